Context: an optimization exercise on an open-source flow, tuned for small area and a short achievable clock period. The choices shown serve that exercise and are no tape-out recipe.
At most, simulation tests tie the RTL to the original design; equivalence was not proved.
Runs are listed by start time; runs that overlapped did not see each other's results, and the first one shown may already differ from the original design.
The series may have gaps, and a smaller design here may also do less where the tests do not look.
The RTL of runs 1 to 5, 9, 21, 29 to 31 and 33 was laid out without a check of its function.
Power and IR drop assume default switching activity.

### flow/config.mk
export PLATFORM = sky130hd
export DESIGN_NAME = xgmii_rx_stats_top
export DESIGN_NICKNAME = xgmii_rx_stats_top
export VERILOG_FILES = /design/flow/design.v
export SDC_FILE = /design/flow/constraint.sdc
export NUM_CORES = 4
export LEC_CHECK = 0
export CAP_MARGIN = 20
export CORE_MARGIN = 2
export CORE_UTILIZATION = 40
export SLEW_MARGIN = 20
### flow/constraint.sdc
create_clock -name core_clock -period 20.0 [get_ports {sys_clk}]
set_input_delay 4.0000 -clock core_clock [delete_from_list [all_inputs] [get_ports {sys_clk}]]
set_output_delay 4.0000 -clock core_clock [all_outputs]
set_load 0.01 [all_outputs]
### flow/design.v
module xgmii_rx_stats #(
    parameter int NCH           = 4,
    parameter int CNT_W         = 16,
    parameter int TICKS_PER_SEC = 50000,
    parameter int MAX_LEN       = 1518
) (
    input  logic                 sys_clk,
    input  logic                 sys_rst,
    input  logic [64*NCH-1:0]    xgmii_rxd,
    input  logic [8*NCH-1:0]     xgmii_rxc,
    input  logic                 clear,
    output logic                 sec_tick,
    output logic [CNT_W*NCH-1:0] rx_pps,
    output logic [CNT_W*NCH-1:0] rx_throughput,
    output logic [CNT_W*NCH-1:0] rx_errors
);
    localparam int TW = (TICKS_PER_SEC > 1) ?
                        $clog2(TICKS_PER_SEC) : 1;
    localparam logic [TW-1:0] TC = TW'(TICKS_PER_SEC - 1);
    localparam int LW = 12;
    localparam logic signed [LW-1:0] LMAX = {1'b0, {(LW-1){1'b1}}};
    logic [TW-1:0] win_q;
    logic          tick_q;
    logic          win_end;
    assign win_end = (win_q == TC);
    always_ff @(posedge sys_clk or posedge sys_rst) begin
        if (sys_rst) begin
            win_q  <= '0;
            tick_q <= 1'b0;
        end else begin
            win_q  <= (clear || win_end) ? '0 : win_q + 1'b1;
            tick_q <= !clear && win_end;
        end
    end
    assign sec_tick = tick_q;
    for (genvar k = 0; k < NCH; k++) begin : g_ch
        logic                 st_q;
        logic signed [LW-1:0] lm_q, lm_d;
        logic                 bad_q, bad_d;
        logic [CNT_W-1:0]     pps_q, byt_q, err_q;
        logic [CNT_W-1:0]     opps_q, obyt_q, oerr_q;
        logic [CNT_W-1:0]     p, b, e;
        logic [7:0] ctl, dat, trm, erl, bnd;
        logic       s0, s4;
        logic [8:0] nb;              
        logic [3:0] pc [9];          
        logic [8:0] pe;              
        logic [7:0] ft;              
        logic [2:0] dt;              
        logic       et;              
        logic       any_b, any_ft, last_s, good;
        logic [1:0] err_n;
        logic [7:0] rng;             
        logic [CNT_W:0] bx, by;
        always_comb begin
            for (int i = 0; i < 8; i++) begin
                logic [7:0] byt;
                logic       hi;
                byt    = xgmii_rxd[64*k + 8*i +: 8];
                hi     = &byt[7:3];
                ctl[i] = xgmii_rxc[8*k + i];
                dat[i] = !ctl[i];
                trm[i] = ctl[i] && hi && byt[2:0] == 3'b101;
                erl[i] = ctl[i] && hi && byt[2:0] == 3'b110;
            end
            s0 = ctl[0] && xgmii_rxd[64*k +: 8] == 8'hFB;
            s4 = ctl[4] && xgmii_rxd[64*k + 32 +: 8] == 8'hFB;
            bnd = trm | {3'b000, s4, 3'b000, s0};
            nb[0] = 1'b1;
            pc[0] = 4'd0;
            pe[0] = 1'b0;
            for (int i = 0; i < 8; i++) begin
                nb[i+1] = nb[i] && !bnd[i];
                pc[i+1] = pc[i] + {3'b000, dat[i]};
                pe[i+1] = pe[i] || erl[i];
            end
            ft = trm & nb[7:0];
            any_b  = !nb[8];
            any_ft = |ft;
            dt = 3'd0;
            et = 1'b0;
            for (int i = 0; i < 8; i++) begin
                if (ft[i]) begin
                    dt = pc[i][2:0];
                    et = pe[i];
                end
            end
            for (int j = 0; j < 8; j++)
                rng[j] = ($signed(lm_q) >= $signed(LW'(64 - j))) &&
                         ($signed(lm_q) <= $signed(LW'(MAX_LEN - j)));
            good = st_q && !bad_q && any_ft && !et && rng[dt];
            err_n = {1'b0, st_q && any_b && !good}
                  + {1'b0, s0 && |bnd[7:1]}
                  + {1'b0, s4 && |trm[7:5]};
            bx = {1'b0, byt_q} + {{(CNT_W+1-(LW-1)){1'b0}}, lm_q[LW-2:0]};
            by = bx + {{(CNT_W-2){1'b0}}, dt};
            p = (pps_q == '1) ? pps_q : pps_q + {{(CNT_W-1){1'b0}}, good};
            b = !good ? byt_q : (by[CNT_W] ? '1 : by[CNT_W-1:0]);
            begin
                logic [CNT_W:0] es;
                es = {1'b0, err_q} + {{(CNT_W-1){1'b0}}, err_n};
                e  = es[CNT_W] ? '1 : es[CNT_W-1:0];
            end
            last_s = (s4 && !(|trm[7:5])) || (s0 && !(|bnd[7:1]));
            if (!any_b) begin
                logic signed [LW:0] ls;
                ls    = {lm_q[LW-1], lm_q} + {{(LW-3){1'b0}}, pc[8]};
                lm_d  = (!lm_q[LW-1] && ls[LW-1]) ? LMAX : ls[LW-1:0];
                bad_d = bad_q || pe[8];
            end else if (s4) begin
                lm_d  = LW'(pc[8] - pc[5]) - LW'(7);
                bad_d = |erl[7:5];
            end else begin
                lm_d  = LW'(pc[8] - pc[1]) - LW'(7);
                bad_d = |erl[7:1];
            end
        end
        always_ff @(posedge sys_clk or posedge sys_rst) begin
            if (sys_rst) begin
                st_q   <= 1'b0;
                pps_q  <= '0;
                byt_q  <= '0;
                err_q  <= '0;
                opps_q <= '0;
                obyt_q <= '0;
                oerr_q <= '0;
            end else begin
                if (any_b) st_q <= last_s;
                if (clear) begin
                    pps_q  <= '0;
                    byt_q  <= '0;
                    err_q  <= '0;
                    opps_q <= '0;
                    obyt_q <= '0;
                    oerr_q <= '0;
                end else if (win_end) begin
                    pps_q  <= '0;
                    byt_q  <= '0;
                    err_q  <= '0;
                    opps_q <= p;
                    obyt_q <= b;
                    oerr_q <= e;
                end else begin
                    pps_q  <= p;
                    byt_q  <= b;
                    err_q  <= e;
                end
            end
        end
        always_ff @(posedge sys_clk) begin
            lm_q  <= lm_d;
            bad_q <= bad_d;
        end
        assign rx_pps[CNT_W*k +: CNT_W]        = opps_q;
        assign rx_throughput[CNT_W*k +: CNT_W] = obyt_q;
        assign rx_errors[CNT_W*k +: CNT_W]     = oerr_q;
    end
endmodule
module xgmii_rx_stats_top (
    input  logic          sys_clk,
    input  logic          sys_rst,
    input  logic [255:0]  xgmii_rxd,
    input  logic [31:0]   xgmii_rxc,
    input  logic          clear,
    output logic          sec_tick,
    output logic [63:0]   rx_pps,
    output logic [63:0]   rx_throughput,
    output logic [63:0]   rx_errors
);
    xgmii_rx_stats #(
        .NCH          (4),
        .CNT_W        (16),
        .TICKS_PER_SEC(50000),
        .MAX_LEN      (1518)
    ) u_stats (
        .sys_clk      (sys_clk),
        .sys_rst      (sys_rst),
        .xgmii_rxd    (xgmii_rxd),
        .xgmii_rxc    (xgmii_rxc),
        .clear        (clear),
        .sec_tick     (sec_tick),
        .rx_pps       (rx_pps),
        .rx_throughput(rx_throughput),
        .rx_errors    (rx_errors)
    );
endmodule
### flow/run.sh
#!/bin/bash
# synth_recipe.tcl (not shown) runs the flow's synth.tcl, then flattens the netlist and writes it again
# the make line also repeats each setting of config.mk as NAME=value (left out here)
make -C /OpenROAD-flow-scripts/flow DESIGN_CONFIG=/design/flow/config.mk WORK_HOME=/design/flow/orfs CLKGATE_MAP_FILE= SYNTH_SCRIPT=/design/flow/synth_recipe.tcl finish
==> results_dict.tcl, run 1 <==
set metrics [dict create \
    final_common_cell "nor2_1" \
    status "complete, no violations" \
    clock_skew_ns 0.04108 \
    ir_drop_mv 0.07150 \
    areaGrowthSynthToFinish_pct 25.35 \
    worstPathMaxFanout 13 \
    root_buffer "clkbuf_16" \
    worstPathArrival_ns 11.11 \
    cts.sinks 457 \
    regToRegSetupSlack_ns 14.27 \
    max_freq_ghz 0.09414 \
    grt_pass1_vias 25790 \
    drv_slew 0 \
    clk_pin_slew_ns 0.06 \
    fp.dieArea_um2 76630 \
    yosys_warnings 5 \
    async_flop_share_pct 88.62 \
    placed_area_um2 35490 \
    hold_violations 0 \
    viasPerCell 5.402 \
    final_area_um2 37320 \
    cts_repair_resize_count 0 \
    synth-seq-cells 457 \
    setup_viol 0 \
    powerDensity_nw_per_um2 85.80 \
    antenna_found_initial 3 \
    start_util_pct 40.19 \
    drt_iter0_drc 1584 \
    start_kind "input pin" \
    ios 484 \
    multiInputGateArea_um2 17470 \
    yosys.area.top_type_share_pct 34.04 \
    timing.rr.start "u_stats.g_ch[2].lm_q[9]" \
    min_from "u_stats.win_q[0]" \
    synth_ff_type "dfrtp_1" \
    hold_buffers 0 \
    overflow 0 \
    criticalPathCategory "input pin to flip-flop" \
    ant_nets 0 \
    reg2regPathDepth 18 \
    dpl.hpwl_mm 65.47 \
    r2r_end "u_stats.g_ch[2].oerr_q[11]" \
    synth_cells 3465 \
    synth-edff-count 0 \
    cp.required_ns 20.49 \
    fin_nets 4403 \
    setup_tns_ns 0 \
    routed_wirelength_mm 88.07 \
    period_needed_ns 10.62 \
    mostFrequentLayoutCells "nor2_1, clkdlybuf4s50_1, dfrtp_1, nand2_1, ha_1" \
    grt_max_degree 141 \
    hold_end "u_stats.win_q[0]" \
    ys_seq_area_share_pct 37.54 \
    utilization_pct 50.38 \
    fillers 7069 \
    tightest_slew_ns 1.103 \
    coreArea_um2 74070 \
    vias 26490 \
    antenna_cells 0 \
    clockBufferDepth 3 \
    hold_path_class "flip-flop to flip-flop" \
    cts_buffers 55 \
    wl_per_cell_um 17.96 \
    p_leak_nw 16.20 \
    yosys-top-cells-area "dfrtp_1, ha_1, nor2_1, xor2_1, nand2_1" \
    ys_types 89 \
    drcViolationCount 0 \
    worst_hold_path.num_cells 1 \
    min_period_over_period_pct 53.11 \
    num_rows 100 \
    hold_slack_ns 0.4483 \
    rsz0062_at_grt "false" \
    seqCellArea_um2 11180 \
    setup.worst_path.end_class "flip-flop" \
    portBuffers 483 \
    gp_congestion 0.9347 \
    post_cts_buffers 0 \
    cts_tree "done" \
    pre_cts_slack_ns 8.758 \
    htree_levels 2 \
    drv_cap 0 \
    grt_pass1_wl_mm 141.8 \
    syn_area_um2 29770 \
    insertion_delay_ns 0.63 \
    slew_headroom_pct 25.77 \
    fp.dieH_um 276.8 \
    track_usage_pct 22.64 \
    fin_ws_ns 9.377 \
    synth_area_leader_cell "dfrtp_1" \
    syn-mean-instance-area_um2 8.592 \
    detail_route.first_pass.iterations 5 \
    die_x_um 276.8 \
    drive_gt1_share_pct 4.422 \
]
[final cells by class]
cell class | instances | share of cell area [%]
timing repair buffer | 503 | 13.39
inverter | 173 | 1.760
clock inverter | 24 | 0.7275
clock buffer | 77 | 4.124
tap | 969 | 3.249
multi-input combinational | 2701 | 46.80
sequential | 457 | 29.95
[flip-flops by register name, indices dropped and copies added (netlist names), 16 cells and up]
signal / count
u_stats.win_q: 16
u_stats.g_ch.pps_q: 64
u_stats.g_ch.err_q: 64
u_stats.g_ch.opps_q: 64
u_stats.g_ch.obyt_q: 64
u_stats.g_ch.lm_q: 48
u_stats.g_ch.oerr_q: 64
u_stats.g_ch.byt_q: 64
[metrics by stage]
stage	std cells	total power [mW]
after floorplan	3465	1.922
after global placement	4803	2.190
after detailed placement	4803	2.201
after CTS	4904	3.238
after global routing	4904	3.445
final	4904	3.202
[Yosys cell counts (40+ instances only)]
library cell and n:
xor2_1 130, ha_1 181, dfxtp_1 52, a21oi_1 177, and3_1 63, dfrtp_1 405, nor3_1 80, o21ai_0 125
a211oi_1 123, clkbuf_1 121, fa_1 40, nand4_1 76, inv_1 172, nor2_1 576, xnor2_1 104, nand3_1 134
nand2_1 295
[worst max-delay path by stage]
stage,startpoint,endpoint,depth (start not counted)
6_report,xgmii_rxc[24],u_stats.g_ch[3].obyt_q[7],25
5_1_grt,xgmii_rxc[0],u_stats.g_ch[0].obyt_q[13],25
4_1_cts,xgmii_rxc[16],u_stats.g_ch[2].oerr_q[11],22
3_5_place_dp,xgmii_rxc[16],u_stats.g_ch[2].oerr_q[8],22
3_3_place_gp,xgmii_rxc[16],u_stats.g_ch[2].oerr_q[4],22
2_1_floorplan,sys_rst,u_stats.g_ch[0].byt_q[0],1
[logic make-up (layout without fill, tap and decap cells)]
| family | count (synthesis) | count (layout) | synth area share (%) |
|---|---|---|---|
| AND/OR/NAND/NOR | 1526 | 1526 | 24.78 |
| flip-flops | 457 | 457 | 37.54 |
| buffers and inverters | 307 | 777 | 3.938 |
| AO/OA/AOI/OAI | 673 | 673 | 14.89 |
| multiplexers | 47 | 47 | 1.664 |
| adder cells (fa/ha/maj) | 221 | 221 | 10.30 |
| XOR/XNOR | 234 | 234 | 6.884 |
[report_power, final]
part	internal [mW]	switching [mW]	leakage (nW)	total, mW
sequential	0.989	0.124	6.09	1.11
clock	0.589	0.423	0.889	1.01
combinational	0.499	0.578	9.22	1.08
[metal layers]
metal	vias to the layer above	wire length, µm	track usage (%)
li1	13150	-	-
met1	12650	40670	31.49
met2	566	39240	35.21
met3	124	5841	5.256
met4	2	2313	6.368
met5	-	7	0
[worst max-delay path, stage by stage]
cell,delay (ns)
clkdlybuf4s50_1,0.52
fa_1,0.59
inv_1,0.06
ha_1,0.20
fa_1,0.49
ha_1,0.40
ha_1,0.37
ha_1,0.35
a311oi_1,0.24
nor4bb_1,0.09
a311oi_1,0.60
fa_1,0.30
inv_1,0.07
ha_1,0.27
a21o_1,0.18
a21oi_1,0.21
nor2b_1,0.09
nor4_1,0.26
o31ai_1,0.17
o41ai_1,0.56
nand3b_1,0.52
nand2_1,0.10
mux2i_1,0.19
o21ai_0,0.10
nor2b_1,0.16
==> inputs of run 2 (changes only) <==
--- a/flow/design.v
+++ b/flow/design.v
@@ -20,3 +20,5 @@
     localparam int LW = 12;
-    localparam logic signed [LW-1:0] LMAX = {1'b0, {(LW-1){1'b1}}};
+    localparam logic [LW-1:0] LMAX = {1'b0, {(LW-1){1'b1}}};
+    localparam int PW0 = $clog2(8 * TICKS_PER_SEC / 73 + 2);
+    localparam int PW  = (PW0 < CNT_W) ? PW0 : CNT_W;
     logic [TW-1:0] win_q;
@@ -36,8 +38,8 @@
     for (genvar k = 0; k < NCH; k++) begin : g_ch
-        logic                 st_q;
-        logic signed [LW-1:0] lm_q, lm_d;
-        logic                 bad_q, bad_d;
-        logic [CNT_W-1:0]     pps_q, byt_q, err_q;
-        logic [CNT_W-1:0]     opps_q, obyt_q, oerr_q;
-        logic [CNT_W-1:0]     p, b, e;
+        logic             st_q;
+        logic [LW-1:0]    lm_q, lm_d;
+        logic [PW-1:0]    pps_q, opps_q, p;
+        logic [CNT_W-1:0] byt_q, err_q;
+        logic [CNT_W-1:0] obyt_q, oerr_q;
+        logic [CNT_W-1:0] b, e;
         logic [7:0] ctl, dat, trm, erl, bnd;
@@ -45,8 +47,7 @@
         logic [8:0] nb;              
+        logic [8:0] fst;             
         logic [3:0] pc [9];          
-        logic [8:0] pe;              
-        logic [7:0] ft;              
-        logic [2:0] dt;              
-        logic       et;              
-        logic       any_b, any_ft, last_s, good;
+        logic [3:0] ds;              
+        logic       eb;              
+        logic       any_b, any_ft, good;
         logic [1:0] err_n;
@@ -69,24 +70,27 @@
             nb[0] = 1'b1;
+            for (int i = 0; i < 8; i++)
+                nb[i+1] = nb[i] && !bnd[i];
+            fst = {nb[8], bnd & nb[7:0]};
+            any_b  = !nb[8];
+            any_ft = |(trm & nb[7:0]);
+            eb     = |(erl & nb[7:0]);
             pc[0] = 4'd0;
-            pe[0] = 1'b0;
-            for (int i = 0; i < 8; i++) begin
-                nb[i+1] = nb[i] && !bnd[i];
-                pc[i+1] = pc[i] + {3'b000, dat[i]};
-                pe[i+1] = pe[i] || erl[i];
-            end
-            ft = trm & nb[7:0];
-            any_b  = !nb[8];
-            any_ft = |ft;
-            dt = 3'd0;
-            et = 1'b0;
-            for (int i = 0; i < 8; i++) begin
-                if (ft[i]) begin
-                    dt = pc[i][2:0];
-                    et = pe[i];
-                end
-            end
+            pc[1] = {3'd0, dat[0]};
+            pc[2] = {3'd0, dat[0]} + {3'd0, dat[1]};
+            pc[3] = pc[2] + {3'd0, dat[2]};
+            pc[4] = pc[2] + ({3'd0, dat[2]} + {3'd0, dat[3]});
+            pc[5] = pc[4] + {3'd0, dat[4]};
+            pc[6] = pc[4] + ({3'd0, dat[4]} + {3'd0, dat[5]});
+            pc[7] = pc[4] + ({3'd0, dat[4]} + {3'd0, dat[5]} +
+                             {3'd0, dat[6]});
+            pc[8] = pc[4] + ({3'd0, dat[4]} + {3'd0, dat[5]} +
+                             {3'd0, dat[6]} + {3'd0, dat[7]});
+            ds = 4'd0;
+            for (int i = 0; i < 9; i++)
+                ds = ds | (fst[i] ? pc[i] : 4'd0);
             for (int j = 0; j < 8; j++)
-                rng[j] = ($signed(lm_q) >= $signed(LW'(64 - j))) &&
-                         ($signed(lm_q) <= $signed(LW'(MAX_LEN - j)));
-            good = st_q && !bad_q && any_ft && !et && rng[dt];
+                rng[j] = !lm_q[LW-1] &&
+                         (lm_q >= LW'(64 - j)) &&
+                         (lm_q <= LW'(MAX_LEN - j));
+            good = st_q && any_ft && !eb && rng[ds[2:0]];
             err_n = {1'b0, st_q && any_b && !good}
@@ -94,5 +98,5 @@
                   + {1'b0, s4 && |trm[7:5]};
-            bx = {1'b0, byt_q} + {{(CNT_W+1-(LW-1)){1'b0}}, lm_q[LW-2:0]};
-            by = bx + {{(CNT_W-2){1'b0}}, dt};
-            p = (pps_q == '1) ? pps_q : pps_q + {{(CNT_W-1){1'b0}}, good};
+            bx = {1'b0, byt_q} + {{(CNT_W+2-LW){1'b0}}, lm_q[LW-2:0]};
+            by = bx + {{(CNT_W-2){1'b0}}, ds[2:0]};
+            p = pps_q + {{(PW-1){1'b0}}, good};
             b = !good ? byt_q : (by[CNT_W] ? '1 : by[CNT_W-1:0]);
@@ -103,14 +107,13 @@
             end
-            last_s = (s4 && !(|trm[7:5])) || (s0 && !(|bnd[7:1]));
             if (!any_b) begin
-                logic signed [LW:0] ls;
-                ls    = {lm_q[LW-1], lm_q} + {{(LW-3){1'b0}}, pc[8]};
-                lm_d  = (!lm_q[LW-1] && ls[LW-1]) ? LMAX : ls[LW-1:0];
-                bad_d = bad_q || pe[8];
+                logic [LW:0] ls;
+                ls   = {lm_q[LW-1], lm_q} + {{(LW-3){1'b0}}, ds};
+                lm_d = (eb || (!lm_q[LW-1] && ls[LW-1])) ?
+                       LMAX : ls[LW-1:0];
             end else if (s4) begin
-                lm_d  = LW'(pc[8] - pc[5]) - LW'(7);
-                bad_d = |erl[7:5];
+                lm_d = (|erl[7:5]) ? LMAX :
+                       LW'(pc[8] - pc[5]) - LW'(7);
             end else begin
-                lm_d  = LW'(pc[8] - pc[1]) - LW'(7);
-                bad_d = |erl[7:1];
+                lm_d = (|erl[7:1]) ? LMAX :
+                       LW'(pc[8] - pc[1]) - LW'(7);
             end
@@ -127,3 +130,4 @@
             end else begin
-                if (any_b) st_q <= last_s;
+                if (any_b)
+                    st_q <= (s4 && !(|trm[7:5])) || (s0 && !(|bnd[7:1]));
                 if (clear) begin
@@ -149,7 +153,5 @@
         end
-        always_ff @(posedge sys_clk) begin
-            lm_q  <= lm_d;
-            bad_q <= bad_d;
-        end
-        assign rx_pps[CNT_W*k +: CNT_W]        = opps_q;
+        always_ff @(posedge sys_clk)
+            lm_q <= lm_d;
+        assign rx_pps[CNT_W*k +: CNT_W]        = CNT_W'(opps_q);
         assign rx_throughput[CNT_W*k +: CNT_W] = obyt_q;
==> run 2 against run 1 <==
Net effect: still clean; setup slack got worse by 0.13 ns; cell count decreased by 1.3%; area after synthesis grew 0.65%; global-route usage fell by 0.93 points; sequential share of layout area is 1.8 points lower; clock-buffer cell count down 7; first-iteration DRC count shrank 2.0%; die area increased by 0.64%; critical endpoint is now u_stats.g_ch[1].oerr_q[2]; largest cell class unchanged; largest power group is now combinational logic.
==> results_dict.tcl, run 2 <==
set metrics [dict create \
    pwr-share-comb_pct 38.6 \
    num_rows 100 \
    grt_pass1_wl_mm 138.7 \
    synth-edff-count 0 \
    ios 484 \
    p_leak_nw 16.50 \
    synth_cells 3425 \
    die_x_um 277.7 \
    cts_repair_resize_count 0 \
    final_common_cell "nor2_1" \
    slew_headroom_pct 32.17 \
    cts_buffers 50 \
    fp.dieH_um 277.7 \
    wl_per_cell_um 17.52 \
    drv_slew 0 \
    yosys.area.top_type_share_pct 31.82 \
    synth-seq-cells 429 \
    htree_levels 2 \
    min_period_over_period_pct 53.78 \
    fin_nets 4394 \
    cts_tree "done" \
    max_freq_ghz 0.09297 \
    antenna_found_initial 0 \
    setup_tns_ns 0 \
    slowest_delay_ns 0.74 \
    post_cts_buffers 0 \
    power_frac_clock_pct 29.9 \
    p_seq_share_pct 31.5 \
    post-synth-top-count-cell "nor2_1" \
    start_kind "input pin" \
    insertion_delay_ns 0.60 \
    root_buffer "clkbuf_16" \
    async_flop_share_pct 88.81 \
    drive_gt1_share_pct 4.753 \
    setup_viol 0 \
    ys_types 97 \
    hold_path_class "flip-flop to flip-flop" \
    syn_area_um2 29960 \
    grt_pass1_vias 25690 \
    coreArea_um2 74320 \
    slowest_stage "fa_1" \
    reg2regPathDepth 19 \
    cts.sinks 429 \
    yosys-top-cells-area "dfrtp_1, ha_1, nor2_1, fa_1, nand2_1" \
    drcViolationCount 0 \
    overflow 0 \
    ant_nets 0 \
    viasPerCell 5.412 \
    switchingPower_mw 1.198 \
    tightest_slew_ns 1.018 \
    gp_congestion 0.9081 \
    grt_max_degree 151 \
    powerDensity_nw_per_um2 88.41 \
    synth_area_leader_cell "dfrtp_1" \
    status "complete, no violations" \
    cp.required_ns 20.50 \
    fp.dieArea_um2 77110 \
    switching_share_pct 36.30 \
    period_needed_ns 10.76 \
    hold_violations 0 \
    syn-mean-instance-area_um2 8.749 \
    ys_seq_area_share_pct 35.03 \
    worstPathArrival_ns 11.26 \
    worst_hold_path.num_cells 1 \
    detail_route.first_pass.iterations 6 \
    clock_skew_ns 0.03717 \
    drv_cap 0 \
    internal-power_mw 2.102 \
    setup.worst_path.end_class "flip-flop" \
    utilization_pct 50.21 \
    rsz0062_at_grt "false" \
    mostFrequentLayoutCells "nor2_1, clkdlybuf4s50_1, dfrtp_1, nand2_1, ha_1" \
    criticalPathCategory "input pin to flip-flop" \
    drt_iter0_drc 1552 \
    ir_drop_mv 0.07749 \
    vias 26190 \
    dpl.hpwl_mm 63.44 \
    yosys_warnings 5 \
    routed_wirelength_mm 84.80 \
    synth.top_cells.by_count "nor2_1, dfrtp_1, nand2_1" \
    areaGrowthSynthToFinish_pct 24.55 \
    clockBufferDepth 3 \
    portBuffers 471 \
    synth_ff_type "dfrtp_1" \
    clk_pin_slew_ns 0.06 \
    antenna_cells 0 \
    track_usage_pct 21.71 \
    worstPathMaxFanout 22 \
    hold_buffers 0 \
    start_util_pct 40.32 \
]
==> run 2: cell types whose count changed in the layout (fill, tap and decap cells not counted), sizes merged, moves of 24 or more <==
cell and delta:
ha +32, nand2 -38, nor2 -94, a21oi -41, dfrtp -24, nand3 +24
mux2i +28
==> run 2: worst max-delay path: cells and delay by family <==
| kind | cells | cell delay (ns) |
|---|---|---|
| simple gates | 6 | 1.71 |
| buf+inv | 5 | 1.16 |
| mux | 3 | 0.53 |
| compound gates | 5 | 1.44 |
| fa+ha+maj | 6 | 2.40 |
==> run 2: cell type report <==
type	count	area, µm²
Clock buffer	70	1466
Clock inverter	23	325.3
Fill cell	7095	37000
Inverter	192	728.2
Multi-Input combinational cell	2664	18200
Sequential cell	429	10500
Tap cell	969	1212
Timing Repair Buffer	493	4893
==> run 2: final timing paths <==
kind                                              end                     from  slack [ns]
max reg2reg                 u_stats.g_ch[1].oerr_q[2]  u_stats.g_ch[1].lm_q[5]       14.37
max in group asynchronous   u_stats.g_ch[2].oerr_q[0]                  sys_rst       13.94
max                         u_stats.g_ch[1].oerr_q[2]             xgmii_rxc[8]        9.24
min                                  u_stats.win_q[0]         u_stats.win_q[0]        0.46
min reg2reg                          u_stats.win_q[0]         u_stats.win_q[0]        0.46
min in group asynchronous  u_stats.g_ch[3].opps_q[10]                  sys_rst        3.89
==> run 2: through the flow <==
stage               hold WS (ns)  total power [mW]  area, µm²  worst slack (ns)  instances
floorplan                 0.4244             1.997      30010             5.414       3436
global route              0.4865             3.561      37320             8.697       4840
CTS                       0.4610             3.329      37320             9.226       4840
detailed placement        0.4532             2.318      35530             8.590       4747
finish                    0.4629             3.299      37320             9.244       4840
global placement          0.4450             2.312      35530             8.712       4747
==> run 2: kinds of logic (layout without fill, tap and decap cells) <==
family / Yosys count / in the layout / share of synthesized area [%]
simple gates: 1411 / 1411 / 23.34
compound gates: 680 / 680 / 15.31
flops: 429 / 429 / 35.03
buf+inv: 343 / 778 / 4.581
fa+ha+maj: 273 / 273 / 12.90
xor+xnor: 216 / 216 / 6.314
mux: 72 / 72 / 2.514
other cells: 1 / 12 / 0.01252
==> run 2: per-layer routing <==
layer | up-vias | global-route usage, % | share of wire (%)
met1 | 12620 | 30.98 | 48
met2 | 478 | 35.41 | 47
met3 | 79 | 2.805 | 3.8
met5 | - | 0 | 0
li1 | 13020 | - | -
met4 | 0 | 4.089 | 1.4
==> run 2: power by group through the flow <==
| stage | sequential (mW) | clock (mW) | combinational (mW) |
|---|---|---|---|
| after CTS | 1.04 | 1.01 | 1.28 |
| after global routing | 1.05 | 1.05 | 1.46 |
| after floorplan | 1.00 | 0 | 0.996 |
| after global placement | 1.05 | 0 | 1.26 |
| final | 1.04 | 0.986 | 1.27 |
| after detailed placement | 1.05 | 0 | 1.26 |
==> inputs of run 3 (changes only) <==
==> flow/flow/run.sh (new file) <==
#!/bin/bash
set -euo pipefail
export BUFFER_PORTS_ARGS="-buffer_cell sky130_fd_sc_hd__buf_1"
bash standard.sh > flow_make.log 2>&1
==> flow/standard.sh (new file) <==
#!/bin/bash
# synth_recipe.tcl (not shown) runs the flow's synth.tcl, then flattens the netlist and writes it again
# the make line also repeats each setting of config.mk as NAME=value (left out here)
make -C /OpenROAD-flow-scripts/flow DESIGN_CONFIG=/design/flow/config.mk WORK_HOME=/design/flow/orfs CLKGATE_MAP_FILE= SYNTH_SCRIPT=/design/flow/synth_recipe.tcl "${@:-finish}"
removed: flow/run.sh
==> run 3 against run 2 <==
Net effect: cell count about the same; flip-flop and latch count unchanged; global-route usage fell by 0.79 points; via count about the same; worst hold slack better by 0.0011 ns; final area fell by 7.8%; core utilization down 3.9 points; non-clock buffer count rose by 2; clock skew grew 0.0077 ns; clock-buffer cell count up 3.
==> results_dict.tcl, run 3 <==
set metrics [dict create \
    status "complete, no violations" \
    cts.sinks 429 \
    switchingPower_mw 1.198 \
    p_leak_nw 15.32 \
    viasPerCell 5.409 \
    setup_viol 0 \
    coreArea_um2 74320 \
    worstPathMaxFanout 22 \
    hold_slack_ns 0.4640 \
    p_seq_share_pct 31.8 \
    crit_end "u_stats.g_ch[1].oerr_q[13]" \
    cts_tree "done" \
    wl_met2_mm 37.32 \
    crit_start "xgmii_rxc[8]" \
    routed_wirelength_mm 81.98 \
    slew_headroom_pct 34.11 \
    yosys-top-cells-area "dfrtp_1, ha_1, nor2_1, fa_1, nand2_1" \
    htree_levels 2 \
    setup.worst_path.end_class "flip-flop" \
    clk_pin_slew_ns 0.06 \
    syn-mean-instance-area_um2 8.749 \
    setup_tns_ns 0 \
    ios 484 \
    ys_types 97 \
    num_rows 100 \
    syn_area_um2 29960 \
    start_util_pct 40.32 \
    die_x_um 277.7 \
    drv_slew 0 \
    start_kind "input pin" \
    fin_cells 4843 \
    post-synth-top-count-cell "nor2_1" \
    drv_cap 0 \
    period_needed_ns 10.27 \
    final_area_um2 34390 \
    synth_area_leader_cell "dfrtp_1" \
    switching_share_pct 36.63 \
    yosys.area.top_type_share_pct 31.82 \
    insertion_delay_ns 0.61 \
    hold_buffers 0 \
    placed_area_um2 32580 \
    fp.dieH_um 277.7 \
    cts_repair_resize_count 0 \
    wl_per_cell_um 16.93 \
    ir_drop_mv 0.06233 \
    rsz0062_at_grt "false" \
    worst-path-stages 25 \
    fin_nets 4396 \
    crit_buf_inv 5 \
    tightest_slew_ns 0.9824 \
    grt_pass1_vias 25100 \
    powerDensity_nw_per_um2 95.07 \
    synth-edff-count 0 \
    timing.rr.start "u_stats.g_ch[1].lm_q[5]" \
    criticalPathCategory "input pin to flip-flop" \
    gp_congestion 0.8799 \
    drive_gt1_share_pct 4.698 \
    worstPathArrival_ns 10.79 \
    fp.dieArea_um2 77110 \
    overflow 0 \
    r2r_end "u_stats.g_ch[1].oerr_q[13]" \
    hold_path_class "flip-flop to flip-flop" \
    slowest_delay_ns 0.75 \
    wl_met3_mm 4.035 \
    cp.required_ns 20.52 \
    yosys_warnings 5 \
    antenna_cells 0 \
    utilization_pct 46.28 \
    detail_route.first_pass.iterations 5 \
    grt_max_degree 111 \
    highest_layer "met4" \
    post_cts_buffers 0 \
    reg2regPathDepth 19 \
    internal-power_mw 2.072 \
    power_frac_clock_pct 30.4 \
    clockBufferDepth 3 \
    ant_nets 0 \
    grt_pass1_wl_mm 133.5 \
    cp_top_family "adder cells" \
    clock_skew_ns 0.04489 \
    synth_ff_type "dfrtp_1" \
    root_buffer "clkbuf_16" \
    async_flop_share_pct 88.81 \
    synth-seq-cells 429 \
    cts_buffers 50 \
    dpl.hpwl_mm 61.07 \
    ys_seq_area_share_pct 35.03 \
    vias 26200 \
    drt_iter0_drc 1791 \
    mostFrequentLayoutCells "nor2_1, buf_1, dfrtp_1, nand2_1, ha_1" \
    synth.top_cells.by_count "nor2_1, dfrtp_1, nand2_1" \
    hold_violations 0 \
    fin_ws_ns 9.732 \
    track_usage_pct 20.92 \
    portBuffers 471 \
    drcViolationCount 0 \
    pre_cts_slack_ns 9.107 \
    slowest_stage "fa_1" \
    dp_cells 4748 \
    areaGrowthSynthToFinish_pct 14.78 \
    finalPower_mw 3.270 \
    synth_cells 3425 \
    final_common_cell "nor2_1" \
    pwr-share-comb_pct 37.8 \
    regToRegSetupSlack_ns 14.47 \
    min_period_over_period_pct 51.34 \
    antenna_found_initial 1 \
    max_freq_ghz 0.09739 \
    wl_met1_mm 38.84 \
]
==> run 3: cell counts after synthesis <==
No cell type changed its count.
==> run 3: cell families after synthesis <==
family	after synthesis	synth area share [%]
mux	72	2.514
other cells	1	0.01252
xor+xnor	216	6.314
fa+ha+maj	273	12.90
compound gates	680	15.31
buf+inv	343	4.581
simple gates	1411	23.34
flops	429	35.03
==> run 3: how the worst min path moves through the flow <==
stage,to,slack (ns),cells after the start,from
after floorplan,u_stats.win_q[0],0.42,1,u_stats.win_q[0]
after global placement,u_stats.win_q[0],0.45,1,u_stats.win_q[0]
after detailed placement,u_stats.win_q[0],0.45,1,u_stats.win_q[0]
after CTS,u_stats.win_q[0],0.46,1,u_stats.win_q[0]
after global routing,u_stats.win_q[0],0.48,1,u_stats.win_q[0]
final,u_stats.win_q[0],0.46,1,u_stats.win_q[0]
==> run 3: per-layer routing <==
| metal | vias to the layer above | track usage (%) |
|---|---|---|
| met2 | 546 | 33.53 |
| li1 | 13020 | - |
| met5 | - | 0 |
| met3 | 107 | 3.571 |
| met4 | 0 | 5.253 |
| met1 | 12530 | 29.27 |
==> run 3: power groups by stage <==
stage,Combinational (mW),Clock (mW),Sequential [mW]
final,1.24,0.995,1.04
after global routing,1.42,1.05,1.05
after CTS,1.24,1.02,1.04
after detailed placement,1.23,0,1.05
after global placement,1.21,0,1.05
after floorplan,0.996,0,1.00
==> run 3: final cells by class <==
type | instances | area, µm²
fill | 7388 | 39930
clock inverter | 21 | 345.3
sequential | 429 | 10500
clock buffer | 73 | 1449
tap | 969 | 1212
inverter | 192 | 728.2
timing repair buffer | 495 | 1964
multi-input combinational | 2664 | 18200
==> inputs of run 4 (changes only) <==
--- a/flow/config.mk
+++ b/flow/config.mk
@@ -9,3 +9,4 @@
 export CORE_MARGIN = 2
-export CORE_UTILIZATION = 40
+export CORE_UTILIZATION = 60
+export CTS_BUF_LIST = sky130_fd_sc_hd__clkbuf_4 sky130_fd_sc_hd__clkbuf_8
 export SLEW_MARGIN = 20
==> run 4 against run 3 <==
Net effect: flip-flop and latch count stayed put; worst hold slack gained 0.0038 ns; non-clock buffer count fell by 3; core utilization is 22 points higher; area after synthesis is the same; setup slack improved by 0.060 ns; largest power group unchanged.
==> results_dict.tcl, run 4 <==
set metrics [dict create \
    status "complete, no violations" \
    setup_tns_ns 0 \
    yosys_warnings 5 \
    final_area_um2 33790 \
    clk_pin_slew_ns 0.06 \
    ys_types 97 \
    ant_nets 0 \
    multiInputGateArea_um2 18190 \
    cts_buffers 73 \
    cp.required_ns 20.52 \
    grt_max_degree 183 \
    root_buffer "clkbuf_8" \
    period_needed_ns 10.21 \
    finalPower_mw 3.151 \
    synth_ff_type "dfrtp_1" \
    insertion_delay_ns 0.64 \
    grt_pass1_wl_mm 129.1 \
    fp.dieH_um 227.5 \
    synth_area_leader_cell "dfrtp_1" \
    slowest_delay_ns 0.74 \
    antenna_found_initial 1 \
    synth_cells 3425 \
    hold_violations 0 \
    min_from "u_stats.win_q[0]" \
    tightest_slew_ns 1.113 \
    ys_seq_area_share_pct 35.03 \
    grt_pass1_vias 26360 \
    slew_headroom_pct 25.80 \
    post-synth-top-count-cell "nor2_1" \
    gp_congestion 0.9411 \
    dpl.hpwl_mm 59.02 \
    drive_gt1_share_pct 5.762 \
    yosys.area.top_type_share_pct 31.82 \
    seqCellArea_um2 10500 \
    drt_iter0_drc 1767 \
    crit_start "xgmii_rxc[8]" \
    coreArea_um2 49150 \
    criticalPathCategory "input pin to flip-flop" \
    p_leak_nw 15.29 \
    fin_nets 4416 \
    areaGrowthSynthToFinish_pct 12.77 \
    die_x_um 227.5 \
    cts_repair_resize_count 0 \
    dp_cells 4441 \
    hold_path_class "flip-flop to flip-flop" \
    placed_area_um2 32190 \
    drcViolationCount 0 \
    min_period_over_period_pct 51.04 \
    mostFrequentLayoutCells "nor2_1, buf_1, dfrtp_1, nand2_1, ha_1" \
    synth-seq-cells 429 \
    syn_area_um2 29960 \
    clock_skew_ns 0.02550 \
    clockBufferDepth 3 \
    yosys-top-cells-area "dfrtp_1, ha_1, nor2_1, fa_1, nand2_1" \
    vias 27070 \
    detail_route.first_pass.iterations 5 \
    worstPathArrival_ns 10.72 \
    drv_cap 0 \
    async_flop_share_pct 88.81 \
    cts_tree "done" \
    start_util_pct 60.96 \
    htree_levels 3 \
    track_usage_pct 30.52 \
    cts.sinks 429 \
    slowest_stage "fa_1" \
    viasPerCell 5.923 \
    wl_per_cell_um 17.27 \
    final_common_cell "nor2_1" \
    powerDensity_nw_per_um2 93.24 \
    drv_slew 0 \
    timing.rr.start "u_stats.g_ch[1].lm_q[6]" \
    worstPathMaxFanout 22 \
    ir_drop_mv 0.08329 \
    overflow 0 \
    ios 484 \
    fillers 4046 \
    start_kind "input pin" \
    num_rows 81 \
    portBuffers 471 \
    rsz0062_at_grt "false" \
    fp.dieArea_um2 51740 \
    routed_wirelength_mm 78.90 \
    max_freq_ghz 0.09797 \
    setup.worst_path.end_class "flip-flop" \
    syn-mean-instance-area_um2 8.749 \
    post_cts_buffers 0 \
    setup_viol 0 \
    hold_buffers 0 \
    synth-edff-count 0 \
    synth.top_cells.by_count "nor2_1, dfrtp_1, nand2_1" \
    fin_cells 4570 \
]
## run 4: kinds of logic after synthesis
family / Yosys count / synth area share (%)
buffers and inverters: 343 / 4.581
other: 1 / 0.01252
adder cells (fa/ha/maj): 273 / 12.90
AND/OR/NAND/NOR: 1411 / 23.34
AO/OA/AOI/OAI: 680 / 15.31
flip-flops: 429 / 35.03
multiplexers: 72 / 2.514
XOR/XNOR: 216 / 6.314
## run 4: metrics by stage
stage	util [%]	hold WS [ns]	setup WS, ns
after floorplan	-	0.4244	5.414
after global placement	65.49	0.4390	9.484
after detailed placement	65.49	0.4619	9.235
after CTS	68.73	0.4700	9.901
after global routing	68.75	0.5006	9.280
final	68.75	0.4678	9.792
## run 4: cell type report
cell class / instances / area share (%)
inverter: 192 / 2.155
clock buffer: 109 / 4.143
tap: 664 / 2.459
timing repair buffer: 492 / 5.758
sequential: 429 / 31.06
clock inverter: 19 / 0.5776
antenna: 1 / 0.007405
multi-input combinational: 2664 / 53.84
## run 4: worst paths after layout
check | endpoint | cells past startpoint | slack, ns
setup / recovery | u_stats.g_ch[1].oerr_q[7] | 26 | 9.79
hold / removal | u_stats.win_q[0] | 1 | 0.47
setup reg to reg | u_stats.g_ch[1].oerr_q[7] | 20 | 14.75
hold reg to reg | u_stats.win_q[0] | 1 | 0.47
max in group asynchronous | u_stats.g_ch[1].obyt_q[6] | 4 | 13.95
min in group asynchronous | u_stats.g_ch[1].oerr_q[3] | 2 | 3.59
## run 4: metal layers
layer  global-route usage (%)  share of wire (%)
met5                        0                  0
met4                    11.45                3.2
met2                    50.53                 47
met1                    40.61                 44
met3                    4.569                5.9
## run 4: critical path: cells and delay by family
family / cells / cell delay, ns
and+or+nand+nor: 7 / 1.20
muxes: 3 / 0.59
AOI/OAI and AO/OA: 4 / 1.53
adders and majority gates: 6 / 2.41
buffers and inverters: 6 / 0.97
## run 4: power by group
group	switching [mW]	internal, mW	leakage, nW
registers	0.111	0.926	5.72
clock network	0.367	0.489	0.848
logic	0.706	0.552	8.72
==> inputs of run 5 (changes only) <==
--- a/flow/config.mk
+++ b/flow/config.mk
@@ -7,6 +7,6 @@
 export LEC_CHECK = 0
+export ABC_CLOCK_PERIOD_IN_PS = 3000
 export CAP_MARGIN = 20
 export CORE_MARGIN = 2
-export CORE_UTILIZATION = 60
-export CTS_BUF_LIST = sky130_fd_sc_hd__clkbuf_4 sky130_fd_sc_hd__clkbuf_8
+export CORE_UTILIZATION = 40
 export SLEW_MARGIN = 20
==> run 5 against run 4 <==
Net effect: clock-buffer cell count down 36; total power up 3.8%; setup slack worse by 0.060 ns; flip-flop and latch count unchanged; combinational power about the same; sequential share of layout area down 0.54 points; final area up 1.8%; highest routed layer unchanged; core utilization down 22 points; clock skew up 0.019 ns; sequential power about the same; critical endpoint is now u_stats.g_ch[1].oerr_q[13]; still clean on timing, DRC and antenna.
==> results_dict.tcl, run 5 <==
set metrics [dict create \
    status "complete, no violations" \
    cts_buffers 50 \
    fp.dieH_um 277.7 \
    dp_cells 4748 \
    htree_levels 2 \
    synth_cells 3425 \
    timing.rr.start "u_stats.g_ch[1].lm_q[5]" \
    finalPower_mw 3.270 \
    synth_compound_area_share_pct 15.31 \
    worstPathMaxFanout 22 \
    hold_end "u_stats.win_q[0]" \
    post_cts_buffers 0 \
    synthXorXnorAreaFrac_pct 6.314 \
    synth_ff_type "dfrtp_1" \
    vias 26200 \
    synth_comb_area_leader "simple AND/OR/NAND/NOR gates" \
    drv_slew 0 \
    grt_pass1_wl_mm 133.5 \
    slowest_delay_ns 0.75 \
    hold_path_class "flip-flop to flip-flop" \
    cp.required_ns 20.52 \
    fp.dieArea_um2 77110 \
    synth_area_leader_cell "dfrtp_1" \
    portBuffers 471 \
    max_freq_ghz 0.09739 \
    grt_max_degree 111 \
    crit_buf_inv 5 \
    utilization_pct 46.28 \
    antenna_cells 0 \
    detail_route.first_pass.iterations 5 \
    pre_cts_slack_ns 9.107 \
    post-synth-top-count-cell "nor2_1" \
    setup_tns_ns 0 \
    async_flop_share_pct 88.81 \
    synth.area.mux_share_pct 2.514 \
    criticalPathCategory "input pin to flip-flop" \
    die_x_um 277.7 \
    ios 484 \
    hold_violations 0 \
    areaGrowthSynthToFinish_pct 14.78 \
    synth.top_cells.by_count "nor2_1, dfrtp_1, nand2_1" \
    ant_nets 0 \
    gp_congestion 0.8799 \
    worstPathArrival_ns 10.79 \
    syn_area_um2 29960 \
    reg2regPathDepth 19 \
    root_buffer "clkbuf_16" \
    viasPerCell 5.409 \
    slowest_stage "fa_1" \
    final_common_cell "nor2_1" \
    syn-mean-instance-area_um2 8.749 \
    drcViolationCount 0 \
    cts.sinks 429 \
    drv_cap 0 \
    track_usage_pct 20.92 \
    synth-seq-cells 429 \
    drive_gt1_share_pct 4.698 \
    ys_types 97 \
    cp_top_family "adder cells" \
    fillers 7388 \
    fin_ws_ns 9.732 \
    fin_cells 4843 \
    yosys_warnings 5 \
    wl_per_cell_um 16.93 \
    r2r_end "u_stats.g_ch[1].oerr_q[13]" \
    clockBufferDepth 3 \
    synth-simple-area-share_pct 23.34 \
    mostFrequentLayoutCells "nor2_1, buf_1, dfrtp_1, nand2_1, ha_1" \
    start_util_pct 40.32 \
    ys_seq_area_share_pct 35.03 \
    regToRegSetupSlack_ns 14.47 \
    slew_headroom_pct 34.11 \
    p_leak_nw 15.32 \
    rsz0062_at_grt "false" \
    drt_iter0_drc 1791 \
    min_period_over_period_pct 51.34 \
    fin_nets 4396 \
    ir_drop_mv 0.06233 \
    routed_wirelength_mm 81.98 \
    overflow 0 \
    insertion_delay_ns 0.61 \
    yosys.area.top_type_share_pct 31.82 \
    start_kind "input pin" \
    clk_pin_slew_ns 0.06 \
    coreArea_um2 74320 \
    setup_viol 0 \
    yosys-top-cells-area "dfrtp_1, ha_1, nor2_1, fa_1, nand2_1" \
    cts_tree "done" \
    tightest_slew_ns 0.9824 \
    antenna_found_initial 1 \
    num_rows 100 \
    synth-edff-count 0 \
    clock_skew_ns 0.04489 \
    min_from "u_stats.win_q[0]" \
    worst_hold_path.num_cells 1 \
    grt_pass1_vias 25100 \
    dpl.hpwl_mm 61.07 \
    hold_buffers 0 \
    powerDensity_nw_per_um2 95.07 \
    cts_repair_resize_count 0 \
    setup.worst_path.end_class "flip-flop" \
    period_needed_ns 10.27 \
    synth_fa_ha_area_share_pct 12.90 \
]
-- run 5: power by group --
part	switching, mW	total, mW	internal (mW)
clock network	0.397	0.995	0.598
registers	0.112	1.04	0.926
logic	0.688	1.24	0.548
-- run 5: worst register-to-register path, cell delays in order (launching register included) --
cell and delay, ns:
dfxtp_1 0.53, and4_1 0.33, nand4_1 0.29, or3_1 0.42, a21oi_1 0.14, or3_1 0.12
mux2i_1 0.07, mux2i_1 0.23, o22a_1 0.66, nor2_1 0.16, nor3_1 0.28, ha_1 0.26
fa_1 0.24, nand2_1 0.09, nor2_1 0.25, nand3_1 0.15, nor3_1 0.64, buf_4 0.28
nor2_1 0.08, a211oi_1 0.22
-- run 5: cell type report --
cell class | instances | area, µm² | share of cell area, %
clock inverters | 21 | 345.3 | 1.004
inverters | 192 | 728.2 | 2.117
well taps | 969 | 1212 | 3.525
clock buffers | 73 | 1449 | 4.213
repair buffers | 495 | 1964 | 5.712
flip-flops and latches | 429 | 10500 | 30.52
multi-input cells | 2664 | 18200 | 52.91
-- run 5: cells by family after synthesis --
logic type | after synthesis
simple gates | 1411
compound gates | 680
flops | 429
buf+inv | 343
fa+ha+maj | 273
xor+xnor | 216
mux | 72
other cells | 1
-- run 5: metal layers --
metal	vias up	track usage (%)	routed length, µm	share of wire [%]
li1	13020	-	-	-
met1	12530	29.27	38840	47
met2	546	33.53	37320	46
met3	107	3.571	4035	4.9
met4	0	5.253	1784	2.2
met5	-	0	0	0
-- run 5: worst max path at each step --
stage / slack (ns) / endpoint / from / cells past startpoint
floorplan: 5.41 / u_stats.g_ch[0].byt_q[0] / sys_rst / 1
global placement: 9.28 / u_stats.g_ch[1].oerr_q[13] / xgmii_rxc[8] / 25
detailed placement: 9.11 / u_stats.g_ch[1].oerr_q[13] / xgmii_rxc[8] / 25
CTS: 9.76 / u_stats.g_ch[1].oerr_q[13] / xgmii_rxc[8] / 25
global route: 9.10 / u_stats.g_ch[1].oerr_q[6] / xgmii_rxc[8] / 25
finish: 9.73 / u_stats.g_ch[1].oerr_q[13] / xgmii_rxc[8] / 25
-- run 5: metrics by stage --
| stage | hold slack (ns) | instance area [µm²] |
|---|---|---|
| floorplan | 0.4244 | 30010 |
| global placement | 0.4511 | 32580 |
| detailed placement | 0.4490 | 32580 |
| CTS | 0.4577 | 34370 |
| global route | 0.4809 | 34390 |
| finish | 0.4640 | 34390 |
==> inputs of run 6 (changes only) <==
--- a/flow/design.v
+++ b/flow/design.v
@@ -52,3 +52,8 @@
         logic       any_b, any_ft, good;
-        logic [1:0] err_n;
+        logic [1:0] ea;
+        logic [CNT_W:0] eu, ev;
+        logic [PW-1:0]  p1;
+        logic [CNT_W:3] bxi;
+        logic [3:0]     blo;
+        logic [LW-1:4]  lmi;
         logic [7:0] rng;             
@@ -90,2 +95,3 @@
                 ds = ds | (fst[i] ? pc[i] : 4'd0);
+            lmi = lm_q[LW-1:4] + 1'b1;
             for (int j = 0; j < 8; j++)
@@ -95,19 +101,21 @@
             good = st_q && any_ft && !eb && rng[ds[2:0]];
-            err_n = {1'b0, st_q && any_b && !good}
-                  + {1'b0, s0 && |bnd[7:1]}
-                  + {1'b0, s4 && |trm[7:5]};
-            bx = {1'b0, byt_q} + {{(CNT_W+2-LW){1'b0}}, lm_q[LW-2:0]};
-            by = bx + {{(CNT_W-2){1'b0}}, ds[2:0]};
-            p = pps_q + {{(PW-1){1'b0}}, good};
-            b = !good ? byt_q : (by[CNT_W] ? '1 : by[CNT_W-1:0]);
-            begin
-                logic [CNT_W:0] es;
-                es = {1'b0, err_q} + {{(CNT_W-1){1'b0}}, err_n};
-                e  = es[CNT_W] ? '1 : es[CNT_W-1:0];
-            end
+            ea = {1'b0, s0 && |bnd[7:1]} + {1'b0, s4 && |trm[7:5]};
+            eu = {1'b0, err_q} + {{(CNT_W-1){1'b0}}, ea};
+            ev = eu + {{CNT_W{1'b0}}, st_q && any_b};
+            e  = good ? (eu[CNT_W] ? '1 : eu[CNT_W-1:0])
+                      : (ev[CNT_W] ? '1 : ev[CNT_W-1:0]);
+            p1 = pps_q + 1'b1;
+            p  = good ? p1 : pps_q;
+            bx  = {1'b0, byt_q} + {{(CNT_W+2-LW){1'b0}}, lm_q[LW-2:0]};
+            bxi = bx[CNT_W:3] + 1'b1;
+            blo = {1'b0, bx[2:0]} + {1'b0, ds[2:0]};
+            by  = {blo[3] ? bxi : bx[CNT_W:3], blo[2:0]};
+            b   = !good ? byt_q : (by[CNT_W] ? '1 : by[CNT_W-1:0]);
             if (!any_b) begin
-                logic [LW:0] ls;
-                ls   = {lm_q[LW-1], lm_q} + {{(LW-3){1'b0}}, ds};
+                logic [4:0]    llo;
+                logic [LW-1:0] ls;
+                llo  = {1'b0, lm_q[3:0]} + {1'b0, ds};
+                ls   = {llo[4] ? lmi : lm_q[LW-1:4], llo[3:0]};
                 lm_d = (eb || (!lm_q[LW-1] && ls[LW-1])) ?
-                       LMAX : ls[LW-1:0];
+                       LMAX : ls;
             end else if (s4) begin
==> flow/flow/run.sh (replaced) <==
#!/bin/bash
set -euo pipefail
export BUFFER_PORTS_ARGS="-buffer_cell sky130_fd_sc_hd__buf_1"
export ADDER_MAP_FILE=
bash standard.sh > flow_make.log 2>&1
--- a/flow/config.mk
+++ b/flow/config.mk
@@ -7,3 +7,2 @@
 export LEC_CHECK = 0
-export ABC_CLOCK_PERIOD_IN_PS = 3000
 export CAP_MARGIN = 20
==> run 6 against run 5 <==
Net effect: register-to-register slack gained 0.11 ns; synthesized cell count grew 19%; clock power shrank 5.9%; core utilization shrank 1.1 points; combinational power shrank 23%.
==> results_dict.tcl, run 6 <==
set metrics [dict create \
    status "complete, no violations" \
    worstPathMaxFanout 24 \
    gp_congestion 0.9258 \
    ant_nets 0 \
    ys_seq_area_share_pct 33.10 \
    powerDensity_nw_per_um2 83.09 \
    ios 484 \
    synth_ff_type "dfrtp_1" \
    max_freq_ghz 0.1119 \
    slowest_stage "xnor2_1" \
    antenna_cells 0 \
    post_cts_buffers 0 \
    crit_start "xgmii_rxc[10]" \
    grt_pass1_wl_mm 161.1 \
    clockBufferDepth 3 \
    fin_ws_ns 11.07 \
    criticalPathCategory "input pin to flip-flop" \
    htree_levels 2 \
    worstPathArrival_ns 9.41 \
    synth-edff-count 28 \
    drv_slew 0 \
    track_usage_pct 23.80 \
    crit_end "u_stats.g_ch[1].obyt_q[13]" \
    fin_cells 5447 \
    regToRegSetupSlack_ns 14.58 \
    grt_max_degree 158 \
    start_util_pct 40.42 \
    reg2regPathDepth 13 \
    r2r_end "u_stats.g_ch[2].obyt_q[7]" \
    crit_buf_inv 2 \
    grt_pass1_vias 28800 \
    worst-path-stages 14 \
    clk_pin_slew_ns 0.06 \
    die_x_um 289.3 \
    detail_route.first_pass.iterations 5 \
    dp_cells 5355 \
    root_buffer "clkbuf_16" \
    final_area_um2 36380 \
    routed_wirelength_mm 103.0 \
    mostFrequentLayoutCells "nor2_1, buf_1, dfrtp_1, nand2_1, a21oi_1" \
    post-synth-top-count-cell "nor2_1" \
    crit_chain "buf_1, xnor2_2, xnor2_1, o21ai_0, a211oi_2, nor2_1, or3b_1, and2_4, a31oi_1, a32o_2, inv_1, nor4_2, a21oi_1, a22o_1" \
    viasPerCell 5.835 \
    min_period_over_period_pct 44.67 \
    async_flop_share_pct 88.81 \
    utilization_pct 45.16 \
    fp.dieArea_um2 83690 \
    yosys-top-cells-area "dfrtp_1, nor2_1, xnor2_1, nand2_1, a21oi_1" \
    setup.worst_path.end_class "flip-flop" \
    timing.rr.start "u_stats.g_ch[2].lm_q[1]" \
    vias 31780 \
    coreArea_um2 80550 \
    tightest_slew_ns 1.023 \
    slowest_delay_ns 0.83 \
    ys_types 124 \
    synth.top_cells.by_count "nor2_1, dfrtp_1, nand2_1" \
    yosys.area.top_type_share_pct 29.29 \
    hold_path_class "flip-flop to flip-flop" \
    rsz0062_at_grt "false" \
    synth_area_leader_cell "dfrtp_1" \
    fp.dieH_um 289.3 \
    yosys_warnings 5 \
    cp_top_family "compound AO/OA/AOI/OAI gates" \
    ir_drop_mv 0.07185 \
    finalPower_mw 3.023 \
    insertion_delay_ns 0.59 \
    cts_buffers 50 \
    hold_violations 0 \
    portBuffers 471 \
    fin_nets 4638 \
    wl_per_cell_um 18.91 \
    drt_iter0_drc 2384 \
    syn_area_um2 32560 \
    pre_cts_slack_ns 10.54 \
    dpl.hpwl_mm 74.68 \
    p_leak_nw 13.92 \
    hold_slack_ns 0.4820 \
    setup_tns_ns 0 \
    period_needed_ns 8.934 \
    cp.required_ns 20.47 \
    cts.sinks 429 \
    hold_buffers 0 \
    drcViolationCount 0 \
    areaGrowthSynthToFinish_pct 11.74 \
    start_kind "input pin" \
    drv_cap 0 \
    slew_headroom_pct 31.79 \
    placed_area_um2 34700 \
    cts_tree "done" \
    final_common_cell "nor2_1" \
    synth_cells 4078 \
    syn-mean-instance-area_um2 7.983 \
    drive_gt1_share_pct 6.177 \
    clock_skew_ns 0.01499 \
    num_rows 104 \
    cts_repair_resize_count 0 \
    setup_viol 0 \
    synth-seq-cells 429 \
    antenna_found_initial 2 \
    overflow 0 \
    fillers 8132 \
]
[run 6: changes by cell type after synthesis, sizes merged, moves of 50 or more]
cell,before,now
ha,213,0
a21oi,137,259
o21ai,131,247
nand2,257,365
xnor2,108,205
clkbuf,124,208
inv,192,125
fa,60,0
buf,27,81
maj3,0,51
nor3,74,124
[run 6: cell families (layout without fill, tap and decap cells)]
group	count (synthesis)	in the layout	synth area share (%)
buffers and inverters	414	712	5.238
muxes	29	29	0.8993
xor gates and xnor gates	310	310	8.912
adders and majority gates	51	51	1.591
and+or+nand+nor	1699	1699	26.21
DFF	429	429	33.10
other	1	12	0.01152
AOI/OAI and AO/OA	1145	1145	24.04
[run 6: worst min path at each step]
stage                                         start                   endpoint  slack, ns  cells past startpoint
final                     u_stats.g_ch[3].obyt_q[0]  u_stats.g_ch[3].obyt_q[0]       0.48                      2
after global routing      u_stats.g_ch[1].obyt_q[6]  u_stats.g_ch[1].obyt_q[6]       0.51                      1
after CTS                          u_stats.win_q[0]           u_stats.win_q[0]       0.49                      1
after detailed placement  u_stats.g_ch[3].obyt_q[0]  u_stats.g_ch[3].obyt_q[0]       0.48                      2
after global placement    u_stats.g_ch[3].obyt_q[0]  u_stats.g_ch[3].obyt_q[0]       0.47                      2
after floorplan                    u_stats.win_q[0]           u_stats.win_q[0]       0.46                      1
[run 6: cell type report]
cell class	count	area, µm²	share of cell area [%]
clock inverters	27	259.0	0.7120
repair buffers	495	1968	5.410
well taps	1060	1326	3.646
flip-flops and latches	429	10780	29.62
clock buffers	65	1409	3.873
multi-input cells	3246	20160	55.43
inverters	125	476.7	1.310
[run 6: power by group]
part / internal, mW / leakage [nW] / switching [mW] / total (mW)
combinational: 0.401 / 7.33 / 0.554 / 0.955
clock: 0.548 / 0.830 / 0.388 / 0.936
sequential: 0.954 / 5.76 / 0.177 / 1.13
total: 1.90 / 13.9 / 1.12 / 3.02
[run 6: metal layers]
layer / track usage, % / routed length [µm] / up-vias
met5: 0 / 0 / -
met4: 5.838 / 2337 / 0
met3: 3.504 / 6325 / 123
met2: 38.15 / 46960 / 1003
met1: 33.61 / 47400 / 15130
li1: - / - / 15530
[run 6: worst reg2reg max path, cell delays in order, from the launching register on]
cell and delay [ns]:
dfxtp_1 0.43, o211ai_1 0.28, a311oi_1 0.26, a2111oi_0 0.85, o221ai_1 0.23, nor3b_2 0.27, a21oi_1 0.16, nor2_1 0.06
maj3_1 0.49, a21boi_0 0.18, a31oi_1 0.74, nand3_1 0.71, o32a_1 0.54, o311a_1 0.12
==> inputs of run 7 (changes only) <==
--- a/flow/flow/run.sh
+++ b/flow/flow/run.sh
@@ -4,2 +4,3 @@
 export ADDER_MAP_FILE=
+export SETUP_SLACK_MARGIN=12.5
 bash standard.sh > flow_make.log 2>&1
==> run 7 against run 6 <==
Net effect: still clean; clock power up 9%; area after synthesis stayed put; cell count grew 2.3%; synthesized cell count unchanged; non-clock buffer count up 119; critical path type unchanged; highest routed layer unchanged.
==> results_dict.tcl, run 7 <==
set metrics [dict create \
    status "complete, no violations" \
    powerDensity_nw_per_um2 82.33 \
    insertion_delay_ns 0.61 \
    synth_ff_type "dfrtp_1" \
    regToRegSetupSlack_ns 15.35 \
    hold_path_class "flip-flop to flip-flop" \
    clk_pin_slew_ns 0.06 \
    min_from "u_stats.g_ch[1].opps_q[12]" \
    utilization_pct 48.76 \
    synth_compound_area_share_pct 24.04 \
    use_met3_pct 3.236 \
    syn_area_um2 32560 \
    synth-seq-cells 429 \
    fp.dieH_um 289.3 \
    root_buffer "clkbuf_16" \
    areaGrowthSynthToFinish_pct 20.64 \
    yosys.area.top_type_share_pct 29.29 \
    drcViolationCount 0 \
    tightest_slew_ns 1.028 \
    grt.met2_usage_pct 39.68 \
    clockBufferDepth 3 \
    slowest_delay_ns 0.50 \
    synth-edff-count 28 \
    overflow 0 \
    syn-mean-instance-area_um2 7.983 \
    crit_buf_inv 2 \
    worst-path-stages 16 \
    yosys_warnings 5 \
    die_x_um 289.3 \
    vias 32740 \
    setup.worst_path.end_class "flip-flop" \
    coreArea_um2 80550 \
    cts_buffers 51 \
    crit_chain "buf_12, xnor3_2, buf_4, xor2_2, or4_1, o311a_1, and3_4, o21ai_2, nand2_2, a31o_2, maj3_4, a31oi_2, nor3_4, o211a_1, o211ai_1, a21oi_1" \
    ys_types 124 \
    start_kind "input pin" \
    clock_skew_ns 0.02556 \
    track_usage_pct 24.29 \
    drv_cap 0 \
    crit_end "u_stats.g_ch[2].obyt_q[13]" \
    synth_fa_ha_area_share_pct 1.591 \
    antenna_found_initial 0 \
    detail_route.first_pass.iterations 6 \
    reg2regPathDepth 15 \
    synth.area.mux_share_pct 0.8993 \
    hold_violations 0 \
    fillers 7887 \
    synth.top_cells.by_count "nor2_1, dfrtp_1, nand2_1" \
    synth_comb_area_leader "simple AND/OR/NAND/NOR gates" \
    slew_headroom_pct 31.45 \
    cp.required_ns 20.47 \
    period_needed_ns 7.448 \
    routed_wirelength_mm 107.9 \
    synth-simple-area-share_pct 26.21 \
    grt_util_met1_pct 33.68 \
    ys_seq_area_share_pct 33.10 \
    worstPathMaxFanout 21 \
    grt.busiest_layer "met2" \
    grt_max_degree 161 \
    crit_start "xgmii_rxc[17]" \
    cts.sinks 429 \
    num_rows 104 \
    fp.dieArea_um2 83690 \
    drv_slew 0 \
    viasPerCell 5.873 \
    mostFrequentLayoutCells "nor2_1, buf_1, dfrtp_1, nand2_1, a21oi_1" \
    r2r_end "u_stats.g_ch[2].obyt_q[13]" \
    post-synth-top-count-cell "nor2_1" \
    rsz0062_at_grt "true" \
    start_util_pct 40.42 \
    p_leak_nw 15.23 \
    dpl.hpwl_mm 74.14 \
    hold_slack_ns 0.4836 \
    ios 484 \
    criticalPathCategory "input pin to flip-flop" \
    drive_gt1_share_pct 13.62 \
    gp_congestion 0.9293 \
    wl_per_cell_um 19.35 \
    hold_buffers 0 \
    setup_viol 0 \
    antenna_cells 0 \
    min_period_over_period_pct 37.24 \
    htree_levels 2 \
    timing.rr.start "u_stats.g_ch[2].lm_q[1]" \
    synthXorXnorAreaFrac_pct 8.912 \
    cp_top_family "compound AO/OA/AOI/OAI gates" \
    grt_pass1_wl_mm 164.4 \
    portBuffers 471 \
    setup_tns_ns 0 \
    synth_area_leader_cell "dfrtp_1" \
    final_common_cell "nor2_1" \
    ant_nets 0 \
    fin_nets 4766 \
    grt_pass1_vias 29610 \
    yosys-top-cells-area "dfrtp_1, nor2_1, xnor2_1, nand2_1, a21oi_1" \
    slowest_stage "xnor3_2" \
    worstPathArrival_ns 7.92 \
    finalPower_mw 3.233 \
    cts_tree "done" \
    ir_drop_mv 0.07286 \
    max_freq_ghz 0.1343 \
    synth_cells 4078 \
    async_flop_share_pct 88.81 \
    drt_iter0_drc 2317 \
]
## run 7: worst min-delay path, cell delays in order (launching register included)
cell and delay, ns:
dfrtp_1 0.33, nand2_1 0.05, o21ai_0 0.06
## run 7: cell type report
type                       instances  area [µm²]  share of cell area [%]
clock inverter                    20       300.3                  0.7646
timing repair buffer             614        3075                   7.831
multi-input combinational       3254       21810                   55.54
inverter                         125       476.7                   1.214
tap                             1060        1326                   3.377
clock buffer                      72        1509                   3.842
sequential                       429       10780                   27.44
## run 7: power breakdown
group	total [mW]	switching, mW	internal (mW)
Combinational	1.08	0.610	0.472
Sequential	1.14	0.181	0.954
Clock	1.02	0.400	0.616
## run 7: metal layers
| metal | wire length [µm] | share of wire (%) |
|---|---|---|
| met2 | 50220 | 47 |
| met3 | 6182 | 5.7 |
| met5 | 0 | 0 |
| met1 | 48710 | 45 |
| met4 | 2747 | 2.5 |
## run 7: how the worst min path moves through the flow
stage,to,slack (ns),cells past startpoint
6_report,u_stats.g_ch[1].opps_q[12],0.48,2
3_3_place_gp,u_stats.g_ch[0].obyt_q[10],0.47,2
2_1_floorplan,u_stats.win_q[0],0.46,1
4_1_cts,u_stats.g_ch[1].opps_q[12],0.48,2
3_5_place_dp,u_stats.g_ch[1].opps_q[12],0.47,2
5_1_grt,u_stats.g_ch[3].opps_q[11],0.51,2
## run 7: cell families (layout without fill, tap and decap cells)
kind of cell / count (synthesis) / after routing
buf+inv: 414 / 831
xor+xnor: 310 / 313
fa+ha+maj: 51 / 51
simple gates: 1699 / 1700
compound gates: 1145 / 1149
flops: 429 / 429
mux: 29 / 29
other cells: 1 / 12
## run 7: metrics by stage
stage                     setup slack [ns]  area [µm²]  instances
final                                12.55       39280       5574
after global routing                 12.43       39280       5574
after CTS                            12.44       37810       5487
after detailed placement             10.42       34980       5352
after global placement               10.56       34980       5352
after floorplan                      10.88       32990       4089
## run 7: repair_timing
item,CTS,global route
setup buffers,41,79
pin swaps,29,76
resized for setup,174,153
gates cloned,2,7
endpoints found under the setup margin,435,340
==> inputs of run 8 (changes only) <==
==> flow/flow/run.sh (replaced) <==
#!/bin/bash
set -euo pipefail
export BUFFER_PORTS_ARGS="-buffer_cell sky130_fd_sc_hd__buf_1"
export ADDER_MAP_FILE=
export SETUP_SLACK_MARGIN=14
bash standard.sh > flow_make.log 2>&1
--- a/flow/config.mk
+++ b/flow/config.mk
@@ -9,3 +9,4 @@
 export CORE_MARGIN = 2
-export CORE_UTILIZATION = 40
+export CORE_UTILIZATION = 60
+export CTS_BUF_LIST = sky130_fd_sc_hd__clkbuf_4 sky130_fd_sc_hd__clkbuf_8
 export SLEW_MARGIN = 20
==> run 8 against run 7 <==
Net effect: die area fell by 33%; still clean on timing, DRC and antenna; register-to-register slack got worse by 0.97 ns; maximum frequency fell by 6.2%; critical endpoint is now u_stats.g_ch[1].oerr_q[15].
==> results_dict.tcl, run 8 <==
set metrics [dict create \
    synth_ff_type "dfrtp_1" \
    rsz0062_at_grt "true" \
    start_util_pct 60.62 \
    antenna_found_initial 9 \
    wl_met1_mm 50.22 \
    ir_drop_mv 0.07541 \
    cts.sinks 429 \
    root_buffer "clkbuf_8" \
    grt_util_met1_pct 52.51 \
    htree_levels 3 \
    tightest_slew_ns 1.327 \
    clk_pin_slew_ns 0.06 \
    overflow 0 \
    setup.worst_path.end_class "flip-flop" \
    power_frac_clock_pct 24.0 \
    gp_congestion 0.9491 \
    async_flop_share_pct 88.81 \
    vias 41880 \
    num_rows 85 \
    final_common_cell "buf_1" \
    setup_tns_ns 0 \
    placed_area_um2 36340 \
    detail_route.first_pass.iterations 15 \
    grt_pass1_vias 35790 \
    synth_cells 4078 \
    wl_met2_mm 66.76 \
    track_usage_pct 40.95 \
    syn_area_um2 32560 \
    synth-seq-cells 429 \
    dpl.hpwl_mm 68.80 \
    grt.busiest_layer "met2" \
    powerDensity_nw_per_um2 76.70 \
    areaGrowthSynthToFinish_pct 51.50 \
    grt.met2_usage_pct 66.20 \
    p_leak_nw 19.51 \
    drv_cap 0 \
    portBuffers 471 \
    coreArea_um2 53710 \
    fin_nets 5263 \
    viasPerCell 7.312 \
    drv_slew 0 \
    slew_headroom_pct 11.26 \
    switchingPower_mw 1.572 \
    cts_buffers 76 \
    multiInputGateArea_um2 27440 \
    clock_skew_ns 0.04225 \
    mostFrequentLayoutCells "buf_1, nor2_1, dfrtp_1, buf_4, nand2_1" \
    internal-power_mw 2.211 \
    synth.top_cells.by_count "nor2_1, dfrtp_1, nand2_1" \
    p_seq_share_pct 31.0 \
    hold_violations 0 \
    worstPathArrival_ns 8.44 \
    insertion_delay_ns 0.69 \
    yosys_warnings 5 \
    start_kind "input pin" \
    fillers 2004 \
    drive_gt1_share_pct 36.60 \
    yosys.area.top_type_share_pct 29.29 \
    hold_buffers 0 \
    pwr-share-comb_pct 45.0 \
    ys_types 124 \
    min_period_over_period_pct 39.69 \
    ys_seq_area_share_pct 33.10 \
    reg2regPathDepth 16 \
    drt_iter0_drc 6224 \
    yosys-top-cells-area "dfrtp_1, nor2_1, xnor2_1, nand2_1, a21oi_1" \
    worstPathMaxFanout 18 \
    synth-edff-count 28 \
    highest_layer "met5" \
    fp.dieArea_um2 56140 \
    setup_viol 0 \
    ios 484 \
    syn-mean-instance-area_um2 7.983 \
    cp.required_ns 20.50 \
    fp.dieH_um 236.9 \
    routed_wirelength_mm 150.8 \
    max_freq_ghz 0.1260 \
    cts_tree "done" \
    seqCellArea_um2 10780 \
    die_x_um 236.9 \
    grt_pass1_wl_mm 187.8 \
    clockBufferDepth 3 \
    status "complete, no violations" \
    final_area_um2 49320 \
    synth_area_leader_cell "dfrtp_1" \
    ant_nets 0 \
    use_met3_pct 6.482 \
    hold_path_class "flip-flop to flip-flop" \
    wl_met3_mm 19.45 \
    period_needed_ns 7.938 \
    worst_hold_path.num_cells 2 \
    post-synth-top-count-cell "nor2_1" \
    wl_per_cell_um 26.33 \
    drcViolationCount 0 \
    criticalPathCategory "input pin to flip-flop" \
    grt_max_degree 88 \
    switching_share_pct 41.57 \
]
-- run 8: cells by family (layout without fill, tap and decap cells) --
logic type / Yosys count / after routing / synth area share, %
xor gates and xnor gates: 310 / 313 / 8.912
muxes: 29 / 29 / 0.8993
adders and majority gates: 51 / 52 / 1.591
other: 1 / 19 / 0.01152
buffers and inverters: 414 / 1339 / 5.238
and+or+nand+nor: 1699 / 1700 / 26.21
DFF: 429 / 429 / 33.10
AOI/OAI and AO/OA: 1145 / 1150 / 24.04
-- run 8: repair_timing --
action	in CTS	in global routing
setup endpoints to repair	521	514
pin swaps	407	285
setup buffers	398	180
gates cloned	21	2
gates resized for setup	814	464
endpoints found under the hold margin	0	0
-- run 8: metrics by stage --
stage	utilization [%]	cells	power, mW	hold WS [ns]	worst slack (ns)
floorplan	-	4089	1.994	0.4583	10.88
global placement	67.67	4989	2.165	0.4578	10.73
detailed placement	67.67	4989	2.177	0.4781	10.63
CTS	84.57	5538	3.365	0.4905	12.95
global route	91.81	5722	3.880	0.5216	11.08
finish	91.83	5727	3.783	0.4956	12.06
-- run 8: power groups by stage --
stage	clock network (mW)	logic, mW	registers (mW)
6_report	0.908	1.70	1.17
5_1_grt	0.940	1.77	1.17
4_1_cts	0.888	1.34	1.13
3_5_place_dp	0	1.03	1.14
3_3_place_gp	0	1.02	1.14
2_1_floorplan	0	0.997	0.998
-- run 8: worst paths after layout --
check / from / end / slack (ns)
worst min register to register: u_stats.g_ch[2].obyt_q[8] / u_stats.g_ch[2].obyt_q[8] / 0.50
max in group asynchronous: sys_rst / u_stats.g_ch[3].oerr_q[2] / 14.47
min in group asynchronous: sys_rst / u_stats.g_ch[0].byt_q[1] / 3.48
worst max-delay path: xgmii_rxc[8] / u_stats.g_ch[1].oerr_q[15] / 12.06
worst min-delay path: u_stats.g_ch[2].obyt_q[8] / u_stats.g_ch[2].obyt_q[8] / 0.50
worst max register to register: u_stats.g_ch[0].lm_q[1] / u_stats.g_ch[0].byt_q[5] / 14.38
-- run 8: layout make-up --
| class | instances | share of cell area (%) |
|---|---|---|
| multi-input cells | 3256 | 55.64 |
| clock inverters | 12 | 0.2867 |
| well taps | 696 | 1.766 |
| flip-flops and latches | 429 | 21.85 |
| clock buffers | 118 | 2.976 |
| repair buffers | 1084 | 16.44 |
| diodes | 7 | 0.03552 |
| inverters | 125 | 1.015 |
-- run 8: critical path, stage by stage --
cell	delay, ns
buf_8	0.18
nand4_1	0.24
nor3_1	0.46
nand3b_1	0.61
a31oi_4	0.43
o21ai_4	0.11
a2111oi_4	0.39
buf_4	0.19
buf_6	0.12
xnor2_4	0.07
nor4_4	0.29
or2_4	0.22
nand4_1	0.33
xnor2_2	0.28
o211ai_1	0.39
a21oi_1	0.11
==> inputs of run 9 (changes only) <==
--- a/flow/design.v
+++ b/flow/design.v
@@ -47,4 +47,2 @@
         logic [8:0] nb;              
-        logic [8:0] fst;             
-        logic [3:0] pc [9];          
         logic [3:0] ds;              
@@ -52,10 +50,5 @@
         logic       any_b, any_ft, good;
-        logic [1:0] ea;
-        logic [CNT_W:0] eu, ev;
-        logic [PW-1:0]  p1;
-        logic [CNT_W:3] bxi;
-        logic [3:0]     blo;
-        logic [LW-1:4]  lmi;
-        logic [7:0] rng;             
-        logic [CNT_W:0] bx, by;
+        logic [1:0] err_n;
+        logic [LW:0] ls;
+        logic        lsat;
         always_comb begin
@@ -77,3 +70,2 @@
                 nb[i+1] = nb[i] && !bnd[i];
-            fst = {nb[8], bnd & nb[7:0]};
             any_b  = !nb[8];
@@ -81,48 +73,24 @@
             eb     = |(erl & nb[7:0]);
-            pc[0] = 4'd0;
-            pc[1] = {3'd0, dat[0]};
-            pc[2] = {3'd0, dat[0]} + {3'd0, dat[1]};
-            pc[3] = pc[2] + {3'd0, dat[2]};
-            pc[4] = pc[2] + ({3'd0, dat[2]} + {3'd0, dat[3]});
-            pc[5] = pc[4] + {3'd0, dat[4]};
-            pc[6] = pc[4] + ({3'd0, dat[4]} + {3'd0, dat[5]});
-            pc[7] = pc[4] + ({3'd0, dat[4]} + {3'd0, dat[5]} +
-                             {3'd0, dat[6]});
-            pc[8] = pc[4] + ({3'd0, dat[4]} + {3'd0, dat[5]} +
-                             {3'd0, dat[6]} + {3'd0, dat[7]});
-            ds = 4'd0;
-            for (int i = 0; i < 9; i++)
-                ds = ds | (fst[i] ? pc[i] : 4'd0);
-            lmi = lm_q[LW-1:4] + 1'b1;
-            for (int j = 0; j < 8; j++)
-                rng[j] = !lm_q[LW-1] &&
-                         (lm_q >= LW'(64 - j)) &&
-                         (lm_q <= LW'(MAX_LEN - j));
-            good = st_q && any_ft && !eb && rng[ds[2:0]];
-            ea = {1'b0, s0 && |bnd[7:1]} + {1'b0, s4 && |trm[7:5]};
-            eu = {1'b0, err_q} + {{(CNT_W-1){1'b0}}, ea};
-            ev = eu + {{CNT_W{1'b0}}, st_q && any_b};
-            e  = good ? (eu[CNT_W] ? '1 : eu[CNT_W-1:0])
-                      : (ev[CNT_W] ? '1 : ev[CNT_W-1:0]);
-            p1 = pps_q + 1'b1;
-            p  = good ? p1 : pps_q;
-            bx  = {1'b0, byt_q} + {{(CNT_W+2-LW){1'b0}}, lm_q[LW-2:0]};
-            bxi = bx[CNT_W:3] + 1'b1;
-            blo = {1'b0, bx[2:0]} + {1'b0, ds[2:0]};
-            by  = {blo[3] ? bxi : bx[CNT_W:3], blo[2:0]};
-            b   = !good ? byt_q : (by[CNT_W] ? '1 : by[CNT_W-1:0]);
-            if (!any_b) begin
-                logic [4:0]    llo;
-                logic [LW-1:0] ls;
-                llo  = {1'b0, lm_q[3:0]} + {1'b0, ds};
-                ls   = {llo[4] ? lmi : lm_q[LW-1:4], llo[3:0]};
-                lm_d = (eb || (!lm_q[LW-1] && ls[LW-1])) ?
-                       LMAX : ls;
-            end else if (s4) begin
-                lm_d = (|erl[7:5]) ? LMAX :
-                       LW'(pc[8] - pc[5]) - LW'(7);
-            end else begin
-                lm_d = (|erl[7:1]) ? LMAX :
-                       LW'(pc[8] - pc[1]) - LW'(7);
+            ds = 4'($countones(dat & nb[7:0]));
+            ls = {lm_q[LW-1], lm_q} + {{(LW-3){1'b0}}, ds};
+            lsat = !lm_q[LW-1] && ls[LW-1];
+            good = st_q && any_ft && !eb && !ls[LW-1] &&
+                   (ls[LW-1:0] >= LW'(64)) && (ls[LW-1:0] <= LW'(MAX_LEN));
+            err_n = {1'b0, st_q && any_b && !good}
+                  + {1'b0, s0 && |bnd[7:1]}
+                  + {1'b0, s4 && |trm[7:5]};
+            p = pps_q + {{(PW-1){1'b0}}, good};
+            begin
+                logic [CNT_W:0] bs, es;
+                bs = {1'b0, byt_q} + {{(CNT_W+2-LW){1'b0}}, ls[LW-2:0]};
+                b  = !good ? byt_q : (bs[CNT_W] ? '1 : bs[CNT_W-1:0]);
+                es = {1'b0, err_q} + {{(CNT_W-1){1'b0}}, err_n};
+                e  = es[CNT_W] ? '1 : es[CNT_W-1:0];
             end
+            if (!any_b)
+                lm_d = (eb || lsat) ? LMAX : ls[LW-1:0];
+            else if (s4)
+                lm_d = (|erl[7:5]) ? LMAX : LW'($countones(dat[7:5])) - LW'(7);
+            else
+                lm_d = (|erl[7:1]) ? LMAX : LW'($countones(dat[7:1])) - LW'(7);
         end
==> flow/flow/run.sh (replaced) <==
#!/bin/bash
# The standard layout (standard.sh) with these changes:
#  - synthesis: the standard script (synth_recipe.tcl) with ABC run on
#    flow/map.abc instead of ORFS's speed script, and adders left to ABC
#    (no full-adder cell mapping); registers are mapped exactly as before;
#  - port buffers are plain buf_1 cells;
#  - timing repair aims SETUP_SLACK_MARGIN ns beyond the constraint.
set -euo pipefail
here=$(pwd)
export MY_ABC_SCRIPT=$here/flow/map.abc
export ADDER_MAP_FILE=
export BUFFER_PORTS_ARGS="-buffer_cell sky130_fd_sc_hd__buf_1"
export SETUP_SLACK_MARGIN=${SETUP_SLACK_MARGIN:-12.5}
sed "s#SYNTH_SCRIPT=[^ ]*#SYNTH_SCRIPT=$here/flow/synth.tcl#" standard.sh > standard_own.sh
grep -q "SYNTH_SCRIPT=$here/flow/synth.tcl" standard_own.sh
bash standard_own.sh > flow_make.log 2>&1
==> flow/flow/map.abc (new file) <==
strash
dc2
strash
&get -n
&dch -f
&nf
&put
buffer -c
upsize -c
dnsize -c
==> flow/flow/synth.tcl (new file) <==
proc synth {args} { yosys synth -nofsm -noshare {*}$args }
proc abc {args} {
  set i [lsearch -exact $args -script]
  if { $i >= 0 && [info exists ::env(MY_ABC_SCRIPT)] && $::env(MY_ABC_SCRIPT) ne "" } {
    lset args [expr { $i + 1 }] $::env(MY_ABC_SCRIPT)
  }
  yosys abc {*}$args
}
source $::env(SCRIPTS_DIR)/synth.tcl
# left out here: clear keep_hierarchy, flatten, clean up, hide names made inside functions, write 1_2_yosys.v
--- a/flow/config.mk
+++ b/flow/config.mk
@@ -9,4 +9,3 @@
 export CORE_MARGIN = 2
-export CORE_UTILIZATION = 60
-export CTS_BUF_LIST = sky130_fd_sc_hd__clkbuf_4 sky130_fd_sc_hd__clkbuf_8
+export CORE_UTILIZATION = 40
 export SLEW_MARGIN = 20
==> run 9 against run 8 <==
Net effect: maximum frequency down 21%; largest power group unchanged; clock-buffer cell count is 53 lower; register-to-register slack better by 0.87 ns; worst hold slack worse by 0.020 ns; core utilization shrank 31 points; global-route usage shrank 18 points; still clean; wire length fell by 52%; setup slack got worse by 2.1 ns.
==> results_dict.tcl, run 9 <==
set metrics [dict create \
    worstPathMaxFanout 6 \
    p_leak_nw 14.90 \
    hold_violations 0 \
    gp_congestion 0.8598 \
    ys_types 100 \
    clockBufferDepth 3 \
    clock_skew_ns 0.01421 \
    setup_viol 0 \
    fin_ws_ns 9.942 \
    synthXorXnorAreaFrac_pct 10.80 \
    placed_area_um2 26880 \
    root_buffer "clkbuf_16" \
    synth_comb_area_leader "simple AND/OR/NAND/NOR gates" \
    post-synth-top-count-cell "dfrtp_1" \
    ir_drop_mv 0.06722 \
    dpl.hpwl_mm 45.34 \
    insertion_delay_ns 0.59 \
    drcViolationCount 0 \
    track_usage_pct 23.02 \
    drv_cap 0 \
    synth-seq-cells 429 \
    yosys_warnings 1 \
    synth_fa_ha_area_share_pct 1.943 \
    fin_nets 3736 \
    synth.area.mux_share_pct 0.2706 \
    final_common_cell "buf_1" \
    syn-mean-instance-area_um2 8.764 \
    powerDensity_nw_per_um2 88.16 \
    fp.dieH_um 244.4 \
    yosys.area.top_type_share_pct 41.24 \
    cts_buffers 49 \
    start_util_pct 40.30 \
    viasPerCell 5.247 \
    grt_max_degree 172 \
    vias 22310 \
    hold_slack_ns 0.4760 \
    synth.top_cells.by_count "dfrtp_1, nor2_1, nand2_1" \
    period_needed_ns 10.06 \
    ys_seq_area_share_pct 45.39 \
    max_freq_ghz 0.09942 \
    worst_hold_path.num_cells 2 \
    grt_pass1_vias 22330 \
    async_flop_share_pct 88.81 \
    areaGrowthSynthToFinish_pct 49.84 \
    drv_slew 0 \
    final_area_um2 34640 \
    pre_cts_slack_ns 8.080 \
    drive_gt1_share_pct 30.67 \
    synth_compound_area_share_pct 12.91 \
    min_period_over_period_pct 50.29 \
    ios 484 \
    portBuffers 471 \
    antenna_found_initial 0 \
    wl_per_cell_um 17.20 \
    overflow 0 \
    fp.dieArea_um2 59740 \
    coreArea_um2 57370 \
    ant_nets 0 \
    start_kind "input pin" \
    worstPathArrival_ns 10.56 \
    die_x_um 244.4 \
    synth_cells 2638 \
    htree_levels 2 \
    drt_iter0_drc 1171 \
    routed_wirelength_mm 73.12 \
    slowest_stage "or4_4" \
    hold_path_class "flip-flop to flip-flop" \
    status "complete, no violations" \
    tightest_slew_ns 1.048 \
    slew_headroom_pct 29.87 \
    setup_tns_ns 0 \
    reg2regPathDepth 22 \
    cp.required_ns 20.50 \
    syn_area_um2 23120 \
    synth-simple-area-share_pct 25.13 \
    antenna_cells 0 \
    synth_area_leader_cell "dfrtp_1" \
    setup.worst_path.end_class "flip-flop" \
    mostFrequentLayoutCells "buf_1, dfrtp_1, nand2_1, nor2_1, buf_4" \
    cts.sinks 429 \
    slowest_delay_ns 0.46 \
    rsz0062_at_grt "true" \
    synth_ff_type "dfrtp_1" \
    criticalPathCategory "input pin to flip-flop" \
    detail_route.first_pass.iterations 5 \
    clk_pin_slew_ns 0.06 \
    yosys-top-cells-area "dfrtp_1, xnor2_1, nor2_1, nand2_1, o21ai_0" \
    num_rows 88 \
    grt_pass1_wl_mm 113.2 \
    synth-edff-count 0 \
    cts_tree "done" \
]
run 9: metal layers:
metal  vias to the layer above  wire length (µm)  GRT usage (%)
met5                         -                 0              0
met4                         0              1998          7.783
met3                       135              3492          3.578
met2                       500             37340          40.70
met1                     10940             30290          28.58
li1                      10740                 -              -
run 9: report_power, final:
part           switching (mW)  internal, mW
logic                   0.574         0.549
clock network           0.380         0.564
registers              0.0626         0.924
run 9: stage by stage:
stage                     total power, mW  cells  util (%)
after global placement              1.718   3797     46.85
after global routing                3.205   4251     60.39
after CTS                           2.938   4156     56.94
final                               3.054   4251     60.39
after floorplan                     1.592   2649         -
after detailed placement            1.736   3797     46.85
run 9: worst paths after layout:
path	start	endpoint	slack [ns]
min in group asynchronous	sys_rst	u_stats.g_ch[1].err_q[6]	3.45
worst max-delay path	xgmii_rxc[12]	u_stats.g_ch[1].oerr_q[8]	9.94
worst min-delay path	u_stats.g_ch[2].oerr_q[12]	u_stats.g_ch[2].oerr_q[12]	0.48
max in group asynchronous	sys_rst	u_stats.g_ch[3].obyt_q[3]	15.01
worst min register to register	u_stats.g_ch[2].oerr_q[12]	u_stats.g_ch[2].oerr_q[12]	0.48
worst max register to register	u_stats.g_ch[0].lm_q[0]	u_stats.g_ch[0].opps_q[12]	15.25
run 9: layout make-up:
class / instances / area [µm²]
sequential: 429 / 10500
tap: 765 / 957.2
clock buffer: 65 / 1376
multi-input combinational: 2027 / 15710
timing repair buffer: 843 / 5411
fill: 4686 / 22720
inverter: 95 / 365.4
clock inverter: 27 / 322.8
run 9: logic make-up after synthesis:
| family | Yosys count |
|---|---|
| muxes | 6 |
| AOI/OAI and AO/OA | 504 |
| and+or+nand+nor | 1192 |
| adders and majority gates | 43 |
| buffers and inverters | 195 |
| other | 1 |
| xor gates and xnor gates | 268 |
| DFF | 429 |
run 9: critical path, delay by kind of cell:
kind	cells	cell delay, ns
AND/OR/NAND/NOR	15	3.30
adder cells (fa/ha/maj)	4	1.08
XOR/XNOR	3	0.83
buffers and inverters	5	0.80
AO/OA/AOI/OAI	3	0.51
run 9: repair_timing:
action	CTS	global route
cloned	7	0
hold buffers	0	0
pin swaps	194	145
setup buffers	260	94
endpoints found under the setup margin	407	408
gates resized for setup	413	265
==> inputs of run 10 (changes only) <==
==> flow/design.v: back to that of run 6 <==
==> run 10 against run 9 <==
Net effect: critical endpoint is now u_stats.g_ch[3].pps_q[8]; largest power group is now registers; via count increased by 20%; setup slack gained 2.5 ns; still clean; core utilization down 7.2 points.
==> results_dict.tcl, run 10 <==
set metrics [dict create \
    status "complete, no violations" \
    synth-seq-cells 429 \
    fp.dieArea_um2 73070 \
    grt_pass1_vias 25450 \
    yosys.area.top_type_share_pct 33.61 \
    detail_route.first_pass.iterations 7 \
    syn_area_um2 28370 \
    syn-mean-instance-area_um2 8.344 \
    yosys_warnings 5 \
    synth_cells 3400 \
    overflow 0 \
    cts_buffers 52 \
    synth_area_leader_cell "dfrtp_1" \
    worstPathArrival_ns 8.06 \
    async_flop_share_pct 88.81 \
    clockBufferDepth 3 \
    p_leak_nw 15.49 \
    antenna_found_initial 0 \
    start_kind "input pin" \
    gp_congestion 0.9016 \
    drt_iter0_drc 1582 \
    fillers 6678 \
    setup_tns_ns 0 \
    track_usage_pct 21.30 \
    worstPathMaxFanout 3 \
    cp.required_ns 20.45 \
    routed_wirelength_mm 83.31 \
    drv_cap 0 \
    coreArea_um2 70150 \
    min_period_over_period_pct 38.03 \
    mostFrequentLayoutCells "buf_1, nand2_1, dfrtp_1, nor2_1, xnor2_1" \
    slew_headroom_pct 33.96 \
    setup.worst_path.end_class "flip-flop" \
    switching_share_pct 35.33 \
    root_buffer "clkbuf_16" \
    synth_ff_type "dfrtp_1" \
    tightest_slew_ns 0.9906 \
    dpl.hpwl_mm 57.45 \
    rsz0062_at_grt "true" \
    grt_max_degree 169 \
    hold_slack_ns 0.4730 \
    cts_tree "done" \
    hold_buffers 0 \
    min_from "u_stats.g_ch[1].opps_q[0]" \
    crit_start "xgmii_rxd[202]" \
    wl_met1_mm 37.99 \
    final_common_cell "buf_1" \
    power_frac_clock_pct 31.9 \
    switchingPower_mw 1.120 \
    num_rows 97 \
    drv_slew 0 \
    clock_skew_ns 0.02333 \
    period_needed_ns 7.607 \
    placed_area_um2 32080 \
    drcViolationCount 0 \
    cts.sinks 429 \
    die_x_um 270.3 \
    synth.top_cells.by_count "nand2_1, dfrtp_1, nor2_1" \
    pwr-share-comb_pct 33.7 \
    insertion_delay_ns 0.60 \
    criticalPathCategory "input pin to flip-flop" \
    post-synth-top-count-cell "nand2_1" \
    wl_met3_mm 3.384 \
    clk_pin_slew_ns 0.05 \
    synth-edff-count 28 \
    grt_pass1_wl_mm 131.1 \
    yosys-top-cells-area "dfrtp_1, xnor2_1, nand2_1, o21ai_0, nor2_1" \
    fp.dieH_um 270.3 \
    ys_types 127 \
    final_area_um2 37290 \
    wl_per_cell_um 16.81 \
    internal-power_mw 2.050 \
    fin_nets 4265 \
    powerDensity_nw_per_um2 84.98 \
    highest_layer "met4" \
    hold_path_class "flip-flop to flip-flop" \
    hold_violations 0 \
    areaGrowthSynthToFinish_pct 31.44 \
    htree_levels 2 \
    wl_met2_mm 40.24 \
    ir_drop_mv 0.06676 \
    start_util_pct 40.44 \
    ant_nets 0 \
    antenna_cells 0 \
    timing.rr.start "u_stats.g_ch[1].lm_q[1]" \
    portBuffers 471 \
    ys_seq_area_share_pct 37.98 \
    drive_gt1_share_pct 19.67 \
    vias 26840 \
    p_seq_share_pct 34.4 \
    max_freq_ghz 0.1315 \
    finalPower_mw 3.169 \
    ios 484 \
    setup_viol 0 \
    viasPerCell 5.415 \
]
-- run 10: changes by cell type after synthesis, sizes merged, moves of 33 or more --
cell / delta
xor2: +62
nand2: +83
xnor2: +53
clkbuf: +46
o21ai: +90
nor4: +33
nand4: +41
o22ai: +39
-- run 10: power by group through the flow --
stage	combinational (mW)	clock (mW)	sequential, mW
3_5_place_dp	0.948	0	1.10
4_1_cts	0.990	1.04	1.09
5_1_grt	1.18	1.07	1.11
2_1_floorplan	0.879	0	0.998
3_3_place_gp	0.948	0	1.10
6_report	1.07	1.01	1.09
-- run 10: logic make-up after synthesis --
group / count (synthesis) / synth area share [%]
buffers and inverters: 267 / 4.004
other: 1 / 0.01322
muxes: 11 / 0.3925
xor gates and xnor gates: 375 / 12.02
and+or+nand+nor: 1524 / 27.51
AOI/OAI and AO/OA: 766 / 17.12
adders and majority gates: 27 / 0.9658
DFF: 429 / 37.98
-- run 10: final cells by class --
cell class / instances / area (µm²) / area share [%]
clock inverter: 31 / 402.9 / 1.080
timing repair buffer: 678 / 3766 / 10.10
multi-input combinational: 2718 / 19370 / 51.94
tap: 940 / 1176 / 3.154
sequential: 429 / 10780 / 28.89
clock buffer: 65 / 1433 / 3.842
inverter: 95 / 367.9 / 0.9864
-- run 10: worst paths after layout --
kind | endpoint | slack (ns) | cells after the start
max in group asynchronous | u_stats.g_ch[3].byt_q[14] | 14.47 | 5
hold reg to reg | u_stats.g_ch[1].opps_q[0] | 0.47 | 2
min in group asynchronous | u_stats.g_ch[1].oerr_q[2] | 3.44 | 2
setup / recovery | u_stats.g_ch[3].pps_q[8] | 12.39 | 18
setup reg to reg | u_stats.g_ch[1].obyt_q[8] | 14.94 | 16
hold / removal | u_stats.g_ch[1].opps_q[0] | 0.47 | 2
-- run 10: per-stage QoR --
stage                     utilization (%)  setup WS [ns]  std cells
final                               53.16          12.39       4956
after global routing                53.16          12.24       4956
after CTS                           50.27          12.48       4843
after detailed placement            45.73          10.40       4669
after global placement              45.67          10.62       4667
after floorplan                         -          10.88       3411
-- run 10: layer usage --
layer / vias to the layer above / GRT usage [%]
met3: 123 / 2.818
met4: 0 / 5.001
met1: 12930 / 29.14
li1: 13210 / -
met2: 580 / 35.74
met5: - / 0
-- run 10: critical path, cell delays in order --
cell	delay [ns]
buf_1	0.07
nand4_1	0.20
or4b_4	0.60
nand4b_1	0.21
nor3_1	0.13
or4_4	0.53
nor3_1	0.21
a311oi_1	0.10
a31o_4	0.26
a2111oi_4	0.27
buf_4	0.19
and4_4	0.21
nand4_1	0.18
buf_4	0.21
buf_6	0.11
or3_4	0.35
xnor2_2	0.19
nor2_1	0.05
-- run 10: repair_timing --
item	CTS	global route
pin swaps	66	148
cloned	3	5
endpoints found under the setup margin	414	332
setup buffers	75	107
resized for setup	144	216
==> inputs of run 11 (changes only) <==
--- a/flow/flow/run.sh
+++ b/flow/flow/run.sh
@@ -12,3 +12,3 @@
 export BUFFER_PORTS_ARGS="-buffer_cell sky130_fd_sc_hd__buf_1"
-export SETUP_SLACK_MARGIN=${SETUP_SLACK_MARGIN:-12.5}
+export SETUP_SLACK_MARGIN=${SETUP_SLACK_MARGIN:-11}
 sed "s#SYNTH_SCRIPT=[^ ]*#SYNTH_SCRIPT=$here/flow/synth.tcl#" standard.sh > standard_own.sh
==> run 11 against run 10 <==
Net effect: die area is the same; register-to-register slack gained 0.04 ns; sequential share of layout area grew 4.0 points; largest cell class unchanged; largest power group unchanged.
==> results_dict.tcl, run 11 <==
set metrics [dict create \
    ys_types 127 \
    fp.dieH_um 270.3 \
    ys_seq_area_share_pct 37.98 \
    htree_levels 2 \
    post-synth-top-count-cell "nand2_1" \
    ant_nets 0 \
    synth.top_cells.by_count "nand2_1, dfrtp_1, nor2_1" \
    cts_tree "done" \
    fp.dieArea_um2 73070 \
    largestClassByArea "multi-input combinational cells" \
    yosys-top-cells-area "dfrtp_1, xnor2_1, nand2_1, o21ai_0, nor2_1" \
    worstPathMaxFanout 12 \
    hold_buffers 0 \
    clock_skew_ns 0.02675 \
    synth_fa_ha_area_share_pct 0.9658 \
    signal_buffers 497 \
    rsz0062_at_grt "true" \
    coreArea_um2 70150 \
    drcViolationCount 0 \
    cts.sinks 429 \
    clock_buffers 68 \
    synth-simple-area-share_pct 27.51 \
    synth_compound_area_share_pct 17.12 \
    hold_violations 0 \
    utilization_pct 46.64 \
    syn-mean-instance-area_um2 8.344 \
    areaGrowthSynthToFinish_pct 15.32 \
    period_needed_ns 8.623 \
    worst_hold_path.num_cells 2 \
    max_freq_ghz 0.1160 \
    dp_cells 4667 \
    cp.required_ns 20.51 \
    ios 484 \
    crit_chain "buf_1, or4_1, a22oi_4, xnor2_1, xor2_1, a221oi_2, nand3_1, xor2_1, a32oi_1, a21oi_1, maj3_1, or3b_2, o21ai_1, nor2_1, a22oi_1" \
    start_kind "input pin" \
    multiInputGateArea_um2 16660 \
    synth-seq-cells 429 \
    yosys.area.top_type_share_pct 33.61 \
    slew_headroom_pct 27.41 \
    grt_max_degree 150 \
    async_flop_share_pct 88.81 \
    setup.worst_path.end_class "flip-flop" \
    grt_pass1_vias 24540 \
    detail_route.first_pass.iterations 5 \
    final_common_cell "buf_1" \
    synth-edff-count 28 \
    viasPerCell 5.408 \
    hold_path_class "flip-flop to flip-flop" \
    clk_pin_slew_ns 0.06 \
    track_usage_pct 20.98 \
    criticalPathCategory "input pin to flip-flop" \
    slowest_stage "or4_1" \
    portBuffers 471 \
    drv_slew 0 \
    inverters 95 \
    cp_common_cell "xor2_1" \
    nFlopsAndLatches 429 \
    synthXorXnorAreaFrac_pct 12.02 \
    tightest_slew_ns 1.081 \
    dpl.hpwl_mm 57.65 \
    pre_cts_slack_ns 10.30 \
    fin_ws_ns 11.38 \
    drv_cap 0 \
    cp_top_family "compound AO/OA/AOI/OAI gates" \
    sh_seq_area_pct 32.94 \
    wl_per_cell_um 16.62 \
    status "complete, no violations" \
    multi_input_gates 2717 \
    crit_buf_inv 1 \
    drive_gt1_share_pct 6.792 \
    reg2regPathDepth 16 \
    vias 25790 \
    seqCellArea_um2 10780 \
    antenna_cells 0 \
    taps 940 \
    clock_area_share_pct 5.312 \
    worst-path-stages 15 \
    ir_drop_mv 0.06478 \
    root_buffer "clkbuf_16" \
    die_x_um 270.3 \
    antenna_found_initial 0 \
    num_rows 97 \
    insertion_delay_ns 0.59 \
    bufAreaShareNonClock_pct 6.119 \
    mostFrequentLayoutCells "buf_1, nand2_1, dfrtp_1, nor2_1, o21ai_0" \
    fin_cells 4768 \
    clockBufferDepth 3 \
    yosys_warnings 5 \
    fin_nets 4081 \
    routed_wirelength_mm 79.27 \
    setup_viol 0 \
    min_period_over_period_pct 43.11 \
    synth_cells 3400 \
    worstPathArrival_ns 9.13 \
    synth_comb_area_leader "simple AND/OR/NAND/NOR gates" \
    synth_area_leader_cell "dfrtp_1" \
    fillers 7031 \
    regToRegSetupSlack_ns 14.98 \
    p_leak_nw 13.27 \
    synth.area.mux_share_pct 0.3925 \
    multi_input_area_share_pct 50.94 \
    gp_congestion 0.9213 \
    powerDensity_nw_per_um2 90.03 \
    overflow 0 \
    start_util_pct 40.44 \
    grt_pass1_wl_mm 127.9 \
    drt_iter0_drc 1632 \
    cts_buffers 50 \
    synth_ff_type "dfrtp_1" \
    slowest_delay_ns 0.73 \
    setup_tns_ns 0 \
    syn_area_um2 28370 \
]
-- run 11: cell count changes in the layout (fill, tap and decap cells not counted), sizes merged, moves of 2 or more --
cell and delta:
buf -173, clkbuf -4, clkinv -2, clkinvlp -4, inv -2
-- run 11: power breakdown --
part | internal, mW | switching [mW]
clock | 0.591 | 0.379
sequential | 0.952 | 0.137
combinational | 0.382 | 0.504
total | 1.92 | 1.02
-- run 11: per-layer routing --
metal  share of wire [%]  track usage (%)  wire (µm)  vias up
li1                    -                -          -    12840
met1                  46            28.13      36420    12220
met2                  47            35.76      37510      640
met3                 5.1            3.174       4016       89
met4                 1.7            4.565       1325        0
met5                   0                0          0        -
-- run 11: worst reg2reg max path: stages, from the launching register on --
cell      delay (ns)
dfxtp_1         0.66
xnor2_1         0.22
o21ai_1         0.13
maj3_1          0.41
maj3_1          0.42
a211oi_1        0.50
o311ai_1        0.17
a31oi_1         0.31
o21ai_1         0.15
maj3_1          0.40
and2_1          0.21
nand3_1         0.14
xor2_1          0.37
o311ai_4        0.15
buf_12          0.21
o21ai_0         0.26
o21ai_0         0.12
-- run 11: repair_timing --
| item | CTS | global route |
|---|---|---|
| pin swaps | 1 | 3 |
| endpoints found under the hold margin | 0 | 0 |
| setup buffers | 0 | 8 |
| gates cloned | 2 | 0 |
| endpoints found under the setup margin | 16 | 232 |
| resized for setup | 1 | 18 |
-- run 11: worst paths after layout --
| path | endpoint | startpoint |
|---|---|---|
| setup / recovery | u_stats.g_ch[3].lm_q[2] | xgmii_rxc[24] |
| hold / removal | u_stats.g_ch[2].obyt_q[12] | u_stats.g_ch[2].obyt_q[12] |
| setup reg to reg | u_stats.g_ch[0].obyt_q[0] | u_stats.g_ch[0].lm_q[1] |
| hold reg to reg | u_stats.g_ch[2].obyt_q[12] | u_stats.g_ch[2].obyt_q[12] |
| max in group asynchronous | u_stats.g_ch[2].byt_q[2] | sys_rst |
| min in group asynchronous | u_stats.g_ch[1].opps_q[1] | sys_rst |
-- run 11: per-stage QoR --
step	total power, mW	hold WS, ns	cell area (µm²)
2_1_floorplan	1.796	0.4473	28420
3_3_place_gp	1.975	0.4604	30760
3_5_place_dp	1.980	0.4679	30760
4_1_cts	2.972	0.4818	32520
5_1_grt	3.137	0.4936	32720
6_report	2.945	0.4721	32720
-- run 11: logic make-up after synthesis --
| group | Yosys count |
|---|---|
| other | 1 |
| buffers and inverters | 267 |
| XOR/XNOR | 375 |
| adder cells (fa/ha/maj) | 27 |
| AO/OA/AOI/OAI | 766 |
| flip-flops | 429 |
| multiplexers | 11 |
| AND/OR/NAND/NOR | 1524 |
==> inputs of run 12 (changes only) <==
--- a/flow/flow/run.sh
+++ b/flow/flow/run.sh
@@ -12,3 +12,3 @@
 export BUFFER_PORTS_ARGS="-buffer_cell sky130_fd_sc_hd__buf_1"
-export SETUP_SLACK_MARGIN=${SETUP_SLACK_MARGIN:-11}
+export SETUP_SLACK_MARGIN=${SETUP_SLACK_MARGIN:-12}
 sed "s#SYNTH_SCRIPT=[^ ]*#SYNTH_SCRIPT=$here/flow/synth.tcl#" standard.sh > standard_own.sh
==> flow/flow/map.abc (replaced) <==
strash
&get -n
&syn2
&dch -f
&nf
&put
buffer -c
upsize -c
dnsize -c
==> run 12 against run 11 <==
Net effect: clock skew shrank 0.0035 ns; maximum frequency rose by 11%; sequential share of layout area down 1.2 points; flip-flop and latch count unchanged; critical path depth rose by 1; largest cell class unchanged; die area is 3.6% higher; sequential power hardly changed; clock power down 2%.
==> results_dict.tcl, run 12 <==
set metrics [dict create \
    cp_common_cell "o21ai_1" \
    yosys.area.top_type_share_pct 32.41 \
    period_needed_ns 7.799 \
    ant_nets 0 \
    cp.required_ns 20.50 \
    hold_path_class "flip-flop to flip-flop" \
    status "complete, no violations" \
    drive_gt1_share_pct 7.323 \
    num_rows 99 \
    synth.area.mux_share_pct 0.7273 \
    synth_comb_area_leader "simple AND/OR/NAND/NOR gates" \
    yosys_warnings 5 \
    gp_congestion 0.8964 \
    synth_fa_ha_area_share_pct 0.7868 \
    setup.worst_path.end_class "flip-flop" \
    coreArea_um2 72830 \
    ys_types 124 \
    slowest_delay_ns 0.55 \
    vias 27740 \
    hold_buffers 0 \
    tightest_slew_ns 1.057 \
    synth_compound_area_share_pct 20.15 \
    synth_ff_type "dfrtp_1" \
    p_leak_nw 13.50 \
    fin_nets 4254 \
    post-synth-top-count-cell "nand2_1" \
    track_usage_pct 21.80 \
    crit_chain "buf_2, xnor3_1, xor2_1, maj3_1, o21ai_1, xnor2_1, o211ai_1, buf_4, or2_2, a21boi_2, and3b_1, nor2_2, a211oi_1, a311oi_1, a21oi_1, o21ai_1" \
    yosys-top-cells-area "dfrtp_1, xnor2_1, nand2_1, nor2_1, xor2_1" \
    ys_seq_area_share_pct 36.63 \
    ios 484 \
    grt_max_degree 155 \
    clockBufferDepth 3 \
    detail_route.first_pass.iterations 5 \
    start_kind "input pin" \
    mostFrequentLayoutCells "nand2_1, buf_1, nor2_1, dfrtp_1, o21ai_0" \
    fillers 7320 \
    seqCellArea_um2 10780 \
    wl_per_cell_um 17.29 \
    synth-edff-count 28 \
    synth-simple-area-share_pct 26.43 \
    clock_skew_ns 0.02321 \
    final_area_um2 33970 \
    placed_area_um2 31750 \
    antenna_found_initial 1 \
    cts_buffers 50 \
    routed_wirelength_mm 85.78 \
    grt_pass1_wl_mm 136.2 \
    drv_cap 0 \
    ir_drop_mv 0.08865 \
    start_util_pct 40.39 \
    cts_tree "done" \
    grt_pass1_vias 25760 \
    die_x_um 275.2 \
    powerDensity_nw_per_um2 90.14 \
    areaGrowthSynthToFinish_pct 15.47 \
    final_common_cell "nand2_1" \
    root_buffer "clkbuf_16" \
    syn_area_um2 29420 \
    viasPerCell 5.591 \
    criticalPathCategory "input pin to flip-flop" \
    clk_pin_slew_ns 0.06 \
    synth-seq-cells 429 \
    rsz0062_at_grt "true" \
    dpl.hpwl_mm 62.28 \
    syn-mean-instance-area_um2 8.204 \
    cp_top_family "compound AO/OA/AOI/OAI gates" \
    slew_headroom_pct 29.55 \
    finalPower_mw 3.062 \
    max_freq_ghz 0.1282 \
    overflow 0 \
    drv_slew 0 \
    hold_slack_ns 0.4765 \
    drt_iter0_drc 1694 \
    async_flop_share_pct 88.81 \
    crit_buf_inv 2 \
    setup_tns_ns 0 \
    min_period_over_period_pct 38.99 \
    insertion_delay_ns 0.60 \
    setup_viol 0 \
    slowest_stage "xnor3_1" \
    worstPathArrival_ns 8.30 \
    worstPathMaxFanout 12 \
    cts.sinks 429 \
    synthXorXnorAreaFrac_pct 11.57 \
    drcViolationCount 0 \
    synth_cells 3586 \
    fp.dieH_um 275.2 \
    synth_area_leader_cell "dfrtp_1" \
    multiInputGateArea_um2 18000 \
    portBuffers 471 \
    dp_cells 4856 \
    htree_levels 2 \
    synth.top_cells.by_count "nand2_1, nor2_1, dfrtp_1" \
    fp.dieArea_um2 75740 \
    fin_cells 4961 \
    hold_violations 0 \
]
==> run 12: changes by cell type in the layout (fill, tap and decap cells not counted), sizes merged, moves of 25 or more <==
cell   change
a21oi     +93
nor3      -28
nand2     +33
o22ai     -31
and3      +25
inv       -28
==> run 12: path summary, 6_finish.rpt <==
check                                           startpoint                    endpoint  slack (ns)  depth (start not counted)
worst max-delay path                         xgmii_rxc[24]  u_stats.g_ch[3].obyt_q[12]       12.20                         16
worst min-delay path            u_stats.g_ch[1].oerr_q[15]  u_stats.g_ch[1].oerr_q[15]        0.48                          2
max in group asynchronous                          sys_rst  u_stats.g_ch[3].obyt_q[12]       14.15                          4
worst max register to register     u_stats.g_ch[2].lm_q[1]  u_stats.g_ch[2].obyt_q[10]       15.28                         14
worst min register to register  u_stats.g_ch[1].oerr_q[15]  u_stats.g_ch[1].oerr_q[15]        0.48                          2
min in group asynchronous                          sys_rst   u_stats.g_ch[1].opps_q[8]        3.55                          2
==> run 12: worst reg2reg max path, cell delays in order (launching register included) <==
cell and delay [ns]:
dfxtp_1 0.57, o211ai_1 0.27, a311o_1 0.46, a2111oi_0 0.40
nor2_1 0.15, o21ai_1 0.35, xor2_1 0.23, nand2_1 0.06
or3_1 0.37, or3_1 0.35, o211ai_1 0.42, nand2_2 0.32
a221oi_1 0.36, a21oi_1 0.10, o21ai_0 0.21
==> run 12: cell type report <==
type / count / share of cell area [%]
Clock inverter: 18 / 0.6409
Inverter: 67 / 0.7514
Multi-Input combinational cell: 2914 / 52.99
Sequential cell: 429 / 31.72
Tap cell: 959 / 3.532
Antenna cell: 1 / 0.007366
Timing Repair Buffer: 501 / 5.956
Clock buffer: 72 / 4.401
==> run 12: kinds of logic after synthesis <==
kind of cell	Yosys count
muxes	21
other	1
AOI/OAI and AO/OA	936
xor gates and xnor gates	372
buffers and inverters	254
and+or+nand+nor	1551
adders and majority gates	22
DFF	429
==> run 12: per-stage QoR <==
step	util [%]	worst slack (ns)
6_report	46.64	12.20
5_1_grt	46.64	11.96
4_1_cts	46.19	11.96
3_5_place_dp	43.59	10.28
3_3_place_gp	43.59	10.41
2_1_floorplan	-	10.88
==> run 12: metal layers <==
layer | wire length [µm] | share of wire (%) | vias up | global-route usage, %
li1 | - | - | 13640 | -
met4 | 1557 | 1.8 | 0 | 4.780
met1 | 40070 | 47 | 13330 | 30.48
met2 | 39490 | 46 | 673 | 35.26
met5 | 0 | 0 | - | 0
met3 | 4664 | 5.4 | 99 | 3.762
==> run 12: power by group <==
group          switching (mW)  total, mW  internal, mW
sequential              0.141       1.09         0.952
clock                   0.385      0.955         0.569
combinational           0.596       1.01         0.417
==> run 12: repair_timing <==
action                                  CTS  global route
setup buffers                             1            13
pin swaps                                 1            12
resized for setup                        34            43
endpoints found under the setup margin  230           245
==> inputs of run 13 (changes only) <==
--- a/flow/flow/run.sh
+++ b/flow/flow/run.sh
@@ -12,3 +12,3 @@
 export BUFFER_PORTS_ARGS="-buffer_cell sky130_fd_sc_hd__buf_1"
-export SETUP_SLACK_MARGIN=${SETUP_SLACK_MARGIN:-12}
+export SETUP_SLACK_MARGIN=${SETUP_SLACK_MARGIN:-11}
 sed "s#SYNTH_SCRIPT=[^ ]*#SYNTH_SCRIPT=$here/flow/synth.tcl#" standard.sh > standard_own.sh
==> run 13 against run 12 <==
Net effect: cell count fell by 0.28%; via count fell by 0.45%; core utilization fell by 0.65 points; sequential power barely moved; area after synthesis did not move; non-clock buffer count fell by 14; total power fell by 0.80%; largest cell class unchanged.
==> results_dict.tcl, run 13 <==
set metrics [dict create \
    status "complete, no violations" \
    yosys_warnings 5 \
    hold_end "u_stats.g_ch[1].oerr_q[15]" \
    track_usage_pct 21.71 \
    min_from "u_stats.g_ch[1].oerr_q[15]" \
    worstPathMaxFanout 13 \
    yosys.area.top_type_share_pct 32.41 \
    htree_levels 2 \
    reg2regPathDepth 14 \
    ant_nets 0 \
    ir_drop_mv 0.08757 \
    antenna_found_initial 1 \
    start_kind "input pin" \
    coreArea_um2 72830 \
    ios 484 \
    routed_wirelength_mm 84.93 \
    insertion_delay_ns 0.60 \
    hold_buffers 0 \
    cts_repair_resize_count 1 \
    setup.worst_path.end_class "flip-flop" \
    p_leak_nw 13.23 \
    finalPower_mw 3.037 \
    synth-seq-cells 429 \
    utilization_pct 45.99 \
    syn_area_um2 29420 \
    drcViolationCount 0 \
    syn-mean-instance-area_um2 8.204 \
    timing.rr.start "u_stats.g_ch[2].lm_q[1]" \
    worst_hold_path.num_cells 2 \
    ys_types 124 \
    cp.required_ns 20.43 \
    setup_tns_ns 0 \
    overflow 0 \
    clk_pin_slew_ns 0.06 \
    hold_path_class "flip-flop to flip-flop" \
    worstPathArrival_ns 9.01 \
    drive_gt1_share_pct 5.794 \
    tightest_slew_ns 1.052 \
    hold_slack_ns 0.4764 \
    vias 27610 \
    synth_cells 3586 \
    start_util_pct 40.39 \
    hold_violations 0 \
    viasPerCell 5.581 \
    period_needed_ns 8.576 \
    fin_nets 4240 \
    dpl.hpwl_mm 62.28 \
    criticalPathCategory "input pin to flip-flop" \
    final_common_cell "buf_1" \
    synth-edff-count 28 \
    drv_slew 0 \
    max_freq_ghz 0.1166 \
    num_rows 99 \
    cts_buffers 50 \
    final_area_um2 33490 \
    fp.dieArea_um2 75740 \
    drt_iter0_drc 1773 \
    min_period_over_period_pct 42.88 \
    yosys-top-cells-area "dfrtp_1, xnor2_1, nand2_1, nor2_1, xor2_1" \
    powerDensity_nw_per_um2 90.69 \
    gp_congestion 0.8964 \
    rsz0062_at_grt "false" \
    areaGrowthSynthToFinish_pct 13.85 \
    detail_route.first_pass.iterations 5 \
    synth.top_cells.by_count "nand2_1, nor2_1, dfrtp_1" \
    fp.dieH_um 275.2 \
    placed_area_um2 31750 \
    async_flop_share_pct 88.81 \
    clock_skew_ns 0.02575 \
    fillers 7349 \
    ys_seq_area_share_pct 36.63 \
    post-synth-top-count-cell "nand2_1" \
    post_cts_buffers 0 \
    mostFrequentLayoutCells "buf_1, nand2_1, nor2_1, dfrtp_1" \
    slew_headroom_pct 29.90 \
    grt_max_degree 155 \
    portBuffers 471 \
    grt_pass1_vias 25650 \
    clockBufferDepth 3 \
    grt_pass1_wl_mm 135.6 \
    synth_ff_type "dfrtp_1" \
    setup_viol 0 \
    cts.sinks 429 \
    wl_per_cell_um 17.17 \
    r2r_end "u_stats.g_ch[2].obyt_q[10]" \
    root_buffer "clkbuf_16" \
    cts_tree "done" \
    synth_area_leader_cell "dfrtp_1" \
    drv_cap 0 \
    die_x_um 275.2 \
    regToRegSetupSlack_ns 15.09 \
]
==> run 13: logic make-up after synthesis <==
kind of cell / after synthesis / synth area share [%]
AO/OA/AOI/OAI: 936 / 20.15
XOR/XNOR: 372 / 11.57
adder cells (fa/ha/maj): 22 / 0.7868
buffers and inverters: 254 / 3.692
flip-flops: 429 / 36.63
multiplexers: 21 / 0.7272
other: 1 / 0.01275
AND/OR/NAND/NOR: 1551 / 26.43
==> run 13: worst max-delay path, cell delays in order <==
cell and delay, ns:
buf_1 0.37, xnor3_1 0.61, xor2_1 0.50, maj3_1 0.32, o21ai_0 0.09, a221oi_1 0.39
nand3b_1 0.36, inv_1 0.22, nor2_1 0.08, o32ai_2 0.51, nand2_1 0.29, nor2_1 0.83
o21ai_0 0.21, nand2b_1 0.14, o21ai_0 0.08
==> run 13: where the power goes <==
part / leakage (nW) / switching [mW] / total, mW / internal, mW
logic: 6.62 / 0.583 / 0.988 / 0.406
registers: 5.76 / 0.141 / 1.09 / 0.952
clock network: 0.847 / 0.386 / 0.956 / 0.569
total: 13.2 / 1.11 / 3.04 / 1.93
==> run 13: worst max-delay path by stage <==
stage                              from                    endpoint  cells past startpoint
final                      xgmii_rxc[8]  u_stats.g_ch[1].oerr_q[11]                     15
after floorplan                 sys_rst    u_stats.g_ch[0].byt_q[0]                      1
after detailed placement   xgmii_rxc[8]     u_stats.g_ch[1].lm_q[7]                     15
after global routing      xgmii_rxc[24]     u_stats.g_ch[3].lm_q[5]                     14
after CTS                  xgmii_rxc[8]     u_stats.g_ch[1].lm_q[7]                     15
after global placement     xgmii_rxc[8]     u_stats.g_ch[1].lm_q[7]                     15
==> run 13: metrics by stage <==
step	worst slack (ns)	cells
after floorplan	10.88	3597
after global placement	10.41	4856
after detailed placement	10.28	4856
after CTS	11.28	4946
after global routing	11.07	4946
final	11.42	4947
==> run 13: layer usage <==
layer	share of wire (%)	track usage [%]
met5	0	0
met4	1.8	4.723
met3	5.3	3.744
met1	47	30.45
met2	46	35.02
==> run 13: cell type report <==
type | instances | area (µm²) | area share (%)
clock buffers | 72 | 1495 | 4.464
inverters | 67 | 255.2 | 0.7621
clock inverters | 18 | 217.7 | 0.6500
flip-flops and latches | 429 | 10780 | 32.17
well taps | 959 | 1200 | 3.582
diodes | 1 | 2.502 | 0.007471
multi-input cells | 2914 | 17650 | 52.69
repair buffers | 487 | 1901 | 5.674
==> inputs of run 14 (changes only) <==
--- a/flow/design.v
+++ b/flow/design.v
@@ -52,10 +52,5 @@
         logic       any_b, any_ft, good;
-        logic [1:0] ea;
-        logic [CNT_W:0] eu, ev;
-        logic [PW-1:0]  p1;
-        logic [CNT_W:3] bxi;
-        logic [3:0]     blo;
-        logic [LW-1:4]  lmi;
+        logic [1:0]     err_n;
+        logic [CNT_W:0] es, bx, by;
         logic [7:0] rng;             
-        logic [CNT_W:0] bx, by;
         always_comb begin
@@ -95,3 +90,2 @@
                 ds = ds | (fst[i] ? pc[i] : 4'd0);
-            lmi = lm_q[LW-1:4] + 1'b1;
             for (int j = 0; j < 8; j++)
@@ -101,19 +95,14 @@
             good = st_q && any_ft && !eb && rng[ds[2:0]];
-            ea = {1'b0, s0 && |bnd[7:1]} + {1'b0, s4 && |trm[7:5]};
-            eu = {1'b0, err_q} + {{(CNT_W-1){1'b0}}, ea};
-            ev = eu + {{CNT_W{1'b0}}, st_q && any_b};
-            e  = good ? (eu[CNT_W] ? '1 : eu[CNT_W-1:0])
-                      : (ev[CNT_W] ? '1 : ev[CNT_W-1:0]);
-            p1 = pps_q + 1'b1;
-            p  = good ? p1 : pps_q;
-            bx  = {1'b0, byt_q} + {{(CNT_W+2-LW){1'b0}}, lm_q[LW-2:0]};
-            bxi = bx[CNT_W:3] + 1'b1;
-            blo = {1'b0, bx[2:0]} + {1'b0, ds[2:0]};
-            by  = {blo[3] ? bxi : bx[CNT_W:3], blo[2:0]};
-            b   = !good ? byt_q : (by[CNT_W] ? '1 : by[CNT_W-1:0]);
+            err_n = {1'b0, st_q && any_b && !good}
+                  + {1'b0, s0 && |bnd[7:1]}
+                  + {1'b0, s4 && |trm[7:5]};
+            es = {1'b0, err_q} + {{(CNT_W-1){1'b0}}, err_n};
+            e  = es[CNT_W] ? '1 : es[CNT_W-1:0];
+            p = pps_q + {{(PW-1){1'b0}}, good};
+            bx = {1'b0, byt_q} + {{(CNT_W+2-LW){1'b0}}, lm_q[LW-2:0]};
+            by = bx + {{(CNT_W-2){1'b0}}, ds[2:0]};
+            b  = !good ? byt_q : (by[CNT_W] ? '1 : by[CNT_W-1:0]);
             if (!any_b) begin
-                logic [4:0]    llo;
                 logic [LW-1:0] ls;
-                llo  = {1'b0, lm_q[3:0]} + {1'b0, ds};
-                ls   = {llo[4] ? lmi : lm_q[LW-1:4], llo[3:0]};
+                ls   = lm_q + {{(LW-4){1'b0}}, ds};
                 lm_d = (eb || (!lm_q[LW-1] && ls[LW-1])) ?
--- a/flow/flow/run.sh
+++ b/flow/flow/run.sh
@@ -12,3 +12,3 @@
 export BUFFER_PORTS_ARGS="-buffer_cell sky130_fd_sc_hd__buf_1"
-export SETUP_SLACK_MARGIN=${SETUP_SLACK_MARGIN:-11}
+export SETUP_SLACK_MARGIN=${SETUP_SLACK_MARGIN:-12.5}
 sed "s#SYNTH_SCRIPT=[^ ]*#SYNTH_SCRIPT=$here/flow/synth.tcl#" standard.sh > standard_own.sh
==> run 14 against run 13 <==
Net effect: maximum frequency is 13% higher; core utilization is 7.8 points higher; critical path type unchanged; global-route usage is 1.3 points higher; critical path depth is 4 higher; still clean; register-to-register slack better by 0.53 ns; sequential share of layout area is 3.1 points lower; wire length is 0.13% lower; setup slack better by 0.97 ns.
==> results_dict.tcl, run 14 <==
set metrics [dict create \
    status "complete, no violations" \
    fin_nets 4141 \
    hold_end "u_stats.g_ch[1].oerr_q[4]" \
    slowest_stage "or4_4" \
    die_x_um 264.3 \
    min_from "u_stats.g_ch[1].oerr_q[4]" \
    start_kind "input pin" \
    drv_cap 0 \
    rsz0062_at_grt "true" \
    slew_headroom_pct 31.14 \
    worstPathMaxFanout 7 \
    crit_chain "buf_4, maj3_2, a211oi_4, buf_4, o211a_1, nor3_2, or4_4, and2_4, a311o_1, o2bb2ai_4, o2111a_2, buf_6, o41ai_4, buf_4, nand3_4, nor2_4, buf_8, nor2_4, o21ai_1" \
    worst_hold_path.num_cells 2 \
    min_period_over_period_pct 38.04 \
    fp.dieArea_um2 69850 \
    p_leak_nw 14.87 \
    drcViolationCount 0 \
    insertion_delay_ns 0.60 \
    mostFrequentLayoutCells "buf_1, nand2_1, dfrtp_1, nor2_1, xnor2_1" \
    routed_wirelength_mm 84.82 \
    syn_area_um2 27100 \
    ir_drop_mv 0.05753 \
    clk_pin_slew_ns 0.06 \
    setup_viol 0 \
    cp.required_ns 20.51 \
    yosys_warnings 5 \
    dp_cells 4464 \
    setup.worst_path.end_class "flip-flop" \
    fin_cells 4763 \
    slowest_delay_ns 0.53 \
    criticalPathCategory "input pin to flip-flop" \
    worstPathArrival_ns 8.12 \
    synth_comb_area_leader "simple AND/OR/NAND/NOR gates" \
    period_needed_ns 7.609 \
    clock_skew_ns 0.02410 \
    cts.sinks 429 \
    hold_path_class "flip-flop to flip-flop" \
    grt_pass1_wl_mm 132.4 \
    fillers 6348 \
    synth-simple-area-share_pct 26.02 \
    ant_nets 0 \
    gp_congestion 0.9311 \
    grt_max_degree 159 \
    fp.dieH_um 264.3 \
    syn-mean-instance-area_um2 8.295 \
    vias 26250 \
    timing.rr.start "u_stats.g_ch[2].lm_q[10]" \
    cp_common_cell "buf_4" \
    setup_tns_ns 0 \
    max_freq_ghz 0.1314 \
    synth_cells 3267 \
    yosys.area.top_type_share_pct 35.18 \
    overflow 0 \
    ys_seq_area_share_pct 38.73 \
    coreArea_um2 67160 \
    synth-seq-cells 429 \
    synthXorXnorAreaFrac_pct 12.00 \
    track_usage_pct 22.98 \
    detail_route.first_pass.iterations 5 \
    regToRegSetupSlack_ns 15.62 \
    clockBufferDepth 3 \
    post-synth-top-count-cell "nand2_1" \
    hold_violations 0 \
    drt_iter0_drc 1946 \
    r2r_end "u_stats.g_ch[2].oerr_q[1]" \
    synth.area.mux_share_pct 0.1939 \
    htree_levels 2 \
    areaGrowthSynthToFinish_pct 33.25 \
    cts_tree "done" \
    final_common_cell "buf_1" \
    synth_fa_ha_area_share_pct 1.131 \
    drive_gt1_share_pct 19.86 \
    viasPerCell 5.511 \
    antenna_found_initial 2 \
    drv_slew 0 \
    async_flop_share_pct 88.81 \
    dpl.hpwl_mm 58.72 \
    start_util_pct 40.35 \
    yosys-top-cells-area "dfrtp_1, xnor2_1, nand2_1, nor2_1, o21ai_0" \
    grt_pass1_vias 24700 \
    root_buffer "clkbuf_16" \
    cts_buffers 48 \
    num_rows 95 \
    ios 484 \
    wl_per_cell_um 17.81 \
    portBuffers 471 \
    synth_compound_area_share_pct 17.96 \
    synth.top_cells.by_count "nand2_1, nor2_1, dfrtp_1" \
    synth_area_leader_cell "dfrtp_1" \
    synth_ff_type "dfrtp_1" \
    tightest_slew_ns 1.024 \
    synth-edff-count 0 \
    powerDensity_nw_per_um2 87.56 \
    ys_types 103 \
    reg2regPathDepth 16 \
]
## run 14: cell families after synthesis
kind of cell / count (synthesis)
AND/OR/NAND/NOR: 1439
adder cells (fa/ha/maj): 30
flip-flops: 429
AO/OA/AOI/OAI: 749
multiplexers: 5
XOR/XNOR: 353
other: 1
buffers and inverters: 261
## run 14: worst max-delay path by stage
stage | depth (start not counted) | startpoint | endpoint | slack [ns]
3_5_place_dp | 17 | xgmii_rxc[24] | u_stats.g_ch[3].oerr_q[5] | 10.53
6_report | 19 | xgmii_rxc[18] | u_stats.g_ch[2].oerr_q[1] | 12.39
3_3_place_gp | 17 | xgmii_rxc[24] | u_stats.g_ch[3].oerr_q[5] | 10.64
5_1_grt | 19 | xgmii_rxc[18] | u_stats.g_ch[2].oerr_q[1] | 12.25
2_1_floorplan | 1 | sys_rst | u_stats.g_ch[0].byt_q[0] | 10.88
4_1_cts | 16 | xgmii_rxc[0] | u_stats.g_ch[0].obyt_q[1] | 12.40
## run 14: routing by layer
metal / global-route usage, % / wire [µm]
met5: 0 / 0
met4: 6.112 / 2017
met3: 3.346 / 3746
met2: 37.83 / 40340
met1: 31.60 / 38710
## run 14: area by class of cell
class	count	area, µm²	area share, %
antenna	2	5.005	0.01386
clock buffer	70	1425	3.947
clock inverter	18	188.9	0.5232
inverter	82	311.5	0.8628
multi-input combinational	2592	18630	51.58
sequential	429	10500	29.06
tap	873	1092	3.025
timing repair buffer	697	3968	10.99
## run 14: metrics by stage
step / utilization (%) / setup slack, ns / cell area, µm² / hold slack (ns) / power (mW)
after floorplan: - / 10.88 / 28530 / 0.4514 / 1.855
after global placement: 45.63 / 10.64 / 30650 / 0.4614 / 2.026
after detailed placement: 45.64 / 10.53 / 30650 / 0.4687 / 2.026
after CTS: 50.66 / 12.40 / 34020 / 0.4833 / 3.057
after global routing: 53.77 / 12.25 / 36110 / 0.5009 / 3.349
final: 53.77 / 12.39 / 36110 / 0.4756 / 3.162
## run 14: critical path: cells and delay by family
family / cells / cell delay, ns
compound gates: 7 / 1.78
fa+ha+maj: 1 / 0.35
simple gates: 6 / 1.13
buf+inv: 5 / 0.83
## run 14: timing repair
action                                 in CTS  in global routing
pin swaps                                  86                153
setup endpoints to repair                 391                363
hold buffers                                0                  0
setup buffers                             114                 87
gates cloned                                5                  3
gates resized for setup                   174                266
endpoints found under the hold margin       0                  0
## run 14: power breakdown
group	total, mW	switching, mW	internal (mW)
sequential	1.07	0.143	0.923
combinational	1.18	0.621	0.564
clock	0.910	0.377	0.533
total	3.16	1.14	2.02
==> inputs of run 15 (changes only) <==
--- a/flow/flow/run.sh
+++ b/flow/flow/run.sh
@@ -12,3 +12,3 @@
 export BUFFER_PORTS_ARGS="-buffer_cell sky130_fd_sc_hd__buf_1"
-export SETUP_SLACK_MARGIN=${SETUP_SLACK_MARGIN:-12.5}
+export SETUP_SLACK_MARGIN=${SETUP_SLACK_MARGIN:-12}
 sed "s#SYNTH_SCRIPT=[^ ]*#SYNTH_SCRIPT=$here/flow/synth.tcl#" standard.sh > standard_own.sh
==> run 15 against run 14 <==
Net effect: still clean; worst hold slack lost 0.0012 ns; critical path depth shrank 3; via count is 4.2% lower; total power decreased by 4.2%; clock-buffer cell count shrank 5; final area down 9.5%; area after synthesis unchanged; wire length decreased by 5.6%; sequential share of layout area up 3.1 points; core utilization is 5.1 points lower; maximum frequency shrank 4.5%; combinational power decreased by 17%; largest cell class unchanged.
==> results_dict.tcl, run 15 <==
set metrics [dict create \
    cp_top_family "adder cells" \
    clockBufferDepth 3 \
    setup_tns_ns 0 \
    cts_tree "done" \
    crit_chain "clkbuf_4, xnor3_2, xor2_4, maj3_2, xnor2_4, a211o_1, or2_4, maj3_2, maj3_2, maj3_2, a31o_4, a31oi_4, o31ai_4, buf_4, o22a_1, a22o_1" \
    mostFrequentLayoutCells "buf_1, nand2_1, nor2_1, dfrtp_1, o21ai_0" \
    insertion_delay_ns 0.59 \
    routed_wirelength_mm 80.10 \
    clk_pin_slew_ns 0.06 \
    tightest_slew_ns 1.007 \
    grt_pass1_wl_mm 127.9 \
    status "complete, no violations" \
    clock_skew_ns 0.01374 \
    cp_common_cell "maj3_2" \
    drt_iter0_drc 1552 \
    ir_drop_mv 0.06831 \
    synth-seq-cells 429 \
    cp.required_ns 20.48 \
    post-synth-top-count-cell "nand2_1" \
    fp.dieH_um 264.3 \
    criticalPathCategory "input pin to flip-flop" \
    min_period_over_period_pct 39.83 \
    coreArea_um2 67160 \
    vias 25140 \
    final_area_um2 32660 \
    drv_slew 0 \
    synth.top_cells.by_count "nand2_1, nor2_1, dfrtp_1" \
    placed_area_um2 29600 \
    fp.dieArea_um2 69850 \
    syn-mean-instance-area_um2 8.295 \
    p_leak_nw 13.32 \
    ios 484 \
    crit_buf_inv 2 \
    ant_nets 0 \
    max_freq_ghz 0.1255 \
    synth_ff_type "dfrtp_1" \
    async_flop_share_pct 88.81 \
    setup.worst_path.end_class "flip-flop" \
    rsz0062_at_grt "true" \
    drv_cap 0 \
    antenna_found_initial 0 \
    viasPerCell 5.465 \
    slew_headroom_pct 32.85 \
    start_kind "input pin" \
    num_rows 95 \
    drive_gt1_share_pct 9.769 \
    root_buffer "clkbuf_16" \
    setup_viol 0 \
    ys_types 103 \
    worstPathMaxFanout 8 \
    htree_levels 2 \
    hold_buffers 0 \
    yosys.area.top_type_share_pct 35.18 \
    slowest_delay_ns 0.56 \
    track_usage_pct 22.34 \
    slowest_stage "xnor3_2" \
    portBuffers 471 \
    fin_nets 3978 \
    grt_max_degree 174 \
    dpl.hpwl_mm 57.49 \
    detail_route.first_pass.iterations 5 \
    synth_cells 3267 \
    yosys_warnings 5 \
    gp_congestion 0.8891 \
    areaGrowthSynthToFinish_pct 20.53 \
    cts_buffers 50 \
    grt_pass1_vias 24290 \
    syn_area_um2 27100 \
    drcViolationCount 0 \
    synth-edff-count 0 \
    overflow 0 \
    wl_per_cell_um 17.41 \
    final_common_cell "buf_1" \
    hold_violations 0 \
    worstPathArrival_ns 8.44 \
    hold_path_class "flip-flop to flip-flop" \
    ys_seq_area_share_pct 38.73 \
    synth_area_leader_cell "dfrtp_1" \
    period_needed_ns 7.966 \
    die_x_um 264.3 \
    powerDensity_nw_per_um2 92.73 \
    yosys-top-cells-area "dfrtp_1, xnor2_1, nand2_1, nor2_1, o21ai_0" \
    start_util_pct 40.35 \
    cts.sinks 429 \
]
[run 15: cell counts after synthesis]
No cell type changed its count.
[run 15: repair_timing]
| item | 4_1_cts | 5_1_grt |
|---|---|---|
| hold endpoints to repair | 0 | 0 |
| gates cloned | 1 | 3 |
| setup buffers | 21 | 22 |
| pin swaps | 12 | 24 |
| endpoints found under the setup margin | 354 | 352 |
| gates resized for setup | 66 | 98 |
[run 15: area by class of cell]
| class | count | area, µm² |
|---|---|---|
| antenna | 2 | 5.005 |
| fill | 6543 | 34490 |
| sequential | 429 | 10500 |
| clock inverter | 26 | 336.6 |
| timing repair buffer | 532 | 2315 |
| multi-input combinational | 2592 | 16650 |
| inverter | 82 | 311.5 |
| clock buffer | 65 | 1461 |
| tap | 873 | 1092 |
[run 15: layer usage]
metal / routed length [µm] / global-route usage (%) / vias to the layer above
li1: - / - / 12400
met1: 36420 / 29.51 / 12040
met4: 2066 / 6.680 / 0
met3: 4458 / 4.167 / 124
met5: 0 / 0 / -
met2: 37160 / 37.18 / 581
[run 15: per-stage QoR]
stage / worst slack (ns) / hold slack, ns / power (mW) / std cells / utilization, %
global placement: 10.46 / 0.4607 / 1.985 / 4459 / 44.03
CTS: 11.97 / 0.4810 / 3.005 / 4573 / 47.46
detailed placement: 10.45 / 0.4681 / 1.984 / 4460 / 44.07
floorplan: 10.88 / 0.4514 / 1.811 / 3278 / -
global route: 11.92 / 0.4917 / 3.214 / 4599 / 48.63
finish: 12.03 / 0.4744 / 3.029 / 4601 / 48.64
[run 15: cells by family (layout without fill, tap and decap cells)]
group,after synthesis,count (layout),share of synthesized area (%)
and+or+nand+nor,1439,1441,26.02
AOI/OAI and AO/OA,749,750,17.96
DFF,429,429,38.73
xor gates and xnor gates,353,354,11.99
buffers and inverters,261,705,3.957
adders and majority gates,30,30,1.131
muxes,5,5,0.1939
other,1,14,0.01384
[run 15: power by group]
part | leakage, nW | switching, mW | internal [mW]
Sequential | 5.72 | 0.138 | 0.924
Combinational | 6.71 | 0.533 | 0.443
Clock | 0.883 | 0.385 | 0.606
Total | 13.3 | 1.06 | 1.97
[run 15: path summary, 6_finish.rpt]
path,startpoint,end,slack (ns),depth (start not counted)
max,xgmii_rxc[2],u_stats.g_ch[0].obyt_q[1],12.03,16
max in group asynchronous,sys_rst,u_stats.g_ch[1].byt_q[0],14.01,5
min reg2reg,u_stats.g_ch[1].oerr_q[3],u_stats.g_ch[1].oerr_q[3],0.47,2
min in group asynchronous,sys_rst,u_stats.g_ch[3].obyt_q[13],3.69,3
min,u_stats.g_ch[1].oerr_q[3],u_stats.g_ch[1].oerr_q[3],0.47,2
max reg2reg,u_stats.g_ch[3].lm_q[5],u_stats.g_ch[3].opps_q[12],15.69,16
==> inputs of run 16 (changes only) <==
--- a/flow/flow/run.sh
+++ b/flow/flow/run.sh
@@ -12,3 +12,3 @@
 export BUFFER_PORTS_ARGS="-buffer_cell sky130_fd_sc_hd__buf_1"
-export SETUP_SLACK_MARGIN=${SETUP_SLACK_MARGIN:-12}
+export SETUP_SLACK_MARGIN=${SETUP_SLACK_MARGIN:-11.5}
 sed "s#SYNTH_SCRIPT=[^ ]*#SYNTH_SCRIPT=$here/flow/synth.tcl#" standard.sh > standard_own.sh
==> run 16 against run 15 <==
Net effect: clock-buffer cell count decreased by 1; cell count decreased by 0.54%; synthesized cell count unchanged; worst hold slack got worse by 0.0015 ns; critical path type unchanged; largest cell class unchanged; highest routed layer is now met5.
==> results_dict.tcl, run 16 <==
set metrics [dict create \
    detail_route.first_pass.iterations 6 \
    utilization_pct 47.37 \
    pwr-share-comb_pct 30.9 \
    track_usage_pct 22.67 \
    synth_area_leader_cell "dfrtp_1" \
    routed_wirelength_mm 80.75 \
    slowest_stage "xnor3_1" \
    hold_slack_ns 0.4729 \
    cts_repair_resize_count 21 \
    grt_max_degree 153 \
    coreArea_um2 67160 \
    ant_nets 0 \
    grt_pass1_vias 23950 \
    status "complete, no violations" \
    cts_buffers 50 \
    fin_nets 3953 \
    min_period_over_period_pct 41.21 \
    synth.top_cells.by_count "nand2_1, nor2_1, dfrtp_1" \
    drt_iter0_drc 1768 \
    portBuffers 471 \
    syn_area_um2 27100 \
    drv_cap 0 \
    fin_cells 4576 \
    dp_cells 4467 \
    synth_ff_type "dfrtp_1" \
    overflow 0 \
    insertion_delay_ns 0.61 \
    setup.worst_path.end_class "flip-flop" \
    drcViolationCount 0 \
    internal-power_mw 1.958 \
    die_x_um 264.3 \
    post_cts_buffers 3 \
    drive_gt1_share_pct 7.214 \
    dpl.hpwl_mm 59.54 \
    yosys.area.top_type_share_pct 35.18 \
    start_kind "input pin" \
    viasPerCell 5.494 \
    criticalPathCategory "input pin to flip-flop" \
    grt_pass1_wl_mm 129.2 \
    yosys-top-cells-area "dfrtp_1, xnor2_1, nand2_1, nor2_1, o21ai_0" \
    worstPathArrival_ns 8.69 \
    slew_headroom_pct 36.73 \
    regToRegSetupSlack_ns 15.56 \
    htree_levels 2 \
    gp_congestion 0.9303 \
    yosys_warnings 5 \
    clockBufferDepth 3 \
    drv_slew 0 \
    min_from "u_stats.g_ch[0].oerr_q[6]" \
    p_seq_share_pct 35.3 \
    num_rows 95 \
    async_flop_share_pct 88.81 \
    crit_chain "clkbuf_2, xnor3_1, xor2_1, maj3_1, o21ai_0, xor2_1, a211o_1, nor2_1, xnor2_1, maj3_2, maj3_2, a31o_2, a31oi_4, o31ai_4, o31ai_1, o21ai_1" \
    hold_path_class "flip-flop to flip-flop" \
    ios 484 \
    fp.dieArea_um2 69850 \
    switching_share_pct 34.68 \
    post-synth-top-count-cell "nand2_1" \
    clk_pin_slew_ns 0.06 \
    root_buffer "clkbuf_16" \
    synth-edff-count 0 \
    max_freq_ghz 0.1213 \
    crit_start "xgmii_rxc[2]" \
    slowest_delay_ns 0.51 \
    period_needed_ns 8.241 \
    p_leak_nw 12.94 \
    final_common_cell "buf_1" \
    hold_violations 0 \
    antenna_found_initial 2 \
    syn-mean-instance-area_um2 8.295 \
    cts_tree "done" \
    wl_per_cell_um 17.65 \
    worstPathMaxFanout 12 \
    setup_viol 0 \
    areaGrowthSynthToFinish_pct 17.39 \
    clock_skew_ns 0.01897 \
    hold_buffers 0 \
    start_util_pct 40.35 \
    ys_types 103 \
    timing.rr.start "u_stats.g_ch[3].lm_q[10]" \
    fp.dieH_um 264.3 \
    cts.sinks 429 \
    setup_tns_ns 0 \
    synth-seq-cells 429 \
    tightest_slew_ns 0.9491 \
    cp.required_ns 20.45 \
    ir_drop_mv 0.06160 \
    synth_cells 3267 \
    vias 25140 \
    rsz0062_at_grt "false" \
    power_frac_clock_pct 33.8 \
    powerDensity_nw_per_um2 94.21 \
    ys_seq_area_share_pct 38.73 \
    switchingPower_mw 1.039 \
    mostFrequentLayoutCells "buf_1, nand2_1, nor2_1, dfrtp_1, o21ai_0" \
]
[run 16: cell types whose count changed in the layout (fill, tap and decap cells not counted), moves of 6 or more]
cell,previous run,this run
buf_4,56,38
nor4_1,42,51
xnor2_1,211,217
buf_2,12,3
nor2_4,8,2
nor4_4,10,4
o31ai_1,15,21
buf_1,452,460
[run 16: worst max-delay path, delay by kind of cell]
family	cells	cell delay [ns]
buf+inv	1	0.21
compound gates	7	1.93
xor+xnor	4	1.09
fa+ha+maj	3	1.14
simple gates	1	0.30
[run 16: final timing paths]
kind | to | depth (start not counted)
worst min-delay path | u_stats.g_ch[0].oerr_q[6] | 2
worst max register to register | u_stats.g_ch[3].opps_q[12] | 16
max in group asynchronous | u_stats.g_ch[0].byt_q[1] | 5
worst min register to register | u_stats.g_ch[0].oerr_q[6] | 2
min in group asynchronous | u_stats.g_ch[3].oerr_q[4] | 3
worst max-delay path | u_stats.g_ch[0].obyt_q[13] | 16
[run 16: kinds of logic (layout without fill, tap and decap cells)]
| family | count (synthesis) | count (layout) | synth area share (%) |
|---|---|---|---|
| AO/OA/AOI/OAI | 749 | 750 | 17.96 |
| adder cells (fa/ha/maj) | 30 | 30 | 1.131 |
| buffers and inverters | 261 | 683 | 3.957 |
| other | 1 | 14 | 0.01384 |
| multiplexers | 5 | 5 | 0.1939 |
| flip-flops | 429 | 429 | 38.73 |
| XOR/XNOR | 353 | 353 | 11.99 |
| AND/OR/NAND/NOR | 1439 | 1439 | 26.02 |
[run 16: layout make-up]
class                   count  area [µm²]
fillers                  6580       35350
multi-input cells        2589       16020
flip-flops and latches    429       10500
repair buffers            510        2087
clock buffers              64        1385
well taps                 873        1092
clock inverters            27       420.4
inverters                  82       311.5
diodes                      2       5.005
[run 16: stage by stage]
stage	total power, mW	cell area (µm²)	setup WS, ns
3_5_place_dp	1.975	29460	10.24
5_1_grt	3.186	31810	11.50
3_3_place_gp	1.980	29450	10.33
4_1_cts	3.004	31400	11.50
2_1_floorplan	1.800	27140	10.88
6_report	2.997	31810	11.76
[run 16: power groups by stage]
| stage | clock network (mW) | logic [mW] | registers [mW] |
|---|---|---|---|
| CTS | 1.04 | 0.912 | 1.06 |
| global placement | 0 | 0.907 | 1.07 |
| finish | 1.01 | 0.926 | 1.06 |
| floorplan | 0 | 0.839 | 0.961 |
| detailed placement | 0 | 0.903 | 1.07 |
| global route | 1.07 | 1.04 | 1.07 |
[run 16: per-layer routing]
metal / global-route usage, % / routed length (µm) / up-vias
met5: 0 / 12 / -
met1: 31.31 / 37180 / 12020
met4: 7.033 / 2138 / 2
met3: 4.456 / 5028 / 112
met2: 35.83 / 36390 / 652
li1: - / - / 12350
==> inputs of run 17 (changes only) <==
--- a/flow/flow/run.sh
+++ b/flow/flow/run.sh
@@ -12,3 +12,3 @@
 export BUFFER_PORTS_ARGS="-buffer_cell sky130_fd_sc_hd__buf_1"
-export SETUP_SLACK_MARGIN=${SETUP_SLACK_MARGIN:-11.5}
+export SETUP_SLACK_MARGIN=${SETUP_SLACK_MARGIN:-12}
 sed "s#SYNTH_SCRIPT=[^ ]*#SYNTH_SCRIPT=$here/flow/synth.tcl#" standard.sh > standard_own.sh
--- a/flow/config.mk
+++ b/flow/config.mk
@@ -9,3 +9,3 @@
 export CORE_MARGIN = 2
-export CORE_UTILIZATION = 40
+export CORE_UTILIZATION = 55
 export SLEW_MARGIN = 20
==> run 17 against run 16 <==
Net effect: via count up 4.3%; setup slack gained 0.30 ns; core utilization up 19 points; sequential share of layout area is 0.60 points lower; largest power group unchanged; total power is 1.5% lower; still clean; non-clock buffer count increased by 34; critical path type unchanged; cell count is 4.0% lower.
==> results_dict.tcl, run 17 <==
set metrics [dict create \
    ys_types 103 \
    powerDensity_nw_per_um2 91.12 \
    clockBufferDepth 3 \
    start_kind "input pin" \
    criticalPathCategory "input pin to flip-flop" \
    portBuffers 471 \
    dp_cells 4249 \
    seqCellArea_um2 10500 \
    final_common_cell "buf_1" \
    antenna_found_initial 1 \
    cts.sinks 429 \
    tightest_slew_ns 1.036 \
    ir_drop_mv 0.06123 \
    cts_buffers 45 \
    root_buffer "clkbuf_16" \
    areaGrowthSynthToFinish_pct 19.57 \
    syn_area_um2 27100 \
    viasPerCell 5.967 \
    routed_wirelength_mm 80.85 \
    fin_cells 4394 \
    async_flop_share_pct 88.81 \
    hold_path_class "flip-flop to flip-flop" \
    fin_ws_ns 12.06 \
    ant_nets 0 \
    start_util_pct 55.59 \
    pre_cts_slack_ns 10.21 \
    cp.required_ns 20.48 \
    wl_met2_mm 38.01 \
    grt_max_degree 169 \
    period_needed_ns 7.939 \
    synth.top_cells.by_count "nand2_1, nor2_1, dfrtp_1" \
    synth-seq-cells 429 \
    mostFrequentLayoutCells "buf_1, nand2_1, nor2_1, dfrtp_1, o21ai_0" \
    hold_slack_ns 0.4746 \
    highest_layer "met4" \
    multiInputGateArea_um2 16780 \
    vias 26220 \
    drcViolationCount 0 \
    yosys-top-cells-area "dfrtp_1, xnor2_1, nand2_1, nor2_1, o21ai_0" \
    drt_iter0_drc 2261 \
    placed_area_um2 29300 \
    grt_pass1_wl_mm 128.2 \
    drive_gt1_share_pct 10.32 \
    wl_met1_mm 34.91 \
    post-synth-top-count-cell "nand2_1" \
    slew_headroom_pct 30.94 \
    utilization_pct 66.47 \
    fin_nets 3988 \
    drv_slew 0 \
    fillers 4116 \
    track_usage_pct 30.74 \
    antenna_cells 0 \
    fp.dieH_um 226.0 \
    clock_skew_ns 0.04414 \
    ys_seq_area_share_pct 38.73 \
    synth_area_leader_cell "dfrtp_1" \
    fp.dieArea_um2 51060 \
    wl_met3_mm 5.487 \
    setup_viol 0 \
    overflow 0 \
    num_rows 81 \
    insertion_delay_ns 0.61 \
    die_x_um 226.0 \
    clk_pin_slew_ns 0.06 \
    yosys.area.top_type_share_pct 35.18 \
    rsz0062_at_grt "true" \
    hold_violations 0 \
    p_leak_nw 13.25 \
    final_area_um2 32400 \
    wl_per_cell_um 18.40 \
    grt_pass1_vias 25030 \
    worstPathMaxFanout 11 \
    synth_cells 3267 \
    syn-mean-instance-area_um2 8.295 \
    ios 484 \
    setup_tns_ns 0 \
    min_period_over_period_pct 39.70 \
    htree_levels 2 \
    coreArea_um2 48750 \
    synth_ff_type "dfrtp_1" \
    gp_congestion 0.9647 \
    dpl.hpwl_mm 58.12 \
    max_freq_ghz 0.1260 \
    detail_route.first_pass.iterations 7 \
    status "complete, no violations" \
    cts_tree "done" \
    worstPathArrival_ns 8.42 \
    setup.worst_path.end_class "flip-flop" \
    finalPower_mw 2.952 \
    drv_cap 0 \
    synth-edff-count 0 \
    yosys_warnings 5 \
]
[run 17: cell counts after synthesis]
Identical to the previous run, type by type.
[run 17: cell type report]
cell class / instances / share of cell area [%]
clock buffers: 61 / 3.908
clock inverters: 19 / 0.8495
inverters: 82 / 0.9615
multi-input cells: 2595 / 51.80
flip-flops and latches: 429 / 32.39
well taps: 664 / 2.564
repair buffers: 544 / 7.530
[run 17: cells by family after synthesis]
| group | after synthesis | share of synthesized area [%] |
|---|---|---|
| AOI/OAI and AO/OA | 749 | 17.96 |
| xor gates and xnor gates | 353 | 11.99 |
| adders and majority gates | 30 | 1.131 |
| buffers and inverters | 261 | 3.957 |
| DFF | 429 | 38.73 |
| muxes | 5 | 0.1939 |
| other | 1 | 0.01384 |
| and+or+nand+nor | 1439 | 26.02 |
[run 17: worst max-delay path, stage by stage]
cell and delay, ns:
buf_6 0.14, xnor3_2 0.55, xor2_4 0.22, maj3_2 0.39, xnor2_4 0.18, a211o_1 0.36
or2_4 0.27, maj3_2 0.33, maj3_2 0.35, maj3_2 0.36, a31o_4 0.26, a31oi_4 0.30
o31ai_4 0.09, buf_4 0.17, o22a_1 0.24, a22o_1 0.22
[run 17: path summary, 6_finish.rpt]
check                                          startpoint                          to  slack, ns  cells past startpoint
worst max-delay path                         xgmii_rxc[0]   u_stats.g_ch[0].obyt_q[4]      12.06                     16
worst min-delay path            u_stats.g_ch[2].oerr_q[5]   u_stats.g_ch[2].oerr_q[5]       0.47                      2
worst max register to register    u_stats.g_ch[3].lm_q[5]  u_stats.g_ch[3].opps_q[12]      15.53                     15
worst min register to register  u_stats.g_ch[2].oerr_q[5]   u_stats.g_ch[2].oerr_q[5]       0.47                      2
max in group asynchronous                         sys_rst   u_stats.g_ch[1].oerr_q[1]      14.00                      5
min in group asynchronous                         sys_rst   u_stats.g_ch[3].obyt_q[9]       3.56                      3
[run 17: what timing repair did]
| item | in CTS | in global routing |
|---|---|---|
| endpoints found under the setup margin | 359 | 329 |
| setup buffers | 19 | 39 |
| hold buffers | 0 | 0 |
| gates cloned | 2 | 5 |
| pin swaps | 16 | 40 |
| gates resized for setup | 93 | 96 |
[run 17: power breakdown]
group / switching (mW) / total, mW / internal (mW)
Clock: 0.369 / 0.871 / 0.501
Combinational: 0.559 / 1.02 / 0.458
Sequential: 0.142 / 1.07 / 0.923
[run 17: per-layer routing]
metal	up-vias	track usage (%)
met5	-	0
li1	12450	-
met4	0	10.15
met1	12770	41.85
met2	845	49.44
met3	158	5.764
==> inputs of run 18 (changes only) <==
--- a/flow/config.mk
+++ b/flow/config.mk
@@ -9,3 +9,5 @@
 export CORE_MARGIN = 2
-export CORE_UTILIZATION = 55
+export CORE_UTILIZATION = 40
+export CTS_CLUSTER_DIAMETER = 120
+export CTS_CLUSTER_SIZE = 30
 export SLEW_MARGIN = 20
==> run 18 against run 17 <==
Net effect: clock skew decreased by 0.018 ns; highest routed layer unchanged; largest cell class unchanged; first-iteration DRC count decreased by 25%; critical path type unchanged; final area decreased by 2.3%; maximum frequency decreased by 0.50%; critical endpoint is now u_stats.g_ch[0].obyt_q[1].
==> results_dict.tcl, run 18 <==
set metrics [dict create \
    drv_slew 0 \
    dpl.hpwl_mm 57.49 \
    tightest_slew_ns 1.006 \
    gp_congestion 0.8891 \
    worstPathMaxFanout 8 \
    viasPerCell 5.483 \
    synth_fa_ha_area_share_pct 1.131 \
    internal-power_mw 1.555 \
    clock_skew_ns 0.02568 \
    synth-seq-cells 429 \
    setup_tns_ns 0 \
    synth_comb_area_leader "simple AND/OR/NAND/NOR gates" \
    wl_per_cell_um 17.42 \
    cts_tree "done" \
    power_frac_clock_pct 19.0 \
    rsz0062_at_grt "true" \
    grt_pass1_wl_mm 126.5 \
    drt_iter0_drc 1686 \
    pwr-share-comb_pct 39.0 \
    seqCellArea_um2 10500 \
    ir_drop_mv 0.08322 \
    switchingPower_mw 0.9699 \
    worstPathArrival_ns 8.45 \
    synth_ff_type "dfrtp_1" \
    ant_nets 0 \
    die_x_um 264.3 \
    clk_pin_slew_ns 0.12 \
    period_needed_ns 7.979 \
    min_period_over_period_pct 39.89 \
    drcViolationCount 0 \
    grt_max_degree 174 \
    fin_ws_ns 12.02 \
    pre_cts_slack_ns 10.45 \
    insertion_delay_ns 0.57 \
    post-synth-top-count-cell "nand2_1" \
    hold_violations 0 \
    vias 24930 \
    final_common_cell "buf_1" \
    p_leak_nw 12.73 \
    synth.top_cells.by_count "nand2_1, nor2_1, dfrtp_1" \
    synth_area_leader_cell "dfrtp_1" \
    drv_cap 0 \
    cp.required_ns 20.47 \
    switching_share_pct 38.42 \
    crit_start "xgmii_rxc[2]" \
    ys_seq_area_share_pct 38.73 \
    areaGrowthSynthToFinish_pct 16.80 \
    syn_area_um2 27100 \
    fin_nets 3955 \
    portBuffers 471 \
    grt_pass1_vias 23920 \
    detail_route.first_pass.iterations 6 \
    antenna_found_initial 0 \
    yosys.area.top_type_share_pct 35.18 \
    timing.rr.start "u_stats.g_ch[3].lm_q[5]" \
    min_from "u_stats.g_ch[1].oerr_q[3]" \
    async_flop_share_pct 88.81 \
    synth_cells 3267 \
    slew_headroom_pct 32.93 \
    htree_levels 1 \
    setup.worst_path.end_class "flip-flop" \
    cts.sinks 429 \
    synthXorXnorAreaFrac_pct 12.00 \
    clockBufferDepth 3 \
    fp.dieH_um 264.3 \
    synth.area.mux_share_pct 0.1939 \
    syn-mean-instance-area_um2 8.295 \
    status "complete, no violations" \
    yosys_warnings 5 \
    hold_slack_ns 0.4879 \
    ios 484 \
    num_rows 95 \
    overflow 0 \
    coreArea_um2 67160 \
    start_kind "input pin" \
    fillers 6622 \
    synth-simple-area-share_pct 26.02 \
    powerDensity_nw_per_um2 79.76 \
    synth-edff-count 0 \
    criticalPathCategory "input pin to flip-flop" \
    start_util_pct 40.35 \
    fp.dieArea_um2 69850 \
    drive_gt1_share_pct 8.824 \
    multiInputGateArea_um2 16800 \
    cts_buffers 19 \
    routed_wirelength_mm 79.21 \
    hold_buffers 0 \
    ys_types 103 \
    track_usage_pct 21.96 \
    root_buffer "clkbuf_16" \
    max_freq_ghz 0.1253 \
    p_seq_share_pct 42.0 \
    mostFrequentLayoutCells "buf_1, nand2_1, nor2_1, dfrtp_1, o21ai_0" \
    hold_path_class "flip-flop to flip-flop" \
    yosys-top-cells-area "dfrtp_1, xnor2_1, nand2_1, nor2_1, o21ai_0" \
    synth_compound_area_share_pct 17.96 \
    setup_viol 0 \
]
[run 18: cell counts after synthesis]
No cell type changed its count.
[run 18: what timing repair did]
item / 4_1_cts / 5_1_grt
setup endpoints to repair: 358 / 350
resized for setup: 71 / 118
hold endpoints to repair: 0 / 0
cloned: 3 / 1
setup buffers: 20 / 31
pin swaps: 14 / 24
[run 18: worst max-delay path: stages]
cell and delay [ns]:
clkbuf_4 0.17, xnor3_2 0.56, xor2_4 0.25, maj3_2 0.40, xnor2_4 0.18, a211o_1 0.33, or2_4 0.28, maj3_2 0.32
maj3_2 0.35, maj3_2 0.36, a31o_4 0.26, a31oi_4 0.18, buf_12 0.15, o31ai_4 0.05, buf_4 0.19, o22a_1 0.22
a22o_1 0.20
[run 18: power groups by stage]
stage	Sequential [mW]	Clock, mW	Combinational [mW]
after floorplan	0.961	0	0.850
after global placement	1.08	0	0.910
after detailed placement	1.07	0	0.910
after CTS	1.06	0.501	0.929
after global routing	1.08	0.525	1.10
final	1.06	0.480	0.984
[run 18: final timing paths]
| path | end | slack, ns | depth (start not counted) |
|---|---|---|---|
| max in group asynchronous | u_stats.g_ch[1].byt_q[12] | 14.00 | 5 |
| worst min-delay path | u_stats.g_ch[1].oerr_q[3] | 0.49 | 2 |
| worst max register to register | u_stats.g_ch[3].opps_q[12] | 15.78 | 16 |
| worst max-delay path | u_stats.g_ch[0].obyt_q[1] | 12.02 | 17 |
| worst min register to register | u_stats.g_ch[1].oerr_q[3] | 0.49 | 2 |
| min in group asynchronous | u_stats.g_ch[3].obyt_q[13] | 3.70 | 3 |
[run 18: area by class of cell]
| cell class | instances | area share [%] |
|---|---|---|
| clock inverter | 6 | 0.1937 |
| clock buffer | 23 | 1.550 |
| tap | 873 | 3.451 |
| timing repair buffer | 540 | 7.590 |
| multi-input combinational | 2592 | 53.07 |
| antenna | 1 | 0.007906 |
| inverter | 82 | 0.9843 |
| sequential | 429 | 33.16 |
[run 18: per-layer routing]
metal | global-route usage (%) | part of all wire [%] | vias to the layer above
li1 | - | - | 12320
met3 | 3.598 | 5.0 | 84
met5 | 0 | 0 | -
met4 | 5.190 | 2.3 | 0
met1 | 29.50 | 46 | 12000
met2 | 37.01 | 47 | 525
[run 18: cells by family after synthesis]
group,Yosys count
muxes,5
and+or+nand+nor,1439
other,1
buffers and inverters,261
xor gates and xnor gates,353
DFF,429
AOI/OAI and AO/OA,749
adders and majority gates,30
[run 18: metrics by stage]
stage / power, mW / cell area [µm²] / cells / util [%]
final: 2.524 / 31650 / 4546 / 47.13
after global routing: 2.697 / 31650 / 4545 / 47.13
after CTS: 2.487 / 30670 / 4512 / 45.67
after global placement: 1.985 / 29570 / 4459 / 44.03
after floorplan: 1.811 / 27340 / 3278 / -
after detailed placement: 1.984 / 29600 / 4460 / 44.07
==> inputs of run 19 (changes only) <==
--- a/flow/design.v
+++ b/flow/design.v
@@ -54,2 +54,4 @@
         logic [CNT_W:0] es, bx, by;
+        logic [3:0]     esj;
+        logic [7:0]     bsj;
         logic [7:0] rng;             
@@ -98,8 +100,12 @@
                   + {1'b0, s4 && |trm[7:5]};
+            for (int j = 0; j < 4; j++)
+                esj[j] = ({1'b0, err_q} + (CNT_W+1)'(j)) >> CNT_W;
             es = {1'b0, err_q} + {{(CNT_W-1){1'b0}}, err_n};
-            e  = es[CNT_W] ? '1 : es[CNT_W-1:0];
+            e  = esj[err_n] ? '1 : es[CNT_W-1:0];
             p = pps_q + {{(PW-1){1'b0}}, good};
             bx = {1'b0, byt_q} + {{(CNT_W+2-LW){1'b0}}, lm_q[LW-2:0]};
+            for (int j = 0; j < 8; j++)
+                bsj[j] = (bx + (CNT_W+1)'(j)) >> CNT_W;
             by = bx + {{(CNT_W-2){1'b0}}, ds[2:0]};
-            b  = !good ? byt_q : (by[CNT_W] ? '1 : by[CNT_W-1:0]);
+            b  = !good ? byt_q : (bsj[ds[2:0]] ? '1 : by[CNT_W-1:0]);
             if (!any_b) begin
--- a/flow/config.mk
+++ b/flow/config.mk
@@ -10,4 +10,2 @@
 export CORE_UTILIZATION = 40
-export CTS_CLUSTER_DIAMETER = 120
-export CTS_CLUSTER_SIZE = 30
 export SLEW_MARGIN = 20
==> run 19 against run 18 <==
Net effect: synthesized cell count up 0.49%; final area up 0.94%; critical path type unchanged; highest routed layer is now met5; combinational power down 7.4%; sequential power about the same; critical endpoint is now u_stats.g_ch[2].oerr_q[11]; sequential share of layout area down 0.31 points; wire length down 2.2%; clock power up 84%.
==> results_dict.tcl, run 19 <==
set metrics [dict create \
    status "complete, no violations" \
    fp.dieArea_um2 69580 \
    antenna_found_initial 4 \
    hold_slack_ns 0.4781 \
    min_period_over_period_pct 39.41 \
    max_freq_ghz 0.1269 \
    grt_pass1_wl_mm 123.5 \
    wl_per_cell_um 16.79 \
    fin_ws_ns 12.12 \
    utilization_pct 47.66 \
    drv_cap 0 \
    ys_types 109 \
    syn_area_um2 26990 \
    drt_iter0_drc 1294 \
    synth_cells 3283 \
    setup.worst_path.end_class "flip-flop" \
    cp.required_ns 20.45 \
    cts_tree "done" \
    rsz0062_at_grt "true" \
    timing.rr.start "u_stats.g_ch[3].lm_q[10]" \
    final_common_cell "buf_1" \
    root_buffer "clkbuf_16" \
    async_flop_share_pct 88.81 \
    cts_buffers 49 \
    hold_violations 0 \
    dp_cells 4481 \
    worstPathArrival_ns 8.33 \
    ys_seq_area_share_pct 38.88 \
    viasPerCell 5.411 \
    drive_gt1_share_pct 8.590 \
    criticalPathCategory "input pin to flip-flop" \
    num_rows 95 \
    routed_wirelength_mm 77.45 \
    htree_levels 2 \
    grt_pass1_vias 23630 \
    die_x_um 263.8 \
    insertion_delay_ns 0.61 \
    yosys.area.top_type_share_pct 35.32 \
    yosys_warnings 5 \
    final_area_um2 31950 \
    worstPathMaxFanout 7 \
    synth_area_leader_cell "dfrtp_1" \
    setup_tns_ns 0 \
    clk_pin_slew_ns 0.06 \
    track_usage_pct 21.33 \
    detail_route.first_pass.iterations 5 \
    syn-mean-instance-area_um2 8.222 \
    min_from "u_stats.g_ch[3].opps_q[4]" \
    synth_ff_type "dfrtp_1" \
    finalPower_mw 2.865 \
    drv_slew 0 \
    clockBufferDepth 3 \
    fin_cells 4612 \
    mostFrequentLayoutCells "buf_1, nand2_1, nor2_1, dfrtp_1, o21ai_0" \
    powerDensity_nw_per_um2 89.69 \
    fp.dieH_um 263.8 \
    ant_nets 0 \
    p_leak_nw 12.99 \
    tightest_slew_ns 1.034 \
    gp_congestion 0.8671 \
    start_util_pct 40.27 \
    placed_area_um2 29460 \
    cts.sinks 429 \
    dpl.hpwl_mm 55.90 \
    pre_cts_slack_ns 10.32 \
    ir_drop_mv 0.06306 \
    yosys-top-cells-area "dfrtp_1, xnor2_1, nand2_1, nor2_1, o21ai_0" \
    areaGrowthSynthToFinish_pct 18.36 \
    slew_headroom_pct 31.07 \
    setup_viol 0 \
    synth-edff-count 0 \
    synth.top_cells.by_count "nand2_1, nor2_1, dfrtp_1" \
    crit_start "xgmii_rxc[18]" \
    hold_path_class "flip-flop to flip-flop" \
    period_needed_ns 7.882 \
    grt_max_degree 162 \
    portBuffers 471 \
    fin_nets 3988 \
    ios 484 \
    synth-seq-cells 429 \
    drcViolationCount 0 \
    coreArea_um2 67040 \
    vias 24960 \
    overflow 0 \
    clock_skew_ns 0.02885 \
    start_kind "input pin" \
]
run 19: final timing paths:
| check | endpoint | slack, ns | cells after the start |
|---|---|---|---|
| setup reg to reg | u_stats.g_ch[3].oerr_q[11] | 15.52 | 16 |
| hold reg to reg | u_stats.g_ch[3].opps_q[4] | 0.48 | 2 |
| hold / removal | u_stats.g_ch[3].opps_q[4] | 0.48 | 2 |
| max in group asynchronous | u_stats.g_ch[1].byt_q[13] | 14.63 | 4 |
| min in group asynchronous | u_stats.win_q[7] | 3.42 | 2 |
| setup / recovery | u_stats.g_ch[2].oerr_q[11] | 12.12 | 17 |
run 19: kinds of logic after synthesis:
logic type / after synthesis / share of synthesized area [%]
other: 1 / 0.01389
buffers and inverters: 247 / 3.801
adder cells (fa/ha/maj): 28 / 1.043
AO/OA/AOI/OAI: 736 / 17.14
AND/OR/NAND/NOR: 1467 / 26.37
multiplexers: 18 / 0.6767
XOR/XNOR: 357 / 12.07
flip-flops: 429 / 38.88
run 19: worst max-delay path, cell delays in order:
cell       delay [ns]
clkbuf_2         0.15
xnor3_2          0.54
xnor2_4          0.21
maj3_2           0.37
o32a_1           0.22
xor2_2           0.18
nand2_1          0.16
nand3_4          0.15
a311o_1          0.30
a22o_1           0.26
and4_4           0.20
or3b_4           0.40
a21oi_4          0.22
o2111ai_2        0.21
or3_1            0.39
a211oi_2         0.27
o21ai_1          0.09
run 19: report_power, final:
| group | internal [mW] | total, mW | leakage, nW | switching (mW) |
|---|---|---|---|---|
| Clock | 0.506 | 0.884 | 0.778 | 0.378 |
| Sequential | 0.925 | 1.07 | 5.72 | 0.145 |
| Combinational | 0.417 | 0.911 | 6.48 | 0.494 |
| Total | 1.85 | 2.87 | 13.0 | 1.02 |
run 19: cell type report:
| cell class | count | area [µm²] |
|---|---|---|
| multi-input combinational | 2619 | 16230 |
| fill | 6619 | 35090 |
| clock buffer | 72 | 1413 |
| antenna | 2 | 5.005 |
| timing repair buffer | 528 | 2271 |
| clock inverter | 19 | 177.7 |
| inverter | 70 | 266.5 |
| sequential | 429 | 10500 |
| tap | 873 | 1092 |
run 19: timing repair:
item,in CTS,in global routing
setup buffers,14,23
hold buffers,0,0
gates resized for setup,49,80
gates cloned,0,1
endpoints found under the setup margin,347,285
pin swaps,9,26
run 19: layer usage:
metal / up-vias / part of all wire (%) / global-route usage, %
li1: 12410 / - / -
met1: 11830 / 45 / 28.05
met2: 604 / 47 / 35.91
met3: 110 / 5.4 / 4.176
met4: 4 / 2.4 / 5.574
met5: - / 0.035 / 0
==> inputs of run 20 (changes only) <==
--- a/flow/config.mk
+++ b/flow/config.mk
@@ -10,2 +10,4 @@
 export CORE_UTILIZATION = 40
+export CTS_CLUSTER_DIAMETER = 120
+export CTS_CLUSTER_SIZE = 30
 export SLEW_MARGIN = 20
==> run 20 against run 19 <==
Net effect: still clean; total power down 14%; core utilization down 1.4 points; die area unchanged; wire length down 1.2%; clock power down 45%; maximum frequency up 0.15%; combinational power about the same; critical path depth unchanged; largest power group unchanged.
==> results_dict.tcl, run 20 <==
set metrics [dict create \
    status "complete, no violations" \
    ios 484 \
    overflow 0 \
    synth.top_cells.by_count "nand2_1, nor2_1, dfrtp_1" \
    detail_route.first_pass.iterations 7 \
    clockBufferDepth 3 \
    ys_seq_area_share_pct 38.88 \
    drive_gt1_share_pct 7.459 \
    start_util_pct 40.27 \
    slowest_stage "xnor3_2" \
    synth_comb_area_leader "simple AND/OR/NAND/NOR gates" \
    synth.area.mux_share_pct 0.6767 \
    wl_met2_mm 35.93 \
    synthXorXnorAreaFrac_pct 12.07 \
    yosys.area.top_type_share_pct 35.32 \
    num_rows 95 \
    highest_layer "met5" \
    synth_area_leader_cell "dfrtp_1" \
    seqCellArea_um2 10500 \
    finalPower_mw 2.465 \
    synth_ff_type "dfrtp_1" \
    htree_levels 1 \
    grt_max_degree 162 \
    wl_per_cell_um 16.78 \
    syn_area_um2 26990 \
    hold_violations 0 \
    drv_slew 0 \
    ant_nets 0 \
    clk_pin_slew_ns 0.11 \
    fp.dieArea_um2 69580 \
    drcViolationCount 0 \
    ir_drop_mv 0.06673 \
    synth-edff-count 0 \
    synth_fa_ha_area_share_pct 1.043 \
    cts_tree "done" \
    rsz0062_at_grt "true" \
    worst_hold_path.num_cells 2 \
    worstPathArrival_ns 8.30 \
    routed_wirelength_mm 76.55 \
    vias 24770 \
    fin_nets 3966 \
    track_usage_pct 20.94 \
    cts_buffers 19 \
    cp.required_ns 20.43 \
    viasPerCell 5.431 \
    worstPathMaxFanout 7 \
    p_leak_nw 12.53 \
    worst-path-stages 17 \
    reg2regPathDepth 16 \
    syn-mean-instance-area_um2 8.222 \
    wl_met3_mm 3.699 \
    fillers 6695 \
    die_x_um 263.8 \
    grt_pass1_vias 23350 \
    yosys_warnings 5 \
    coreArea_um2 67040 \
    synth_compound_area_share_pct 17.14 \
    synth-simple-area-share_pct 26.37 \
    mostFrequentLayoutCells "buf_1, nand2_1, nor2_1, dfrtp_1, o21ai_0" \
    max_freq_ghz 0.1271 \
    multiInputGateArea_um2 16260 \
    wl_met1_mm 35.14 \
    portBuffers 471 \
    synth-seq-cells 429 \
    ys_types 109 \
    gp_congestion 0.8671 \
    setup.worst_path.end_class "flip-flop" \
    antenna_found_initial 2 \
    period_needed_ns 7.870 \
    dpl.hpwl_mm 55.90 \
    grt_pass1_wl_mm 122.1 \
    yosys-top-cells-area "dfrtp_1, xnor2_1, nand2_1, nor2_1, o21ai_0" \
    areaGrowthSynthToFinish_pct 14.84 \
    final_area_um2 31000 \
    slew_headroom_pct 29.33 \
    drv_cap 0 \
    criticalPathCategory "input pin to flip-flop" \
    placed_area_um2 29460 \
    async_flop_share_pct 88.81 \
    synth_cells 3283 \
    clock_skew_ns 0.03799 \
    crit_buf_inv 1 \
    slowest_delay_ns 0.54 \
    hold_path_class "flip-flop to flip-flop" \
    crit_chain "clkbuf_2, xnor3_2, xnor2_4, maj3_2, o32a_1, xor2_2, nand2_2, nand3_4, a311o_1, a22o_1, and4_4, or3b_4, a21oi_4, o2111ai_4, or3_4, a211oi_4, o21ai_1" \
    min_period_over_period_pct 39.35 \
    root_buffer "clkbuf_16" \
    start_kind "input pin" \
    cts.sinks 429 \
    setup_viol 0 \
    final_common_cell "buf_1" \
    insertion_delay_ns 0.57 \
    powerDensity_nw_per_um2 79.53 \
    setup_tns_ns 0 \
    fp.dieH_um 263.8 \
    cp_top_family "compound AO/OA/AOI/OAI gates" \
    drt_iter0_drc 1331 \
    tightest_slew_ns 1.060 \
]
-- run 20: cell counts after synthesis --
Identical to the previous run, type by type.
-- run 20: metrics by stage --
| step | util (%) | setup WS [ns] | instances | hold slack (ns) |
|---|---|---|---|---|
| 3_5_place_dp | 43.94 | 10.32 | 4481 | 0.4683 |
| 2_1_floorplan | - | 10.88 | 3294 | 0.4513 |
| 4_1_cts | 45.30 | 11.98 | 4528 | 0.4948 |
| 5_1_grt | 46.24 | 11.93 | 4561 | 0.5176 |
| 3_3_place_gp | 43.92 | 10.43 | 4480 | 0.4596 |
| 6_report | 46.24 | 12.13 | 4562 | 0.4882 |
-- run 20: path summary, 6_finish.rpt --
| path | start | end | slack, ns |
|---|---|---|---|
| max reg2reg | u_stats.g_ch[3].lm_q[10] | u_stats.g_ch[3].oerr_q[13] | 15.50 |
| max in group asynchronous | sys_rst | u_stats.g_ch[0].err_q[7] | 14.61 |
| min reg2reg | u_stats.g_ch[0].obyt_q[0] | u_stats.g_ch[0].obyt_q[0] | 0.49 |
| min | u_stats.g_ch[0].obyt_q[0] | u_stats.g_ch[0].obyt_q[0] | 0.49 |
| max | xgmii_rxc[18] | u_stats.g_ch[2].oerr_q[13] | 12.13 |
| min in group asynchronous | sys_rst | u_stats.g_ch[1].oerr_q[2] | 3.45 |
-- run 20: worst reg2reg max path: stages, from the launching register on --
cell	delay, ns
dfxtp_1	0.58
or3b_2	0.48
o31ai_1	0.62
a31o_2	0.21
o21ai_0	0.08
nand2_1	0.09
nor4b_1	0.06
a211oi_1	0.21
a311oi_1	0.08
o2111a_2	0.33
nor3_2	0.29
o21ai_2	0.16
nor2_2	0.17
o2111ai_4	0.19
or4_4	0.53
a21oi_2	0.19
o21ai_0	0.09
-- run 20: logic make-up after synthesis --
group,Yosys count
AO/OA/AOI/OAI,736
XOR/XNOR,357
adder cells (fa/ha/maj),28
buffers and inverters,247
flip-flops,429
multiplexers,18
other,1
AND/OR/NAND/NOR,1467
-- run 20: repair_timing --
action                     in CTS  in global routing
pin swaps                      10                 31
hold buffers                    0                  0
cloned                          0                  3
setup buffers                  14                 29
gates resized for setup        53                 79
setup endpoints to repair     361                282
-- run 20: area by class of cell --
cell class | count | area share [%]
clock inverters | 5 | 0.2180
diodes | 2 | 0.01614
inverters | 70 | 0.8597
clock buffers | 28 | 1.643
flip-flops and latches | 429 | 33.86
repair buffers | 534 | 7.427
multi-input cells | 2621 | 52.46
well taps | 873 | 3.524
-- run 20: power by group --
part           leakage [nW]  internal (mW)  switching, mW
registers              5.72          0.924          0.145
logic                  6.53          0.418          0.492
clock network         0.278          0.189          0.298
-- run 20: layer usage --
metal / GRT usage (%) / up-vias
li1: - / 12330
met5: 0 / -
met4: 4.822 / 2
met2: 35.84 / 577
met1: 27.96 / 11760
met3: 3.057 / 102
==> inputs of run 21 (changes only) <==
--- a/flow/design.v
+++ b/flow/design.v
@@ -16,5 +16,2 @@
 );
-    localparam int TW = (TICKS_PER_SEC > 1) ?
-                        $clog2(TICKS_PER_SEC) : 1;
-    localparam logic [TW-1:0] TC = TW'(TICKS_PER_SEC - 1);
     localparam int LW = 12;
@@ -23,5 +20,9 @@
     localparam int PW  = (PW0 < CNT_W) ? PW0 : CNT_W;
-    logic [TW-1:0] win_q;
-    logic          tick_q;
-    logic          win_end;
+    function automatic logic [15:0] lfsr_next(input logic [15:0] v);
+        lfsr_next = {v[14:0], ~(v[15] ^ v[13] ^ v[12] ^ v[10])};
+    endfunction
+    localparam logic [15:0] TC = 16'hB782;
+    logic [15:0] win_q;
+    logic        tick_q;
+    logic        win_end;
     assign win_end = (win_q == TC);
@@ -32,3 +33,3 @@
         end else begin
-            win_q  <= (clear || win_end) ? '0 : win_q + 1'b1;
+            win_q  <= (clear || win_end) ? '0 : lfsr_next(win_q);
             tick_q <= !clear && win_end;
--- a/flow/config.mk
+++ b/flow/config.mk
@@ -10,4 +10,4 @@
 export CORE_UTILIZATION = 40
-export CTS_CLUSTER_DIAMETER = 120
-export CTS_CLUSTER_SIZE = 30
+export CTS_CLUSTER_DIAMETER = 100
+export CTS_CLUSTER_SIZE = 24
 export SLEW_MARGIN = 20
==> run 21 against run 20 <==
Net effect: wire length hardly changed; core utilization is 0.24 points higher; synthesized cell count is 0.58% lower; die area is 1.0% higher; combinational power is 1% higher; area after synthesis is 1.0% higher; maximum frequency hardly changed; via count is 0.11% higher; total power is 4.7% higher; sequential power hardly changed; critical path type unchanged; largest power group unchanged.
==> results_dict.tcl, run 21 <==
set metrics [dict create \
    fin_nets 3939 \
    max_freq_ghz 0.1270 \
    hold_path_class "flip-flop to flip-flop" \
    multiInputGateArea_um2 16400 \
    synth_cells 3264 \
    hold_violations 0 \
    syn-mean-instance-area_um2 8.356 \
    viasPerCell 5.461 \
    slowest_stage "or4b_1" \
    ant_nets 0 \
    clockBufferDepth 3 \
    num_rows 95 \
    track_usage_pct 20.91 \
    hold_buffers 0 \
    drcViolationCount 0 \
    cp_common_cell "buf_4" \
    ys_seq_area_share_pct 38.48 \
    areaGrowthSynthToFinish_pct 14.85 \
    utilization_pct 46.48 \
    status "complete, no violations" \
    start_kind "input pin" \
    cts_tree "done" \
    wl_met2_mm 35.74 \
    tightest_slew_ns 1.067 \
    setup.worst_path.end_class "flip-flop" \
    mostFrequentLayoutCells "buf_1, nand2_1, dfrtp_1, nor2_1, xnor2_1" \
    root_buffer "clkbuf_16" \
    seqCellArea_um2 10500 \
    crit_buf_inv 5 \
    grt_max_degree 176 \
    drv_slew 0 \
    wl_met3_mm 2.973 \
    synth-seq-cells 429 \
    antenna_found_initial 1 \
    synth_area_leader_cell "dfrtp_1" \
    clock_skew_ns 0.03313 \
    period_needed_ns 7.873 \
    routed_wirelength_mm 76.62 \
    yosys_warnings 5 \
    drv_cap 0 \
    clk_pin_slew_ns 0.09 \
    synth-edff-count 0 \
    syn_area_um2 27270 \
    cp_top_family "simple AND/OR/NAND/NOR gates" \
    slowest_delay_ns 0.64 \
    cts_buffers 26 \
    setup_viol 0 \
    wl_met1_mm 36.46 \
    yosys.area.top_type_share_pct 34.96 \
    fp.dieH_um 265.1 \
    htree_levels 1 \
    grt_pass1_vias 23020 \
    ys_types 112 \
    slew_headroom_pct 28.18 \
    post-synth-top-count-cell "nand2_1" \
    drt_iter0_drc 1736 \
    portBuffers 471 \
    p_leak_nw 12.99 \
    fillers 6714 \
    start_util_pct 40.47 \
    die_x_um 265.1 \
    worstPathMaxFanout 11 \
    insertion_delay_ns 0.61 \
    crit_chain "buf_2, nand3_1, or4b_1, nand4_1, buf_4, nor4_1, a222oi_1, o211ai_1, buf_4, buf_4, a311o_1, a21oi_4, buf_12, nor2_1, maj3_2, maj3_2, nand3_2, nor2_2, nor3_2, o21ai_1" \
    rsz0062_at_grt "true" \
    async_flop_share_pct 88.81 \
    vias 24800 \
    synth_ff_type "dfrtp_1" \
    highest_layer "met4" \
    ir_drop_mv 0.05641 \
    min_period_over_period_pct 39.37 \
    cp.required_ns 20.46 \
    detail_route.first_pass.iterations 6 \
    coreArea_um2 67400 \
    worstPathArrival_ns 8.34 \
    gp_congestion 0.8952 \
    yosys-top-cells-area "dfrtp_1, xnor2_1, nand2_1, nor2_1, dfxtp_1" \
    grt_pass1_wl_mm 122.8 \
    overflow 0 \
    powerDensity_nw_per_um2 82.38 \
    synth.top_cells.by_count "nand2_1, dfrtp_1, nor2_1" \
    criticalPathCategory "input pin to flip-flop" \
    setup_tns_ns 0 \
    cts.sinks 429 \
    drive_gt1_share_pct 7.225 \
    dpl.hpwl_mm 56.71 \
    final_common_cell "buf_1" \
    ios 484 \
    fp.dieArea_um2 70290 \
    wl_per_cell_um 16.87 \
]
-- run 21: cell types whose count changed after synthesis, sizes merged, moves of 31 or more --
cell / before / now
o21ai: 279 / 230
a21oi: 143 / 193
o22ai: 70 / 37
xor2: 147 / 107
xnor2: 205 / 236
a22o: 3 / 36
nand2: 422 / 384
nor2: 423 / 380
and2: 40 / 94
-- run 21: repair_timing --
action	in CTS	in global routing
endpoints found under the setup margin	302	332
pin swaps	9	22
resized for setup	36	82
gates cloned	0	2
setup buffers	9	13
-- run 21: worst paths after layout --
path                                           start                         end  slack (ns)  depth (start not counted)
max in group asynchronous                    sys_rst  u_stats.g_ch[3].obyt_q[15]       13.83                          5
hold reg to reg            u_stats.g_ch[2].oerr_q[5]   u_stats.g_ch[2].oerr_q[5]        0.48                          1
hold / removal             u_stats.g_ch[2].oerr_q[5]   u_stats.g_ch[2].oerr_q[5]        0.48                          1
min in group asynchronous                    sys_rst   u_stats.g_ch[0].err_q[11]        3.50                          2
setup reg to reg             u_stats.g_ch[0].lm_q[0]  u_stats.g_ch[0].obyt_q[10]       15.14                         16
setup / recovery                       xgmii_rxc[17]   u_stats.g_ch[2].oerr_q[8]       12.13                         20
-- run 21: area by class of cell --
class | count | area share (%)
Tap cell | 873 | 3.487
Multi-Input combinational cell | 2607 | 52.35
Inverter | 71 | 0.8627
Sequential cell | 429 | 33.50
Clock buffer | 34 | 2.173
Timing Repair Buffer | 513 | 7.002
Antenna cell | 1 | 0.007988
Clock inverter | 14 | 0.6111
-- run 21: per-layer routing --
metal	global-route usage, %	vias up
li1	-	12300
met1	30.21	11920
met2	34.18	504
met3	2.194	77
met4	3.848	0
met5	0	-
-- run 21: cells by family after synthesis --
| logic type | synth area share [%] |
|---|---|
| and+or+nand+nor | 26.62 |
| AOI/OAI and AO/OA | 17.46 |
| DFF | 38.48 |
| xor gates and xnor gates | 11.87 |
| buffers and inverters | 3.720 |
| adders and majority gates | 1.165 |
| muxes | 0.6743 |
| other | 0.01375 |
-- run 21: worst register-to-register path: cells and delay by family, from the launching register on --
family,cells,cell delay (ns)
flops,1,0.57
compound gates,10,2.51
xor+xnor,1,0.23
simple gates,4,1.25
buf+inv,1,0.21
-- run 21: through the flow --
step	std cells	hold WS, ns	cell area, µm²	total power, mW	setup WS [ns]
global placement	4468	0.4523	29630	1.960	10.74
CTS	4525	0.4798	30720	2.573	11.95
floorplan	3275	0.4435	27340	1.790	10.88
detailed placement	4468	0.4574	29640	1.962	10.70
global route	4542	0.4865	31330	2.764	11.93
finish	4542	0.4776	31330	2.581	12.13
-- run 21: where the power goes --
part           switching, mW  internal [mW]  leakage, nW
clock                  0.339          0.258        0.410
combinational          0.503          0.418         6.86
sequential             0.139          0.924         5.72
total                  0.981           1.60         13.0
==> inputs of run 22 (changes only) <==
--- a/flow/design.v
+++ b/flow/design.v
@@ -16,2 +16,5 @@
 );
+    localparam int TW = (TICKS_PER_SEC > 1) ?
+                        $clog2(TICKS_PER_SEC) : 1;
+    localparam logic [TW-1:0] TC = TW'(TICKS_PER_SEC - 1);
     localparam int LW = 12;
@@ -20,9 +23,5 @@
     localparam int PW  = (PW0 < CNT_W) ? PW0 : CNT_W;
-    function automatic logic [15:0] lfsr_next(input logic [15:0] v);
-        lfsr_next = {v[14:0], ~(v[15] ^ v[13] ^ v[12] ^ v[10])};
-    endfunction
-    localparam logic [15:0] TC = 16'hB782;
-    logic [15:0] win_q;
-    logic        tick_q;
-    logic        win_end;
+    logic [TW-1:0] win_q;
+    logic          tick_q;
+    logic          win_end;
     assign win_end = (win_q == TC);
@@ -33,3 +32,3 @@
         end else begin
-            win_q  <= (clear || win_end) ? '0 : lfsr_next(win_q);
+            win_q  <= (clear || win_end) ? '0 : win_q + 1'b1;
             tick_q <= !clear && win_end;
==> run 22 against run 21 <==
Net effect: area after synthesis is 1.0% lower; largest power group unchanged; combinational power is 0.9% lower; clock skew decreased by 0.0074 ns; still clean on timing, DRC and antenna; critical endpoint is now u_stats.g_ch[2].oerr_q[11]; highest routed layer is now met5; first-iteration DRC count fell by 18%; clock-buffer cell count is the same; wire length rose by 0.38%; critical path type unchanged; flip-flop and latch count unchanged; setup slack improved by 0.024 ns.
==> results_dict.tcl, run 22 <==
set metrics [dict create \
    drcViolationCount 0 \
    slowest_delay_ns 0.54 \
    cts.sinks 429 \
    min_from "u_stats.g_ch[0].obyt_q[0]" \
    synth_ff_type "dfrtp_1" \
    ant_nets 0 \
    hold_buffers 0 \
    internal-power_mw 1.582 \
    start_util_pct 40.27 \
    worst_hold_path.num_cells 2 \
    max_freq_ghz 0.1274 \
    fp.dieH_um 263.8 \
    timing.rr.start "u_stats.g_ch[3].lm_q[10]" \
    yosys.area.top_type_share_pct 35.32 \
    period_needed_ns 7.849 \
    crit_chain "clkbuf_2, xnor3_2, xnor2_4, maj3_2, o32a_1, xor2_2, nand2_2, nand3_4, a311o_1, a22o_1, and4_4, or3b_4, a21oi_4, o2111ai_2, or3_1, a211oi_2, o21ai_1" \
    ys_types 109 \
    hold_end "u_stats.g_ch[0].obyt_q[0]" \
    status "complete, no violations" \
    min_period_over_period_pct 39.25 \
    synth_area_leader_cell "dfrtp_1" \
    dpl.hpwl_mm 55.90 \
    utilization_pct 46.52 \
    switching_share_pct 37.69 \
    highest_layer "met5" \
    die_x_um 263.8 \
    hold_violations 0 \
    yosys-top-cells-area "dfrtp_1, xnor2_1, nand2_1, nor2_1, o21ai_0" \
    htree_levels 1 \
    tightest_slew_ns 1.061 \
    synth.top_cells.by_count "nand2_1, nor2_1, dfrtp_1" \
    detail_route.first_pass.iterations 5 \
    setup_viol 0 \
    drive_gt1_share_pct 7.817 \
    grt_pass1_vias 23450 \
    track_usage_pct 21.07 \
    r2r_end "u_stats.g_ch[3].oerr_q[11]" \
    setup_tns_ns 0 \
    powerDensity_nw_per_um2 81.39 \
    mostFrequentLayoutCells "buf_1, nand2_1, nor2_1, dfrtp_1, o21ai_0" \
    pwr-share-comb_pct 35.9 \
    grt_pass1_wl_mm 122.7 \
    clk_pin_slew_ns 0.10 \
    grt_max_degree 162 \
    slew_headroom_pct 29.26 \
    wl_met2_mm 36.33 \
    overflow 0 \
    drv_cap 0 \
    vias 24780 \
    syn_area_um2 26990 \
    root_buffer "clkbuf_16" \
    viasPerCell 5.421 \
    wl_met1_mm 35.30 \
    wl_met3_mm 3.702 \
    wl_per_cell_um 16.82 \
    start_kind "input pin" \
    switchingPower_mw 0.9567 \
    worstPathMaxFanout 7 \
    routed_wirelength_mm 76.91 \
    drv_slew 0 \
    insertion_delay_ns 0.60 \
    syn-mean-instance-area_um2 8.222 \
    num_rows 95 \
    clock_skew_ns 0.02575 \
    cts_buffers 24 \
    ios 484 \
    crit_buf_inv 1 \
    cp.required_ns 20.45 \
    clockBufferDepth 3 \
    areaGrowthSynthToFinish_pct 15.53 \
    power_frac_clock_pct 22.0 \
    setup.worst_path.end_class "flip-flop" \
    portBuffers 471 \
    p_seq_share_pct 42.1 \
    synth-seq-cells 429 \
    fin_nets 3970 \
    antenna_found_initial 3 \
    hold_path_class "flip-flop to flip-flop" \
    ys_seq_area_share_pct 38.88 \
    final_common_cell "buf_1" \
    fp.dieArea_um2 69580 \
    ir_drop_mv 0.06642 \
    rsz0062_at_grt "true" \
    reg2regPathDepth 16 \
    cts_tree "done" \
    async_flop_share_pct 88.81 \
    worstPathArrival_ns 8.30 \
    synth-edff-count 0 \
    p_leak_nw 12.61 \
    cp_top_family "compound AO/OA/AOI/OAI gates" \
    yosys_warnings 5 \
    criticalPathCategory "input pin to flip-flop" \
    gp_congestion 0.8671 \
    drt_iter0_drc 1425 \
    synth_cells 3283 \
    regToRegSetupSlack_ns 15.57 \
    slowest_stage "xnor3_2" \
    coreArea_um2 67040 \
]
## run 22: changes by cell type after synthesis, sizes merged, moves of 23 or more
| cell | delta |
|---|---|
| xnor2 | -31 |
| xor2 | +40 |
| and2 | -54 |
| a22o | -33 |
| o21ai | +49 |
| nand2 | +38 |
| o22ai | +33 |
| a21o | -23 |
| nor2 | +43 |
| a21oi | -50 |
## run 22: layout make-up
cell class	count	area (µm²)
multi-input combinational	2620	16260
antenna	1	2.502
tap	873	1092
inverter	70	266.5
clock buffer	34	658.1
clock inverter	10	103.9
timing repair buffer	534	2306
fill	6670	35850
sequential	429	10500
## run 22: worst min-delay path: cells and delay by family (launching register included)
family,cells,cell delay [ns]
AOI/OAI and AO/OA,1,0.06
DFF,1,0.35
and+or+nand+nor,1,0.04
## run 22: cell families after synthesis
logic type | Yosys count | share of synthesized area (%)
compound gates | 736 | 17.14
xor+xnor | 357 | 12.07
fa+ha+maj | 28 | 1.043
buf+inv | 247 | 3.801
flops | 429 | 38.88
mux | 18 | 0.6767
other cells | 1 | 0.01389
simple gates | 1467 | 26.37
## run 22: power groups by stage
stage | clock (mW) | sequential (mW) | combinational [mW]
after floorplan | 0 | 0.963 | 0.824
after global placement | 0 | 1.08 | 0.861
after detailed placement | 0 | 1.08 | 0.864
after CTS | 0.582 | 1.06 | 0.884
after global routing | 0.611 | 1.08 | 1.02
final | 0.559 | 1.07 | 0.912
## run 22: what timing repair did
| action | in CTS | in global routing |
|---|---|---|
| cloned | 0 | 2 |
| pin swaps | 10 | 28 |
| setup buffers | 14 | 29 |
| gates resized for setup | 50 | 84 |
| setup endpoints to repair | 358 | 284 |
## run 22: layer usage
metal / vias up / track usage, %
met2: 560 / 35.96
met3: 84 / 3.281
met1: 11790 / 28.11
met4: 2 / 4.791
met5: - / 0
li1: 12350 / -
## run 22: worst max path at each step
stage / startpoint / depth (start not counted) / end / slack (ns)
global route: xgmii_rxc[3] / 17 / u_stats.g_ch[0].opps_q[12] / 11.95
global placement: xgmii_rxc[8] / 17 / u_stats.g_ch[1].opps_q[12] / 10.43
detailed placement: xgmii_rxc[8] / 17 / u_stats.g_ch[1].opps_q[12] / 10.32
CTS: xgmii_rxc[9] / 17 / u_stats.g_ch[1].opps_q[12] / 11.99
floorplan: sys_rst / 1 / u_stats.g_ch[0].byt_q[0] / 10.88
finish: xgmii_rxc[18] / 17 / u_stats.g_ch[2].oerr_q[11] / 12.15
## run 22: metrics by stage
step	area [µm²]	hold WS [ns]	total power, mW	worst slack, ns	cells
after floorplan	27190	0.4513	1.787	10.88	3294
after global placement	29440	0.4596	1.944	10.43	4480
after detailed placement	29460	0.4683	1.946	10.32	4481
after CTS	30550	0.4896	2.530	11.99	4539
after global routing	31180	0.5145	2.714	11.95	4571
final	31180	0.4830	2.538	12.15	4571
==> inputs of run 23 (changes only) <==
--- a/flow/config.mk
+++ b/flow/config.mk
@@ -13 +13,2 @@
 export SLEW_MARGIN = 20
+export TNS_END_PERCENT = 50
==> run 23 against run 22 <==
Net effect: global-route usage is 0.84 points higher; die area stayed put; synthesized cell count stayed put; largest power group unchanged; highest routed layer is now met4.
==> results_dict.tcl, run 23 <==
set metrics [dict create \
    status "complete, no violations" \
    worstPathMaxFanout 7 \
    fillers 6733 \
    dpl.hpwl_mm 58.09 \
    vias 24910 \
    drv_slew 0 \
    drv_cap 0 \
    seqCellArea_um2 10500 \
    syn_area_um2 26990 \
    num_rows 95 \
    min_period_over_period_pct 39.28 \
    tightest_slew_ns 1.000 \
    ant_nets 0 \
    die_x_um 263.8 \
    final_area_um2 31400 \
    portBuffers 471 \
    root_buffer "clkbuf_16" \
    cts_tree "done" \
    yosys-top-cells-area "dfrtp_1, xnor2_1, nand2_1, nor2_1, o21ai_0" \
    hold_violations 0 \
    reg2regPathDepth 16 \
    start_util_pct 40.27 \
    clockBufferDepth 3 \
    grt_max_degree 101 \
    track_usage_pct 21.90 \
    synth-seq-cells 429 \
    ir_drop_mv 0.05214 \
    period_needed_ns 7.857 \
    insertion_delay_ns 0.59 \
    async_flop_share_pct 88.81 \
    grt_pass1_vias 23380 \
    overflow 0 \
    worstPathArrival_ns 8.31 \
    routed_wirelength_mm 79.48 \
    hold_path_class "flip-flop to flip-flop" \
    gp_congestion 0.9123 \
    setup_tns_ns 0 \
    criticalPathCategory "input pin to flip-flop" \
    areaGrowthSynthToFinish_pct 16.34 \
    antenna_found_initial 1 \
    rsz0062_at_grt "true" \
    hold_buffers 0 \
    synth_area_leader_cell "dfrtp_1" \
    start_kind "input pin" \
    detail_route.first_pass.iterations 5 \
    drt_iter0_drc 1467 \
    setup.worst_path.end_class "flip-flop" \
    ios 484 \
    multiInputGateArea_um2 16350 \
    yosys_warnings 5 \
    powerDensity_nw_per_um2 82.61 \
    ys_types 109 \
    drcViolationCount 0 \
    fp.dieH_um 263.8 \
    cp.required_ns 20.45 \
    synth_cells 3283 \
    utilization_pct 46.84 \
    syn-mean-instance-area_um2 8.222 \
    grt_pass1_wl_mm 126.1 \
    clk_pin_slew_ns 0.10 \
    cts_buffers 25 \
    viasPerCell 5.445 \
    final_common_cell "buf_1" \
    setup_viol 0 \
    clock_skew_ns 0.02581 \
    max_freq_ghz 0.1273 \
    wl_per_cell_um 17.37 \
    finalPower_mw 2.594 \
    yosys.area.top_type_share_pct 35.32 \
    slew_headroom_pct 32.71 \
    synth.top_cells.by_count "nand2_1, nor2_1, dfrtp_1" \
    mostFrequentLayoutCells "buf_1, nand2_1, nor2_1, dfrtp_1, o21ai_0" \
    synth_ff_type "dfrtp_1" \
    drive_gt1_share_pct 8.241 \
    worst_hold_path.num_cells 2 \
    placed_area_um2 29370 \
    coreArea_um2 67040 \
    fin_nets 3976 \
    p_leak_nw 12.71 \
    cts.sinks 429 \
    ys_seq_area_share_pct 38.88 \
    htree_levels 1 \
    fp.dieArea_um2 69580 \
    synth-edff-count 0 \
]
run 23: cell counts after synthesis:
No cell type changed its count.
run 23: power breakdown:
group / switching, mW / leakage (nW) / total, mW / internal [mW]
clock network: 0.326 / 0.417 / 0.610 / 0.284
registers: 0.144 / 5.72 / 1.07 / 0.923
logic: 0.498 / 6.57 / 0.917 / 0.419
total: 0.967 / 12.7 / 2.59 / 1.63
run 23: cell families after synthesis:
family,count (synthesis),share of synthesized area (%)
multiplexers,18,0.6767
AO/OA/AOI/OAI,736,17.14
buffers and inverters,247,3.801
adder cells (fa/ha/maj),28,1.043
AND/OR/NAND/NOR,1467,26.37
other,1,0.01389
flip-flops,429,38.88
XOR/XNOR,357,12.07
run 23: timing repair:
item	in CTS	in global routing
setup endpoints to repair	336	222
cloned	0	1
setup buffers	24	19
resized for setup	70	104
pin swaps	15	22
run 23: layout make-up:
| class | instances | share of cell area [%] |
|---|---|---|
| antenna | 1 | 0.007968 |
| clock buffer | 31 | 2.096 |
| clock inverter | 12 | 0.6494 |
| inverter | 70 | 0.8486 |
| multi-input combinational | 2619 | 52.05 |
| sequential | 429 | 33.42 |
| tap | 873 | 3.478 |
| timing repair buffer | 540 | 7.446 |
run 23: path summary, 6_finish.rpt:
kind / slack [ns] / start / end
hold / removal: 0.48 / u_stats.g_ch[3].opps_q[3] / u_stats.g_ch[3].opps_q[3]
hold reg to reg: 0.48 / u_stats.g_ch[3].opps_q[3] / u_stats.g_ch[3].opps_q[3]
setup / recovery: 12.14 / xgmii_rxc[17] / u_stats.g_ch[2].oerr_q[11]
min in group asynchronous: 3.65 / sys_rst / u_stats.g_ch[1].oerr_q[5]
max in group asynchronous: 14.07 / sys_rst / u_stats.g_ch[0].byt_q[3]
setup reg to reg: 15.50 / u_stats.g_ch[3].lm_q[10] / u_stats.g_ch[3].oerr_q[13]
run 23: critical path: stages:
cell	delay (ns)
clkbuf_4	0.17
xnor3_2	0.54
xnor2_4	0.20
maj3_2	0.35
o32a_1	0.20
xor2_1	0.18
nand2_1	0.14
nand3_4	0.12
a311o_1	0.29
a22o_1	0.22
and4_4	0.21
or3b_4	0.43
a21oi_4	0.19
buf_4	0.16
o2111ai_4	0.17
or3_4	0.40
a211oi_4	0.23
o21ai_1	0.08
run 23: metal layers:
metal  track usage [%]  routed length (µm)
met4             7.709                2873
met1             29.69               36630
met2             35.61               35830
met3             3.365                4140
met5                 0                   0
run 23: through the flow:
step	std cells	setup WS (ns)	hold slack (ns)
2_1_floorplan	3294	10.88	0.4513
3_3_place_gp	4487	10.31	0.4610
3_5_place_dp	4487	10.14	0.4686
4_1_cts	4554	11.98	0.4898
5_1_grt	4575	11.90	0.5072
6_report	4575	12.14	0.4828
==> inputs of run 24 (changes only) <==
==> flow/flow/map.abc (replaced) <==
strash
&get -n
&syn2
&dch -f
&nf
&put
--- a/flow/config.mk
+++ b/flow/config.mk
@@ -13,2 +13 @@
 export SLEW_MARGIN = 20
-export TNS_END_PERCENT = 50
==> run 24 against run 23 <==
Net effect: still clean; non-clock buffer count grew 8; flip-flop and latch count is the same; critical path depth decreased by 1; global-route usage down 0.48 points; combinational power grew 2.3%; setup slack worse by 0.056 ns; area after synthesis shrank 3.5%; final area barely moved; clock-buffer cell count increased by 3; synthesized cell count shrank 5.0%; die area decreased by 3.4%; clock power shrank 11%; largest cell class unchanged.
==> results_dict.tcl, run 24 <==
set metrics [dict create \
    ys_seq_area_share_pct 40.28 \
    fp.dieH_um 259.2 \
    finalPower_mw 2.551 \
    switchingPower_mw 0.9601 \
    yosys.area.top_type_share_pct 36.59 \
    switching_share_pct 37.64 \
    pre_cts_slack_ns 10.55 \
    portBuffers 471 \
    yosys_warnings 5 \
    clk_pin_slew_ns 0.10 \
    overflow 0 \
    power_leader "registers" \
    gp_congestion 0.9119 \
    r2r_end "u_stats.g_ch[3].obyt_q[3]" \
    cts_buffers 23 \
    slew_headroom_pct 27.87 \
    setup.worst_path.end_class "flip-flop" \
    async_flop_share_pct 88.81 \
    setup_tns_ns 0 \
    period_needed_ns 7.913 \
    rsz0062_at_grt "true" \
    drv_slew 0 \
    drive_gt1_share_pct 7.330 \
    fin_ws_ns 12.09 \
    antenna_cells 0 \
    p_seq_mw 1.07 \
    start_util_pct 40.42 \
    min_from "u_stats.g_ch[3].obyt_q[2]" \
    grt_pass1_wl_mm 119.9 \
    ys_types 76 \
    syn_area_um2 26060 \
    worstPathArrival_ns 8.33 \
    areaGrowthSynthToFinish_pct 20.45 \
    reg2regPathDepth 16 \
    regToRegSetupSlack_ns 15.47 \
    max_freq_ghz 0.1264 \
    timing.rr.start "u_stats.g_ch[3].lm_q[1]" \
    p_seq_share_pct 41.9 \
    internal-power_mw 1.591 \
    root_buffer "clkbuf_16" \
    coreArea_um2 64460 \
    powerDensity_nw_per_um2 81.29 \
    synth-edff-count 0 \
    synth_cells 3118 \
    final_common_cell "buf_1" \
    min_period_over_period_pct 39.56 \
    utilization_pct 48.68 \
    hold_path_class "flip-flop to flip-flop" \
    power_frac_clock_pct 21.3 \
    ios 484 \
    grt_max_degree 176 \
    dpl.hpwl_mm 53.08 \
    clockBufferDepth 3 \
    track_usage_pct 21.42 \
    worstPathMaxFanout 7 \
    pwr-share-comb_pct 36.8 \
    grt_pass1_vias 23140 \
    fin_nets 3986 \
    num_rows 93 \
    criticalPathCategory "input pin to flip-flop" \
    antenna_found_initial 0 \
    status "complete, no violations" \
    drv_cap 0 \
    p_comb_mw 0.938 \
    synth_ff_type "dfrtp_1" \
    worst_hold_path.num_cells 2 \
    cts.sinks 429 \
    post-synth-top-count-cell "nor2_1" \
    wl_per_cell_um 16.42 \
    routed_wirelength_mm 74.98 \
    pg_clk_mw 0.543 \
    detail_route.first_pass.iterations 5 \
    yosys-top-cells-area "dfrtp_1, xnor2_1, nor2_1, nand2_1, o21ai_0" \
    mostFrequentLayoutCells "buf_1, nand2_1, nor2_1, dfrtp_1, o21ai_0" \
    insertion_delay_ns 0.57 \
    drcViolationCount 0 \
    hold_buffers 0 \
    ant_nets 0 \
    die_x_um 259.2 \
    synth.top_cells.by_count "nor2_1, nand2_1, dfrtp_1" \
    hold_violations 0 \
    htree_levels 1 \
    p_leak_nw 12.47 \
    syn-mean-instance-area_um2 8.357 \
    cts_tree "done" \
    clock_skew_ns 0.01811 \
    synth-seq-cells 429 \
    setup_viol 0 \
    ir_drop_mv 0.04014 \
    start_kind "input pin" \
    viasPerCell 5.444 \
    tightest_slew_ns 1.082 \
    fp.dieArea_um2 67200 \
    cp.required_ns 20.42 \
    drt_iter0_drc 1330 \
    hold_slack_ns 0.4812 \
    hold_end "u_stats.g_ch[3].obyt_q[2]" \
    synth_area_leader_cell "dfrtp_1" \
    vias 24860 \
]
[run 24: cell count changes after synthesis, sizes merged]
cell	before	now
nand4bb	0	1
nor4bb	1	2
clkbuf	133	0
or4bb	1	0
inv	70	0
and4bb	1	0
buf	44	12
clkinv	0	70
[run 24: stage by stage]
stage,cell area [µm²],cells
after detailed placement,29480,4454
after global routing,31380,4566
after floorplan,26600,3129
after CTS,30720,4532
after global placement,29480,4454
final,31380,4566
[run 24: timing repair]
action | 4_1_cts | 5_1_grt
gates cloned | 3 | 2
pin swaps | 15 | 29
gates resized for setup | 43 | 83
setup buffers | 34 | 31
endpoints found under the setup margin | 243 | 231
[run 24: worst max-delay path by stage]
stage | startpoint | end | cells after the start | slack, ns
after global routing | xgmii_rxc[26] | u_stats.g_ch[3].oerr_q[13] | 20 | 11.93
final | xgmii_rxc[18] | u_stats.g_ch[2].oerr_q[13] | 17 | 12.09
after floorplan | xgmii_rxd[76] | u_stats.g_ch[1].err_q[13] | 15 | 11.81
after CTS | xgmii_rxc[1] | u_stats.g_ch[0].oerr_q[9] | 17 | 12.01
after detailed placement | xgmii_rxc[24] | u_stats.g_ch[3].oerr_q[8] | 17 | 10.55
after global placement | xgmii_rxc[24] | u_stats.g_ch[3].oerr_q[8] | 17 | 10.71
[run 24: critical path, cell delays in order]
cell and delay [ns]:
clkbuf_2 0.17, xnor3_2 0.55, xnor2_4 0.20, maj3_2 0.37
o32a_1 0.21, xor2_2 0.18, nand2_2 0.10, nand3_4 0.12
a311o_1 0.30, a22o_1 0.25, and4_4 0.19, or3b_4 0.40
a21oi_4 0.26, o2111ai_4 0.23, or3_4 0.45, a211oi_4 0.24
o21ai_0 0.10
[run 24: area by class of cell]
class / count / area, µm²
Fill cell: 6417 / 33080
Clock buffer: 34 / 626.9
Tap cell: 855 / 1070
Clock inverter: 7 / 90.09
Sequential cell: 429 / 10500
Multi-Input combinational cell: 2623 / 16400
Inverter: 70 / 289.0
Timing Repair Buffer: 548 / 2409
[run 24: per-layer routing]
metal / vias up / GRT usage (%) / routed length, µm
li1: 12410 / - / -
met1: 11810 / 29.04 / 34000
met2: 569 / 37.19 / 36360
met3: 64 / 2.226 / 3460
met4: 0 / 4.183 / 1156
met5: - / 0 / 0
[run 24: cells by family (layout without fill, tap and decap cells)]
family          after synthesis  in the layout  share of synthesized area, %
compound gates              736            737                         17.35
xor+xnor                    357            358                         12.27
fa+ha+maj                    28             28                         1.076
buf+inv                      82            659                         1.354
flops                       429            429                         40.28
mux                          18             18                        0.7011
other cells                   1             12                       0.01439
simple gates               1467           1470                         26.96
==> inputs of run 25 (changes only) <==
--- a/flow/flow/run.sh
+++ b/flow/flow/run.sh
@@ -12,3 +12,3 @@
 export BUFFER_PORTS_ARGS="-buffer_cell sky130_fd_sc_hd__buf_1"
-export SETUP_SLACK_MARGIN=${SETUP_SLACK_MARGIN:-12}
+export SETUP_SLACK_MARGIN=${SETUP_SLACK_MARGIN:-12.25}
 sed "s#SYNTH_SCRIPT=[^ ]*#SYNTH_SCRIPT=$here/flow/synth.tcl#" standard.sh > standard_own.sh
==> flow/flow/map.abc (replaced) <==
strash
&get -n
&syn2
&dch -f
&nf
&put
buffer -c
upsize -c
dnsize -c
==> run 25 against run 24 <==
Net effect: via count up 1.5%; final area up 3.8%; still clean on timing, DRC and antenna; worst hold slack worse by 0.0013 ns; synthesized cell count up 5.3%.
==> results_dict.tcl, run 25 <==
set metrics [dict create \
    syn-mean-instance-area_um2 8.222 \
    wl_per_cell_um 16.84 \
    fp.dieArea_um2 69580 \
    synth_cells 3283 \
    dpl.hpwl_mm 55.87 \
    reg2regPathDepth 17 \
    setup.worst_path.end_class "flip-flop" \
    powerDensity_nw_per_um2 80.91 \
    fillers 6629 \
    antenna_found_initial 0 \
    synth.top_cells.by_count "nand2_1, nor2_1, dfrtp_1" \
    final_common_cell "buf_1" \
    clockBufferDepth 3 \
    cp.required_ns 20.52 \
    clock_skew_ns 0.02075 \
    hold_end "u_stats.g_ch[0].opps_q[0]" \
    drcViolationCount 0 \
    portBuffers 471 \
    crit_end "u_stats.g_ch[3].oerr_q[3]" \
    ir_drop_mv 0.07023 \
    synth_area_leader_cell "dfrtp_1" \
    fin_nets 4036 \
    hold_violations 0 \
    status "complete, no violations" \
    regToRegSetupSlack_ns 15.50 \
    setup_tns_ns 0 \
    root_buffer "clkbuf_16" \
    setup_viol 0 \
    grt_max_degree 97 \
    ant_nets 0 \
    coreArea_um2 67040 \
    die_x_um 263.8 \
    hold_buffers 0 \
    crit_start "xgmii_rxc[24]" \
    synth-edff-count 0 \
    min_period_over_period_pct 38.48 \
    p_leak_nw 13.22 \
    areaGrowthSynthToFinish_pct 20.63 \
    detail_route.first_pass.iterations 5 \
    fp.dieH_um 263.8 \
    cts_tree "done" \
    routed_wirelength_mm 77.99 \
    drive_gt1_share_pct 11.97 \
    fin_cells 4631 \
    clk_pin_slew_ns 0.09 \
    num_rows 95 \
    max_freq_ghz 0.1299 \
    wl_met3_mm 3.662 \
    r2r_end "u_stats.g_ch[1].obyt_q[8]" \
    start_kind "input pin" \
    ys_seq_area_share_pct 38.88 \
    ios 484 \
    synth-seq-cells 429 \
    vias 25240 \
    synth_ff_type "dfrtp_1" \
    insertion_delay_ns 0.59 \
    async_flop_share_pct 88.81 \
    overflow 0 \
    period_needed_ns 7.697 \
    drv_cap 0 \
    grt_pass1_wl_mm 124.0 \
    antenna_cells 0 \
    worst_hold_path.num_cells 2 \
    htree_levels 1 \
    viasPerCell 5.450 \
    cts_buffers 25 \
    slew_headroom_pct 32.45 \
    rsz0062_at_grt "true" \
    hold_path_class "flip-flop to flip-flop" \
    tightest_slew_ns 1.013 \
    worstPathMaxFanout 11 \
    gp_congestion 0.9028 \
    highest_layer "met4" \
    drt_iter0_drc 1471 \
    track_usage_pct 21.29 \
    ys_types 109 \
    hold_slack_ns 0.4799 \
    yosys-top-cells-area "dfrtp_1, xnor2_1, nand2_1, nor2_1, o21ai_0" \
    drv_slew 0 \
    yosys_warnings 5 \
    dp_cells 4481 \
    yosys.area.top_type_share_pct 35.32 \
    start_util_pct 40.27 \
    syn_area_um2 26990 \
    timing.rr.start "u_stats.g_ch[1].lm_q[1]" \
    cts.sinks 429 \
    grt_pass1_vias 23620 \
    criticalPathCategory "input pin to flip-flop" \
    wl_met2_mm 37.42 \
    mostFrequentLayoutCells "buf_1, nand2_1, nor2_1, dfrtp_1, o21ai_0" \
    min_from "u_stats.g_ch[0].opps_q[0]" \
    wl_met1_mm 35.61 \
    worstPathArrival_ns 8.21 \
    utilization_pct 48.57 \
]
==> run 25: cell types whose count changed after synthesis, sizes merged <==
| cell | delta |
|---|---|
| clkbuf | +133 |
| clkinv | -70 |
| inv | +70 |
| buf | +32 |
| and4bb | +1 |
| nand4bb | -1 |
| nor4bb | -1 |
| or4bb | +1 |
==> run 25: kinds of logic (layout without fill, tap and decap cells) <==
kind of cell / count (synthesis) / in the layout / synth area share [%]
AOI/OAI and AO/OA: 736 / 737 / 17.14
xor gates and xnor gates: 357 / 357 / 12.07
adders and majority gates: 28 / 28 / 1.043
buffers and inverters: 247 / 709 / 3.801
DFF: 429 / 429 / 38.88
muxes: 18 / 18 / 0.6767
other: 1 / 12 / 0.01389
and+or+nand+nor: 1467 / 1468 / 26.37
==> run 25: area by class of cell <==
type                    instances  area [µm²]  area share, %
multi-input cells            2620       16990          52.18
clock inverters                12       178.9         0.5495
flip-flops and latches        429       10500          32.23
clock buffers                  28       636.9          1.956
inverters                      70       266.5         0.8184
well taps                     873        1092          3.354
repair buffers                599        2902          8.911
==> run 25: routing by layer <==
layer  GRT usage, %  up-vias
li1               -    12490
met1          29.05    12210
met2          36.09      472
met3          3.290       66
met4          3.808        0
met5              0        -
==> run 25: repair_timing <==
item,4_1_cts,5_1_grt
endpoints found under the setup margin,362,338
gates cloned,1,2
setup buffers,32,75
gates resized for setup,74,156
pin swaps,22,82
==> run 25: power breakdown <==
group / internal, mW / switching (mW)
Combinational: 0.456 / 0.517
Sequential: 0.923 / 0.148
Clock: 0.267 / 0.324
Total: 1.65 / 0.989
==> run 25: critical path, stage by stage <==
cell and delay, ns:
buf_6 0.14, xnor3_2 0.53, xor2_4 0.19, buf_6 0.15, xnor2_4 0.15, nand4_1 0.13, nand3_1 0.15, or3_4 0.45
mux2i_2 0.18, a221oi_2 0.28, o2111a_2 0.39, o21a_4 0.19, o21ai_4 0.08, nor2_2 0.14, o2111ai_4 0.20, nor4b_4 0.38
buf_6 0.20, buf_4 0.13, nor2_4 0.03, o21ai_1 0.11
==> run 25: per-stage QoR <==
stage | worst slack, ns | power, mW | area (µm²)
2_1_floorplan | 10.88 | 1.796 | 27590
3_3_place_gp | 10.41 | 1.954 | 29760
3_5_place_dp | 10.24 | 1.956 | 29760
4_1_cts | 12.24 | 2.588 | 31170
5_1_grt | 12.14 | 2.810 | 32560
6_report | 12.30 | 2.635 | 32560
==> inputs of run 26 (changes only) <==
--- a/flow/flow/run.sh
+++ b/flow/flow/run.sh
@@ -12,3 +12,3 @@
 export BUFFER_PORTS_ARGS="-buffer_cell sky130_fd_sc_hd__buf_1"
-export SETUP_SLACK_MARGIN=${SETUP_SLACK_MARGIN:-12.25}
+export SETUP_SLACK_MARGIN=${SETUP_SLACK_MARGIN:-12}
 sed "s#SYNTH_SCRIPT=[^ ]*#SYNTH_SCRIPT=$here/flow/synth.tcl#" standard.sh > standard_own.sh
==> flow/flow/map.abc (replaced) <==
strash
balance
rewrite
refactor
balance
rewrite
rewrite -z
balance
refactor -z
rewrite -z
balance
&get -n
&dch -f
&nf
&put
buffer -c
upsize -c
dnsize -c
==> run 26 against run 25 <==
Net effect: die area shrank 1.0%; sequential power is essentially flat; clock-buffer cell count grew 6; clock power shrank 2%; sequential share of layout area shrank 1.2 points; critical path depth is the same; first-iteration DRC count grew 11%; still clean; largest cell class unchanged; clock skew grew 0.0045 ns; critical endpoint is now u_stats.g_ch[1].obyt_q[2]; largest power group unchanged.
==> results_dict.tcl, run 26 <==
set metrics [dict create \
    grt_pass1_vias 24250 \
    cts_tree "done" \
    yosys-top-cells-area "dfrtp_1, xnor2_1, nand2_1, nor2_1, o21ai_0" \
    clockBufferDepth 3 \
    clk_pin_slew_ns 0.09 \
    final_area_um2 33870 \
    drcViolationCount 0 \
    syn_area_um2 26710 \
    drt_iter0_drc 1627 \
    hold_buffers 0 \
    status "complete, no violations" \
    clock_skew_ns 0.02524 \
    placed_area_um2 29890 \
    rsz0062_at_grt "true" \
    hold_path_class "flip-flop to flip-flop" \
    track_usage_pct 22.20 \
    antenna_found_initial 0 \
    min_from "u_stats.g_ch[1].oerr_q[9]" \
    tightest_slew_ns 1.267 \
    start_util_pct 40.48 \
    vias 25440 \
    multiInputGateArea_um2 17500 \
    areaGrowthSynthToFinish_pct 26.81 \
    final_common_cell "buf_1" \
    ys_seq_area_share_pct 39.29 \
    crit_chain "buf_8, xnor3_2, xor2_4, buf_6, maj3_2, xnor2_2, o22ai_4, nor4_4, maj3_2, a2111o_1, or3_4, or4_4, or3b_4, nor3_4, nand2b_4, o21ai_4, buf_12, buf_16, o22ai_4, o21ai_1" \
    fp.dieH_um 262.4 \
    insertion_delay_ns 0.58 \
    timing.rr.start "u_stats.g_ch[2].lm_q[1]" \
    hold_violations 0 \
    regToRegSetupSlack_ns 14.89 \
    cp_top_family "simple AND/OR/NAND/NOR gates" \
    root_buffer "clkbuf_16" \
    dpl.hpwl_mm 55.52 \
    max_freq_ghz 0.1204 \
    routed_wirelength_mm 81.00 \
    slowest_delay_ns 0.55 \
    dp_cells 4391 \
    synth_area_leader_cell "dfrtp_1" \
    crit_start "xgmii_rxc[9]" \
    grt_max_degree 198 \
    worst-path-stages 20 \
    cts.sinks 429 \
    portBuffers 471 \
    num_rows 94 \
    utilization_pct 51.33 \
    synth-edff-count 0 \
    detail_route.first_pass.iterations 6 \
    fillers 6287 \
    reg2regPathDepth 18 \
    synth_cells 3195 \
    post-synth-top-count-cell "nand2_1" \
    cp.required_ns 20.49 \
    yosys_warnings 5 \
    worstPathMaxFanout 7 \
    p_leak_nw 14.01 \
    drv_cap 0 \
    setup.worst_path.end_class "flip-flop" \
    ys_types 114 \
    yosys.area.top_type_share_pct 35.69 \
    drive_gt1_share_pct 17.79 \
    syn-mean-instance-area_um2 8.360 \
    start_kind "input pin" \
    period_needed_ns 8.308 \
    async_flop_share_pct 88.81 \
    viasPerCell 5.493 \
    criticalPathCategory "input pin to flip-flop" \
    antenna_cells 0 \
    synth_ff_type "dfrtp_1" \
    ios 484 \
    r2r_end "u_stats.g_ch[2].obyt_q[0]" \
    seqCellArea_um2 10500 \
    fp.dieArea_um2 68860 \
    setup_viol 0 \
    coreArea_um2 65980 \
    crit_buf_inv 4 \
    synth.top_cells.by_count "nand2_1, dfrtp_1, nor2_1" \
    cts_buffers 25 \
    fin_cells 4631 \
    ir_drop_mv 0.07453 \
    grt_pass1_wl_mm 128.0 \
    worstPathArrival_ns 8.80 \
    wl_per_cell_um 17.49 \
    drv_slew 0 \
    mostFrequentLayoutCells "buf_1, nand2_1, dfrtp_1, nor2_1, o21ai_0" \
    htree_levels 1 \
    slowest_stage "or4_4" \
    setup_tns_ns 0 \
    crit_end "u_stats.g_ch[1].obyt_q[2]" \
    overflow 0 \
    slew_headroom_pct 14.37 \
    die_x_um 262.4 \
    ant_nets 0 \
    powerDensity_nw_per_um2 79.49 \
    fin_nets 4040 \
    min_period_over_period_pct 41.54 \
    gp_congestion 0.9003 \
    synth-seq-cells 429 \
]
[run 26: changes by cell type in the layout (fill, tap and decap cells not counted), sizes merged, moves of 27 or more]
cell,delta
buf,+82
xor2,-51
nand3b,+27
nand3,-56
nor2,-46
or2,+30
and2,+31
[run 26: where the power goes]
group	total (mW)	switching, mW	internal (mW)
clock network	0.582	0.324	0.258
registers	1.07	0.145	0.924
logic	1.04	0.548	0.493
[run 26: layout make-up]
type	count	share of cell area [%]
clock buffers	34	1.947
repair buffers	681	11.17
inverters	54	0.6095
well taps	864	3.192
multi-input cells	2558	51.66
flip-flops and latches	429	30.99
clock inverters	11	0.4359
[run 26: per-layer routing]
metal,routed length (µm),part of all wire (%),vias to the layer above,track usage (%)
met4,2353,2.9,0,5.468
met2,38380,47,644,37.70
met1,36780,45,12240,30.38
met3,3484,4.3,109,2.296
li1,-,-,12450,-
met5,0,0,-,0
[run 26: timing repair]
item,in CTS,in global routing
resized for setup,129,211
gates cloned,4,2
endpoints found under the setup margin,355,314
setup buffers,107,82
pin swaps,77,105
[run 26: cells by family (layout without fill, tap and decap cells)]
group                      after synthesis  after routing  synth area share (%)
and+or+nand+nor                       1459           1459                 27.12
AOI/OAI and AO/OA                      753            754                 18.35
DFF                                    429            429                 39.29
xor gates and xnor gates               297            297                 10.44
buffers and inverters                  220            780                 3.429
adders and majority gates               29             29                 1.091
muxes                                    7              7                0.2670
other                                    1             12               0.01404
[run 26: how the worst min path moves through the flow]
stage / cells after the start / end / slack, ns
after floorplan: 1 / u_stats.win_q[1] / 0.45
after global placement: 2 / u_stats.g_ch[2].oerr_q[14] / 0.46
after detailed placement: 2 / u_stats.g_ch[1].oerr_q[9] / 0.46
after CTS: 2 / u_stats.g_ch[1].oerr_q[9] / 0.48
after global routing: 2 / u_stats.g_ch[0].oerr_q[15] / 0.50
final: 2 / u_stats.g_ch[1].oerr_q[9] / 0.47
[run 26: worst register-to-register path, delay by kind of cell (launching register included)]
| kind | cells | cell delay [ns] |
|---|---|---|
| AOI/OAI and AO/OA | 8 | 1.69 |
| adders and majority gates | 3 | 1.24 |
| and+or+nand+nor | 4 | 0.97 |
| DFF | 1 | 0.58 |
| buffers and inverters | 2 | 0.31 |
| xor gates and xnor gates | 1 | 0.24 |
[run 26: through the flow]
stage                     hold WS, ns  power [mW]  setup slack [ns]
final                          0.4714       2.692             11.69
after global routing           0.5008       2.872             11.59
after CTS                      0.4794       2.633             11.94
after detailed placement       0.4581       1.975             10.24
after global placement         0.4567       1.974             10.38
after floorplan                0.4512       1.803             10.88
==> inputs of run 27 (changes only) <==
--- a/flow/flow/run.sh
+++ b/flow/flow/run.sh
@@ -12,3 +12,3 @@
 export BUFFER_PORTS_ARGS="-buffer_cell sky130_fd_sc_hd__buf_1"
-export SETUP_SLACK_MARGIN=${SETUP_SLACK_MARGIN:-12}
+export SETUP_SLACK_MARGIN=${SETUP_SLACK_MARGIN:-11.75}
 sed "s#SYNTH_SCRIPT=[^ ]*#SYNTH_SCRIPT=$here/flow/synth.tcl#" standard.sh > standard_own.sh
==> flow/flow/map.abc (replaced) <==
strash
&get -n
&syn2
&dch -f
&nf
&put
buffer -c
upsize -c
dnsize -c
==> run 27 against run 26 <==
Net effect: setup slack improved by 0.17 ns; total power fell by 4.5%; worst hold slack improved by 0.010 ns; clock-buffer cell count fell by 3; area after synthesis rose by 1.1%; synthesized cell count rose by 2.8%; register-to-register slack improved by 0.50 ns; maximum frequency rose by 2.1%; wire length fell by 2.6%; via count fell by 2.6%; non-clock buffer count fell by 160; critical endpoint is now u_stats.g_ch[2].oerr_q[13]; largest cell class unchanged.
==> results_dict.tcl, run 27 <==
set metrics [dict create \
    areaGrowthSynthToFinish_pct 14.57 \
    synth_ff_type "dfrtp_1" \
    min_period_over_period_pct 40.68 \
    timing.rr.start "u_stats.g_ch[2].lm_q[5]" \
    reg2regPathDepth 15 \
    max_freq_ghz 0.1229 \
    cts.sinks 429 \
    ios 484 \
    regToRegSetupSlack_ns 15.39 \
    mostFrequentLayoutCells "buf_1, nand2_1, nor2_1, dfrtp_1, o21ai_0" \
    clk_pin_slew_ns 0.09 \
    insertion_delay_ns 0.59 \
    syn_area_um2 26990 \
    tightest_slew_ns 1.047 \
    overflow 0 \
    cp.required_ns 20.43 \
    htree_levels 1 \
    yosys.area.top_type_share_pct 35.32 \
    async_flop_share_pct 88.81 \
    powerDensity_nw_per_um2 83.16 \
    drcViolationCount 0 \
    setup.worst_path.end_class "flip-flop" \
    viasPerCell 5.436 \
    switching_share_pct 37.23 \
    switchingPower_mw 0.9575 \
    setup_viol 0 \
    cts_buffers 25 \
    clock_skew_ns 0.02220 \
    rsz0062_at_grt "true" \
    power_frac_clock_pct 23.7 \
    drt_iter0_drc 1549 \
    crit_chain "buf_1, and4_2, and3_1, nor4_4, and2_1, nand2_1, or3b_2, o21ai_2, a31oi_1, a22o_1, and4_2, or3b_4, a21oi_4, o2111ai_4, or3_4, a211oi_4, o21ai_1" \
    antenna_found_initial 1 \
    vias 24770 \
    cts_tree "done" \
    status "complete, no violations" \
    fillers 6782 \
    synth-edff-count 0 \
    ant_nets 0 \
    fp.dieH_um 263.8 \
    p_seq_share_pct 41.5 \
    slew_headroom_pct 29.59 \
    crit_start "xgmii_rxd[149]" \
    pwr-share-comb_pct 34.8 \
    start_util_pct 40.27 \
    grt_pass1_wl_mm 125.5 \
    ir_drop_mv 0.05173 \
    detail_route.first_pass.iterations 5 \
    crit_end "u_stats.g_ch[2].oerr_q[13]" \
    setup_tns_ns 0 \
    final_area_um2 30930 \
    worstPathArrival_ns 8.57 \
    ys_types 109 \
    portBuffers 471 \
    coreArea_um2 67040 \
    grt_max_degree 101 \
    hold_path_class "flip-flop to flip-flop" \
    fp.dieArea_um2 69580 \
    period_needed_ns 8.136 \
    cp_common_cell "and4_2" \
    yosys-top-cells-area "dfrtp_1, xnor2_1, nand2_1, nor2_1, o21ai_0" \
    final_common_cell "buf_1" \
    drv_cap 0 \
    wl_per_cell_um 17.32 \
    fin_nets 3957 \
    start_kind "input pin" \
    syn-mean-instance-area_um2 8.222 \
    hold_buffers 0 \
    hold_violations 0 \
    yosys_warnings 5 \
    die_x_um 263.8 \
    r2r_end "u_stats.g_ch[2].oerr_q[13]" \
    min_from "u_stats.g_ch[3].opps_q[3]" \
    p_leak_nw 12.51 \
    utilization_pct 46.13 \
    clockBufferDepth 3 \
    num_rows 95 \
    synth.top_cells.by_count "nand2_1, nor2_1, dfrtp_1" \
    root_buffer "clkbuf_16" \
    drive_gt1_share_pct 6.491 \
    routed_wirelength_mm 78.91 \
    synth-seq-cells 429 \
    slowest_delay_ns 0.50 \
    slowest_stage "or3b_2" \
    track_usage_pct 21.79 \
    dpl.hpwl_mm 58.09 \
    synth_area_leader_cell "dfrtp_1" \
    criticalPathCategory "input pin to flip-flop" \
    ys_seq_area_share_pct 38.88 \
    worstPathMaxFanout 8 \
    gp_congestion 0.9123 \
    grt_pass1_vias 23230 \
    drv_slew 0 \
    synth_cells 3283 \
    internal-power_mw 1.614 \
    placed_area_um2 29370 \
]
[run 27: worst min-delay path by stage]
stage,end,slack [ns],depth (start not counted)
final,u_stats.g_ch[3].opps_q[3],0.48,2
after global routing,u_stats.g_ch[3].opps_q[5],0.51,2
after CTS,u_stats.g_ch[3].obyt_q[15],0.49,2
after detailed placement,u_stats.g_ch[0].opps_q[5],0.47,2
after global placement,u_stats.g_ch[2].obyt_q[5],0.46,2
after floorplan,u_stats.win_q[1],0.45,1
[run 27: area by class of cell]
class                           instances  area (µm²)  area share [%]
Timing Repair Buffer                  521        2178           7.043
Clock buffer                           31       658.1           2.128
Sequential cell                       429       10500           33.93
Tap cell                              873        1092           3.532
Multi-Input combinational cell       2619       16030           51.83
Clock inverter                         12       203.9          0.6594
Inverter                               70       266.5          0.8617
Antenna cell                            1       2.502        0.008091
[run 27: cell families (layout without fill, tap and decap cells)]
logic type	Yosys count	in the layout	share of synthesized area (%)
muxes	18	18	0.6767
and+or+nand+nor	1467	1468	26.37
other	1	13	0.01389
adders and majority gates	28	28	1.043
xor gates and xnor gates	357	357	12.07
AOI/OAI and AO/OA	736	736	17.14
buffers and inverters	247	634	3.801
DFF	429	429	38.88
[run 27: stage by stage]
stage | setup slack, ns | instances | hold slack (ns) | total power, mW
floorplan | 10.88 | 3294 | 0.4513 | 1.782
global placement | 10.31 | 4487 | 0.4610 | 1.943
detailed placement | 10.14 | 4487 | 0.4686 | 1.946
CTS | 11.73 | 4535 | 0.4898 | 2.578
global route | 11.71 | 4556 | 0.5072 | 2.749
finish | 11.86 | 4556 | 0.4817 | 2.572
[run 27: layer usage]
metal  track usage [%]  routed length (µm)  vias up
met5                 0                   0        -
met3             3.449                4414      128
met4             7.816                2969        0
met1             29.61               36330    11680
met2             35.18               35200      634
li1                  -                   -    12330
[run 27: critical path, delay by kind of cell]
kind | cells | cell delay, ns
compound gates | 7 | 1.51
buf+inv | 1 | 0.17
simple gates | 9 | 2.88
[run 27: power by group through the flow]
stage | Clock [mW] | Combinational [mW] | Sequential [mW]
after global placement | 0 | 0.861 | 1.08
after detailed placement | 0 | 0.865 | 1.08
after CTS | 0.638 | 0.876 | 1.06
after floorplan | 0 | 0.819 | 0.963
final | 0.610 | 0.895 | 1.07
after global routing | 0.663 | 1.00 | 1.08
[run 27: timing repair]
| action | in CTS | in global routing |
|---|---|---|
| setup buffers | 5 | 19 |
| pin swaps | 5 | 9 |
| setup endpoints to repair | 231 | 210 |
| gates resized for setup | 30 | 72 |
| cloned | 0 | 1 |
==> inputs of run 28 (changes only) <==
--- a/flow/flow/run.sh
+++ b/flow/flow/run.sh
@@ -12,3 +12,4 @@
 export BUFFER_PORTS_ARGS="-buffer_cell sky130_fd_sc_hd__buf_1"
-export SETUP_SLACK_MARGIN=${SETUP_SLACK_MARGIN:-11.75}
+export REMOVE_ABC_BUFFERS=1
+export SETUP_SLACK_MARGIN=${SETUP_SLACK_MARGIN:-12}
 sed "s#SYNTH_SCRIPT=[^ ]*#SYNTH_SCRIPT=$here/flow/synth.tcl#" standard.sh > standard_own.sh
==> run 28 against run 27 <==
Net effect: still clean; register-to-register slack gained 0.18 ns; combinational power grew 2%; synthesized cell count is the same; area after synthesis is the same; cell count grew 0.26%; clock skew shrank 0.0055 ns; highest routed layer unchanged.
==> results_dict.tcl, run 28 <==
set metrics [dict create \
    status "complete, no violations" \
    powerDensity_nw_per_um2 80.66 \
    cp_common_cell "or3_4" \
    yosys.area.top_type_share_pct 35.32 \
    crit_buf_inv 1 \
    yosys_warnings 5 \
    clock_skew_ns 0.01672 \
    fillers 6773 \
    async_flop_share_pct 88.81 \
    ys_seq_area_share_pct 38.88 \
    grt_pass1_wl_mm 119.5 \
    detail_route.first_pass.iterations 5 \
    wl_per_cell_um 16.21 \
    hold_violations 0 \
    insertion_delay_ns 0.57 \
    antenna_found_initial 0 \
    synth_area_leader_cell "dfrtp_1" \
    slowest_stage "xnor3_2" \
    ir_drop_mv 0.05651 \
    gp_congestion 0.9120 \
    drcViolationCount 0 \
    num_rows 95 \
    portBuffers 471 \
    fp.dieH_um 263.8 \
    crit_chain "buf_4, xnor3_2, xnor2_4, xnor2_1, nand4_1, nand3_1, or3_4, mux2_2, mux2i_1, a22o_1, and4_4, or3b_4, a21oi_4, o2111ai_4, or3_4, a211oi_4, o21ai_1" \
    synth_cells 3283 \
    worstPathMaxFanout 10 \
    track_usage_pct 20.32 \
    setup.worst_path.end_class "flip-flop" \
    drv_slew 0 \
    max_freq_ghz 0.1262 \
    routed_wirelength_mm 74.03 \
    fp.dieArea_um2 69580 \
    final_common_cell "buf_1" \
    mostFrequentLayoutCells "buf_1, nand2_1, nor2_1, dfrtp_1, o21ai_0" \
    synth-edff-count 0 \
    ys_types 109 \
    worstPathArrival_ns 8.34 \
    start_kind "input pin" \
    cts_tree "done" \
    drv_cap 0 \
    slowest_delay_ns 0.53 \
    coreArea_um2 67040 \
    synth.top_cells.by_count "nand2_1, nor2_1, dfrtp_1" \
    fin_nets 3970 \
    yosys-top-cells-area "dfrtp_1, xnor2_1, nand2_1, nor2_1, o21ai_0" \
    viasPerCell 5.436 \
    ios 484 \
    syn_area_um2 26990 \
    period_needed_ns 7.921 \
    cp_top_family "simple AND/OR/NAND/NOR gates" \
    drt_iter0_drc 1413 \
    htree_levels 1 \
    dpl.hpwl_mm 53.88 \
    seqCellArea_um2 10500 \
    setup_tns_ns 0 \
    p_leak_nw 12.60 \
    grt_max_degree 147 \
    setup_viol 0 \
    finalPower_mw 2.525 \
    drive_gt1_share_pct 7.876 \
    hold_buffers 0 \
    die_x_um 263.8 \
    areaGrowthSynthToFinish_pct 15.96 \
    antenna_cells 0 \
    cts_buffers 23 \
    root_buffer "clkbuf_16" \
    multiInputGateArea_um2 16330 \
    start_util_pct 40.27 \
    tightest_slew_ns 0.9974 \
    clockBufferDepth 3 \
    synth_ff_type "dfrtp_1" \
    hold_path_class "flip-flop to flip-flop" \
    cts.sinks 429 \
    vias 24830 \
    grt_pass1_vias 23470 \
    ant_nets 0 \
    syn-mean-instance-area_um2 8.222 \
    criticalPathCategory "input pin to flip-flop" \
    cp.required_ns 20.42 \
    slew_headroom_pct 33.50 \
    rsz0062_at_grt "true" \
    min_period_over_period_pct 39.61 \
    clk_pin_slew_ns 0.10 \
    synth-seq-cells 429 \
    overflow 0 \
]
==> run 28: worst paths after layout <==
check | start | endpoint | slack, ns | cells past startpoint
max | xgmii_rxc[16] | u_stats.g_ch[2].oerr_q[13] | 12.08 | 17
min in group asynchronous | sys_rst | u_stats.g_ch[2].obyt_q[3] | 3.53 | 2
min reg2reg | u_stats.g_ch[2].oerr_q[4] | u_stats.g_ch[2].oerr_q[4] | 0.48 | 2
min | u_stats.g_ch[2].oerr_q[4] | u_stats.g_ch[2].oerr_q[4] | 0.48 | 2
max in group asynchronous | sys_rst | u_stats.g_ch[0].oerr_q[5] | 14.34 | 4
max reg2reg | u_stats.g_ch[1].lm_q[1] | u_stats.g_ch[1].obyt_q[7] | 15.57 | 17
==> run 28: routing by layer <==
metal  wire, µm  track usage (%)
met4       1076            3.332
met2      35420            35.29
met1      34370            27.49
met5          0                0
met3       3158            2.563
==> run 28: metrics by stage <==
step / setup slack [ns] / instances / cell area, µm² / hold WS (ns) / util, %
final: 12.08 / 4568 / 31300 / 0.4829 / 46.69
after global routing: 11.94 / 4568 / 31300 / 0.5076 / 46.69
after CTS: 12.00 / 4540 / 30560 / 0.4895 / 45.59
after detailed placement: 10.16 / 4480 / 29320 / 0.4685 / 43.74
after global placement: 10.36 / 4479 / 29320 / 0.4598 / 43.73
after floorplan: 5.414 / 3117 / 26270 / 0.4551 / -
==> run 28: kinds of logic after synthesis <==
logic type,synth area share (%)
compound gates,17.14
xor+xnor,12.07
fa+ha+maj,1.043
buf+inv,3.801
flops,38.88
mux,0.6767
other cells,0.01389
simple gates,26.37
==> run 28: what timing repair did <==
item | in CTS | in global routing
setup buffers | 19 | 24
gates cloned | 0 | 3
hold endpoints to repair | 0 | 0
pin swaps | 10 | 29
resized for setup | 72 | 102
setup endpoints to repair | 339 | 262
==> run 28: worst register-to-register path: stages, from the launching register on <==
cell and delay, ns:
dfxtp_1 0.64, o211ai_1 0.22, a311oi_1 0.31, a21oi_1 0.12, o21ba_2 0.28, o21ai_0 0.30
maj3_1 0.36, nand2_1 0.14, xnor2_1 0.23, nand2_1 0.13, nor3_1 0.23, nand4_1 0.19
nor3_1 0.20, a31oi_1 0.09, o211ai_1 0.34, buf_4 0.28, o22ai_1 0.12, o21ai_0 0.17
==> run 28: final cells by class <==
| class | count | share of cell area, % |
|---|---|---|
| timing repair buffer | 536 | 7.635 |
| inverter | 70 | 0.8634 |
| multi-input combinational | 2619 | 52.16 |
| tap | 873 | 3.490 |
| clock inverter | 5 | 0.2598 |
| clock buffer | 36 | 2.059 |
| sequential | 429 | 33.53 |
==> run 28: power by group <==
| group | internal [mW] | switching (mW) |
|---|---|---|
| clock | 0.241 | 0.304 |
| combinational | 0.423 | 0.488 |
| sequential | 0.924 | 0.144 |
| total | 1.59 | 0.937 |
==> inputs of run 29 (changes only) <==
--- a/flow/design.v
+++ b/flow/design.v
@@ -47,4 +47,2 @@
         logic [8:0] nb;              
-        logic [8:0] fst;             
-        logic [3:0] pc [9];          
         logic [3:0] ds;              
@@ -74,3 +72,2 @@
                 nb[i+1] = nb[i] && !bnd[i];
-            fst = {nb[8], bnd & nb[7:0]};
             any_b  = !nb[8];
@@ -78,16 +75,16 @@
             eb     = |(erl & nb[7:0]);
-            pc[0] = 4'd0;
-            pc[1] = {3'd0, dat[0]};
-            pc[2] = {3'd0, dat[0]} + {3'd0, dat[1]};
-            pc[3] = pc[2] + {3'd0, dat[2]};
-            pc[4] = pc[2] + ({3'd0, dat[2]} + {3'd0, dat[3]});
-            pc[5] = pc[4] + {3'd0, dat[4]};
-            pc[6] = pc[4] + ({3'd0, dat[4]} + {3'd0, dat[5]});
-            pc[7] = pc[4] + ({3'd0, dat[4]} + {3'd0, dat[5]} +
-                             {3'd0, dat[6]});
-            pc[8] = pc[4] + ({3'd0, dat[4]} + {3'd0, dat[5]} +
-                             {3'd0, dat[6]} + {3'd0, dat[7]});
-            ds = 4'd0;
-            for (int i = 0; i < 9; i++)
-                ds = ds | (fst[i] ? pc[i] : 4'd0);
+            begin
+                logic [2:0] da, db;
+                logic [4:0] nbb;     
+                nbb[0] = 1'b1;
+                for (int i = 0; i < 4; i++)
+                    nbb[i+1] = nbb[i] && !bnd[4+i];
+                da = 3'd0;
+                db = 3'd0;
+                for (int i = 0; i < 4; i++) begin
+                    if (dat[i] && nb[i]) da = da + 3'd1;
+                    if (dat[4+i] && nbb[i]) db = db + 3'd1;
+                end
+                ds = {1'b0, da} + (nb[4] ? {1'b0, db} : 4'd0);
+            end
             for (int j = 0; j < 8; j++)
@@ -117,6 +114,6 @@
                 lm_d = (|erl[7:5]) ? LMAX :
-                       LW'(pc[8] - pc[5]) - LW'(7);
+                       LW'($countones(dat[7:5])) - LW'(7);
             end else begin
                 lm_d = (|erl[7:1]) ? LMAX :
-                       LW'(pc[8] - pc[1]) - LW'(7);
+                       LW'($countones(dat[7:1])) - LW'(7);
             end
--- a/flow/flow/run.sh
+++ b/flow/flow/run.sh
@@ -12,3 +12,2 @@
 export BUFFER_PORTS_ARGS="-buffer_cell sky130_fd_sc_hd__buf_1"
-export REMOVE_ABC_BUFFERS=1
 export SETUP_SLACK_MARGIN=${SETUP_SLACK_MARGIN:-12}
==> run 29 against run 28 <==
Net effect: non-clock buffer count decreased by 4; first-iteration DRC count decreased by 1.8%; worst hold slack got worse by 0.0022 ns; core utilization about the same; critical path type unchanged; largest power group unchanged; highest routed layer unchanged.
==> results_dict.tcl, run 29 <==
set metrics [dict create \
    cts_buffers 26 \
    dpl.hpwl_mm 53.84 \
    yosys_warnings 1 \
    clockBufferDepth 3 \
    root_buffer "clkbuf_16" \
    post-synth-top-count-cell "nand2_1" \
    yosys.area.top_type_share_pct 35.69 \
    pwr-share-comb_pct 33.0 \
    switchingPower_mw 0.9350 \
    viasPerCell 5.438 \
    gp_congestion 0.8816 \
    rsz0062_at_grt "true" \
    synth.top_cells.by_count "nand2_1, nor2_1, dfrtp_1" \
    track_usage_pct 20.44 \
    wl_per_cell_um 16.37 \
    slowest_stage "o32a_2" \
    drt_iter0_drc 1387 \
    tightest_slew_ns 1.004 \
    post_cts_buffers 4 \
    drcViolationCount 0 \
    fp.dieH_um 262.4 \
    num_rows 94 \
    clock_skew_ns 0.01931 \
    insertion_delay_ns 0.59 \
    synth_cells 3230 \
    powerDensity_nw_per_um2 82.24 \
    drive_gt1_share_pct 7.608 \
    slowest_delay_ns 0.44 \
    portBuffers 471 \
    fp.dieArea_um2 68860 \
    grt_max_degree 160 \
    cts.sinks 429 \
    worstPathMaxFanout 24 \
    cts_repair_resize_count 29 \
    setup_tns_ns 0 \
    criticalPathCategory "input pin to flip-flop" \
    grt_pass1_wl_mm 118.6 \
    syn-mean-instance-area_um2 8.270 \
    areaGrowthSynthToFinish_pct 15.42 \
    synth_ff_type "dfrtp_1" \
    p_leak_nw 12.53 \
    utilization_pct 46.72 \
    drv_slew 0 \
    hold_violations 0 \
    yosys-top-cells-area "dfrtp_1, xnor2_1, nand2_1, nor2_1, o21ai_0" \
    crit_chain "buf_1, nand4_1, a2111oi_4, buf_4, nor3_1, maj3_1, o211ai_2, nand2_1, a211o_2, o32a_2, nor3_4, buf_8, and4_1, and4_4, and4_2, nand3_1, xor2_1, o21ai_1" \
    syn_area_um2 26710 \
    setup.worst_path.end_class "flip-flop" \
    mostFrequentLayoutCells "buf_1, nand2_1, nor2_1, dfrtp_1, o21ai_0" \
    hold_buffers 0 \
    regToRegSetupSlack_ns 15.08 \
    grt_pass1_vias 23000 \
    cp.required_ns 20.45 \
    worstPathArrival_ns 8.25 \
    synth_area_leader_cell "dfrtp_1" \
    clk_pin_slew_ns 0.09 \
    hold_path_class "flip-flop to flip-flop" \
    min_period_over_period_pct 38.98 \
    ios 484 \
    vias 24500 \
    fillers 6637 \
    fin_nets 3915 \
    start_kind "input pin" \
    fin_cells 4505 \
    internal-power_mw 1.600 \
    max_freq_ghz 0.1283 \
    die_x_um 262.4 \
    period_needed_ns 7.795 \
    routed_wirelength_mm 73.76 \
    synth-edff-count 0 \
    overflow 0 \
    ant_nets 0 \
    cp_top_family "simple AND/OR/NAND/NOR gates" \
    detail_route.first_pass.iterations 5 \
    drv_cap 0 \
    start_util_pct 40.48 \
    htree_levels 1 \
    p_seq_share_pct 42.0 \
    synth-seq-cells 429 \
    power_frac_clock_pct 25.0 \
    antenna_found_initial 0 \
    antenna_cells 0 \
    status "complete, no violations" \
    cts_tree "done" \
    ys_types 108 \
    ys_seq_area_share_pct 39.29 \
    slew_headroom_pct 33.06 \
    dp_cells 4418 \
    final_common_cell "buf_1" \
    ir_drop_mv 0.06705 \
    switching_share_pct 36.88 \
    crit_buf_inv 3 \
    async_flop_share_pct 88.81 \
    coreArea_um2 65980 \
    setup_viol 0 \
]
## run 29: cell types whose count changed after synthesis, sizes merged, moves of 11 or more
cell and change:
nand3 -21, a22oi -11, o21ai +34, xnor2 -12, xor2 -33, nor2 -20
or2 +12, nor4 -15, and2 +20, nand2 -17
## run 29: power groups by stage
stage	Sequential [mW]	Clock [mW]	Combinational [mW]
detailed placement	1.08	0	0.798
global route	1.08	0.691	0.942
global placement	1.08	0	0.796
floorplan	0.966	0	0.758
CTS	1.06	0.660	0.813
finish	1.07	0.634	0.836
## run 29: worst min-delay path: stages (launching register included)
cell and delay [ns]:
dfrtp_1 0.35, nand2_1 0.04, o21ai_0 0.06
## run 29: kinds of logic (layout without fill, tap and decap cells)
kind of cell / Yosys count / after routing / share of synthesized area, %
AOI/OAI and AO/OA: 800 / 800 / 19.22
xor gates and xnor gates: 307 / 307 / 10.25
adders and majority gates: 22 / 22 / 0.8338
buffers and inverters: 253 / 652 / 3.869
DFF: 429 / 429 / 39.29
muxes: 10 / 10 / 0.3841
other: 1 / 12 / 0.01404
and+or+nand+nor: 1408 / 1409 / 26.14
## run 29: metrics by stage
| stage | setup WS [ns] | hold slack [ns] | instance area [µm²] | total power, mW |
|---|---|---|---|---|
| final | 12.20 | 0.4806 | 30830 | 2.535 |
| after floorplan | 10.88 | 0.4514 | 26760 | 1.724 |
| after global placement | 10.85 | 0.4609 | 29040 | 1.877 |
| after global routing | 11.96 | 0.5125 | 30830 | 2.714 |
| after CTS | 12.00 | 0.4890 | 30180 | 2.536 |
| after detailed placement | 10.68 | 0.4680 | 29040 | 1.878 |
## run 29: final cells by class
type / instances / area [µm²] / share of cell area (%)
Multi-Input combinational cell: 2560 / 15710 / 50.94
Sequential cell: 429 / 10500 / 34.04
Timing Repair Buffer: 532 / 2328 / 7.553
Tap cell: 864 / 1081 / 3.507
Clock buffer: 32 / 704.4 / 2.285
Inverter: 75 / 285.3 / 0.9254
Clock inverter: 13 / 229.0 / 0.7427
## run 29: path summary, 6_finish.rpt
check	endpoint	cells after the start	from
worst max-delay path	u_stats.g_ch[1].opps_q[11]	18	xgmii_rxc[8]
worst min-delay path	u_stats.g_ch[3].opps_q[0]	2	u_stats.g_ch[3].opps_q[0]
worst max register to register	u_stats.g_ch[1].obyt_q[9]	16	u_stats.g_ch[1].lm_q[0]
worst min register to register	u_stats.g_ch[3].opps_q[0]	2	u_stats.g_ch[3].opps_q[0]
max in group asynchronous	u_stats.g_ch[2].err_q[1]	4	sys_rst
min in group asynchronous	u_stats.g_ch[0].err_q[5]	2	sys_rst
## run 29: metal layers
layer	track usage (%)	wire, µm	vias to the layer above
li1	-	-	12210
met1	26.93	33550	11600
met2	34.54	34560	583
met3	3.223	3567	107
met4	6.275	2082	0
met5	0	0	-
==> inputs of run 30 (changes only) <==
--- a/flow/flow/run.sh
+++ b/flow/flow/run.sh
@@ -12,3 +12,3 @@
 export BUFFER_PORTS_ARGS="-buffer_cell sky130_fd_sc_hd__buf_1"
-export SETUP_SLACK_MARGIN=${SETUP_SLACK_MARGIN:-12}
+export SETUP_SLACK_MARGIN=${SETUP_SLACK_MARGIN:-12.5}
 sed "s#SYNTH_SCRIPT=[^ ]*#SYNTH_SCRIPT=$here/flow/synth.tcl#" standard.sh > standard_own.sh
==> run 30 against run 29 <==
Net effect: still clean on timing, DRC and antenna; die area unchanged; combinational power up 11%; critical path depth up 2; maximum frequency up 3.8%; global-route usage up 1.0 points; core utilization up 3.3 points; clock power down 16%; sequential share of layout area down 2.3 points; non-clock buffer count up 103; first-iteration DRC count up 18%; wire length up 7.3%.
==> results_dict.tcl, run 30 <==
set metrics [dict create \
    syn-mean-instance-area_um2 8.270 \
    powerDensity_nw_per_um2 76.72 \
    seqCellArea_um2 10500 \
    switching_share_pct 37.60 \
    hold_buffers 0 \
    start_util_pct 40.48 \
    slowest_stage "nor4b_4" \
    ys_types 108 \
    ios 484 \
    die_x_um 262.4 \
    ys_seq_area_share_pct 39.29 \
    worstPathMaxFanout 5 \
    min_from "u_stats.g_ch[2].opps_q[7]" \
    cp_top_family "compound AO/OA/AOI/OAI gates" \
    switchingPower_mw 0.9525 \
    power_frac_clock_pct 21.1 \
    hold_violations 0 \
    drcViolationCount 0 \
    yosys_warnings 1 \
    crit_chain "buf_1, nand4_1, nor4b_4, buf_4, a211oi_4, a211oi_2, o21ai_4, buf_12, xnor2_4, a2111oi_1, o31ai_2, o32a_4, nor3_4, or3b_4, nand4_4, buf_12, a2111oi_4, xnor2_1, a21oi_1, a21o_1" \
    multiInputGateArea_um2 17050 \
    status "complete, no violations" \
    final_area_um2 33020 \
    min_period_over_period_pct 37.53 \
    ant_nets 0 \
    dp_cells 4415 \
    cts_tree "done" \
    fillers 6368 \
    synth_cells 3230 \
    slowest_delay_ns 0.47 \
    synth-edff-count 0 \
    yosys-top-cells-area "dfrtp_1, xnor2_1, nand2_1, nor2_1, o21ai_0" \
    clockBufferDepth 3 \
    p_leak_nw 13.56 \
    cts.sinks 429 \
    antenna_found_initial 1 \
    grt_pass1_vias 23460 \
    setup.worst_path.end_class "flip-flop" \
    coreArea_um2 65980 \
    p_seq_share_pct 42.2 \
    syn_area_um2 26710 \
    grt_pass1_wl_mm 123.8 \
    drive_gt1_share_pct 15.57 \
    gp_congestion 0.8851 \
    portBuffers 471 \
    root_buffer "clkbuf_16" \
    ir_drop_mv 0.07084 \
    areaGrowthSynthToFinish_pct 23.64 \
    routed_wirelength_mm 79.18 \
    dpl.hpwl_mm 55.22 \
    overflow 0 \
    viasPerCell 5.470 \
    drt_iter0_drc 1643 \
    insertion_delay_ns 0.58 \
    clock_skew_ns 0.01758 \
    htree_levels 1 \
    mostFrequentLayoutCells "buf_1, nand2_1, nor2_1, dfrtp_1, o21ai_0" \
    track_usage_pct 21.44 \
    num_rows 94 \
    start_kind "input pin" \
    detail_route.first_pass.iterations 5 \
    cp.required_ns 20.47 \
    clk_pin_slew_ns 0.09 \
    grt_max_degree 142 \
    synth-seq-cells 429 \
    pre_cts_slack_ns 10.91 \
    fin_ws_ns 12.49 \
    setup_viol 0 \
    final_common_cell "buf_1" \
    max_freq_ghz 0.1332 \
    crit_buf_inv 4 \
    vias 25210 \
    yosys.area.top_type_share_pct 35.69 \
    hold_path_class "flip-flop to flip-flop" \
    setup_tns_ns 0 \
    drv_cap 0 \
    criticalPathCategory "input pin to flip-flop" \
    post-synth-top-count-cell "nand2_1" \
    fin_cells 4609 \
    cp_common_cell "buf_12" \
    wl_per_cell_um 17.18 \
    fin_nets 4021 \
    period_needed_ns 7.506 \
    placed_area_um2 29630 \
    cts_buffers 23 \
    drv_slew 0 \
    synth.top_cells.by_count "nand2_1, nor2_1, dfrtp_1" \
    synth_ff_type "dfrtp_1" \
    slew_headroom_pct 33.77 \
    synth_area_leader_cell "dfrtp_1" \
    fp.dieH_um 262.4 \
    timing.rr.start "u_stats.g_ch[1].lm_q[0]" \
    fp.dieArea_um2 68860 \
    internal-power_mw 1.581 \
    crit_start "xgmii_rxd[99]" \
    async_flop_share_pct 88.81 \
    rsz0062_at_grt "true" \
    tightest_slew_ns 0.9934 \
    worstPathArrival_ns 7.97 \
    pwr-share-comb_pct 36.7 \
]
[run 30: layer usage]
metal	vias to the layer above	wire length [µm]	global-route usage, %	part of all wire [%]
li1	12420	-	-	-
met1	12110	35810	28.81	45
met2	593	38020	36.80	48
met3	96	3513	2.577	4.4
met4	0	1842	5.141	2.3
met5	-	0	0	0
[run 30: power by group through the flow]
stage / sequential [mW] / combinational (mW) / clock (mW)
2_1_floorplan: 0.966 / 0.786 / 0
3_3_place_gp: 1.08 / 0.823 / 0
3_5_place_dp: 1.08 / 0.826 / 0
4_1_cts: 1.06 / 0.867 / 0.557
6_report: 1.07 / 0.930 / 0.535
5_1_grt: 1.09 / 1.04 / 0.584
[run 30: cell families after synthesis]
kind of cell    synth area share [%]
compound gates                 19.22
xor+xnor                       10.25
fa+ha+maj                     0.8338
buf+inv                        3.869
flops                          39.29
mux                           0.3841
other cells                  0.01404
simple gates                   26.14
[run 30: worst min-delay path, stage by stage (launching register included)]
cell	delay (ns)
dfrtp_1	0.35
nand2_1	0.04
o21ai_0	0.06
[run 30: area by class of cell]
class	instances	area share [%]
multi-input combinational	2566	51.64
sequential	429	31.78
timing repair buffer	635	10.34
tap	864	3.273
clock buffer	33	1.917
inverter	75	0.8638
clock inverter	6	0.1781
antenna	1	0.007577
[run 30: final timing paths]
path                                               to  cells past startpoint  slack, ns
max in group asynchronous   u_stats.g_ch[0].obyt_q[4]                      6      13.60
min                         u_stats.g_ch[2].opps_q[7]                      2       0.48
max reg2reg                u_stats.g_ch[1].obyt_q[10]                     16      15.27
max                         u_stats.g_ch[1].oerr_q[7]                     20      12.49
min reg2reg                 u_stats.g_ch[2].opps_q[7]                      2       0.48
min in group asynchronous   u_stats.g_ch[1].oerr_q[6]                      3       3.65
[run 30: metrics by stage]
stage               power [mW]  hold WS (ns)  util, %
floorplan                1.753        0.4514        -
global placement         1.902        0.4607    44.90
detailed placement       1.906        0.4687    44.91
CTS                      2.488        0.4910    47.42
global route             2.709        0.5073    50.05
finish                   2.533        0.4841    50.05
[run 30: repair_timing]
item                                    4_1_cts  5_1_grt
pin swaps                                    46      128
gates cloned                                  1       11
setup buffers                                61       81
endpoints found under the setup margin      379      337
resized for setup                            96      250
==> inputs of run 31 (changes only) <==
--- a/flow/flow/run.sh
+++ b/flow/flow/run.sh
@@ -12,3 +12,3 @@
 export BUFFER_PORTS_ARGS="-buffer_cell sky130_fd_sc_hd__buf_1"
-export SETUP_SLACK_MARGIN=${SETUP_SLACK_MARGIN:-12.5}
+export SETUP_SLACK_MARGIN=${SETUP_SLACK_MARGIN:-12.25}
 sed "s#SYNTH_SCRIPT=[^ ]*#SYNTH_SCRIPT=$here/flow/synth.tcl#" standard.sh > standard_own.sh
==> run 31 against run 30 <==
Net effect: flip-flop and latch count did not move; area after synthesis did not move; setup slack got worse by 0.28 ns; critical path type unchanged; sequential power barely moved; combinational power fell by 7.1%; synthesized cell count did not move.
==> results_dict.tcl, run 31 <==
set metrics [dict create \
    yosys_warnings 1 \
    dpl.hpwl_mm 53.57 \
    antenna_found_initial 1 \
    cp_top_family "simple AND/OR/NAND/NOR gates" \
    drive_gt1_share_pct 9.648 \
    synth_ff_type "dfrtp_1" \
    root_buffer "clkbuf_16" \
    clock_skew_ns 0.02638 \
    hold_buffers 0 \
    fp.dieArea_um2 68860 \
    num_rows 94 \
    cts_tree "done" \
    min_period_over_period_pct 38.92 \
    crit_buf_inv 5 \
    post-synth-top-count-cell "nand2_1" \
    final_common_cell "buf_1" \
    fin_nets 3944 \
    wl_per_cell_um 16.58 \
    utilization_pct 47.38 \
    use_met3_pct 3.036 \
    drv_cap 0 \
    start_util_pct 40.48 \
    synth_cells 3230 \
    finalPower_mw 2.479 \
    drt_iter0_drc 1590 \
    rsz0062_at_grt "true" \
    detail_route.first_pass.iterations 6 \
    slowest_stage "or3b_4" \
    fin_cells 4534 \
    setup_viol 0 \
    mostFrequentLayoutCells "buf_1, nand2_1, nor2_1, dfrtp_1, o21ai_0" \
    grt_max_degree 162 \
    syn_area_um2 26710 \
    syn-mean-instance-area_um2 8.270 \
    max_freq_ghz 0.1285 \
    cts.sinks 429 \
    overflow 0 \
    synth-seq-cells 429 \
    synth.area.mux_share_pct 0.3841 \
    insertion_delay_ns 0.58 \
    ir_drop_mv 0.06240 \
    crit_chain "buf_2, nand2_1, nor4b_4, buf_4, nor2_1, nand3_1, nand4b_1, buf_4, xnor2_2, xnor2_2, o311a_1, o32a_2, nor3_4, buf_12, or3b_4, a31oi_4, buf_12, a21o_1, nor4_1, a211o_1, a22o_1" \
    start_kind "input pin" \
    hold_path_class "flip-flop to flip-flop" \
    worstPathArrival_ns 8.25 \
    ys_types 108 \
    setup_tns_ns 0 \
    routed_wirelength_mm 75.16 \
    grt_pass1_wl_mm 120.1 \
    portBuffers 471 \
    ios 484 \
    placed_area_um2 29090 \
    yosys-top-cells-area "dfrtp_1, xnor2_1, nand2_1, nor2_1, o21ai_0" \
    final_area_um2 31260 \
    die_x_um 262.4 \
    async_flop_share_pct 88.81 \
    synth_comb_area_leader "simple AND/OR/NAND/NOR gates" \
    powerDensity_nw_per_um2 79.31 \
    cp.required_ns 20.47 \
    gp_congestion 0.8801 \
    drv_slew 0 \
    areaGrowthSynthToFinish_pct 17.03 \
    htree_levels 1 \
    grt_pass1_vias 23200 \
    grt_util_met1_pct 27.18 \
    worstPathMaxFanout 10 \
    hold_violations 0 \
    synth-edff-count 0 \
    synth_fa_ha_area_share_pct 0.8338 \
    track_usage_pct 20.69 \
    coreArea_um2 65980 \
    viasPerCell 5.425 \
    setup.worst_path.end_class "flip-flop" \
    tightest_slew_ns 1.051 \
    status "complete, no violations" \
    synth-simple-area-share_pct 26.14 \
    slowest_delay_ns 0.43 \
    fp.dieH_um 262.4 \
    vias 24600 \
    grt.met2_usage_pct 35.30 \
    dp_cells 4417 \
    clk_pin_slew_ns 0.10 \
    yosys.area.top_type_share_pct 35.69 \
    clockBufferDepth 3 \
    ys_seq_area_share_pct 39.29 \
    regToRegSetupSlack_ns 15.20 \
    synth.top_cells.by_count "nand2_1, nor2_1, dfrtp_1" \
    criticalPathCategory "input pin to flip-flop" \
    period_needed_ns 7.784 \
    slew_headroom_pct 29.91 \
    synth_area_leader_cell "dfrtp_1" \
    ant_nets 0 \
    synthXorXnorAreaFrac_pct 10.25 \
    p_leak_nw 12.73 \
    drcViolationCount 0 \
    grt.busiest_layer "met2" \
    cts_buffers 23 \
    synth_compound_area_share_pct 19.22 \
]
[run 31: cell types whose count changed in the layout (fill, tap and decap cells not counted), moves of 10 or more]
cell	delta
maj3_2	-11
a21oi_1	+18
o21ai_2	-10
buf_4	-47
maj3_1	+11
a21oi_2	-16
o21ai_0	+34
o21ai_1	-24
buf_1	+23
nand3_1	+11
buf_6	-33
[run 31: worst paths after layout]
path | end | cells past startpoint | from
setup / recovery | u_stats.g_ch[1].oerr_q[14] | 21 | xgmii_rxc[12]
hold / removal | u_stats.g_ch[2].obyt_q[11] | 2 | u_stats.g_ch[2].obyt_q[11]
setup reg to reg | u_stats.g_ch[3].obyt_q[10] | 17 | u_stats.g_ch[3].lm_q[2]
hold reg to reg | u_stats.g_ch[2].obyt_q[11] | 2 | u_stats.g_ch[2].obyt_q[11]
max in group asynchronous | u_stats.g_ch[3].pps_q[8] | 5 | sys_rst
min in group asynchronous | u_stats.g_ch[0].oerr_q[6] | 2 | sys_rst
[run 31: metal layers]
layer / up-vias / share of wire (%) / wire, µm
met5: - / 0 / 0
met4: 0 / 3.4 / 2524
met3: 131 / 4.3 / 3255
met2: 554 / 47 / 35640
met1: 11660 / 45 / 33740
li1: 12260 / - / -
[run 31: logic make-up (layout without fill, tap and decap cells)]
| logic type | count (synthesis) | after routing |
|---|---|---|
| flip-flops | 429 | 429 |
| AND/OR/NAND/NOR | 1408 | 1409 |
| adder cells (fa/ha/maj) | 22 | 22 |
| multiplexers | 10 | 10 |
| other | 1 | 13 |
| buffers and inverters | 253 | 677 |
| XOR/XNOR | 307 | 308 |
| AO/OA/AOI/OAI | 800 | 802 |
[run 31: metrics by stage]
| step | setup slack [ns] | hold slack [ns] |
|---|---|---|
| 2_1_floorplan | 10.88 | 0.4514 |
| 3_3_place_gp | 10.99 | 0.4620 |
| 3_5_place_dp | 10.85 | 0.4685 |
| 4_1_cts | 12.25 | 0.4907 |
| 5_1_grt | 12.10 | 0.5083 |
| 6_report | 12.22 | 0.4839 |
[run 31: power by group]
group	switching, mW	leakage, nW	internal, mW	total (mW)
sequential	0.145	5.72	0.924	1.07
combinational	0.473	6.66	0.391	0.864
clock	0.305	0.351	0.241	0.546
total	0.923	12.7	1.56	2.48
[run 31: layout make-up]
type | count | area (µm²)
fillers | 6536 | 34720
multi-input cells | 2563 | 16080
flip-flops and latches | 429 | 10500
repair buffers | 561 | 2594
well taps | 864 | 1081
clock buffers | 35 | 640.6
inverters | 75 | 285.3
clock inverters | 6 | 78.83
diodes | 1 | 2.502
[run 31: what timing repair did]
| action | in CTS | in global routing |
|---|---|---|
| pin swaps | 14 | 45 |
| cloned | 0 | 6 |
| setup endpoints to repair | 264 | 271 |
| resized for setup | 50 | 125 |
| setup buffers | 26 | 42 |
==> inputs of run 32 (changes only) <==
--- a/flow/design.v
+++ b/flow/design.v
@@ -114,6 +114,8 @@
                 lm_d = (|erl[7:5]) ? LMAX :
-                       LW'($countones(dat[7:5])) - LW'(7);
+                       LW'({2'b00, dat[5]} + {2'b00, dat[6]} + {2'b00, dat[7]}) - LW'(7);
             end else begin
                 lm_d = (|erl[7:1]) ? LMAX :
-                       LW'($countones(dat[7:1])) - LW'(7);
+                       LW'({2'b00, dat[1]} + {2'b00, dat[2]} + {2'b00, dat[3]} +
+                           {2'b00, dat[4]} + {2'b00, dat[5]} + {2'b00, dat[6]} +
+                           {2'b00, dat[7]}) - LW'(7);
             end
--- a/flow/flow/run.sh
+++ b/flow/flow/run.sh
@@ -12,3 +12,3 @@
 export BUFFER_PORTS_ARGS="-buffer_cell sky130_fd_sc_hd__buf_1"
-export SETUP_SLACK_MARGIN=${SETUP_SLACK_MARGIN:-12.25}
+export SETUP_SLACK_MARGIN=${SETUP_SLACK_MARGIN:-12}
 sed "s#SYNTH_SCRIPT=[^ ]*#SYNTH_SCRIPT=$here/flow/synth.tcl#" standard.sh > standard_own.sh
==> run 32 against run 31 <==
Net effect: still clean; wire length fell by 1.1%; flip-flop and latch count did not move; maximum frequency fell by 0.48%; total power fell by 1.1%; clock skew fell by 0.0087 ns; global-route usage rose by 0.33 points; largest power group unchanged; highest routed layer unchanged.
==> results_dict.tcl, run 32 <==
set metrics [dict create \
    synth_ff_type "dfrtp_1" \
    yosys.area.top_type_share_pct 35.93 \
    post-synth-top-count-cell "nor2_1" \
    htree_levels 1 \
    setup_viol 0 \
    num_rows 94 \
    dpl.hpwl_mm 54.51 \
    pg_clk_mw 0.524 \
    ant_nets 0 \
    hold_buffers 0 \
    drcViolationCount 0 \
    ios 484 \
    hold_path_class "flip-flop to flip-flop" \
    start_kind "input pin" \
    drv_slew 0 \
    syn_area_um2 26530 \
    crit_buf_inv 4 \
    placed_area_um2 28850 \
    pwr-share-comb_pct 35.2 \
    drt_iter0_drc 1590 \
    finalPower_mw 2.452 \
    portBuffers 471 \
    multiInputGateArea_um2 15770 \
    power_leader "registers" \
    slew_headroom_pct 28.51 \
    synth.top_cells.by_count "nor2_1, nand2_1, dfrtp_1" \
    drive_gt1_share_pct 7.082 \
    hold_violations 0 \
    track_usage_pct 21.02 \
    die_x_um 261.6 \
    rsz0062_at_grt "true" \
    overflow 0 \
    yosys-top-cells-area "dfrtp_1, xnor2_1, nor2_1, nand2_1, o21ai_0" \
    synth-edff-count 0 \
    antenna_found_initial 0 \
    status "complete, no violations" \
    period_needed_ns 7.822 \
    p_seq_mw 1.07 \
    start_util_pct 40.36 \
    ir_drop_mv 0.05673 \
    yosys_warnings 1 \
    root_buffer "clkbuf_16" \
    setup_tns_ns 0 \
    grt_pass1_vias 22660 \
    final_common_cell "buf_1" \
    setup.worst_path.end_class "flip-flop" \
    coreArea_um2 65750 \
    cts_buffers 23 \
    switchingPower_mw 0.9206 \
    synth_cells 3242 \
    p_seq_share_pct 43.5 \
    utilization_pct 46.39 \
    fp.dieArea_um2 68410 \
    antenna_cells 0 \
    seqCellArea_um2 10500 \
    synth_area_leader_cell "dfrtp_1" \
    routed_wirelength_mm 74.30 \
    min_period_over_period_pct 39.11 \
    synth-seq-cells 429 \
    worstPathArrival_ns 8.30 \
    grt_pass1_wl_mm 118.5 \
    slowest_delay_ns 0.63 \
    tightest_slew_ns 1.072 \
    fillers 6620 \
    clockBufferDepth 3 \
    ys_types 97 \
    syn-mean-instance-area_um2 8.184 \
    criticalPathCategory "input pin to flip-flop" \
    fin_nets 3920 \
    powerDensity_nw_per_um2 80.40 \
    crit_chain "buf_1, nand4_1, or4b_1, and2_1, a21oi_2, nor4_4, buf_4, xor2_2, buf_4, xnor2_4, maj3_2, a2111oi_4, and3_4, and3b_2, nand2_2, o211ai_4, buf_12, o22ai_2, o21ai_1" \
    insertion_delay_ns 0.57 \
    worstPathMaxFanout 10 \
    p_leak_nw 12.47 \
    cts.sinks 429 \
    switching_share_pct 37.54 \
    p_comb_mw 0.863 \
    cp_top_family "simple AND/OR/NAND/NOR gates" \
    slowest_stage "or4b_1" \
    wl_per_cell_um 16.49 \
    areaGrowthSynthToFinish_pct 14.95 \
    cp_common_cell "buf_4" \
    gp_congestion 0.9014 \
    vias 24140 \
    fin_cells 4507 \
    detail_route.first_pass.iterations 5 \
    cts_tree "done" \
    internal-power_mw 1.532 \
    mostFrequentLayoutCells "buf_1, nand2_1, nor2_1, dfrtp_1, o21ai_0" \
    dp_cells 4427 \
    async_flop_share_pct 88.81 \
    fp.dieH_um 261.6 \
    viasPerCell 5.357 \
    clk_pin_slew_ns 0.10 \
    drv_cap 0 \
    power_frac_clock_pct 21.4 \
    clock_skew_ns 0.01768 \
    grt_max_degree 102 \
    final_area_um2 30500 \
    max_freq_ghz 0.1278 \
    ys_seq_area_share_pct 39.55 \
    cp.required_ns 20.48 \
]
[run 32: changes by cell type after synthesis, moves of 18 or more]
cell	before	now
o21ai_1	34	72
xor2_1	113	136
nor2_1	402	420
a21oi_1	146	120
o21ai_0	276	250
[run 32: stage by stage]
step	setup WS [ns]	hold slack [ns]
2_1_floorplan	10.88	0.4474
3_3_place_gp	10.65	0.4616
3_5_place_dp	10.57	0.4682
4_1_cts	12.01	0.4913
5_1_grt	11.94	0.5133
6_report	12.18	0.4829
[run 32: cell families (layout without fill, tap and decap cells)]
| family | after synthesis | after routing | synth area share, % |
|---|---|---|---|
| AOI/OAI and AO/OA | 741 | 741 | 17.40 |
| buffers and inverters | 245 | 633 | 3.777 |
| other | 1 | 12 | 0.01413 |
| adders and majority gates | 21 | 21 | 0.7969 |
| muxes | 16 | 16 | 0.6130 |
| xor gates and xnor gates | 332 | 333 | 11.10 |
| DFF | 429 | 429 | 39.55 |
| and+or+nand+nor | 1457 | 1458 | 26.74 |
[run 32: path summary, 6_finish.rpt]
check,slack [ns],startpoint,to,cells past startpoint
hold / removal,0.48,u_stats.g_ch[2].obyt_q[13],u_stats.g_ch[2].obyt_q[13],2
setup reg to reg,14.86,u_stats.g_ch[2].lm_q[1],u_stats.g_ch[2].obyt_q[8],16
hold reg to reg,0.48,u_stats.g_ch[2].obyt_q[13],u_stats.g_ch[2].obyt_q[13],2
min in group asynchronous,3.59,sys_rst,u_stats.g_ch[0].obyt_q[4],2
max in group asynchronous,13.73,sys_rst,u_stats.g_ch[3].byt_q[4],5
setup / recovery,12.18,xgmii_rxd[13],u_stats.g_ch[0].obyt_q[13],19
[run 32: worst register-to-register path, cell delays in order, from the launching register on]
cell and delay, ns:
dfxtp_1 0.61, o211ai_1 0.20, a31oi_1 0.34, maj3_1 0.29
a21oi_1 0.10, o311ai_1 0.25, o21a_1 0.20, a221o_1 0.16
a22oi_1 0.13, nor3b_1 0.43, xnor2_1 0.16, nor4b_1 0.56
o21ai_0 0.17, or4_1 0.46, nand3_1 0.49, o22ai_1 0.30
o21ai_0 0.22
[run 32: area by class of cell]
| class | count | share of cell area (%) |
|---|---|---|
| Multi-Input combinational cell | 2581 | 51.70 |
| Timing Repair Buffer | 528 | 7.310 |
| Tap cell | 864 | 3.544 |
| Clock buffer | 33 | 2.010 |
| Inverter | 66 | 0.8245 |
| Sequential cell | 429 | 34.41 |
| Clock inverter | 6 | 0.1969 |
[run 32: repair_timing]
item	4_1_cts	5_1_grt
setup buffers	6	32
cloned	1	2
setup endpoints to repair	353	284
gates resized for setup	47	75
pin swaps	8	26
[run 32: layer usage]
metal	up-vias	global-route usage, %	routed length [µm]
met3	70	2.429	3442
met1	11430	28.62	34220
met5	-	0	0
li1	12120	-	-
met4	0	4.577	1494
met2	525	35.94	35150
==> inputs of run 33 (changes only) <==
--- a/flow/design.v
+++ b/flow/design.v
@@ -50,4 +50,5 @@
         logic       any_b, any_ft, good;
-        logic [1:0]     err_n;
-        logic [CNT_W:0] es, bx, by;
+        logic [1:0]     ea;
+        logic           ex;
+        logic [CNT_W:0] eu, ev, bx, by;
         logic [3:0]     esj;
@@ -94,9 +95,11 @@
             good = st_q && any_ft && !eb && rng[ds[2:0]];
-            err_n = {1'b0, st_q && any_b && !good}
-                  + {1'b0, s0 && |bnd[7:1]}
-                  + {1'b0, s4 && |trm[7:5]};
+            ea = {1'b0, s0 && |bnd[7:1]} + {1'b0, s4 && |trm[7:5]};
+            ex = st_q && any_b;
             for (int j = 0; j < 4; j++)
                 esj[j] = ({1'b0, err_q} + (CNT_W+1)'(j)) >> CNT_W;
-            es = {1'b0, err_q} + {{(CNT_W-1){1'b0}}, err_n};
-            e  = esj[err_n] ? '1 : es[CNT_W-1:0];
+            eu = {1'b0, err_q} + {{(CNT_W-1){1'b0}}, ea};
+            ev = {1'b0, err_q} + {{(CNT_W-1){1'b0}}, ea} +
+                 {{CNT_W{1'b0}}, ex};
+            e  = good ? (esj[ea] ? '1 : eu[CNT_W-1:0])
+                      : (esj[ea + {1'b0, ex}] ? '1 : ev[CNT_W-1:0]);
             p = pps_q + {{(PW-1){1'b0}}, good};
==> run 33 against run 32 <==
Net effect: still clean; sequential share of layout area decreased by 2.2 points; worst hold slack got worse by 0.0018 ns; via count increased by 13%; setup slack improved by 0.096 ns; flip-flop and latch count unchanged; area after synthesis increased by 9.4%; first-iteration DRC count increased by 18%; clock-buffer cell count increased by 4; register-to-register slack improved by 0.53 ns; synthesized cell count increased by 11%.
==> results_dict.tcl, run 33 <==
set metrics [dict create \
    antenna_cells 0 \
    hold_violations 0 \
    fp.dieH_um 273.4 \
    fin_nets 4226 \
    syn-mean-instance-area_um2 8.092 \
    cts_tree "done" \
    fp.dieArea_um2 74740 \
    synth-edff-count 0 \
    grt_max_degree 165 \
    p_leak_nw 12.87 \
    start_kind "input pin" \
    antenna_found_initial 2 \
    min_from "u_stats.g_ch[2].obyt_q[0]" \
    max_freq_ghz 0.1294 \
    tightest_slew_ns 1.067 \
    post-synth-top-count-cell "nand2_1" \
    syn_area_um2 29030 \
    setup_viol 0 \
    grt_pass1_vias 25590 \
    clock_skew_ns 0.02053 \
    yosys.area.top_type_share_pct 32.85 \
    areaGrowthSynthToFinish_pct 12.18 \
    drive_gt1_share_pct 4.629 \
    start_util_pct 40.54 \
    synth_ff_type "dfrtp_1" \
    viasPerCell 5.545 \
    slew_headroom_pct 28.85 \
    drv_slew 0 \
    cts.sinks 429 \
    wl_per_cell_um 17.39 \
    die_x_um 273.4 \
    worstPathArrival_ns 8.16 \
    gp_congestion 0.9165 \
    cp.required_ns 20.43 \
    yosys_warnings 1 \
    cts_buffers 24 \
    crit_start "xgmii_rxc[10]" \
    ys_types 112 \
    criticalPathCategory "input pin to flip-flop" \
    portBuffers 471 \
    ys_seq_area_share_pct 36.16 \
    overflow 0 \
    dp_cells 4848 \
    clk_pin_slew_ns 0.10 \
    detail_route.first_pass.iterations 6 \
    clockBufferDepth 3 \
    drcViolationCount 0 \
    hold_path_class "flip-flop to flip-flop" \
    async_flop_share_pct 88.81 \
    insertion_delay_ns 0.59 \
    track_usage_pct 22.14 \
    synth_cells 3587 \
    ios 484 \
    root_buffer "clkbuf_16" \
    synth.top_cells.by_count "nand2_1, nor2_1, dfrtp_1" \
    grt_pass1_wl_mm 137.4 \
    yosys-top-cells-area "dfrtp_1, xnor2_1, nand2_1, nor2_1, xor2_1" \
    ant_nets 0 \
    status "complete, no violations" \
    setup_tns_ns 0 \
    drt_iter0_drc 1877 \
    rsz0062_at_grt "true" \
    dpl.hpwl_mm 62.97 \
    coreArea_um2 71610 \
    vias 27190 \
    drv_cap 0 \
    num_rows 98 \
    period_needed_ns 7.726 \
    final_common_cell "buf_1" \
    synth_area_leader_cell "dfrtp_1" \
    worstPathMaxFanout 21 \
    routed_wirelength_mm 85.28 \
    synth-seq-cells 429 \
    timing.rr.start "u_stats.g_ch[0].lm_q[4]" \
    mostFrequentLayoutCells "buf_1, nand2_1, nor2_1, dfrtp_1, xnor2_1" \
    hold_buffers 0 \
    fin_cells 4903 \
    setup.worst_path.end_class "flip-flop" \
    ir_drop_mv 0.08417 \
    powerDensity_nw_per_um2 79.81 \
    htree_levels 1 \
    min_period_over_period_pct 38.63 \
]
==> run 33: worst max-delay path: stages <==
cell,delay (ns)
buf_1,0.38
nand3_1,0.23
o31ai_2,0.41
xnor2_1,0.11
nor3_1,0.28
xnor2_2,0.21
xnor2_1,0.26
a2111oi_0,0.46
a311o_1,0.19
a32o_1,0.30
and2_1,0.21
buf_4,0.29
nand2_1,0.33
o22ai_1,0.36
o21ai_0,0.12
==> run 33: logic make-up (layout without fill, tap and decap cells) <==
| group | after synthesis | after routing | share of synthesized area (%) |
|---|---|---|---|
| other | 1 | 12 | 0.01292 |
| xor gates and xnor gates | 427 | 427 | 13.16 |
| and+or+nand+nor | 1569 | 1569 | 27.03 |
| buffers and inverters | 290 | 645 | 4.104 |
| AOI/OAI and AO/OA | 857 | 857 | 19.05 |
| DFF | 429 | 429 | 36.16 |
| adders and majority gates | 7 | 7 | 0.2457 |
| muxes | 7 | 7 | 0.2457 |
==> run 33: final cells by class <==
class	instances	area, µm²
Fill cell	7335	39050
Multi-Input combinational cell	2879	17710
Sequential cell	429	10500
Timing Repair Buffer	503	2036
Tap cell	950	1189
Clock buffer	37	670.6
Inverter	98	371.6
Clock inverter	7	92.59
==> run 33: metrics by stage <==
step	power, mW	utilization, %	hold slack, ns	cell area (µm²)	setup WS [ns]
floorplan	1.816	-	0.4475	29070	10.88
global placement	2.012	43.86	0.4633	31410	10.85
detailed placement	2.015	43.87	0.4682	31410	10.75
CTS	2.592	45.00	0.4878	32220	12.00
global route	2.786	45.47	0.5124	32560	11.95
finish	2.599	45.47	0.4812	32560	12.27
==> run 33: repair_timing <==
item / 4_1_cts / 5_1_grt
resized for setup: 10 / 39
setup buffers: 0 / 11
pin swaps: 0 / 5
endpoints found under the setup margin: 154 / 338
==> run 33: path summary, 6_finish.rpt <==
path / end / slack, ns / depth (start not counted)
min in group asynchronous: u_stats.g_ch[3].obyt_q[14] / 3.65 / 3
worst max register to register: u_stats.g_ch[0].obyt_q[14] / 15.39 / 13
worst min-delay path: u_stats.g_ch[2].obyt_q[0] / 0.48 / 2
max in group asynchronous: u_stats.g_ch[2].oerr_q[0] / 14.86 / 4
worst max-delay path: u_stats.g_ch[1].oerr_q[7] / 12.27 / 15
worst min register to register: u_stats.g_ch[2].obyt_q[0] / 0.48 / 2
==> run 33: layer usage <==
metal / global-route usage (%) / part of all wire [%] / up-vias
li1: - / - / 13490
met1: 31.80 / 48 / 12950
met2: 36.60 / 46 / 680
met3: 2.289 / 4.9 / 73
met4: 3.379 / 1.3 / 0
met5: 0 / 0 / -
==> run 33: power breakdown <==
group          internal [mW]  switching (mW)
clock                  0.243           0.322
sequential             0.926           0.159
combinational          0.394           0.555
==> inputs of run 34 (changes only) <==
--- a/flow/design.v
+++ b/flow/design.v
@@ -50,5 +50,4 @@
         logic       any_b, any_ft, good;
-        logic [1:0]     ea;
-        logic           ex;
-        logic [CNT_W:0] eu, ev, bx, by;
+        logic [1:0]     err_n;
+        logic [CNT_W:0] es, bx, by;
         logic [3:0]     esj;
@@ -95,11 +94,9 @@
             good = st_q && any_ft && !eb && rng[ds[2:0]];
-            ea = {1'b0, s0 && |bnd[7:1]} + {1'b0, s4 && |trm[7:5]};
-            ex = st_q && any_b;
+            err_n = {1'b0, st_q && any_b && !good}
+                  + {1'b0, s0 && |bnd[7:1]}
+                  + {1'b0, s4 && |trm[7:5]};
             for (int j = 0; j < 4; j++)
                 esj[j] = ({1'b0, err_q} + (CNT_W+1)'(j)) >> CNT_W;
-            eu = {1'b0, err_q} + {{(CNT_W-1){1'b0}}, ea};
-            ev = {1'b0, err_q} + {{(CNT_W-1){1'b0}}, ea} +
-                 {{CNT_W{1'b0}}, ex};
-            e  = good ? (esj[ea] ? '1 : eu[CNT_W-1:0])
-                      : (esj[ea + {1'b0, ex}] ? '1 : ev[CNT_W-1:0]);
+            es = {1'b0, err_q} + {{(CNT_W-1){1'b0}}, err_n};
+            e  = esj[err_n] ? '1 : es[CNT_W-1:0];
             p = pps_q + {{(PW-1){1'b0}}, good};
--- a/flow/config.mk
+++ b/flow/config.mk
@@ -10,4 +10,4 @@
 export CORE_UTILIZATION = 40
-export CTS_CLUSTER_DIAMETER = 100
-export CTS_CLUSTER_SIZE = 24
+export CTS_CLUSTER_DIAMETER = 110
+export CTS_CLUSTER_SIZE = 28
 export SLEW_MARGIN = 20
==> run 34 against run 33 <==
Net effect: setup slack lost 0.15 ns; synthesized cell count fell by 9.6%; wire length decreased by 13%; core utilization grew 0.91 points; critical path type unchanged; largest power group unchanged.
==> results_dict.tcl, run 34 <==
set metrics [dict create \
    viasPerCell 5.358 \
    synth-seq-cells 429 \
    root_buffer "clkbuf_16" \
    worstPathMaxFanout 9 \
    synth-edff-count 0 \
    antenna_found_initial 0 \
    status "complete, no violations" \
    hold_end "u_stats.g_ch[2].obyt_q[13]" \
    max_freq_ghz 0.1269 \
    clockBufferDepth 3 \
    start_util_pct 40.36 \
    drt_iter0_drc 1607 \
    pre_cts_slack_ns 10.57 \
    die_x_um 261.6 \
    yosys-top-cells-area "dfrtp_1, xnor2_1, nor2_1, nand2_1, o21ai_0" \
    grt_pass1_wl_mm 118.1 \
    drv_slew 0 \
    grt_max_degree 102 \
    hold_slack_ns 0.4854 \
    overflow 0 \
    cp_common_cell "buf_4" \
    wl_per_cell_um 16.43 \
    slew_headroom_pct 28.04 \
    ir_drop_mv 0.06088 \
    cts.sinks 429 \
    vias 24180 \
    cts_tree "done" \
    worst_hold_path.num_cells 2 \
    min_period_over_period_pct 39.39 \
    period_needed_ns 7.878 \
    utilization_pct 46.38 \
    async_flop_share_pct 88.81 \
    mostFrequentLayoutCells "buf_1, nand2_1, nor2_1, dfrtp_1, o21ai_0" \
    start_kind "input pin" \
    criticalPathCategory "input pin to flip-flop" \
    post-synth-top-count-cell "nor2_1" \
    cp.required_ns 20.42 \
    drcViolationCount 0 \
    min_from "u_stats.g_ch[2].obyt_q[13]" \
    timing.rr.start "u_stats.g_ch[2].lm_q[1]" \
    track_usage_pct 20.93 \
    synth_area_leader_cell "dfrtp_1" \
    p_leak_nw 12.51 \
    ys_seq_area_share_pct 39.55 \
    regToRegSetupSlack_ns 14.89 \
    slowest_delay_ns 0.53 \
    dpl.hpwl_mm 54.51 \
    reg2regPathDepth 16 \
    yosys_warnings 1 \
    areaGrowthSynthToFinish_pct 14.93 \
    drive_gt1_share_pct 7.182 \
    powerDensity_nw_per_um2 79.75 \
    syn_area_um2 26530 \
    fin_cells 4513 \
    coreArea_um2 65750 \
    drv_cap 0 \
    fp.dieH_um 261.6 \
    htree_levels 1 \
    cp_top_family "simple AND/OR/NAND/NOR gates" \
    dp_cells 4427 \
    ios 484 \
    hold_path_class "flip-flop to flip-flop" \
    hold_violations 0 \
    synth_ff_type "dfrtp_1" \
    insertion_delay_ns 0.57 \
    routed_wirelength_mm 74.13 \
    fp.dieArea_um2 68410 \
    clk_pin_slew_ns 0.11 \
    setup_tns_ns 0 \
    placed_area_um2 28850 \
    cts_buffers 20 \
    setup.worst_path.end_class "flip-flop" \
    tightest_slew_ns 1.079 \
    finalPower_mw 2.432 \
    synth.top_cells.by_count "nor2_1, nand2_1, dfrtp_1" \
    portBuffers 471 \
    detail_route.first_pass.iterations 5 \
    grt_pass1_vias 22580 \
    fin_ws_ns 12.12 \
    num_rows 94 \
    yosys.area.top_type_share_pct 35.93 \
    ys_types 97 \
    final_common_cell "buf_1" \
    slowest_stage "or4b_4" \
    syn-mean-instance-area_um2 8.184 \
    gp_congestion 0.9014 \
    setup_viol 0 \
    worstPathArrival_ns 8.30 \
    crit_chain "clkbuf_4, nand3_1, or4b_4, nor3b_1, xnor2_1, buf_4, nor4_4, buf_4, xor2_2, buf_4, xnor2_4, buf_4, maj3_2, a2111oi_4, and3_4, and3b_2, and3b_1, xor2_1, o2111ai_1, o21ai_1, o21ai_1" \
    rsz0062_at_grt "true" \
    final_area_um2 30500 \
    synth_cells 3242 \
    r2r_end "u_stats.g_ch[2].obyt_q[8]" \
    clock_skew_ns 0.01532 \
    ant_nets 0 \
    crit_buf_inv 5 \
    fin_nets 3925 \
]
==> run 34: logic make-up after synthesis <==
group	Yosys count	share of synthesized area (%)
AND/OR/NAND/NOR	1457	26.74
AO/OA/AOI/OAI	741	17.40
other	1	0.01413
adder cells (fa/ha/maj)	21	0.7969
multiplexers	16	0.6130
XOR/XNOR	332	11.10
buffers and inverters	245	3.777
flip-flops	429	39.55
==> run 34: cell type report <==
class | count | area [µm²]
fill | 6597 | 35250
multi-input combinational | 2581 | 15760
clock buffer | 32 | 566.8
inverter | 66 | 251.5
sequential | 429 | 10500
tap | 864 | 1081
antenna | 1 | 2.502
timing repair buffer | 536 | 2287
clock inverter | 4 | 56.30
==> run 34: metal layers <==
layer / track usage [%] / wire length (µm)
met5: 0 / 0
met4: 4.688 / 1562
met3: 2.236 / 3288
met2: 35.82 / 35090
met1: 28.50 / 34190
==> run 34: report_power, final <==
part	switching [mW]	internal [mW]	leakage [nW]
clock	0.294	0.204	0.299
combinational	0.475	0.392	6.49
sequential	0.143	0.924	5.72
total	0.912	1.52	12.5
==> run 34: worst reg2reg max path, cell delays in order, from the launching register on <==
cell and delay [ns]:
dfxtp_1 0.62, o211ai_1 0.20, a31oi_1 0.34, maj3_1 0.28
a21oi_1 0.10, o311ai_1 0.25, o21a_1 0.20, a221o_1 0.16
a22oi_1 0.13, nor3b_1 0.45, xnor2_1 0.16, nor4b_1 0.52
o21ai_0 0.16, or4_1 0.46, nand3_1 0.49, o22ai_1 0.29
o21ai_0 0.22
==> run 34: worst max-delay path by stage <==
stage | cells past startpoint | slack [ns] | startpoint | to
final | 21 | 12.12 | xgmii_rxc[5] | u_stats.g_ch[0].obyt_q[14]
after global routing | 20 | 11.93 | xgmii_rxc[5] | u_stats.g_ch[0].oerr_q[14]
after CTS | 19 | 12.00 | xgmii_rxc[10] | u_stats.g_ch[1].oerr_q[14]
after detailed placement | 17 | 10.57 | xgmii_rxc[1] | u_stats.g_ch[0].oerr_q[12]
after global placement | 17 | 10.65 | xgmii_rxc[1] | u_stats.g_ch[0].oerr_q[12]
after floorplan | 1 | 10.88 | sys_rst | u_stats.g_ch[0].byt_q[0]
==> run 34: repair_timing <==
item / CTS / global route
hold endpoints to repair: 0 / 0
setup buffers: 11 / 34
setup endpoints to repair: 352 / 282
gates resized for setup: 47 / 75
gates cloned: 1 / 3
hold buffers: 0 / 0
pin swaps: 9 / 31
==> inputs of run 35 (changes only) <==
==> flow/flow/map.abc (replaced) <==
strash
&get -n
&syn2
&dch -f
&nf
&put
--- a/flow/config.mk
+++ b/flow/config.mk
@@ -10,4 +10,4 @@
 export CORE_UTILIZATION = 40
-export CTS_CLUSTER_DIAMETER = 110
-export CTS_CLUSTER_SIZE = 28
+export CTS_CLUSTER_DIAMETER = 100
+export CTS_CLUSTER_SIZE = 24
 export SLEW_MARGIN = 20
==> run 35 against run 34 <==
Net effect: largest power group unchanged; cell count grew 0.27%; setup slack lost 0.0082 ns; highest routed layer unchanged; worst hold slack lost 0.0025 ns; register-to-register slack gained 0.18 ns; maximum frequency shrank 0.10%; synthesized cell count shrank 5.2%; final area grew 1.3%; critical path type unchanged.
==> results_dict.tcl, run 35 <==
set metrics [dict create \
    status "complete, no violations" \
    wl_per_cell_um 16.26 \
    crit_chain "clkbuf_4, nand3_1, or4b_4, nor3b_1, xnor2_1, buf_4, nor4_4, buf_4, xor2_4, xnor2_2, buf_4, maj3_2, a2111oi_4, and3_4, and3b_2, nand2_2, o211ai_1, buf_4, clkdlybuf4s15_2, o22ai_1, o21ai_0" \
    yosys_warnings 1 \
    viasPerCell 5.369 \
    worst_hold_path.num_cells 2 \
    fp.dieH_um 256.9 \
    grt_pass1_vias 23140 \
    clock_skew_ns 0.03249 \
    timing.rr.start "u_stats.g_ch[2].lm_q[1]" \
    insertion_delay_ns 0.60 \
    fp.dieArea_um2 66010 \
    vias 24290 \
    fin_nets 3944 \
    cp_top_family "simple AND/OR/NAND/NOR gates" \
    final_area_um2 30900 \
    powerDensity_nw_per_um2 83.60 \
    slowest_delay_ns 0.54 \
    cp_common_cell "buf_4" \
    worstPathArrival_ns 8.39 \
    grt_max_degree 191 \
    hold_buffers 0 \
    p_leak_nw 12.55 \
    ys_seq_area_share_pct 41.01 \
    gp_congestion 0.8726 \
    min_period_over_period_pct 39.43 \
    synth-seq-cells 429 \
    crit_buf_inv 6 \
    synth_area_leader_cell "dfrtp_1" \
    period_needed_ns 7.886 \
    r2r_end "u_stats.g_ch[2].obyt_q[11]" \
    hold_end "u_stats.g_ch[2].oerr_q[7]" \
    clk_pin_slew_ns 0.09 \
    setup_tns_ns 0 \
    drt_iter0_drc 1355 \
    min_from "u_stats.g_ch[2].oerr_q[7]" \
    cts.sinks 429 \
    dpl.hpwl_mm 51.84 \
    portBuffers 471 \
    cts_buffers 28 \
    setup_viol 0 \
    mostFrequentLayoutCells "buf_1, nand2_1, nor2_1, dfrtp_1, o21ai_0" \
    hold_path_class "flip-flop to flip-flop" \
    ios 484 \
    areaGrowthSynthToFinish_pct 20.74 \
    synth_ff_type "dfrtp_1" \
    drv_cap 0 \
    clockBufferDepth 3 \
    cts_tree "done" \
    ys_types 66 \
    yosys-top-cells-area "dfrtp_1, xnor2_1, o21ai_0, nor2_1, nand2_1" \
    synth-edff-count 0 \
    routed_wirelength_mm 73.59 \
    drv_slew 0 \
    max_freq_ghz 0.1268 \
    num_rows 92 \
    coreArea_um2 63200 \
    slew_headroom_pct 29.71 \
    worstPathMaxFanout 9 \
    yosys.area.top_type_share_pct 37.26 \
    final_common_cell "buf_1" \
    placed_area_um2 28880 \
    slowest_stage "or4b_4" \
    grt_pass1_wl_mm 119.5 \
    hold_violations 0 \
    synth.top_cells.by_count "nor2_1, nand2_1, dfrtp_1" \
    criticalPathCategory "input pin to flip-flop" \
    antenna_found_initial 3 \
    syn_area_um2 25590 \
    ir_drop_mv 0.08173 \
    reg2regPathDepth 16 \
    post-synth-top-count-cell "nor2_1" \
    overflow 0 \
    tightest_slew_ns 1.054 \
    synth_cells 3075 \
    async_flop_share_pct 88.81 \
    start_kind "input pin" \
    track_usage_pct 21.56 \
    drcViolationCount 0 \
    cp.required_ns 20.51 \
    drive_gt1_share_pct 6.694 \
    detail_route.first_pass.iterations 5 \
    syn-mean-instance-area_um2 8.322 \
    start_util_pct 40.49 \
    htree_levels 1 \
    rsz0062_at_grt "true" \
    root_buffer "clkbuf_16" \
    setup.worst_path.end_class "flip-flop" \
    die_x_um 256.9 \
    ant_nets 0 \
    regToRegSetupSlack_ns 15.07 \
]
## run 35: where the power goes
group          internal [mW]  switching (mW)
combinational          0.388           0.474
sequential             0.924           0.144
clock                  0.305           0.349
## run 35: worst max-delay path by stage
stage                        startpoint                          to  slack, ns  cells after the start
final                      xgmii_rxc[5]   u_stats.g_ch[0].obyt_q[0]      12.11                     21
after global routing      xgmii_rxd[45]  u_stats.g_ch[0].oerr_q[12]      11.87                     20
after CTS                 xgmii_rxc[16]  u_stats.g_ch[2].opps_q[12]      11.98                     18
after detailed placement  xgmii_rxc[18]  u_stats.g_ch[2].opps_q[12]      10.71                     17
after global placement    xgmii_rxc[18]  u_stats.g_ch[2].opps_q[12]      10.74                     17
after floorplan           xgmii_rxd[13]   u_stats.g_ch[0].obyt_q[0]      11.85                     15
## run 35: timing repair
| item | in CTS | in global routing |
|---|---|---|
| setup buffers | 24 | 41 |
| pin swaps | 13 | 36 |
| resized for setup | 34 | 72 |
| gates cloned | 2 | 1 |
| setup endpoints to repair | 249 | 287 |
## run 35: cell families (layout without fill, tap and decap cells)
group | Yosys count | in the layout | share of synthesized area [%]
and+or+nand+nor | 1457 | 1459 | 27.43
AOI/OAI and AO/OA | 741 | 741 | 17.40
DFF | 429 | 429 | 41.01
xor gates and xnor gates | 332 | 332 | 11.36
buffers and inverters | 78 | 665 | 1.320
adders and majority gates | 21 | 21 | 0.8214
muxes | 16 | 16 | 0.6356
other | 1 | 16 | 0.01465
## run 35: through the flow
stage | worst slack [ns] | std cells | hold slack (ns) | util [%] | total power, mW
finish | 12.11 | 4525 | 0.4829 | 48.89 | 2.583
CTS | 11.98 | 4479 | 0.4897 | 47.80 | 2.567
detailed placement | 10.71 | 4401 | 0.4679 | 45.69 | 1.881
global placement | 10.74 | 4401 | 0.4601 | 45.69 | 1.877
global route | 11.87 | 4523 | 0.5098 | 48.88 | 2.763
floorplan | 11.85 | 3086 | 0.4520 | - | 1.695
## run 35: cell type report
cell class | count | area (µm²)
Timing Repair Buffer | 547 | 2407
Fill cell | 6312 | 32300
Multi-Input combinational cell | 2581 | 15660
Tap cell | 846 | 1059
Sequential cell | 429 | 10500
Antenna cell | 4 | 10.01
Inverter | 66 | 274.0
Clock inverter | 15 | 224.0
Clock buffer | 37 | 765.7
## run 35: tightest hold or removal path: stages (launching register included)
cell     delay, ns
dfrtp_1       0.35
nand2_1       0.05
o21ai_0       0.06
## run 35: routing by layer
| metal | global-route usage [%] | vias up | share of wire [%] |
|---|---|---|---|
| met1 | 29.37 | 11510 | 46 |
| met4 | 5.426 | 0 | 2.4 |
| li1 | - | 12190 | - |
| met5 | 0 | - | 0 |
| met3 | 2.945 | 85 | 4.4 |
| met2 | 36.15 | 511 | 47 |
==> inputs of run 36 (changes only) <==
==> flow/flow/map.abc (replaced) <==
strash
dc2
strash
&get -n
&dch -f
&nf
&put
buffer -c
upsize -c
dnsize -c
==> run 36 against run 35 <==
Net effect: clock skew is 0.011 ns lower; global-route usage shrank 0.45 points; total power rose by 0.39%; sequential power about the same; clock power shrank 15%; via count shrank 0.62%; non-clock buffer count rose by 148; register-to-register slack got worse by 0.60 ns; critical endpoint is now u_stats.g_ch[0].oerr_q[9]; still clean on timing, DRC and antenna; wire length rose by 1.8%; setup slack worse by 0.48 ns; largest power group unchanged; combinational power grew 14%.
==> results_dict.tcl, run 36 <==
set metrics [dict create \
    synth_ff_type "dfrtp_1" \
    grt_pass1_vias 22610 \
    clock_skew_ns 0.02181 \
    yosys-top-cells-area "dfrtp_1, xnor2_1, nor2_1, nand2_1, o21ai_0" \
    clk_pin_slew_ns 0.10 \
    cts_buffers 24 \
    gp_congestion 0.8959 \
    final_area_um2 33560 \
    seqCellArea_um2 10500 \
    drt_iter0_drc 1443 \
    hold_path_class "flip-flop to flip-flop" \
    timing.rr.start "u_stats.g_ch[2].lm_q[1]" \
    ios 484 \
    min_from "u_stats.g_ch[1].obyt_q[2]" \
    worstPathArrival_ns 8.80 \
    tightest_slew_ns 1.030 \
    async_flop_share_pct 88.81 \
    dpl.hpwl_mm 51.03 \
    fillers 6025 \
    cts_tree "done" \
    worstPathMaxFanout 4 \
    rsz0062_at_grt "true" \
    grt_pass1_wl_mm 117.3 \
    start_kind "input pin" \
    crit_start "xgmii_rxc[4]" \
    ant_nets 0 \
    synthXorXnorAreaFrac_pct 11.26 \
    ys_types 102 \
    synth-seq-cells 429 \
    synth-simple-area-share_pct 26.28 \
    insertion_delay_ns 0.57 \
    track_usage_pct 21.11 \
    p_leak_nw 14.05 \
    drv_slew 0 \
    period_needed_ns 8.364 \
    overflow 0 \
    cts.sinks 429 \
    drive_gt1_share_pct 20.57 \
    finalPower_mw 2.593 \
    wl_per_cell_um 16.53 \
    htree_levels 1 \
    min_period_over_period_pct 41.82 \
    criticalPathCategory "input pin to flip-flop" \
    fp.dieH_um 258.1 \
    post-synth-top-count-cell "nor2_1" \
    yosys_warnings 1 \
    max_freq_ghz 0.1196 \
    synth_compound_area_share_pct 15.61 \
    placed_area_um2 29160 \
    synth-edff-count 0 \
    grt_max_degree 153 \
    start_util_pct 40.29 \
    routed_wirelength_mm 74.92 \
    die_x_um 258.1 \
    setup.worst_path.end_class "flip-flop" \
    areaGrowthSynthToFinish_pct 29.93 \
    portBuffers 471 \
    synth_comb_area_leader "simple AND/OR/NAND/NOR gates" \
    synth_fa_ha_area_share_pct 1.870 \
    hold_slack_ns 0.4821 \
    fp.dieArea_um2 66630 \
    hold_violations 0 \
    num_rows 93 \
    ys_seq_area_share_pct 40.63 \
    cp.required_ns 20.44 \
    vias 24140 \
    final_common_cell "buf_1" \
    synth_area_leader_cell "dfrtp_1" \
    slew_headroom_pct 31.34 \
    powerDensity_nw_per_um2 77.26 \
    yosys.area.top_type_share_pct 36.91 \
    hold_buffers 0 \
    antenna_found_initial 1 \
    multiInputGateArea_um2 17080 \
    synth.area.mux_share_pct 0.5909 \
    syn-mean-instance-area_um2 8.396 \
    synth_cells 3077 \
    clockBufferDepth 3 \
    setup_tns_ns 0 \
    mostFrequentLayoutCells "buf_1, dfrtp_1, nand2_1, nor2_1, xnor2_1" \
    detail_route.first_pass.iterations 5 \
    root_buffer "clkbuf_16" \
    syn_area_um2 25830 \
    ir_drop_mv 0.04698 \
    viasPerCell 5.327 \
    setup_viol 0 \
    drcViolationCount 0 \
    fin_nets 3949 \
    drv_cap 0 \
    synth.top_cells.by_count "nor2_1, nand2_1, dfrtp_1" \
    status "complete, no violations" \
    coreArea_um2 64120 \
]
==> run 36: cell count changes after synthesis, sizes merged, moves of 17 or more <==
cell    delta
maj3      +26
nor4      +17
or2       +24
a31oi     -22
buf       +25
inv       +73
clkinv    -66
o21ai     -48
nand2     -33
clkbuf   +121
xnor2     +21
and4      -22
nand3     -34
xor2      -46
==> run 36: final cells by class <==
class / count / area share (%)
clock buffers: 35 / 1.976
clock inverters: 9 / 0.2833
flip-flops and latches: 429 / 31.27
repair buffers: 695 / 11.56
inverters: 73 / 0.8276
well taps: 855 / 3.187
diodes: 1 / 0.007455
multi-input cells: 2435 / 50.89
==> run 36: worst paths after layout <==
kind	end	slack [ns]	cells after the start
max in group asynchronous	u_stats.g_ch[1].byt_q[1]	14.29	4
min	u_stats.g_ch[1].obyt_q[2]	0.48	2
max reg2reg	u_stats.g_ch[2].obyt_q[15]	14.47	20
min reg2reg	u_stats.g_ch[1].obyt_q[2]	0.48	2
max	u_stats.g_ch[0].oerr_q[9]	11.64	24
min in group asynchronous	u_stats.g_ch[2].obyt_q[12]	3.58	2
==> run 36: cells by family (layout without fill, tap and decap cells) <==
kind of cell,Yosys count,count (layout)
mux,10,10
fa+ha+maj,47,47
other cells,1,13
buf+inv,231,812
flops,429,429
compound gates,656,663
xor+xnor,316,316
simple gates,1387,1387
==> run 36: timing repair <==
| action | in CTS | in global routing |
|---|---|---|
| endpoints found under the setup margin | 364 | 325 |
| gates resized for setup | 143 | 288 |
| cloned | 7 | 2 |
| pin swaps | 95 | 143 |
| setup buffers | 98 | 111 |
==> run 36: worst max-delay path, cell delays in order <==
cell and delay, ns:
buf_8 0.09, nand4_1 0.10, buf_4 0.14, nor4_4 0.04, buf_4 0.16, buf_6 0.11, or2_4 0.23, or3_4 0.38
o21a_4 0.23, or4_4 0.57, a21oi_4 0.21, nor2_4 0.06, mux4_2 0.34, a2111oi_4 0.37, or3_4 0.20, nand4_1 0.15
and2_4 0.23, maj3_4 0.37, buf_12 0.14, nor3_4 0.21, nand2_1 0.10, xnor2_1 0.13, nor2_1 0.15, o21ai_1 0.08
==> run 36: stage by stage <==
stage / setup WS (ns) / util, % / instances
final: 11.64 / 52.35 / 4532
after global routing: 11.48 / 52.35 / 4531
after CTS: 11.72 / 48.94 / 4418
after detailed placement: 10.17 / 45.48 / 4269
after global placement: 10.35 / 45.48 / 4269
after floorplan: 10.88 / - / 3088
==> run 36: report_power, final <==
part,internal [mW],total (mW),switching [mW]
Combinational,0.487,0.984,0.497
Clock,0.242,0.553,0.311
Sequential,0.924,1.06,0.132
==> run 36: routing by layer <==
layer,share of wire (%),global-route usage (%)
met5,0,0
met4,2.2,4.929
met3,4.9,3.377
met2,48,36.03
met1,45,28.07
==> inputs of run 37 (changes only) <==
==> flow/flow/map.abc (replaced) <==
strash
dc2
dc2
strash
&get -n
&dch -f
&nf
&put
buffer -c
upsize -c
dnsize -c
==> run 37 against run 36 <==
Net effect: clock skew shrank 0.0026 ns; wire length decreased by 0.91%; still clean on timing, DRC and antenna; register-to-register slack got worse by 0.16 ns; critical endpoint is now u_stats.g_ch[2].oerr_q[11]; global-route usage decreased by 0.11 points; sequential share of layout area decreased by 0.70 points; worst hold slack better by 0.0027 ns; largest cell class unchanged; core utilization is 1.1 points higher; maximum frequency grew 2.6%; non-clock buffer count grew 3; cell count fell by 0.93%.
==> results_dict.tcl, run 37 <==
set metrics [dict create \
    cp.required_ns 20.42 \
    ir_drop_mv 0.07697 \
    synth.top_cells.by_count "nor2_1, dfrtp_1, nand2_1" \
    ios 484 \
    min_period_over_period_pct 40.74 \
    synth-seq-cells 429 \
    finalPower_mw 2.596 \
    rsz0062_at_grt "true" \
    yosys-top-cells-area "dfrtp_1, xnor2_1, nor2_1, nand2_1, o21ai_0" \
    worstPathArrival_ns 8.57 \
    htree_levels 1 \
    synth_comb_area_leader "simple AND/OR/NAND/NOR gates" \
    grt_pass1_wl_mm 117.4 \
    viasPerCell 5.315 \
    cts_buffers 25 \
    hold_path_class "flip-flop to flip-flop" \
    clock_skew_ns 0.01918 \
    synth-edff-count 0 \
    async_flop_share_pct 88.81 \
    regToRegSetupSlack_ns 14.31 \
    ys_types 111 \
    insertion_delay_ns 0.57 \
    routed_wirelength_mm 74.24 \
    synth_area_leader_cell "dfrtp_1" \
    drive_gt1_share_pct 22.51 \
    synth.area.mux_share_pct 0.1207 \
    overflow 0 \
    drt_iter0_drc 1479 \
    ant_nets 0 \
    setup_viol 0 \
    final_common_cell "buf_1" \
    synth_fa_ha_area_share_pct 2.332 \
    grt_max_degree 158 \
    yosys_warnings 1 \
    setup_tns_ns 0 \
    cts.sinks 429 \
    root_buffer "clkbuf_16" \
    fillers 5958 \
    cp_common_cell "buf_4" \
    post-synth-top-count-cell "nor2_1" \
    drv_cap 0 \
    syn_area_um2 25920 \
    utilization_pct 53.45 \
    powerDensity_nw_per_um2 75.62 \
    coreArea_um2 64230 \
    hold_buffers 0 \
    period_needed_ns 8.148 \
    start_kind "input pin" \
    slowest_delay_ns 0.47 \
    synth_ff_type "dfrtp_1" \
    start_util_pct 40.35 \
    tightest_slew_ns 1.032 \
    areaGrowthSynthToFinish_pct 32.45 \
    vias 23860 \
    grt_pass1_vias 22860 \
    synthXorXnorAreaFrac_pct 11.33 \
    die_x_um 258.6 \
    clk_pin_slew_ns 0.10 \
    fin_nets 3907 \
    setup.worst_path.end_class "flip-flop" \
    drv_slew 0 \
    max_freq_ghz 0.1227 \
    ys_seq_area_share_pct 40.49 \
    synth_cells 3028 \
    mostFrequentLayoutCells "buf_1, dfrtp_1, nand2_1, nor2_1, xnor2_1" \
    gp_congestion 0.8681 \
    track_usage_pct 21.00 \
    status "complete, no violations" \
    criticalPathCategory "input pin to flip-flop" \
    slew_headroom_pct 31.19 \
    cts_tree "done" \
    fp.dieH_um 258.6 \
    drcViolationCount 0 \
    worstPathMaxFanout 6 \
    clockBufferDepth 3 \
    crit_buf_inv 7 \
    hold_violations 0 \
    yosys.area.top_type_share_pct 36.78 \
    syn-mean-instance-area_um2 8.560 \
    p_leak_nw 14.13 \
    portBuffers 471 \
    antenna_found_initial 2 \
    cp_top_family "compound AO/OA/AOI/OAI gates" \
    slowest_stage "xnor3_2" \
    dpl.hpwl_mm 50.26 \
    cts_repair_resize_count 181 \
    detail_route.first_pass.iterations 6 \
    fp.dieArea_um2 66850 \
    wl_per_cell_um 16.53 \
    synth_compound_area_share_pct 15.84 \
    num_rows 93 \
    synth-simple-area-share_pct 26.27 \
    post_cts_buffers 114 \
]
-- run 37: cell types whose count changed after synthesis, moves of 10 or more --
cell | previous run | this run
and3_1 | 45 | 58
or3_1 | 20 | 9
xor2_1 | 93 | 107
nor2_1 | 413 | 390
a21oi_1 | 127 | 110
a21o_1 | 36 | 24
or2_2 | 50 | 33
xnor2_1 | 212 | 198
a31oi_1 | 9 | 32
nand2_1 | 386 | 364
nand4_1 | 59 | 49
o22ai_1 | 72 | 59
-- run 37: logic make-up after synthesis --
| family | Yosys count |
|---|---|
| simple gates | 1346 |
| compound gates | 651 |
| flops | 429 |
| xor+xnor | 319 |
| buf+inv | 221 |
| fa+ha+maj | 58 |
| mux | 3 |
| other cells | 1 |
-- run 37: per-layer routing --
| layer | vias to the layer above | GRT usage, % | wire length [µm] |
|---|---|---|---|
| met5 | - | 0 | 13 |
| met3 | 74 | 3.883 | 4246 |
| met4 | 2 | 3.725 | 1259 |
| met2 | 534 | 33.92 | 34390 |
| li1 | 11740 | - | - |
| met1 | 11510 | 29.68 | 34320 |
-- run 37: layout make-up --
class / instances / area [µm²] / share of cell area [%]
Sequential cell: 429 / 10500 / 30.57
Clock buffer: 34 / 669.4 / 1.950
Inverter: 71 / 276.5 / 0.8055
Tap cell: 855 / 1070 / 3.116
Multi-Input combinational cell: 2391 / 17540 / 51.10
Antenna cell: 1 / 2.502 / 0.007289
Timing Repair Buffer: 698 / 4153 / 12.10
Clock inverter: 11 / 122.6 / 0.3572
-- run 37: path summary, 6_finish.rpt --
check / start / endpoint / cells past startpoint
max: xgmii_rxd[164] / u_stats.g_ch[2].oerr_q[11] / 26
min: u_stats.g_ch[3].obyt_q[4] / u_stats.g_ch[3].obyt_q[4] / 2
max reg2reg: u_stats.g_ch[0].lm_q[1] / u_stats.g_ch[0].obyt_q[15] / 18
min reg2reg: u_stats.g_ch[3].obyt_q[4] / u_stats.g_ch[3].obyt_q[4] / 2
max in group asynchronous: sys_rst / u_stats.g_ch[1].byt_q[3] / 4
min in group asynchronous: sys_rst / u_stats.g_ch[2].oerr_q[4] / 2
-- run 37: metrics by stage --
stage / instances / setup WS, ns / hold WS (ns) / cell area, µm²
2_1_floorplan: 3039 / 10.88 / 0.4473 / 27260
3_3_place_gp: 4231 / 10.30 / 0.4616 / 29510
6_report: 4490 / 11.85 / 0.4848 / 34330
4_1_cts: 4394 / 11.90 / 0.4893 / 32190
5_1_grt: 4490 / 11.62 / 0.5023 / 34330
3_5_place_dp: 4231 / 10.22 / 0.4698 / 29510
-- run 37: where the power goes --
part,leakage [nW],switching [mW],internal [mW]
clock network,0.385,0.324,0.247
registers,5.72,0.135,0.924
logic,8.03,0.502,0.464
total,14.1,0.961,1.63
==> inputs of run 38 (changes only) <==
==> flow/flow/map.abc (replaced) <==
strash
&get -n
&syn2
&dch -f
&nf
&put
buffer -c
upsize -c
dnsize -c
--- a/flow/config.mk
+++ b/flow/config.mk
@@ -9,3 +9,3 @@
 export CORE_MARGIN = 2
-export CORE_UTILIZATION = 40
+export CORE_UTILIZATION = 50
 export CTS_CLUSTER_DIAMETER = 100
==> run 38 against run 37 <==
Net effect: global-route usage rose by 5.3 points; register-to-register slack improved by 0.59 ns; worst hold slack gained 0.0012 ns; largest power group unchanged; highest routed layer is now met4.
==> results_dict.tcl, run 38 <==
set metrics [dict create \
    status "complete, no violations" \
    setup_tns_ns 0 \
    fillers 4944 \
    cp_top_family "simple AND/OR/NAND/NOR gates" \
    hold_buffers 0 \
    areaGrowthSynthToFinish_pct 14.35 \
    detail_route.first_pass.iterations 5 \
    period_needed_ns 7.848 \
    setup.worst_path.end_class "flip-flop" \
    tightest_slew_ns 1.155 \
    criticalPathCategory "input pin to flip-flop" \
    finalPower_mw 2.467 \
    synth-simple-area-share_pct 26.74 \
    synth-seq-cells 429 \
    p_seq_share_pct 43.4 \
    cts_buffers 23 \
    syn_area_um2 26530 \
    pre_cts_slack_ns 10.27 \
    synth_comb_area_leader "simple AND/OR/NAND/NOR gates" \
    post-synth-top-count-cell "nor2_1" \
    num_rows 84 \
    viasPerCell 5.715 \
    vias 24760 \
    powerDensity_nw_per_um2 81.31 \
    synth_compound_area_share_pct 17.40 \
    ys_types 97 \
    hold_path_class "flip-flop to flip-flop" \
    yosys_warnings 1 \
    yosys.area.top_type_share_pct 35.93 \
    yosys-top-cells-area "dfrtp_1, xnor2_1, nor2_1, nand2_1, o21ai_0" \
    syn-mean-instance-area_um2 8.184 \
    final_common_cell "buf_1" \
    synth_ff_type "dfrtp_1" \
    wl_per_cell_um 17.47 \
    drv_cap 0 \
    grt_pass1_vias 23370 \
    crit_start "xgmii_rxc[15]" \
    fin_nets 3922 \
    drive_gt1_share_pct 7.276 \
    die_x_um 234.4 \
    ir_drop_mv 0.07337 \
    worstPathMaxFanout 12 \
    routed_wirelength_mm 75.68 \
    p_leak_nw 12.54 \
    synth.top_cells.by_count "nor2_1, nand2_1, dfrtp_1" \
    reg2regPathDepth 16 \
    coreArea_um2 52550 \
    hold_violations 0 \
    slew_headroom_pct 22.26 \
    grt_max_degree 98 \
    gp_congestion 0.8875 \
    synth_area_leader_cell "dfrtp_1" \
    power_frac_clock_pct 21.2 \
    htree_levels 1 \
    setup_viol 0 \
    drcViolationCount 0 \
    worst_hold_path.num_cells 2 \
    synth_cells 3242 \
    antenna_found_initial 2 \
    rsz0062_at_grt "true" \
    slowest_stage "buf_1" \
    ios 484 \
    drv_slew 0 \
    slowest_delay_ns 0.49 \
    start_kind "input pin" \
    clockBufferDepth 3 \
    track_usage_pct 26.34 \
    switching_share_pct 37.71 \
    pwr-share-comb_pct 35.4 \
    crit_chain "buf_1, nor2_1, a2111oi_2, xnor2_2, nor2_4, buf_4, xor2_2, or2_1, maj3_1, maj3_1, or2_2, nor2_4, nand2_1, and2_0, o32ai_2, o21ai_0" \
    overflow 0 \
    min_from "u_stats.g_ch[0].oerr_q[6]" \
    seqCellArea_um2 10500 \
    max_freq_ghz 0.1274 \
    multiInputGateArea_um2 15830 \
    synth_fa_ha_area_share_pct 0.7969 \
    fp.dieH_um 234.4 \
    clock_skew_ns 0.02166 \
    min_period_over_period_pct 39.24 \
    fin_ws_ns 12.15 \
    switchingPower_mw 0.9302 \
    synth.area.mux_share_pct 0.6130 \
    cp.required_ns 20.41 \
    ant_nets 0 \
    root_buffer "clkbuf_16" \
    worst-path-stages 16 \
    internal-power_mw 1.537 \
    drt_iter0_drc 1438 \
    timing.rr.start "u_stats.g_ch[2].lm_q[1]" \
    grt_pass1_wl_mm 118.5 \
    synth-edff-count 0 \
    ys_seq_area_share_pct 39.55 \
    clk_pin_slew_ns 0.09 \
    portBuffers 471 \
    start_util_pct 50.49 \
    insertion_delay_ns 0.57 \
    crit_buf_inv 2 \
    dpl.hpwl_mm 55.61 \
    cts_tree "done" \
    mostFrequentLayoutCells "buf_1, nand2_1, nor2_1, dfrtp_1, o21ai_0" \
    worstPathArrival_ns 8.26 \
    fp.dieArea_um2 54920 \
    cts.sinks 429 \
    async_flop_share_pct 88.81 \
    synthXorXnorAreaFrac_pct 11.10 \
    hold_slack_ns 0.4860 \
]
==> run 38: cell count changes in the layout (fill, tap and decap cells not counted), moves of 31 or more <==
cell / change
nand2_1: +69
maj3_2: -31
o21ai_1: -42
buf_6: -53
xor2_1: +41
nor2_1: +81
o21ai_0: +106
nand3_1: +52
nor2_4: -32
buf_4: -109
a21oi_1: +41
==> run 38: area by class of cell <==
type	instances	area share (%)
clock inverters	6	0.2021
multi-input cells	2584	52.17
flip-flops and latches	429	34.59
well taps	688	2.837
clock buffers	30	2.017
inverters	66	0.8289
diodes	3	0.02474
repair buffers	527	7.324
==> run 38: power groups by stage <==
stage	Sequential [mW]	Combinational, mW	Clock, mW
floorplan	0.965	0.767	0
global placement	1.08	0.796	0
detailed placement	1.08	0.811	0
CTS	1.07	0.833	0.539
global route	1.09	0.982	0.571
finish	1.07	0.872	0.523
==> run 38: kinds of logic after synthesis <==
group / count (synthesis)
mux: 16
simple gates: 1457
fa+ha+maj: 21
xor+xnor: 332
flops: 429
buf+inv: 245
compound gates: 741
other cells: 1
==> run 38: metal layers <==
| layer | vias up | share of wire, % | global-route usage, % |
|---|---|---|---|
| met5 | - | 0 | 0 |
| met4 | 0 | 3.3 | 9.395 |
| met3 | 113 | 4.8 | 3.161 |
| met2 | 623 | 49 | 45.81 |
| met1 | 11910 | 43 | 33.75 |
| li1 | 12120 | - | - |
==> run 38: final timing paths <==
check | endpoint | slack, ns
setup / recovery | u_stats.g_ch[1].obyt_q[13] | 12.15
hold / removal | u_stats.g_ch[0].oerr_q[6] | 0.49
setup reg to reg | u_stats.g_ch[2].obyt_q[2] | 14.90
hold reg to reg | u_stats.g_ch[0].oerr_q[6] | 0.49
max in group asynchronous | u_stats.g_ch[1].byt_q[0] | 13.62
min in group asynchronous | u_stats.g_ch[0].obyt_q[9] | 3.50
==> run 38: through the flow <==
step	instance area [µm²]	util (%)	cells
after global routing	30340	57.73	4332
after CTS	29590	56.31	4295
final	30340	57.73	4333
after global placement	28600	54.43	4247
after detailed placement	28600	54.43	4247
after floorplan	26600	-	3253
==> run 38: timing repair <==
item                       CTS  global route
setup endpoints to repair  361           288
resized for setup           44            87
gates cloned                 0             6
setup buffers               12            29
pin swaps                    7            34
==> run 38: worst min-delay path, cell delays in order (launching register included) <==
cell and delay, ns:
dfrtp_1 0.35, nand2_1 0.05, o21ai_0 0.06
==> inputs of run 39 (changes only) <==
--- a/flow/config.mk
+++ b/flow/config.mk
@@ -9,5 +9,6 @@
 export CORE_MARGIN = 2
-export CORE_UTILIZATION = 50
+export CORE_UTILIZATION = 40
 export CTS_CLUSTER_DIAMETER = 100
 export CTS_CLUSTER_SIZE = 24
+export PLACE_DENSITY = 0.75
 export SLEW_MARGIN = 20
==> run 39 against run 38 <==
Net effect: register-to-register slack better by 0.27 ns; clock skew rose by 0.0034 ns; critical path type unchanged; still clean; largest cell class unchanged; combinational power fell by 1%.
==> results_dict.tcl, run 39 <==
set metrics [dict create \
    powerDensity_nw_per_um2 82.30 \
    gp_congestion 0.9050 \
    grt_pass1_wl_mm 115.5 \
    hold_path_class "flip-flop to flip-flop" \
    dpl.hpwl_mm 52.66 \
    grt_pass1_vias 22930 \
    insertion_delay_ns 0.59 \
    start_kind "input pin" \
    fin_nets 3921 \
    detail_route.first_pass.iterations 6 \
    yosys_warnings 1 \
    dp_cells 4425 \
    mostFrequentLayoutCells "buf_1, nand2_1, nor2_1, dfrtp_1, o21ai_0" \
    synth_area_leader_cell "dfrtp_1" \
    multiInputGateArea_um2 15690 \
    utilization_pct 46.53 \
    hold_slack_ns 0.4858 \
    syn_area_um2 26530 \
    max_freq_ghz 0.1258 \
    slowest_stage "or4b_1" \
    drive_gt1_share_pct 7.043 \
    htree_levels 1 \
    hold_violations 0 \
    clk_pin_slew_ns 0.09 \
    cts_tree "done" \
    wl_met3_mm 3.578 \
    wl_per_cell_um 16.18 \
    vias 24520 \
    slew_headroom_pct 29.22 \
    crit_chain "buf_2, nand3_1, or4b_1, and2_1, and3_4, nor4_4, xor2_2, xor2_1, mux2i_2, a21oi_2, a21oi_1, xnor2_1, a21oi_1, buf_4, nor2_1, and3_2, or3b_1, a22o_1" \
    cp_common_cell "a21oi_1" \
    rsz0062_at_grt "true" \
    ys_types 97 \
    synth_cells 3242 \
    seqCellArea_um2 10500 \
    fin_cells 4514 \
    hold_buffers 0 \
    drv_cap 0 \
    async_flop_share_pct 88.81 \
    portBuffers 471 \
    syn-mean-instance-area_um2 8.184 \
    root_buffer "clkbuf_16" \
    drv_slew 0 \
    post-synth-top-count-cell "nor2_1" \
    yosys.area.top_type_share_pct 35.93 \
    final_common_cell "buf_1" \
    synth.top_cells.by_count "nor2_1, nand2_1, dfrtp_1" \
    die_x_um 261.6 \
    wl_met2_mm 35.72 \
    clockBufferDepth 3 \
    synth-edff-count 0 \
    areaGrowthSynthToFinish_pct 15.29 \
    drt_iter0_drc 1696 \
    setup.worst_path.end_class "flip-flop" \
    criticalPathCategory "input pin to flip-flop" \
    start_util_pct 40.36 \
    cp.required_ns 20.47 \
    grt_max_degree 168 \
    setup_viol 0 \
    track_usage_pct 20.26 \
    clock_skew_ns 0.02503 \
    antenna_found_initial 1 \
    synth_ff_type "dfrtp_1" \
    status "complete, no violations" \
    fp.dieArea_um2 68410 \
    cts.sinks 429 \
    worstPathMaxFanout 14 \
    yosys-top-cells-area "dfrtp_1, xnor2_1, nor2_1, nand2_1, o21ai_0" \
    coreArea_um2 65750 \
    overflow 0 \
    cts_buffers 25 \
    ys_seq_area_share_pct 39.55 \
    synth-seq-cells 429 \
    fp.dieH_um 261.6 \
    period_needed_ns 7.951 \
    finalPower_mw 2.517 \
    routed_wirelength_mm 73.02 \
    num_rows 94 \
    highest_layer "met4" \
    ir_drop_mv 0.06242 \
    tightest_slew_ns 1.052 \
    wl_met1_mm 31.89 \
    slowest_delay_ns 0.58 \
    drcViolationCount 0 \
    setup_tns_ns 0 \
    fillers 6400 \
    ios 484 \
    p_leak_nw 12.57 \
    worstPathArrival_ns 8.42 \
    min_period_over_period_pct 39.75 \
    ant_nets 0 \
    viasPerCell 5.432 \
]
[run 39: cell counts after synthesis]
No cell type changed its count.
[run 39: area by class of cell]
cell class / count / area share, %
antenna: 1 / 0.008181
inverter: 66 / 0.8222
timing repair buffer: 527 / 7.301
tap: 864 / 3.534
multi-input combinational: 2581 / 51.29
clock buffer: 36 / 2.246
sequential: 429 / 34.31
clock inverter: 10 / 0.4867
[run 39: report_power, final]
part	total, mW	switching, mW	internal (mW)
Clock	0.587	0.321	0.266
Combinational	0.863	0.477	0.386
Sequential	1.07	0.144	0.924
Total	2.52	0.942	1.58
[run 39: stage by stage]
stage	instance area (µm²)	worst slack, ns
3_3_place_gp	28850	10.20
5_1_grt	30590	11.87
6_report	30590	12.05
2_1_floorplan	26600	10.88
3_5_place_dp	28850	10.05
4_1_cts	29980	12.02
[run 39: path summary, 6_finish.rpt]
| kind | slack, ns | endpoint | from | cells after the start |
|---|---|---|---|---|
| worst min-delay path | 0.49 | u_stats.g_ch[2].opps_q[2] | u_stats.g_ch[2].opps_q[2] | 2 |
| worst max register to register | 15.17 | u_stats.g_ch[2].obyt_q[15] | u_stats.g_ch[2].lm_q[1] | 16 |
| worst min register to register | 0.49 | u_stats.g_ch[2].opps_q[2] | u_stats.g_ch[2].opps_q[2] | 2 |
| max in group asynchronous | 13.67 | u_stats.g_ch[3].err_q[11] | sys_rst | 5 |
| worst max-delay path | 12.05 | u_stats.g_ch[0].oerr_q[14] | xgmii_rxc[1] | 18 |
| min in group asynchronous | 3.57 | u_stats.g_ch[0].obyt_q[6] | sys_rst | 2 |
[run 39: layer usage]
metal / global-route usage, % / up-vias
li1: - / 12100
met1: 26.37 / 11710
met2: 35.07 / 601
met3: 2.846 / 104
met4: 5.745 / 0
met5: 0 / -
[run 39: kinds of logic after synthesis]
| kind of cell | Yosys count | share of synthesized area [%] |
|---|---|---|
| AO/OA/AOI/OAI | 741 | 17.40 |
| flip-flops | 429 | 39.55 |
| adder cells (fa/ha/maj) | 21 | 0.7969 |
| XOR/XNOR | 332 | 11.10 |
| multiplexers | 16 | 0.6130 |
| AND/OR/NAND/NOR | 1457 | 26.74 |
| other | 1 | 0.01413 |
| buffers and inverters | 245 | 3.777 |
[run 39: what timing repair did]
item | 4_1_cts | 5_1_grt
pin swaps | 5 | 23
endpoints found under the setup margin | 357 | 241
setup buffers | 11 | 29
gates resized for setup | 42 | 69
gates cloned | 0 | 2
[run 39: worst max-delay path: cells and delay by family]
family                    cells  cell delay [ns]
and+or+nand+nor               8             2.29
xor gates and xnor gates      3             0.69
AOI/OAI and AO/OA             4             0.68
buffers and inverters         2             0.41
muxes                         1             0.34
==> inputs of run 40 (changes only) <==
--- a/flow/config.mk
+++ b/flow/config.mk
@@ -10,5 +10,5 @@
 export CORE_UTILIZATION = 40
-export CTS_CLUSTER_DIAMETER = 100
-export CTS_CLUSTER_SIZE = 24
-export PLACE_DENSITY = 0.75
+export CTS_BUF_LIST = sky130_fd_sc_hd__clkbuf_8
+export CTS_CLUSTER_DIAMETER = 80
+export CTS_CLUSTER_SIZE = 16
 export SLEW_MARGIN = 20
==> run 40 against run 39 <==
Net effect: clock power is 18% lower; register-to-register slack worse by 0.23 ns; sequential power hardly changed; critical path depth stayed put; core utilization is 0.49 points lower.
==> results_dict.tcl, run 40 <==
set metrics [dict create \
    status "complete, no violations" \
    crit_start "xgmii_rxc[5]" \
    cts.sinks 429 \
    clk_pin_slew_ns 0.10 \
    ys_seq_area_share_pct 39.55 \
    synth-edff-count 0 \
    r2r_end "u_stats.g_ch[2].obyt_q[8]" \
    yosys-top-cells-area "dfrtp_1, xnor2_1, nor2_1, nand2_1, o21ai_0" \
    ant_nets 0 \
    timing.rr.start "u_stats.g_ch[2].lm_q[1]" \
    dpl.hpwl_mm 54.51 \
    areaGrowthSynthToFinish_pct 14.06 \
    drcViolationCount 0 \
    pre_cts_slack_ns 10.57 \
    cts_tree "done" \
    insertion_delay_ns 0.62 \
    cp_top_family "simple AND/OR/NAND/NOR gates" \
    worst_hold_path.num_cells 2 \
    syn_area_um2 26530 \
    placed_area_um2 28850 \
    drt_iter0_drc 1651 \
    cts_buffers 35 \
    num_rows 94 \
    fp.dieArea_um2 68410 \
    hold_buffers 0 \
    start_util_pct 40.36 \
    htree_levels 2 \
    post-synth-top-count-cell "nor2_1" \
    start_kind "input pin" \
    final_area_um2 30260 \
    setup_viol 0 \
    crit_chain "buf_2, nand3_1, or4b_4, nor3b_1, xnor2_1, nor4_4, xor2_2, buf_4, xnor2_4, maj3_2, a2111oi_4, and3_4, and3b_2, nand2_2, o211ai_4, buf_12, o22ai_2, o21ai_1" \
    crit_buf_inv 3 \
    setup.worst_path.end_class "flip-flop" \
    drv_cap 0 \
    worstPathArrival_ns 8.37 \
    vias 24040 \
    synth_area_leader_cell "dfrtp_1" \
    overflow 0 \
    mostFrequentLayoutCells "buf_1, nand2_1, nor2_1, dfrtp_1, o21ai_0" \
    min_period_over_period_pct 39.20 \
    synth_cells 3242 \
    viasPerCell 5.329 \
    criticalPathCategory "input pin to flip-flop" \
    grt_pass1_wl_mm 118.5 \
    fp.dieH_um 261.6 \
    synth.top_cells.by_count "nor2_1, nand2_1, dfrtp_1" \
    min_from "u_stats.g_ch[0].opps_q[7]" \
    cp.required_ns 20.53 \
    die_x_um 261.6 \
    coreArea_um2 65750 \
    portBuffers 471 \
    dp_cells 4427 \
    hold_violations 0 \
    yosys.area.top_type_share_pct 35.93 \
    powerDensity_nw_per_um2 79.51 \
    hold_path_class "flip-flop to flip-flop" \
    tightest_slew_ns 1.076 \
    worstPathMaxFanout 10 \
    clock_skew_ns 0.03093 \
    routed_wirelength_mm 74.16 \
    root_buffer "clkbuf_8" \
    antenna_found_initial 1 \
    synth-seq-cells 429 \
    grt_max_degree 102 \
    detail_route.first_pass.iterations 9 \
    ir_drop_mv 0.05085 \
    final_common_cell "buf_1" \
    hold_end "u_stats.g_ch[0].opps_q[7]" \
    async_flop_share_pct 88.81 \
    drv_slew 0 \
    p_leak_nw 12.39 \
    grt_pass1_vias 22630 \
    reg2regPathDepth 16 \
    slowest_stage "a2111oi_4" \
    setup_tns_ns 0 \
    clockBufferDepth 3 \
    period_needed_ns 7.840 \
    fin_nets 3918 \
    slowest_delay_ns 0.56 \
    track_usage_pct 21.13 \
    gp_congestion 0.9014 \
    drive_gt1_share_pct 6.720 \
    finalPower_mw 2.406 \
    max_freq_ghz 0.1275 \
    wl_per_cell_um 16.44 \
    ios 484 \
    rsz0062_at_grt "true" \
    yosys_warnings 1 \
    regToRegSetupSlack_ns 14.94 \
    synth_ff_type "dfrtp_1" \
    syn-mean-instance-area_um2 8.184 \
    ys_types 97 \
    fin_cells 4511 \
    slew_headroom_pct 28.30 \
    fin_ws_ns 12.16 \
]
-- run 40: cell counts after synthesis --
No cell type changed its count.
-- run 40: logic make-up (layout without fill, tap and decap cells) --
| logic type | after synthesis | in the layout | share of synthesized area [%] |
|---|---|---|---|
| and+or+nand+nor | 1457 | 1458 | 26.74 |
| AOI/OAI and AO/OA | 741 | 741 | 17.40 |
| DFF | 429 | 429 | 39.55 |
| xor gates and xnor gates | 332 | 333 | 11.10 |
| buffers and inverters | 245 | 636 | 3.777 |
| adders and majority gates | 21 | 21 | 0.7969 |
| muxes | 16 | 16 | 0.6130 |
| other | 1 | 13 | 0.01413 |
-- run 40: layer usage --
metal / part of all wire, % / vias up / GRT usage [%]
li1: - / 12100 / -
met1: 46 / 11390 / 28.45
met2: 47 / 472 / 35.77
met3: 4.3 / 78 / 3.078
met4: 2.1 / 0 / 5.066
met5: 0 / - / 0
-- run 40: layout make-up --
class | count | area [µm²]
fillers | 6621 | 35480
multi-input cells | 2581 | 15670
clock buffers | 36 | 495.5
diodes | 1 | 2.502
flip-flops and latches | 429 | 10500
inverters | 66 | 251.5
repair buffers | 514 | 2147
clock inverters | 20 | 121.4
well taps | 864 | 1081
-- run 40: timing repair --
item,4_1_cts,5_1_grt
gates cloned,1,1
resized for setup,38,61
pin swaps,8,23
setup endpoints to repair,322,311
setup buffers,4,21
-- run 40: through the flow --
| step | util (%) | hold slack, ns |
|---|---|---|
| after floorplan | - | 0.4474 |
| after global placement | 43.89 | 0.4616 |
| after detailed placement | 43.89 | 0.4682 |
| after CTS | 45.22 | 0.4922 |
| after global routing | 46.03 | 0.5136 |
| final | 46.03 | 0.4847 |
-- run 40: tightest hold or removal path, stage by stage, from the launching register on --
cell	delay, ns
dfrtp_1	0.36
nand2_1	0.04
o21ai_0	0.05
-- run 40: how the worst max path moves through the flow --
stage | to | slack [ns] | depth (start not counted)
finish | u_stats.g_ch[0].obyt_q[13] | 12.16 | 18
global route | u_stats.g_ch[1].oerr_q[14] | 11.97 | 19
CTS | u_stats.g_ch[1].oerr_q[14] | 12.00 | 18
detailed placement | u_stats.g_ch[0].oerr_q[12] | 10.57 | 17
global placement | u_stats.g_ch[0].oerr_q[12] | 10.65 | 17
floorplan | u_stats.g_ch[0].byt_q[0] | 10.88 | 1
-- run 40: power breakdown --
| part | switching (mW) | internal, mW | total (mW) |
|---|---|---|---|
| clock network | 0.309 | 0.173 | 0.483 |
| registers | 0.142 | 0.924 | 1.07 |
| logic | 0.473 | 0.385 | 0.858 |
| total | 0.924 | 1.48 | 2.41 |
==> inputs of run 41 (changes only) <==
--- a/flow/flow/run.sh
+++ b/flow/flow/run.sh
@@ -6,3 +6,3 @@
 #  - port buffers are plain buf_1 cells;
-#  - timing repair aims SETUP_SLACK_MARGIN ns beyond the constraint.
+#  - timing repair from CTS on aims 12 ns beyond the constraint.
 set -euo pipefail
@@ -12,5 +12,6 @@
 export BUFFER_PORTS_ARGS="-buffer_cell sky130_fd_sc_hd__buf_1"
-export SETUP_SLACK_MARGIN=${SETUP_SLACK_MARGIN:-12}
 sed "s#SYNTH_SCRIPT=[^ ]*#SYNTH_SCRIPT=$here/flow/synth.tcl#" standard.sh > standard_own.sh
 grep -q "SYNTH_SCRIPT=$here/flow/synth.tcl" standard_own.sh
-bash standard_own.sh > flow_make.log 2>&1
+# No margin before placement; the margin applies from CTS on.
+SETUP_SLACK_MARGIN=0 bash standard_own.sh synth floorplan place > flow_make_1.log 2>&1
+SETUP_SLACK_MARGIN=12 bash standard_own.sh > flow_make_2.log 2>&1
==> run 41 against run 40 <==
Net effect: sequential power barely moved; non-clock buffer count rose by 6; clock power rose by 2%; via count rose by 1.1%; final area barely moved; worst hold slack barely moved; wire length rose by 1.5%; cell count rose by 0.18%; critical endpoint is now u_stats.g_ch[0].obyt_q[14]; largest cell class unchanged; largest power group unchanged.
==> results_dict.tcl, run 41 <==
set metrics [dict create \
    hold_buffers 0 \
    drive_gt1_share_pct 6.678 \
    finalPower_mw 2.417 \
    wl_per_cell_um 16.66 \
    post-synth-top-count-cell "nor2_1" \
    min_period_over_period_pct 39.20 \
    ios 484 \
    grt_pass1_vias 22960 \
    fin_nets 3923 \
    viasPerCell 5.376 \
    slew_headroom_pct 29.10 \
    synth_area_leader_cell "dfrtp_1" \
    dpl.hpwl_mm 54.63 \
    cp.required_ns 20.48 \
    overflow 0 \
    ir_drop_mv 0.07547 \
    worstPathMaxFanout 9 \
    crit_end "u_stats.g_ch[0].obyt_q[14]" \
    hold_slack_ns 0.4846 \
    syn-mean-instance-area_um2 8.184 \
    ys_types 97 \
    pre_cts_slack_ns 10.59 \
    fillers 6672 \
    fin_ws_ns 12.16 \
    hold_path_class "flip-flop to flip-flop" \
    clk_pin_slew_ns 0.11 \
    yosys_warnings 1 \
    syn_area_um2 26530 \
    drcViolationCount 0 \
    drv_cap 0 \
    reg2regPathDepth 16 \
    gp_congestion 0.9072 \
    final_common_cell "buf_1" \
    timing.rr.start "u_stats.g_ch[2].lm_q[1]" \
    routed_wirelength_mm 75.28 \
    grt_pass1_wl_mm 120.4 \
    rsz0062_at_grt "true" \
    ys_seq_area_share_pct 39.55 \
    start_util_pct 40.36 \
    utilization_pct 46.01 \
    setup_tns_ns 0 \
    criticalPathCategory "input pin to flip-flop" \
    clock_skew_ns 0.02043 \
    cts_tree "done" \
    coreArea_um2 65750 \
    drt_iter0_drc 1419 \
    root_buffer "clkbuf_8" \
    cts.sinks 429 \
    grt_max_degree 126 \
    crit_start "xgmii_rxc[5]" \
    worstPathArrival_ns 8.32 \
    setup.worst_path.end_class "flip-flop" \
    portBuffers 471 \
    ant_nets 0 \
    tightest_slew_ns 1.054 \
    htree_levels 2 \
    synth_cells 3242 \
    r2r_end "u_stats.g_ch[2].obyt_q[8]" \
    die_x_um 261.6 \
    worst_hold_path.num_cells 2 \
    track_usage_pct 21.44 \
    yosys.area.top_type_share_pct 35.93 \
    vias 24290 \
    status "complete, no violations" \
    synth-seq-cells 429 \
    synth-edff-count 0 \
    min_from "u_stats.g_ch[1].obyt_q[5]" \
    async_flop_share_pct 88.81 \
    yosys-top-cells-area "dfrtp_1, xnor2_1, nor2_1, nand2_1, o21ai_0" \
    start_kind "input pin" \
    mostFrequentLayoutCells "buf_1, nand2_1, nor2_1, dfrtp_1, o21ai_0" \
    fp.dieArea_um2 68410 \
    p_leak_nw 12.44 \
    clockBufferDepth 3 \
    hold_violations 0 \
    detail_route.first_pass.iterations 5 \
    antenna_found_initial 2 \
    period_needed_ns 7.840 \
    fp.dieH_um 261.6 \
    regToRegSetupSlack_ns 14.81 \
    synth.top_cells.by_count "nor2_1, nand2_1, dfrtp_1" \
    setup_viol 0 \
    drv_slew 0 \
    synth_ff_type "dfrtp_1" \
    cts_buffers 34 \
    num_rows 94 \
    areaGrowthSynthToFinish_pct 14.01 \
    max_freq_ghz 0.1276 \
    hold_end "u_stats.g_ch[1].obyt_q[5]" \
    insertion_delay_ns 0.62 \
    powerDensity_nw_per_um2 79.91 \
]
run 41: cell count changes in the layout (fill, tap and decap cells not counted), sizes merged:
cell | previous run | this run
buf | 504 | 513
inv | 78 | 83
clkinv | 3 | 0
clkinvlp | 5 | 2
and2 | 53 | 54
nor2 | 422 | 421
run 41: final cells by class:
type                    instances  area, µm²  area share, %
clock inverters                19      91.34         0.3020
diodes                          1      2.502       0.008273
clock buffers                  39      536.8          1.774
repair buffers                520       2168          7.168
well taps                     864       1081          3.574
flip-flops and latches        429      10500          34.70
multi-input cells            2581      15620          51.63
inverters                      66      255.2         0.8438
run 41: kinds of logic after synthesis:
logic type,Yosys count,share of synthesized area [%]
AND/OR/NAND/NOR,1457,26.74
buffers and inverters,245,3.777
flip-flops,429,39.55
multiplexers,16,0.6130
XOR/XNOR,332,11.10
AO/OA/AOI/OAI,741,17.40
other,1,0.01413
adder cells (fa/ha/maj),21,0.7969
run 41: repair_timing:
| action | CTS | global route |
|---|---|---|
| cloned | 0 | 2 |
| setup buffers | 7 | 24 |
| pin swaps | 4 | 17 |
| endpoints found under the hold margin | 0 | 0 |
| gates resized for setup | 37 | 59 |
| setup endpoints to repair | 322 | 245 |
run 41: stage by stage:
stage,instance area (µm²),cells
final,30250,4519
after global routing,30250,4519
after CTS,29710,4492
after detailed placement,28830,4427
after global placement,28830,4427
after floorplan,26570,3253
run 41: power by group:
part	switching (mW)	total [mW]	internal [mW]
Combinational	0.474	0.858	0.385
Clock	0.311	0.493	0.182
Sequential	0.142	1.07	0.924
Total	0.927	2.42	1.49
run 41: per-layer routing:
layer / share of wire, % / routed length (µm) / global-route usage, %
met1: 46 / 34860 / 28.90
met4: 1.7 / 1302 / 4.561
met5: 0.016 / 12 / 0
met3: 4.5 / 3368 / 3.233
met2: 47 / 35740 / 36.46
run 41: worst max-delay path, stage by stage:
cell       delay, ns
buf_2           0.21
nand3_1         0.12
or4b_1          0.56
nor3b_1         0.19
xnor2_1         0.32
nor4_4          0.07
buf_4           0.16
buf_4           0.14
nor2b_4         0.21
buf_4           0.16
nand2_1         0.08
maj3_2          0.37
a2111oi_4       0.41
and3_4          0.28
and3b_2         0.24
and3b_1         0.20
xor2_1          0.16
o2111ai_1       0.12
o21ai_1         0.21
o21ai_1         0.09
==> inputs of run 42 (changes only) <==
==> flow/flow/run.sh (replaced) <==
#!/bin/bash
# The standard layout (standard.sh) with these changes:
#  - synthesis: the standard script (synth_recipe.tcl) with ABC run on
#    flow/map.abc instead of ORFS's speed script, and adders left to ABC
#    (no full-adder cell mapping); registers are mapped exactly as before;
#  - port buffers are plain buf_1 cells;
#  - timing repair aims SETUP_SLACK_MARGIN ns beyond the constraint.
set -euo pipefail
here=$(pwd)
export MY_ABC_SCRIPT=$here/flow/map.abc
export ADDER_MAP_FILE=
export BUFFER_PORTS_ARGS="-buffer_cell sky130_fd_sc_hd__buf_1"
export SETUP_SLACK_MARGIN=${SETUP_SLACK_MARGIN:-11.75}
sed "s#SYNTH_SCRIPT=[^ ]*#SYNTH_SCRIPT=$here/flow/synth.tcl#" standard.sh > standard_own.sh
grep -q "SYNTH_SCRIPT=$here/flow/synth.tcl" standard_own.sh
bash standard_own.sh > flow_make.log 2>&1
==> run 42 against run 41 <==
Net effect: still clean on timing, DRC and antenna; synthesized cell count unchanged; register-to-register slack improved by 0.29 ns; first-iteration DRC count rose by 4.0%; wire length decreased by 1.3%; largest power group unchanged; global-route usage decreased by 0.34 points; critical path type unchanged; setup slack worse by 0.13 ns; largest cell class unchanged; non-clock buffer count is 16 lower; combinational power fell by 2.3%.
==> results_dict.tcl, run 42 <==
set metrics [dict create \
    status "complete, no violations" \
    wl_per_cell_um 16.52 \
    placed_area_um2 28860 \
    drcViolationCount 0 \
    rsz0062_at_grt "false" \
    fp.dieArea_um2 68410 \
    synth-edff-count 0 \
    worstPathArrival_ns 8.48 \
    track_usage_pct 21.10 \
    vias 24060 \
    die_x_um 261.6 \
    root_buffer "clkbuf_8" \
    fin_nets 3906 \
    drive_gt1_share_pct 5.834 \
    slew_headroom_pct 33.12 \
    ys_types 97 \
    grt_max_degree 153 \
    max_freq_ghz 0.1255 \
    viasPerCell 5.349 \
    ios 484 \
    slowest_delay_ns 0.54 \
    clockBufferDepth 3 \
    synth_ff_type "dfrtp_1" \
    dp_cells 4428 \
    final_area_um2 30090 \
    cp.required_ns 20.51 \
    cts_buffers 35 \
    cts_tree "done" \
    portBuffers 471 \
    pre_cts_slack_ns 10.66 \
    ant_nets 0 \
    num_rows 94 \
    overflow 0 \
    crit_chain "clkbuf_2, nand3_1, or4b_1, and2_1, and3_4, nor4_4, xor2_2, xor2_1, mux2i_1, a21oi_1, a21oi_1, xnor2_1, a31oi_4, nor2_1, and3_1, or3b_1, a22o_1" \
    routed_wirelength_mm 74.30 \
    worstPathMaxFanout 14 \
    start_util_pct 40.36 \
    fin_cells 4499 \
    period_needed_ns 7.968 \
    mostFrequentLayoutCells "buf_1, nand2_1, nor2_1, dfrtp_1, o21ai_0" \
    fin_ws_ns 12.03 \
    ir_drop_mv 0.06767 \
    synth_cells 3242 \
    syn_area_um2 26530 \
    setup_viol 0 \
    hold_violations 0 \
    slowest_stage "or4b_1" \
    gp_congestion 0.9154 \
    async_flop_share_pct 88.81 \
    setup.worst_path.end_class "flip-flop" \
    tightest_slew_ns 0.9940 \
    coreArea_um2 65750 \
    yosys.area.top_type_share_pct 35.93 \
    drv_cap 0 \
    drt_iter0_drc 1476 \
    synth-seq-cells 429 \
    min_period_over_period_pct 39.84 \
    cts.sinks 429 \
    insertion_delay_ns 0.62 \
    final_common_cell "buf_1" \
    ys_seq_area_share_pct 39.55 \
    powerDensity_nw_per_um2 80.91 \
    clock_skew_ns 0.02696 \
    antenna_found_initial 2 \
    cp_top_family "simple AND/OR/NAND/NOR gates" \
    fp.dieH_um 261.6 \
    detail_route.first_pass.iterations 7 \
    setup_tns_ns 0 \
    grt_pass1_wl_mm 118.3 \
    post-synth-top-count-cell "nor2_1" \
    grt_pass1_vias 22560 \
    hold_path_class "flip-flop to flip-flop" \
    htree_levels 2 \
    hold_buffers 0 \
    drv_slew 0 \
    areaGrowthSynthToFinish_pct 13.42 \
    syn-mean-instance-area_um2 8.184 \
    synth.top_cells.by_count "nor2_1, nand2_1, dfrtp_1" \
    p_leak_nw 12.35 \
    clk_pin_slew_ns 0.10 \
    start_kind "input pin" \
    crit_buf_inv 1 \
    dpl.hpwl_mm 54.71 \
    cp_common_cell "a21oi_1" \
    criticalPathCategory "input pin to flip-flop" \
    yosys_warnings 1 \
    synth_area_leader_cell "dfrtp_1" \
    yosys-top-cells-area "dfrtp_1, xnor2_1, nor2_1, nand2_1, o21ai_0" \
]
run 42: cell counts after synthesis:
Identical to the previous run, type by type.
run 42: final timing paths:
path                                          from                    endpoint  slack [ns]  cells after the start
max in group asynchronous                  sys_rst   u_stats.g_ch[3].obyt_q[5]       14.55                      4
setup reg to reg           u_stats.g_ch[2].lm_q[1]   u_stats.g_ch[2].obyt_q[9]       15.10                     16
setup / recovery                      xgmii_rxc[1]  u_stats.g_ch[0].oerr_q[14]       12.03                     17
hold / removal                    u_stats.win_q[1]            u_stats.win_q[1]        0.49                      1
min in group asynchronous                  sys_rst   u_stats.g_ch[0].obyt_q[5]        3.45                      2
hold reg to reg                   u_stats.win_q[1]            u_stats.win_q[1]        0.49                      1
run 42: area by class of cell:
type	count	area, µm²
diodes	1	2.502
clock buffers	39	536.8
clock inverters	17	168.9
fillers	6610	35650
inverters	66	251.5
multi-input cells	2579	15490
flip-flops and latches	429	10500
well taps	864	1081
repair buffers	504	2069
run 42: per-stage QoR:
stage	power, mW	utilization (%)	hold slack (ns)
floorplan	1.731	-	0.4474
global placement	1.881	43.89	0.4622
detailed placement	1.885	43.90	0.4687
CTS	2.434	45.19	0.4832
global route	2.609	45.77	0.5109
finish	2.435	45.77	0.4860
run 42: cells by family after synthesis:
logic type | count (synthesis) | synth area share (%)
AOI/OAI and AO/OA | 741 | 17.40
xor gates and xnor gates | 332 | 11.10
adders and majority gates | 21 | 0.7969
buffers and inverters | 245 | 3.777
DFF | 429 | 39.55
muxes | 16 | 0.6130
other | 1 | 0.01413
and+or+nand+nor | 1457 | 26.74
run 42: repair_timing:
| action | CTS | global route |
|---|---|---|
| pin swaps | 1 | 8 |
| cloned | 0 | 0 |
| gates resized for setup | 19 | 53 |
| setup buffers | 2 | 12 |
| setup endpoints to repair | 191 | 245 |
run 42: report_power, final:
part | total (mW) | switching [mW] | leakage [nW] | internal, mW
Sequential | 1.06 | 0.140 | 5.72 | 0.924
Clock | 0.532 | 0.311 | 0.392 | 0.221
Combinational | 0.838 | 0.465 | 6.24 | 0.374
run 42: metal layers:
metal,up-vias,routed length (µm),GRT usage (%)
met5,-,12,0
met4,2,2246,6.566
met3,103,3301,3.378
met2,490,34670,34.99
met1,11390,34080,28.26
li1,12080,-,-
==> inputs of run 43 (changes only) <==
--- a/flow/flow/run.sh
+++ b/flow/flow/run.sh
@@ -12,3 +12,3 @@
 export BUFFER_PORTS_ARGS="-buffer_cell sky130_fd_sc_hd__buf_1"
-export SETUP_SLACK_MARGIN=${SETUP_SLACK_MARGIN:-11.75}
+export SETUP_SLACK_MARGIN=${SETUP_SLACK_MARGIN:-12.25}
 sed "s#SYNTH_SCRIPT=[^ ]*#SYNTH_SCRIPT=$here/flow/synth.tcl#" standard.sh > standard_own.sh
==> run 43 against run 42 <==
Net effect: final area up 3.2%; flip-flop and latch count unchanged; maximum frequency up 4.2%; sequential share of layout area down 1.1 points; largest cell class unchanged; die area unchanged; sequential power about the same; first-iteration DRC count down 5.5%; clock-buffer cell count up 3; still clean; worst hold slack worse by 0.00063 ns.
==> results_dict.tcl, run 43 <==
set metrics [dict create \
    status "complete, no violations" \
    fin_nets 3954 \
    p_leak_nw 12.89 \
    htree_levels 2 \
    ys_types 97 \
    num_rows 94 \
    criticalPathCategory "input pin to flip-flop" \
    tightest_slew_ns 1.006 \
    synth.top_cells.by_count "nor2_1, nand2_1, dfrtp_1" \
    synth.area.mux_share_pct 0.6130 \
    utilization_pct 47.25 \
    synth_fa_ha_area_share_pct 0.7969 \
    powerDensity_nw_per_um2 81.44 \
    hold_path_class "flip-flop to flip-flop" \
    detail_route.first_pass.iterations 5 \
    cts_tree "done" \
    fp.dieH_um 261.6 \
    synth_comb_area_leader "simple AND/OR/NAND/NOR gates" \
    drcViolationCount 0 \
    dpl.hpwl_mm 53.52 \
    cts.sinks 429 \
    synth-simple-area-share_pct 26.74 \
    internal-power_mw 1.556 \
    async_flop_share_pct 88.81 \
    track_usage_pct 21.06 \
    insertion_delay_ns 0.62 \
    worst_hold_path.num_cells 2 \
    grt_pass1_vias 22790 \
    antenna_found_initial 1 \
    final_area_um2 31070 \
    ios 484 \
    switchingPower_mw 0.9746 \
    synth_area_leader_cell "dfrtp_1" \
    regToRegSetupSlack_ns 15.14 \
    root_buffer "clkbuf_8" \
    start_util_pct 40.36 \
    routed_wirelength_mm 75.57 \
    die_x_um 261.6 \
    synth-seq-cells 429 \
    highest_layer "met5" \
    min_period_over_period_pct 38.25 \
    r2r_end "u_stats.g_ch[2].obyt_q[2]" \
    fin_ws_ns 12.35 \
    ys_seq_area_share_pct 39.55 \
    worstPathMaxFanout 13 \
    overflow 0 \
    yosys_warnings 1 \
    cp.required_ns 20.49 \
    period_needed_ns 7.649 \
    final_common_cell "buf_1" \
    placed_area_um2 29060 \
    wl_met3_mm 3.643 \
    reg2regPathDepth 16 \
    vias 24490 \
    grt_max_degree 191 \
    crit_start "xgmii_rxc[28]" \
    timing.rr.start "u_stats.g_ch[2].lm_q[1]" \
    fp.dieArea_um2 68410 \
    crit_end "u_stats.g_ch[3].oerr_q[12]" \
    clock_skew_ns 0.03360 \
    p_seq_share_pct 42.2 \
    clockBufferDepth 3 \
    gp_congestion 0.8664 \
    pwr-share-comb_pct 36.0 \
    mostFrequentLayoutCells "buf_1, nand2_1, nor2_1, dfrtp_1, o21ai_0" \
    max_freq_ghz 0.1307 \
    clk_pin_slew_ns 0.10 \
    synth_compound_area_share_pct 17.40 \
    drv_cap 0 \
    switching_share_pct 38.52 \
    portBuffers 471 \
    worstPathArrival_ns 8.14 \
    wl_met2_mm 34.22 \
    ant_nets 0 \
    syn-mean-instance-area_um2 8.184 \
    pre_cts_slack_ns 10.45 \
    viasPerCell 5.375 \
    yosys-top-cells-area "dfrtp_1, xnor2_1, nor2_1, nand2_1, o21ai_0" \
    ir_drop_mv 0.05373 \
    synthXorXnorAreaFrac_pct 11.10 \
    rsz0062_at_grt "true" \
    coreArea_um2 65750 \
    wl_met1_mm 36.37 \
    power_frac_clock_pct 21.8 \
    fillers 6610 \
    slew_headroom_pct 32.34 \
    hold_slack_ns 0.4854 \
    synth-edff-count 0 \
    grt_pass1_wl_mm 118.6 \
    cts_buffers 38 \
    drv_slew 0 \
    syn_area_um2 26530 \
    setup_viol 0 \
    setup.worst_path.end_class "flip-flop" \
    start_kind "input pin" \
    drt_iter0_drc 1395 \
    drive_gt1_share_pct 9.859 \
    areaGrowthSynthToFinish_pct 17.09 \
    synth_cells 3242 \
    post-synth-top-count-cell "nor2_1" \
    hold_violations 0 \
    yosys.area.top_type_share_pct 35.93 \
    setup_tns_ns 0 \
    synth_ff_type "dfrtp_1" \
    wl_per_cell_um 16.58 \
]
-- run 43: cell counts after synthesis --
No cell type changed its count.
-- run 43: cell type report --
class                      count  area [µm²]  share of cell area, %
inverter                      66       251.5                 0.8095
multi-input combinational   2584       16070                  51.73
clock buffer                  42       578.1                  1.861
sequential                   429       10500                  33.78
timing repair buffer         544        2396                  7.712
tap                          864        1081                  3.480
clock inverter                27       192.7                 0.6202
antenna                        1       2.502               0.008055
-- run 43: worst max-delay path, stage by stage --
cell and delay (ns):
buf_2 0.22, nand4_1 0.25, a2111oi_4 0.51, o21ai_1 0.15, o211a_1 0.16, o21ai_2 0.27
nor2_2 0.14, a221o_2 0.50, o32ai_4 0.43, a21oi_4 0.13, xor2_4 0.20, a32oi_2 0.47
nor4_4 0.08, and2b_2 0.29, nor3b_2 0.24, o21ai_1 0.08
-- run 43: layer usage --
layer | vias up | track usage [%]
met5 | - | 0
met4 | 2 | 4.624
met3 | 71 | 3.339
met2 | 484 | 33.82
met1 | 11740 | 29.91
li1 | 12190 | -
-- run 43: stage by stage --
step	power (mW)	instances
final	2.530	4557
after global routing	2.706	4556
after CTS	2.486	4515
after detailed placement	1.899	4423
after global placement	1.897	4423
after floorplan	1.746	3253
-- run 43: worst min path at each step --
stage / from / endpoint / slack [ns]
floorplan: u_stats.win_q[1] / u_stats.win_q[1] / 0.45
global placement: u_stats.g_ch[1].opps_q[7] / u_stats.g_ch[1].opps_q[7] / 0.46
detailed placement: u_stats.g_ch[1].obyt_q[1] / u_stats.g_ch[1].obyt_q[1] / 0.47
CTS: u_stats.g_ch[3].opps_q[1] / u_stats.g_ch[3].opps_q[1] / 0.49
global route: u_stats.g_ch[3].obyt_q[2] / u_stats.g_ch[3].obyt_q[2] / 0.51
finish: u_stats.g_ch[1].obyt_q[9] / u_stats.g_ch[1].obyt_q[9] / 0.49
-- run 43: cell families after synthesis --
logic type | count (synthesis)
muxes | 16
other | 1
AOI/OAI and AO/OA | 741
adders and majority gates | 21
xor gates and xnor gates | 332
DFF | 429
buffers and inverters | 245
and+or+nand+nor | 1457
-- run 43: power by group through the flow --
stage               registers, mW  clock network [mW]  logic (mW)
floorplan                   0.965                   0       0.780
global placement             1.08                   0       0.817
detailed placement           1.08                   0       0.819
CTS                          1.06               0.578       0.845
global route                 1.08               0.605        1.02
finish                       1.07               0.552       0.910
-- run 43: timing repair --
item                                    in CTS  in global routing
setup buffers                               23                 36
gates resized for setup                     52                114
endpoints found under the setup margin     369                292
hold buffers                                 0                  0
pin swaps                                   15                 48
cloned                                       0                  5
==> inputs of run 44 (changes only) <==
--- a/flow/flow/run.sh
+++ b/flow/flow/run.sh
@@ -6,2 +6,3 @@
 #  - port buffers are plain buf_1 cells;
+#  - timing repair may resize cells to other footprints;
 #  - timing repair aims SETUP_SLACK_MARGIN ns beyond the constraint.
@@ -13,3 +14,3 @@
 export SETUP_SLACK_MARGIN=${SETUP_SLACK_MARGIN:-12.25}
-sed "s#SYNTH_SCRIPT=[^ ]*#SYNTH_SCRIPT=$here/flow/synth.tcl#" standard.sh > standard_own.sh
+sed -e "s#SYNTH_SCRIPT=[^ ]*#SYNTH_SCRIPT=$here/flow/synth.tcl MATCH_CELL_FOOTPRINT=0#" standard.sh > standard_own.sh
 grep -q "SYNTH_SCRIPT=$here/flow/synth.tcl" standard_own.sh
==> run 44 against run 43 <==
Net effect: still clean; non-clock buffer count rose by 24; sequential share of layout area fell by 0.36 points; clock skew rose by 0.0072 ns; flip-flop and latch count did not move; area after synthesis did not move; cell count rose by 0.26%; setup slack improved by 0.018 ns; maximum frequency rose by 0.24%; worst hold slack barely moved; critical endpoint is now u_stats.g_ch[0].oerr_q[14].
==> results_dict.tcl, run 44 <==
set metrics [dict create \
    grt_pass1_wl_mm 119.7 \
    min_period_over_period_pct 38.15 \
    drv_cap 0 \
    setup.worst_path.end_class "flip-flop" \
    grt_pass1_vias 23010 \
    start_util_pct 40.36 \
    dpl.hpwl_mm 53.76 \
    max_freq_ghz 0.1311 \
    ios 484 \
    detail_route.first_pass.iterations 5 \
    regToRegSetupSlack_ns 15.22 \
    hold_path_class "flip-flop to flip-flop" \
    antenna_found_initial 1 \
    root_buffer "clkbuf_8" \
    status "complete, no violations" \
    utilization_pct 47.76 \
    hold_end "u_stats.g_ch[2].obyt_q[2]" \
    yosys-top-cells-area "dfrtp_1, xnor2_1, nor2_1, nand2_1, o21ai_0" \
    htree_levels 2 \
    gp_congestion 0.8693 \
    fillers 6570 \
    wl_per_cell_um 16.46 \
    synth-seq-cells 429 \
    vias 24510 \
    drive_gt1_share_pct 10.58 \
    criticalPathCategory "input pin to flip-flop" \
    ir_drop_mv 0.06113 \
    fin_cells 4569 \
    fin_nets 3974 \
    overflow 0 \
    cts_tree "done" \
    coreArea_um2 65750 \
    areaGrowthSynthToFinish_pct 18.33 \
    reg2regPathDepth 16 \
    async_flop_share_pct 88.81 \
    pre_cts_slack_ns 10.34 \
    setup_tns_ns 0 \
    period_needed_ns 7.631 \
    drt_iter0_drc 1562 \
    portBuffers 471 \
    post-synth-top-count-cell "nor2_1" \
    drv_slew 0 \
    synth_ff_type "dfrtp_1" \
    clockBufferDepth 3 \
    finalPower_mw 2.512 \
    cts.sinks 429 \
    fp.dieH_um 261.6 \
    clock_skew_ns 0.04077 \
    hold_slack_ns 0.4849 \
    clk_pin_slew_ns 0.10 \
    track_usage_pct 21.28 \
    ant_nets 0 \
    placed_area_um2 29080 \
    start_kind "input pin" \
    mostFrequentLayoutCells "buf_1, nand2_1, nor2_1, dfrtp_1, o21ai_0" \
    timing.rr.start "u_stats.g_ch[2].lm_q[1]" \
    synth_area_leader_cell "dfrtp_1" \
    syn_area_um2 26530 \
    r2r_end "u_stats.g_ch[2].obyt_q[15]" \
    synth.top_cells.by_count "nor2_1, nand2_1, dfrtp_1" \
    dp_cells 4423 \
    min_from "u_stats.g_ch[2].obyt_q[2]" \
    slew_headroom_pct 26.30 \
    tightest_slew_ns 1.106 \
    powerDensity_nw_per_um2 80.00 \
    hold_violations 0 \
    num_rows 94 \
    die_x_um 261.6 \
    setup_viol 0 \
    synth_cells 3242 \
    fin_ws_ns 12.37 \
    ys_seq_area_share_pct 39.55 \
    cts_buffers 37 \
    final_common_cell "buf_1" \
    cp.required_ns 20.53 \
    insertion_delay_ns 0.64 \
    syn-mean-instance-area_um2 8.184 \
    worst_hold_path.num_cells 2 \
    final_area_um2 31400 \
    synth-edff-count 0 \
    fp.dieArea_um2 68410 \
    antenna_cells 0 \
    worstPathMaxFanout 9 \
    yosys.area.top_type_share_pct 35.93 \
    rsz0062_at_grt "true" \
    p_leak_nw 13.00 \
    grt_max_degree 178 \
    viasPerCell 5.364 \
    drcViolationCount 0 \
    worstPathArrival_ns 8.16 \
    ys_types 97 \
    yosys_warnings 1 \
    routed_wirelength_mm 75.20 \
]
run 44: changes by cell type in the layout (fill, tap and decap cells not counted), sizes merged, moves of 2 or more:
cell,before,now
buf,529,550
inv,86,76
clkbuf,57,59
clkinv,5,7
clkinvlp,1,3
run 44: critical path: stages:
cell      delay [ns]
buf_4           0.15
nand3_2         0.08
or4b_4          0.57
nor3b_4         0.18
xnor2_2         0.16
nor4_4          0.41
xor2_2          0.16
buf_4           0.18
xor2_4          0.18
mux2i_2         0.31
a21oi_1         0.14
a21oi_2         0.24
xnor2_2         0.17
a31oi_4         0.11
buf_4           0.16
nor4_4          0.26
a21boi_1        0.10
or3b_4          0.40
a22o_1          0.19
run 44: layout make-up:
cell class	count	area (µm²)	share of cell area, %
Multi-Input combinational cell	2581	16250	51.76
Sequential cell	429	10500	33.43
Timing Repair Buffer	568	2615	8.329
Tap cell	864	1081	3.443
Clock buffer	41	564.3	1.797
Inverter	66	251.5	0.8010
Clock inverter	20	138.9	0.4423
run 44: what timing repair did:
item / 4_1_cts / 5_1_grt
endpoints found under the setup margin: 362 / 305
setup buffers: 26 / 57
gates resized for setup: 58 / 142
hold buffers: 0 / 0
pin swaps: 17 / 68
cloned: 0 / 2
run 44: worst max-delay path by stage:
stage | slack [ns] | startpoint | cells after the start | end
finish | 12.37 | xgmii_rxc[5] | 19 | u_stats.g_ch[0].oerr_q[14]
global route | 12.20 | xgmii_rxc[8] | 21 | u_stats.g_ch[1].oerr_q[12]
CTS | 12.25 | xgmii_rxc[5] | 17 | u_stats.g_ch[0].obyt_q[5]
detailed placement | 10.34 | xgmii_rxc[28] | 17 | u_stats.g_ch[3].oerr_q[13]
global placement | 10.43 | xgmii_rxc[18] | 17 | u_stats.g_ch[2].oerr_q[14]
floorplan | 10.88 | sys_rst | 1 | u_stats.g_ch[0].byt_q[0]
run 44: cells by family after synthesis:
logic type	Yosys count	synth area share, %
other	1	0.01413
AOI/OAI and AO/OA	741	17.40
and+or+nand+nor	1457	26.74
buffers and inverters	245	3.777
xor gates and xnor gates	332	11.10
muxes	16	0.6130
DFF	429	39.55
adders and majority gates	21	0.7969
run 44: per-layer routing:
metal / track usage, % / routed length [µm] / vias up
met2: 33.51 / 33820 / 501
met4: 6.076 / 1705 / 2
met3: 3.223 / 3484 / 98
met5: 0 / 13 / -
met1: 30.30 / 36180 / 11700
li1: - / - / 12210
run 44: power by group:
| group | switching, mW | internal [mW] |
|---|---|---|
| registers | 0.145 | 0.924 |
| logic | 0.495 | 0.423 |
| clock network | 0.327 | 0.197 |
==> inputs of run 45 (changes only) <==
--- a/flow/flow/run.sh
+++ b/flow/flow/run.sh
@@ -13,3 +13,3 @@
 export BUFFER_PORTS_ARGS="-buffer_cell sky130_fd_sc_hd__buf_1"
-export SETUP_SLACK_MARGIN=${SETUP_SLACK_MARGIN:-12.25}
+export SETUP_SLACK_MARGIN=${SETUP_SLACK_MARGIN:-12.5}
 sed -e "s#SYNTH_SCRIPT=[^ ]*#SYNTH_SCRIPT=$here/flow/synth.tcl MATCH_CELL_FOOTPRINT=0#" standard.sh > standard_own.sh
==> run 45 against run 44 <==
Net effect: first-iteration DRC count decreased by 11%; sequential power about the same; highest routed layer is now met4; setup slack gained 0.073 ns; non-clock buffer count up 91; largest cell class unchanged.
==> results_dict.tcl, run 45 <==
set metrics [dict create \
    criticalPathCategory "input pin to flip-flop" \
    drv_slew 0 \
    grt_max_degree 163 \
    final_area_um2 33440 \
    synth_ff_type "dfrtp_1" \
    clk_pin_slew_ns 0.11 \
    drcViolationCount 0 \
    clockBufferDepth 3 \
    wl_per_cell_um 16.78 \
    powerDensity_nw_per_um2 77.44 \
    insertion_delay_ns 0.64 \
    fin_nets 4068 \
    worstPathArrival_ns 8.13 \
    ys_seq_area_share_pct 39.55 \
    grt.busiest_layer "met2" \
    root_buffer "clkbuf_8" \
    cp.required_ns 20.58 \
    portBuffers 471 \
    max_freq_ghz 0.1323 \
    final_common_cell "buf_1" \
    clock_skew_ns 0.06224 \
    start_kind "input pin" \
    setup.worst_path.end_class "flip-flop" \
    rsz0062_at_grt "true" \
    finalPower_mw 2.589 \
    routed_wirelength_mm 78.42 \
    hold_path_class "flip-flop to flip-flop" \
    highest_layer "met4" \
    drive_gt1_share_pct 16.82 \
    cts_buffers 37 \
    vias 25070 \
    fillers 6295 \
    yosys_warnings 1 \
    r2r_end "u_stats.g_ch[2].obyt_q[15]" \
    reg2regPathDepth 16 \
    die_x_um 261.6 \
    setup_viol 0 \
    multiInputGateArea_um2 17330 \
    grt_pass1_vias 23490 \
    ys_types 97 \
    async_flop_share_pct 88.81 \
    utilization_pct 50.86 \
    fin_cells 4673 \
    seqCellArea_um2 10500 \
    detail_route.first_pass.iterations 5 \
    drv_cap 0 \
    start_util_pct 40.36 \
    gp_congestion 0.8786 \
    slew_headroom_pct 36.40 \
    track_usage_pct 21.98 \
    placed_area_um2 29900 \
    fp.dieH_um 261.6 \
    yosys.area.top_type_share_pct 35.93 \
    overflow 0 \
    cts_tree "done" \
    dpl.hpwl_mm 53.39 \
    ant_nets 0 \
    power_frac_clock_pct 20.4 \
    fin_ws_ns 12.44 \
    synth_cells 3242 \
    hold_violations 0 \
    num_rows 94 \
    worstPathMaxFanout 6 \
    tightest_slew_ns 0.9440 \
    viasPerCell 5.364 \
    ios 484 \
    timing.rr.start "u_stats.g_ch[2].lm_q[1]" \
    wl_met1_mm 36.79 \
    syn_area_um2 26530 \
    setup_tns_ns 0 \
    period_needed_ns 7.557 \
    pwr-share-comb_pct 38.2 \
    use_met3_pct 3.726 \
    synth_area_leader_cell "dfrtp_1" \
    min_period_over_period_pct 37.79 \
    synth.top_cells.by_count "nor2_1, nand2_1, dfrtp_1" \
    pre_cts_slack_ns 10.44 \
    htree_levels 2 \
    coreArea_um2 65750 \
    switching_share_pct 38.90 \
    grt_util_met1_pct 30.85 \
    antenna_found_initial 1 \
    hold_slack_ns 0.4857 \
    syn-mean-instance-area_um2 8.184 \
    status "complete, no violations" \
    wl_met3_mm 3.922 \
    worst_hold_path.num_cells 2 \
    ir_drop_mv 0.05262 \
    post-synth-top-count-cell "nor2_1" \
    p_leak_nw 13.97 \
    p_seq_share_pct 41.4 \
    mostFrequentLayoutCells "buf_1, nand2_1, dfrtp_1, nor2_1, o21ai_0" \
    min_from "u_stats.g_ch[1].oerr_q[15]" \
    regToRegSetupSlack_ns 15.21 \
    fp.dieArea_um2 68410 \
    areaGrowthSynthToFinish_pct 26.02 \
    wl_met2_mm 36.36 \
    switchingPower_mw 1.007 \
    grt_pass1_wl_mm 123.0 \
    yosys-top-cells-area "dfrtp_1, xnor2_1, nor2_1, nand2_1, o21ai_0" \
    grt.met2_usage_pct 35.50 \
    synth-edff-count 0 \
    cts.sinks 429 \
    internal-power_mw 1.582 \
    dp_cells 4424 \
    hold_end "u_stats.g_ch[1].oerr_q[15]" \
    synth-seq-cells 429 \
    drt_iter0_drc 1390 \
]
run 45: cell types whose count changed in the layout (fill, tap and decap cells not counted), sizes merged:
| cell | delta |
|---|---|
| buf | +85 |
| and2b | -1 |
| xnor2 | +1 |
| inv | +10 |
| a21oi | +1 |
| and2 | +2 |
| diode | +4 |
| clkinvlp | -1 |
| clkbuf | +5 |
| clkinv | -2 |
run 45: worst max-delay path by stage:
stage | startpoint | to | slack (ns)
after global placement | xgmii_rxc[13] | u_stats.g_ch[1].oerr_q[12] | 10.50
after detailed placement | xgmii_rxc[13] | u_stats.g_ch[1].oerr_q[14] | 10.44
after floorplan | sys_rst | u_stats.g_ch[0].byt_q[0] | 10.88
final | xgmii_rxd[65] | u_stats.g_ch[1].oerr_q[2] | 12.44
after CTS | xgmii_rxc[13] | u_stats.g_ch[1].oerr_q[14] | 12.50
after global routing | xgmii_rxd[65] | u_stats.g_ch[1].oerr_q[14] | 12.29
run 45: logic make-up after synthesis:
| group | Yosys count | synth area share, % |
|---|---|---|
| and+or+nand+nor | 1457 | 26.74 |
| other | 1 | 0.01413 |
| xor gates and xnor gates | 332 | 11.10 |
| adders and majority gates | 21 | 0.7969 |
| DFF | 429 | 39.55 |
| AOI/OAI and AO/OA | 741 | 17.40 |
| muxes | 16 | 0.6130 |
| buffers and inverters | 245 | 3.777 |
run 45: final cells by class:
| class | count | area share [%] |
|---|---|---|
| multi-input combinational | 2584 | 51.83 |
| sequential | 429 | 31.39 |
| timing repair buffer | 659 | 10.63 |
| tap | 864 | 3.233 |
| clock buffer | 40 | 1.646 |
| inverter | 66 | 0.7521 |
| clock inverter | 27 | 0.4902 |
| antenna | 4 | 0.02994 |
run 45: critical path, stage by stage:
cell       delay [ns]
buf_8            0.10
nand2b_4         0.13
a2111o_1         0.48
nand2b_1         0.19
xnor2_2          0.16
xnor2_2          0.15
buf_4            0.16
xor2_4           0.24
buf_6            0.14
buf_4            0.09
buf_4            0.09
a311oi_2         0.09
o22ai_2          0.24
a21oi_4          0.09
buf_12           0.14
xnor2_4          0.26
a21oi_4          0.13
or4_4            0.58
nor3_4           0.28
clkbuf_16        0.23
nor2_4           0.04
o21ai_1          0.12
run 45: what timing repair did:
action,in CTS,in global routing
hold buffers,0,0
cloned,4,4
setup endpoints to repair,381,271
pin swaps,54,109
setup buffers,84,86
resized for setup,126,174
run 45: power by group through the flow:
stage               registers, mW  logic (mW)  clock network (mW)
floorplan                   0.965       0.809                   0
global placement             1.08       0.840                   0
detailed placement           1.08       0.844                   0
CTS                          1.07       0.932               0.552
global route                 1.09        1.10               0.577
finish                       1.07       0.989               0.529
==> inputs of run 46 (changes only) <==
--- a/flow/flow/run.sh
+++ b/flow/flow/run.sh
@@ -13,3 +13,3 @@
 export BUFFER_PORTS_ARGS="-buffer_cell sky130_fd_sc_hd__buf_1"
-export SETUP_SLACK_MARGIN=${SETUP_SLACK_MARGIN:-12.5}
+export SETUP_SLACK_MARGIN=${SETUP_SLACK_MARGIN:-12}
 sed -e "s#SYNTH_SCRIPT=[^ ]*#SYNTH_SCRIPT=$here/flow/synth.tcl MATCH_CELL_FOOTPRINT=0#" standard.sh > standard_own.sh
==> run 46 against run 45 <==
Net effect: still clean; maximum frequency down 2.9%; clock power down 8.7%; global-route usage down 0.85 points; setup slack worse by 0.23 ns; synthesized cell count unchanged; die area unchanged; core utilization down 4.8 points; largest power group unchanged.
==> results_dict.tcl, run 46 <==
set metrics [dict create \
    worst_hold_path.num_cells 2 \
    p_seq_mw 1.06 \
    worstPathArrival_ns 8.25 \
    hold_path_class "flip-flop to flip-flop" \
    routed_wirelength_mm 74.09 \
    detail_route.first_pass.iterations 7 \
    portBuffers 471 \
    fin_nets 3916 \
    drt_iter0_drc 1523 \
    reg2regPathDepth 16 \
    final_area_um2 30260 \
    track_usage_pct 21.13 \
    fp.dieArea_um2 68410 \
    utilization_pct 46.03 \
    start_util_pct 40.36 \
    regToRegSetupSlack_ns 14.83 \
    fp.dieH_um 261.6 \
    ir_drop_mv 0.05094 \
    syn_area_um2 26530 \
    ant_nets 0 \
    switchingPower_mw 0.9251 \
    async_flop_share_pct 88.81 \
    drv_slew 0 \
    root_buffer "clkbuf_8" \
    cp.required_ns 20.46 \
    p_comb_mw 0.859 \
    cts_tree "done" \
    drive_gt1_share_pct 6.778 \
    slew_headroom_pct 29.18 \
    pg_clk_mw 0.483 \
    setup.worst_path.end_class "flip-flop" \
    tightest_slew_ns 1.062 \
    coreArea_um2 65750 \
    drv_cap 0 \
    finalPower_mw 2.407 \
    syn-mean-instance-area_um2 8.184 \
    p_leak_nw 12.38 \
    cts_buffers 35 \
    pwr-share-comb_pct 35.7 \
    worstPathMaxFanout 12 \
    placed_area_um2 28850 \
    status "complete, no violations" \
    synth_cells 3242 \
    insertion_delay_ns 0.63 \
    grt_pass1_wl_mm 118.5 \
    wl_per_cell_um 16.43 \
    die_x_um 261.6 \
    viasPerCell 5.330 \
    powerDensity_nw_per_um2 79.54 \
    num_rows 94 \
    p_seq_share_pct 44.2 \
    yosys.area.top_type_share_pct 35.93 \
    synth_area_leader_cell "dfrtp_1" \
    mostFrequentLayoutCells "buf_1, nand2_1, nor2_1, dfrtp_1, o21ai_0" \
    ys_types 97 \
    switching_share_pct 38.43 \
    hold_violations 0 \
    ios 484 \
    grt_max_degree 102 \
    start_kind "input pin" \
    min_period_over_period_pct 38.93 \
    max_freq_ghz 0.1284 \
    synth_ff_type "dfrtp_1" \
    power_frac_clock_pct 20.1 \
    power_leader "registers" \
    drcViolationCount 0 \
    synth-seq-cells 429 \
    grt_pass1_vias 22630 \
    yosys_warnings 1 \
    vias 24040 \
    clk_pin_slew_ns 0.10 \
    synth-edff-count 0 \
    cts.sinks 429 \
    post-synth-top-count-cell "nor2_1" \
    areaGrowthSynthToFinish_pct 14.06 \
    synth.top_cells.by_count "nor2_1, nand2_1, dfrtp_1" \
    internal-power_mw 1.482 \
    period_needed_ns 7.786 \
    ys_seq_area_share_pct 39.55 \
    antenna_found_initial 1 \
    gp_congestion 0.9014 \
    yosys-top-cells-area "dfrtp_1, xnor2_1, nor2_1, nand2_1, o21ai_0" \
    overflow 0 \
    criticalPathCategory "input pin to flip-flop" \
    clockBufferDepth 3 \
    setup_viol 0 \
    clock_skew_ns 0.04090 \
    htree_levels 2 \
    dpl.hpwl_mm 54.51 \
    final_common_cell "buf_1" \
    rsz0062_at_grt "true" \
    setup_tns_ns 0 \
]
## run 46: cell counts after synthesis
Identical to the previous run, type by type.
## run 46: repair_timing
| action | in CTS | in global routing |
|---|---|---|
| hold buffers | 0 | 0 |
| setup buffers | 4 | 19 |
| pin swaps | 8 | 22 |
| resized for setup | 38 | 66 |
| endpoints found under the hold margin | 0 | 0 |
| setup endpoints to repair | 322 | 312 |
| gates cloned | 1 | 1 |
## run 46: metal layers
layer	routed length [µm]	global-route usage (%)	vias to the layer above
li1	-	-	12100
met1	34130	28.45	11370
met2	35060	35.77	492
met3	3326	3.078	80
met4	1570	5.066	0
met5	0	0	-
## run 46: kinds of logic (layout without fill, tap and decap cells)
logic type / after synthesis / count (layout) / synth area share [%]
AND/OR/NAND/NOR: 1457 / 1458 / 26.74
AO/OA/AOI/OAI: 741 / 741 / 17.40
flip-flops: 429 / 429 / 39.55
XOR/XNOR: 332 / 333 / 11.10
buffers and inverters: 245 / 634 / 3.777
adder cells (fa/ha/maj): 21 / 21 / 0.7969
multiplexers: 16 / 16 / 0.6130
other: 1 / 13 / 0.01413
## run 46: stage by stage
stage          setup WS, ns  hold WS, ns  cells
6_report              12.21       0.4844   4509
3_3_place_gp          10.65       0.4616   4427
5_1_grt               11.97       0.5136   4509
2_1_floorplan         10.88       0.4474   3253
4_1_cts               12.00       0.4922   4488
3_5_place_dp          10.57       0.4682   4427
## run 46: final timing paths
kind                                           startpoint                          to
worst max-delay path                        xgmii_rxc[14]  u_stats.g_ch[1].obyt_q[15]
worst min-delay path            u_stats.g_ch[0].opps_q[7]   u_stats.g_ch[0].opps_q[7]
worst max register to register    u_stats.g_ch[2].lm_q[1]   u_stats.g_ch[2].obyt_q[8]
worst min register to register  u_stats.g_ch[0].opps_q[7]   u_stats.g_ch[0].opps_q[7]
max in group asynchronous                         sys_rst    u_stats.g_ch[3].byt_q[7]
min in group asynchronous                         sys_rst   u_stats.g_ch[0].obyt_q[4]
## run 46: final cells by class
class	instances	area, µm²
Inverter	66	251.5
Tap cell	864	1081
Clock inverter	20	121.4
Fill cell	6623	35480
Multi-Input combinational cell	2581	15680
Sequential cell	429	10500
Timing Repair Buffer	512	2132
Antenna cell	1	2.502
Clock buffer	36	495.5
## run 46: worst max-delay path, cell delays in order
cell and delay [ns]:
clkbuf_2 0.20, and3_1 0.25, a31o_1 0.25, a2111oi_2 0.46, xnor2_2 0.20, nor2_2 0.06, buf_4 0.16, xor2_2 0.18
or2_1 0.29, maj3_1 0.42, maj3_1 0.45, or2_2 0.38, nor2_4 0.20, nand2_1 0.09, xor2_1 0.15, o22ai_1 0.37
o21ai_0 0.14
==> inputs of run 47 (changes only) <==
==> flow/flow/map.abc (replaced) <==
strash
dc2
strash
&get -n
&dch -f
&nf
&put
buffer -c
upsize -c
dnsize -c
==> run 47 against run 46 <==
Net effect: via count increased by 0.94%; flip-flop and latch count unchanged; largest power group unchanged; area after synthesis decreased by 2.6%; critical endpoint is now u_stats.g_ch[0].oerr_q[12]; core utilization increased by 5.0 points; critical path depth increased by 8; first-iteration DRC count increased by 16%; sequential share of layout area decreased by 2.6 points; final area increased by 8.0%.
==> results_dict.tcl, run 47 <==
set metrics [dict create \
    ys_seq_area_share_pct 40.63 \
    cts.sinks 429 \
    synth-seq-cells 429 \
    drv_slew 0 \
    pre_cts_slack_ns 10.17 \
    yosys_warnings 1 \
    synth_area_leader_cell "dfrtp_1" \
    min_period_over_period_pct 41.54 \
    drt_iter0_drc 1760 \
    clk_pin_slew_ns 0.11 \
    grt_pass1_wl_mm 121.4 \
    fp.dieArea_um2 66630 \
    start_kind "input pin" \
    setup.worst_path.end_class "flip-flop" \
    synth.top_cells.by_count "nor2_1, nand2_1, dfrtp_1" \
    drcViolationCount 0 \
    fillers 6079 \
    mostFrequentLayoutCells "buf_1, dfrtp_1, nand2_1, nor2_1, xnor2_1" \
    num_rows 93 \
    status "complete, no violations" \
    worst_hold_path.num_cells 2 \
    hold_violations 0 \
    ys_types 102 \
    gp_congestion 0.8910 \
    coreArea_um2 64120 \
    ir_drop_mv 0.04336 \
    fin_ws_ns 11.69 \
    insertion_delay_ns 0.61 \
    post-synth-top-count-cell "nor2_1" \
    fin_cells 4517 \
    yosys.area.top_type_share_pct 36.91 \
    placed_area_um2 29140 \
    clock_skew_ns 0.02972 \
    hold_slack_ns 0.4851 \
    portBuffers 471 \
    wl_per_cell_um 17.46 \
    grt_max_degree 88 \
    dp_cells 4271 \
    worstPathArrival_ns 8.79 \
    antenna_found_initial 4 \
    track_usage_pct 22.34 \
    setup_tns_ns 0 \
    start_util_pct 40.29 \
    period_needed_ns 8.308 \
    cts_tree "done" \
    utilization_pct 51.00 \
    max_freq_ghz 0.1204 \
    synth_cells 3077 \
    ant_nets 0 \
    synth-edff-count 0 \
    cts_buffers 36 \
    hold_path_class "flip-flop to flip-flop" \
    drv_cap 0 \
    fin_nets 3926 \
    syn_area_um2 25830 \
    powerDensity_nw_per_um2 78.13 \
    detail_route.first_pass.iterations 5 \
    drive_gt1_share_pct 18.83 \
    syn-mean-instance-area_um2 8.396 \
    tightest_slew_ns 1.033 \
    worstPathMaxFanout 5 \
    yosys-top-cells-area "dfrtp_1, xnor2_1, nor2_1, nand2_1, o21ai_0" \
    slew_headroom_pct 31.01 \
    areaGrowthSynthToFinish_pct 26.58 \
    ios 484 \
    finalPower_mw 2.555 \
    dpl.hpwl_mm 54.66 \
    root_buffer "clkbuf_8" \
    cp.required_ns 20.48 \
    die_x_um 258.1 \
    synth_ff_type "dfrtp_1" \
    final_common_cell "buf_1" \
    final_area_um2 32700 \
    vias 24260 \
    clockBufferDepth 3 \
    hold_buffers 0 \
    criticalPathCategory "input pin to flip-flop" \
    grt_pass1_vias 22500 \
    routed_wirelength_mm 78.87 \
    setup_viol 0 \
    htree_levels 2 \
    async_flop_share_pct 88.81 \
    overflow 0 \
    fp.dieH_um 258.1 \
    p_leak_nw 13.80 \
    rsz0062_at_grt "true" \
    reg2regPathDepth 20 \
    viasPerCell 5.371 \
]
[run 47: cell count changes in the layout (fill, tap and decap cells not counted), sizes merged, moves of 22 or more]
cell,delta
nand3,-34
and4,-22
xor2,-47
o21ai,-48
maj3,+26
buf,+144
a31oi,-22
or2,+24
nand2,-33
[run 47: logic make-up (layout without fill, tap and decap cells)]
logic type,after synthesis,after routing,synth area share (%)
other,1,15,0.01452
and+or+nand+nor,1387,1387,26.28
xor gates and xnor gates,316,316,11.26
buffers and inverters,231,797,3.753
DFF,429,429,40.63
adders and majority gates,47,47,1.870
muxes,10,10,0.5909
AOI/OAI and AO/OA,656,661,15.61
[run 47: final timing paths]
check / end / startpoint / slack, ns
min in group asynchronous: u_stats.g_ch[1].oerr_q[8] / sys_rst / 3.36
max in group asynchronous: u_stats.g_ch[3].pps_q[6] / sys_rst / 13.35
hold reg to reg: u_stats.g_ch[3].opps_q[8] / u_stats.g_ch[3].opps_q[8] / 0.49
setup reg to reg: u_stats.g_ch[2].obyt_q[15] / u_stats.g_ch[2].lm_q[1] / 14.37
hold / removal: u_stats.g_ch[3].opps_q[8] / u_stats.g_ch[3].opps_q[8] / 0.49
setup / recovery: u_stats.g_ch[0].oerr_q[12] / xgmii_rxc[4] / 11.69
[run 47: repair_timing]
action                     CTS  global route
setup buffers               92            82
cloned                       3             4
resized for setup          113           245
setup endpoints to repair  359           295
pin swaps                   70           115
[run 47: metal layers]
layer  part of all wire, %  GRT usage [%]  vias to the layer above
li1                      -              -                    11870
met3                   5.4          3.475                      117
met5                 0.020              0                        -
met1                    46          31.57                    11640
met2                    46          35.89                      635
met4                   2.5          5.411                        2
[run 47: cell type report]
type | instances | area (µm²) | share of cell area (%)
antenna | 3 | 7.507 | 0.02296
clock buffer | 39 | 536.8 | 1.642
timing repair buffer | 662 | 3552 | 10.86
multi-input combinational | 2433 | 16600 | 50.78
clock inverter | 23 | 156.4 | 0.4783
tap | 855 | 1070 | 3.272
inverter | 73 | 277.8 | 0.8495
sequential | 429 | 10500 | 32.10
[run 47: report_power, final]
group	switching, mW	leakage, nW	internal, mW
Clock	0.319	0.383	0.200
Combinational	0.497	7.69	0.479
Sequential	0.135	5.72	0.924
[run 47: worst max-delay path, stage by stage]
cell	delay (ns)
buf_8	0.07
nand4_1	0.20
buf_4	0.21
nor3_4	0.18
buf_6	0.14
nor3_2	0.04
xor3_2	0.42
o21a_1	0.22
or4_4	0.55
buf_6	0.14
nand3_4	0.05
o211ai_1	0.17
buf_4	0.19
a21oi_2	0.15
a2111oi_4	0.08
buf_6	0.13
or3_4	0.33
nand4_1	0.14
nand3_1	0.15
maj3_4	0.40
nor4_4	0.24
nand4_1	0.16
buf_4	0.19
a21oi_2	0.14
o21ai_1	0.07
==> inputs of run 48 (changes only) <==
==> flow/flow/map.abc (replaced) <==
strash
&get -n
&syn2
&dch -f
&nf
&put
==> run 48 against run 47 <==
Net effect: final area fell by 6.7%; combinational power is 12% lower; critical path type unchanged; core utilization down 2.7 points; global-route usage shrank 0.32 points; clock skew grew 0.0048 ns; still clean on timing, DRC and antenna; register-to-register slack better by 0.83 ns; maximum frequency is 5.8% higher; non-clock buffer count decreased by 125; die area down 0.93%; cell count grew 0.15%; largest power group unchanged; sequential share of layout area is 2.3 points higher; total power down 3.7%.
==> results_dict.tcl, run 48 <==
set metrics [dict create \
    status "complete, no violations" \
    ios 484 \
    synth-edff-count 0 \
    cts_repair_resize_count 28 \
    drv_slew 0 \
    viasPerCell 5.361 \
    r2r_end "u_stats.g_ch[2].obyt_q[5]" \
    sh_seq_area_pct 34.41 \
    drv_cap 0 \
    clock_skew_ns 0.03448 \
    cts_tree "done" \
    drive_gt1_share_pct 6.422 \
    switchingPower_mw 0.9522 \
    hold_violations 0 \
    vias 24250 \
    portBuffers 471 \
    grt_max_degree 80 \
    hold_buffers 0 \
    htree_levels 2 \
    fillers 6334 \
    reg2regPathDepth 16 \
    die_x_um 256.9 \
    start_kind "input pin" \
    synth_area_leader_cell "dfrtp_1" \
    coreArea_um2 63200 \
    yosys.area.top_type_share_pct 37.26 \
    min_period_over_period_pct 39.26 \
    multi_input_gates 2581 \
    overflow 0 \
    slowest_delay_ns 0.44 \
    gp_congestion 0.9002 \
    synth-seq-cells 429 \
    fp.dieArea_um2 66010 \
    slew_headroom_pct 34.58 \
    switching_share_pct 38.70 \
    final_common_cell "buf_1" \
    num_rows 92 \
    setup.worst_path.end_class "flip-flop" \
    taps 846 \
    areaGrowthSynthToFinish_pct 19.20 \
    timing.rr.start "u_stats.g_ch[2].lm_q[1]" \
    synth_ff_type "dfrtp_1" \
    ir_drop_mv 0.04824 \
    cts.sinks 429 \
    fp.dieH_um 256.9 \
    root_buffer "clkbuf_8" \
    mostFrequentLayoutCells "buf_1, nand2_1, nor2_1, dfrtp_1, o21ai_0" \
    grt_pass1_vias 22990 \
    fin_nets 3944 \
    nFlopsAndLatches 429 \
    syn_area_um2 25590 \
    crit_chain "clkbuf_2, nand4_1, buf_4, a2111oi_4, buf_4, nor4_1, maj3_1, o21ai_1, nand2_1, a211oi_4, clkinv_1, o22ai_4, and2_4, nand4_1, buf_4, nor4_4, and4_2, nand3_1, xor2_1, o21ai_0" \
    period_needed_ns 7.852 \
    cp_common_cell "buf_4" \
    antenna_found_initial 1 \
    hold_end "u_stats.g_ch[1].opps_q[12]" \
    routed_wirelength_mm 74.36 \
    regToRegSetupSlack_ns 15.20 \
    ant_nets 0 \
    clock_area_share_pct 2.383 \
    synth_cells 3075 \
    clock_buffers 39 \
    inverters 66 \
    insertion_delay_ns 0.63 \
    max_freq_ghz 0.1274 \
    min_from "u_stats.g_ch[1].opps_q[12]" \
    worst_hold_path.num_cells 2 \
    multiInputGateArea_um2 15630 \
    multi_input_area_share_pct 51.24 \
    ys_types 66 \
    hold_path_class "flip-flop to flip-flop" \
    hold_slack_ns 0.4786 \
    cts_buffers 38 \
    worstPathMaxFanout 9 \
    finalPower_mw 2.461 \
    clk_pin_slew_ns 0.10 \
    p_leak_nw 12.41 \
    detail_route.first_pass.iterations 6 \
    setup_viol 0 \
    post_cts_buffers 21 \
    wl_per_cell_um 16.44 \
    bufAreaShareNonClock_pct 7.646 \
    cp.required_ns 20.48 \
    antenna_cells 3 \
    pwr-share-comb_pct 34.7 \
    syn-mean-instance-area_um2 8.322 \
    synth.top_cells.by_count "nor2_1, nand2_1, dfrtp_1" \
    yosys_warnings 1 \
    slowest_stage "a2111oi_4" \
    post-synth-top-count-cell "nor2_1" \
    ys_seq_area_share_pct 41.01 \
    setup_tns_ns 0 \
    tightest_slew_ns 0.9813 \
    power_frac_clock_pct 21.8 \
    async_flop_share_pct 88.81 \
    track_usage_pct 22.02 \
    largestClassByArea "multi-input combinational cells" \
    powerDensity_nw_per_um2 80.67 \
    rsz0062_at_grt "false" \
    start_util_pct 40.49 \
    criticalPathCategory "input pin to flip-flop" \
    yosys-top-cells-area "dfrtp_1, xnor2_1, o21ai_0, nor2_1, nand2_1" \
    dpl.hpwl_mm 53.99 \
    grt_pass1_wl_mm 121.0 \
    drcViolationCount 0 \
    worstPathArrival_ns 8.33 \
    p_seq_share_pct 43.5 \
    internal-power_mw 1.508 \
    signal_buffers 537 \
    clockBufferDepth 3 \
    seqCellArea_um2 10500 \
    drt_iter0_drc 1393 \
]
-- run 48: cell types whose count changed in the layout (fill, tap and decap cells not counted), moves of 37 or more --
| cell | change |
|---|---|
| or2_2 | -38 |
| clkinv_1 | +65 |
| buf_4 | -98 |
| nand2_1 | +48 |
| o21ai_0 | +151 |
| nor2_1 | +52 |
| buf_6 | -37 |
| o21ai_1 | -101 |
| and2_0 | +46 |
| inv_1 | -73 |
| xor2_1 | +48 |
| nand3_1 | +54 |
-- run 48: power by group through the flow --
stage	registers (mW)	logic [mW]	clock network [mW]
4_1_cts	1.07	0.814	0.560
3_5_place_dp	1.08	0.803	0
6_report	1.07	0.855	0.535
2_1_floorplan	1.04	0.659	0
3_3_place_gp	1.08	0.800	0
5_1_grt	1.09	0.961	0.590
-- run 48: worst max-delay path by stage --
| stage | start | to | slack, ns | depth (start not counted) |
|---|---|---|---|---|
| floorplan | sys_rst | u_stats.g_ch[0].byt_q[0] | 10.88 | 1 |
| global placement | xgmii_rxc[18] | u_stats.g_ch[2].opps_q[12] | 10.58 | 17 |
| detailed placement | xgmii_rxc[18] | u_stats.g_ch[2].opps_q[12] | 10.54 | 17 |
| CTS | xgmii_rxc[18] | u_stats.g_ch[2].opps_q[12] | 11.94 | 18 |
| global route | xgmii_rxc[5] | u_stats.g_ch[0].oerr_q[14] | 11.95 | 18 |
| finish | xgmii_rxc[16] | u_stats.g_ch[2].opps_q[12] | 12.15 | 20 |
-- run 48: per-layer routing --
| layer | vias up | global-route usage, % | part of all wire (%) |
|---|---|---|---|
| li1 | 12180 | - | - |
| met1 | 11430 | 30.44 | 47 |
| met2 | 559 | 36.53 | 47 |
| met3 | 79 | 3.457 | 4.7 |
| met4 | 0 | 4.506 | 1.8 |
| met5 | - | 0 | 0 |
-- run 48: cells by family after synthesis --
| family | count (synthesis) | share of synthesized area [%] |
|---|---|---|
| compound gates | 741 | 17.40 |
| xor+xnor | 332 | 11.36 |
| fa+ha+maj | 21 | 0.8214 |
| buf+inv | 78 | 1.320 |
| flops | 429 | 41.01 |
| mux | 16 | 0.6356 |
| other cells | 1 | 0.01465 |
| simple gates | 1457 | 27.43 |
-- run 48: per-stage QoR --
step | utilization (%) | cells | setup WS, ns | instance area (µm²)
after detailed placement | 45.70 | 4404 | 10.54 | 28880
after global routing | 48.27 | 4524 | 11.95 | 30500
after CTS | 47.30 | 4488 | 11.94 | 29890
final | 48.27 | 4524 | 12.15 | 30500
after global placement | 45.68 | 4403 | 10.58 | 28870
after floorplan | - | 3086 | 10.88 | 26030
-- run 48: worst max-delay path, delay by kind of cell --
kind                     cells  cell delay (ns)
AND/OR/NAND/NOR              8             1.41
buffers and inverters        5             0.92
AO/OA/AOI/OAI                5             1.42
XOR/XNOR                     1             0.19
adder cells (fa/ha/maj)      1             0.37

afterwards: timing with drivers on the ports:
How much do the figures lean on ideal ports? The routed layouts below were timed once more, with nothing changed but the port constraints. Step 1 sets driving cells, clkbuf_16 on the clock port and buf_2 on the other inputs (assumed; they add their load-dependent delay and slew). Step 2 times the ports against the registers' clock, not the clock port: input delays grow and output delays shrink by t, the midpoint of the rising clock arrivals with the driver on. a / b / c = ideal / step 1 / step 2; a / b = the first two.
| run | t, ns | setup slack, ns | hold WS [ns] | worst setup path after step 2 | worst slew at a driven data input, ns |
|---|---|---|---|---|---|
| run 1 | 0.675 | 9.377 / 9.407 / 8.732 | 0.448 / 0.448 / 0.448 | input to register | 0.08 |
| run 2 | 0.651 | 9.244 / 9.279 / 8.627 | 0.463 / 0.463 / 0.463 | input to register | 0.05 |
| run 3 | 0.657 | 9.732 / 9.772 / 9.116 | 0.464 / 0.464 / 0.464 | input to register | 0.04 |
| run 4 | 0.686 | 9.792 / 9.827 / 9.140 | 0.468 / 0.468 / 0.468 | input to register | 0.06 |
| run 5 | 0.657 | 9.732 / 9.772 / 9.116 | 0.464 / 0.464 / 0.464 | input to register | 0.04 |
| run 6 | 0.646 | 11.066 / 11.095 / 10.449 | 0.482 / 0.482 / 0.482 | input to register | 0.07 |
| run 7 | 0.663 | 12.552 / 12.551 / 11.888 | 0.484 / 0.484 / 0.484 | input to register | 0.07 |
| run 8 | 0.734 | 12.062 / 12.078 / 11.344 | 0.496 / 0.496 / 0.496 | input to register | 0.11 |
| run 9 | 0.630 | 9.942 / 9.942 / 9.312 | 0.476 / 0.476 / 0.476 | input to register | 0.07 |
| run 10 | 0.644 | 12.393 / 12.415 / 11.771 | 0.473 / 0.473 / 0.473 | input to register | 0.12 |
| run 11 | 0.641 | 11.378 / 11.412 / 10.771 | 0.472 / 0.472 / 0.472 | input to register | 0.07 |
| run 12 | 0.647 | 12.201 / 12.239 / 11.592 | 0.477 / 0.477 / 0.477 | input to register | 0.11 |
| run 13 | 0.647 | 11.424 / 11.459 / 10.812 | 0.476 / 0.476 / 0.476 | input to register | 0.12 |
| run 14 | 0.650 | 12.391 / 12.404 / 11.754 | 0.476 / 0.476 / 0.476 | input to register | 0.09 |
| run 15 | 0.648 | 12.034 / 12.066 / 11.418 | 0.474 / 0.474 / 0.474 | input to register | 0.07 |
| run 16 | 0.663 | 11.759 / 11.795 / 11.132 | 0.473 / 0.473 / 0.473 | input to register | 0.10 |
| run 17 | 0.649 | 12.061 / 12.081 / 11.432 | 0.475 / 0.475 / 0.475 | input to register | 0.06 |
| run 18 | 0.617 | 12.021 / 12.051 / 11.433 | 0.488 / 0.488 / 0.488 | input to register | 0.07 |
| run 19 | 0.650 | 12.118 / 12.154 / 11.504 | 0.478 / 0.478 / 0.478 | input to register | 0.08 |
| run 20 | 0.612 | 12.130 / 12.144 / 11.532 | 0.488 / 0.488 / 0.488 | input to register | 0.08 |
| run 21 | 0.651 | 12.127 / 12.146 / 11.495 | 0.478 / 0.478 / 0.478 | input to register | 0.09 |
| run 22 | 0.640 | 12.151 / 12.184 / 11.544 | 0.483 / 0.483 / 0.483 | input to register | 0.09 |
| run 23 | 0.637 | 12.143 / 12.177 / 11.540 | 0.483 / 0.483 / 0.483 | input to register | 0.09 |
| run 24 | 0.621 | 12.087 / 12.114 / 11.493 | 0.481 / 0.481 / 0.481 | input to register | 0.05 |
| run 25 | 0.641 | 12.303 / 12.313 / 11.672 | 0.480 / 0.480 / 0.480 | input to register | 0.05 |
| run 26 | 0.625 | 11.692 / 11.694 / 11.068 | 0.471 / 0.471 / 0.471 | input to register | 0.07 |
| run 27 | 0.637 | 11.864 / 11.899 / 11.263 | 0.482 / 0.482 / 0.482 | input to register | 0.09 |
| run 28 | 0.619 | 12.079 / 12.115 / 11.495 | 0.483 / 0.483 / 0.483 | input to register | 0.06 |
| run 29 | 0.641 | 12.205 / 12.240 / 11.599 | 0.481 / 0.481 / 0.481 | input to register | 0.07 |
| run 30 | 0.631 | 12.494 / 12.519 / 11.888 | 0.484 / 0.484 / 0.484 | input to register | 0.08 |
| run 31 | 0.627 | 12.216 / 12.243 / 11.616 | 0.484 / 0.484 / 0.484 | input to register | 0.11 |
| run 32 | 0.623 | 12.178 / 12.190 / 11.567 | 0.483 / 0.483 / 0.483 | input to register | 0.07 |
| run 33 | 0.640 | 12.274 / 12.308 / 11.668 | 0.481 / 0.481 / 0.481 | input to register | 0.06 |
| run 34 | 0.621 | 12.122 / 12.158 / 11.537 | 0.485 / 0.485 / 0.485 | input to register | 0.07 |
| run 35 | 0.651 | 12.114 / 12.155 / 11.504 | 0.483 / 0.483 / 0.483 | input to register | 0.09 |
| run 36 | 0.619 | 11.636 / 11.656 / 11.037 | 0.482 / 0.482 / 0.482 | input to register | 0.08 |
| run 37 | 0.625 | 11.852 / 11.851 / 11.226 | 0.485 / 0.485 / 0.485 | input to register | 0.09 |
| run 38 | 0.621 | 12.152 / 12.183 / 11.562 | 0.486 / 0.486 / 0.486 | input to register | 0.12 |
| run 39 | 0.635 | 12.049 / 12.082 / 11.447 | 0.486 / 0.486 / 0.486 | input to register | 0.08 |
| run 40 | 0.664 | 12.160 / 12.194 / 11.530 | 0.485 / 0.485 / 0.485 | input to register | 0.07 |
| run 41 | 0.663 | 12.160 / 12.192 / 11.530 | 0.485 / 0.485 / 0.485 | input to register | 0.09 |
| run 42 | 0.661 | 12.032 / 12.066 / 11.404 | 0.486 / 0.486 / 0.486 | input to register | 0.07 |
| run 43 | 0.663 | 12.351 / 12.386 / 11.722 | 0.485 / 0.485 / 0.485 | input to register | 0.08 |
| run 44 | 0.678 | 12.369 / 12.394 / 11.716 | 0.485 / 0.485 / 0.485 | input to register | 0.09 |
| run 45 | 0.674 | 12.443 / 12.461 / 11.786 | 0.486 / 0.486 / 0.486 | input to register | 0.07 |
| run 46 | 0.667 | 12.215 / 12.249 / 11.581 | 0.484 / 0.484 / 0.484 | input to register | 0.07 |
| run 47 | 0.663 | 11.692 / 11.706 / 11.043 | 0.485 / 0.485 / 0.485 | input to register | 0.09 |
| run 48 | 0.677 | 12.148 / 12.189 / 11.512 | 0.479 / 0.479 / 0.479 | input to register | 0.06 |
After both steps setup and hold are still met in every run listed. The setup slack of run 8, which loses most, moves by +0.016 ns with the drivers and by -0.718 ns with both steps.
